What follows belongs to an exercise in optimizing a design on an open flow for small area, a short achievable clock period and few clock cycles per item; a production flow would make more cautious choices. At most, simulation tests tie the RTL to the original design; equivalence was not proved. The runs stand in the order in which they began. Some may have run side by side, so a run need not build on the results above it, and the first need not be the original design. The series may have gaps, and a smaller design here may also do less where the tests do not look. The RTL of runs 2 to 8, 13, 14, 16, 22, 23, 26 and 33 was laid out without a check of its function. Power is estimated from default activity; no workload was simulated.

### design/flow/run.sh
#!/bin/bash
# synth_recipe.tcl (not shown) runs the flow's synth.tcl, then flattens the netlist and writes it again
# the make line also repeats each setting of config.mk as NAME=value (left out here)
make -C /OpenROAD-flow-scripts/flow DESIGN_CONFIG=/design/flow/config.mk WORK_HOME=/design/flow/orfs CLKGATE_MAP_FILE= SYNTH_SCRIPT=/design/flow/synth_recipe.tcl finish
### design/flow/config.mk
export PLATFORM = sky130hd
export DESIGN_NAME = tri_setup_top
export DESIGN_NICKNAME = tri_setup_top
export VERILOG_FILES = /design/flow/design.v
export SDC_FILE = /design/flow/constraint.sdc
export NUM_CORES = 4
export LEC_CHECK = 0
export CAP_MARGIN = 20
export CORE_MARGIN = 2
export CORE_UTILIZATION = 40
export SLEW_MARGIN = 20
### design/flow/constraint.sdc
create_clock -name core_clock -period 4.5 [get_ports {clk100}]
set_input_delay 0.9000 -clock core_clock [delete_from_list [all_inputs] [get_ports {clk100}]]
set_output_delay 0.9000 -clock core_clock [all_outputs]
set_load 0.01 [all_outputs]
### design/flow/design.v
package tri_setup_pkg;
	localparam int COORD_W     = 12;
	localparam int ROW_W       = 10;                     
	localparam int FRAC_W      = 10;
	localparam int SLOPE_W     = 24;                     
	localparam int QUOT_BITS   = 23;                     
	localparam int DIV_LATENCY = QUOT_BITS + 1;          
	localparam int SLOT_CYCLES = 4;
	localparam int POP_TO_PUSH = DIV_LATENCY + 4;
	localparam int HDR_W       = 2 * COORD_W + 3 * ROW_W;
	typedef logic [COORD_W-1:0] coord_t;
	typedef logic [ROW_W-1:0] row_t;
	typedef logic [COORD_W:0] delta_t;                   
	typedef logic [SLOPE_W-1:0] slope_t;
	typedef logic [6*COORD_W-1:0] vtx_word_t;
	typedef logic [HDR_W-1:0] tri_hdr_t;
	typedef logic [HDR_W+3*SLOPE_W-1:0] tri_word_t;
	typedef enum logic [1:0] {
		PH_FETCH,
		PH_LONG,
		PH_TOP,
		PH_BOTTOM
	} phase_t;
	typedef enum logic [1:0] {
		EDGE_LONG,
		EDGE_TOP,
		EDGE_BOTTOM
	} edge_t;
endpackage
`timescale 1ns/10ps
module setup_sequencer (
	input  logic                  clk100,
	input  logic                  rst_n,
	input  logic                  next_frame,
	input  logic                  vtx_empty,
	input  logic                  tri_wait,
	output tri_setup_pkg::phase_t phase,
	output logic                  vtx_pop
);
	always_ff @(posedge clk100 or negedge rst_n)
	begin
		if (!rst_n)
			phase <= tri_setup_pkg::PH_FETCH;
		else if (next_frame)
			phase <= tri_setup_pkg::PH_FETCH;           
		else
		begin
			case (phase)                 
				tri_setup_pkg::PH_FETCH: phase <= tri_setup_pkg::PH_LONG;
				tri_setup_pkg::PH_LONG:  phase <= tri_setup_pkg::PH_TOP;
				tri_setup_pkg::PH_TOP:   phase <= tri_setup_pkg::PH_BOTTOM;
				default:  phase <= tri_setup_pkg::PH_FETCH;
			endcase
		end
	end
	assign vtx_pop = (phase == tri_setup_pkg::PH_FETCH) && !vtx_empty && !tri_wait && !next_frame;
endmodule
`timescale 1ns/10ps
module vertex_sort (
	input  logic                     clk100,
	input  logic                     rst_n,
	input  logic                     next_frame,
	input  logic                     vtx_pop,
	input  tri_setup_pkg::vtx_word_t vtx_data,
	output logic                     sort_valid,
	output tri_setup_pkg::coord_t    x_top,
	output tri_setup_pkg::coord_t    x_mid,
	output tri_setup_pkg::coord_t    x_bot,
	output tri_setup_pkg::coord_t    y_top,
	output tri_setup_pkg::coord_t    y_mid,
	output tri_setup_pkg::coord_t    y_bot
);
	tri_setup_pkg::coord_t     vx [0:2];
	tri_setup_pkg::coord_t     vy [0:2];
	logic       a_le_b;
	logic       a_le_c;
	logic       b_le_c;
	logic [1:0] i_top;
	logic [1:0] i_mid;
	logic [1:0] i_bot;
	always_comb
	begin
		for (int i = 0; i < 3; i++)
		begin
			vx[i] = vtx_data[(5-i)*tri_setup_pkg::COORD_W +: tri_setup_pkg::COORD_W];
			vy[i] = vtx_data[(2-i)*tri_setup_pkg::COORD_W +: tri_setup_pkg::COORD_W];
		end
	end
	assign a_le_b = vy[0] <= vy[1];
	assign a_le_c = vy[0] <= vy[2];
	assign b_le_c = vy[1] <= vy[2];
	always_comb
	begin
		case ({a_le_b, a_le_c, b_le_c})
			3'b111:  {i_top, i_mid, i_bot} = {2'd0, 2'd1, 2'd2};
			3'b110:  {i_top, i_mid, i_bot} = {2'd0, 2'd2, 2'd1};
			3'b011:  {i_top, i_mid, i_bot} = {2'd1, 2'd0, 2'd2};
			3'b100:  {i_top, i_mid, i_bot} = {2'd2, 2'd0, 2'd1};
			3'b001:  {i_top, i_mid, i_bot} = {2'd1, 2'd2, 2'd0};
			3'b000:  {i_top, i_mid, i_bot} = {2'd2, 2'd1, 2'd0};
			default: {i_top, i_mid, i_bot} = {2'd0, 2'd1, 2'd2};   
		endcase
	end
	always_ff @(posedge clk100 or negedge rst_n)
	begin
		if (!rst_n)
			sort_valid <= 1'b0;
		else if (next_frame)
			sort_valid <= 1'b0;
		else
			sort_valid <= vtx_pop;
	end
	always_ff @(posedge clk100)
	begin
		if (vtx_pop)
		begin
			x_top <= vx[i_top];
			x_mid <= vx[i_mid];
			x_bot <= vx[i_bot];
			y_top <= vy[i_top];
			y_mid <= vy[i_mid];
			y_bot <= vy[i_bot];
		end
	end
endmodule
`timescale 1ns/10ps
module slope_issue (
	input  logic                    clk100,
	input  logic                    rst_n,
	input  logic                    next_frame,
	input  tri_setup_pkg::phase_t   phase,
	input  logic                    sort_valid,
	input  tri_setup_pkg::coord_t   x_top,
	input  tri_setup_pkg::coord_t   x_mid,
	input  tri_setup_pkg::coord_t   x_bot,
	input  tri_setup_pkg::coord_t   y_top,
	input  tri_setup_pkg::coord_t   y_mid,
	input  tri_setup_pkg::coord_t   y_bot,
	output logic                    div_valid,
	output tri_setup_pkg::delta_t   div_dividend,
	output tri_setup_pkg::delta_t   div_divisor,
	output tri_setup_pkg::edge_t    div_edge,
	output tri_setup_pkg::tri_hdr_t div_hdr
);
	tri_setup_pkg::delta_t   dx_long;
	tri_setup_pkg::delta_t   dy_long;
	tri_setup_pkg::delta_t   dx_top;
	tri_setup_pkg::delta_t   dy_top;
	tri_setup_pkg::delta_t   dx_bot;
	tri_setup_pkg::delta_t   dy_bot;
	tri_setup_pkg::row_t     row_top;
	tri_setup_pkg::row_t     row_mid;
	tri_setup_pkg::row_t     row_end;
	tri_setup_pkg::coord_t   x_right;
	tri_setup_pkg::tri_hdr_t hdr;
	logic     slot_live;
	logic     issue;
	assign dx_long = {1'b0, x_bot} - {1'b0, x_top};
	assign dy_long = {1'b0, y_bot} - {1'b0, y_top};
	assign dx_top  = {1'b0, x_mid} - {1'b0, x_top};
	assign dy_top  = {1'b0, y_mid} - {1'b0, y_top};
	assign dx_bot  = {1'b0, x_bot} - {1'b0, x_mid};
	assign dy_bot  = {1'b0, y_bot} - {1'b0, y_mid};
	assign row_top = y_top[tri_setup_pkg::COORD_W-1:2];
	assign row_mid = y_mid[tri_setup_pkg::COORD_W-1:2];
	assign row_end = y_bot[tri_setup_pkg::COORD_W-1:2];
	assign x_right = (row_top == row_mid) ? x_mid : x_top;
	assign hdr     = {x_top, x_right, row_top, row_mid, row_end};
	assign issue = (phase == tri_setup_pkg::PH_LONG) ? sort_valid : ((phase != tri_setup_pkg::PH_FETCH) && slot_live);
	always_ff @(posedge clk100 or negedge rst_n)
	begin
		if (!rst_n)
		begin
			slot_live <= 1'b0;
			div_valid <= 1'b0;
		end
		else if (next_frame)
		begin
			slot_live <= 1'b0;
			div_valid <= 1'b0;
		end
		else
		begin
			if (phase == tri_setup_pkg::PH_LONG)
				slot_live <= sort_valid;
			div_valid <= issue;
		end
	end
	always_ff @(posedge clk100)
	begin
		if (issue)
		begin
			case (phase)
				tri_setup_pkg::PH_LONG:
				begin
					div_dividend <= dx_long;
					div_divisor  <= dy_long;
					div_edge     <= tri_setup_pkg::EDGE_LONG;
				end
				tri_setup_pkg::PH_TOP:
				begin
					div_dividend <= dx_top;
					div_divisor  <= dy_top;
					div_edge     <= tri_setup_pkg::EDGE_TOP;
				end
				default:                     
				begin
					div_dividend <= dx_bot;
					div_divisor  <= dy_bot;
					div_edge     <= tri_setup_pkg::EDGE_BOTTOM;
				end
			endcase
			div_hdr <= hdr;
		end
	end
endmodule
`timescale 1ns/10ps
module slope_divider #(
	parameter int QUOT_BITS = tri_setup_pkg::QUOT_BITS,
	parameter int SIDE_W    = tri_setup_pkg::HDR_W
) (
	input  logic                  clk100,
	input  logic                  rst_n,
	input  logic                  next_frame,
	input  logic                  in_valid,
	input  tri_setup_pkg::delta_t dividend,
	input  tri_setup_pkg::delta_t divisor,
	input  tri_setup_pkg::edge_t  in_edge,
	input  logic [SIDE_W-1:0]     in_side,
	output logic                  out_valid,
	output tri_setup_pkg::slope_t quotient,
	output tri_setup_pkg::edge_t  out_edge,
	output logic [SIDE_W-1:0]     out_side
);
	localparam int MAG_W = tri_setup_pkg::COORD_W + 1;
	logic [MAG_W-1:0]     mag_dvd;
	logic [MAG_W-1:0]     mag_dvs;
	logic [QUOT_BITS-1:0] num_in;
	logic                 st_valid [0:QUOT_BITS-2];
	tri_setup_pkg::edge_t                st_edge  [0:QUOT_BITS-2];
	logic [SIDE_W-1:0]    st_side  [0:QUOT_BITS-2];
	logic [MAG_W-1:0]     st_rem   [0:QUOT_BITS-2];
	logic [QUOT_BITS-1:0] st_num   [0:QUOT_BITS-2];   
	logic [MAG_W-1:0]     st_dvs   [0:QUOT_BITS-2];
	logic                 st_neg   [0:QUOT_BITS-2];
	assign mag_dvd = dividend[MAG_W-1] ? (~dividend + 1'b1) : dividend;
	assign mag_dvs = divisor[MAG_W-1] ? (~divisor + 1'b1) : divisor;
	assign num_in  = QUOT_BITS'({mag_dvd, {tri_setup_pkg::FRAC_W{1'b0}}});    
	for (genvar k = 0; k < QUOT_BITS; k++)
	begin : g_stage
		logic                 p_valid;
		tri_setup_pkg::edge_t                p_edge;
		logic [SIDE_W-1:0]    p_side;
		logic [MAG_W-1:0]     p_rem;
		logic [QUOT_BITS-1:0] p_num;
		logic [MAG_W-1:0]     p_dvs;
		logic                 p_neg;
		logic [MAG_W:0]       trial;
		logic                 q_bit;
		logic [MAG_W-1:0]     n_rem;
		logic [QUOT_BITS-1:0] n_num;
		if (k == 0)
		begin : g_head
			assign p_valid = in_valid;
			assign p_edge  = in_edge;
			assign p_side  = in_side;
			assign p_rem   = '0;
			assign p_num   = num_in;
			assign p_dvs   = mag_dvs;
			assign p_neg   = dividend[MAG_W-1] ^ divisor[MAG_W-1];
		end
		else
		begin : g_link
			assign p_valid = st_valid[k-1];
			assign p_edge  = st_edge[k-1];
			assign p_side  = st_side[k-1];
			assign p_rem   = st_rem[k-1];
			assign p_num   = st_num[k-1];
			assign p_dvs   = st_dvs[k-1];
			assign p_neg   = st_neg[k-1];
		end
		assign trial = {p_rem, p_num[QUOT_BITS-1]};        
		assign q_bit = trial >= {1'b0, p_dvs};
		assign n_rem = MAG_W'(q_bit ? (trial - {1'b0, p_dvs}) : trial);
		assign n_num = {p_num[QUOT_BITS-2:0], q_bit};
		if (k < QUOT_BITS - 1)
		begin : g_mid
			always_ff @(posedge clk100 or negedge rst_n)
			begin
				if (!rst_n)
					st_valid[k] <= 1'b0;
				else if (next_frame)
					st_valid[k] <= 1'b0;
				else
					st_valid[k] <= p_valid;
			end
			always_ff @(posedge clk100)
			begin
				st_edge[k] <= p_edge;
				st_side[k] <= p_side;
				st_rem[k]  <= n_rem;
				st_num[k]  <= n_num;
				st_dvs[k]  <= p_dvs;
				st_neg[k]  <= p_neg;
			end
		end
		else
		begin : g_last
			always_ff @(posedge clk100 or negedge rst_n)
			begin
				if (!rst_n)
					out_valid <= 1'b0;
				else if (next_frame)
					out_valid <= 1'b0;
				else
					out_valid <= p_valid;
			end
			always_ff @(posedge clk100)
			begin
				out_edge <= p_edge;
				out_side <= p_side;
				if (p_dvs == '0)
					quotient <= '0;
				else if (p_neg)
					quotient <= -{{(tri_setup_pkg::SLOPE_W-QUOT_BITS){1'b0}}, n_num};
				else
					quotient <= {{(tri_setup_pkg::SLOPE_W-QUOT_BITS){1'b0}}, n_num};
			end
		end
	end
endmodule
`timescale 1ns/10ps
module slope_collect (
	input  logic                     clk100,
	input  logic                     rst_n,
	input  logic                     next_frame,
	input  logic                     res_valid,
	input  tri_setup_pkg::slope_t    res_slope,
	input  tri_setup_pkg::edge_t     res_edge,
	input  tri_setup_pkg::tri_hdr_t  res_hdr,
	output tri_setup_pkg::tri_word_t tri_data,
	output logic                     tri_push
);
	tri_setup_pkg::slope_t m_long;
	tri_setup_pkg::slope_t m_top;
	always_ff @(posedge clk100)
	begin
		if (res_valid)
		begin
			case (res_edge)
				tri_setup_pkg::EDGE_LONG:   m_long <= res_slope;
				tri_setup_pkg::EDGE_TOP:    m_top <= res_slope;
				tri_setup_pkg::EDGE_BOTTOM: tri_data <= {res_hdr, m_long, m_top, res_slope};
				default:     ;
			endcase
		end
	end
	always_ff @(posedge clk100 or negedge rst_n)
	begin
		if (!rst_n)
			tri_push <= 1'b0;
		else if (next_frame)
			tri_push <= 1'b0;
		else
			tri_push <= res_valid && (res_edge == tri_setup_pkg::EDGE_BOTTOM);
	end
endmodule
`timescale 1ns/10ps
module tri_setup_top (
	input  logic                     clk100,
	input  logic                     rst_n,
	input  logic                     next_frame,
	input  tri_setup_pkg::vtx_word_t vtx_data,
	input  logic                     vtx_empty,
	input  logic                     tri_wait,
	output logic                     vtx_pop,
	output tri_setup_pkg::tri_word_t tri_data,
	output logic                     tri_push
);
	tri_setup_pkg::phase_t   phase;
	logic     sort_valid;
	tri_setup_pkg::coord_t   x_top;
	tri_setup_pkg::coord_t   x_mid;
	tri_setup_pkg::coord_t   x_bot;
	tri_setup_pkg::coord_t   y_top;
	tri_setup_pkg::coord_t   y_mid;
	tri_setup_pkg::coord_t   y_bot;
	logic     div_valid;
	tri_setup_pkg::delta_t   div_dividend;
	tri_setup_pkg::delta_t   div_divisor;
	tri_setup_pkg::edge_t    div_edge;
	tri_setup_pkg::tri_hdr_t div_hdr;
	logic     res_valid;
	tri_setup_pkg::slope_t   res_slope;
	tri_setup_pkg::edge_t    res_edge;
	tri_setup_pkg::tri_hdr_t res_hdr;
	setup_sequencer u_seq (
		.clk100     (clk100),
		.rst_n      (rst_n),
		.next_frame (next_frame),
		.vtx_empty  (vtx_empty),
		.tri_wait   (tri_wait),
		.phase      (phase),
		.vtx_pop    (vtx_pop)
	);
	vertex_sort u_sort (
		.clk100     (clk100),
		.rst_n      (rst_n),
		.next_frame (next_frame),
		.vtx_pop    (vtx_pop),
		.vtx_data   (vtx_data),
		.sort_valid (sort_valid),
		.x_top      (x_top),
		.x_mid      (x_mid),
		.x_bot      (x_bot),
		.y_top      (y_top),
		.y_mid      (y_mid),
		.y_bot      (y_bot)
	);
	slope_issue u_issue (
		.clk100       (clk100),
		.rst_n        (rst_n),
		.next_frame   (next_frame),
		.phase        (phase),
		.sort_valid   (sort_valid),
		.x_top        (x_top),
		.x_mid        (x_mid),
		.x_bot        (x_bot),
		.y_top        (y_top),
		.y_mid        (y_mid),
		.y_bot        (y_bot),
		.div_valid    (div_valid),
		.div_dividend (div_dividend),
		.div_divisor  (div_divisor),
		.div_edge     (div_edge),
		.div_hdr      (div_hdr)
	);
	slope_divider #(
		.QUOT_BITS (tri_setup_pkg::QUOT_BITS),
		.SIDE_W    (tri_setup_pkg::HDR_W)
	) u_div (
		.clk100     (clk100),
		.rst_n      (rst_n),
		.next_frame (next_frame),
		.in_valid   (div_valid),
		.dividend   (div_dividend),
		.divisor    (div_divisor),
		.in_edge    (div_edge),
		.in_side    (div_hdr),
		.out_valid  (res_valid),
		.quotient   (res_slope),
		.out_edge   (res_edge),
		.out_side   (res_hdr)
	);
	slope_collect u_collect (
		.clk100     (clk100),
		.rst_n      (rst_n),
		.next_frame (next_frame),
		.res_valid  (res_valid),
		.res_slope  (res_slope),
		.res_edge   (res_edge),
		.res_hdr    (res_hdr),
		.tri_data   (tri_data),
		.tri_push   (tri_push)
	);
endmodule
==> metrics.cfg, run 1 <==
[synth]
synth_edf_count = 328
syn_inst = 5997
synth_xor_area_frac = 0.0264
syn_area_per_cell_sq_um = 13.1
synth_compound_area_frac = 0.0880
synth_cell_types = 86
synth_area_leader_cell = dfxtp_1
synth-simple-area-share = 0.0620
muxShareOfSynthArea = 0.0227
synth_fa_ha_area_frac = 0.0674
yosysTopAreaCellShare = 0.572
ys_seq_area_frac = 0.707
synth.area.top_cells = dfxtp_1 57%, edfxtp_1 13%, ha_1 6.1%, inv_1 2.2%, o21ai_0 2.1%
async_flop_share = 0.0112
ys_warn_count = 14
synth_ff_type = dfxtp_1
synthesis.nets = 6481
synth_comb_area_leader = compound AO/OA/AOI/OAI gates
syn_area_sq_mm = 0.0784
synth-seq-cells = 2594

[cells_and_area]
drive_above_1_share = 0.0939
area_growth_pct = 17.6
fin_area_sq_mm = 0.0921
final_cell_mix = 2,237 x dfxtp_1, 465 x inv_1, 382 x ha_1
postLayoutCoreUtil = 0.473
regArea_sq_mm = 0.0554
multiInputGateArea_sq_mm = 0.0210
nNetsFinal = 6880
fill_cells = 16985
final_common_cell = dfxtp_1

[die]
fp.coreArea_sq_mm = 0.195
die_h_um = 447
die_area_sq_mm = 0.199
die_w_um = 447
initial_core_util = 0.402
rows = 162
ioPinCount = 205

[global_routing]
grt_pass1_wl_um = 220000
grt_max_degree = 96
grt_use_total = 0.138
antenna_found_initial = 4
grt_pass1_vias = 42118
grt_overflow = 0

[route]
drt_first_pass_iters = 5
viasPerCell = 4.51
drt-initial-drc-count = 2141
detail_route.wl_per_cell_um = 14.9
routed_wl_um = 138000
vias = 41668
drc_errors = 0
postRouteAntennaNets = 0

[pwr]
p_leak_nw = 38.5
vdd_drop_max_mv = 0.466
swShare = 0.282
seqPwrFrac = 0.451
power.internal_mw = 44.6
pwr-share-clk = 0.328
power.switching_mw = 17.5
combPwrFrac = 0.221
powerDensity_mw_per_mm2 = 674
total_power_mw = 62.1

[clocking]
clk_pin_slew_ps = 60
cts_inserted_buffers = 238
cts_resized = 0
cts_tree = done
cts_setup_buffers = 0
clock_path_buffers = 3
cts.sinks = 2594
hold_buffers = 0
clkLatencyLatePin_ps = 890
htree_levels = 4
clockRootBuffer = clkbuf_16

[worst_setup_path]
path_buf_inv = 3
worstSetupPathType = flip-flop to output pin
r2r-end = u_issue.div_divisor[12]$_DFFE_PP_
rr_startpoint = u_seq.phase[0]$_DFF_PN0_
crit_path_max_incr_delay_ps = 570
arrival_ps = 3010
crit_fanout = 3
cp-end-kind = output pin
required_ps = 3600
path_cells = inv_1, ha_1, nor4b_4, buf_4, clkdlybuf4s50_1
startpoint = u_seq.phase[0]$_DFF_PN0_
crit_path_top_delay_cell = clkdlybuf4s50_1
cp-start-kind = flip-flop
r2r_slack_ps = 730
reg2reg_depth = 11
critPathTopFamily = buffers and inverters

[placed_design]
hpwlAfterDp_um = 98000
dp_slack_ps = 202
gp_congestion = 0.852
io_buffer_count = 204
place_area_sq_mm = 0.0838

[timing]
tightest_slew_ps = 1040
timing.fmax_ghz = 0.256
setup_viol_count_final = 0
period_needed_ps = 3910
slew_violations = 0
finalClockSkew_ps = 90.0
max-slew-margin-rel = 0.296
finalCritPeriodShare = 0.869
rsz0062_at_grt = false
final.setup.tns_ps = 0
fin_ws_ps = 589
report.final.hold_viol_count = 0

[worst_hold_path]
hp-class = input pin to async pin

[flow_run]
drv_cap = 0

[run_status]
outcome = finished clean

[worst max-delay path by stage]
stage	cells after the start	end	slack (ps)
final	5	vtx_pop	590
after global routing	5	vtx_pop	330
after CTS	5	vtx_pop	310
after detailed placement	12	u_sort.x_bot[3]$_DFFE_PP_	200
after global placement	12	u_sort.x_top[8]$_DFFE_PP_	120
after floorplan	2	vtx_pop	40
[per-layer routing]
metal	vias to the layer above	routed length [um]	global-route usage
met4	0	4500	0.0543
met3	289	5030	0.0259
met2	689	69100	0.248
li1	21331	-	-
met1	19359	59200	0.162
met5	-	0	0
[synth_stat cells, drive strengths merged, types with 14 or more instances]
library cell	count
nand2	296
ha	382
edfxtp	328
xor2	88
buf	24
nor2	223
o21bai	14
dfrtp	29
or3	27
a21oi	172
o31a	18
nand4	55
o21ai	340
and2	16
nand3	55
nor4	22
inv	463
fa	25
dfxtp	2237
a21o	85
clkbuf	67
o31ai	41
nand2b	63
a31oi	30
mux2	125
o21a	97
a211oi	27
and3	14
mux2i	37
a22oi	54
xnor2	148
a21boi	26
nor2b	87
a22o	24
nor3	72
o41ai	17
[state kept, by name, summed over array words and instances, names as in the netlist, 12 cells and up]
signal,flops
u_div.st_side,1188
u_div.st_num,331
u_div.st_dvs,286
u_div.st_rem,286
u_collect.tri_data,126
u_div.out_side,54
u_issue.div_hdr,54
u_div.st_edge,44
u_collect.m_long,24
u_collect.m_top,24
u_div.quotient,24
u_div.st_neg,22
u_div.st_valid,22
u_issue.div_dividend,13
u_issue.div_divisor,13
u_sort.x_bot,12
u_sort.x_mid,12
u_sort.x_top,12
u_sort.y_bot,12
u_sort.y_mid,12
u_sort.y_top,12
[per-stage QoR]
| step | instances | hold WS [ps] |
|---|---|---|
| 4_1_cts | 9229 | 105 |
| 3_5_place_dp | 8780 | 312 |
| 3_3_place_gp | 8780 | 310 |
| 5_1_grt | 9230 | 144 |
| 6_report | 9231 | 126 |
| 2_1_floorplan | 5997 | 310 |
[layout make-up]
cell class / instances / area share
multi-input combinational: 2849 / 0.227
clock buffer: 322 / 0.0744
timing repair buffer: 250 / 0.0264
inverter: 463 / 0.0189
antenna: 2 / 0.0000543
tap: 2624 / 0.0356
sequential: 2594 / 0.601
clock inverter: 127 / 0.0162
[power groups by stage]
stage / Sequential (mW) / Clock [mW] / Combinational [mW]
after detailed placement: 28.6 / 0 / 13.7
after floorplan: 27.9 / 0 / 10.7
after CTS: 28.1 / 21.0 / 13.8
after global routing: 28.3 / 22.0 / 15.5
final: 28.0 / 20.4 / 13.7
after global placement: 28.5 / 0 / 13.4
[kinds of logic after synthesis]
family,Yosys count
adder cells (fa/ha/maj),407
multiplexers,162
buffers and inverters,554
AND/OR/NAND/NOR,988
XOR/XNOR,236
flip-flops,2594
AO/OA/AOI/OAI,1056
Testbench counts, summed over its fixed seeds: cycles 25,600, items 800.
==> run 2, diff against run 1 <==
==> design/flow/design.v (replaced) <==
package tri_setup_pkg;
	localparam int COORD_W   = 12;
	localparam int ROW_W     = 10;                     
	localparam int FRAC_W    = 10;
	localparam int SLOPE_W   = 24;                     
	localparam int QUOT_BITS = 22;                     
	localparam int HDR_W     = 2 * COORD_W + 3 * ROW_W;
	localparam int STAGES    = 5;
	localparam int CNT_W     = $clog2((QUOT_BITS + STAGES - 1) / STAGES + 1);
	typedef logic [COORD_W-1:0] coord_t;
	typedef logic [ROW_W-1:0] row_t;
	typedef logic [COORD_W:0] delta_t;                   
	typedef logic [SLOPE_W-1:0] slope_t;
	typedef logic [QUOT_BITS-1:0] quot_t;
	typedef logic [6*COORD_W-1:0] vtx_word_t;
	typedef logic [HDR_W-1:0] tri_hdr_t;
	typedef logic [HDR_W+3*SLOPE_W-1:0] tri_word_t;
endpackage
`timescale 1ns/10ps
module setup_sequencer (
	input  logic clk100,
	input  logic rst_n,
	input  logic next_frame,
	input  logic vtx_empty,
	input  logic tri_wait,
	input  logic div_last,       
	output logic idle,           
	output logic run,
	output logic vtx_pop,
	output logic tri_push
);
	always_ff @(posedge clk100 or negedge rst_n)
	begin
		if (!rst_n)
		begin
			run      <= 1'b0;
			tri_push <= 1'b0;
		end
		else if (next_frame)
		begin
			run      <= 1'b0;
			tri_push <= 1'b0;
		end
		else
		begin
			run      <= vtx_pop || (run && !div_last);
			tri_push <= run && div_last;
		end
	end
	assign idle    = !run && !tri_push;
	assign vtx_pop = idle && !vtx_empty && !tri_wait && !next_frame;
endmodule
`timescale 1ns/10ps
module vertex_sort (
	input  logic                      clk100,
	input  logic                      idle,
	input  tri_setup_pkg::vtx_word_t  vtx_data,
	output logic [3*(tri_setup_pkg::COORD_W+1)-1:0] dx,   
	output logic [3*(tri_setup_pkg::COORD_W+1)-1:0] dy,
	output tri_setup_pkg::tri_hdr_t   hdr,
	output logic [2:0]                ord          
);
	tri_setup_pkg::coord_t vx [0:2];
	tri_setup_pkg::coord_t vy [0:2];
	tri_setup_pkg::row_t   vr [0:2];
	logic       a_le_b;
	logic       a_le_c;
	logic       b_le_c;
	logic [1:0] i_top;
	logic [1:0] i_mid;
	logic [1:0] i_bot;
	logic       same_row;
	tri_setup_pkg::tri_hdr_t hdr_d;
	always_comb
	begin
		for (int i = 0; i < 3; i++)
		begin
			vx[i] = vtx_data[(5-i)*tri_setup_pkg::COORD_W +: tri_setup_pkg::COORD_W];
			vy[i] = vtx_data[(2-i)*tri_setup_pkg::COORD_W +: tri_setup_pkg::COORD_W];
			vr[i] = vy[i][tri_setup_pkg::COORD_W-1:2];
		end
	end
	assign dx = {{1'b0, vx[1]} - {1'b0, vx[0]}, {1'b0, vx[2]} - {1'b0, vx[0]}, {1'b0, vx[2]} - {1'b0, vx[1]}};
	assign dy = {{1'b0, vy[1]} - {1'b0, vy[0]}, {1'b0, vy[2]} - {1'b0, vy[0]}, {1'b0, vy[2]} - {1'b0, vy[1]}};
	assign a_le_b = !dy[2*(tri_setup_pkg::COORD_W+1)+tri_setup_pkg::COORD_W];
	assign a_le_c = !dy[tri_setup_pkg::COORD_W+1+tri_setup_pkg::COORD_W];
	assign b_le_c = !dy[tri_setup_pkg::COORD_W];
	always_comb
	begin
		case ({a_le_b, a_le_c, b_le_c})
			3'b111:  {i_top, i_mid, i_bot} = {2'd0, 2'd1, 2'd2};
			3'b110:  {i_top, i_mid, i_bot} = {2'd0, 2'd2, 2'd1};
			3'b011:  {i_top, i_mid, i_bot} = {2'd1, 2'd0, 2'd2};
			3'b100:  {i_top, i_mid, i_bot} = {2'd2, 2'd0, 2'd1};
			3'b001:  {i_top, i_mid, i_bot} = {2'd1, 2'd2, 2'd0};
			3'b000:  {i_top, i_mid, i_bot} = {2'd2, 2'd1, 2'd0};
			default: {i_top, i_mid, i_bot} = {2'd0, 2'd1, 2'd2};   
		endcase
	end
	assign same_row = vr[i_top] == vr[i_mid];
	assign hdr_d = {vx[i_top], same_row ? vx[i_mid] : vx[i_top], vr[i_top], vr[i_mid], vr[i_bot]};
	always_ff @(posedge clk100)
	begin
		if (idle)
		begin
			hdr <= hdr_d;
			ord <= {a_le_b, a_le_c, b_le_c};
		end
	end
endmodule
`timescale 1ns/10ps
module slope_issue (
	input  tri_setup_pkg::delta_t dx,
	input  tri_setup_pkg::delta_t dy,
	output logic [tri_setup_pkg::COORD_W:0]   w_init,    
	output logic [tri_setup_pkg::COORD_W-2:0] dvs,       
	output logic [tri_setup_pkg::STAGES-2:0]  bring,     
	output logic [tri_setup_pkg::CNT_W-1:0]   cycles,    
	output logic                              neg
);
	localparam int W = tri_setup_pkg::COORD_W;
	localparam int K = tri_setup_pkg::STAGES;
	logic [W-1:0] a_abs;
	logic [W-1:0] d_abs;
	logic [W-1:0] a_n;
	logic [W-1:0] d_n;
	logic [3:0]   la;
	logic [3:0]   ld;
	logic [W:0]   dx_n;
	logic [W:0]   dy_n;
	logic [4:0]   c;
	logic [2:0]   p;
	assign dx_n  = -dx;
	assign dy_n  = -dy;
	assign a_abs = dx[W] ? dx_n[W-1:0] : dx[W-1:0];
	assign d_abs = dy[W] ? dy_n[W-1:0] : dy[W-1:0];
	assign neg   = dx[W] ^ dy[W];
	always_comb
	begin
		logic [W-1:0] v;
		v = a_abs;
		la[3] = v[W-1:W-8] == '0;  if (la[3]) v = v << 8;
		la[2] = v[W-1:W-4] == '0;  if (la[2]) v = v << 4;
		la[1] = v[W-1:W-2] == '0;  if (la[1]) v = v << 2;
		la[0] = !v[W-1];           if (la[0]) v = v << 1;
		a_n = v;
	end
	always_comb
	begin
		logic [W-1:0] v;
		v = d_abs;
		ld[3] = v[W-1:W-8] == '0;  if (ld[3]) v = v << 8;
		ld[2] = v[W-1:W-4] == '0;  if (ld[2]) v = v << 4;
		ld[1] = v[W-1:W-2] == '0;  if (ld[1]) v = v << 2;
		ld[0] = !v[W-1];           if (ld[0]) v = v << 1;
		d_n = v;
	end
	assign dvs = d_n[W-2:0];
	assign c = (a_n[W-1] && d_n[W-1]) ? 5'd11 + {1'b0, ld} - {1'b0, la} : 5'd0;
	always_comb
	begin
		p = '0;
		cycles = '0;
		for (int v = 0; v <= tri_setup_pkg::QUOT_BITS; v++)
			if (c == v)
			begin
				p = 3'((K - v % K) % K);
				cycles = tri_setup_pkg::CNT_W'((v + K - 1) / K);
			end
	end
	always_comb
	begin
		w_init = {1'b0, a_n};
		bring = '0;
		for (int pp = 1; pp < K; pp++)
			if (p == pp)
			begin
				w_init = {1'b0, a_n} >> pp;
				for (int j = 0; j < pp; j++)
					bring[j] = a_n[pp-1-j];
			end
	end
endmodule
`timescale 1ns/10ps
module slope_divider (
	input  logic                              clk100,
	input  logic                              idle,
	input  logic                              run,
	input  logic [tri_setup_pkg::COORD_W:0]   w_init,
	input  logic [tri_setup_pkg::COORD_W-2:0] dvs_init,
	input  logic [tri_setup_pkg::STAGES-2:0]  bring_init,
	input  logic [tri_setup_pkg::CNT_W-1:0]   cycles_init,
	input  logic                              neg_init,
	output logic                              last,      
	output tri_setup_pkg::quot_t              quot,
	output logic                              neg
);
	localparam int W = tri_setup_pkg::COORD_W;
	localparam int K = tri_setup_pkg::STAGES;
	logic [W:0]                       w;         
	logic [W-2:0]                     dvs;
	logic [K-2:0]                     bring;
	logic [tri_setup_pkg::CNT_W-1:0]  cnt;
	logic [W:0]                       w_nx;
	logic [K-1:0]                     q_nx;
	always_comb
	begin
		logic [W:0]   t;
		logic [W+1:0] r;
		t = w;
		for (int j = 0; j < K; j++)
		begin
			r = {1'b0, t} - {3'b001, dvs};
			q_nx[K-1-j] = !r[W+1];
			t = {(q_nx[K-1-j] ? r[W-1:0] : t[W-1:0]), (j < K - 1) ? bring[j] : 1'b0};
		end
		w_nx = t;
	end
	assign last = cnt <= 1;
	always_ff @(posedge clk100)
	begin
		if (idle)
		begin
			w     <= w_init;
			dvs   <= dvs_init;
			bring <= bring_init;
			cnt   <= cycles_init;
			neg   <= neg_init;
			quot  <= '0;
		end
		else if (run && cnt != 0)
		begin
			w     <= w_nx;
			bring <= '0;
			cnt   <= cnt - 1'b1;
			quot  <= {quot[tri_setup_pkg::QUOT_BITS-1-K:0], q_nx};
		end
	end
endmodule
`timescale 1ns/10ps
module slope_collect (
	input  logic [3*tri_setup_pkg::QUOT_BITS-1:0] quot,    
	input  logic [2:0]               neg,
	input  logic [2:0]               ord,
	input  tri_setup_pkg::tri_hdr_t  hdr,
	output tri_setup_pkg::tri_word_t tri_data
);
	tri_setup_pkg::slope_t s [0:2];
	tri_setup_pkg::slope_t m_long;
	tri_setup_pkg::slope_t m_top;
	tri_setup_pkg::slope_t m_bot;
	logic [1:0] i_top;
	logic [1:0] i_mid;
	logic [1:0] i_bot;
	always_comb
	begin
		tri_setup_pkg::slope_t q;
		for (int k = 0; k < 3; k++)
		begin
			q = {{(tri_setup_pkg::SLOPE_W-tri_setup_pkg::QUOT_BITS){1'b0}}, quot[k*tri_setup_pkg::QUOT_BITS +: tri_setup_pkg::QUOT_BITS]};
			s[k] = neg[k] ? -q : q;
		end
	end
	always_comb
	begin
		case (ord)
			3'b111:  {i_top, i_mid, i_bot} = {2'd0, 2'd1, 2'd2};
			3'b110:  {i_top, i_mid, i_bot} = {2'd0, 2'd2, 2'd1};
			3'b011:  {i_top, i_mid, i_bot} = {2'd1, 2'd0, 2'd2};
			3'b100:  {i_top, i_mid, i_bot} = {2'd2, 2'd0, 2'd1};
			3'b001:  {i_top, i_mid, i_bot} = {2'd1, 2'd2, 2'd0};
			3'b000:  {i_top, i_mid, i_bot} = {2'd2, 2'd1, 2'd0};
			default: {i_top, i_mid, i_bot} = {2'd0, 2'd1, 2'd2};
		endcase
	end
	always_comb
	begin
		case (i_mid)
			2'd0:    m_long = s[0];
			2'd1:    m_long = s[1];
			default: m_long = s[2];
		endcase
		case (i_bot)
			2'd0:    m_top = s[0];
			2'd1:    m_top = s[1];
			default: m_top = s[2];
		endcase
		case (i_top)
			2'd0:    m_bot = s[0];
			2'd1:    m_bot = s[1];
			default: m_bot = s[2];
		endcase
	end
	assign tri_data = {hdr, m_long, m_top, m_bot};
endmodule
`timescale 1ns/10ps
module tri_setup_top (
	input  logic                     clk100,
	input  logic                     rst_n,
	input  logic                     next_frame,
	input  tri_setup_pkg::vtx_word_t vtx_data,
	input  logic                     vtx_empty,
	input  logic                     tri_wait,
	output logic                     vtx_pop,
	output tri_setup_pkg::tri_word_t tri_data,
	output logic                     tri_push
);
	logic                    idle;
	logic                    run;
	logic [3*(tri_setup_pkg::COORD_W+1)-1:0] dx;
	logic [3*(tri_setup_pkg::COORD_W+1)-1:0] dy;
	tri_setup_pkg::tri_hdr_t hdr;
	logic [2:0]              ord;
	logic [2:0]              last;
	logic [3*tri_setup_pkg::QUOT_BITS-1:0] quot;
	logic [2:0]              neg;
	vertex_sort u_sort (
		.clk100   (clk100),
		.idle     (idle),
		.vtx_data (vtx_data),
		.dx       (dx),
		.dy       (dy),
		.hdr      (hdr),
		.ord      (ord)
	);
	for (genvar k = 0; k < 3; k++)
	begin : g_edge
		logic [tri_setup_pkg::COORD_W:0]   w_init;
		logic [tri_setup_pkg::COORD_W-2:0] dvs_init;
		logic [tri_setup_pkg::STAGES-2:0]  bring_init;
		logic [tri_setup_pkg::CNT_W-1:0]   cycles_init;
		logic                              neg_init;
		slope_issue u_issue (
			.dx     (dx[k*(tri_setup_pkg::COORD_W+1) +: tri_setup_pkg::COORD_W+1]),
			.dy     (dy[k*(tri_setup_pkg::COORD_W+1) +: tri_setup_pkg::COORD_W+1]),
			.w_init (w_init),
			.dvs    (dvs_init),
			.bring  (bring_init),
			.cycles (cycles_init),
			.neg    (neg_init)
		);
		slope_divider u_div (
			.clk100      (clk100),
			.idle        (idle),
			.run         (run),
			.w_init      (w_init),
			.dvs_init    (dvs_init),
			.bring_init  (bring_init),
			.cycles_init (cycles_init),
			.neg_init    (neg_init),
			.last        (last[k]),
			.quot        (quot[k*tri_setup_pkg::QUOT_BITS +: tri_setup_pkg::QUOT_BITS]),
			.neg         (neg[k])
		);
	end
	setup_sequencer u_seq (
		.clk100     (clk100),
		.rst_n      (rst_n),
		.next_frame (next_frame),
		.vtx_empty  (vtx_empty),
		.tri_wait   (tri_wait),
		.div_last   (&last),
		.idle       (idle),
		.run        (run),
		.vtx_pop    (vtx_pop),
		.tri_push   (tri_push)
	);
	slope_collect u_collect (
		.quot     (quot),
		.neg      (neg),
		.ord      (ord),
		.hdr      (hdr),
		.tri_data (tri_data)
	);
endmodule
==> run 2 against run 1 <==
Net effect: the layout now fails its checks (negative setup slack); routed wire length shrank 2.0%; register-to-register slack lost 8100 ps; sequential share of layout area shrank 49 points; global-route usage grew 16 points; highest routed layer unchanged.
==> metrics.cfg, run 2 <==
[run_status]
outcome = finished with violations  ; was finished clean
check.faults = negative setup slack

[die]
die_h_um = 290  ; was 447 um
ioPinCount = 205  ; unchanged
fp.coreArea_sq_mm = 0.0807  ; was 0.195 sq mm
initial_core_util = 0.405  ; was 0.402
rows = 104  ; was 162
die_w_um = 290  ; was 447 um
die_area_sq_mm = 0.0841  ; was 0.199 sq mm

[synth]
yosysTopAreaCellShare = 0.140  ; was 0.572
synth_ff_type = edfxtp_1  ; was dfxtp_1
synth_edf_count = 153  ; was 328
syn_area_per_cell_sq_um = 7.62  ; was 13.1 sq um
synth_area_leader_cell = edfxtp_1  ; was dfxtp_1
synthesis.nets = 4670  ; was 6,481
synth.area.top_cells = edfxtp_1 14%, ha_1 11%, nand2_1 4.8%, xnor2_1 4.7%, a21oi_1 4.7%  ; was dfxtp_1 57%, edfxtp_1 13%, ha_1 6.1%, inv_1 2.2%, o21ai_0 2.1%
ys_warn_count = 9  ; was 14
ys_seq_area_frac = 0.182  ; was 0.707
synth_cell_types = 118  ; was 86
synth-seq-cells = 221  ; was 2,594
syn_area_sq_mm = 0.0327  ; was 0.0784 sq mm
synth.most_common_cell = nand2_1  ; was dfxtp_1
syn_inst = 4289  ; was 5,997
synth_common_cells = 416 x nand2_1, 400 x nor2_1, 307 x a21oi_1  ; was 2,237 x dfxtp_1, 463 x inv_1, 382 x ha_1
async_flop_share = 0.00905  ; was 0.0112

[worst_setup_path]
crit_fanout = 5  ; was 3
worstSetupPathType = flip-flop to flip-flop  ; was flip-flop to output pin
crit_path_top_delay_cell = or4_1  ; was clkdlybuf4s50_1
crit_path_max_incr_delay_ps = 490  ; was 570 ps
cp-end-kind = flip-flop  ; was output pin
crit_end = g_edge[2].u_div.w[6]$_DFFE_PP_  ; was vtx_pop
reg2reg_depth = 62  ; was 11
cp-start-kind = flip-flop  ; unchanged
arrival_ps = 12220  ; was 3010 ps
startpoint = g_edge[2].u_div.w[9]$_DFFE_PP_  ; was u_seq.phase[0]$_DFF_PN0_
rr_startpoint = g_edge[2].u_div.w[9]$_DFFE_PP_  ; was u_seq.phase[0]$_DFF_PN0_
r2r_slack_ps = -7380  ; was 730 ps
required_ps = 4840  ; was 3600 ps
r2r-end = g_edge[2].u_div.w[6]$_DFFE_PP_  ; was u_issue.div_divisor[12]$_DFFE_PP_

[clocking]
clk_pin_slew_ps = 70  ; was 60 ps
clkLatencyLatePin_ps = 610  ; was 890 ps
cts_inserted_buffers = 30  ; was 238
cts_tree = done  ; unchanged
htree_levels = 1  ; was 4
hold_buffers = 0  ; unchanged
clock_path_buffers = 3  ; unchanged
cts.sinks = 221  ; was 2,594
clockRootBuffer = clkbuf_16  ; unchanged

[cells_and_area]
fill_cells = 6218  ; was 16,985
final_common_cell = buf_4  ; was dfxtp_1
nNetsFinal = 6487  ; was 6,880
largest_reg_flops = 66  ; was 1,188
top_regs = g_edge.u_div.quot (66), u_sort.hdr (54), g_edge.u_div.w (39)  ; was u_div.st_side (1188), u_div.st_num (331)
final_cell_mix = 1,604 x buf_4, 389 x nand2_1, 358 x nor2_1  ; was 2,237 x dfxtp_1, 465 x inv_1, 382 x ha_1
drive_above_1_share = 0.452  ; was 0.0939
top_register = g_edge.u_div.quot  ; was u_div.st_side
area_growth_pct = 70.9  ; was 17.6%

[timing]
timing.fmax_ghz = 0.0842  ; was 0.256 GHz
period_needed_ps = 11880  ; was 3910 ps
finalClockSkew_ps = 16.0  ; was 90.0 ps
slew_violations = 0  ; unchanged
hold_ws_ps = 449  ; was 126 ps
finalCritPeriodShare = 2.64  ; was 0.869
fin_ws_ps = -7380  ; was 589 ps
rsz0062_at_grt = true  ; was false
setup_viol_count_final = 83  ; was 0
tightest_slew_ps = 1190  ; was 1040 ps
max-slew-margin-rel = 0.208  ; was 0.296
final.setup.tns_ps = -316870  ; was 0 ps
report.final.hold_viol_count = 0  ; unchanged

[route]
viasPerCell = 5.59  ; was 4.51
drt-initial-drc-count = 2271  ; was 2,141
vias = 40236  ; was 41,668
routed_wl_um = 135000  ; was 138,000 um
drt_first_pass_iters = 5  ; unchanged
detail_route.wl_per_cell_um = 18.8  ; was 14.9 um
drc_errors = 0  ; unchanged
postRouteAntennaNets = 0  ; unchanged

[global_routing]
grt_pass1_wl_um = 206000  ; was 220,000 um
grt_use_total = 0.296  ; was 0.138
grt_max_degree = 78  ; was 96
grt_overflow = 0  ; unchanged
grt_pass1_vias = 39393  ; was 42,118
antenna_found_initial = 3  ; was 4

[placed_design]
io_buffer_count = 204  ; unchanged
gp_congestion = 0.976  ; was 0.852
hpwlAfterDp_um = 101000  ; was 98,000 um

[worst_hold_path]
hp-class = input pin to async pin  ; unchanged

[flow_run]
drv_cap = 0  ; unchanged

run 2: cell count changes in the layout (fill, tap and decap cells not counted), sizes merged, moves of 175 or more:
cell,previous run,this run
nor2,223,403
dfxtp,2237,66
edfxtp,328,153
inv,473,277
buf,47,1774
clkbuf,322,51
run 2: layout make-up:
cell class | instances | area, sq um | area share
Antenna cell | 4 | 10.0 | 0.000179
Timing Repair Buffer | 1956 | 15900 | 0.284
Sequential cell | 221 | 5970 | 0.107
Multi-Input combinational cell | 3620 | 30400 | 0.544
Tap cell | 1060 | 1330 | 0.0237
Clock buffer | 31 | 754 | 0.0135
Clock inverter | 25 | 435 | 0.00779
Inverter | 277 | 1140 | 0.0204
run 2: repair_timing:
item,4_1_cts,5_1_grt
endpoints found under the setup margin,146,146
gates resized for setup,556,592
pin swaps,295,305
gates cloned,5,1
setup buffers,254,136
run 2: cells by family (layout without fill, tap and decap cells):
| family | after synthesis | count (layout) | share of synthesized area |
|---|---|---|---|
| other cells | 0 | 4 | 0 |
| xor+xnor | 296 | 296 | 0.0795 |
| fa+ha+maj | 304 | 304 | 0.122 |
| buf+inv | 449 | 2289 | 0.0533 |
| compound gates | 1361 | 1362 | 0.283 |
| simple gates | 1451 | 1451 | 0.213 |
| flops | 221 | 221 | 0.182 |
| mux | 207 | 207 | 0.0670 |
run 2: through the flow:
step | cells | instance area, sq um | util | setup slack, ps
2_1_floorplan | 4289 | 34800 | - | -7270
3_3_place_gp | 6803 | 47800 | 0.593 | -7390
3_5_place_dp | 6803 | 47800 | 0.593 | -7670
4_1_cts | 7115 | 53100 | 0.658 | -7270
5_1_grt | 7191 | 55900 | 0.692 | -7960
6_report | 7194 | 55900 | 0.693 | -7380
run 2: routing by layer:
metal / wire length [um] / vias up / GRT usage
met4: 5410 / 0 / 0.0953
met3: 6940 / 305 / 0.0303
met1: 56900 / 19177 / 0.374
met5: 0 / - / 0
met2: 65800 / 1209 / 0.528
li1: - / 19545 / -
run 2: worst max-delay path, delay by kind of cell, from the launching register on:
kind / cells / cell delay [ps]
AOI/OAI and AO/OA: 36 / 6400
adders and majority gates: 5 / 980
buffers and inverters: 7 / 720
DFF: 1 / 390
muxes: 4 / 1140
and+or+nand+nor: 10 / 1960
run 2: worst min path at each step:
stage	startpoint	slack (ps)	endpoint	cells after the start
after floorplan	g_edge[1].u_div.quot[11]$_SDFFE_PP0P_	450	g_edge[1].u_div.quot[16]$_SDFFE_PP0P_	2
after global placement	g_edge[1].u_div.quot[18]$_SDFFE_PP0P_	470	g_edge[1].u_div.quot[18]$_SDFFE_PP0P_	2
after detailed placement	g_edge[1].u_div.quot[18]$_SDFFE_PP0P_	470	g_edge[1].u_div.quot[18]$_SDFFE_PP0P_	2
after CTS	rst_n	430	u_seq.tri_push$_DFF_PN0_	1
after global routing	rst_n	440	u_seq.tri_push$_DFF_PN0_	1
final	rst_n	450	u_seq.tri_push$_DFF_PN0_	1
Power of run 2 is left out: the tool's default activity adds up to more than one toggle a clock period on the data nets, which glitch-free logic cannot reach.
==> run 3, diff against run 2 <==
--- a/design/flow/design.v
+++ b/design/flow/design.v
@@ -7,3 +7,3 @@
 	localparam int HDR_W     = 2 * COORD_W + 3 * ROW_W;
-	localparam int STAGES    = 5;
+	localparam int STAGES    = 3;
 	localparam int CNT_W     = $clog2((QUOT_BITS + STAGES - 1) / STAGES + 1);
==> run 3 against run 2 <==
Net effect: the layout still fails its checks (negative setup slack); worst setup slack improved by 4700 ps; register-to-register slack improved by 4700 ps; largest cell class unchanged; synthesized cell count decreased by 13%; global-route usage decreased by 1.2 points.
==> metrics.cfg, run 3 <==
[placed_design]
hpwlAfterDp_um = 84700  ; was 101,000 um
io_buffer_count = 204  ; unchanged
dp_slack_ps = -2910  ; was -7670 ps
gp_congestion = 0.960  ; was 0.976
place_area_sq_mm = 0.0410  ; was 0.0478 sq mm

[worst_setup_path]
required_ps = 4840  ; about the same
cp_common_cell = a21o_1
rr_startpoint = g_edge[0].u_div.dvs[1]$_DFFE_PP_  ; was g_edge[2].u_div.w[9]$_DFFE_PP_
crit_path_max_incr_delay_ps = 460  ; was 490 ps
crit_path_top_delay_cell = edfxtp_1  ; was or4_1
r2r-end = g_edge[0].u_div.w[8]$_DFFE_PP_  ; was g_edge[2].u_div.w[6]$_DFFE_PP_
r2r_slack_ps = -2680  ; was -7380 ps
cp-start-kind = flip-flop  ; unchanged
path_buf_inv = 4  ; was 7
worstSetupPathType = flip-flop to flip-flop  ; unchanged
reg2reg_depth = 39  ; was 62
arrival_ps = 7520  ; was 12,220 ps
critPathTopFamily = compound AO/OA/AOI/OAI gates  ; unchanged
cp-end-kind = flip-flop  ; unchanged
crit_fanout = 5  ; unchanged

[run_status]
check.faults = negative setup slack  ; unchanged
outcome = finished with violations  ; unchanged

[synth]
synth.most_common_cell = nand2_1  ; unchanged
yosysTopAreaCellShare = 0.157  ; was 0.140
syn_area_sq_mm = 0.0286  ; was 0.0327 sq mm
synth_area_leader_cell = edfxtp_1  ; unchanged
syn_area_per_cell_sq_um = 7.70  ; was 7.62 sq um
synth_cell_types = 123  ; was 118
synth_ff_type = edfxtp_1  ; unchanged
synthesis.nets = 4022  ; was 4,670
async_flop_share = 0.00917  ; was 0.00905
synth_edf_count = 150  ; was 153
ys_warn_count = 9  ; unchanged
synth_common_cells = 401 x nand2_1, 329 x nor2_1, 260 x a21oi_1  ; was 416 x nand2_1, 400 x nor2_1, 307 x a21oi_1
synth.area.top_cells = edfxtp_1 16%, ha_1 9.2%, nand2_1 5.3%, xnor2_1 5.1%, dfxtp_1 4.6%  ; was edfxtp_1 14%, ha_1 11%, nand2_1 4.8%, xnor2_1 4.7%, a21oi_1 4.7%
ys_seq_area_frac = 0.205  ; was 0.182
synth-seq-cells = 218  ; was 221
syn_inst = 3716  ; was 4,289

[timing]
timing.fmax_ghz = 0.139  ; was 0.0842 GHz
report.final.hold_viol_count = 0  ; unchanged
fin_ws_ps = -2680  ; was -7380 ps
slew_violations = 0  ; unchanged
max-slew-margin-rel = 0.285  ; was 0.208
final.setup.tns_ps = -133200  ; was -316,870 ps
setup_viol_count_final = 87  ; was 83
finalClockSkew_ps = 29.2  ; was 16.0 ps
tightest_slew_ps = 1070  ; was 1190 ps
period_needed_ps = 7180  ; was 11,880 ps
rsz0062_at_grt = true  ; unchanged
finalCritPeriodShare = 1.60  ; was 2.64

[clocking]
hold_buffers = 0  ; unchanged
htree_levels = 1  ; unchanged
cts.sinks = 218  ; was 221
clk_pin_slew_ps = 60  ; was 70 ps
clkLatencyLatePin_ps = 610  ; about the same
cts_tree = done  ; unchanged
clock_path_buffers = 3  ; unchanged
cts_inserted_buffers = 28  ; was 30
clockRootBuffer = clkbuf_16  ; unchanged

[route]
detail_route.wl_per_cell_um = 18.6  ; was 18.8 um
drt_first_pass_iters = 6  ; was 5
postRouteAntennaNets = 0  ; unchanged
routed_wl_um = 115000  ; was 135,000 um
drt-initial-drc-count = 2278  ; was 2,271
viasPerCell = 5.58  ; was 5.59
vias = 34593  ; was 40,236
drc_errors = 0  ; unchanged

[die]
fp.coreArea_sq_mm = 0.0711  ; was 0.0807 sq mm
die_w_um = 271  ; was 290 um
die_area_sq_mm = 0.0737  ; was 0.0841 sq mm
initial_core_util = 0.402  ; was 0.405
ioPinCount = 205  ; unchanged
die_h_um = 271  ; was 290 um
rows = 98  ; was 104

[cells_and_area]
fin_area_sq_mm = 0.0480  ; was 0.0559 sq mm
nNetsFinal = 5525  ; was 6,487
top_register = g_edge.u_div.quot  ; unchanged
final_cell_mix = 1,298 x buf_4, 377 x nand2_1, 291 x nor2_1  ; was 1,604 x buf_4, 389 x nand2_1, 358 x nor2_1
drive_above_1_share = 0.439  ; was 0.452
postLayoutCoreUtil = 0.675  ; was 0.693
top_regs = g_edge.u_div.quot (66), u_sort.hdr (54), g_edge.u_div.w (39)  ; unchanged
area_growth_pct = 67.9  ; was 70.9%
largest_reg_flops = 66  ; unchanged
final_common_cell = buf_4  ; unchanged

[global_routing]
grt_use_met1 = 0.361  ; was 0.374
grt_pass1_wl_um = 172000  ; was 206,000 um
grt_use_total = 0.284  ; was 0.296
grt_pass1_vias = 32562  ; was 39,393
grt_overflow = 0  ; unchanged
grt_util_met2 = 0.498  ; was 0.528
grt_busiest_layer = met2  ; unchanged
met3_usage = 0.0321  ; was 0.0303
grt_max_degree = 67  ; was 78
antenna_found_initial = 6  ; was 3

[flow_run]
drv_cap = 0  ; unchanged

[worst_hold_path]
hp-start = g_edge[1].u_div.quot[5]$_SDFFE_PP0P_
hp-class = flip-flop to flip-flop  ; was input pin to async pin
hold_path_end = g_edge[1].u_div.quot[8]$_SDFFE_PP0P_
min_path_cells = 2

-- run 3: cell count changes after synthesis, sizes merged, moves of 16 or more --
cell	delta
o21a	-26
a21oi	-49
mux2	-29
inv	-59
nor2	-72
xor2	-16
o21ai	-58
o211ai	-21
ha	-69
-- run 3: worst max path at each step --
stage	cells past startpoint	start	end
floorplan	41	g_edge[2].u_div.dvs[1]$_DFFE_PP_	g_edge[2].u_div.w[4]$_DFFE_PP_
global placement	29	vtx_data[12]	g_edge[2].u_div.w[9]$_DFFE_PP_
detailed placement	30	vtx_data[12]	g_edge[2].u_div.w[9]$_DFFE_PP_
CTS	40	g_edge[2].u_div.dvs[1]$_DFFE_PP_	g_edge[2].u_div.w[8]$_DFFE_PP_
global route	39	g_edge[0].u_div.dvs[1]$_DFFE_PP_	g_edge[0].u_div.w[8]$_DFFE_PP_
finish	39	g_edge[0].u_div.dvs[1]$_DFFE_PP_	g_edge[0].u_div.w[8]$_DFFE_PP_
-- run 3: worst min-delay path, delay by kind of cell (launching register included) --
| kind | cells | cell delay [ps] |
|---|---|---|
| DFF | 1 | 340 |
| and+or+nand+nor | 2 | 100 |
-- run 3: what timing repair did --
item	in CTS	in global routing
setup buffers	176	127
pin swaps	219	212
resized for setup	582	489
endpoints found under the setup margin	139	126
gates cloned	3	4
-- run 3: stage by stage --
step	instances	hold slack, ps
after global placement	5852	472
after global routing	6196	476
after floorplan	3716	450
after CTS	6078	468
after detailed placement	5852	480
final	6197	481
-- run 3: cell families (layout without fill, tap and decap cells) --
| group | Yosys count | count (layout) | synth area share |
|---|---|---|---|
| AOI/OAI and AO/OA | 1145 | 1146 | 0.273 |
| xor gates and xnor gates | 270 | 270 | 0.0835 |
| adders and majority gates | 229 | 229 | 0.105 |
| buffers and inverters | 387 | 1911 | 0.0531 |
| DFF | 218 | 218 | 0.205 |
| muxes | 166 | 166 | 0.0614 |
| other | 0 | 6 | 0 |
| and+or+nand+nor | 1301 | 1301 | 0.219 |
-- run 3: layout make-up --
| type | count | area (sq um) |
|---|---|---|
| clock buffers | 36 | 792 |
| well taps | 950 | 1190 |
| repair buffers | 1641 | 13400 |
| multi-input cells | 3112 | 25700 |
| fillers | 5661 | 23100 |
| diodes | 6 | 15.0 |
| clock inverters | 16 | 176 |
| inverters | 218 | 896 |
| flip-flops and latches | 218 | 5880 |
-- run 3: routing by layer --
metal / part of all wire / wire length, um / up-vias
met4: 0.041 / 4770 / 0
met2: 0.48 / 55400 / 1098
met5: 0 / 0 / -
met3: 0.052 / 5940 / 263
met1: 0.43 / 48900 / 16476
li1: - / - / 16756
Power of run 3 is not shown: the default activity estimate is doubtful for this run.
==> run 4, diff against run 3 <==
--- a/design/flow/design.v
+++ b/design/flow/design.v
@@ -7,3 +7,3 @@
 	localparam int HDR_W     = 2 * COORD_W + 3 * ROW_W;
-	localparam int STAGES    = 3;
+	localparam int STAGES    = 2;
 	localparam int CNT_W     = $clog2((QUOT_BITS + STAGES - 1) / STAGES + 1);
==> run 4 against run 3 <==
Net effect: the layout still fails its checks (negative setup slack); area after synthesis is 8.1% lower; utilization is 0.34 points lower; clock-buffer cell count stayed put; cell count is 11% lower; non-clock buffer count is 249 lower; register-to-register slack better by 1700 ps; clock skew is 15 ps lower; die area is 8.0% lower; global-route usage is 0.71 points lower; critical path depth is 11 lower; largest cell class unchanged.
==> metrics.cfg, run 4 <==
[run_status]
outcome = finished with violations  ; unchanged
check.faults = negative setup slack  ; unchanged

[clocking]
clockRootBuffer = clkbuf_16  ; unchanged
cts_tree = done  ; unchanged
cts_inserted_buffers = 27  ; was 28
clkLatencyLatePin_ps = 580  ; was 610 ps
cts.sinks = 215  ; was 218
clock_path_buffers = 3  ; unchanged
htree_levels = 1  ; unchanged
clk_pin_slew_ps = 60  ; about the same
hold_buffers = 0  ; unchanged

[cells_and_area]
final_common_cell = buf_4  ; unchanged
drive_above_1_share = 0.423  ; was 0.439
nNetsFinal = 4941  ; was 5,525
top_register = g_edge.u_div.quot  ; unchanged
area_growth_pct = 65.3  ; was 67.9%
n_antenna_cell = 0  ; was 6
largest_reg_flops = 66  ; unchanged
final_cell_mix = 1,098 x buf_4, 374 x nand2_1, 229 x nor2_1  ; was 1,298 x buf_4, 377 x nand2_1, 291 x nor2_1
fin_cells = 5546  ; was 6,197
fill_cells = 5217  ; was 5,661
postLayoutCoreUtil = 0.672  ; was 0.675
top_regs = g_edge.u_div.quot (66), u_sort.hdr (54), g_edge.u_div.w (39)  ; unchanged

[die]
rows = 93  ; was 98
fp.coreArea_sq_mm = 0.0647  ; was 0.0711 sq mm
die_h_um = 260  ; was 271 um
initial_core_util = 0.406  ; was 0.402
ioPinCount = 205  ; unchanged
die_area_sq_mm = 0.0678  ; was 0.0737 sq mm
die_w_um = 260  ; was 271 um

[synth]
async_flop_share = 0.00930  ; was 0.00917
synth_ff_type = edfxtp_1  ; unchanged
ys_seq_area_frac = 0.220  ; was 0.205
synth_cell_types = 113  ; was 123
synth_area_leader_cell = edfxtp_1  ; unchanged
synth_edf_count = 147  ; was 150
synth_common_cells = 392 x nand2_1, 257 x a21oi_1, 247 x nor2_1  ; was 401 x nand2_1, 329 x nor2_1, 260 x a21oi_1
synth.area.top_cells = edfxtp_1 17%, ha_1 8.5%, nand2_1 5.6%, dfxtp_1 5.0%, a21oi_1 4.9%  ; was edfxtp_1 16%, ha_1 9.2%, nand2_1 5.3%, xnor2_1 5.1%, dfxtp_1 4.6%
synth.most_common_cell = nand2_1  ; unchanged
syn_inst = 3391  ; was 3,716
ys_warn_count = 9  ; unchanged
syn_area_per_cell_sq_um = 7.75  ; was 7.70 sq um
syn_area_sq_mm = 0.0263  ; was 0.0286 sq mm
yosysTopAreaCellShare = 0.168  ; was 0.157
synth-seq-cells = 215  ; was 218
synthesis.nets = 3661  ; was 4,022

[route]
vias = 31158  ; was 34,593
postRouteAntennaNets = 0  ; unchanged
drt-initial-drc-count = 2142  ; was 2,278
drc_errors = 0  ; unchanged
viasPerCell = 5.62  ; was 5.58
detail_route.wl_per_cell_um = 18.3  ; was 18.6 um
drt_first_pass_iters = 6  ; unchanged
routed_wl_um = 101000  ; was 115,000 um

[global_routing]
met3_usage = 0.0275  ; was 0.0321
grt_pass1_wl_um = 154000  ; was 172,000 um
grt_use_total = 0.277  ; was 0.284
grt_util_met2 = 0.473  ; was 0.498
grt_busiest_layer = met2  ; unchanged
grt_use_met1 = 0.367  ; was 0.361
grt_overflow = 0  ; unchanged
grt_max_degree = 88  ; was 67
antenna_found_initial = 0  ; was 6
grt_pass1_vias = 29302  ; was 32,562

[worst_setup_path]
cp-end-kind = flip-flop  ; unchanged
arrival_ps = 6310  ; was 7520 ps
worstSetupPathType = input pin to flip-flop  ; was flip-flop to flip-flop
cp-start-kind = input pin  ; was flip-flop
crit_fanout = 5  ; unchanged
required_ps = 4900  ; was 4840 ps

[placed_design]
place_inst = 5323  ; was 5,852
gp_congestion = 0.948  ; was 0.960
io_buffer_count = 204  ; unchanged
dp_slack_ps = -2480  ; was -2910 ps
hpwlAfterDp_um = 76900  ; was 84,700 um

[pwr]
powerDensity_mw_per_mm2 = 709
vdd_drop_max_mv = 0.523
p_leak_nw = 19.3

[worst_hold_path]
hp-class = input pin to async pin  ; was flip-flop to flip-flop

[timing]
finalCritPeriodShare = 1.31  ; was 1.60
timing.fmax_ghz = 0.169  ; was 0.139 GHz
slew_violations = 0  ; unchanged
finalClockSkew_ps = 14.1  ; was 29.2 ps
max-slew-margin-rel = 0.384  ; was 0.285
rsz0062_at_grt = true  ; unchanged
period_needed_ps = 5910  ; was 7180 ps
report.final.hold_viol_count = 0  ; unchanged
fin_ws_ps = -1410  ; was -2680 ps
setup_viol_count_final = 69  ; was 87
tightest_slew_ps = 904  ; was 1070 ps

[flow_run]
drv_cap = 0  ; unchanged

-- run 4: per-stage QoR --
stage / setup TNS, ps / hold slack, ps / total power, mW / instance area, sq um
final: -61900 / 480 / 30.8 / 43500
after detailed placement: -167630 / 472 / 24.6 / 37800
after floorplan: -81990 / 450 / 16.2 / 27700
after global placement: -159990 / 466 / 24.3 / 37800
after global routing: -73030 / 471 / 33.0 / 43500
after CTS: -57070 / 461 / 28.2 / 41200
-- run 4: per-layer routing --
layer,wire length [um],vias to the layer above
met3,5140,159
li1,-,15229
met1,44800,14810
met4,3080,0
met5,0,-
met2,48400,960
-- run 4: logic make-up after synthesis --
group,after synthesis,share of synthesized area
AND/OR/NAND/NOR,1143,0.207
AO/OA/AOI/OAI,1091,0.288
buffers and inverters,377,0.0550
XOR/XNOR,234,0.0783
flip-flops,215,0.220
adder cells (fa/ha/maj),193,0.0961
multiplexers,138,0.0550
-- run 4: where the power goes --
part | switching (mW) | internal [mW]
registers | 0.423 | 2.99
clock network | 0.932 | 1.40
logic | 12.2 | 12.8
total | 13.6 | 17.2
-- run 4: cell type report --
type / count / area (sq um) / share of cell area
Tap cell: 855 / 1070 / 0.0246
Clock buffer: 36 / 815 / 0.0187
Timing Repair Buffer: 1392 / 11400 / 0.261
Multi-Input combinational cell: 2801 / 23300 / 0.537
Inverter: 234 / 955 / 0.0220
Sequential cell: 215 / 5790 / 0.133
Clock inverter: 13 / 143 / 0.00328
-- run 4: path summary, 6_finish.rpt --
path	startpoint	end	slack, ps	depth (start not counted)
max	vtx_data[28]	g_edge[2].u_div.w[4]$_DFFE_PP_	-1410	28
max in group asynchronous	rst_n	u_seq.tri_push$_DFF_PN0_	3900	1
max reg2reg	g_edge[0].u_div.w[1]$_DFFE_PP_	g_edge[0].u_div.w[8]$_DFFE_PP_	-1000	28
min in group core_clock	g_edge[2].u_div.quot[6]$_SDFFE_PP0P_	g_edge[2].u_div.quot[8]$_SDFFE_PP0P_	480	2
min reg2reg	g_edge[2].u_div.quot[6]$_SDFFE_PP0P_	g_edge[2].u_div.quot[8]$_SDFFE_PP0P_	480	2
min	rst_n	u_seq.run$_DFF_PN0_	480	1
-- run 4: worst max-delay path: stages --
cell and delay [ps]:
buf_8 110, inv_6 50, ha_4 210, a21o_1 190, or4_4 550, buf_6 150
o21ai_4 150, xor2_2 190, nand4_1 180, o2111a_1 280, or4_4 430, nor3b_4 180
a41oi_2 240, o21ai_4 100, inv_4 100, ha_4 150, ha_4 150, inv_4 30
fa_2 580, inv_2 40, a21oi_2 120, o21ai_2 90, a41oi_2 180, buf_6 180
nand2_8 80, buf_8 170, mux2i_4 190, a221oi_2 320
-- run 4: what timing repair did --
item | 4_1_cts | 5_1_grt
cloned | 4 | 1
setup buffers | 95 | 94
pin swaps | 216 | 230
setup endpoints to repair | 128 | 124
resized for setup | 512 | 404
==> run 5, diff against run 4 <==
==> design/flow/design.v (replaced) <==
package tri_setup_pkg;
	localparam int COORD_W   = 12;
	localparam int ROW_W     = 10;                     
	localparam int FRAC_W    = 10;
	localparam int SLOPE_W   = 24;                     
	localparam int QUOT_BITS = 22;                     
	localparam int CNT_W     = 4;                      
	localparam int HDR_W     = 2 * COORD_W + 3 * ROW_W;
	typedef logic [COORD_W-1:0] coord_t;
	typedef logic [ROW_W-1:0] row_t;
	typedef logic [COORD_W:0] delta_t;                   
	typedef logic [SLOPE_W-1:0] slope_t;
	typedef logic [QUOT_BITS-1:0] quot_t;
	typedef logic [6*COORD_W-1:0] vtx_word_t;
	typedef logic [HDR_W-1:0] tri_hdr_t;
	typedef logic [HDR_W+3*SLOPE_W-1:0] tri_word_t;
endpackage
`timescale 1ns/10ps
module setup_sequencer (
	input  logic clk100,
	input  logic rst_n,
	input  logic next_frame,
	input  logic vtx_empty,
	input  logic tri_wait,
	input  logic div_last,       
	output logic idle,           
	output logic norm,           
	output logic spread,         
	output logic run,
	output logic vtx_pop,
	output logic tri_push
);
	always_ff @(posedge clk100 or negedge rst_n)
	begin
		if (!rst_n)
		begin
			norm     <= 1'b0;
			spread   <= 1'b0;
			run      <= 1'b0;
			tri_push <= 1'b0;
		end
		else if (next_frame)
		begin
			norm     <= 1'b0;
			spread   <= 1'b0;
			run      <= 1'b0;
			tri_push <= 1'b0;
		end
		else
		begin
			norm     <= vtx_pop;
			spread   <= norm;
			run      <= spread || (run && !div_last);
			tri_push <= run && div_last;
		end
	end
	assign idle    = !norm && !spread && !run && !tri_push;
	assign vtx_pop = idle && !vtx_empty && !tri_wait && !next_frame;
endmodule
`timescale 1ns/10ps
module vertex_sort (
	input  logic                      clk100,
	input  logic                      idle,
	input  tri_setup_pkg::vtx_word_t  vtx_data,
	output logic [3*(tri_setup_pkg::COORD_W+1)-1:0] dx,   
	output logic [3*(tri_setup_pkg::COORD_W+1)-1:0] dy,
	output tri_setup_pkg::tri_hdr_t   hdr,
	output logic [2:0]                ord          
);
	localparam int W = tri_setup_pkg::COORD_W;
	tri_setup_pkg::coord_t vx [0:2];
	tri_setup_pkg::coord_t vy [0:2];
	tri_setup_pkg::row_t   vr [0:2];
	logic       a_le_b;
	logic       a_le_c;
	logic       b_le_c;
	logic [1:0] i_top;
	logic [1:0] i_mid;
	logic [1:0] i_bot;
	logic       eq_ab;
	logic       eq_ac;
	logic       eq_bc;
	logic       same_row;
	tri_setup_pkg::tri_hdr_t hdr_d;
	always_comb
	begin
		for (int i = 0; i < 3; i++)
		begin
			vx[i] = vtx_data[(5-i)*W +: W];
			vy[i] = vtx_data[(2-i)*W +: W];
			vr[i] = vy[i][W-1:2];
		end
	end
	assign dx = {{1'b0, vx[1]} - {1'b0, vx[0]}, {1'b0, vx[2]} - {1'b0, vx[0]}, {1'b0, vx[2]} - {1'b0, vx[1]}};
	assign dy = {{1'b0, vy[1]} - {1'b0, vy[0]}, {1'b0, vy[2]} - {1'b0, vy[0]}, {1'b0, vy[2]} - {1'b0, vy[1]}};
	assign a_le_b = !dy[2*(W+1)+W];
	assign a_le_c = !dy[(W+1)+W];
	assign b_le_c = !dy[W];
	always_comb
	begin
		case ({a_le_b, a_le_c, b_le_c})
			3'b111:  {i_top, i_mid, i_bot} = {2'd0, 2'd1, 2'd2};
			3'b110:  {i_top, i_mid, i_bot} = {2'd0, 2'd2, 2'd1};
			3'b011:  {i_top, i_mid, i_bot} = {2'd1, 2'd0, 2'd2};
			3'b100:  {i_top, i_mid, i_bot} = {2'd2, 2'd0, 2'd1};
			3'b001:  {i_top, i_mid, i_bot} = {2'd1, 2'd2, 2'd0};
			3'b000:  {i_top, i_mid, i_bot} = {2'd2, 2'd1, 2'd0};
			default: {i_top, i_mid, i_bot} = {2'd0, 2'd1, 2'd2};   
		endcase
	end
	assign eq_ab = vr[0] == vr[1];
	assign eq_ac = vr[0] == vr[2];
	assign eq_bc = vr[1] == vr[2];
	assign same_row = (i_bot == 2'd0) ? eq_bc : ((i_bot == 2'd1) ? eq_ac : eq_ab);
	assign hdr_d = {vx[i_top], same_row ? vx[i_mid] : vx[i_top], vr[i_top], vr[i_mid], vr[i_bot]};
	always_ff @(posedge clk100)
	begin
		if (idle)
		begin
			hdr <= hdr_d;
			ord <= {a_le_b, a_le_c, b_le_c};
		end
	end
endmodule
`timescale 1ns/10ps
module slope_issue (
	input  tri_setup_pkg::delta_t            dx,
	input  tri_setup_pkg::delta_t            dy,
	output logic [tri_setup_pkg::COORD_W+1:0] w_init,    
	output logic [tri_setup_pkg::COORD_W-1:0] dvs,       
	output logic [tri_setup_pkg::CNT_W-1:0]   steps,     
	output logic                              neg
);
	localparam int W = tri_setup_pkg::COORD_W;
	logic [W-1:0] a_abs;
	logic [W-1:0] d_abs;
	logic [W-1:0] a_n;
	logic [W-1:0] d_n;
	logic [3:0]   la;
	logic [3:0]   ld;
	logic [W:0]   dx_n;
	logic [W:0]   dy_n;
	logic [4:0]   c;
	assign dx_n  = -dx;
	assign dy_n  = -dy;
	assign a_abs = dx[W] ? dx_n[W-1:0] : dx[W-1:0];
	assign d_abs = dy[W] ? dy_n[W-1:0] : dy[W-1:0];
	assign neg   = dx[W] ^ dy[W];
	always_comb
	begin
		logic [W-1:0] v;
		v = a_abs;
		la[3] = v[W-1:W-8] == '0;  if (la[3]) v = v << 8;
		la[2] = v[W-1:W-4] == '0;  if (la[2]) v = v << 4;
		la[1] = v[W-1:W-2] == '0;  if (la[1]) v = v << 2;
		la[0] = !v[W-1];           if (la[0]) v = v << 1;
		a_n = v;
	end
	always_comb
	begin
		logic [W-1:0] v;
		v = d_abs;
		ld[3] = v[W-1:W-8] == '0;  if (ld[3]) v = v << 8;
		ld[2] = v[W-1:W-4] == '0;  if (ld[2]) v = v << 4;
		ld[1] = v[W-1:W-2] == '0;  if (ld[1]) v = v << 2;
		ld[0] = !v[W-1];           if (ld[0]) v = v << 1;
		d_n = v;
	end
	assign dvs = d_n;
	assign c      = (a_n[W-1] && d_n[W-1]) ? 5'd11 + {1'b0, ld} - {1'b0, la} : 5'd0;
	assign steps  = tri_setup_pkg::CNT_W'((c + 5'd1) >> 1);
	assign w_init = (la[0] == ld[0]) ? {2'b00, a_n} : {1'b0, a_n, 1'b0};
endmodule
`timescale 1ns/10ps
module slope_divider (
	input  logic                               clk100,
	input  logic                               idle,
	input  logic                               norm,
	input  logic                               spread,
	input  logic                               run,
	input  tri_setup_pkg::delta_t              dx_in,
	input  tri_setup_pkg::delta_t              dy_in,
	input  logic [tri_setup_pkg::COORD_W+1:0]  w_norm,
	input  logic [tri_setup_pkg::COORD_W-1:0]  d_norm,
	input  logic [tri_setup_pkg::CNT_W-1:0]    cnt_norm,
	input  logic                               neg_norm,
	input  logic [tri_setup_pkg::COORD_W+1:0]  w_sel,
	input  logic [tri_setup_pkg::COORD_W:0]    d_sel,
	input  logic [tri_setup_pkg::CNT_W-1:0]    cnt_sel,
	input  logic                               neg_sel,
	output logic [tri_setup_pkg::COORD_W+1:0]  w,        
	output logic [tri_setup_pkg::COORD_W:0]    d,        
	output logic [tri_setup_pkg::CNT_W-1:0]    cnt,
	output logic                               neg,
	output logic                               last,     
	output tri_setup_pkg::quot_t               quot
);
	localparam int W = tri_setup_pkg::COORD_W;
	logic [W+1:0] d3;
	logic [W+2:0] r1;
	logic [W+2:0] r2;
	logic [W+2:0] r3;
	logic [1:0]   digit;
	logic [W-1:0] rest;
	assign r1 = {1'b0, w} - {3'b000, d[W-1:0]};
	assign r2 = {1'b0, w} - {2'b00, d[W-1:0], 1'b0};
	assign r3 = {1'b0, w} - {1'b0, d3};
	always_comb
	begin
		if (!r3[W+2])
		begin
			digit = 2'd3;
			rest  = r3[W-1:0];
		end
		else if (!r2[W+2])
		begin
			digit = 2'd2;
			rest  = r2[W-1:0];
		end
		else if (!r1[W+2])
		begin
			digit = 2'd1;
			rest  = r1[W-1:0];
		end
		else
		begin
			digit = 2'd0;
			rest  = w[W-1:0];
		end
	end
	assign last = cnt <= 1;
	always_ff @(posedge clk100)
	begin
		if (idle)
		begin
			w <= {dx_in[W], dx_in};
			d <= dy_in;
		end
		else if (norm)
		begin
			w    <= w_norm;
			d    <= {1'b0, d_norm};
			cnt  <= cnt_norm;
			neg  <= neg_norm;
			quot <= '0;
		end
		else if (spread)
		begin
			w   <= w_sel;
			d   <= d_sel;
			cnt <= cnt_sel;
			neg <= neg_sel;
			d3  <= {1'b0, d_sel[W-1:0]} + {d_sel[W-1:0], 1'b0};
		end
		else if (run && cnt != 0)
		begin
			w    <= {rest, 2'b00};
			cnt  <= cnt - 1'b1;
			quot <= {quot[tri_setup_pkg::QUOT_BITS-3:0], digit};
		end
	end
endmodule
`timescale 1ns/10ps
module slope_collect (
	input  logic [3*tri_setup_pkg::QUOT_BITS-1:0] quot,    
	input  logic [2:0]               neg,
	input  tri_setup_pkg::tri_hdr_t  hdr,
	output tri_setup_pkg::tri_word_t tri_data
);
	tri_setup_pkg::slope_t s [0:2];
	always_comb
	begin
		tri_setup_pkg::slope_t q;
		for (int k = 0; k < 3; k++)
		begin
			q = {{(tri_setup_pkg::SLOPE_W-tri_setup_pkg::QUOT_BITS){1'b0}}, quot[k*tri_setup_pkg::QUOT_BITS +: tri_setup_pkg::QUOT_BITS]};
			s[k] = neg[k] ? -q : q;
		end
	end
	assign tri_data = {hdr, s[2], s[1], s[0]};
endmodule
`timescale 1ns/10ps
module tri_setup_top (
	input  logic                     clk100,
	input  logic                     rst_n,
	input  logic                     next_frame,
	input  tri_setup_pkg::vtx_word_t vtx_data,
	input  logic                     vtx_empty,
	input  logic                     tri_wait,
	output logic                     vtx_pop,
	output tri_setup_pkg::tri_word_t tri_data,
	output logic                     tri_push
);
	localparam int W  = tri_setup_pkg::COORD_W;
	localparam int CW = tri_setup_pkg::CNT_W;
	logic                    idle;
	logic                    norm;
	logic                    spread;
	logic                    run;
	logic [3*(W+1)-1:0]      dx;
	logic [3*(W+1)-1:0]      dy;
	tri_setup_pkg::tri_hdr_t hdr;
	logic [2:0]              ord;
	logic [1:0]              i_top;
	logic [1:0]              i_mid;
	logic [1:0]              i_bot;
	logic [1:0]              src [0:2];
	logic [W+1:0]            w    [0:2];
	logic [W:0]              d    [0:2];
	logic [CW-1:0]           cnt  [0:2];
	logic [2:0]              neg;
	logic [2:0]              last;
	logic [3*tri_setup_pkg::QUOT_BITS-1:0] quot;
	vertex_sort u_sort (
		.clk100   (clk100),
		.idle     (idle),
		.vtx_data (vtx_data),
		.dx       (dx),
		.dy       (dy),
		.hdr      (hdr),
		.ord      (ord)
	);
	always_comb
	begin
		case (ord)
			3'b111:  {i_top, i_mid, i_bot} = {2'd0, 2'd1, 2'd2};
			3'b110:  {i_top, i_mid, i_bot} = {2'd0, 2'd2, 2'd1};
			3'b011:  {i_top, i_mid, i_bot} = {2'd1, 2'd0, 2'd2};
			3'b100:  {i_top, i_mid, i_bot} = {2'd2, 2'd0, 2'd1};
			3'b001:  {i_top, i_mid, i_bot} = {2'd1, 2'd2, 2'd0};
			3'b000:  {i_top, i_mid, i_bot} = {2'd2, 2'd1, 2'd0};
			default: {i_top, i_mid, i_bot} = {2'd0, 2'd1, 2'd2};
		endcase
	end
	assign src[2] = i_mid;
	assign src[1] = i_bot;
	assign src[0] = i_top;
	for (genvar k = 0; k < 3; k++)
	begin : g_edge
		logic [W+1:0]  w_norm;
		logic [W-1:0]  d_norm;
		logic [CW-1:0] cnt_norm;
		logic          neg_norm;
		logic [W+1:0]  w_sel;
		logic [W:0]    d_sel;
		logic [CW-1:0] cnt_sel;
		logic          neg_sel;
		slope_issue u_issue (
			.dx     (w[k][W:0]),
			.dy     (d[k]),
			.w_init (w_norm),
			.dvs    (d_norm),
			.steps  (cnt_norm),
			.neg    (neg_norm)
		);
		always_comb
		begin
			case (src[k])
				2'd0:    {w_sel, d_sel, cnt_sel, neg_sel} = {w[0], d[0], cnt[0], neg[0]};
				2'd1:    {w_sel, d_sel, cnt_sel, neg_sel} = {w[1], d[1], cnt[1], neg[1]};
				default: {w_sel, d_sel, cnt_sel, neg_sel} = {w[2], d[2], cnt[2], neg[2]};
			endcase
		end
		slope_divider u_div (
			.clk100   (clk100),
			.idle     (idle),
			.norm     (norm),
			.spread   (spread),
			.run      (run),
			.dx_in    (dx[k*(W+1) +: W+1]),
			.dy_in    (dy[k*(W+1) +: W+1]),
			.w_norm   (w_norm),
			.d_norm   (d_norm),
			.cnt_norm (cnt_norm),
			.neg_norm (neg_norm),
			.w_sel    (w_sel),
			.d_sel    (d_sel),
			.cnt_sel  (cnt_sel),
			.neg_sel  (neg_sel),
			.w        (w[k]),
			.d        (d[k]),
			.cnt      (cnt[k]),
			.neg      (neg[k]),
			.last     (last[k]),
			.quot     (quot[k*tri_setup_pkg::QUOT_BITS +: tri_setup_pkg::QUOT_BITS])
		);
	end
	setup_sequencer u_seq (
		.clk100     (clk100),
		.rst_n      (rst_n),
		.next_frame (next_frame),
		.vtx_empty  (vtx_empty),
		.tri_wait   (tri_wait),
		.div_last   (&last),
		.idle       (idle),
		.norm       (norm),
		.spread     (spread),
		.run        (run),
		.vtx_pop    (vtx_pop),
		.tri_push   (tri_push)
	);
	slope_collect u_collect (
		.quot     (quot),
		.neg      (neg),
		.hdr      (hdr),
		.tri_data (tri_data)
	);
endmodule
==> run 5 against run 4 <==
Net effect: fmax is 27% higher; sequential share of layout area is 7.4 points higher; area after synthesis is 15% higher; clock-buffer cell count is 5 higher; critical path type is now flip-flop to flip-flop; cell count is 8.4% lower; utilization is 16 points lower; sequential power is 17% higher; clock power is about 20% higher; synthesized cell count is 4.8% higher; still fails the layout checks on negative setup slack; critical endpoint is now g_edge[0].u_div.cnt[3]$_DFFE_PP_; sequential cell count is 50 higher; clock skew is 15 ps higher; register-to-register slack better by 850 ps.
==> metrics.cfg, run 5 <==
[synth]
async_flop_share = 0.0151  ; was 0.00930
synth-seq-cells = 265  ; was 215
synth_common_cells = 266 x ha_1, 261 x edfxtp_1, 242 x inv_1  ; was 392 x nand2_1, 257 x a21oi_1, 247 x nor2_1
synth.most_common_cell = ha_1  ; was nand2_1
ys_warn_count = 15  ; was 9
ys_seq_area_frac = 0.263  ; was 0.220
syn_area_sq_mm = 0.0302  ; was 0.0263 sq mm
syn_inst = 3553  ; was 3,391
synth_cell_types = 100  ; was 113
synth.area.top_cells = edfxtp_1 26%, ha_1 11%, xnor2_1 6.0%, o21ai_0 4.0%, a21oi_1 3.7%  ; was edfxtp_1 17%, ha_1 8.5%, nand2_1 5.6%, dfxtp_1 5.0%, a21oi_1 4.9%
synth_area_leader_cell = edfxtp_1  ; unchanged
syn_area_per_cell_sq_um = 8.50  ; was 7.75 sq um
synth_edf_count = 261  ; was 147
synthesis.nets = 3917  ; was 3,661
synth_ff_type = edfxtp_1  ; unchanged
yosysTopAreaCellShare = 0.259  ; was 0.168

[timing]
finalClockSkew_ps = 29.2  ; was 14.1 ps
final.setup.tns_ps = -256  ; was -61,900 ps
slew_violations = 0  ; unchanged
rsz0062_at_grt = true  ; unchanged
timing.fmax_ghz = 0.215  ; was 0.169 GHz
setup_viol_count_final = 4  ; was 69
max-slew-margin-rel = 0.268  ; was 0.384
report.final.hold_viol_count = 0  ; unchanged
finalCritPeriodShare = 1.03  ; was 1.31
tightest_slew_ps = 1090  ; was 904 ps
fin_ws_ps = -147  ; was -1410 ps
period_needed_ps = 4650  ; was 5910 ps

[global_routing]
grt_max_degree = 83  ; was 88
grt_use_total = 0.298  ; was 0.277
grt_overflow = 0  ; unchanged
grt_pass1_wl_um = 178000  ; was 154,000 um
grt_pass1_vias = 29017  ; was 29,302
antenna_found_initial = 1  ; was 0

[worst_hold_path]
hp-class = input pin to async pin  ; unchanged

[worst_setup_path]
arrival_ps = 4950  ; was 6310 ps
cp-end-kind = flip-flop  ; unchanged
cp-start-kind = flip-flop  ; was input pin
crit_path_max_incr_delay_ps = 510  ; was 580 ps
cp_common_cell = buf_4  ; was ha_4
crit_path_top_delay_cell = or4_1  ; was fa_2
crit_fanout = 7  ; was 5
critPathTopFamily = compound AO/OA/AOI/OAI gates  ; unchanged
path_buf_inv = 4  ; was 8
required_ps = 4800  ; was 4900 ps
path_cells = buf_4, buf_4, or2_2, or4_1, o311a_1, a211oi_4, buf_4, nand3_4, o211a_4, a21oi_4, inv_4, ha_4, ha_4, fa_2, xor2_2, nand3_2, xnor2_2, xnor2_1, nand3_1, o31ai_2
worstSetupPathType = flip-flop to flip-flop  ; was input pin to flip-flop
r2r_slack_ps = -150  ; was -1000 ps

[cells_and_area]
fin_cells = 5079  ; was 5,546
drive_above_1_share = 0.184  ; was 0.423
largest_reg_flops = 66  ; unchanged
top_register = g_edge.u_div.quot  ; unchanged
area_growth_pct = 26.6  ; was 65.3%
n_antenna_cell = 0  ; unchanged
final_cell_mix = 474 x buf_4, 261 x edfxtp_1, 250 x ha_1  ; was 1,098 x buf_4, 374 x nand2_1, 229 x nor2_1
top_regs = g_edge.u_div.quot (66), u_sort.hdr (54)  ; was g_edge.u_div.quot (66), u_sort.hdr (54), g_edge.u_div.w (39)
nNetsFinal = 4449  ; was 4,941
final_common_cell = buf_4  ; unchanged
postLayoutCoreUtil = 0.513  ; was 0.672

[die]
die_h_um = 279  ; was 260 um
rows = 100  ; was 93
die_area_sq_mm = 0.0778  ; was 0.0678 sq mm
initial_core_util = 0.405  ; was 0.406
die_w_um = 279  ; was 260 um
fp.coreArea_sq_mm = 0.0746  ; was 0.0647 sq mm
ioPinCount = 205  ; unchanged

[clocking]
clockRootBuffer = clkbuf_16  ; unchanged
cts_tree = done  ; unchanged
clkLatencyLatePin_ps = 590  ; was 580 ps
cts.sinks = 265  ; was 215
hold_buffers = 0  ; unchanged
clock_path_buffers = 3  ; unchanged
cts_inserted_buffers = 37  ; was 27
htree_levels = 2  ; was 1
clk_pin_slew_ps = 60  ; about the same

[run_status]
outcome = finished with violations  ; unchanged
check.faults = negative setup slack  ; unchanged

[route]
detail_route.wl_per_cell_um = 23.5  ; was 18.3 um
drt-initial-drc-count = 3046  ; was 2,142
drt_first_pass_iters = 8  ; was 6
vias = 30484  ; was 31,158
viasPerCell = 6.00  ; was 5.62
postRouteAntennaNets = 0  ; unchanged
routed_wl_um = 119000  ; was 101,000 um
drc_errors = 0  ; unchanged

[pwr]
vdd_drop_max_mv = 0.333  ; was 0.523 mV
powerDensity_mw_per_mm2 = 680  ; was 709 mW/mm^2
p_leak_nw = 16.0  ; was 19.3 nW
total_power_mw = 26.0  ; was 30.8 mW

[placed_design]
gp_congestion = 1.01  ; was 0.948
place_inst = 4972  ; was 5,323
hpwlAfterDp_um = 94700  ; was 76,900 um
dp_slack_ps = -504  ; was -2480 ps
io_buffer_count = 204  ; unchanged

[flow_run]
drv_cap = 0  ; unchanged

run 5: per-stage QoR:
stage,hold slack [ps],cell area (sq um)
after floorplan,533,30800
after global placement,582,36500
final,563,38300
after global routing,572,38300
after CTS,553,37700
after detailed placement,598,36500
run 5: final cells by class:
type | count | area [sq um]
tap | 969 | 1210
multi-input combinational | 2847 | 21300
inverter | 248 | 953
clock buffer | 41 | 941
clock inverter | 23 | 163
fill | 7103 | 36300
timing repair buffer | 686 | 5730
sequential | 265 | 7940
run 5: logic make-up after synthesis:
group,after synthesis,share of synthesized area
fa+ha+maj,287,0.124
mux,118,0.0406
xor+xnor,301,0.0877
simple gates,966,0.161
buf+inv,441,0.0566
flops,265,0.263
compound gates,1175,0.268
run 5: repair_timing:
item	4_1_cts	5_1_grt
setup buffers	13	31
endpoints found under the hold margin	0	0
pin swaps	5	45
endpoints found under the setup margin	9	59
gates resized for setup	11	65
cloned	0	0
run 5: final timing paths:
path / from / end / depth (start not counted)
max: g_edge[0].u_div.w[1]$_DFFE_PP_ / g_edge[0].u_div.cnt[3]$_DFFE_PP_ / 20
min: rst_n / u_seq.norm$_DFF_PN0_ / 1
max reg2reg: g_edge[0].u_div.w[1]$_DFFE_PP_ / g_edge[0].u_div.cnt[3]$_DFFE_PP_ / 20
min reg2reg: g_edge[2].u_div.quot[14]$_SDFFCE_PP0P_ / g_edge[2].u_div.quot[16]$_SDFFCE_PP0P_ / 1
max in group asynchronous: rst_n / u_seq.norm$_DFF_PN0_ / 1
min in group core_clock: g_edge[2].u_div.quot[14]$_SDFFCE_PP0P_ / g_edge[2].u_div.quot[16]$_SDFFCE_PP0P_ / 1
run 5: layer usage:
metal / up-vias / global-route usage / wire [um] / share of wire
met5: - / 0.0106 / 111 / 0.00093
met4: 2 / 0.133 / 6100 / 0.051
met3: 255 / 0.0515 / 9820 / 0.082
met2: 1425 / 0.463 / 51600 / 0.43
met1: 14450 / 0.405 / 51900 / 0.43
li1: 14352 / - / - / -
run 5: power breakdown:
part | leakage [nW] | switching [mW] | internal [mW] | total [mW]
Sequential | 2.62 | 0.448 | 3.54 | 3.99
Combinational | 12.8 | 11.0 | 8.29 | 19.2
Clock | 0.542 | 1.26 | 1.53 | 2.79
==> run 6, diff against run 5 <==
--- a/design/flow/design.v
+++ b/design/flow/design.v
@@ -27,4 +27,4 @@
 	output logic norm,           
-	output logic spread,         
 	output logic run,
+	output logic first,          
 	output logic vtx_pop,
@@ -37,3 +37,3 @@
 			norm     <= 1'b0;
-			spread   <= 1'b0;
+			first    <= 1'b0;
 			run      <= 1'b0;
@@ -44,3 +44,3 @@
 			norm     <= 1'b0;
-			spread   <= 1'b0;
+			first    <= 1'b0;
 			run      <= 1'b0;
@@ -51,4 +51,4 @@
 			norm     <= vtx_pop;
-			spread   <= norm;
-			run      <= spread || (run && !div_last);
+			first    <= norm;
+			run      <= norm || (run && !div_last);
 			tri_push <= run && div_last;
@@ -56,3 +56,3 @@
 	end
-	assign idle    = !norm && !spread && !run && !tri_push;
+	assign idle    = !norm && !run && !tri_push;
 	assign vtx_pop = idle && !vtx_empty && !tri_wait && !next_frame;
@@ -130,3 +130,5 @@
 	output logic [tri_setup_pkg::COORD_W-1:0] dvs,       
-	output logic [tri_setup_pkg::CNT_W-1:0]   steps,     
+	output logic [3:0]                        lz_a,      
+	output logic [3:0]                        lz_d,      
+	output logic                              nz,        
 	output logic                              neg
@@ -142,3 +144,2 @@
 	logic [W:0]   dy_n;
-	logic [4:0]   c;
 	assign dx_n  = -dx;
@@ -169,4 +170,5 @@
 	assign dvs = d_n;
-	assign c      = (a_n[W-1] && d_n[W-1]) ? 5'd11 + {1'b0, ld} - {1'b0, la} : 5'd0;
-	assign steps  = tri_setup_pkg::CNT_W'((c + 5'd1) >> 1);
+	assign lz_a   = la;
+	assign lz_d   = ld;
+	assign nz     = a_n[W-1] && d_n[W-1];
 	assign w_init = (la[0] == ld[0]) ? {2'b00, a_n} : {1'b0, a_n, 1'b0};
@@ -178,4 +180,4 @@
 	input  logic                               norm,
-	input  logic                               spread,
 	input  logic                               run,
+	input  logic                               first,    
 	input  tri_setup_pkg::delta_t              dx_in,
@@ -184,11 +186,8 @@
 	input  logic [tri_setup_pkg::COORD_W-1:0]  d_norm,
-	input  logic [tri_setup_pkg::CNT_W-1:0]    cnt_norm,
+	input  logic [3:0]                         lza_norm,
+	input  logic [3:0]                         lzd_norm,
+	input  logic                               nz_norm,
 	input  logic                               neg_norm,
-	input  logic [tri_setup_pkg::COORD_W+1:0]  w_sel,
-	input  logic [tri_setup_pkg::COORD_W:0]    d_sel,
-	input  logic [tri_setup_pkg::CNT_W-1:0]    cnt_sel,
-	input  logic                               neg_sel,
 	output logic [tri_setup_pkg::COORD_W+1:0]  w,        
 	output logic [tri_setup_pkg::COORD_W:0]    d,        
-	output logic [tri_setup_pkg::CNT_W-1:0]    cnt,
 	output logic                               neg,
@@ -204,2 +203,8 @@
 	logic [W-1:0] rest;
+	logic [3:0]   cnt;       
+	logic [3:0]   lza;
+	logic         nz;
+	logic [4:0]   c;
+	logic [3:0]   steps;
+	logic         hold;
 	assign r1 = {1'b0, w} - {3'b000, d[W-1:0]};
@@ -209,3 +214,3 @@
 	begin
-		if (!r3[W+2])
+		if (!r3[W+2] && !first)
 		begin
@@ -230,3 +235,6 @@
 	end
-	assign last = cnt <= 1;
+	assign c     = 5'd11 + {1'b0, cnt} - {1'b0, lza};
+	assign steps = 4'((c + 5'd1) >> 1);
+	assign hold  = nz && (cnt[0] != lza[0]);
+	assign last  = first ? (!nz || (!hold && steps == 4'd1)) : (cnt <= 1);
 	always_ff @(posedge clk100)
@@ -242,3 +250,5 @@
 			d    <= {1'b0, d_norm};
-			cnt  <= cnt_norm;
+			cnt  <= lzd_norm;
+			lza  <= lza_norm;
+			nz   <= nz_norm;
 			neg  <= neg_norm;
@@ -246,15 +256,24 @@
 		end
-		else if (spread)
+		else if (run)
 		begin
-			w   <= w_sel;
-			d   <= d_sel;
-			cnt <= cnt_sel;
-			neg <= neg_sel;
-			d3  <= {1'b0, d_sel[W-1:0]} + {d_sel[W-1:0], 1'b0};
-		end
-		else if (run && cnt != 0)
-		begin
-			w    <= {rest, 2'b00};
-			cnt  <= cnt - 1'b1;
-			quot <= {quot[tri_setup_pkg::QUOT_BITS-3:0], digit};
+			if (first)
+			begin
+				d3 <= {1'b0, d[W-1:0]} + {d[W-1:0], 1'b0};
+				if (!nz)
+					cnt <= '0;
+				else if (hold)
+					cnt <= steps;
+				else
+				begin
+					w    <= {rest, 2'b00};
+					cnt  <= steps - 1'b1;
+					quot <= {quot[tri_setup_pkg::QUOT_BITS-3:0], digit};
+				end
+			end
+			else if (cnt != 0)
+			begin
+				w    <= {rest, 2'b00};
+				cnt  <= cnt - 1'b1;
+				quot <= {quot[tri_setup_pkg::QUOT_BITS-3:0], digit};
+			end
 		end
@@ -266,2 +285,3 @@
 	input  logic [2:0]               neg,
+	input  logic [2:0]               ord,
 	input  tri_setup_pkg::tri_hdr_t  hdr,
@@ -270,2 +290,8 @@
 	tri_setup_pkg::slope_t s [0:2];
+	tri_setup_pkg::slope_t m_long;
+	tri_setup_pkg::slope_t m_top;
+	tri_setup_pkg::slope_t m_bot;
+	logic [1:0] i_top;
+	logic [1:0] i_mid;
+	logic [1:0] i_bot;
 	always_comb
@@ -279,3 +305,33 @@
 	end
-	assign tri_data = {hdr, s[2], s[1], s[0]};
+	always_comb
+	begin
+		case (ord)
+			3'b111:  {i_top, i_mid, i_bot} = {2'd0, 2'd1, 2'd2};
+			3'b110:  {i_top, i_mid, i_bot} = {2'd0, 2'd2, 2'd1};
+			3'b011:  {i_top, i_mid, i_bot} = {2'd1, 2'd0, 2'd2};
+			3'b100:  {i_top, i_mid, i_bot} = {2'd2, 2'd0, 2'd1};
+			3'b001:  {i_top, i_mid, i_bot} = {2'd1, 2'd2, 2'd0};
+			3'b000:  {i_top, i_mid, i_bot} = {2'd2, 2'd1, 2'd0};
+			default: {i_top, i_mid, i_bot} = {2'd0, 2'd1, 2'd2};
+		endcase
+	end
+	always_comb
+	begin
+		case (i_mid)
+			2'd0:    m_long = s[0];
+			2'd1:    m_long = s[1];
+			default: m_long = s[2];
+		endcase
+		case (i_bot)
+			2'd0:    m_top = s[0];
+			2'd1:    m_top = s[1];
+			default: m_top = s[2];
+		endcase
+		case (i_top)
+			2'd0:    m_bot = s[0];
+			2'd1:    m_bot = s[1];
+			default: m_bot = s[2];
+		endcase
+	end
+	assign tri_data = {hdr, m_long, m_top, m_bot};
 endmodule
@@ -297,4 +353,4 @@
 	logic                    norm;
-	logic                    spread;
 	logic                    run;
+	logic                    first;
 	logic [3*(W+1)-1:0]      dx;
@@ -303,9 +359,4 @@
 	logic [2:0]              ord;
-	logic [1:0]              i_top;
-	logic [1:0]              i_mid;
-	logic [1:0]              i_bot;
-	logic [1:0]              src [0:2];
 	logic [W+1:0]            w    [0:2];
 	logic [W:0]              d    [0:2];
-	logic [CW-1:0]           cnt  [0:2];
 	logic [2:0]              neg;
@@ -322,17 +373,2 @@
 	);
-	always_comb
-	begin
-		case (ord)
-			3'b111:  {i_top, i_mid, i_bot} = {2'd0, 2'd1, 2'd2};
-			3'b110:  {i_top, i_mid, i_bot} = {2'd0, 2'd2, 2'd1};
-			3'b011:  {i_top, i_mid, i_bot} = {2'd1, 2'd0, 2'd2};
-			3'b100:  {i_top, i_mid, i_bot} = {2'd2, 2'd0, 2'd1};
-			3'b001:  {i_top, i_mid, i_bot} = {2'd1, 2'd2, 2'd0};
-			3'b000:  {i_top, i_mid, i_bot} = {2'd2, 2'd1, 2'd0};
-			default: {i_top, i_mid, i_bot} = {2'd0, 2'd1, 2'd2};
-		endcase
-	end
-	assign src[2] = i_mid;
-	assign src[1] = i_bot;
-	assign src[0] = i_top;
 	for (genvar k = 0; k < 3; k++)
@@ -341,8 +377,6 @@
 		logic [W-1:0]  d_norm;
-		logic [CW-1:0] cnt_norm;
+		logic [3:0]    lza_norm;
+		logic [3:0]    lzd_norm;
+		logic          nz_norm;
 		logic          neg_norm;
-		logic [W+1:0]  w_sel;
-		logic [W:0]    d_sel;
-		logic [CW-1:0] cnt_sel;
-		logic          neg_sel;
 		slope_issue u_issue (
@@ -352,13 +386,7 @@
 			.dvs    (d_norm),
-			.steps  (cnt_norm),
+			.lz_a   (lza_norm),
+			.lz_d   (lzd_norm),
+			.nz     (nz_norm),
 			.neg    (neg_norm)
 		);
-		always_comb
-		begin
-			case (src[k])
-				2'd0:    {w_sel, d_sel, cnt_sel, neg_sel} = {w[0], d[0], cnt[0], neg[0]};
-				2'd1:    {w_sel, d_sel, cnt_sel, neg_sel} = {w[1], d[1], cnt[1], neg[1]};
-				default: {w_sel, d_sel, cnt_sel, neg_sel} = {w[2], d[2], cnt[2], neg[2]};
-			endcase
-		end
 		slope_divider u_div (
@@ -367,4 +395,4 @@
 			.norm     (norm),
-			.spread   (spread),
 			.run      (run),
+			.first    (first),
 			.dx_in    (dx[k*(W+1) +: W+1]),
@@ -373,11 +401,8 @@
 			.d_norm   (d_norm),
-			.cnt_norm (cnt_norm),
+			.lza_norm (lza_norm),
+			.lzd_norm (lzd_norm),
+			.nz_norm  (nz_norm),
 			.neg_norm (neg_norm),
-			.w_sel    (w_sel),
-			.d_sel    (d_sel),
-			.cnt_sel  (cnt_sel),
-			.neg_sel  (neg_sel),
 			.w        (w[k]),
 			.d        (d[k]),
-			.cnt      (cnt[k]),
 			.neg      (neg[k]),
@@ -396,4 +421,4 @@
 		.norm       (norm),
-		.spread     (spread),
 		.run        (run),
+		.first      (first),
 		.vtx_pop    (vtx_pop),
@@ -404,2 +429,3 @@
 		.neg      (neg),
+		.ord      (ord),
 		.hdr      (hdr),
==> run 6 against run 5 <==
Net effect: the layout still fails its checks (negative setup slack); first-iteration DRC count down 1.7%; global-route usage shrank 3.0 points; routed wire length shrank 8.5%; die area is 2.0% higher; worst setup slack worse by 85 ps; clock skew up 6.7 ps; combinational power shrank 15%; critical path type is now flip-flop to output pin; register-to-register slack improved by 480 ps; sequential power grew about 10%; synthesized cell count grew 2.6%; hold slack worse by 16 ps.
==> metrics.cfg, run 6 <==
[run_status]
outcome = finished with violations  ; unchanged
check.faults = negative setup slack  ; unchanged

[worst_setup_path]
crit_path_top_delay_cell = or4_4  ; was or4_1
arrival_ps = 3830  ; was 4950 ps
cp-start-kind = flip-flop  ; unchanged
crit_path_max_incr_delay_ps = 440  ; was 510 ps
crit_fanout = 4  ; was 7
r2r_slack_ps = 330  ; was -150 ps
r2r-end = g_edge[2].u_div.d[6]$_DFFE_PN_  ; was g_edge[0].u_div.cnt[3]$_DFFE_PP_
rr_startpoint = g_edge[2].u_div.d[2]$_DFFE_PN_  ; was g_edge[0].u_div.w[1]$_DFFE_PP_
reg2reg_depth = 13  ; was 20
cp-end-kind = output pin  ; was flip-flop
required_ps = 3600  ; was 4800 ps
worstSetupPathType = flip-flop to output pin  ; was flip-flop to flip-flop
path_cells = inv_2, ha_4, or3b_4, or4_4, or4_4, or3_4, o31ai_4, xnor2_2, buf_4, nor2_1, a21oi_1, nor2_1, a21oi_1, buf_2  ; was buf_4, buf_4, or2_2, or4_1, o311a_1, a211oi_4, buf_4, nand3_4, o211a_4, a21oi_4, inv_4, ha_4, ha_4, fa_2, xor2_2, nand3_2, xnor2_2, xnor2_1, nand3_1, o31ai_2

[placed_design]
gp_congestion = 0.960  ; was 1.01
hpwlAfterDp_um = 86100  ; was 94,700 um
place_inst = 4985  ; was 4,972
place_area_sq_mm = 0.0357  ; was 0.0365 sq mm
io_buffer_count = 204  ; unchanged
dp_slack_ps = -452  ; was -504 ps

[synth]
yosysTopAreaCellShare = 0.269  ; was 0.259
synth.most_common_cell = ha_1  ; unchanged
synth_common_cells = 301 x ha_1, 299 x nand2_1, 276 x edfxtp_1  ; was 266 x ha_1, 261 x edfxtp_1, 242 x inv_1
synth_cell_types = 103  ; was 100
synth_ff_type = edfxtp_1  ; unchanged
syn_inst = 3644  ; was 3,553
ys_warn_count = 12  ; was 15
synth_area_leader_cell = edfxtp_1  ; unchanged
async_flop_share = 0.0143  ; was 0.0151
synth-seq-cells = 280  ; was 265
syn_area_per_cell_sq_um = 8.46  ; was 8.50 sq um
synthesis.nets = 4043  ; was 3,917
synth_edf_count = 276  ; was 261
synth.area.top_cells = edfxtp_1 27%, ha_1 12%, xnor2_1 5.5%, a21oi_1 4.3%, o21ai_0 3.7%  ; was edfxtp_1 26%, ha_1 11%, xnor2_1 6.0%, o21ai_0 4.0%, a21oi_1 3.7%
ys_seq_area_frac = 0.272  ; was 0.263
syn_area_sq_mm = 0.0308  ; was 0.0302 sq mm

[die]
ioPinCount = 205  ; unchanged
fp.coreArea_sq_mm = 0.0761  ; was 0.0746 sq mm
initial_core_util = 0.405  ; about the same
die_h_um = 282  ; was 279 um
rows = 101  ; was 100
die_area_sq_mm = 0.0793  ; was 0.0778 sq mm
die_w_um = 282  ; was 279 um

[pwr]
pwr-share-clk = 0.135  ; was 0.107
power.switching_mw = 11.4  ; was 12.7 mW
power.internal_mw = 12.5  ; was 13.4 mW
p_leak_nw = 15.4  ; was 16.0 nW
powerDensity_mw_per_mm2 = 642  ; was 680 mW/mm^2
total_power_mw = 23.9  ; was 26.0 mW
seqPwrFrac = 0.184  ; was 0.153
swShare = 0.477  ; was 0.487
vdd_drop_max_mv = 0.281  ; was 0.333 mV
combPwrFrac = 0.681  ; was 0.740

[clocking]
cts_tree = done  ; unchanged
clockRootBuffer = clkbuf_16  ; unchanged
clock_path_buffers = 3  ; unchanged
clk_pin_slew_ps = 60  ; about the same
hold_buffers = 0  ; unchanged
clkLatencyLatePin_ps = 580  ; was 590 ps
htree_levels = 2  ; unchanged
cts.sinks = 280  ; was 265
cts_inserted_buffers = 40  ; was 37

[timing]
finalCritPeriodShare = 1.05  ; was 1.03
period_needed_ps = 4730  ; was 4650 ps
report.final.hold_viol_count = 0  ; unchanged
finalClockSkew_ps = 35.8  ; was 29.2 ps
timing.fmax_ghz = 0.211  ; was 0.215 GHz
tightest_slew_ps = 942  ; was 1090 ps
fin_ws_ps = -231  ; was -147 ps
max-slew-margin-rel = 0.372  ; was 0.268
setup_viol_count_final = 14  ; was 4
hold_ws_ps = 548  ; was 563 ps
slew_violations = 0  ; unchanged
rsz0062_at_grt = true  ; unchanged
final.setup.tns_ps = -1600  ; was -256 ps

[route]
drt_first_pass_iters = 5  ; was 8
detail_route.wl_per_cell_um = 21.5  ; was 23.5 um
drc_errors = 0  ; unchanged
routed_wl_um = 109000  ; was 119,000 um
postRouteAntennaNets = 0  ; unchanged
viasPerCell = 5.83  ; was 6.00
vias = 29611  ; was 30,484
drt-initial-drc-count = 2995  ; was 3,046

[cells_and_area]
drive_above_1_share = 0.124  ; was 0.184
top_regs = g_edge.u_div.quot (66), u_sort.hdr (54)  ; unchanged
nNetsFinal = 4408  ; was 4,449
postLayoutCoreUtil = 0.489  ; was 0.513
final_cell_mix = 298 x ha_1, 297 x nand2_1, 276 x edfxtp_1  ; was 474 x buf_4, 261 x edfxtp_1, 250 x ha_1
top_register = g_edge.u_div.quot  ; unchanged
fin_cells = 5077  ; was 5,079
area_growth_pct = 20.6  ; was 26.6%
final_common_cell = ha_1  ; was buf_4
largest_reg_flops = 66  ; unchanged
fill_cells = 7347  ; was 7,103
fin_area_sq_mm = 0.0372  ; was 0.0383 sq mm

[global_routing]
grt_use_total = 0.268  ; was 0.298
grt_overflow = 0  ; unchanged
grt_max_degree = 102  ; was 83
grt_pass1_vias = 27656  ; was 29,017
grt_pass1_wl_um = 164000  ; was 178,000 um
antenna_found_initial = 17  ; was 1

[worst_hold_path]
hp-class = input pin to async pin  ; unchanged

[flow_run]
drv_cap = 0  ; unchanged

-- run 6: changes by cell type in the layout (fill, tap and decap cells not counted), moves of 16 or more --
| cell | before | now |
|---|---|---|
| a21o_1 | 74 | 51 |
| a21oi_1 | 219 | 257 |
| a221o_1 | 38 | 19 |
| a22oi_1 | 52 | 34 |
| buf_4 | 474 | 272 |
| clkdlybuf4s50_1 | 199 | 176 |
| ha_1 | 250 | 298 |
| inv_1 | 226 | 269 |
| mux2i_1 | 84 | 64 |
| nand2_1 | 232 | 297 |
| nand2b_1 | 69 | 52 |
| nor2_1 | 211 | 267 |
| o211ai_1 | 37 | 54 |
| or3_1 | 47 | 31 |
-- run 6: worst max-delay path by stage --
stage	start	end	slack (ps)	depth (start not counted)
2_1_floorplan	vtx_data[0]	u_sort.hdr[36]$_DFFE_PP_	10	18
3_3_place_gp	vtx_data[12]	u_sort.hdr[31]$_DFFE_PP_	-430	17
3_5_place_dp	vtx_data[12]	u_sort.hdr[35]$_DFFE_PP_	-450	15
4_1_cts	g_edge[0].u_div.quot[0]$_SDFFCE_PP0P_	tri_data[64]	-250	14
5_1_grt	g_edge[0].u_div.quot[1]$_SDFFCE_PP0P_	tri_data[64]	-340	14
6_report	g_edge[0].u_div.quot[0]$_SDFFCE_PP0P_	tri_data[64]	-230	14
-- run 6: cells by family (layout without fill, tap and decap cells) --
group,count (synthesis),count (layout),share of synthesized area
adders and majority gates,322,322,0.136
buffers and inverters,436,831,0.0538
xor gates and xnor gates,297,297,0.0846
and+or+nand+nor,1088,1088,0.173
AOI/OAI and AO/OA,1117,1117,0.245
DFF,280,280,0.272
other,0,8,0
muxes,104,104,0.0353
-- run 6: area by class of cell --
class / count / area, sq um / share of cell area
Timing Repair Buffer: 480 / 4090 / 0.110
Clock buffer: 49 / 1030 / 0.0278
Clock inverter: 23 / 253 / 0.00680
Antenna cell: 8 / 20.0 / 0.000538
Inverter: 279 / 1050 / 0.0282
Sequential cell: 280 / 8390 / 0.226
Tap cell: 1030 / 1290 / 0.0347
Multi-Input combinational cell: 2928 / 21100 / 0.566
-- run 6: power by group through the flow --
stage | sequential [mW] | clock [mW] | combinational (mW)
after global routing | 4.47 | 3.36 | 17.8
after CTS | 4.37 | 3.28 | 16.0
final | 4.39 | 3.23 | 16.3
after detailed placement | 4.40 | 0 | 15.9
after global placement | 4.42 | 0 | 15.9
after floorplan | 4.25 | 0 | 11.0
-- run 6: timing repair --
item | 4_1_cts | 5_1_grt
pin swaps | 7 | 8
gates resized for setup | 92 | 28
endpoints found under the setup margin | 30 | 46
setup buffers | 5 | 7
-- run 6: layer usage --
metal | up-vias | wire length, um | track usage
met5 | - | 95 | 0
met4 | 14 | 3000 | 0.0738
met3 | 159 | 10500 | 0.0672
met2 | 1129 | 47000 | 0.412
met1 | 14065 | 48700 | 0.374
li1 | 14244 | - | -
-- run 6: critical path: cells and delay by family (launching register included) --
| family | cells | cell delay [ps] |
|---|---|---|
| DFF | 1 | 400 |
| xor gates and xnor gates | 1 | 160 |
| adders and majority gates | 1 | 130 |
| buffers and inverters | 3 | 380 |
| AOI/OAI and AO/OA | 3 | 460 |
| and+or+nand+nor | 6 | 1750 |
==> run 7, diff against run 6 <==
--- a/design/flow/design.v
+++ b/design/flow/design.v
@@ -285,3 +285,2 @@
 	input  logic [2:0]               neg,
-	input  logic [2:0]               ord,
 	input  tri_setup_pkg::tri_hdr_t  hdr,
@@ -290,8 +289,2 @@
 	tri_setup_pkg::slope_t s [0:2];
-	tri_setup_pkg::slope_t m_long;
-	tri_setup_pkg::slope_t m_top;
-	tri_setup_pkg::slope_t m_bot;
-	logic [1:0] i_top;
-	logic [1:0] i_mid;
-	logic [1:0] i_bot;
 	always_comb
@@ -305,33 +298,3 @@
 	end
-	always_comb
-	begin
-		case (ord)
-			3'b111:  {i_top, i_mid, i_bot} = {2'd0, 2'd1, 2'd2};
-			3'b110:  {i_top, i_mid, i_bot} = {2'd0, 2'd2, 2'd1};
-			3'b011:  {i_top, i_mid, i_bot} = {2'd1, 2'd0, 2'd2};
-			3'b100:  {i_top, i_mid, i_bot} = {2'd2, 2'd0, 2'd1};
-			3'b001:  {i_top, i_mid, i_bot} = {2'd1, 2'd2, 2'd0};
-			3'b000:  {i_top, i_mid, i_bot} = {2'd2, 2'd1, 2'd0};
-			default: {i_top, i_mid, i_bot} = {2'd0, 2'd1, 2'd2};
-		endcase
-	end
-	always_comb
-	begin
-		case (i_mid)
-			2'd0:    m_long = s[0];
-			2'd1:    m_long = s[1];
-			default: m_long = s[2];
-		endcase
-		case (i_bot)
-			2'd0:    m_top = s[0];
-			2'd1:    m_top = s[1];
-			default: m_top = s[2];
-		endcase
-		case (i_top)
-			2'd0:    m_bot = s[0];
-			2'd1:    m_bot = s[1];
-			default: m_bot = s[2];
-		endcase
-	end
-	assign tri_data = {hdr, m_long, m_top, m_bot};
+	assign tri_data = {hdr, s[2], s[1], s[0]};
 endmodule
@@ -359,2 +322,6 @@
 	logic [2:0]              ord;
+	logic [1:0]              i_top;
+	logic [1:0]              i_mid;
+	logic [1:0]              i_bot;
+	logic [1:0]              src [0:2];
 	logic [W+1:0]            w    [0:2];
@@ -373,2 +340,17 @@
 	);
+	always_comb
+	begin
+		case (ord)
+			3'b111:  {i_top, i_mid, i_bot} = {2'd0, 2'd1, 2'd2};
+			3'b110:  {i_top, i_mid, i_bot} = {2'd0, 2'd2, 2'd1};
+			3'b011:  {i_top, i_mid, i_bot} = {2'd1, 2'd0, 2'd2};
+			3'b100:  {i_top, i_mid, i_bot} = {2'd2, 2'd0, 2'd1};
+			3'b001:  {i_top, i_mid, i_bot} = {2'd1, 2'd2, 2'd0};
+			3'b000:  {i_top, i_mid, i_bot} = {2'd2, 2'd1, 2'd0};
+			default: {i_top, i_mid, i_bot} = {2'd0, 2'd1, 2'd2};
+		endcase
+	end
+	assign src[2] = i_mid;
+	assign src[1] = i_bot;
+	assign src[0] = i_top;
 	for (genvar k = 0; k < 3; k++)
@@ -381,5 +363,15 @@
 		logic          neg_norm;
+		logic [W:0]    dx_sel;
+		logic [W:0]    dy_sel;
+		always_comb
+		begin
+			case (src[k])
+				2'd0:    {dx_sel, dy_sel} = {w[0][W:0], d[0]};
+				2'd1:    {dx_sel, dy_sel} = {w[1][W:0], d[1]};
+				default: {dx_sel, dy_sel} = {w[2][W:0], d[2]};
+			endcase
+		end
 		slope_issue u_issue (
-			.dx     (w[k][W:0]),
-			.dy     (d[k]),
+			.dx     (dx_sel),
+			.dy     (dy_sel),
 			.w_init (w_norm),
@@ -429,3 +421,2 @@
 		.neg      (neg),
-		.ord      (ord),
 		.hdr      (hdr),
==> run 7 against run 6 <==
Net effect: global-route usage is 1.3 points higher; largest power group unchanged; via count rose by 11%; die area is 5.1% higher; utilization is 5.6 points higher; the layout still fails its checks (negative setup slack); area after synthesis increased by 5.2%.
==> metrics.cfg, run 7 <==
[run_status]
outcome = finished with violations  ; unchanged
check.faults = negative setup slack  ; unchanged

[clocking]
cts_inserted_buffers = 40  ; unchanged
cts.sinks = 280  ; unchanged
clk_pin_slew_ps = 70  ; was 60 ps
clock_path_buffers = 3  ; unchanged
clockRootBuffer = clkbuf_16  ; unchanged
htree_levels = 2  ; unchanged
clkLatencyLatePin_ps = 600  ; was 580 ps
hold_buffers = 0  ; unchanged
cts_tree = done  ; unchanged

[worst_setup_path]
required_ps = 4810  ; was 3600 ps
reg2reg_depth = 18  ; was 13
worstSetupPathType = flip-flop to flip-flop  ; was flip-flop to output pin
r2r-end = g_edge[1].u_div.w[11]$_DFFE_PP_  ; was g_edge[2].u_div.d[6]$_DFFE_PN_
cp-end-kind = flip-flop  ; was output pin
cp-start-kind = flip-flop  ; unchanged
arrival_ps = 4900  ; was 3830 ps
rr_startpoint = u_sort.ord[0]$_DFFE_PP_  ; was g_edge[2].u_div.d[2]$_DFFE_PN_
r2r_slack_ps = -90  ; was 330 ps
crit_fanout = 12  ; was 4

[pwr]
powerDensity_mw_per_mm2 = 766  ; was 642 mW/mm^2
combPwrFrac = 0.756  ; was 0.681
p_leak_nw = 18.4  ; was 15.4 nW
pwr-share-clk = 0.099  ; was 0.135
power.internal_mw = 17.6  ; was 12.5 mW
power.switching_mw = 16.0  ; was 11.4 mW
seqPwrFrac = 0.145  ; was 0.184
vdd_drop_max_mv = 0.411  ; was 0.281 mV
swShare = 0.476  ; was 0.477

[cells_and_area]
drive_above_1_share = 0.246  ; was 0.124
fill_cells = 7394  ; was 7,347
area_growth_pct = 35.0  ; was 20.6%
final_cell_mix = 644 x buf_4, 294 x nor2_1, 291 x inv_1  ; was 298 x ha_1, 297 x nand2_1, 276 x edfxtp_1
top_register = g_edge.u_div.quot  ; unchanged
final_common_cell = buf_4  ; was ha_1
multiInputGateArea_sq_mm = 0.0234  ; was 0.0211 sq mm
largest_reg_flops = 66  ; unchanged
postLayoutCoreUtil = 0.545  ; was 0.489
regArea_sq_mm = 0.00839  ; unchanged
top_regs = g_edge.u_div.quot (66), u_sort.hdr (54)  ; unchanged
nNetsFinal = 4934  ; was 4,408

[route]
drt_first_pass_iters = 6  ; was 5
routed_wl_um = 124000  ; was 109,000 um
drt-initial-drc-count = 3092  ; was 2,995
vias = 32991  ; was 29,611
viasPerCell = 5.83  ; about the same
postRouteAntennaNets = 0  ; unchanged
detail_route.wl_per_cell_um = 22.0  ; was 21.5 um
drc_errors = 0  ; unchanged

[global_routing]
grt_overflow = 0  ; unchanged
grt_pass1_wl_um = 183000  ; was 164,000 um
grt_pass1_vias = 31145  ; was 27,656
grt_use_total = 0.282  ; was 0.268
antenna_found_initial = 1  ; was 17
grt_max_degree = 107  ; was 102

[placed_design]
dp_slack_ps = -650  ; was -452 ps
gp_congestion = 0.989  ; was 0.960
io_buffer_count = 204  ; unchanged
hpwlAfterDp_um = 96000  ; was 86,100 um

[synth]
synth_common_cells = 309 x nor2_1, 296 x inv_1, 276 x edfxtp_1  ; was 301 x ha_1, 299 x nand2_1, 276 x edfxtp_1
synth_area_leader_cell = edfxtp_1  ; unchanged
yosysTopAreaCellShare = 0.255  ; was 0.269
syn_area_sq_mm = 0.0324  ; was 0.0308 sq mm
ys_seq_area_frac = 0.259  ; was 0.272
synth_cell_types = 123  ; was 103
synth_edf_count = 276  ; unchanged
synth.most_common_cell = nor2_1  ; was ha_1
async_flop_share = 0.0143  ; unchanged
synth-seq-cells = 280  ; unchanged
synth.area.top_cells = edfxtp_1 26%, ha_1 10%, xnor2_1 5.4%, mux2i_1 4.5%, nor2_1 3.6%  ; was edfxtp_1 27%, ha_1 12%, xnor2_1 5.5%, a21oi_1 4.3%, o21ai_0 3.7%
synth_ff_type = edfxtp_1  ; unchanged
syn_inst = 3752  ; was 3,644
ys_warn_count = 14  ; was 12
syn_area_per_cell_sq_um = 8.65  ; was 8.46 sq um
synthesis.nets = 4122  ; was 4,043

[die]
die_area_sq_mm = 0.0834  ; was 0.0793 sq mm
rows = 104  ; was 101
die_w_um = 289  ; was 282 um
fp.coreArea_sq_mm = 0.0804  ; was 0.0761 sq mm
initial_core_util = 0.403  ; was 0.405
ioPinCount = 205  ; unchanged
die_h_um = 289  ; was 282 um

[timing]
fin_ws_ps = -94.7  ; was -231 ps
finalCritPeriodShare = 1.02  ; was 1.05
max-slew-margin-rel = 0.430  ; was 0.372
rsz0062_at_grt = true  ; unchanged
setup_viol_count_final = 9  ; was 14
hold_ws_ps = 510  ; was 548 ps
timing.fmax_ghz = 0.218  ; was 0.211 GHz
final.setup.tns_ps = -302  ; was -1600 ps
tightest_slew_ps = 854  ; was 942 ps
finalClockSkew_ps = 38.9  ; was 35.8 ps
report.final.hold_viol_count = 0  ; unchanged
period_needed_ps = 4590  ; was 4730 ps
slew_violations = 0  ; unchanged

[flow_run]
drv_cap = 0  ; unchanged

[worst_hold_path]
hp-class = input pin to async pin  ; unchanged

==> run 7: power groups by stage <==
stage / Sequential, mW / Clock [mW] / Combinational, mW
after global routing: 4.88 / 3.45 / 27.3
after floorplan: 4.39 / 0 / 13.5
final: 4.87 / 3.33 / 25.4
after CTS: 4.81 / 3.36 / 22.8
after detailed placement: 4.85 / 0 / 22.2
after global placement: 4.86 / 0 / 22.1
==> run 7: metrics by stage <==
| step | total power [mW] | instances | area (sq um) |
|---|---|---|---|
| final | 33.6 | 5656 | 43800 |
| after detailed placement | 27.0 | 5496 | 40000 |
| after global routing | 35.6 | 5655 | 43800 |
| after CTS | 31.0 | 5585 | 41700 |
| after global placement | 26.9 | 5496 | 40000 |
| after floorplan | 17.9 | 3752 | 32500 |
==> run 7: how the worst max path moves through the flow <==
stage / from / endpoint / depth (start not counted)
2_1_floorplan: vtx_data[0] / u_sort.hdr[36]$_DFFE_PP_ / 20
3_3_place_gp: vtx_data[26] / u_sort.hdr[40]$_DFFE_PP_ / 18
3_5_place_dp: vtx_data[26] / u_sort.hdr[33]$_DFFE_PP_ / 18
4_1_cts: u_sort.ord[1]$_DFFE_PP_ / g_edge[2].u_div.d[5]$_DFFE_PN_ / 21
5_1_grt: u_sort.ord[0]$_DFFE_PP_ / g_edge[2].u_div.d[2]$_DFFE_PN_ / 20
6_report: u_sort.ord[0]$_DFFE_PP_ / g_edge[1].u_div.w[11]$_DFFE_PP_ / 18
==> run 7: critical path, cell delays in order (launching register included) <==
cell	delay [ps]
edfxtp_1	530
buf_6	190
buf_12	130
buf_8	140
mux2i_4	270
buf_12	160
o221ai_1	190
buf_4	200
nand3_1	150
mux2i_1	260
a32oi_2	170
a211o_1	350
buf_4	160
o31a_1	310
nand2b_1	180
o221a_2	320
o211ai_1	300
buf_4	180
o2111ai_1	130
==> run 7: repair_timing <==
action	4_1_cts	5_1_grt
pin swaps	15	81
resized for setup	49	300
setup buffers	15	62
endpoints found under the setup margin	89	113
gates cloned	1	10
==> run 7: per-layer routing <==
metal	up-vias	part of all wire	GRT usage
li1	15639	-	-
met1	15822	0.42	0.363
met2	1264	0.47	0.475
met3	264	0.064	0.0355
met4	2	0.045	0.121
met5	-	0.00010	0
==> run 7: cells by family (layout without fill, tap and decap cells) <==
logic type               Yosys count  count (layout)  synth area share
flip-flops                       280             280             0.259
multiplexers                     206             206            0.0695
XOR/XNOR                         268             268            0.0728
other                              0               1                 0
adder cells (fa/ha/maj)          293             293             0.118
AND/OR/NAND/NOR                 1113            1113             0.172
buffers and inverters            459            1302            0.0621
AO/OA/AOI/OAI                   1133            1133             0.247
==> run 7: cell type report <==
type | count | share of cell area
clock buffers | 44 | 0.0232
diodes | 1 | 0.0000571
repair buffers | 930 | 0.186
flip-flops and latches | 280 | 0.192
multi-input cells | 3013 | 0.535
inverters | 299 | 0.0258
well taps | 1060 | 0.0303
clock inverters | 29 | 0.00740
==> run 8, diff against run 7 <==
==> design/flow/design.v: back to that of run 6 <==
--- a/design/flow/config.mk
+++ b/design/flow/config.mk
@@ -10,2 +10,3 @@
 export CORE_UTILIZATION = 40
+export SETUP_SLACK_MARGIN = 0.3
 export SLEW_MARGIN = 20
==> run 8 against run 7 <==
Net effect: still fails the layout checks on negative setup slack; clock-buffer cell count up 1; sequential cell count unchanged; final area is 14% lower; clock skew fell by 3.0 ps; total power is 29% lower; cell count down 10%; critical path depth is 3 lower; fmax decreased by 2.0%; routed wire length decreased by 12%; via count decreased by 9.4%; largest cell class unchanged.
==> metrics.cfg, run 8 <==
[pwr]
powerDensity_mw_per_mm2 = 635  ; was 766 mW/mm^2
vdd_drop_max_mv = 0.317  ; was 0.411 mV
p_leak_nw = 15.6  ; was 18.4 nW

[route]
detail_route.wl_per_cell_um = 21.4  ; was 22.0 um
vias = 29906  ; was 32,991
drt_first_pass_iters = 6  ; unchanged
drc_errors = 0  ; unchanged
viasPerCell = 5.88  ; was 5.83
drt-initial-drc-count = 3221  ; was 3,092
routed_wl_um = 109000  ; was 124,000 um
postRouteAntennaNets = 0  ; unchanged

[timing]
rsz0062_at_grt = true  ; unchanged
max-slew-margin-rel = 0.368  ; was 0.430
finalClockSkew_ps = 35.9  ; was 38.9 ps
hold_ws_ps = 553  ; was 510 ps
slew_violations = 0  ; unchanged
report.final.hold_viol_count = 0  ; unchanged
tightest_slew_ps = 948  ; was 854 ps
period_needed_ps = 4690  ; was 4590 ps
setup_viol_count_final = 18  ; was 9
timing.fmax_ghz = 0.213  ; was 0.218 GHz
fin_ws_ps = -188  ; was -94.7 ps
finalCritPeriodShare = 1.04  ; was 1.02

[synth]
syn_inst = 3644  ; was 3,752
ys_warn_count = 12  ; was 14
yosysTopAreaCellShare = 0.269  ; was 0.255
async_flop_share = 0.0143  ; unchanged
synth_cell_types = 103  ; was 123
synth.most_common_cell = ha_1  ; was nor2_1
synth.area.top_cells = edfxtp_1 27%, ha_1 12%, xnor2_1 5.5%, a21oi_1 4.3%, o21ai_0 3.7%  ; was edfxtp_1 26%, ha_1 10%, xnor2_1 5.4%, mux2i_1 4.5%, nor2_1 3.6%
synth_common_cells = 301 x ha_1, 299 x nand2_1, 276 x edfxtp_1  ; was 309 x nor2_1, 296 x inv_1, 276 x edfxtp_1
syn_area_per_cell_sq_um = 8.46  ; was 8.65 sq um
syn_area_sq_mm = 0.0308  ; was 0.0324 sq mm
synthesis.nets = 4043  ; was 4,122
synth_area_leader_cell = edfxtp_1  ; unchanged
synth-seq-cells = 280  ; unchanged
synth_edf_count = 276  ; unchanged
ys_seq_area_frac = 0.272  ; was 0.259
synth_ff_type = edfxtp_1  ; unchanged

[placed_design]
gp_congestion = 0.971  ; was 0.989
place_inst = 4966  ; was 5,496
hpwlAfterDp_um = 84600  ; was 96,000 um
io_buffer_count = 204  ; unchanged

[clocking]
hold_buffers = 0  ; unchanged
cts_inserted_buffers = 39  ; was 40
cts_tree = done  ; unchanged
clkLatencyLatePin_ps = 590  ; was 600 ps
clock_path_buffers = 3  ; unchanged
cts.sinks = 280  ; unchanged
clk_pin_slew_ps = 60  ; was 70 ps
clockRootBuffer = clkbuf_16  ; unchanged
htree_levels = 2  ; unchanged

[cells_and_area]
top_register = g_edge.u_div.quot  ; unchanged
final_cell_mix = 295 x ha_1, 291 x nand2_1, 276 x edfxtp_1  ; was 644 x buf_4, 294 x nor2_1, 291 x inv_1
area_growth_pct = 22.3  ; was 35.0%
final_common_cell = ha_1  ; was buf_4
nNetsFinal = 4419  ; was 4,934
fill_cells = 7382  ; was 7,394
top_regs = g_edge.u_div.quot (66), u_sort.hdr (54)  ; unchanged
fin_cells = 5084  ; was 5,656
drive_above_1_share = 0.142  ; was 0.246
largest_reg_flops = 66  ; unchanged

[worst_setup_path]
r2r_slack_ps = 450  ; was -90 ps
reg2reg_depth = 12  ; was 18
worstSetupPathType = flip-flop to output pin  ; was flip-flop to flip-flop
cp-end-kind = output pin  ; was flip-flop
required_ps = 3600  ; was 4810 ps
cp-start-kind = flip-flop  ; unchanged
arrival_ps = 3790  ; was 4900 ps
crit_fanout = 3  ; was 12

[flow_run]
drv_cap = 0  ; unchanged

[run_status]
outcome = finished with violations  ; unchanged
check.faults = negative setup slack  ; unchanged

[die]
die_area_sq_mm = 0.0793  ; was 0.0834 sq mm
die_w_um = 282  ; was 289 um
rows = 101  ; was 104
fp.coreArea_sq_mm = 0.0761  ; was 0.0804 sq mm
ioPinCount = 205  ; unchanged
initial_core_util = 0.405  ; was 0.403
die_h_um = 282  ; was 289 um

[global_routing]
grt_use_total = 0.267  ; was 0.282
antenna_found_initial = 13  ; was 1
grt_pass1_vias = 27977  ; was 31,145
grt_pass1_wl_um = 165000  ; was 183,000 um
grt_max_degree = 102  ; was 107
grt_overflow = 0  ; unchanged

[worst_hold_path]
hp-class = input pin to async pin  ; unchanged

run 8: path summary, 6_finish.rpt:
kind	to	startpoint
max in group asynchronous	u_seq.norm$_DFF_PN0_	rst_n
worst min-delay path	u_seq.norm$_DFF_PN0_	rst_n
worst max-delay path	tri_data[60]	g_edge[0].u_div.quot[0]$_SDFFCE_PP0P_
min in group core_clock	u_seq.norm$_DFF_PN0_	u_seq.tri_push$_DFF_PN0_
worst min register to register	u_seq.norm$_DFF_PN0_	u_seq.tri_push$_DFF_PN0_
worst max register to register	g_edge[0].u_div.d[3]$_DFFE_PN_	g_edge[0].u_div.d[2]$_DFFE_PN_
run 8: worst max-delay path, cell delays in order (launching register included):
cell	delay, ps
edfxtp_1	400
inv_2	100
ha_4	130
or3b_4	370
or4_4	420
or4_4	450
buf_4	150
buf_6	110
o31ai_4	270
xnor2_2	150
buf_4	140
nor2_1	30
a21oi_1	120
nor2_1	80
a21oi_2	140
buf_2	150
run 8: area by class of cell:
class | instances | area (sq um) | area share
multi-input cells | 2928 | 21500 | 0.569
flip-flops and latches | 280 | 8390 | 0.222
repair buffers | 492 | 4260 | 0.113
well taps | 1030 | 1290 | 0.0342
inverters | 279 | 1060 | 0.0280
clock buffers | 45 | 998 | 0.0265
clock inverters | 26 | 262 | 0.00693
diodes | 4 | 10.0 | 0.000265
run 8: routing by layer:
metal,share of wire,vias up,global-route usage
met5,0.00098,-,0
met4,0.031,18,0.0758
met3,0.083,183,0.0493
met2,0.44,1161,0.419
li1,-,14265,-
met1,0.45,14279,0.373
run 8: stage by stage:
stage,TNS (ps),worst slack [ps],instance area (sq um),power (mW),utilization
CTS,-1860,-198,37300,23.6,0.491
floorplan,0,299,31000,15.3,-
global placement,-5390,-278,35700,20.2,0.469
detailed placement,-7510,-369,35700,20.3,0.469
global route,-4310,-327,37700,25.7,0.496
finish,-1860,-188,37700,24.0,0.496
run 8: report_power, final:
part / switching [mW] / internal, mW / total (mW) / leakage [nW]
clock: 1.33 / 1.83 / 3.16 / 0.610
sequential: 0.702 / 3.71 / 4.41 / 2.76
combinational: 9.44 / 6.95 / 16.4 / 12.3
total: 11.5 / 12.5 / 24.0 / 15.6
run 8: timing repair:
item | in CTS | in global routing
gates resized for setup | 175 | 77
endpoints found under the setup margin | 58 | 98
hold endpoints to repair | 0 | 0
cloned | 0 | 0
pin swaps | 30 | 22
setup buffers | 23 | 20
run 8: cells by family after synthesis:
kind of cell | share of synthesized area
AOI/OAI and AO/OA | 0.245
xor gates and xnor gates | 0.0846
adders and majority gates | 0.136
buffers and inverters | 0.0538
DFF | 0.272
muxes | 0.0353
and+or+nand+nor | 0.173
==> run 9, diff against run 8 <==
--- a/design/flow/design.v
+++ b/design/flow/design.v
@@ -194,3 +194,4 @@
 	output logic                               last,     
-	output tri_setup_pkg::quot_t               quot
+	output logic                               step,     
+	output logic [1:0]                         digit
 );
@@ -201,3 +202,2 @@
 	logic [W+2:0] r3;
-	logic [1:0]   digit;
 	logic [W-1:0] rest;
@@ -239,2 +239,3 @@
 	assign last  = first ? (!nz || (!hold && steps == 4'd1)) : (cnt <= 1);
+	assign step  = run && (first ? (nz && !hold) : (cnt != 0));
 	always_ff @(posedge clk100)
@@ -254,3 +255,2 @@
 			neg  <= neg_norm;
-			quot <= '0;
 		end
@@ -269,3 +269,2 @@
 					cnt  <= steps - 1'b1;
-					quot <= {quot[tri_setup_pkg::QUOT_BITS-3:0], digit};
 				end
@@ -276,3 +275,2 @@
 				cnt  <= cnt - 1'b1;
-				quot <= {quot[tri_setup_pkg::QUOT_BITS-3:0], digit};
 			end
@@ -283,3 +281,6 @@
 module slope_collect (
-	input  logic [3*tri_setup_pkg::QUOT_BITS-1:0] quot,    
+	input  logic                     clk100,
+	input  logic                     norm,      
+	input  logic [2:0]               step,      
+	input  logic [5:0]               digit,     
 	input  logic [2:0]               neg,
@@ -289,6 +290,4 @@
 );
-	tri_setup_pkg::slope_t s [0:2];
-	tri_setup_pkg::slope_t m_long;
-	tri_setup_pkg::slope_t m_top;
-	tri_setup_pkg::slope_t m_bot;
+	tri_setup_pkg::quot_t  quot [0:2];       
+	tri_setup_pkg::slope_t s    [0:2];
 	logic [1:0] i_top;
@@ -296,11 +295,3 @@
 	logic [1:0] i_bot;
-	always_comb
-	begin
-		tri_setup_pkg::slope_t q;
-		for (int k = 0; k < 3; k++)
-		begin
-			q = {{(tri_setup_pkg::SLOPE_W-tri_setup_pkg::QUOT_BITS){1'b0}}, quot[k*tri_setup_pkg::QUOT_BITS +: tri_setup_pkg::QUOT_BITS]};
-			s[k] = neg[k] ? -q : q;
-		end
-	end
+	logic [1:0] src [0:2];
 	always_comb
@@ -317,21 +308,30 @@
 	end
-	always_comb
-	begin
-		case (i_mid)
-			2'd0:    m_long = s[0];
-			2'd1:    m_long = s[1];
-			default: m_long = s[2];
-		endcase
-		case (i_bot)
-			2'd0:    m_top = s[0];
-			2'd1:    m_top = s[1];
-			default: m_top = s[2];
-		endcase
-		case (i_top)
-			2'd0:    m_bot = s[0];
-			2'd1:    m_bot = s[1];
-			default: m_bot = s[2];
-		endcase
+	assign src[2] = i_mid;
+	assign src[1] = i_bot;
+	assign src[0] = i_top;
+	for (genvar e = 0; e < 3; e++)
+	begin : g_quot
+		logic       e_step;
+		logic [1:0] e_digit;
+		logic       e_neg;
+		tri_setup_pkg::slope_t q;
+		always_comb
+		begin
+			case (src[e])
+				2'd0:    {e_step, e_digit, e_neg} = {step[0], digit[1:0], neg[0]};
+				2'd1:    {e_step, e_digit, e_neg} = {step[1], digit[3:2], neg[1]};
+				default: {e_step, e_digit, e_neg} = {step[2], digit[5:4], neg[2]};
+			endcase
+		end
+		always_ff @(posedge clk100)
+		begin
+			if (norm)
+				quot[e] <= '0;
+			else if (e_step)
+				quot[e] <= {quot[e][tri_setup_pkg::QUOT_BITS-3:0], e_digit};
+		end
+		assign q    = {{(tri_setup_pkg::SLOPE_W-tri_setup_pkg::QUOT_BITS){1'b0}}, quot[e]};
+		assign s[e] = e_neg ? -q : q;
 	end
-	assign tri_data = {hdr, m_long, m_top, m_bot};
+	assign tri_data = {hdr, s[2], s[1], s[0]};
 endmodule
@@ -363,3 +363,4 @@
 	logic [2:0]              last;
-	logic [3*tri_setup_pkg::QUOT_BITS-1:0] quot;
+	logic [2:0]              step;
+	logic [5:0]              digit;
 	vertex_sort u_sort (
@@ -409,3 +410,4 @@
 			.last     (last[k]),
-			.quot     (quot[k*tri_setup_pkg::QUOT_BITS +: tri_setup_pkg::QUOT_BITS])
+			.step     (step[k]),
+			.digit    (digit[2*k +: 2])
 		);
@@ -427,3 +429,6 @@
 	slope_collect u_collect (
-		.quot     (quot),
+		.clk100   (clk100),
+		.norm     (norm),
+		.step     (step),
+		.digit    (digit),
 		.neg      (neg),
--- a/design/flow/config.mk
+++ b/design/flow/config.mk
@@ -10,3 +10,2 @@
 export CORE_UTILIZATION = 40
-export SETUP_SLACK_MARGIN = 0.3
 export SLEW_MARGIN = 20
==> run 9 against run 8 <==
Net effect: global-route usage down 0.94 points; total power up 2.0%; cell count fell by 4.1%; critical path type is now input pin to flip-flop; now clean on timing, DRC and antenna; highest routed layer unchanged; largest power group unchanged; clock power grew 3%; clock skew grew 12 ps; die area fell by 3.6%; routed wire length decreased by 6.6%; via count fell by 5.1%; sequential power rose by 0.9%; synthesized cell count shrank 2.6%.
==> metrics.cfg, run 9 <==
[run_status]
outcome = finished clean  ; was finished with violations

[worst_hold_path]
hp-class = flip-flop to flip-flop  ; was input pin to async pin

[worst_setup_path]
required_ps = 4830  ; was 3600 ps
cp-end-kind = flip-flop  ; was output pin
worstSetupPathType = input pin to flip-flop  ; was flip-flop to output pin
cp-start-kind = input pin  ; was flip-flop
arrival_ps = 4610  ; was 3790 ps
crit_fanout = 24  ; was 3

[clocking]
clock_path_buffers = 3  ; unchanged
clockRootBuffer = clkbuf_16  ; unchanged
cts_setup_buffers = 0  ; was 23
cts.sinks = 280  ; unchanged
clk_pin_slew_ps = 50  ; was 60 ps
htree_levels = 2  ; unchanged
cts_tree = done  ; unchanged
cts_inserted_buffers = 40  ; was 39
clkLatencyLatePin_ps = 590  ; about the same

[cells_and_area]
fin_cells = 4878  ; was 5,084
top_regs = u_collect.quot (66), u_sort.hdr (54)  ; was g_edge.u_div.quot (66), u_sort.hdr (54)
nNetsFinal = 4282  ; was 4,419
drive_above_1_share = 0.101  ; was 0.142
final_common_cell = nor2_1  ; was ha_1
area_growth_pct = 19.8  ; was 22.3%
final_cell_mix = 298 x nor2_1, 297 x ha_1, 283 x inv_1  ; was 295 x ha_1, 291 x nand2_1, 276 x edfxtp_1
fill_cells = 7104  ; was 7,382
largest_reg_flops = 66  ; unchanged
top_register = u_collect.quot  ; was g_edge.u_div.quot

[timing]
period_needed_ps = 4280  ; was 4690 ps
setup_viol_count_final = 0  ; was 18
report.final.hold_viol_count = 0  ; unchanged
max-slew-margin-rel = 0.287  ; was 0.368
final.setup.tns_ps = 0  ; was -1860 ps
finalCritPeriodShare = 0.951  ; was 1.04
slew_violations = 0  ; unchanged
rsz0062_at_grt = false  ; was true
timing.fmax_ghz = 0.234  ; was 0.213 GHz
finalClockSkew_ps = 47.6  ; was 35.9 ps
tightest_slew_ps = 1050  ; was 948 ps
fin_ws_ps = 220  ; was -188 ps

[pwr]
p_leak_nw = 14.9  ; was 15.6 nW
powerDensity_mw_per_mm2 = 687  ; was 635 mW/mm^2
power.switching_mw = 11.7  ; was 11.5 mW
power.internal_mw = 12.8  ; was 12.5 mW
combPwrFrac = 0.685  ; was 0.684
vdd_drop_max_mv = 0.265  ; was 0.317 mV
seqPwrFrac = 0.182  ; was 0.184
swShare = 0.478  ; was 0.479
total_power_mw = 24.4  ; was 24.0 mW
pwr-share-clk = 0.133  ; was 0.132

[synth]
synth-seq-cells = 280  ; unchanged
synth_ff_type = edfxtp_1  ; unchanged
ys_seq_area_frac = 0.260  ; was 0.272
syn_area_per_cell_sq_um = 8.36  ; was 8.46 sq um
syn_area_sq_mm = 0.0297  ; was 0.0308 sq mm
ys_warn_count = 14  ; was 12
synthesis.nets = 3947  ; was 4,043
synth_common_cells = 300 x nor2_1, 298 x ha_1, 284 x inv_1  ; was 301 x ha_1, 299 x nand2_1, 276 x edfxtp_1
yosysTopAreaCellShare = 0.212  ; was 0.269
async_flop_share = 0.0143  ; unchanged
synth_edf_count = 210  ; was 276
synth.most_common_cell = nor2_1  ; was ha_1
synth_area_leader_cell = edfxtp_1  ; unchanged
synth.area.top_cells = edfxtp_1 21%, ha_1 13%, xnor2_1 5.6%, dfxtp_1 4.4%, a21oi_1 4.0%  ; was edfxtp_1 27%, ha_1 12%, xnor2_1 5.5%, a21oi_1 4.3%, o21ai_0 3.7%
synth_cell_types = 107  ; was 103
syn_inst = 3551  ; was 3,644

[die]
rows = 99  ; was 101
ioPinCount = 205  ; unchanged
die_h_um = 276  ; was 282 um
initial_core_util = 0.406  ; was 0.405
fp.coreArea_sq_mm = 0.0732  ; was 0.0761 sq mm
die_w_um = 276  ; was 282 um
die_area_sq_mm = 0.0764  ; was 0.0793 sq mm

[flow_run]
drv_cap = 0  ; unchanged

[route]
routed_wl_um = 102000  ; was 109,000 um
viasPerCell = 5.82  ; was 5.88
vias = 28376  ; was 29,906
drt-initial-drc-count = 2666  ; was 3,221
drt_first_pass_iters = 5  ; was 6
postRouteAntennaNets = 0  ; unchanged
drc_errors = 0  ; unchanged
detail_route.wl_per_cell_um = 20.8  ; was 21.4 um

[placed_design]
dp_slack_ps = -565  ; was -369 ps
gp_congestion = 0.983  ; was 0.971
hpwlAfterDp_um = 80500  ; was 84,600 um
place_inst = 4803  ; was 4,966
io_buffer_count = 204  ; unchanged

[global_routing]
grt_pass1_vias = 26804  ; was 27,977
grt_use_total = 0.257  ; was 0.267
grt_pass1_wl_um = 156000  ; was 165,000 um
grt_max_degree = 75  ; was 102
grt_overflow = 0  ; unchanged
antenna_found_initial = 14  ; was 13

run 9: cell count changes in the layout (fill, tap and decap cells not counted), moves of 46 or more:
cell             delta
clkdlybuf4s50_1    +46
dfxtp_1            +66
buf_4              -48
mux2i_1            +49
edfxtp_1           -66
nor2b_1            -56
run 9: area by class of cell:
class | instances | area [sq um] | area share
timing repair buffer | 433 | 3810 | 0.107
clock inverter | 23 | 249 | 0.00700
clock buffer | 50 | 1090 | 0.0307
sequential | 280 | 7730 | 0.217
inverter | 290 | 1100 | 0.0309
tap | 959 | 1200 | 0.0337
antenna | 2 | 5.00 | 0.000141
multi-input combinational | 2841 | 20400 | 0.573
run 9: metrics by stage:
step	hold WS, ps	instance area (sq um)	utilization
after global placement	447	34200	0.467
after CTS	457	35500	0.486
after global routing	497	35600	0.486
after floorplan	432	29700	-
final	453	35600	0.486
after detailed placement	449	34200	0.467
run 9: worst paths after layout:
kind                                                           end  slack [ps]                                from  cells past startpoint
worst min-delay path            u_collect.quot[1][21]$_SDFFE_PP0P_         450  u_collect.quot[1][19]$_SDFFE_PP0P_                      2
max in group asynchronous                     u_seq.norm$_DFF_PN0_        3820                               rst_n                      1
worst min register to register  u_collect.quot[1][21]$_SDFFE_PP0P_         450  u_collect.quot[1][19]$_SDFFE_PP0P_                      2
min in group asynchronous                     u_seq.norm$_DFF_PN0_         500                               rst_n                      1
worst max register to register      g_edge[0].u_div.w[9]$_DFFE_PP_         340      g_edge[0].u_div.w[0]$_DFFE_PP_                     15
worst max-delay path                      u_sort.hdr[38]$_DFFE_PP_         220                         vtx_data[0]                     16
run 9: power by group through the flow:
stage | logic, mW | registers, mW | clock network, mW
CTS | 16.6 | 4.43 | 3.32
floorplan | 11.2 | 4.20 | 0
global route | 18.4 | 4.53 | 3.41
finish | 16.7 | 4.45 | 3.26
global placement | 16.4 | 4.49 | 0
detailed placement | 16.5 | 4.47 | 0
run 9: kinds of logic after synthesis:
family / count (synthesis) / synth area share
xor gates and xnor gates: 295 / 0.0870
buffers and inverters: 430 / 0.0566
adders and majority gates: 319 / 0.140
AOI/OAI and AO/OA: 1078 / 0.244
muxes: 145 / 0.0501
DFF: 280 / 0.260
and+or+nand+nor: 1004 / 0.162
run 9: layer usage:
metal  share of wire  track usage
met5          0.0014            0
met4           0.021       0.0563
met3           0.090       0.0635
met2            0.44        0.406
met1            0.45        0.354
run 9: timing repair:
item	4_1_cts	5_1_grt
hold buffers	0	0
setup endpoints to repair	1	38
pin swaps	0	2
resized for setup	1	7
run 9: worst max-delay path, stage by stage:
cell,delay [ps]
clkdlybuf4s50_1,470
inv_1,90
ha_1,240
fa_1,380
nand2b_1,150
a21boi_0,240
o21ai_1,140
a21oi_2,240
a311oi_1,140
nor3_2,210
mux2_2,380
ha_2,280
buf_12,160
a221oi_1,260
a21oi_1,70
mux2_2,260
Testbench counts for the RTL of run 9, summed over its fixed seeds: cycles 8,061, items 800.
==> run 10, diff against run 9 <==
--- a/design/flow/config.mk
+++ b/design/flow/config.mk
@@ -7,2 +7,3 @@
 export LEC_CHECK = 0
+export ABC_AREA = 1
 export CAP_MARGIN = 20
==> run 10 against run 9 <==
Net effect: non-clock buffer count shrank 119; highest routed layer unchanged; largest cell class unchanged; sequential share of layout area grew 0.77 points; global-route usage grew 0.70 points; utilization shrank 1.4 points; fmax grew 1.3%; clock-buffer cell count shrank 1; register-to-register slack gained 350 ps; sequential cell count is the same; still clean on timing, DRC and antenna; clock skew shrank 19 ps; die area shrank 1.0%; critical endpoint is now tri_data[49]; hold slack gained 60 ps; sequential power grew 7.4%.
==> metrics.cfg, run 10 <==
[run_status]
outcome = finished clean  ; unchanged

[cells_and_area]
largest_reg_flops = 66  ; unchanged
area_growth_pct = 16.8  ; was 19.8%
top_register = u_collect.quot  ; unchanged
nNetsFinal = 4884  ; was 4,282
fin_cells = 5477  ; was 4,878
final_cell_mix = 1,023 x nand2_1, 560 x inv_1, 347 x nor2_1  ; was 298 x nor2_1, 297 x ha_1, 283 x inv_1
final_common_cell = nand2_1  ; was nor2_1
top_regs = u_collect.quot (66), u_sort.hdr (54)  ; unchanged
fin_area_sq_mm = 0.0343  ; was 0.0356 sq mm
postLayoutCoreUtil = 0.471  ; was 0.486
drive_above_1_share = 0.0675  ; was 0.101

[placed_design]
io_buffer_count = 204  ; unchanged
place_area_sq_mm = 0.0330  ; was 0.0342 sq mm
gp_congestion = 0.999  ; was 0.983
dp_slack_ps = -318  ; was -565 ps
hpwlAfterDp_um = 80500  ; about the same
place_inst = 5406  ; was 4,803

[worst_setup_path]
arrival_ps = 3330  ; was 4610 ps
crit_path_max_incr_delay_ps = 600  ; was 470 ps
cp_common_cell = inv_1  ; was mux2_2
worstSetupPathType = flip-flop to output pin  ; was input pin to flip-flop
crit_path_top_delay_cell = clkdlybuf4s50_1  ; unchanged
cp-end-kind = output pin  ; was flip-flop
required_ps = 3600  ; was 4830 ps
path_cells = inv_1, ha_1, inv_1, nor2_1, nand2_1, nand3_1, buf_4, inv_1, o21ai_0, clkdlybuf4s50_1  ; was clkdlybuf4s50_1, inv_1, ha_1, fa_1, nand2b_1, a21boi_0, o21ai_1, a21oi_2, a311oi_1, nor3_2, mux2_2, ha_2, buf_12, a221oi_1, a21oi_1, mux2_2
cp-start-kind = flip-flop  ; was input pin
crit_fanout = 14  ; was 24

[synth]
ys_warn_count = 14  ; unchanged
synth_edf_count = 210  ; unchanged
synth_cell_types = 73  ; was 107
ys_seq_area_frac = 0.263  ; was 0.260
synth-seq-cells = 280  ; unchanged
synth_area_leader_cell = edfxtp_1  ; unchanged
syn_area_per_cell_sq_um = 6.93  ; was 8.36 sq um
syn_inst = 4242  ; was 3,551
yosysTopAreaCellShare = 0.214  ; was 0.212
synth.area.top_cells = edfxtp_1 21%, nand2_1 13%, ha_1 13%, inv_1 7.2%, nand3_1 5.4%  ; was edfxtp_1 21%, ha_1 13%, xnor2_1 5.6%, dfxtp_1 4.4%, a21oi_1 4.0%
syn_area_sq_mm = 0.0294  ; was 0.0297 sq mm
synthesis.nets = 4638  ; was 3,947
async_flop_share = 0.0143  ; unchanged
synth.most_common_cell = nand2_1  ; was nor2_1
synth_common_cells = 1,023 x nand2_1, 564 x inv_1, 350 x nor2_1  ; was 300 x nor2_1, 298 x ha_1, 284 x inv_1
synth_ff_type = edfxtp_1  ; unchanged

[clocking]
clockRootBuffer = clkbuf_16  ; unchanged
hold_buffers = 0  ; unchanged
clkLatencyLatePin_ps = 580  ; was 590 ps
cts_inserted_buffers = 37  ; was 40
clk_pin_slew_ps = 60  ; was 50 ps
htree_levels = 2  ; unchanged
cts_tree = done  ; unchanged
clock_path_buffers = 3  ; unchanged
cts.sinks = 280  ; unchanged

[route]
detail_route.wl_per_cell_um = 18.5  ; was 20.8 um
vias = 29398  ; was 28,376
postRouteAntennaNets = 0  ; unchanged
drc_errors = 0  ; unchanged
drt_first_pass_iters = 6  ; was 5
routed_wl_um = 101000  ; was 102,000 um
drt-initial-drc-count = 2839  ; was 2,666
viasPerCell = 5.37  ; was 5.82

[timing]
setup_viol_count_final = 0  ; unchanged
hold_ws_ps = 513  ; was 453 ps
finalCritPeriodShare = 0.939  ; was 0.951
finalClockSkew_ps = 28.8  ; was 47.6 ps
slew_violations = 0  ; unchanged
report.final.hold_viol_count = 0  ; unchanged
rsz0062_at_grt = false  ; unchanged
max-slew-margin-rel = 0.381  ; was 0.287
timing.fmax_ghz = 0.237  ; was 0.234 GHz
fin_ws_ps = 274  ; was 220 ps
tightest_slew_ps = 928  ; was 1050 ps
period_needed_ps = 4230  ; was 4280 ps

[die]
initial_core_util = 0.404  ; was 0.406
die_area_sq_mm = 0.0757  ; was 0.0764 sq mm
die_w_um = 275  ; was 276 um
die_h_um = 275  ; was 276 um
rows = 99  ; unchanged
fp.coreArea_sq_mm = 0.0728  ; was 0.0732 sq mm
ioPinCount = 205  ; unchanged

[global_routing]
grt_max_degree = 60  ; was 75
grt_pass1_wl_um = 156000  ; about the same
grt_pass1_vias = 27538  ; was 26,804
antenna_found_initial = 15  ; was 14
grt_overflow = 0  ; unchanged
grt_use_total = 0.264  ; was 0.257

[worst_hold_path]
hp-class = flip-flop to flip-flop  ; unchanged

[pwr]
power.switching_mw = 11.1  ; was 11.7 mW
seqPwrFrac = 0.216  ; was 0.182
swShare = 0.499  ; was 0.478
p_leak_nw = 16.6  ; was 14.9 nW
power.internal_mw = 11.1  ; was 12.8 mW
vdd_drop_max_mv = 0.353  ; was 0.265 mV
powerDensity_mw_per_mm2 = 646  ; was 687 mW/mm^2
combPwrFrac = 0.645  ; was 0.685
pwr-share-clk = 0.140  ; was 0.133

[flow_run]
drv_cap = 0  ; unchanged

## run 10: layer usage
metal	up-vias	GRT usage	share of wire
met3	176	0.0539	0.076
met2	964	0.422	0.44
li1	14740	-	-
met4	26	0.0896	0.035
met1	13492	0.354	0.45
met5	-	0	0.0017
## run 10: path summary, 6_finish.rpt
check | start | to | slack (ps) | depth (start not counted)
min in group asynchronous | rst_n | u_seq.tri_push$_DFF_PN0_ | 570 | 1
max | u_sort.ord[0]$_DFFE_PP_ | tri_data[49] | 270 | 10
min | u_collect.quot[1][0]$_SDFFE_PP0P_ | u_collect.quot[1][2]$_SDFFE_PP0P_ | 510 | 2
min reg2reg | u_collect.quot[1][0]$_SDFFE_PP0P_ | u_collect.quot[1][2]$_SDFFE_PP0P_ | 510 | 2
max reg2reg | g_edge[2].u_div.d[1]$_DFFE_PN_ | g_edge[2].u_div.d[7]$_DFFE_PN_ | 690 | 19
max in group asynchronous | rst_n | u_seq.norm$_DFF_PN0_ | 3660 | 1
## run 10: cell families (layout without fill, tap and decap cells)
logic type               after synthesis  in the layout  synth area share
AO/OA/AOI/OAI                        863            863             0.170
XOR/XNOR                             208            208            0.0622
adder cells (fa/ha/maj)              319            319             0.141
buffers and inverters                699            973            0.0939
flip-flops                           280            280             0.263
multiplexers                           3              3           0.00102
other                                  0              2                 0
AND/OR/NAND/NOR                     1870           1870             0.269
## run 10: power by group through the flow
| stage | Sequential (mW) | Clock, mW | Combinational [mW] |
|---|---|---|---|
| 2_1_floorplan | 4.44 | 0 | 10.0 |
| 3_3_place_gp | 4.80 | 0 | 14.1 |
| 3_5_place_dp | 4.79 | 0 | 14.1 |
| 4_1_cts | 4.76 | 3.17 | 14.2 |
| 5_1_grt | 4.88 | 3.24 | 16.1 |
| 6_report | 4.78 | 3.10 | 14.3 |
## run 10: final cells by class
cell class	count	area, sq um
clock buffer	49	1040
multi-input combinational	3263	19000
clock inverter	18	195
timing repair buffer	314	2960
antenna	2	5.00
inverter	592	2230
fill	7444	38500
tap	959	1200
sequential	280	7730
## run 10: timing repair
action,CTS,global route
gates resized for setup,1,11
gates cloned,0,1
pin swaps,0,1
setup endpoints to repair,13,37
setup buffers,0,1
## run 10: through the flow
| stage | TNS, ps | power [mW] |
|---|---|---|
| after floorplan | 0 | 14.5 |
| after global routing | 0 | 24.2 |
| final | 0 | 22.2 |
| after detailed placement | -6470 | 18.9 |
| after CTS | 0 | 22.1 |
| after global placement | -5140 | 18.9 |
## run 10: worst max-delay path: cells and delay by family (launching register included)
kind                     cells  cell delay [ps]
AO/OA/AOI/OAI                1              320
adder cells (fa/ha/maj)      1              320
buffers and inverters        5             1200
flip-flops                   1              490
AND/OR/NAND/NOR              3              420
==> run 11, diff against run 10 <==
--- a/design/flow/config.mk
+++ b/design/flow/config.mk
@@ -11,2 +11,3 @@
 export CORE_UTILIZATION = 40
+export SETUP_SLACK_MARGIN = 1.0
 export SLEW_MARGIN = 20
==> run 11 against run 10 <==
Net effect: still clean on timing, DRC and antenna; register-to-register slack better by 390 ps; via count rose by 3.9%; die area unchanged; hold slack lost 3.5 ps; clock-buffer cell count is 3 lower; cell count grew 3.3%; global-route usage rose by 0.39 points; non-clock buffer count rose by 180; combinational power increased by 9.8%; total power rose by 6.6%; synthesized cell count stayed put; clock power is essentially flat.
==> metrics.cfg, run 11 <==
[synth]
synth.most_common_cell = nand2_1  ; unchanged
syn_area_sq_mm = 0.0294  ; unchanged
synth_edf_count = 210  ; unchanged
syn_inst = 4242  ; unchanged
synth_cell_types = 73  ; unchanged
synth_area_leader_cell = edfxtp_1  ; unchanged
synth.area.top_cells = edfxtp_1 21%, nand2_1 13%, ha_1 13%, inv_1 7.2%, nand3_1 5.4%  ; unchanged
synthesis.nets = 4638  ; unchanged
synth_common_cells = 1,023 x nand2_1, 564 x inv_1, 350 x nor2_1  ; unchanged
yosysTopAreaCellShare = 0.214  ; unchanged
ys_warn_count = 14  ; unchanged
async_flop_share = 0.0143  ; unchanged
synth-seq-cells = 280  ; unchanged
ys_seq_area_frac = 0.263  ; unchanged
synth_ff_type = edfxtp_1  ; unchanged
syn_area_per_cell_sq_um = 6.93  ; unchanged

[timing]
slew_violations = 0  ; unchanged
rsz0062_at_grt = true  ; was false
report.final.hold_viol_count = 0  ; unchanged
fin_ws_ps = 765  ; was 274 ps
tightest_slew_ps = 903  ; was 928 ps
finalCritPeriodShare = 0.830  ; was 0.939
timing.fmax_ghz = 0.268  ; was 0.237 GHz
setup_viol_count_final = 0  ; unchanged
period_needed_ps = 3730  ; was 4230 ps
max-slew-margin-rel = 0.398  ; was 0.381
finalClockSkew_ps = 19.2  ; was 28.8 ps

[global_routing]
grt_use_met1 = 0.354  ; about the same
grt_use_total = 0.268  ; was 0.264
grt_pass1_vias = 28242  ; was 27,538
grt_overflow = 0  ; unchanged
grt_util_met2 = 0.433  ; was 0.422
grt_busiest_layer = met2  ; unchanged
grt_max_degree = 60  ; unchanged
grt_pass1_wl_um = 159000  ; was 156,000 um
antenna_found_initial = 15  ; unchanged
met3_usage = 0.0518  ; was 0.0539

[die]
die_w_um = 275  ; unchanged
fp.coreArea_sq_mm = 0.0728  ; unchanged
rows = 99  ; unchanged
ioPinCount = 205  ; unchanged
initial_core_util = 0.404  ; unchanged
die_h_um = 275  ; unchanged
die_area_sq_mm = 0.0757  ; unchanged

[cells_and_area]
final_cell_mix = 959 x nand2_1, 492 x inv_1, 313 x nor2_1  ; was 1,023 x nand2_1, 560 x inv_1, 347 x nor2_1
final_common_cell = nand2_1  ; unchanged
fin_cells = 5660  ; was 5,477
top_regs = u_collect.quot (66), u_sort.hdr (54)  ; unchanged
area_growth_pct = 26.9  ; was 16.8%
top_register = u_collect.quot  ; unchanged
nNetsFinal = 5069  ; was 4,884
largest_reg_flops = 66  ; unchanged
fill_cells = 7248  ; was 7,444
drive_above_1_share = 0.178  ; was 0.0675

[worst_setup_path]
cp-end-kind = output pin  ; unchanged
arrival_ps = 2830  ; was 3330 ps
crit_path_max_incr_delay_ps = 350  ; was 600 ps
critPathTopFamily = simple AND/OR/NAND/NOR gates  ; was buffers and inverters
crit_path_top_delay_cell = dfxtp_2  ; was clkdlybuf4s50_1
required_ps = 3600  ; about the same
worstSetupPathType = flip-flop to output pin  ; unchanged
path_buf_inv = 2  ; was 5
crit_fanout = 4  ; was 14
cp-start-kind = flip-flop  ; unchanged
path_cells = nor3_4, nand2_2, nor3_4, nand2_2, nor3_2, nand2_1, nor3_2, nand3_1, buf_4, o31ai_4, xnor2_1, buf_2  ; was inv_1, ha_1, inv_1, nor2_1, nand2_1, nand3_1, buf_4, inv_1, o21ai_0, clkdlybuf4s50_1

[route]
drt_first_pass_iters = 6  ; unchanged
vias = 30550  ; was 29,398
viasPerCell = 5.40  ; was 5.37
routed_wl_um = 106000  ; was 101,000 um
postRouteAntennaNets = 0  ; unchanged
detail_route.wl_per_cell_um = 18.7  ; was 18.5 um
drc_errors = 0  ; unchanged
drt-initial-drc-count = 2581  ; was 2,839

[placed_design]
dp_slack_ps = -200  ; was -318 ps
io_buffer_count = 204  ; unchanged
gp_congestion = 0.974  ; was 0.999
place_inst = 5396  ; was 5,406
hpwlAfterDp_um = 80200  ; was 80,500 um

[clocking]
clockRootBuffer = clkbuf_16  ; unchanged
cts_inserted_buffers = 36  ; was 37
clock_path_buffers = 3  ; unchanged
cts_tree = done  ; unchanged
htree_levels = 2  ; unchanged
clk_pin_slew_ps = 60  ; about the same
cts.sinks = 280  ; unchanged
clkLatencyLatePin_ps = 570  ; was 580 ps

[run_status]
outcome = finished clean  ; unchanged

[pwr]
p_leak_nw = 17.9  ; was 16.6 nW
powerDensity_mw_per_mm2 = 634  ; was 646 mW/mm^2
vdd_drop_max_mv = 0.352  ; was 0.353 mV

[flow_run]
drv_cap = 0  ; unchanged

[worst_hold_path]
hp-class = flip-flop to flip-flop  ; unchanged

-- run 11: cell counts after synthesis --
No cell type changed its count.
-- run 11: repair_timing --
item,in CTS,in global routing
gates resized for setup,408,364
pin swaps,55,98
cloned,9,5
setup endpoints to repair,176,189
setup buffers,87,97
hold buffers,0,0
-- run 11: worst paths after layout --
| check | startpoint | to | slack, ps | cells after the start |
|---|---|---|---|---|
| max | u_collect.quot[2][2]$_SDFFE_PP0P_ | tri_data[69] | 770 | 12 |
| min | u_collect.quot[0][0]$_SDFFE_PP0P_ | u_collect.quot[0][2]$_SDFFE_PP0P_ | 510 | 2 |
| max reg2reg | u_sort.ord[2]$_DFFE_PP_ | u_collect.quot[1][20]$_SDFFE_PP0P_ | 1080 | 22 |
| min reg2reg | u_collect.quot[0][0]$_SDFFE_PP0P_ | u_collect.quot[0][2]$_SDFFE_PP0P_ | 510 | 2 |
| max in group asynchronous | rst_n | u_seq.norm$_DFF_PN0_ | 3680 | 1 |
| min in group asynchronous | rst_n | u_seq.norm$_DFF_PN0_ | 580 | 1 |
-- run 11: cells by family after synthesis --
kind of cell | after synthesis | share of synthesized area
AO/OA/AOI/OAI | 863 | 0.170
AND/OR/NAND/NOR | 1870 | 0.269
buffers and inverters | 699 | 0.0939
flip-flops | 280 | 0.263
adder cells (fa/ha/maj) | 319 | 0.141
multiplexers | 3 | 0.00102
XOR/XNOR | 208 | 0.0622
-- run 11: stage by stage --
stage / utilization / setup TNS (ps) / total power, mW / hold slack, ps / cell area (sq um)
floorplan: - / 0 / 14.5 / 472 / 29500
global placement: 0.453 / -2370 / 18.8 / 502 / 33000
detailed placement: 0.453 / -3410 / 18.9 / 508 / 33000
CTS: 0.486 / 0 / 22.3 / 509 / 35400
global route: 0.512 / 0 / 25.7 / 525 / 37300
finish: 0.512 / 0 / 23.6 / 510 / 37300
-- run 11: power by group --
part	switching [mW]	leakage (nW)	internal, mW
clock	1.28	0.603	1.83
sequential	1.03	2.70	3.76
combinational	9.60	14.6	6.15
-- run 11: layer usage --
layer	wire length, um	vias up
met3	7970	214
met1	45500	14139
met5	186	-
li1	-	15114
met4	4530	28
met2	47500	1055
-- run 11: worst min-delay path, cell delays in order (launching register included) --
cell,delay [ps]
dfxtp_4,350
inv_4,60
a21oi_1,60
-- run 11: area by class of cell --
type | count | area, sq um | share of cell area
inverter | 592 | 2320 | 0.0622
multi-input combinational | 3264 | 20300 | 0.545
timing repair inverter | 5 | 60.1 | 0.00161
clock buffer | 46 | 1000 | 0.0268
clock inverter | 19 | 239 | 0.00641
tap | 959 | 1200 | 0.0322
sequential | 280 | 7750 | 0.208
antenna | 1 | 2.50 | 0.0000671
timing repair buffer | 494 | 4400 | 0.118
==> run 12, diff against run 11 <==
--- a/design/flow/config.mk
+++ b/design/flow/config.mk
@@ -11,3 +11,3 @@
 export CORE_UTILIZATION = 40
-export SETUP_SLACK_MARGIN = 1.0
+export SETUP_SLACK_MARGIN = 1.5
 export SLEW_MARGIN = 20
==> run 12 against run 11 <==
Net effect: first-iteration DRC count grew 11%; via count grew 7.2%; hold slack lost 5.5 ps; synthesized cell count is the same; critical path depth shrank 1; register-to-register slack gained 160 ps; fmax shrank 0.17%; total power grew 21%; die area is the same; sequential share of layout area shrank 2.7 points; global-route usage grew 0.26 points; critical path type unchanged; largest power group unchanged.
==> metrics.cfg, run 12 <==
[worst_hold_path]
hp-class = flip-flop to flip-flop  ; unchanged

[synth]
syn_area_sq_mm = 0.0294  ; unchanged
synth_cell_types = 73  ; unchanged
synth_edf_count = 210  ; unchanged
async_flop_share = 0.0143  ; unchanged
syn_area_per_cell_sq_um = 6.93  ; unchanged
ys_warn_count = 14  ; unchanged
yosysTopAreaCellShare = 0.214  ; unchanged
ys_seq_area_frac = 0.263  ; unchanged
synth-seq-cells = 280  ; unchanged
synth_common_cells = 1,023 x nand2_1, 564 x inv_1, 350 x nor2_1  ; unchanged
synth.area.top_cells = edfxtp_1 21%, nand2_1 13%, ha_1 13%, inv_1 7.2%, nand3_1 5.4%  ; unchanged
synth_ff_type = edfxtp_1  ; unchanged
synth.most_common_cell = nand2_1  ; unchanged
synth_area_leader_cell = edfxtp_1  ; unchanged
syn_inst = 4242  ; unchanged
synthesis.nets = 4638  ; unchanged

[worst_setup_path]
crit_fanout = 4  ; unchanged
crit_path_max_incr_delay_ps = 360  ; was 350 ps
cp-end-kind = output pin  ; unchanged
required_ps = 3600  ; about the same
worstSetupPathType = flip-flop to output pin  ; unchanged
path_buf_inv = 1  ; was 2
r2r_slack_ps = 1240  ; was 1080 ps
cp_common_cell = nor3_4
path_cells = nor3_4, nand2_2, nor3_4, nand2_2, nor3_4, nand2_2, nor3_4, nand3_2, o31ai_4, xnor2_1, buf_2  ; was nor3_4, nand2_2, nor3_4, nand2_2, nor3_2, nand2_1, nor3_2, nand3_1, buf_4, o31ai_4, xnor2_1, buf_2
cp-start-kind = flip-flop  ; unchanged
arrival_ps = 2840  ; was 2830 ps
critPathTopFamily = simple AND/OR/NAND/NOR gates  ; unchanged
crit_path_top_delay_cell = dfxtp_4  ; was dfxtp_2

[cells_and_area]
top_register = u_collect.quot  ; unchanged
largest_reg_flops = 66  ; unchanged
nNetsFinal = 5347  ; was 5,069
final_common_cell = nand2_1  ; unchanged
top_regs = u_collect.quot (66), u_sort.hdr (54)  ; unchanged
area_growth_pct = 46.1  ; was 26.9%
drive_above_1_share = 0.334  ; was 0.178
final_cell_mix = 796 x nand2_1, 442 x inv_1, 416 x buf_4  ; was 959 x nand2_1, 492 x inv_1, 313 x nor2_1
fin_cells = 5945  ; was 5,660
fill_cells = 6584  ; was 7,248

[global_routing]
grt_use_total = 0.271  ; was 0.268
grt_pass1_vias = 28250  ; was 28,242
grt_max_degree = 58  ; was 60
grt_pass1_wl_um = 160000  ; was 159,000 um
antenna_found_initial = 14  ; was 15
grt_overflow = 0  ; unchanged

[pwr]
seqPwrFrac = 0.167  ; was 0.203
swShare = 0.502  ; was 0.504
combPwrFrac = 0.721  ; was 0.666
powerDensity_mw_per_mm2 = 664  ; was 634 mW/mm^2
pwr-share-clk = 0.112  ; was 0.131
p_leak_nw = 20.0  ; was 17.9 nW
power.switching_mw = 14.3  ; was 11.9 mW
power.internal_mw = 14.2  ; was 11.7 mW
vdd_drop_max_mv = 0.430  ; was 0.352 mV
total_power_mw = 28.5  ; was 23.6 mW

[die]
initial_core_util = 0.404  ; unchanged
die_w_um = 275  ; unchanged
die_h_um = 275  ; unchanged
ioPinCount = 205  ; unchanged
fp.coreArea_sq_mm = 0.0728  ; unchanged
rows = 99  ; unchanged
die_area_sq_mm = 0.0757  ; unchanged

[clocking]
cts_tree = done  ; unchanged
clock_path_buffers = 3  ; unchanged
clk_pin_slew_ps = 60  ; about the same
cts.sinks = 280  ; unchanged
clockRootBuffer = clkbuf_16  ; unchanged
clkLatencyLatePin_ps = 600  ; was 570 ps
htree_levels = 2  ; unchanged
cts_inserted_buffers = 38  ; was 36

[timing]
rsz0062_at_grt = true  ; unchanged
slew_violations = 0  ; unchanged
finalCritPeriodShare = 0.831  ; was 0.830
timing.fmax_ghz = 0.267  ; was 0.268 GHz
setup_viol_count_final = 0  ; unchanged
tightest_slew_ps = 1010  ; was 903 ps
max-slew-margin-rel = 0.325  ; was 0.398
report.final.hold_viol_count = 0  ; unchanged
period_needed_ps = 3740  ; was 3730 ps
finalClockSkew_ps = 26.1  ; was 19.2 ps

[route]
postRouteAntennaNets = 0  ; unchanged
routed_wl_um = 116000  ; was 106,000 um
vias = 32763  ; was 30,550
viasPerCell = 5.51  ; was 5.40
drt_first_pass_iters = 6  ; unchanged
drc_errors = 0  ; unchanged
drt-initial-drc-count = 2877  ; was 2,581
detail_route.wl_per_cell_um = 19.5  ; was 18.7 um

[flow_run]
drv_cap = 0  ; unchanged

[placed_design]
io_buffer_count = 204  ; unchanged
hpwlAfterDp_um = 80900  ; was 80,200 um
place_inst = 5402  ; was 5,396
gp_congestion = 0.975  ; was 0.974

[run_status]
outcome = finished clean  ; unchanged

run 12: power by group through the flow:
stage | Sequential, mW | Combinational, mW | Clock, mW
global route | 4.85 | 22.3 | 3.30
global placement | 4.82 | 14.1 | 0
floorplan | 4.44 | 10.1 | 0
CTS | 4.81 | 14.9 | 3.23
detailed placement | 4.81 | 14.1 | 0
finish | 4.77 | 20.6 | 3.18
run 12: worst paths after layout:
check | from | end | cells after the start
setup / recovery | u_collect.quot[2][0]$_SDFFE_PP0P_ | tri_data[69] | 11
hold / removal | u_collect.quot[0][0]$_SDFFE_PP0P_ | u_collect.quot[0][2]$_SDFFE_PP0P_ | 2
setup reg to reg | g_edge[0].u_div.d[2]$_DFFE_PN_ | g_edge[0].u_div.w[7]$_DFFE_PP_ | 22
hold reg to reg | u_collect.quot[0][0]$_SDFFE_PP0P_ | u_collect.quot[0][2]$_SDFFE_PP0P_ | 2
max in group asynchronous | rst_n | u_seq.norm$_DFF_PN0_ | 1
min in group asynchronous | rst_n | u_seq.run$_DFF_PN0_ | 1
run 12: metrics by stage:
| stage | TNS (ps) | utilization | hold slack (ps) | setup WS [ps] | cell area, sq um |
|---|---|---|---|---|---|
| after CTS | 0 | 0.496 | 507 | 863 | 36100 |
| after global placement | -2580 | 0.455 | 502 | -146 | 33200 |
| final | 0 | 0.590 | 504 | 759 | 42900 |
| after detailed placement | -3560 | 0.455 | 508 | -198 | 33200 |
| after floorplan | 0 | - | 472 | 529 | 29700 |
| after global routing | 0 | 0.589 | 514 | 602 | 42900 |
run 12: layout make-up:
type,instances,area (sq um),area share
well taps,959,1200,0.0279
clock buffers,49,1030,0.0241
repair buffers,762,6790,0.158
inverters,592,2430,0.0565
multi-input cells,3274,23400,0.546
flip-flops and latches,280,7750,0.180
diodes,5,12.5,0.000291
repair inverters,3,35.0,0.000816
clock inverters,21,262,0.00609
run 12: worst min-delay path, delay by kind of cell (launching register included):
kind                   cells  cell delay [ps]
DFF                        1              350
buffers and inverters      1               60
AOI/OAI and AO/OA          1               50
run 12: routing by layer:
layer / vias up / share of wire / GRT usage
li1: 15756 / - / -
met1: 15381 / 0.41 / 0.361
met2: 1298 / 0.46 / 0.430
met3: 312 / 0.085 / 0.0498
met4: 16 / 0.050 / 0.112
met5: - / 0.00081 / 0
run 12: cells by family (layout without fill, tap and decap cells):
logic type,Yosys count,after routing,share of synthesized area
AOI/OAI and AO/OA,863,864,0.170
xor gates and xnor gates,208,208,0.0622
adders and majority gates,319,319,0.141
buffers and inverters,699,1427,0.0939
DFF,280,280,0.263
muxes,3,3,0.00102
other,0,5,0
and+or+nand+nor,1870,1880,0.269
run 12: timing repair:
item / 4_1_cts / 5_1_grt
cloned: 6 / 23
pin swaps: 95 / 374
gates resized for setup: 567 / 1157
setup buffers: 116 / 323
hold buffers: 0 / 0
setup endpoints to repair: 229 / 269
==> run 13, diff against run 12 <==
--- a/design/flow/design.v
+++ b/design/flow/design.v
@@ -79,7 +79,6 @@
 	logic [1:0] i_bot;
-	logic       eq_ab;
-	logic       eq_ac;
-	logic       eq_bc;
 	logic       same_row;
-	tri_setup_pkg::tri_hdr_t hdr_d;
+	tri_setup_pkg::coord_t rx [0:2];                
+	tri_setup_pkg::row_t   rr [0:2];
+	logic [2:0]            req;                     
 	always_comb
@@ -98,5 +97,18 @@
 	assign b_le_c = !dy[W];
+	always_ff @(posedge clk100)
+	begin
+		if (idle)
+		begin
+			for (int i = 0; i < 3; i++)
+			begin
+				rx[i] <= vx[i];
+				rr[i] <= vr[i];
+			end
+			ord <= {a_le_b, a_le_c, b_le_c};
+			req <= {vr[0] == vr[1], vr[0] == vr[2], vr[1] == vr[2]};
+		end
+	end
 	always_comb
 	begin
-		case ({a_le_b, a_le_c, b_le_c})
+		case (ord)
 			3'b111:  {i_top, i_mid, i_bot} = {2'd0, 2'd1, 2'd2};
@@ -110,15 +122,4 @@
 	end
-	assign eq_ab = vr[0] == vr[1];
-	assign eq_ac = vr[0] == vr[2];
-	assign eq_bc = vr[1] == vr[2];
-	assign same_row = (i_bot == 2'd0) ? eq_bc : ((i_bot == 2'd1) ? eq_ac : eq_ab);
-	assign hdr_d = {vx[i_top], same_row ? vx[i_mid] : vx[i_top], vr[i_top], vr[i_mid], vr[i_bot]};
-	always_ff @(posedge clk100)
-	begin
-		if (idle)
-		begin
-			hdr <= hdr_d;
-			ord <= {a_le_b, a_le_c, b_le_c};
-		end
-	end
+	assign same_row = req[i_bot];
+	assign hdr = {rx[i_top], same_row ? rx[i_mid] : rx[i_top], rr[i_top], rr[i_mid], rr[i_bot]};
 endmodule
--- a/design/flow/config.mk
+++ b/design/flow/config.mk
@@ -11,3 +11,3 @@
 export CORE_UTILIZATION = 40
-export SETUP_SLACK_MARGIN = 1.5
+export SETUP_SLACK_MARGIN = 0.5
 export SLEW_MARGIN = 20
==> run 13 against run 12 <==
Net effect: critical path type unchanged; clock power shrank 5%; register-to-register slack lost 460 ps; non-clock buffer count shrank 464; highest routed layer unchanged; still clean on timing, DRC and antenna; sequential share of layout area grew 5.5 points.
==> metrics.cfg, run 13 <==
[run_status]
outcome = finished clean  ; unchanged

[synth]
synth_compound_area_frac = 0.178  ; was 0.170
muxShareOfSynthArea = 0.00439  ; was 0.00102
synth_ff_type = edfxtp_1  ; unchanged
synth.most_common_cell = nand2_1  ; unchanged
async_flop_share = 0.0136  ; was 0.0143
synth_cell_types = 69  ; was 73
ys_warn_count = 16  ; was 14
synth.area.top_cells = edfxtp_1 23%, ha_1 13%, nand2_1 11%, inv_1 7.7%, a21oi_1 5.3%  ; was edfxtp_1 21%, nand2_1 13%, ha_1 13%, inv_1 7.2%, nand3_1 5.4%
yosysTopAreaCellShare = 0.228  ; was 0.214
synth_xor_area_frac = 0.0614  ; was 0.0622
synthesis.nets = 4511  ; was 4,638
syn_area_per_cell_sq_um = 7.20  ; was 6.93 sq um
synth_common_cells = 866 x nand2_1, 609 x inv_1, 315 x a21oi_1  ; was 1,023 x nand2_1, 564 x inv_1, 350 x nor2_1
synth_area_leader_cell = edfxtp_1  ; unchanged
syn_inst = 4116  ; was 4,242
synth-simple-area-share = 0.241  ; was 0.269
synth_comb_area_leader = simple AND/OR/NAND/NOR gates  ; unchanged
synth_edf_count = 225  ; was 210
syn_area_sq_mm = 0.0296  ; was 0.0294 sq mm
synth_fa_ha_area_frac = 0.140  ; was 0.141
ys_seq_area_frac = 0.276  ; was 0.263
synth-seq-cells = 295  ; was 280

[timing]
rsz0062_at_grt = true  ; unchanged
finalCritPeriodShare = 0.913  ; was 0.831
max-slew-margin-rel = 0.366  ; was 0.325
slew_violations = 0  ; unchanged
timing.fmax_ghz = 0.244  ; was 0.267 GHz
finalClockSkew_ps = 37.0  ; was 26.1 ps
tightest_slew_ps = 950  ; was 1010 ps
final.setup.tns_ps = 0  ; unchanged
report.final.hold_viol_count = 0  ; unchanged
setup_viol_count_final = 0  ; unchanged
period_needed_ps = 4110  ; was 3740 ps
hold_ws_ps = 497  ; was 504 ps

[die]
die_w_um = 276  ; was 275 um
die_area_sq_mm = 0.0763  ; was 0.0757 sq mm
ioPinCount = 205  ; unchanged
initial_core_util = 0.405  ; was 0.404
die_h_um = 276  ; was 275 um
fp.coreArea_sq_mm = 0.0732  ; was 0.0728 sq mm
rows = 99  ; unchanged

[worst_setup_path]
arrival_ps = 3210  ; was 2840 ps
r2r_slack_ps = 780  ; was 1240 ps
required_ps = 3600  ; about the same
crit_path_max_incr_delay_ps = 570  ; was 360 ps
crit_fanout = 8  ; was 4
path_buf_inv = 7  ; was 1
cp_common_cell = buf_4  ; was nor3_4
cp-end-kind = output pin  ; unchanged
worstSetupPathType = flip-flop to output pin  ; unchanged
path_cells = inv_1, nor2_1, buf_4, inv_1, nor2_1, a21oi_2, ha_4, clkinvlp_4, buf_4, buf_4, o22ai_1, mux2i_1, o21ai_1, clkdlybuf4s50_1  ; was nor3_4, nand2_2, nor3_4, nand2_2, nor3_4, nand2_2, nor3_4, nand3_2, o31ai_4, xnor2_1, buf_2
critPathTopFamily = buffers and inverters  ; was simple AND/OR/NAND/NOR gates
cp-start-kind = flip-flop  ; unchanged
crit_path_top_delay_cell = clkdlybuf4s50_1  ; was dfxtp_4

[cells_and_area]
nNetsFinal = 4749  ; was 5,347
top_regs = u_collect.quot (66), g_edge.u_div.d3 (42), g_edge.u_div.w (42)  ; was u_collect.quot (66), u_sort.hdr (54)
top_register = u_collect.quot  ; unchanged
fin_cells = 5345  ; was 5,945
drive_above_1_share = 0.0970  ; was 0.334
fill_cells = 7330  ; was 6,584
final_common_cell = nand2_1  ; unchanged
final_cell_mix = 860 x nand2_1, 588 x inv_1, 310 x a21oi_1  ; was 796 x nand2_1, 442 x inv_1, 416 x buf_4
largest_reg_flops = 66  ; unchanged
fin_area_sq_mm = 0.0348  ; was 0.0429 sq mm
area_growth_pct = 17.4  ; was 46.1%

[clocking]
clkLatencyLatePin_ps = 580  ; was 600 ps
cts_tree = done  ; unchanged
cts.sinks = 295  ; was 280
clk_pin_slew_ps = 60  ; about the same
cts_inserted_buffers = 39  ; was 38
clock_path_buffers = 3  ; unchanged
clockRootBuffer = clkbuf_16  ; unchanged
htree_levels = 2  ; unchanged

[route]
detail_route.wl_per_cell_um = 18.5  ; was 19.5 um
routed_wl_um = 98700  ; was 116,000 um
drc_errors = 0  ; unchanged
drt_first_pass_iters = 5  ; was 6
viasPerCell = 5.41  ; was 5.51
drt-initial-drc-count = 2592  ; was 2,877
vias = 28896  ; was 32,763
postRouteAntennaNets = 0  ; unchanged

[pwr]
pwr-share-clk = 0.135  ; was 0.112
powerDensity_mw_per_mm2 = 643  ; was 664 mW/mm^2
power.switching_mw = 11.3  ; was 14.3 mW
combPwrFrac = 0.651  ; was 0.721
vdd_drop_max_mv = 0.228  ; was 0.430 mV
power.internal_mw = 11.0  ; was 14.2 mW
p_leak_nw = 16.7  ; was 20.0 nW
swShare = 0.507  ; was 0.502
seqPwrFrac = 0.214  ; was 0.167
total_power_mw = 22.4  ; was 28.5 mW

[placed_design]
place_area_sq_mm = 0.0328  ; was 0.0332 sq mm
hpwlAfterDp_um = 78200  ; was 80,900 um
place_inst = 5227  ; was 5,402
gp_congestion = 0.943  ; was 0.975
io_buffer_count = 204  ; unchanged

[global_routing]
grt_pass1_wl_um = 151000  ; was 160,000 um
grt_use_total = 0.250  ; was 0.271
antenna_found_initial = 6  ; was 14
grt_overflow = 0  ; unchanged
grt_max_degree = 64  ; was 58
grt_pass1_vias = 26521  ; was 28,250

[worst_hold_path]
hp-class = flip-flop to flip-flop  ; unchanged

[flow_run]
drv_cap = 0  ; unchanged

-- run 13: cell count changes after synthesis, sizes merged, moves of 16 or more --
cell    before  now
a21oi      288  321
inv        588  642
xnor2       75   48
xor2       133  158
nand2     1052  904
nor2       379  281
o221ai      34   50
-- run 13: layer usage --
metal  wire [um]  track usage  up-vias
li1            -            -    14396
met1       45900        0.356    13464
met2       43800        0.397      916
met3        6700       0.0321      118
met4        2310       0.0709        2
met5          13            0        -
-- run 13: timing repair --
| action | 4_1_cts | 5_1_grt |
|---|---|---|
| setup buffers | 22 | 21 |
| pin swaps | 12 | 35 |
| gates resized for setup | 106 | 153 |
| hold buffers | 0 | 0 |
| setup endpoints to repair | 90 | 120 |
| cloned | 2 | 0 |
-- run 13: power groups by stage --
| stage | clock (mW) | combinational, mW | sequential [mW] |
|---|---|---|---|
| 6_report | 3.01 | 14.6 | 4.79 |
| 5_1_grt | 3.15 | 16.3 | 4.88 |
| 4_1_cts | 3.06 | 14.3 | 4.72 |
| 3_5_place_dp | 0 | 14.3 | 4.73 |
| 3_3_place_gp | 0 | 14.2 | 4.74 |
| 2_1_floorplan | 0 | 10.3 | 4.36 |
-- run 13: logic make-up after synthesis --
| logic type | after synthesis |
|---|---|
| muxes | 13 |
| buffers and inverters | 751 |
| and+or+nand+nor | 1630 |
| DFF | 295 |
| AOI/OAI and AO/OA | 903 |
| adders and majority gates | 318 |
| xor gates and xnor gates | 206 |
-- run 13: path summary, 6_finish.rpt --
kind / startpoint / cells after the start / endpoint
max: u_sort.ord[2]$_DFFE_PP_ / 14 / tri_data[109]
min: u_collect.quot[0][17]$_SDFFE_PP0P_ / 2 / u_collect.quot[0][19]$_SDFFE_PP0P_
max reg2reg: g_edge[2].u_div.d[2]$_DFFE_PN_ / 20 / g_edge[2].u_div.w[3]$_DFFE_PP_
min reg2reg: u_collect.quot[0][17]$_SDFFE_PP0P_ / 2 / u_collect.quot[0][19]$_SDFFE_PP0P_
max in group asynchronous: rst_n / 1 / u_seq.norm$_DFF_PN0_
min in group asynchronous: rst_n / 1 / u_seq.first$_DFF_PN0_
-- run 13: worst reg2reg max path: stages, from the launching register on --
cell	delay [ps]
edfxtp_1	450
inv_1	260
ha_1	230
nand2_1	110
nand2_2	90
xor2_1	250
nand3_1	130
nor2_2	190
nand3_4	210
o21bai_2	240
nor2_4	70
nand2_4	150
o21ai_2	110
inv_2	90
nand2_4	110
inv_2	190
nand2_1	100
nand2_2	200
nand3_1	100
nand3_1	160
nand2_1	70
-- run 13: final cells by class --
| cell class | count | area, sq um | share of cell area |
|---|---|---|---|
| clock buffers | 52 | 1060 | 0.0304 |
| inverters | 648 | 2470 | 0.0710 |
| diodes | 3 | 7.51 | 0.000216 |
| flip-flops and latches | 295 | 8190 | 0.235 |
| repair inverters | 2 | 15.0 | 0.000432 |
| repair buffers | 298 | 2780 | 0.0798 |
| clock inverters | 18 | 148 | 0.00424 |
| multi-input cells | 3070 | 18900 | 0.544 |
| well taps | 959 | 1200 | 0.0345 |
-- run 13: stage by stage --
stage / utilization / worst slack, ps
floorplan: - / 818
global placement: 0.447 / 426
detailed placement: 0.448 / 396
CTS: 0.469 / 285
global route: 0.475 / 216
finish: 0.475 / 393
==> run 14, diff against run 13 <==
--- a/design/flow/design.v
+++ b/design/flow/design.v
@@ -92,4 +92,11 @@
 	end
-	assign dx = {{1'b0, vx[1]} - {1'b0, vx[0]}, {1'b0, vx[2]} - {1'b0, vx[0]}, {1'b0, vx[2]} - {1'b0, vx[1]}};
-	assign dy = {{1'b0, vy[1]} - {1'b0, vy[0]}, {1'b0, vy[2]} - {1'b0, vy[0]}, {1'b0, vy[2]} - {1'b0, vy[1]}};
+	function automatic tri_setup_pkg::delta_t sgn_mag(input tri_setup_pkg::coord_t a, input tri_setup_pkg::coord_t b);
+		tri_setup_pkg::delta_t fwd;
+		tri_setup_pkg::delta_t rev;
+		fwd = {1'b0, b} - {1'b0, a};
+		rev = {1'b0, a} - {1'b0, b};
+		sgn_mag = {fwd[W], fwd[W] ? rev[W-1:0] : fwd[W-1:0]};
+	endfunction
+	assign dx = {sgn_mag(vx[0], vx[1]), sgn_mag(vx[0], vx[2]), sgn_mag(vx[1], vx[2])};
+	assign dy = {sgn_mag(vy[0], vy[1]), sgn_mag(vy[0], vy[2]), sgn_mag(vy[1], vy[2])};
 	assign a_le_b = !dy[2*(W+1)+W];
@@ -143,8 +150,4 @@
 	logic [3:0]   ld;
-	logic [W:0]   dx_n;
-	logic [W:0]   dy_n;
-	assign dx_n  = -dx;
-	assign dy_n  = -dy;
-	assign a_abs = dx[W] ? dx_n[W-1:0] : dx[W-1:0];
-	assign d_abs = dy[W] ? dy_n[W-1:0] : dy[W-1:0];
+	assign a_abs = dx[W-1:0];
+	assign d_abs = dy[W-1:0];
 	assign neg   = dx[W] ^ dy[W];
@@ -245,3 +248,3 @@
 		begin
-			w <= {dx_in[W], dx_in};
+			w <= {1'b0, dx_in};
 			d <= dy_in;
==> run 14 against run 13 <==
Net effect: sequential share of layout area fell by 1.1 points; sequential power fell by 2%; utilization fell by 0.59 points; cell count rose by 8.0%; critical endpoint is now tri_data[110]; highest routed layer is now met4.
==> metrics.cfg, run 14 <==
[route]
drt-initial-drc-count = 2583  ; was 2,592
routed_wl_um = 110000  ; was 98,700 um
detail_route.wl_per_cell_um = 19.0  ; was 18.5 um
postRouteAntennaNets = 0  ; unchanged
drt_first_pass_iters = 6  ; was 5
viasPerCell = 5.38  ; was 5.41
vias = 31016  ; was 28,896
drc_errors = 0  ; unchanged

[worst_setup_path]
worstSetupPathType = flip-flop to output pin  ; unchanged
arrival_ps = 3180  ; was 3210 ps
rr_startpoint = g_edge[0].u_div.d[10]$_DFFE_PN_  ; was g_edge[2].u_div.d[2]$_DFFE_PN_
r2r_slack_ps = 810  ; was 780 ps
crit_path_max_incr_delay_ps = 550  ; was 570 ps
r2r-end = g_edge[0].u_div.d[5]$_DFFE_PN_  ; was g_edge[2].u_div.w[3]$_DFFE_PP_
crit_end = tri_data[110]  ; was tri_data[109]
reg2reg_depth = 15  ; was 20
crit_path_top_delay_cell = clkdlybuf4s50_1  ; unchanged
path_cells = buf_4, nor2_2, inv_2, nand2_4, o22ai_4, inv_2, ha_2, clkinvlp_4, buf_12, o22ai_1, mux2i_1, o21ai_0, clkdlybuf4s50_1  ; was inv_1, nor2_1, buf_4, inv_1, nor2_1, a21oi_2, ha_4, clkinvlp_4, buf_4, buf_4, o22ai_1, mux2i_1, o21ai_1, clkdlybuf4s50_1
required_ps = 3600  ; about the same
startpoint = u_sort.ord[0]$_DFFE_PP_  ; was u_sort.ord[2]$_DFFE_PP_
cp-end-kind = output pin  ; unchanged
crit_fanout = 17  ; was 8
cp-start-kind = flip-flop  ; unchanged
cp_common_cell = inv_2  ; was buf_4

[die]
ioPinCount = 205  ; unchanged
fp.coreArea_sq_mm = 0.0775  ; was 0.0732 sq mm
rows = 102  ; was 99
die_h_um = 284  ; was 276 um
die_area_sq_mm = 0.0806  ; was 0.0763 sq mm
initial_core_util = 0.405  ; about the same
die_w_um = 284  ; was 276 um

[placed_design]
hpwlAfterDp_um = 87600  ; was 78,200 um
dp_slack_ps = 118  ; was 396 ps
gp_congestion = 0.975  ; was 0.943
io_buffer_count = 204  ; unchanged

[timing]
fin_ws_ps = 419  ; was 393 ps
finalCritPeriodShare = 0.907  ; was 0.913
tightest_slew_ps = 1050  ; was 950 ps
hold_ws_ps = 485  ; was 497 ps
rsz0062_at_grt = true  ; unchanged
timing.fmax_ghz = 0.245  ; was 0.244 GHz
finalClockSkew_ps = 29.6  ; was 37.0 ps
setup_viol_count_final = 0  ; unchanged
period_needed_ps = 4080  ; was 4110 ps
final.setup.tns_ps = 0  ; unchanged
slew_violations = 0  ; unchanged
report.final.hold_viol_count = 0  ; unchanged
max-slew-margin-rel = 0.297  ; was 0.366

[clocking]
clk_pin_slew_ps = 60  ; about the same
htree_levels = 2  ; unchanged
hold_buffers = 0  ; unchanged
clockRootBuffer = clkbuf_16  ; unchanged
clock_path_buffers = 3  ; unchanged
cts_tree = done  ; unchanged
clkLatencyLatePin_ps = 580  ; about the same
cts_inserted_buffers = 39  ; unchanged
cts.sinks = 295  ; unchanged

[synth]
synth_common_cells = 1,081 x nand2_1, 635 x inv_1, 375 x a21oi_1  ; was 866 x nand2_1, 609 x inv_1, 315 x a21oi_1
yosysTopAreaCellShare = 0.213  ; was 0.228
synth_edf_count = 222  ; was 225
synth_area_leader_cell = edfxtp_1  ; unchanged
ys_warn_count = 16  ; unchanged
synth_cell_types = 59  ; was 69
syn_area_sq_mm = 0.0313  ; was 0.0296 sq mm
synthesis.nets = 4938  ; was 4,511
synth-seq-cells = 295  ; unchanged
async_flop_share = 0.0136  ; unchanged
syn_area_per_cell_sq_um = 6.98  ; was 7.20 sq um
synth.area.top_cells = edfxtp_1 21%, ha_1 14%, nand2_1 13%, inv_1 7.6%, a21oi_1 6.0%  ; was edfxtp_1 23%, ha_1 13%, nand2_1 11%, inv_1 7.7%, a21oi_1 5.3%
syn_inst = 4492  ; was 4,116
ys_seq_area_frac = 0.260  ; was 0.276
synth.most_common_cell = nand2_1  ; unchanged
synth_ff_type = edfxtp_1  ; unchanged

[pwr]
vdd_drop_max_mv = 0.280  ; was 0.228 mV
total_power_mw = 22.0  ; was 22.4 mW
p_leak_nw = 17.7  ; was 16.7 nW
powerDensity_mw_per_mm2 = 606  ; was 643 mW/mm^2

[cells_and_area]
top_regs = u_collect.quot (66), g_edge.u_div.d3 (42), g_edge.u_div.w (42)  ; unchanged
nNetsFinal = 5147  ; was 4,749
fill_cells = 7977  ; was 7,330
area_growth_pct = 16.0  ; was 17.4%
largest_reg_flops = 66  ; unchanged
top_register = u_collect.quot  ; unchanged
final_common_cell = nand2_1  ; unchanged
n_antenna_cell = 0  ; was 3
final_cell_mix = 1,078 x nand2_1, 626 x inv_1, 372 x a21oi_1  ; was 860 x nand2_1, 588 x inv_1, 310 x a21oi_1
drive_above_1_share = 0.0641  ; was 0.0970

[run_status]
outcome = finished clean  ; unchanged

[global_routing]
grt_use_total = 0.264  ; was 0.250
grt_overflow = 0  ; unchanged
grt_pass1_wl_um = 169000  ; was 151,000 um
grt_pass1_vias = 29065  ; was 26,521
antenna_found_initial = 0  ; was 6
grt_max_degree = 135  ; was 64

[flow_run]
drv_cap = 0  ; unchanged

[worst_hold_path]
hp-class = flip-flop to flip-flop  ; unchanged

run 14: cell count changes after synthesis, moves of 13 or more:
cell / delta
nor2_1: +47
o21ai_0: +32
xor2_1: -17
ha_1: +45
buf_2: +13
a21oi_1: +60
nand2_2: -15
nor3_1: -14
a21o_1: +17
inv_1: +26
o21ai_1: +20
nand2_1: +215
run 14: what timing repair did:
action                     CTS  global route
gates resized for setup     73            69
setup endpoints to repair   86            66
pin swaps                    9            14
setup buffers               16             8
run 14: per-stage QoR:
step                instance area, sq um  utilization  instances
floorplan                          31300            -       4492
detailed placement                 34600        0.447       5676
finish                             36400        0.469       5770
CTS                                36100        0.466       5762
global placement                   34600        0.447       5676
global route                       36400        0.469       5770
run 14: cell families (layout without fill, tap and decap cells):
logic type | Yosys count | after routing | share of synthesized area
buffers and inverters | 779 | 1017 | 0.0977
AOI/OAI and AO/OA | 1015 | 1015 | 0.186
and+or+nand+nor | 1832 | 1832 | 0.245
xor gates and xnor gates | 190 | 190 | 0.0531
DFF | 295 | 295 | 0.260
muxes | 12 | 12 | 0.00383
adders and majority gates | 369 | 369 | 0.154
run 14: worst min-delay path by stage:
stage,end,cells after the start,from
3_5_place_dp,u_collect.quot[0][19]$_SDFFE_PP0P_,2,u_collect.quot[0][17]$_SDFFE_PP0P_
3_3_place_gp,u_collect.quot[0][19]$_SDFFE_PP0P_,2,u_collect.quot[0][17]$_SDFFE_PP0P_
5_1_grt,u_collect.quot[0][19]$_SDFFE_PP0P_,2,u_collect.quot[0][17]$_SDFFE_PP0P_
6_report,u_collect.quot[0][19]$_SDFFE_PP0P_,2,u_collect.quot[0][17]$_SDFFE_PP0P_
2_1_floorplan,u_collect.quot[0][19]$_SDFFE_PP0P_,2,u_collect.quot[0][17]$_SDFFE_PP0P_
4_1_cts,u_collect.quot[0][19]$_SDFFE_PP0P_,2,u_collect.quot[0][17]$_SDFFE_PP0P_
run 14: cell type report:
cell class                 instances  area [sq um]  area share
clock inverter                    21           199     0.00547
clock buffer                      49          1080      0.0296
multi-input combinational       3418         20400       0.561
tap                             1040          1300      0.0358
sequential                       295          8150       0.224
timing repair buffer             292          2780      0.0763
inverter                         655          2470      0.0680
run 14: layer usage:
layer | routed length [um] | GRT usage | vias up | share of wire
met5 | 0 | 0 | - | 0
met4 | 3990 | 0.0940 | 0 | 0.036
met3 | 7690 | 0.0338 | 166 | 0.070
met2 | 48300 | 0.418 | 1127 | 0.44
met1 | 49800 | 0.369 | 14243 | 0.45
li1 | - | - | 15480 | -
run 14: worst max-delay path: cells and delay by family (launching register included):
family	cells	cell delay, ps
buffers and inverters	6	1190
AOI/OAI and AO/OA	3	410
DFF	1	390
and+or+nand+nor	2	250
adders and majority gates	1	250
muxes	1	90
run 14: power by group:
group	total (mW)	internal, mW	switching, mW
Clock	3.20	1.87	1.33
Sequential	4.71	3.78	0.936
Combinational	14.1	5.36	8.74
Total	22.0	11.0	11.0
==> run 15, diff against run 14 <==
==> design/flow/design.v: back to that of run 9 <==
==> run 15 against run 14 <==
Net effect: via count fell by 4.3%; highest routed layer is now met5; combinational power barely moved; critical path type unchanged; still clean; clock-buffer cell count decreased by 3.
==> metrics.cfg, run 15 <==
[global_routing]
grt_pass1_wl_um = 155000  ; was 169,000 um
grt_pass1_vias = 27664  ; was 29,065
antenna_found_initial = 13  ; was 0
grt_use_total = 0.263  ; was 0.264
grt_overflow = 0  ; unchanged
grt_max_degree = 85  ; was 135

[pwr]
vdd_drop_max_mv = 0.521  ; was 0.280 mV
p_leak_nw = 17.0  ; was 17.7 nW
powerDensity_mw_per_mm2 = 641  ; was 606 mW/mm^2

[die]
fp.coreArea_sq_mm = 0.0728  ; was 0.0775 sq mm
rows = 99  ; was 102
ioPinCount = 205  ; unchanged
die_h_um = 275  ; was 284 um
die_area_sq_mm = 0.0757  ; was 0.0806 sq mm
initial_core_util = 0.404  ; was 0.405
die_w_um = 275  ; was 284 um

[synth]
synth_ff_type = edfxtp_1  ; unchanged
synth.most_common_cell = nand2_1  ; unchanged
synth_cell_types = 73  ; was 59
syn_area_sq_mm = 0.0294  ; was 0.0313 sq mm
ys_warn_count = 14  ; was 16
synth_area_leader_cell = edfxtp_1  ; unchanged
synth_common_cells = 1,023 x nand2_1, 564 x inv_1, 350 x nor2_1  ; was 1,081 x nand2_1, 635 x inv_1, 375 x a21oi_1
synth_edf_count = 210  ; was 222
ys_seq_area_frac = 0.263  ; was 0.260
synthesis.nets = 4638  ; was 4,938
synth.area.top_cells = edfxtp_1 21%, nand2_1 13%, ha_1 13%, inv_1 7.2%, nand3_1 5.4%  ; was edfxtp_1 21%, ha_1 14%, nand2_1 13%, inv_1 7.6%, a21oi_1 6.0%
yosysTopAreaCellShare = 0.214  ; was 0.213
synth-seq-cells = 280  ; was 295
syn_area_per_cell_sq_um = 6.93  ; was 6.98 sq um
syn_inst = 4242  ; was 4,492
async_flop_share = 0.0143  ; was 0.0136

[timing]
fin_ws_ps = 637  ; was 419 ps
setup_viol_count_final = 0  ; unchanged
tightest_slew_ps = 960  ; was 1050 ps
rsz0062_at_grt = true  ; unchanged
slew_violations = 0  ; unchanged
timing.fmax_ghz = 0.259  ; was 0.245 GHz
period_needed_ps = 3860  ; was 4080 ps
max-slew-margin-rel = 0.354  ; was 0.297
finalCritPeriodShare = 0.858  ; was 0.907
report.final.hold_viol_count = 0  ; unchanged
finalClockSkew_ps = 27.6  ; was 29.6 ps

[cells_and_area]
final_cell_mix = 1,016 x nand2_1, 544 x inv_1, 336 x nor2_1  ; was 1,078 x nand2_1, 626 x inv_1, 372 x a21oi_1
regArea_sq_mm = 0.00773  ; was 0.00815 sq mm
area_growth_pct = 19.1  ; was 16.0%
postLayoutCoreUtil = 0.481  ; was 0.469
largest_reg_flops = 66  ; unchanged
top_register = u_collect.quot  ; unchanged
nNetsFinal = 4907  ; was 5,147
fill_cells = 7463  ; was 7,977
fin_cells = 5504  ; was 5,770
drive_above_1_share = 0.0870  ; was 0.0641
multiInputGateArea_sq_mm = 0.0193  ; was 0.0204 sq mm
top_regs = u_collect.quot (66), u_sort.hdr (54)  ; was u_collect.quot (66), g_edge.u_div.d3 (42), g_edge.u_div.w (42)
final_common_cell = nand2_1  ; unchanged

[clocking]
clockRootBuffer = clkbuf_16  ; unchanged
cts.sinks = 280  ; was 295
htree_levels = 2  ; unchanged
hold_buffers = 0  ; unchanged
clk_pin_slew_ps = 60  ; about the same
clock_path_buffers = 3  ; unchanged
cts_tree = done  ; unchanged
cts_inserted_buffers = 39  ; unchanged
clkLatencyLatePin_ps = 580  ; about the same

[worst_setup_path]
crit_path_top_delay_cell = clkdlybuf4s50_1  ; unchanged
crit_path_max_incr_delay_ps = 580  ; was 550 ps
cp_common_cell = buf_4  ; was inv_2
critPathTopFamily = buffers and inverters  ; unchanged
cp-end-kind = output pin  ; unchanged
path_cells = buf_4, nand2_1, inv_1, a21oi_2, o211ai_1, o21ai_1, buf_4, buf_4, nand2_1, xnor2_1, clkdlybuf4s50_1  ; was buf_4, nor2_2, inv_2, nand2_4, o22ai_4, inv_2, ha_2, clkinvlp_4, buf_12, o22ai_1, mux2i_1, o21ai_0, clkdlybuf4s50_1
worstSetupPathType = flip-flop to output pin  ; unchanged
cp-start-kind = flip-flop  ; unchanged
required_ps = 3600  ; about the same
arrival_ps = 2960  ; was 3180 ps
crit_fanout = 13  ; was 17
path_buf_inv = 5  ; was 6

[flow_run]
drv_cap = 0  ; unchanged

[placed_design]
dp_slack_ps = -135  ; was 118 ps
hpwlAfterDp_um = 79900  ; was 87,600 um
gp_congestion = 0.982  ; was 0.975
place_inst = 5395  ; was 5,676
io_buffer_count = 204  ; unchanged

[route]
drc_errors = 0  ; unchanged
viasPerCell = 5.39  ; was 5.38
vias = 29673  ; was 31,016
postRouteAntennaNets = 0  ; unchanged
drt-initial-drc-count = 2548  ; was 2,583
routed_wl_um = 102000  ; was 110,000 um
drt_first_pass_iters = 8  ; was 6
detail_route.wl_per_cell_um = 18.4  ; was 19.0 um

[worst_hold_path]
hp-class = flip-flop to flip-flop  ; unchanged

[run_status]
outcome = finished clean  ; unchanged

[run 15: changes by cell type in the layout (fill, tap and decap cells not counted), sizes merged, moves of 15 or more]
cell           change
a21oi             -95
inv               -68
nor2              +66
nand2             -49
o21ai             -48
ha                -44
buf               +37
xnor2             +24
nor3              +23
dlygate4sd2       -22
a31oi             +18
clkdlybuf4s50     +18
a21o              -16
o22ai             +15
[run 15: cells by family after synthesis]
logic type,share of synthesized area
xor+xnor,0.0622
flops,0.263
buf+inv,0.0939
mux,0.00102
simple gates,0.269
compound gates,0.170
fa+ha+maj,0.141
[run 15: cell type report]
class	instances	area share
timing repair inverter	2	0.000357
inverter	592	0.0643
tap	959	0.0343
clock inverter	25	0.00832
antenna	4	0.000286
timing repair buffer	333	0.0926
clock buffer	46	0.0289
sequential	280	0.221
multi-input combinational	3263	0.550
[run 15: metal layers]
layer	global-route usage	wire (um)	up-vias
li1	-	-	14788
met1	0.348	44300	13682
met2	0.429	45700	1003
met3	0.0506	7740	184
met4	0.0900	3710	16
met5	0	94	-
[run 15: stage by stage]
step / hold slack (ps) / total power [mW] / TNS, ps / instance area [sq um]
after detailed placement: 505 / 18.8 / -1390 / 33000
final: 529 / 22.5 / 0 / 35000
after global placement: 504 / 18.8 / -635 / 33000
after CTS: 524 / 22.2 / 0 / 34500
after global routing: 554 / 24.5 / 0 / 35000
after floorplan: 472 / 14.5 / 0 / 29500
[run 15: power breakdown]
| group | switching (mW) | total, mW | leakage, nW | internal [mW] |
|---|---|---|---|---|
| clock | 1.31 | 3.22 | 0.632 | 1.91 |
| sequential | 1.08 | 4.83 | 2.70 | 3.75 |
| combinational | 8.83 | 14.4 | 13.7 | 5.58 |
| total | 11.2 | 22.5 | 17.0 | 11.2 |
[run 15: worst paths after layout]
kind	startpoint	to	slack (ps)	cells past startpoint
max in group asynchronous	rst_n	u_seq.norm$_DFF_PN0_	3700	1
min in group asynchronous	rst_n	u_seq.norm$_DFF_PN0_	570	1
max	u_sort.ord[0]$_DFFE_PP_	tri_data[31]	640	11
max reg2reg	g_edge[0].u_div.w[0]$_DFFE_PP_	g_edge[0].u_div.w[6]$_DFFE_PP_	720	15
min	u_collect.quot[0][1]$_SDFFE_PP0P_	u_collect.quot[0][3]$_SDFFE_PP0P_	530	2
min reg2reg	u_collect.quot[0][1]$_SDFFE_PP0P_	u_collect.quot[0][3]$_SDFFE_PP0P_	530	2
[run 15: repair_timing]
action,in CTS,in global routing
pin swaps,0,23
endpoints found under the setup margin,50,116
resized for setup,36,106
hold endpoints to repair,0,0
gates cloned,2,3
setup buffers,10,19
[run 15: tightest hold or removal path: cells and delay by family (launching register included)]
kind            cells  cell delay (ps)
flops               1              330
buf+inv             1               90
compound gates      1               60
Testbench counts for the RTL of run 15, summed over its fixed seeds: cycles 8,061, items 800.
==> run 16, diff against run 15 <==
--- a/design/flow/design.v
+++ b/design/flow/design.v
@@ -325,2 +325,4 @@
 		end
+		logic [11:1] low;
+		logic [tri_setup_pkg::SLOPE_W-1:0] below;
 		always_ff @(posedge clk100)
@@ -328,8 +330,27 @@
 			if (norm)
+			begin
 				quot[e] <= '0;
+				low     <= '0;
+			end
 			else if (e_step)
+			begin
 				quot[e] <= {quot[e][tri_setup_pkg::QUOT_BITS-3:0], e_digit};
+				low     <= {low[10:1], 1'b0} | {11{e_digit != 2'd0}};
+			end
+		end
+		always_comb
+		begin
+			below[0] = 1'b0;
+			for (int i = 1; i < tri_setup_pkg::SLOPE_W; i++)
+				if (i >= 2 * 11)
+					below[i] = low[11];
+				else if (i % 2 == 0)
+					below[i] = low[i / 2];
+				else if (i == 1)
+					below[i] = quot[e][0];
+				else
+					below[i] = low[i / 2] || quot[e][i - 1];
 		end
 		assign q    = {{(tri_setup_pkg::SLOPE_W-tri_setup_pkg::QUOT_BITS){1'b0}}, quot[e]};
-		assign s[e] = e_neg ? -q : q;
+		assign s[e] = q ^ (below & {tri_setup_pkg::SLOPE_W{e_neg}});
 	end
--- a/design/flow/config.mk
+++ b/design/flow/config.mk
@@ -11,3 +11,3 @@
 export CORE_UTILIZATION = 40
-export SETUP_SLACK_MARGIN = 0.5
+export SETUP_SLACK_MARGIN = 0.8
 export SLEW_MARGIN = 20
==> run 16 against run 15 <==
Net effect: final area up 3.3%; non-clock buffer count grew 17; highest routed layer unchanged; critical endpoint is now tri_data[62]; critical path depth decreased by 3; largest cell class unchanged; routed wire length up 1.4%; critical path type unchanged; largest power group unchanged; combinational power increased by 3%; sequential cell count is 33 higher; fmax grew 2.0%; clock power about the same; still clean on timing, DRC and antenna; die area rose by 3.3%; sequential share of layout area up 1.1 points; first-iteration DRC count is 6.8% higher.
==> metrics.cfg, run 16 <==
[synth]
async_flop_share = 0.0128  ; was 0.0143
synth_common_cells = 1,039 x nand2_1, 551 x inv_1, 336 x a21oi_1  ; was 1,023 x nand2_1, 564 x inv_1, 350 x nor2_1
synth.most_common_cell = nand2_1  ; unchanged
synth_area_leader_cell = edfxtp_1  ; unchanged
synth-simple-area-share = 0.266  ; was 0.269
yosysTopAreaCellShare = 0.208  ; was 0.214
synthesis.nets = 4669  ; was 4,638
syn_area_per_cell_sq_um = 7.11  ; was 6.93 sq um
synth_comb_area_leader = simple AND/OR/NAND/NOR gates  ; unchanged
synth_edf_count = 210  ; unchanged
muxShareOfSynthArea = 0.000371  ; was 0.00102
synth_fa_ha_area_frac = 0.136  ; was 0.141
syn_area_sq_mm = 0.0304  ; was 0.0294 sq mm
ys_seq_area_frac = 0.276  ; was 0.263
syn_inst = 4275  ; was 4,242
synth_cell_types = 68  ; was 73
synth_compound_area_frac = 0.166  ; was 0.170
synth-seq-cells = 313  ; was 280
synth.area.top_cells = edfxtp_1 21%, nand2_1 13%, ha_1 12%, inv_1 6.8%, dfxtp_1 6.5%  ; was edfxtp_1 21%, nand2_1 13%, ha_1 13%, inv_1 7.2%, nand3_1 5.4%
synth_xor_area_frac = 0.0625  ; was 0.0622
ys_warn_count = 14  ; unchanged
synth_ff_type = edfxtp_1  ; unchanged

[route]
drc_errors = 0  ; unchanged
routed_wl_um = 103000  ; was 102,000 um
drt_first_pass_iters = 6  ; was 8
postRouteAntennaNets = 0  ; unchanged
drt-initial-drc-count = 2722  ; was 2,548
detail_route.wl_per_cell_um = 18.5  ; was 18.4 um
vias = 29624  ; was 29,673
viasPerCell = 5.33  ; was 5.39

[worst_hold_path]
hp-start = u_collect.quot[0][16]$_SDFFE_PP0P_  ; was u_collect.quot[0][1]$_SDFFE_PP0P_
hp-class = flip-flop to flip-flop  ; unchanged

[pwr]
vdd_drop_max_mv = 0.254  ; was 0.521 mV
power.internal_mw = 11.7  ; was 11.2 mW
powerDensity_mw_per_mm2 = 643  ; was 641 mW/mm^2
total_power_mw = 23.3  ; was 22.5 mW
seqPwrFrac = 0.223  ; was 0.215
combPwrFrac = 0.640  ; was 0.641
pwr-share-clk = 0.137  ; was 0.143
swShare = 0.495  ; was 0.500
p_leak_nw = 17.5  ; was 17.0 nW
power.switching_mw = 11.5  ; was 11.2 mW

[timing]
max-slew-margin-rel = 0.458  ; was 0.354
tightest_slew_ps = 813  ; was 960 ps
period_needed_ps = 3790  ; was 3860 ps
slew_violations = 0  ; unchanged
fin_ws_ps = 713  ; was 637 ps
finalClockSkew_ps = 24.7  ; was 27.6 ps
setup_viol_count_final = 0  ; unchanged
report.final.hold_viol_count = 0  ; unchanged
finalCritPeriodShare = 0.842  ; was 0.858
final.setup.tns_ps = 0  ; unchanged
timing.fmax_ghz = 0.264  ; was 0.259 GHz
rsz0062_at_grt = true  ; unchanged
hold_ws_ps = 486  ; was 529 ps

[placed_design]
place_area_sq_mm = 0.0339  ; was 0.0330 sq mm
hpwlAfterDp_um = 81000  ; was 79,900 um
io_buffer_count = 204  ; unchanged
dp_slack_ps = -96.1  ; was -135 ps
place_inst = 5436  ; was 5,395
gp_congestion = 0.994  ; was 0.982

[global_routing]
grt_util_met2 = 0.394  ; was 0.429
antenna_found_initial = 18  ; was 13
grt_use_met1 = 0.360  ; was 0.348
met3_usage = 0.0500  ; was 0.0506
grt_pass1_vias = 27188  ; was 27,664
grt_overflow = 0  ; unchanged
grt_pass1_wl_um = 157000  ; was 155,000 um
grt_busiest_layer = met2  ; unchanged
grt_use_total = 0.257  ; was 0.263
grt_max_degree = 63  ; was 85

[worst_setup_path]
crit_fanout = 10  ; was 13
r2r-end = g_edge[1].u_div.w[10]$_DFFE_PP_  ; was g_edge[0].u_div.w[6]$_DFFE_PP_
r2r_slack_ps = 980  ; was 720 ps
rr_startpoint = g_edge[1].u_div.w[0]$_DFFE_PP_  ; was g_edge[0].u_div.w[0]$_DFFE_PP_
reg2reg_depth = 17  ; was 15
cp-end-kind = output pin  ; unchanged
cp-start-kind = flip-flop  ; unchanged
required_ps = 3600  ; about the same
startpoint = u_sort.ord[2]$_DFFE_PP_  ; was u_sort.ord[0]$_DFFE_PP_
arrival_ps = 2890  ; was 2960 ps
worstSetupPathType = flip-flop to output pin  ; unchanged
crit_end = tri_data[62]  ; was tri_data[31]

[clocking]
htree_levels = 2  ; unchanged
clk_pin_slew_ps = 60  ; about the same
clock_path_buffers = 3  ; unchanged
cts_tree = done  ; unchanged
hold_buffers = 0  ; unchanged
cts_inserted_buffers = 41  ; was 39
clkLatencyLatePin_ps = 590  ; was 580 ps
clockRootBuffer = clkbuf_16  ; unchanged
cts.sinks = 313  ; was 280

[die]
ioPinCount = 205  ; unchanged
die_h_um = 280  ; was 275 um
die_w_um = 280  ; was 275 um
die_area_sq_mm = 0.0782  ; was 0.0757 sq mm
fp.coreArea_sq_mm = 0.0756  ; was 0.0728 sq mm
initial_core_util = 0.402  ; was 0.404
rows = 101  ; was 99

[cells_and_area]
postLayoutCoreUtil = 0.479  ; was 0.481
multiInputGateArea_sq_mm = 0.0197  ; was 0.0193 sq mm
fill_cells = 7564  ; was 7,463
top_regs = u_collect.quot (66), u_sort.hdr (54)  ; unchanged
nNetsFinal = 4943  ; was 4,907
drive_above_1_share = 0.114  ; was 0.0870
fin_area_sq_mm = 0.0362  ; was 0.0350 sq mm
top_register = u_collect.quot  ; unchanged
regArea_sq_mm = 0.00839  ; was 0.00773 sq mm
fin_cells = 5561  ; was 5,504
final_cell_mix = 1,021 x nand2_1, 505 x inv_1, 320 x a21oi_1  ; was 1,016 x nand2_1, 544 x inv_1, 336 x nor2_1
final_common_cell = nand2_1  ; unchanged
largest_reg_flops = 66  ; unchanged
area_growth_pct = 19.1  ; about the same

[run_status]
outcome = finished clean  ; unchanged

[flow_run]
drv_cap = 0  ; unchanged

[run 16: cell types whose count changed after synthesis, moves of 11 or more]
| cell | change |
|---|---|
| o21ai_0 | -11 |
| o211ai_1 | +13 |
| xnor2_1 | -14 |
| nor3_1 | -37 |
| xor2_1 | +20 |
| nor2_4 | +20 |
| nand2_2 | +13 |
| nor2_1 | -62 |
| o22ai_1 | -31 |
| nand2_1 | +16 |
| a21oi_1 | +53 |
| inv_1 | -13 |
| dfxtp_1 | +33 |
[run 16: cell families after synthesis]
kind of cell,after synthesis
simple gates,1839
compound gates,884
buf+inv,706
fa+ha+maj,317
flops,313
xor+xnor,215
mux,1
[run 16: what timing repair did]
item	4_1_cts	5_1_grt
pin swaps	8	28
endpoints found under the setup margin	160	193
setup buffers	17	27
gates resized for setup	84	193
gates cloned	2	2
[run 16: worst min path at each step]
stage / endpoint / cells past startpoint
2_1_floorplan: u_collect.quot[0][3]$_SDFFE_PP0P_ / 2
3_3_place_gp: u_collect.quot[0][3]$_SDFFE_PP0P_ / 2
3_5_place_dp: u_collect.quot[0][3]$_SDFFE_PP0P_ / 2
4_1_cts: u_seq.norm$_DFF_PN0_ / 1
5_1_grt: u_seq.tri_push$_DFF_PN0_ / 1
6_report: u_collect.quot[0][18]$_SDFFE_PP0P_ / 2
[run 16: final cells by class]
type                            count  share of cell area
Multi-Input combinational cell   3256               0.545
Tap cell                          978              0.0338
Inverter                          585              0.0622
Clock buffer                       52              0.0306
Clock inverter                     22             0.00436
Timing Repair inverter              2            0.000277
Sequential cell                   313               0.232
Antenna cell                        3            0.000207
Timing Repair Buffer              350              0.0913
[run 16: routing by layer]
layer  wire length, um  vias to the layer above
met5               166                        -
met1             47300                    13522
li1                  -                    14858
met3              8420                      183
met4              3160                       26
met2             44000                     1035
[run 16: power groups by stage]
stage,clock network (mW),registers [mW],logic [mW]
final,3.19,5.19,14.9
after global routing,3.36,5.30,16.7
after CTS,3.25,5.18,14.5
after detailed placement,0,5.23,14.5
after global placement,0,5.24,14.4
after floorplan,0,4.88,10.4
[run 16: critical path, stage by stage, from the launching register on]
cell,delay [ps]
edfxtp_1,530
ha_4,350
nand2_1,60
or2_2,280
nand3_2,110
buf_4,200
nor2_1,60
xor2_1,140
clkdlybuf4s50_1,560
==> run 17, diff against run 16 <==
--- a/design/flow/design.v
+++ b/design/flow/design.v
@@ -326,4 +326,7 @@
 		logic [11:1] low;
+		logic        neg_r;              
 		logic [tri_setup_pkg::SLOPE_W-1:0] below;
 		always_ff @(posedge clk100)
+			neg_r <= e_neg;
+		always_ff @(posedge clk100)
 		begin
@@ -354,3 +357,3 @@
 		assign q    = {{(tri_setup_pkg::SLOPE_W-tri_setup_pkg::QUOT_BITS){1'b0}}, quot[e]};
-		assign s[e] = q ^ (below & {tri_setup_pkg::SLOPE_W{e_neg}});
+		assign s[e] = q ^ (below & {tri_setup_pkg::SLOPE_W{neg_r}});
 	end
==> run 17 against run 16 <==
Net effect: still clean; via count increased by 0.58%; global-route usage increased by 0.077 points; fmax increased by 5.2%; critical path depth increased by 11; routed wire length increased by 0.40%; critical path type is now input pin to flip-flop; largest cell class unchanged.
==> metrics.cfg, run 17 <==
[worst_hold_path]
hp-class = flip-flop to flip-flop  ; unchanged
hp-start = u_collect.quot[2][20]$_SDFFE_PP0P_  ; was u_collect.quot[0][16]$_SDFFE_PP0P_

[timing]
slew_violations = 0  ; unchanged
rsz0062_at_grt = false  ; was true
fin_ws_ps = 899  ; was 713 ps
hold_ws_ps = 488  ; was 486 ps
tightest_slew_ps = 949  ; was 813 ps
report.final.hold_viol_count = 0  ; unchanged
max-slew-margin-rel = 0.366  ; was 0.458
finalCritPeriodShare = 0.800  ; was 0.842
setup_viol_count_final = 0  ; unchanged
timing.fmax_ghz = 0.278  ; was 0.264 GHz
period_needed_ps = 3600  ; was 3790 ps
finalClockSkew_ps = 29.4  ; was 24.7 ps

[cells_and_area]
fin_cells = 5530  ; was 5,561
fin_area_sq_mm = 0.0362  ; about the same
nNetsFinal = 4907  ; was 4,943
final_common_cell = nand2_1  ; unchanged
final_cell_mix = 1,021 x nand2_1, 478 x inv_1, 323 x nand3_1  ; was 1,021 x nand2_1, 505 x inv_1, 320 x a21oi_1
largest_reg_flops = 66  ; unchanged
top_register = u_collect.quot  ; unchanged
drive_above_1_share = 0.108  ; was 0.114
top_regs = u_collect.quot (66), u_sort.hdr (54)  ; unchanged
area_growth_pct = 19.3  ; was 19.1%

[placed_design]
dp_slack_ps = -245  ; was -96.1 ps
place_area_sq_mm = 0.0339  ; about the same
hpwlAfterDp_um = 80400  ; was 81,000 um
io_buffer_count = 204  ; unchanged
place_inst = 5401  ; was 5,436
gp_congestion = 0.973  ; was 0.994

[route]
drt-initial-drc-count = 2676  ; was 2,722
drc_errors = 0  ; unchanged
detail_route.wl_per_cell_um = 18.7  ; was 18.5 um
vias = 29795  ; was 29,624
viasPerCell = 5.39  ; was 5.33
drt_first_pass_iters = 6  ; unchanged
routed_wl_um = 103000  ; about the same
postRouteAntennaNets = 0  ; unchanged

[global_routing]
grt_pass1_vias = 27467  ; was 27,188
grt_overflow = 0  ; unchanged
grt_pass1_wl_um = 158000  ; was 157,000 um
grt_max_degree = 56  ; was 63
antenna_found_initial = 16  ; was 18
grt_use_total = 0.257  ; about the same

[synth]
synth_area_leader_cell = edfxtp_1  ; unchanged
synth_comb_area_leader = simple AND/OR/NAND/NOR gates  ; unchanged
synth-simple-area-share = 0.267  ; was 0.266
synth_cell_types = 64  ; was 68
synth_fa_ha_area_frac = 0.136  ; about the same
synth-seq-cells = 316  ; was 313
yosysTopAreaCellShare = 0.208  ; about the same
syn_inst = 4248  ; was 4,275
synth.area.top_cells = edfxtp_1 21%, nand2_1 13%, ha_1 12%, dfxtp_1 6.7%, inv_1 6.3%  ; was edfxtp_1 21%, nand2_1 13%, ha_1 12%, inv_1 6.8%, dfxtp_1 6.5%
synthesis.nets = 4642  ; was 4,669
syn_area_per_cell_sq_um = 7.15  ; was 7.11 sq um
ys_seq_area_frac = 0.278  ; was 0.276
synth_xor_area_frac = 0.0605  ; was 0.0625
synth_common_cells = 1,037 x nand2_1, 508 x inv_1, 331 x nand3_1  ; was 1,039 x nand2_1, 551 x inv_1, 336 x a21oi_1
synth_compound_area_frac = 0.163  ; was 0.166
synth.most_common_cell = nand2_1  ; unchanged
syn_area_sq_mm = 0.0304  ; about the same
synth_edf_count = 210  ; unchanged
synth_ff_type = edfxtp_1  ; unchanged
muxShareOfSynthArea = 0.00667  ; was 0.000371
ys_warn_count = 14  ; unchanged
async_flop_share = 0.0127  ; was 0.0128

[clocking]
clkLatencyLatePin_ps = 590  ; about the same
hold_buffers = 0  ; unchanged
clock_path_buffers = 3  ; unchanged
cts.sinks = 316  ; was 313
cts_tree = done  ; unchanged
clk_pin_slew_ps = 60  ; about the same
htree_levels = 2  ; unchanged
clockRootBuffer = clkbuf_16  ; unchanged
cts_inserted_buffers = 42  ; was 41

[pwr]
powerDensity_mw_per_mm2 = 649  ; was 643 mW/mm^2
total_power_mw = 23.5  ; was 23.3 mW
vdd_drop_max_mv = 0.273  ; was 0.254 mV
p_leak_nw = 17.0  ; was 17.5 nW

[worst_setup_path]
cp-end-kind = flip-flop  ; was output pin
startpoint = vtx_data[22]  ; was u_sort.ord[2]$_DFFE_PP_
arrival_ps = 4060  ; was 2890 ps
crit_fanout = 11  ; was 10
rr_startpoint = g_edge[1].u_div.d[0]$_DFFE_PN_  ; was g_edge[1].u_div.w[0]$_DFFE_PP_
required_ps = 4960  ; was 3600 ps
worstSetupPathType = input pin to flip-flop  ; was flip-flop to output pin
cp-start-kind = input pin  ; was flip-flop

[die]
die_w_um = 280  ; about the same
fp.coreArea_sq_mm = 0.0756  ; unchanged
ioPinCount = 205  ; unchanged
die_area_sq_mm = 0.0782  ; about the same
rows = 101  ; unchanged
die_h_um = 280  ; about the same
initial_core_util = 0.402  ; about the same

[run_status]
outcome = finished clean  ; unchanged

[flow_run]
drv_cap = 0  ; unchanged

-- run 17: cell types whose count changed after synthesis, moves of 10 or more --
cell,delta
a21oi_1,-67
inv_1,-43
mux2i_1,+18
nand3_1,+21
nor2_1,+20
nor2_4,-10
o21ai_0,+10
xnor2_1,+43
xor2_1,-46
-- run 17: per-stage QoR --
stage | setup TNS (ps) | util
after detailed placement | -4680 | 0.448
final | 0 | 0.479
after floorplan | 0 | -
after global placement | -4350 | 0.448
after CTS | 0 | 0.471
after global routing | 0 | 0.479
-- run 17: path summary, 6_finish.rpt --
kind | cells past startpoint | slack [ps] | to
worst max-delay path | 19 | 900 | u_sort.hdr[38]$_DFFE_PP_
worst min-delay path | 2 | 490 | u_collect.quot[2][20]$_SDFFE_PP0P_
worst max register to register | 20 | 1020 | g_edge[1].u_div.w[9]$_DFFE_PP_
max in group asynchronous | 1 | 3700 | u_seq.norm$_DFF_PN0_
worst min register to register | 2 | 490 | u_collect.quot[2][20]$_SDFFE_PP0P_
min in group asynchronous | 1 | 550 | u_seq.norm$_DFF_PN0_
-- run 17: cell families after synthesis --
logic type	Yosys count
AOI/OAI and AO/OA	846
buffers and inverters	671
xor gates and xnor gates	210
muxes	20
and+or+nand+nor	1868
DFF	316
adders and majority gates	317
-- run 17: layout make-up --
class | instances | area [sq um]
diodes | 6 | 15.0
clock buffers | 48 | 1100
clock inverters | 29 | 324
fillers | 7604 | 39300
inverters | 549 | 2100
multi-input cells | 3263 | 19800
flip-flops and latches | 316 | 8450
well taps | 978 | 1220
repair buffers | 341 | 3230
-- run 17: layer usage --
metal / wire (um) / global-route usage
met4: 3110 / 0.0775
met2: 43900 / 0.393
met3: 9280 / 0.0633
met1: 47000 / 0.358
met5: 118 / 0
-- run 17: power breakdown --
group / total, mW / internal (mW) / leakage (nW) / switching (mW)
combinational: 14.6 / 5.90 / 13.3 / 8.74
clock: 3.54 / 2.06 / 0.699 / 1.47
sequential: 5.35 / 4.23 / 3.00 / 1.11
-- run 17: what timing repair did --
item | CTS | global route
pin swaps | 11 | 24
setup endpoints to repair | 68 | 124
resized for setup | 40 | 122
setup buffers | 11 | 31
gates cloned | 4 | 0
-- run 17: worst max-delay path: stages --
cell and delay [ps]:
clkdlybuf4s50_1 700, inv_1 190, ha_1 380, nand2_1 60, inv_1 160, nand2_2 90, nand2_4 80, nor2_4 50
buf_12 120, bufbuf_16 270, o21ai_1 110, nand2_1 60, nand2_1 80, nand2_2 70, nor2_4 170, nand3_4 240
nand2_8 180, nand2_1 70, nand2_1 60
Testbench counts for the RTL of run 17, summed over its fixed seeds: cycles 8,061, items 800.
==> run 18, diff against run 17 <==
--- a/design/flow/config.mk
+++ b/design/flow/config.mk
@@ -11,3 +11,3 @@
 export CORE_UTILIZATION = 40
-export SETUP_SLACK_MARGIN = 0.8
+export SETUP_SLACK_MARGIN = 0.6
 export SLEW_MARGIN = 20
==> run 18 against run 17 <==
Net effect: global-route usage decreased by 0.64 points; combinational power hardly changed; routed wire length down 3.1%; total power is 1.4% lower; final area is 1.2% lower; first-iteration DRC count down 18%; critical path depth increased by 6; area after synthesis stayed put; largest cell class unchanged.
==> metrics.cfg, run 18 <==
[run_status]
outcome = finished clean  ; unchanged

[route]
postRouteAntennaNets = 0  ; unchanged
vias = 29125  ; was 29,795
viasPerCell = 5.28  ; was 5.39
detail_route.wl_per_cell_um = 18.2  ; was 18.7 um
routed_wl_um = 100000  ; was 103,000 um
wl_met1_um = 44000  ; was 47,000 um
drt-initial-drc-count = 2199  ; was 2,676
highest_layer = met5  ; unchanged
drt_first_pass_iters = 5  ; was 6
met3_length_um = 6500  ; was 9280 um
drc_errors = 0  ; unchanged
wl_met2_um = 46500  ; was 43,900 um

[worst_setup_path]
arrival_ps = 4080  ; was 4060 ps
worstSetupPathType = input pin to flip-flop  ; unchanged
crit_fanout = 11  ; unchanged
critPathTopFamily = buffers and inverters  ; unchanged
r2r_slack_ps = 830  ; was 1020 ps
required_ps = 4870  ; was 4960 ps
r2r-end = g_edge[2].u_div.w[11]$_DFFE_PP_  ; was g_edge[1].u_div.w[9]$_DFFE_PP_
rr_startpoint = g_edge[2].u_div.d[3]$_DFFE_PN_  ; was g_edge[1].u_div.d[0]$_DFFE_PN_
startpoint = vtx_data[25]  ; was vtx_data[22]
crit_path_top_delay_cell = clkdlybuf4s50_1  ; unchanged
path_depth = 25  ; was 19
cp-end-kind = flip-flop  ; unchanged
reg2reg_depth = 21  ; was 20
crit_path_max_incr_delay_ps = 570  ; was 700 ps
cp_common_cell = nand2_1  ; unchanged
path_buf_inv = 6  ; was 5
cp-start-kind = input pin  ; unchanged
crit_end = u_sort.hdr[30]$_DFFE_PP_  ; was u_sort.hdr[38]$_DFFE_PP_

[global_routing]
grt_pass1_wl_um = 155000  ; was 158,000 um
grt_use_total = 0.251  ; was 0.257
grt_overflow = 0  ; unchanged
grt_max_degree = 64  ; was 56
grt_pass1_vias = 27634  ; was 27,467
antenna_found_initial = 14  ; was 16

[cells_and_area]
top_register = u_collect.quot  ; unchanged
largest_reg_flops = 66  ; unchanged
nNetsFinal = 4893  ; was 4,907
top_regs = u_collect.quot (66), u_sort.hdr (54)  ; unchanged
final_common_cell = nand2_1  ; unchanged
final_cell_mix = 1,027 x nand2_1, 492 x inv_1, 330 x nand3_1  ; was 1,021 x nand2_1, 478 x inv_1, 323 x nand3_1
drive_above_1_share = 0.0929  ; was 0.108
area_growth_pct = 17.9  ; was 19.3%
postLayoutCoreUtil = 0.474  ; was 0.479

[synth]
ys_warn_count = 14  ; unchanged
synth.area.top_cells = edfxtp_1 21%, nand2_1 13%, ha_1 12%, dfxtp_1 6.7%, inv_1 6.3%  ; unchanged
synth_area_leader_cell = edfxtp_1  ; unchanged
syn_inst = 4248  ; unchanged
synth.most_common_cell = nand2_1  ; unchanged
synth_cell_types = 64  ; unchanged
syn_area_sq_mm = 0.0304  ; unchanged
ys_seq_area_frac = 0.278  ; unchanged
synth_common_cells = 1,037 x nand2_1, 508 x inv_1, 331 x nand3_1  ; unchanged
synth_edf_count = 210  ; unchanged
async_flop_share = 0.0127  ; unchanged
syn_area_per_cell_sq_um = 7.15  ; unchanged
synthesis.nets = 4642  ; unchanged
yosysTopAreaCellShare = 0.208  ; unchanged
synth-seq-cells = 316  ; unchanged
synth_ff_type = edfxtp_1  ; unchanged

[die]
initial_core_util = 0.402  ; unchanged
die_area_sq_mm = 0.0782  ; unchanged
fp.coreArea_sq_mm = 0.0756  ; unchanged
ioPinCount = 205  ; unchanged
die_w_um = 280  ; unchanged
rows = 101  ; unchanged
die_h_um = 280  ; unchanged

[pwr]
combPwrFrac = 0.625  ; was 0.622
swShare = 0.482  ; about the same
power.internal_mw = 12.0  ; was 12.2 mW
powerDensity_mw_per_mm2 = 648  ; was 649 mW/mm^2
vdd_drop_max_mv = 0.382  ; was 0.273 mV
power.switching_mw = 11.2  ; was 11.3 mW
seqPwrFrac = 0.226  ; was 0.227
pwr-share-clk = 0.148  ; was 0.150
p_leak_nw = 16.8  ; was 17.0 nW
total_power_mw = 23.2  ; was 23.5 mW

[timing]
fin_ws_ps = 785  ; was 899 ps
rsz0062_at_grt = false  ; unchanged
report.final.hold_viol_count = 0  ; unchanged
slew_violations = 0  ; unchanged
finalCritPeriodShare = 0.825  ; was 0.800
timing.fmax_ghz = 0.269  ; was 0.278 GHz
max-slew-margin-rel = 0.425  ; was 0.366
finalClockSkew_ps = 59.2  ; was 29.4 ps
setup_viol_count_final = 0  ; unchanged
period_needed_ps = 3710  ; was 3600 ps
tightest_slew_ps = 863  ; was 949 ps
hold_ws_ps = 488  ; about the same

[clocking]
clk_pin_slew_ps = 60  ; about the same
clock_path_buffers = 3  ; unchanged
cts.sinks = 316  ; unchanged
htree_levels = 2  ; unchanged
clockRootBuffer = clkbuf_16  ; unchanged
cts_tree = done  ; unchanged
clkLatencyLatePin_ps = 610  ; was 590 ps
cts_inserted_buffers = 41  ; was 42

[placed_design]
io_buffer_count = 204  ; unchanged
hpwlAfterDp_um = 79500  ; was 80,400 um
gp_congestion = 0.959  ; was 0.973
dp_slack_ps = -80.7  ; was -245 ps

[worst_hold_path]
min_path_cells = 2  ; unchanged
hp-class = flip-flop to flip-flop  ; unchanged

[flow_run]
drv_cap = 0  ; unchanged

[run 18: metrics by stage]
step	cells	cell area, sq um	setup TNS (ps)
final	5511	35800	0
after global routing	5509	35800	0
after CTS	5490	35300	0
after detailed placement	5415	33900	-927
after global placement	5415	33900	0
after floorplan	4248	30400	0
[run 18: how the worst min path moves through the flow]
stage	from	to	slack [ps]
2_1_floorplan	u_collect.quot[0][20]$_SDFFE_PP0P_	u_collect.quot[0][20]$_SDFFE_PP0P_	460
3_3_place_gp	u_collect.quot[2][20]$_SDFFE_PP0P_	u_collect.quot[2][20]$_SDFFE_PP0P_	470
3_5_place_dp	u_collect.quot[1][20]$_SDFFE_PP0P_	u_collect.quot[1][20]$_SDFFE_PP0P_	480
4_1_cts	rst_n	u_seq.first$_DFF_PN0_	470
5_1_grt	rst_n	u_seq.tri_push$_DFF_PN0_	510
6_report	u_collect.quot[2][20]$_SDFFE_PP0P_	u_collect.quot[2][20]$_SDFFE_PP0P_	490
[run 18: layer usage]
layer,GRT usage,vias to the layer above
met5,0,-
met4,0.0780,18
met3,0.0415,180
met2,0.423,851
met1,0.328,13306
li1,-,14770
[run 18: power groups by stage]
stage,combinational (mW),clock (mW),sequential [mW]
detailed placement,14.2,0,5.30
floorplan,10.3,0,4.95
global placement,14.1,0,5.30
CTS,14.3,3.52,5.25
finish,14.5,3.44,5.25
global route,16.3,3.61,5.39
[run 18: worst min-delay path, cell delays in order, from the launching register on]
cell and delay, ps:
dfxtp_1 300, inv_1 80, a21oi_1 60
[run 18: logic make-up (layout without fill, tap and decap cells)]
kind of cell             after synthesis  count (layout)  share of synthesized area
XOR/XNOR                             210             210                     0.0605
flip-flops                           316             316                      0.278
multiplexers                          20              20                    0.00667
buffers and inverters                671             953                     0.0891
adder cells (fa/ha/maj)              317             317                      0.136
AO/OA/AOI/OAI                        846             846                      0.163
AND/OR/NAND/NOR                     1868            1869                      0.267
other                                  0               2                          0
[run 18: what timing repair did]
item,CTS,global route
cloned,0,5
setup buffers,0,14
hold buffers,0,0
endpoints found under the hold margin,0,0
setup endpoints to repair,51,104
pin swaps,0,22
gates resized for setup,4,82
[run 18: layout make-up]
type | count | area, sq um
well taps | 978 | 1220
flip-flops and latches | 316 | 8450
clock inverters | 24 | 279
clock buffers | 51 | 1130
diodes | 2 | 5.00
fillers | 7647 | 39800
repair buffers | 329 | 3140
multi-input cells | 3262 | 19500
inverters | 549 | 2080
==> run 19, diff against run 18 <==
--- a/design/flow/config.mk
+++ b/design/flow/config.mk
@@ -8,6 +8,6 @@
 export ABC_AREA = 1
-export CAP_MARGIN = 20
+export CAP_MARGIN = 0
 export CORE_MARGIN = 2
 export CORE_UTILIZATION = 40
-export SETUP_SLACK_MARGIN = 0.6
-export SLEW_MARGIN = 20
+export SETUP_SLACK_MARGIN = 0.8
+export SLEW_MARGIN = 0
==> run 19 against run 18 <==
Net effect: global-route usage increased by 0.63 points; routed wire length increased by 2.8%; total power rose by 1.4%; synthesized cell count unchanged; cell count up 0.34%; non-clock buffer count increased by 11; critical endpoint is now u_sort.hdr[36]$_DFFE_PP_; largest cell class unchanged; largest power group unchanged.
==> metrics.cfg, run 19 <==
[run_status]
outcome = finished clean  ; unchanged

[worst_setup_path]
cp_common_cell = nand2_2  ; was nand2_1
cp-end-kind = flip-flop  ; unchanged
rr_startpoint = g_edge[0].u_div.w[0]$_DFFE_PP_  ; was g_edge[2].u_div.d[3]$_DFFE_PN_
required_ps = 4850  ; was 4870 ps
path_cells = clkdlybuf4s50_1, inv_1, ha_1, a21oi_1, o21ai_4, nand2_2, nand2_2, nor2_4, buf_12, buf_6, buf_4, o211ai_1, nand2_1, nand2_2, nor2_4, nand3_4, nand3_1, nand2_1
r2r-end = g_edge[0].u_div.w[10]$_DFFE_PP_  ; was g_edge[2].u_div.w[11]$_DFFE_PP_
path_buf_inv = 5  ; was 6
arrival_ps = 3970  ; was 4080 ps
crit_path_top_delay_cell = clkdlybuf4s50_1  ; unchanged
crit_path_max_incr_delay_ps = 600  ; was 570 ps
critPathTopFamily = buffers and inverters  ; unchanged
crit_fanout = 8  ; was 11
cp-start-kind = input pin  ; unchanged
worstSetupPathType = input pin to flip-flop  ; unchanged
r2r_slack_ps = 1060  ; was 830 ps
reg2reg_depth = 16  ; was 21

[worst_hold_path]
hold_path_end = u_collect.quot[0][20]$_SDFFE_PP0P_  ; was u_collect.quot[2][20]$_SDFFE_PP0P_
hp-start = u_collect.quot[0][20]$_SDFFE_PP0P_  ; was u_collect.quot[2][20]$_SDFFE_PP0P_
hp-class = flip-flop to flip-flop  ; unchanged
min_path_cells = 2  ; unchanged

[cells_and_area]
drive_above_1_share = 0.106  ; was 0.0929
fill_cells = 7657  ; was 7,647
regArea_sq_mm = 0.00845  ; unchanged
final_cell_mix = 1,021 x nand2_1, 477 x inv_1, 326 x nand3_1  ; was 1,027 x nand2_1, 492 x inv_1, 330 x nand3_1
top_register = u_collect.quot  ; unchanged
area_growth_pct = 19.1  ; was 17.9%
multiInputGateArea_sq_mm = 0.0197  ; was 0.0195 sq mm
nNetsFinal = 4907  ; was 4,893
fin_cells = 5530  ; was 5,511
top_regs = u_collect.quot (66), u_sort.hdr (54)  ; unchanged
largest_reg_flops = 66  ; unchanged
final_common_cell = nand2_1  ; unchanged

[die]
rows = 101  ; unchanged
die_area_sq_mm = 0.0782  ; unchanged
die_h_um = 280  ; unchanged
die_w_um = 280  ; unchanged
initial_core_util = 0.402  ; unchanged
ioPinCount = 205  ; unchanged
fp.coreArea_sq_mm = 0.0756  ; unchanged

[global_routing]
grt_pass1_wl_um = 157000  ; was 155,000 um
grt_use_total = 0.257  ; was 0.251
grt_pass1_vias = 27602  ; was 27,634
grt_overflow = 0  ; unchanged
antenna_found_initial = 14  ; unchanged
grt_max_degree = 56  ; was 64

[route]
vias = 29819  ; was 29,125
drt_first_pass_iters = 6  ; was 5
viasPerCell = 5.39  ; was 5.28
drt-initial-drc-count = 2441  ; was 2,199
drc_errors = 0  ; unchanged
postRouteAntennaNets = 0  ; unchanged
detail_route.wl_per_cell_um = 18.6  ; was 18.2 um
routed_wl_um = 103000  ; was 100,000 um

[synth]
async_flop_share = 0.0127  ; unchanged
synth_area_leader_cell = edfxtp_1  ; unchanged
synthesis.nets = 4642  ; unchanged
syn_inst = 4248  ; unchanged
muxShareOfSynthArea = 0.00667  ; unchanged
ys_seq_area_frac = 0.278  ; unchanged
synth_common_cells = 1,037 x nand2_1, 508 x inv_1, 331 x nand3_1  ; unchanged
synth-simple-area-share = 0.267  ; unchanged
synth_xor_area_frac = 0.0605  ; unchanged
synth.most_common_cell = nand2_1  ; unchanged
yosysTopAreaCellShare = 0.208  ; unchanged
synth-seq-cells = 316  ; unchanged
ys_warn_count = 14  ; unchanged
syn_area_per_cell_sq_um = 7.15  ; unchanged
synth_edf_count = 210  ; unchanged
synth_fa_ha_area_frac = 0.136  ; unchanged
synth.area.top_cells = edfxtp_1 21%, nand2_1 13%, ha_1 12%, dfxtp_1 6.7%, inv_1 6.3%  ; unchanged
syn_area_sq_mm = 0.0304  ; unchanged
synth_compound_area_frac = 0.163  ; unchanged
synth_ff_type = edfxtp_1  ; unchanged
synth_cell_types = 64  ; unchanged
synth_comb_area_leader = simple AND/OR/NAND/NOR gates  ; unchanged

[timing]
finalCritPeriodShare = 0.804  ; was 0.825
timing.fmax_ghz = 0.276  ; was 0.269 GHz
max-slew-margin-rel = 0.384  ; was 0.425
slew_violations = 0  ; unchanged
period_needed_ps = 3620  ; was 3710 ps
finalClockSkew_ps = 44.2  ; was 59.2 ps
final.setup.tns_ps = 0  ; unchanged
report.final.hold_viol_count = 0  ; unchanged
tightest_slew_ps = 923  ; was 863 ps
rsz0062_at_grt = false  ; unchanged
setup_viol_count_final = 0  ; unchanged

[pwr]
vdd_drop_max_mv = 0.278  ; was 0.382 mV
powerDensity_mw_per_mm2 = 650  ; was 648 mW/mm^2
p_leak_nw = 17.0  ; was 16.8 nW

[placed_design]
io_buffer_count = 204  ; unchanged
gp_congestion = 0.973  ; was 0.959
hpwlAfterDp_um = 80300  ; was 79,500 um
place_inst = 5401  ; was 5,415

[clocking]
clockRootBuffer = clkbuf_16  ; unchanged
clock_path_buffers = 3  ; unchanged
cts.sinks = 316  ; unchanged
htree_levels = 2  ; unchanged
clkLatencyLatePin_ps = 620  ; was 610 ps
cts_tree = done  ; unchanged
cts_inserted_buffers = 43  ; was 41
clk_pin_slew_ps = 60  ; about the same

[flow_run]
drv_cap = 0  ; unchanged

[run 19: worst max path at each step]
stage                            start                         endpoint  slack, ps  cells past startpoint
after global routing      vtx_data[16]         u_sort.hdr[38]$_DFFE_PP_        800                     24
after global placement     vtx_data[0]         u_sort.hdr[39]$_DFFE_PP_       -230                     22
after floorplan            vtx_data[0]         u_sort.hdr[34]$_DFFE_PP_        770                     26
final                     vtx_data[21]         u_sort.hdr[36]$_DFFE_PP_        880                     18
after detailed placement   vtx_data[0]         u_sort.hdr[30]$_DFFE_PP_       -260                     22
after CTS                 vtx_data[48]  g_edge[2].u_div.w[12]$_DFFE_PP_        790                     20
[run 19: cell families after synthesis]
logic type                 count (synthesis)
muxes                                     20
xor gates and xnor gates                 210
DFF                                      316
buffers and inverters                    671
adders and majority gates                317
AOI/OAI and AO/OA                        846
and+or+nand+nor                         1868
[run 19: routing by layer]
layer	global-route usage	share of wire	vias up
met5	0	0.0012	-
met4	0.0777	0.031	20
met3	0.0634	0.092	185
met2	0.392	0.42	1051
met1	0.358	0.45	13759
li1	-	-	14804
[run 19: worst reg2reg max path, delay by kind of cell, from the launching register on]
family	cells	cell delay, ps
AO/OA/AOI/OAI	7	1290
adder cells (fa/ha/maj)	2	660
AND/OR/NAND/NOR	5	490
flip-flops	1	420
buffers and inverters	2	330
[run 19: power by group]
group,switching [mW],internal (mW)
logic,8.73,5.88
clock network,1.50,2.07
registers,1.11,4.23
total,11.3,12.2
[run 19: cell type report]
class	instances	area share
Clock inverter	28	0.00764
Multi-Input combinational cell	3263	0.545
Timing Repair Buffer	340	0.0891
Sequential cell	316	0.234
Clock buffer	52	0.0327
Antenna cell	4	0.000277
Tap cell	978	0.0338
Inverter	549	0.0581
[run 19: timing repair]
action,CTS,global route
cloned,2,1
resized for setup,26,119
hold buffers,0,0
endpoints found under the setup margin,88,123
setup buffers,3,39
pin swaps,5,23
[run 19: stage by stage]
stage               cell area, sq um  utilization  total power [mW]  worst slack (ps)  hold slack, ps
floorplan                      30500            -              15.3               773             458
global placement               33900        0.448              19.4              -233             470
detailed placement             33900        0.448              19.5              -257             481
CTS                            35500        0.470              23.2               795             489
global route                   36200        0.479              25.6               796             502
finish                         36200        0.479              23.5               882             492
==> run 20, diff against run 19 <==
--- a/design/flow/config.mk
+++ b/design/flow/config.mk
@@ -8,6 +8,6 @@
 export ABC_AREA = 1
-export CAP_MARGIN = 0
+export CAP_MARGIN = 20
 export CORE_MARGIN = 2
 export CORE_UTILIZATION = 40
-export SETUP_SLACK_MARGIN = 0.8
-export SLEW_MARGIN = 0
+export SETUP_SLACK_MARGIN = 1.4
+export SLEW_MARGIN = 20
==> run 20 against run 19 <==
Net effect: via count is 7.3% higher; cell count is 5.9% higher; critical path depth is 10 higher; clock skew is 28 ps lower; hold slack better by 3.8 ps; non-clock buffer count is 324 higher; register-to-register slack better by 290 ps; final area is 17% higher; clock power is 4% lower; synthesized cell count stayed put; area after synthesis stayed put; critical path type unchanged.
==> metrics.cfg, run 20 <==
[global_routing]
grt_pass1_wl_um = 164000  ; was 157,000 um
grt_util_met2 = 0.440  ; was 0.392
grt_busiest_layer = met2  ; unchanged
antenna_found_initial = 2  ; was 14
grt_use_total = 0.266  ; was 0.257
grt_max_degree = 97  ; was 56
grt_use_met1 = 0.346  ; was 0.358
grt_overflow = 0  ; unchanged
grt_pass1_vias = 29320  ; was 27,602
met3_usage = 0.0324  ; was 0.0634

[synth]
ys_seq_area_frac = 0.278  ; unchanged
synth_ff_type = edfxtp_1  ; unchanged
async_flop_share = 0.0127  ; unchanged
synth_xor_area_frac = 0.0605  ; unchanged
synth_common_cells = 1,037 x nand2_1, 508 x inv_1, 331 x nand3_1  ; unchanged
synth_edf_count = 210  ; unchanged
synth-seq-cells = 316  ; unchanged
synth_fa_ha_area_frac = 0.136  ; unchanged
synth_compound_area_frac = 0.163  ; unchanged
synth_cell_types = 64  ; unchanged
synth.area.top_cells = edfxtp_1 21%, nand2_1 13%, ha_1 12%, dfxtp_1 6.7%, inv_1 6.3%  ; unchanged
synth.most_common_cell = nand2_1  ; unchanged
synth-simple-area-share = 0.267  ; unchanged
syn_area_per_cell_sq_um = 7.15  ; unchanged
synth_area_leader_cell = edfxtp_1  ; unchanged
muxShareOfSynthArea = 0.00667  ; unchanged
synth_comb_area_leader = simple AND/OR/NAND/NOR gates  ; unchanged
syn_area_sq_mm = 0.0304  ; unchanged
ys_warn_count = 14  ; unchanged
yosysTopAreaCellShare = 0.208  ; unchanged
synthesis.nets = 4642  ; unchanged
syn_inst = 4248  ; unchanged

[worst_setup_path]
worstSetupPathType = input pin to flip-flop  ; unchanged
cp-end-kind = flip-flop  ; unchanged
arrival_ps = 3610  ; was 3970 ps
required_ps = 4830  ; was 4850 ps
cp-start-kind = input pin  ; unchanged
crit_fanout = 4  ; was 8

[pwr]
total_power_mw = 28.4  ; was 23.5 mW
vdd_drop_max_mv = 0.401  ; was 0.278 mV
p_leak_nw = 19.3  ; was 17.0 nW
powerDensity_mw_per_mm2 = 673  ; was 650 mW/mm^2

[die]
ioPinCount = 205  ; unchanged
die_area_sq_mm = 0.0782  ; unchanged
die_h_um = 280  ; unchanged
fp.coreArea_sq_mm = 0.0756  ; unchanged
initial_core_util = 0.402  ; unchanged
rows = 101  ; unchanged
die_w_um = 280  ; unchanged

[clocking]
cts_tree = done  ; unchanged
clockRootBuffer = clkbuf_16  ; unchanged
cts_inserted_buffers = 41  ; was 43
clk_pin_slew_ps = 60  ; about the same
cts.sinks = 316  ; unchanged
clkLatencyLatePin_ps = 580  ; was 620 ps
clock_path_buffers = 3  ; unchanged
htree_levels = 2  ; unchanged

[timing]
final.setup.tns_ps = 0  ; unchanged
tightest_slew_ps = 994  ; was 923 ps
finalClockSkew_ps = 16.4  ; was 44.2 ps
rsz0062_at_grt = true  ; was false
finalCritPeriodShare = 0.729  ; was 0.804
timing.fmax_ghz = 0.305  ; was 0.276 GHz
slew_violations = 0  ; unchanged
report.final.hold_viol_count = 0  ; unchanged
max-slew-margin-rel = 0.336  ; was 0.384
period_needed_ps = 3280  ; was 3620 ps
setup_viol_count_final = 0  ; unchanged

[cells_and_area]
nNetsFinal = 5240  ; was 4,907
final_cell_mix = 871 x nand2_1, 426 x inv_1, 375 x buf_4  ; was 1,021 x nand2_1, 477 x inv_1, 326 x nand3_1
final_common_cell = nand2_1  ; unchanged
postLayoutCoreUtil = 0.559  ; was 0.479
drive_above_1_share = 0.277  ; was 0.106
fill_cells = 7020  ; was 7,657
largest_reg_flops = 66  ; unchanged
top_regs = u_collect.quot (66), u_sort.hdr (54)  ; unchanged
n_antenna_cell = 0  ; was 4
top_register = u_collect.quot  ; unchanged
fin_area_sq_mm = 0.0422  ; was 0.0362 sq mm
area_growth_pct = 39.1  ; was 19.1%

[route]
drt-initial-drc-count = 2323  ; was 2,441
routed_wl_um = 112000  ; was 103,000 um
drc_errors = 0  ; unchanged
viasPerCell = 5.46  ; was 5.39
detail_route.wl_per_cell_um = 19.1  ; was 18.6 um
vias = 32002  ; was 29,819
postRouteAntennaNets = 0  ; unchanged
drt_first_pass_iters = 5  ; was 6

[placed_design]
place_area_sq_mm = 0.0339  ; about the same
hpwlAfterDp_um = 79500  ; was 80,300 um
gp_congestion = 0.930  ; was 0.973
io_buffer_count = 204  ; unchanged

[worst_hold_path]
hp-class = flip-flop to flip-flop  ; unchanged

[flow_run]
drv_cap = 0  ; unchanged

[run_status]
outcome = finished clean  ; unchanged

[run 20: cell types whose count changed in the layout (fill, tap and decap cells not counted), sizes merged, moves of 3 or more]
| cell | delta |
|---|---|
| buf | +330 |
| clkbuf | +18 |
| clkdlybuf4s15 | +4 |
| clkdlybuf4s50 | -31 |
| clkinv | -5 |
| clkinvlp | -3 |
| diode | -4 |
| dlygate4sd2 | +22 |
| dlymetal6s2s | -12 |
| nand2 | +6 |
[run 20: logic make-up (layout without fill, tap and decap cells)]
group | count (synthesis) | in the layout
AO/OA/AOI/OAI | 846 | 847
XOR/XNOR | 210 | 210
adder cells (fa/ha/maj) | 317 | 317
buffers and inverters | 671 | 1291
flip-flops | 316 | 316
multiplexers | 20 | 20
AND/OR/NAND/NOR | 1868 | 1877
[run 20: metal layers]
layer | wire, um | part of all wire | vias to the layer above
met1 | 47400 | 0.42 | 15005
met4 | 5650 | 0.051 | 4
met3 | 6960 | 0.062 | 272
li1 | - | - | 15518
met2 | 51900 | 0.46 | 1203
met5 | 25 | 0.00022 | -
[run 20: cell type report]
cell class	count	area (sq um)	share of cell area
Multi-Input combinational cell	3271	22800	0.539
Sequential cell	316	8460	0.200
Timing Repair Buffer	664	6140	0.145
Inverter	549	2240	0.0530
Clock buffer	58	1270	0.0300
Tap cell	978	1220	0.0290
Clock inverter	17	125	0.00296
Timing Repair inverter	3	21.3	0.000503
[run 20: final timing paths]
path | slack (ps) | from | cells after the start | end
setup / recovery | 1220 | vtx_data[0] | 28 | u_sort.hdr[39]$_DFFE_PP_
hold / removal | 500 | u_collect.quot[1][20]$_SDFFE_PP0P_ | 2 | u_collect.quot[1][20]$_SDFFE_PP0P_
setup reg to reg | 1350 | g_edge[0].u_div.d[3]$_DFFE_PN_ | 18 | u_collect.g_quot[2].low[3]$_SDFFE_PP0P_
hold reg to reg | 500 | u_collect.quot[1][20]$_SDFFE_PP0P_ | 2 | u_collect.quot[1][20]$_SDFFE_PP0P_
max in group asynchronous | 3740 | rst_n | 1 | u_seq.norm$_DFF_PN0_
min in group asynchronous | 540 | rst_n | 1 | u_seq.first$_DFF_PN0_
[run 20: critical path: stages]
cell       delay, ps
buf_8             90
inv_12            30
ha_4             150
fa_2             350
inv_2             70
nand2_2           60
nand2_2           80
a21oi_4           70
o21ai_2          200
a31oi_4          120
o21ai_2          170
nand2_1           90
nand2_1           90
a21oi_2           80
inv_2             90
nor2_4            40
inv_2             70
nand2_4           60
nand2_4           80
inv_2             40
ha_4             190
clkbuf_16        160
nand2_1           50
o21ai_1           70
nand2_1           60
o21ai_1           50
nand2_1           60
nand2_1           60
[run 20: what timing repair did]
action                     CTS  global route
resized for setup          462           648
cloned                      11            12
setup endpoints to repair  281           165
setup buffers              166           192
hold buffers                 0             0
pin swaps                  128           287
[run 20: metrics by stage]
stage               hold WS, ps  setup slack, ps  instances
detailed placement          487             -149       5400
CTS                         496             1300       5652
global placement            475             -110       5400
finish                      496             1220       5856
global route                518             1080       5856
floorplan                   458              773       4248
[run 20: power breakdown]
part / switching (mW) / internal, mW / leakage (nW) / total (mW)
sequential: 0.907 / 4.23 / 3.00 / 5.14
clock: 1.41 / 2.03 / 0.695 / 3.43
combinational: 11.4 / 8.46 / 15.6 / 19.9
total: 13.7 / 14.7 / 19.3 / 28.4
==> run 21, diff against run 20 <==
--- a/design/flow/config.mk
+++ b/design/flow/config.mk
@@ -11,3 +11,3 @@
 export CORE_UTILIZATION = 40
-export SETUP_SLACK_MARGIN = 1.4
+export SETUP_SLACK_MARGIN = 1.1
 export SLEW_MARGIN = 20
==> run 21 against run 20 <==
Net effect: via count fell by 5.3%; die area did not move; fmax fell by 1.4%; non-clock buffer count fell by 229; synthesized cell count did not move; hold slack got worse by 9.7 ps; utilization fell by 6.3 points; final area fell by 11%; first-iteration DRC count rose by 18%; sequential cell count did not move; critical path depth fell by 5; routed wire length fell by 6.0%; critical path type unchanged; largest cell class unchanged; highest routed layer unchanged.
==> metrics.cfg, run 21 <==
[pwr]
seqPwrFrac = 0.217  ; was 0.181
swShare = 0.484  ; was 0.482
powerDensity_mw_per_mm2 = 649  ; was 673 mW/mm^2
p_leak_nw = 17.5  ; was 19.3 nW
total_power_mw = 24.3  ; was 28.4 mW
vdd_drop_max_mv = 0.289  ; was 0.401 mV
combPwrFrac = 0.644  ; was 0.698
pwr-share-clk = 0.140  ; was 0.121
power.switching_mw = 11.8  ; was 13.7 mW
power.internal_mw = 12.6  ; was 14.7 mW

[synth]
synth_cell_types = 64  ; unchanged
ys_seq_area_frac = 0.278  ; unchanged
yosysTopAreaCellShare = 0.208  ; unchanged
synth_ff_type = edfxtp_1  ; unchanged
syn_area_per_cell_sq_um = 7.15  ; unchanged
syn_area_sq_mm = 0.0304  ; unchanged
synth.area.top_cells = edfxtp_1 21%, nand2_1 13%, ha_1 12%, dfxtp_1 6.7%, inv_1 6.3%  ; unchanged
synth_edf_count = 210  ; unchanged
synth.most_common_cell = nand2_1  ; unchanged
synth-seq-cells = 316  ; unchanged
synthesis.nets = 4642  ; unchanged
syn_inst = 4248  ; unchanged
async_flop_share = 0.0127  ; unchanged
synth_area_leader_cell = edfxtp_1  ; unchanged
ys_warn_count = 14  ; unchanged
synth_common_cells = 1,037 x nand2_1, 508 x inv_1, 331 x nand3_1  ; unchanged

[clocking]
clock_path_buffers = 3  ; unchanged
clkLatencyLatePin_ps = 590  ; was 580 ps
cts_inserted_buffers = 42  ; was 41
htree_levels = 2  ; unchanged
cts.sinks = 316  ; unchanged
cts_tree = done  ; unchanged
clk_pin_slew_ps = 60  ; about the same
clockRootBuffer = clkbuf_16  ; unchanged
hold_buffers = 0  ; unchanged

[route]
drc_errors = 0  ; unchanged
detail_route.wl_per_cell_um = 18.7  ; was 19.1 um
routed_wl_um = 105000  ; was 112,000 um
vias = 30301  ; was 32,002
drt-initial-drc-count = 2752  ; was 2,323
viasPerCell = 5.39  ; was 5.46
postRouteAntennaNets = 0  ; unchanged
drt_first_pass_iters = 7  ; was 5

[placed_design]
gp_congestion = 0.967  ; was 0.930
dp_slack_ps = -80.2  ; was -149 ps
hpwlAfterDp_um = 81200  ; was 79,500 um
place_inst = 5395  ; was 5,400
io_buffer_count = 204  ; unchanged

[cells_and_area]
final_common_cell = nand2_1  ; unchanged
regArea_sq_mm = 0.00846  ; about the same
drive_above_1_share = 0.151  ; was 0.277
multiInputGateArea_sq_mm = 0.0203  ; was 0.0228 sq mm
largest_reg_flops = 66  ; unchanged
top_regs = u_collect.quot (66), u_sort.hdr (54)  ; unchanged
fin_cells = 5623  ; was 5,856
final_cell_mix = 1,007 x nand2_1, 445 x inv_1, 320 x nand3_1  ; was 871 x nand2_1, 426 x inv_1, 375 x buf_4
top_register = u_collect.quot  ; unchanged
nNetsFinal = 5002  ; was 5,240
fill_cells = 7560  ; was 7,020
area_growth_pct = 23.4  ; was 39.1%

[timing]
period_needed_ps = 3330  ; was 3280 ps
hold_ws_ps = 486  ; was 496 ps
tightest_slew_ps = 979  ; was 994 ps
finalCritPeriodShare = 0.740  ; was 0.729
fin_ws_ps = 1170  ; was 1220 ps
slew_violations = 0  ; unchanged
rsz0062_at_grt = true  ; unchanged
setup_viol_count_final = 0  ; unchanged
timing.fmax_ghz = 0.300  ; was 0.305 GHz
max-slew-margin-rel = 0.347  ; was 0.336
report.final.hold_viol_count = 0  ; unchanged
finalClockSkew_ps = 27.8  ; was 16.4 ps

[worst_setup_path]
worstSetupPathType = input pin to flip-flop  ; unchanged
cp-end-kind = flip-flop  ; unchanged
reg2reg_depth = 22  ; was 18
rr_startpoint = g_edge[0].u_div.d[3]$_DFFE_PN_  ; unchanged
crit_fanout = 3  ; was 4
r2r-end = g_edge[0].u_div.w[1]$_DFFE_PP_  ; was u_collect.g_quot[2].low[3]$_SDFFE_PP0P_
arrival_ps = 3650  ; was 3610 ps
cp-start-kind = input pin  ; unchanged
r2r_slack_ps = 1230  ; was 1350 ps
required_ps = 4830  ; about the same

[die]
die_area_sq_mm = 0.0782  ; unchanged
rows = 101  ; unchanged
ioPinCount = 205  ; unchanged
initial_core_util = 0.402  ; unchanged
die_h_um = 280  ; unchanged
fp.coreArea_sq_mm = 0.0756  ; unchanged
die_w_um = 280  ; unchanged

[global_routing]
grt_pass1_wl_um = 159000  ; was 164,000 um
grt_overflow = 0  ; unchanged
antenna_found_initial = 9  ; was 2
grt_use_total = 0.260  ; was 0.266
grt_max_degree = 73  ; was 97
grt_pass1_vias = 27886  ; was 29,320

[run_status]
outcome = finished clean  ; unchanged

[worst_hold_path]
hp-class = flip-flop to flip-flop  ; unchanged
hp-start = u_collect.quot[2][20]$_SDFFE_PP0P_  ; was u_collect.quot[1][20]$_SDFFE_PP0P_
hold_path_end = u_collect.quot[2][20]$_SDFFE_PP0P_  ; was u_collect.quot[1][20]$_SDFFE_PP0P_
min_path_cells = 2  ; unchanged

[flow_run]
drv_cap = 0  ; unchanged

[run 21: worst max-delay path by stage]
stage	from	to	slack, ps
after global routing	vtx_data[0]	u_sort.hdr[39]$_DFFE_PP_	1030
after global placement	vtx_data[0]	u_sort.hdr[19]$_DFFE_PP_	-5
final	vtx_data[26]	g_edge[1].u_div.d[10]$_DFFE_PN_	1170
after CTS	vtx_data[1]	g_edge[1].u_div.d[10]$_DFFE_PN_	1100
after detailed placement	vtx_data[0]	u_sort.hdr[11]$_DFFE_PP_	-80
after floorplan	vtx_data[0]	u_sort.hdr[34]$_DFFE_PP_	770
[run 21: cell families (layout without fill, tap and decap cells)]
family	count (synthesis)	after routing	synth area share
and+or+nand+nor	1868	1869	0.267
AOI/OAI and AO/OA	846	847	0.163
buffers and inverters	671	1062	0.0891
adders and majority gates	317	317	0.136
DFF	316	316	0.278
xor gates and xnor gates	210	210	0.0605
muxes	20	20	0.00667
other	0	4	0
[run 21: final cells by class]
class                           count  share of cell area
Multi-Input combinational cell   3263               0.542
Sequential cell                   316               0.226
Timing Repair Buffer              435               0.106
Inverter                          549              0.0568
Tap cell                          978              0.0326
Clock buffer                       50              0.0308
Clock inverter                     27             0.00577
Antenna cell                        4            0.000267
Timing Repair inverter              1            0.000134
[run 21: worst max-delay path: stages]
cell and delay (ps):
clkdlybuf4s15_1 200, inv_2 60, ha_4 250, nand2_2 70
nand2_2 60, a21oi_4 200, o21ai_2 90, a31oi_2 200
o21ai_1 110, buf_4 140, buf_6 110, buf_6 110
buf_6 100, buf_6 100, buf_6 100, buf_6 100
buf_6 100, buf_6 100, buf_4 120, buf_4 120
buf_6 110, nor2_4 90, o221ai_2 90
[run 21: routing by layer]
metal	GRT usage	vias to the layer above	share of wire
met3	0.0440	160	0.080
met5	0	-	0.00072
li1	-	15000	-
met4	0.0721	12	0.028
met2	0.405	1046	0.43
met1	0.370	14083	0.46
[run 21: metrics by stage]
step / util / setup TNS (ps) / area (sq um)
after global placement: 0.448 / -8.33 / 33800
after detailed placement: 0.448 / -744 / 33800
after CTS: 0.475 / 0 / 35900
after floorplan: - / 0 / 30500
final: 0.496 / 0 / 37500
after global routing: 0.496 / 0 / 37500
[run 21: power by group through the flow]
stage                     clock network, mW  logic, mW  registers (mW)
after global placement                    0       14.1            5.38
after detailed placement                  0       14.2            5.36
after global routing                   3.56       17.4            5.38
after CTS                              3.46       14.5            5.29
final                                  3.40       15.7            5.27
after floorplan                           0       10.3            4.95
[run 21: repair_timing]
| action | in CTS | in global routing |
|---|---|---|
| pin swaps | 24 | 74 |
| cloned | 0 | 4 |
| gates resized for setup | 153 | 263 |
| setup buffers | 44 | 99 |
| setup endpoints to repair | 176 | 171 |
==> run 22, diff against run 21 <==
--- a/design/flow/design.v
+++ b/design/flow/design.v
@@ -132,3 +132,2 @@
 	output logic [3:0]                        lz_d,      
-	output logic                              nz,        
 	output logic                              neg
@@ -172,3 +171,2 @@
 	assign lz_d   = ld;
-	assign nz     = a_n[W-1] && d_n[W-1];
 	assign w_init = (la[0] == ld[0]) ? {2'b00, a_n} : {1'b0, a_n, 1'b0};
@@ -188,3 +186,2 @@
 	input  logic [3:0]                         lzd_norm,
-	input  logic                               nz_norm,
 	input  logic                               neg_norm,
@@ -195,3 +192,4 @@
 	output logic                               step,     
-	output logic [1:0]                         digit
+	output logic [1:0]                         digit,
+	output logic                               dnz       
 );
@@ -209,2 +207,5 @@
 	logic         hold;
+	logic         ge1;       
+	logic         ge2;
+	logic         ge3;
 	assign r1 = {1'b0, w} - {3'b000, d[W-1:0]};
@@ -212,27 +213,11 @@
 	assign r3 = {1'b0, w} - {1'b0, d3};
-	always_comb
-	begin
-		if (!r3[W+2] && !first)
-		begin
-			digit = 2'd3;
-			rest  = r3[W-1:0];
-		end
-		else if (!r2[W+2])
-		begin
-			digit = 2'd2;
-			rest  = r2[W-1:0];
-		end
-		else if (!r1[W+2])
-		begin
-			digit = 2'd1;
-			rest  = r1[W-1:0];
-		end
-		else
-		begin
-			digit = 2'd0;
-			rest  = w[W-1:0];
-		end
-	end
+	assign ge1   = !r1[W+2];
+	assign ge2   = !r2[W+2];
+	assign ge3   = !r3[W+2] && !first;
+	assign digit = {ge2, ge3 || (ge1 && !ge2)};
+	assign dnz   = ge1;
+	assign rest  = ge3 ? r3[W-1:0] : (ge2 ? r2[W-1:0] : (ge1 ? r1[W-1:0] : w[W-1:0]));
 	assign c     = 5'd11 + {1'b0, cnt} - {1'b0, lza};
 	assign steps = 4'((c + 5'd1) >> 1);
+	assign nz    = d[W-1] && (w[W] || w[W-1]);
 	assign hold  = nz && (cnt[0] != lza[0]);
@@ -253,3 +238,2 @@
 			lza  <= lza_norm;
-			nz   <= nz_norm;
 			neg  <= neg_norm;
@@ -285,2 +269,3 @@
 	input  logic [5:0]               digit,     
+	input  logic [2:0]               dnz,       
 	input  logic [2:0]               neg,
@@ -315,2 +300,3 @@
 		logic [1:0] e_digit;
+		logic       e_dnz;
 		logic       e_neg;
@@ -320,5 +306,5 @@
 			case (src[e])
-				2'd0:    {e_step, e_digit, e_neg} = {step[0], digit[1:0], neg[0]};
-				2'd1:    {e_step, e_digit, e_neg} = {step[1], digit[3:2], neg[1]};
-				default: {e_step, e_digit, e_neg} = {step[2], digit[5:4], neg[2]};
+				2'd0:    {e_step, e_digit, e_dnz, e_neg} = {step[0], digit[1:0], dnz[0], neg[0]};
+				2'd1:    {e_step, e_digit, e_dnz, e_neg} = {step[1], digit[3:2], dnz[1], neg[1]};
+				default: {e_step, e_digit, e_dnz, e_neg} = {step[2], digit[5:4], dnz[2], neg[2]};
 			endcase
@@ -340,3 +326,3 @@
 				quot[e] <= {quot[e][tri_setup_pkg::QUOT_BITS-3:0], e_digit};
-				low     <= {low[10:1], 1'b0} | {11{e_digit != 2'd0}};
+				low     <= {low[10:1], 1'b0} | {11{e_dnz}};
 			end
@@ -389,2 +375,3 @@
 	logic [5:0]              digit;
+	logic [2:0]              dnz;
 	vertex_sort u_sort (
@@ -404,3 +391,2 @@
 		logic [3:0]    lzd_norm;
-		logic          nz_norm;
 		logic          neg_norm;
@@ -413,3 +399,2 @@
 			.lz_d   (lzd_norm),
-			.nz     (nz_norm),
 			.neg    (neg_norm)
@@ -428,3 +413,2 @@
 			.lzd_norm (lzd_norm),
-			.nz_norm  (nz_norm),
 			.neg_norm (neg_norm),
@@ -435,3 +419,4 @@
 			.step     (step[k]),
-			.digit    (digit[2*k +: 2])
+			.digit    (digit[2*k +: 2]),
+			.dnz      (dnz[k])
 		);
@@ -457,2 +442,3 @@
 		.digit    (digit),
+		.dnz      (dnz),
 		.neg      (neg),
==> run 22 against run 21 <==
Net effect: still clean; clock skew rose by 2.0 ps; global-route usage rose by 0.57 points; sequential share of layout area fell by 0.79 points; cell count rose by 2.9%; sequential cell count fell by 3; routed wire length rose by 3.1%; die area rose by 0.18%; hold slack got worse by 22 ps; final area rose by 2.6%; clock-buffer cell count rose by 2; fmax fell by 5.0%; clock power fell by 4%; critical endpoint is now u_sort.hdr[33]$_DFFE_PP_; largest cell class unchanged; highest routed layer unchanged.
==> metrics.cfg, run 22 <==
[synth]
muxShareOfSynthArea = 0  ; was 0.00667
synth_xor_area_frac = 0.0612  ; was 0.0605
synth_comb_area_leader = simple AND/OR/NAND/NOR gates  ; unchanged
async_flop_share = 0.0128  ; was 0.0127
synth_fa_ha_area_frac = 0.136  ; about the same
synth_ff_type = edfxtp_1  ; unchanged
ys_seq_area_frac = 0.275  ; was 0.278
synth-seq-cells = 313  ; was 316
ys_warn_count = 14  ; unchanged
synth-simple-area-share = 0.262  ; was 0.267
yosysTopAreaCellShare = 0.204  ; was 0.208
synth.area.top_cells = edfxtp_1 20%, nand2_1 13%, ha_1 12%, dfxtp_1 6.7%, inv_1 6.6%  ; was edfxtp_1 21%, nand2_1 13%, ha_1 12%, dfxtp_1 6.7%, inv_1 6.3%
synth_edf_count = 207  ; was 210
synth_area_leader_cell = edfxtp_1  ; unchanged
syn_area_per_cell_sq_um = 7.03  ; was 7.15 sq um
syn_area_sq_mm = 0.0304  ; about the same
synth_cell_types = 71  ; was 64
synthesis.nets = 4722  ; was 4,642
synth.most_common_cell = nand2_1  ; unchanged
syn_inst = 4328  ; was 4,248
synth_compound_area_frac = 0.175  ; was 0.163
synth_common_cells = 1,064 x nand2_1, 537 x inv_1, 339 x o21ai_0  ; was 1,037 x nand2_1, 508 x inv_1, 331 x nand3_1

[route]
detail_route.wl_per_cell_um = 18.7  ; about the same
drc_errors = 0  ; unchanged
routed_wl_um = 108000  ; was 105,000 um
viasPerCell = 5.37  ; was 5.39
vias = 31068  ; was 30,301
postRouteAntennaNets = 0  ; unchanged
drt_first_pass_iters = 6  ; was 7
drt-initial-drc-count = 2923  ; was 2,752

[cells_and_area]
area_growth_pct = 26.3  ; was 23.4%
final_cell_mix = 1,011 x nand2_1, 467 x inv_1, 322 x nor2_1  ; was 1,007 x nand2_1, 445 x inv_1, 320 x nand3_1
top_regs = u_collect.quot (66), u_sort.hdr (54)  ; unchanged
postLayoutCoreUtil = 0.509  ; was 0.496
largest_reg_flops = 66  ; unchanged
fill_cells = 7440  ; was 7,560
top_register = u_collect.quot  ; unchanged
nNetsFinal = 5162  ; was 5,002
drive_above_1_share = 0.163  ; was 0.151
final_common_cell = nand2_1  ; unchanged

[global_routing]
grt_pass1_vias = 28304  ; was 27,886
grt_pass1_wl_um = 163000  ; was 159,000 um
grt_use_total = 0.266  ; was 0.260
grt_overflow = 0  ; unchanged
grt_max_degree = 93  ; was 73
antenna_found_initial = 18  ; was 9

[die]
fp.coreArea_sq_mm = 0.0756  ; unchanged
initial_core_util = 0.403  ; was 0.402
die_area_sq_mm = 0.0783  ; was 0.0782 sq mm
die_h_um = 280  ; about the same
die_w_um = 280  ; about the same
rows = 101  ; unchanged
ioPinCount = 205  ; unchanged

[timing]
finalClockSkew_ps = 29.8  ; was 27.8 ps
tightest_slew_ps = 918  ; was 979 ps
report.final.hold_viol_count = 0  ; unchanged
rsz0062_at_grt = true  ; unchanged
hold_ws_ps = 464  ; was 486 ps
period_needed_ps = 3500  ; was 3330 ps
finalCritPeriodShare = 0.778  ; was 0.740
max-slew-margin-rel = 0.387  ; was 0.347
timing.fmax_ghz = 0.285  ; was 0.300 GHz
slew_violations = 0  ; unchanged
setup_viol_count_final = 0  ; unchanged

[clocking]
cts_inserted_buffers = 42  ; unchanged
clockRootBuffer = clkbuf_16  ; unchanged
clock_path_buffers = 3  ; unchanged
cts.sinks = 313  ; was 316
clkLatencyLatePin_ps = 600  ; was 590 ps
htree_levels = 2  ; unchanged
clk_pin_slew_ps = 60  ; about the same
cts_tree = done  ; unchanged

[worst_setup_path]
crit_fanout = 6  ; was 3
worstSetupPathType = input pin to flip-flop  ; unchanged
cp-start-kind = input pin  ; unchanged
cp-end-kind = flip-flop  ; unchanged
arrival_ps = 3860  ; was 3650 ps
required_ps = 4860  ; was 4830 ps

[placed_design]
gp_congestion = 0.989  ; was 0.967
io_buffer_count = 204  ; unchanged
hpwlAfterDp_um = 82500  ; was 81,200 um

[pwr]
vdd_drop_max_mv = 0.279  ; was 0.289 mV
powerDensity_mw_per_mm2 = 633  ; was 649 mW/mm^2
p_leak_nw = 18.1  ; was 17.5 nW
total_power_mw = 24.3  ; about the same

[run_status]
outcome = finished clean  ; unchanged

[worst_hold_path]
hp-class = flip-flop to flip-flop  ; unchanged

[flow_run]
drv_cap = 0  ; unchanged

## run 22: changes by cell type after synthesis, sizes merged, moves of 15 or more
cell and change:
a21oi +44, nand3 -27, nor2 +27, o211ai -21, inv +19, mux2i -18
nand2 +17, o21ai +17, o221ai +17, xor2 +17, xnor2 -16, nor3 +15
## run 22: path summary, 6_finish.rpt
path / from / endpoint / slack, ps / cells after the start
worst max-delay path: vtx_data[29] / u_sort.hdr[33]$_DFFE_PP_ / 1000 / 22
worst min-delay path: u_collect.g_quot[1].low[11]$_SDFFE_PP0P_ / u_collect.g_quot[1].low[11]$_SDFFE_PP0P_ / 460 / 2
worst max register to register: g_edge[1].u_div.d[2]$_DFFE_PN_ / g_edge[1].u_div.w[9]$_DFFE_PP_ / 1240 / 23
worst min register to register: u_collect.g_quot[1].low[11]$_SDFFE_PP0P_ / u_collect.g_quot[1].low[11]$_SDFFE_PP0P_ / 460 / 2
max in group asynchronous: rst_n / u_seq.norm$_DFF_PN0_ / 3710 / 1
min in group asynchronous: rst_n / u_seq.first$_DFF_PN0_ / 550 / 1
## run 22: timing repair
action	4_1_cts	5_1_grt
setup buffers	82	112
pin swaps	34	73
hold buffers	0	0
gates resized for setup	191	251
cloned	8	2
setup endpoints to repair	181	153
## run 22: critical path, stage by stage
cell	delay (ps)
clkdlybuf4s50_1	510
inv_2	120
ha_1	380
a21oi_2	90
o21ai_2	160
nand2_2	90
o21ai_2	130
buf_6	140
buf_12	110
nand2_8	70
o21ai_2	120
o21a_1	190
inv_2	60
ha_4	170
inv_6	70
buf_12	100
buf_16	100
o22ai_1	90
nand2_1	90
o21ai_2	70
nand2_4	70
nand2_2	40
## run 22: per-layer routing
| layer | share of wire | GRT usage |
|---|---|---|
| met1 | 0.45 | 0.373 |
| met2 | 0.43 | 0.416 |
| met3 | 0.086 | 0.0482 |
| met4 | 0.033 | 0.0793 |
| met5 | 0.00091 | 0 |
## run 22: power by group
part | switching [mW] | internal [mW] | total (mW)
Combinational | 9.30 | 6.52 | 15.8
Clock | 1.42 | 1.87 | 3.28
Sequential | 1.05 | 4.19 | 5.24
Total | 11.8 | 12.6 | 24.3
## run 22: cell families after synthesis
group,after synthesis
DFF,313
xor gates and xnor gates,211
AOI/OAI and AO/OA,917
buffers and inverters,694
adders and majority gates,317
and+or+nand+nor,1876
## run 22: final cells by class
type	instances	area, sq um	area share
tap	978	1220	0.0318
clock buffer	52	1100	0.0286
inverter	572	2230	0.0581
antenna	9	22.5	0.000586
clock inverter	24	218	0.00566
timing repair buffer	515	4710	0.122
sequential	313	8370	0.218
multi-input combinational	3322	20600	0.535
timing repair inverter	2	13.8	0.000358
## run 22: metrics by stage
step	worst slack (ps)	instances	TNS (ps)	cell area, sq um
CTS	1040	5664	0	36700
finish	997	5787	0	38400
global placement	-69.3	5498	-1010	34100
floorplan	674	4328	0	30600
global route	875	5778	0	38400
detailed placement	-124	5498	-2130	34100
==> run 23, diff against run 22 <==
--- a/design/flow/config.mk
+++ b/design/flow/config.mk
@@ -10,3 +10,3 @@
 export CORE_MARGIN = 2
-export CORE_UTILIZATION = 40
+export CORE_UTILIZATION = 55
 export SETUP_SLACK_MARGIN = 1.1
==> run 23 against run 22 <==
Net effect: still clean; clock power shrank 2%; via count hardly changed; critical endpoint is now u_sort.hdr[40]$_DFFE_PP_; total power is 1.8% lower; fmax about the same; routed wire length down 5.0%; sequential power shrank 0.8%; utilization is 16 points higher; synthesized cell count is the same; combinational power barely moved; final area shrank 3.9%; cell count decreased by 6.3%.
==> metrics.cfg, run 23 <==
[timing]
finalCritPeriodShare = 0.778  ; about the same
timing.fmax_ghz = 0.286  ; was 0.285 GHz
hold_ws_ps = 467  ; was 464 ps
report.final.hold_viol_count = 0  ; unchanged
final.setup.tns_ps = 0  ; unchanged
max-slew-margin-rel = 0.499  ; was 0.387
setup_viol_count_final = 0  ; unchanged
rsz0062_at_grt = true  ; unchanged
slew_violations = 0  ; unchanged
period_needed_ps = 3500  ; about the same
tightest_slew_ps = 751  ; was 918 ps
finalClockSkew_ps = 17.6  ; was 29.8 ps

[global_routing]
grt_pass1_vias = 28190  ; was 28,304
grt_use_total = 0.349  ; was 0.266
grt_util_met2 = 0.545  ; was 0.416
grt_max_degree = 56  ; was 93
met3_usage = 0.0731  ; was 0.0482
antenna_found_initial = 10  ; was 18
grt_overflow = 0  ; unchanged
grt_pass1_wl_um = 156000  ; was 163,000 um
grt_busiest_layer = met2  ; unchanged
grt_use_met1 = 0.475  ; was 0.373

[die]
initial_core_util = 0.555  ; was 0.403
ioPinCount = 205  ; unchanged
die_w_um = 239  ; was 280 um
die_area_sq_mm = 0.0572  ; was 0.0783 sq mm
fp.coreArea_sq_mm = 0.0549  ; was 0.0756 sq mm
die_h_um = 239  ; was 280 um
rows = 86  ; was 101

[synth]
synthesis.nets = 4722  ; unchanged
synth_cell_types = 71  ; unchanged
synth_common_cells = 1,064 x nand2_1, 537 x inv_1, 339 x o21ai_0  ; unchanged
synth.area.top_cells = edfxtp_1 20%, nand2_1 13%, ha_1 12%, dfxtp_1 6.7%, inv_1 6.6%  ; unchanged
yosysTopAreaCellShare = 0.204  ; unchanged
syn_inst = 4328  ; unchanged
syn_area_sq_mm = 0.0304  ; unchanged
async_flop_share = 0.0128  ; unchanged
synth_ff_type = edfxtp_1  ; unchanged
ys_seq_area_frac = 0.275  ; unchanged
synth-seq-cells = 313  ; unchanged
ys_warn_count = 14  ; unchanged
synth_edf_count = 207  ; unchanged
synth_area_leader_cell = edfxtp_1  ; unchanged
synth.most_common_cell = nand2_1  ; unchanged
syn_area_per_cell_sq_um = 7.03  ; unchanged

[worst_hold_path]
min_path_cells = 2  ; unchanged
hp-start = u_collect.g_quot[2].low[11]$_SDFFE_PP0P_  ; was u_collect.g_quot[1].low[11]$_SDFFE_PP0P_
hold_path_end = u_collect.g_quot[2].low[11]$_SDFFE_PP0P_  ; was u_collect.g_quot[1].low[11]$_SDFFE_PP0P_
hp-class = flip-flop to flip-flop  ; unchanged

[clocking]
cts_inserted_buffers = 39  ; was 42
clock_path_buffers = 3  ; unchanged
clkLatencyLatePin_ps = 590  ; was 600 ps
clockRootBuffer = clkbuf_16  ; unchanged
htree_levels = 2  ; unchanged
cts.sinks = 313  ; unchanged
clk_pin_slew_ps = 60  ; about the same
cts_tree = done  ; unchanged

[placed_design]
io_buffer_count = 204  ; unchanged
gp_congestion = 1.03  ; was 0.989
hpwlAfterDp_um = 78600  ; was 82,500 um

[pwr]
powerDensity_mw_per_mm2 = 647  ; was 633 mW/mm^2
p_leak_nw = 17.5  ; was 18.1 nW
vdd_drop_max_mv = 0.391  ; was 0.279 mV

[worst_setup_path]
rr_startpoint = g_edge[1].u_div.d[3]$_DFFE_PN_  ; was g_edge[1].u_div.d[2]$_DFFE_PN_
r2r_slack_ps = 1240  ; about the same
required_ps = 4840  ; was 4860 ps
cp-start-kind = input pin  ; unchanged
arrival_ps = 3840  ; was 3860 ps
critPathTopFamily = compound AO/OA/AOI/OAI gates  ; was buffers and inverters
crit_path_top_delay_cell = fa_2  ; was clkdlybuf4s50_1
cp-end-kind = flip-flop  ; unchanged
r2r-end = g_edge[1].u_div.d[7]$_DFFE_PN_  ; was g_edge[1].u_div.w[9]$_DFFE_PP_
path_buf_inv = 7  ; was 8
worstSetupPathType = input pin to flip-flop  ; unchanged
reg2reg_depth = 19  ; was 23
crit_fanout = 8  ; was 6
crit_path_max_incr_delay_ps = 370  ; was 510 ps
cp_common_cell = nand2_2  ; was o21ai_2

[route]
viasPerCell = 5.73  ; was 5.37
vias = 31072  ; was 31,068
drt_first_pass_iters = 5  ; was 6
drc_errors = 0  ; unchanged
routed_wl_um = 103000  ; was 108,000 um
detail_route.wl_per_cell_um = 19.0  ; was 18.7 um
postRouteAntennaNets = 0  ; unchanged
drt-initial-drc-count = 2879  ; was 2,923

[cells_and_area]
nNetsFinal = 5077  ; was 5,162
largest_reg_flops = 66  ; unchanged
final_common_cell = nand2_1  ; unchanged
area_growth_pct = 21.4  ; was 26.3%
final_cell_mix = 1,036 x nand2_1, 461 x inv_1, 320 x nor2_1  ; was 1,011 x nand2_1, 467 x inv_1, 322 x nor2_1
drive_above_1_share = 0.140  ; was 0.163
top_register = u_collect.quot  ; unchanged
postLayoutCoreUtil = 0.673  ; was 0.509
top_regs = u_collect.quot (66), u_sort.hdr (54)  ; unchanged

[flow_run]
drv_cap = 0  ; unchanged

[run_status]
outcome = finished clean  ; unchanged

==> run 23: cells by family (layout without fill, tap and decap cells) <==
logic type	Yosys count	in the layout	share of synthesized area
and+or+nand+nor	1876	1876	0.262
AOI/OAI and AO/OA	917	917	0.175
buffers and inverters	694	1079	0.0908
adders and majority gates	317	317	0.136
DFF	313	313	0.275
xor gates and xnor gates	211	211	0.0612
other	0	6	0
==> run 23: layer usage <==
metal | vias to the layer above | part of all wire
met3 | 242 | 0.092
met5 | - | 0.00039
met1 | 14323 | 0.43
li1 | 15222 | -
met4 | 6 | 0.041
met2 | 1279 | 0.44
==> run 23: area by class of cell <==
cell class                 count  area (sq um)
clock inverter                23           216
antenna                        6          15.0
clock buffer                  48          1080
inverter                     572          2220
multi-input combinational   3321         20200
fill                        4941         17900
sequential                   313          8370
timing repair inverter         2          12.5
timing repair buffer         434          3960
tap                          704           881
==> run 23: what timing repair did <==
item                       CTS  global route
setup endpoints to repair  152           174
hold buffers                 0             0
setup buffers               31           104
pin swaps                   23            53
resized for setup          139           221
cloned                       1             3
==> run 23: worst register-to-register path, cell delays in order (launching register included) <==
cell and delay, ps:
edfxtp_1 490, inv_2 150, ha_1 190, nand2_1 90, nor2_1 150, nand2_1 90
nand3_1 70, nand2_1 110, nor2_2 200, nand3_2 120, o21bai_2 200, nor2_4 60
nand3_1 80, nand2_2 90, nor2_4 280, clkinvlp_4 220, nand2_1 90, o21ai_1 110
nand2_1 80, o311ai_1 80
==> run 23: stage by stage <==
stage | setup slack, ps | power [mW] | area, sq um | std cells
3_3_place_gp | -83.2 | 19.2 | 33600 | 5207
5_1_grt | 898 | 25.8 | 36900 | 5420
6_report | 999 | 23.9 | 36900 | 5423
3_5_place_dp | -152 | 19.3 | 33600 | 5207
4_1_cts | 1100 | 22.8 | 35500 | 5310
2_1_floorplan | 674 | 15.0 | 30600 | 4328
==> run 23: worst max path at each step <==
stage / from / end / cells after the start
after global routing: vtx_data[16] / u_sort.hdr[40]$_DFFE_PP_ / 22
after global placement: vtx_data[12] / u_sort.hdr[35]$_DFFE_PP_ / 26
after CTS: g_edge[2].u_div.d[2]$_DFFE_PN_ / g_edge[2].u_div.w[6]$_DFFE_PP_ / 21
final: vtx_data[12] / u_sort.hdr[40]$_DFFE_PP_ / 25
after detailed placement: vtx_data[12] / u_sort.hdr[19]$_DFFE_PP_ / 24
after floorplan: vtx_data[12] / u_sort.hdr[36]$_DFFE_PP_ / 26
==> run 23: power by group <==
part / leakage [nW] / switching (mW) / total (mW) / internal (mW)
clock network: 0.633 / 1.38 / 3.22 / 1.84
registers: 2.98 / 1.02 / 5.20 / 4.18
logic: 13.9 / 9.21 / 15.5 / 6.26
total: 17.5 / 11.6 / 23.9 / 12.3
==> run 24, diff against run 23 <==
--- a/design/flow/design.v
+++ b/design/flow/design.v
@@ -63,2 +63,3 @@
 	input  logic                      idle,
+	input  logic                      norm,
 	input  tri_setup_pkg::vtx_word_t  vtx_data,
@@ -79,7 +80,6 @@
 	logic [1:0] i_bot;
-	logic       eq_ab;
-	logic       eq_ac;
-	logic       eq_bc;
 	logic       same_row;
-	tri_setup_pkg::tri_hdr_t hdr_d;
+	tri_setup_pkg::coord_t hx [0:2];
+	tri_setup_pkg::row_t   hr [0:2];
+	logic [2:0]            req;                     
 	always_comb
@@ -98,5 +98,26 @@
 	assign b_le_c = !dy[W];
+	always_ff @(posedge clk100)
+	begin
+		if (idle)
+		begin
+			for (int i = 0; i < 3; i++)
+			begin
+				hx[i] <= vx[i];
+				hr[i] <= vr[i];
+			end
+			req <= {vr[0] == vr[1], vr[0] == vr[2], vr[1] == vr[2]};
+			ord <= {a_le_b, a_le_c, b_le_c};
+		end
+		else if (norm)
+		begin
+			hx[0] <= hx[i_top];
+			hx[1] <= same_row ? hx[i_mid] : hx[i_top];
+			hr[0] <= hr[i_top];
+			hr[1] <= hr[i_mid];
+			hr[2] <= hr[i_bot];
+		end
+	end
 	always_comb
 	begin
-		case ({a_le_b, a_le_c, b_le_c})
+		case (ord)
 			3'b111:  {i_top, i_mid, i_bot} = {2'd0, 2'd1, 2'd2};
@@ -110,15 +131,4 @@
 	end
-	assign eq_ab = vr[0] == vr[1];
-	assign eq_ac = vr[0] == vr[2];
-	assign eq_bc = vr[1] == vr[2];
-	assign same_row = (i_bot == 2'd0) ? eq_bc : ((i_bot == 2'd1) ? eq_ac : eq_ab);
-	assign hdr_d = {vx[i_top], same_row ? vx[i_mid] : vx[i_top], vr[i_top], vr[i_mid], vr[i_bot]};
-	always_ff @(posedge clk100)
-	begin
-		if (idle)
-		begin
-			hdr <= hdr_d;
-			ord <= {a_le_b, a_le_c, b_le_c};
-		end
-	end
+	assign same_row = req[i_bot];
+	assign hdr = {hx[0], hx[1], hr[0], hr[1], hr[2]};
 endmodule
@@ -379,2 +389,3 @@
 		.idle     (idle),
+		.norm     (norm),
 		.vtx_data (vtx_data),
--- a/design/flow/config.mk
+++ b/design/flow/config.mk
@@ -7,6 +7,6 @@
 export LEC_CHECK = 0
-export ABC_AREA = 1
+export ABC_AREA = 0
 export CAP_MARGIN = 20
 export CORE_MARGIN = 2
-export CORE_UTILIZATION = 55
+export CORE_UTILIZATION = 40
 export SETUP_SLACK_MARGIN = 1.1
==> run 24 against run 23 <==
Net effect: synthesized cell count down 15%; clock skew up 41 ps; area after synthesis up 1.4%; combinational power up 28%; clock power up 9.0%; critical path type is now flip-flop to flip-flop; largest cell class unchanged.
==> metrics.cfg, run 24 <==
[placed_design]
io_buffer_count = 204  ; unchanged
gp_congestion = 0.963  ; was 1.03
hpwlAfterDp_um = 83100  ; was 78,600 um
place_inst = 4858  ; was 5,207
place_area_sq_mm = 0.0347  ; was 0.0336 sq mm

[synth]
yosysTopAreaCellShare = 0.216  ; was 0.204
synthesis.nets = 4077  ; was 4,722
synth_area_leader_cell = edfxtp_1  ; unchanged
synth.area.top_cells = edfxtp_1 22%, ha_1 12%, dfxtp_1 6.6%, xnor2_1 6.1%, nand2_1 5.1%  ; was edfxtp_1 20%, nand2_1 13%, ha_1 12%, dfxtp_1 6.7%, inv_1 6.6%
ys_seq_area_frac = 0.285  ; was 0.275
synth-seq-cells = 328  ; was 313
syn_area_per_cell_sq_um = 8.37  ; was 7.03 sq um
synth_common_cells = 419 x nand2_1, 291 x ha_1, 269 x a21oi_1  ; was 1,064 x nand2_1, 537 x inv_1, 339 x o21ai_0
synth_ff_type = edfxtp_1  ; unchanged
synth_cell_types = 105  ; was 71
syn_area_sq_mm = 0.0309  ; was 0.0304 sq mm
ys_warn_count = 16  ; was 14
synth_edf_count = 222  ; was 207
synth.most_common_cell = nand2_1  ; unchanged
async_flop_share = 0.0122  ; was 0.0128
syn_inst = 3688  ; was 4,328

[timing]
finalCritPeriodShare = 0.834  ; was 0.778
rsz0062_at_grt = true  ; unchanged
slew_violations = 0  ; unchanged
setup_viol_count_final = 0  ; unchanged
finalClockSkew_ps = 58.8  ; was 17.6 ps
report.final.hold_viol_count = 0  ; unchanged
period_needed_ps = 3750  ; was 3500 ps
final.setup.tns_ps = 0  ; unchanged
timing.fmax_ghz = 0.266  ; was 0.286 GHz
max-slew-margin-rel = 0.401  ; was 0.499
tightest_slew_ps = 875  ; was 751 ps

[worst_setup_path]
crit_fanout = 7  ; was 8
path_cells = or4_4, o41ai_4, xnor2_2, a211oi_4, nand2_2, o221a_1, a21boi_2, buf_6, mux2i_1, mux2i_1, a221o_1
cp-start-kind = flip-flop  ; was input pin
worstSetupPathType = flip-flop to flip-flop  ; was input pin to flip-flop
reg2reg_depth = 11  ; was 19
startpoint = g_edge[2].u_div.w[1]$_DFFE_PP_  ; was vtx_data[12]
cp_common_cell = mux2i_1  ; was nand2_2
crit_path_max_incr_delay_ps = 650  ; was 370 ps
r2r-end = g_edge[2].u_div.w[10]$_DFFE_PP_  ; was g_edge[1].u_div.d[7]$_DFFE_PN_
required_ps = 4860  ; was 4840 ps
r2r_slack_ps = 750  ; was 1240 ps
arrival_ps = 4110  ; was 3840 ps
rr_startpoint = g_edge[2].u_div.w[1]$_DFFE_PP_  ; was g_edge[1].u_div.d[3]$_DFFE_PN_
crit_path_top_delay_cell = or4_4  ; was fa_2
cp-end-kind = flip-flop  ; unchanged

[cells_and_area]
area_growth_pct = 30.3  ; was 21.4%
drive_above_1_share = 0.213  ; was 0.140
fill_cells = 7005  ; was 4,941
nNetsFinal = 4546  ; was 5,077
largest_reg_flops = 66  ; unchanged
fin_area_sq_mm = 0.0402  ; was 0.0369 sq mm
final_cell_mix = 408 x nand2_1, 323 x buf_4, 267 x ha_1  ; was 1,036 x nand2_1, 461 x inv_1, 320 x nor2_1
top_register = u_collect.quot  ; unchanged
top_regs = u_collect.quot (66), g_edge.u_div.d3 (42), g_edge.u_div.w (42)  ; was u_collect.quot (66), u_sort.hdr (54)
fin_cells = 5221  ; was 5,423
final_common_cell = nand2_1  ; unchanged

[clocking]
clockRootBuffer = clkbuf_16  ; unchanged
clk_pin_slew_ps = 70  ; was 60 ps
clkLatencyLatePin_ps = 620  ; was 590 ps
cts_inserted_buffers = 42  ; was 39
clock_path_buffers = 3  ; unchanged
htree_levels = 2  ; unchanged
cts_tree = done  ; unchanged
cts.sinks = 328  ; was 313

[route]
viasPerCell = 5.94  ; was 5.73
routed_wl_um = 116000  ; was 103,000 um
detail_route.wl_per_cell_um = 22.2  ; was 19.0 um
drc_errors = 0  ; unchanged
drt_first_pass_iters = 6  ; was 5
drt-initial-drc-count = 3026  ; was 2,879
postRouteAntennaNets = 0  ; unchanged
vias = 30989  ; was 31,072

[die]
initial_core_util = 0.405  ; was 0.555
fp.coreArea_sq_mm = 0.0762  ; was 0.0549 sq mm
die_area_sq_mm = 0.0794  ; was 0.0572 sq mm
ioPinCount = 205  ; unchanged
rows = 101  ; was 86
die_w_um = 282  ; was 239 um
die_h_um = 282  ; was 239 um

[global_routing]
grt_pass1_vias = 28317  ; was 28,190
grt_max_degree = 135  ; was 56
grt_pass1_wl_um = 169000  ; was 156,000 um
grt_use_total = 0.275  ; was 0.349
antenna_found_initial = 15  ; was 10
grt_overflow = 0  ; unchanged

[pwr]
vdd_drop_max_mv = 0.377  ; was 0.391 mV
powerDensity_mw_per_mm2 = 702  ; was 647 mW/mm^2
p_leak_nw = 16.3  ; was 17.5 nW
total_power_mw = 28.2  ; was 23.9 mW

[worst_hold_path]
min_path_cells = 2  ; unchanged
hp-class = flip-flop to flip-flop  ; unchanged
hp-start = u_collect.quot[0][21]$_SDFFE_PP0P_  ; was u_collect.g_quot[2].low[11]$_SDFFE_PP0P_
hold_path_end = u_collect.quot[0][21]$_SDFFE_PP0P_  ; was u_collect.g_quot[2].low[11]$_SDFFE_PP0P_

[flow_run]
drv_cap = 0  ; unchanged

[run_status]
outcome = finished clean  ; unchanged

==> run 24: cell types whose count changed in the layout (fill, tap and decap cells not counted), moves of 61 or more <==
| cell | delta |
|---|---|
| nand3_1 | -229 |
| buf_4 | +116 |
| a21oi_1 | -66 |
| nand2_1 | -628 |
| nor2_1 | -79 |
| xnor2_1 | +118 |
| o21ai_0 | -95 |
| inv_2 | -62 |
| inv_1 | -249 |
| mux2i_1 | +61 |
==> run 24: what timing repair did <==
action                                  in CTS  in global routing
hold buffers                                 0                  0
pin swaps                                   61                110
gates resized for setup                    227                249
gates cloned                                 7                  4
setup buffers                              165                109
endpoints found under the setup margin     118                136
==> run 24: worst max path at each step <==
| stage | end | slack [ps] | cells after the start |
|---|---|---|---|
| floorplan | g_edge[0].u_div.w[10]$_DFFE_PP_ | 680 | 15 |
| global placement | g_edge[1].u_div.w[11]$_DFFE_PP_ | 440 | 13 |
| detailed placement | g_edge[2].u_div.w[7]$_DFFE_PP_ | 460 | 11 |
| CTS | g_edge[0].u_div.w[10]$_DFFE_PP_ | 790 | 13 |
| global route | g_edge[0].u_div.w[10]$_DFFE_PP_ | 670 | 13 |
| finish | g_edge[2].u_div.w[10]$_DFFE_PP_ | 750 | 11 |
==> run 24: power by group <==
group	switching [mW]	internal, mW	total (mW)
Combinational	10.9	8.86	19.8
Sequential	0.853	4.12	4.97
Clock	1.48	2.03	3.51
==> run 24: layout make-up <==
cell class	instances	area, sq um	share of cell area
inverters	255	1000	0.0249
diodes	3	7.51	0.000187
repair inverters	1	6.26	0.000156
flip-flops and latches	328	8820	0.219
clock inverters	23	258	0.00641
well taps	1030	1290	0.0320
repair buffers	595	5410	0.135
clock buffers	52	1160	0.0288
multi-input cells	2934	22300	0.554
==> run 24: metrics by stage <==
step / util / hold slack, ps / worst slack [ps]
after floorplan: - / 444 / 684
after global placement: 0.455 / 452 / 440
after detailed placement: 0.455 / 461 / 459
after CTS: 0.503 / 470 / 790
after global routing: 0.528 / 477 / 670
final: 0.528 / 467 / 747
==> run 24: layer usage <==
metal | GRT usage | up-vias | wire length [um]
li1 | - | 14448 | -
met1 | 0.387 | 14711 | 50200
met2 | 0.416 | 1510 | 49200
met3 | 0.0564 | 298 | 11700
met4 | 0.0937 | 22 | 4750
met5 | 0 | - | 137
==> run 24: cell families (layout without fill, tap and decap cells) <==
kind of cell / after synthesis / count (layout) / share of synthesized area
compound gates: 1120 / 1124 / 0.245
xor+xnor: 287 / 287 / 0.0819
fa+ha+maj: 312 / 312 / 0.132
buf+inv: 431 / 926 / 0.0549
flops: 328 / 328 / 0.285
mux: 91 / 91 / 0.0305
other cells: 0 / 3 / 0
simple gates: 1119 / 1120 / 0.171
==> run 24: critical path, delay by kind of cell (launching register included) <==
family / cells / cell delay (ps)
compound gates: 5 / 1590
xor+xnor: 1 / 160
buf+inv: 1 / 180
flops: 1 / 490
mux: 2 / 280
simple gates: 2 / 780
Testbench counts for the RTL of run 24, summed over its fixed seeds: cycles 8,061, items 800.
==> run 25, diff against run 24 <==
--- a/design/flow/config.mk
+++ b/design/flow/config.mk
@@ -7,3 +7,3 @@
 export LEC_CHECK = 0
-export ABC_AREA = 0
+export ABC_AREA = 1
 export CAP_MARGIN = 20
@@ -11,3 +11,3 @@
 export CORE_UTILIZATION = 40
-export SETUP_SLACK_MARGIN = 1.1
+export SETUP_SLACK_MARGIN = 1.3
 export SLEW_MARGIN = 20
==> run 25 against run 24 <==
Net effect: area after synthesis is 0.94% lower; sequential power is 4.4% higher; non-clock buffer count shrank 99; synthesized cell count is 16% higher; critical path depth is 6 higher; still clean on timing, DRC and antenna; largest power group unchanged; clock skew down 35 ps; cell count up 9.3%; final area down 4.0%; die area is 0.93% lower; register-to-register slack better by 580 ps; combinational power shrank 15%.
==> metrics.cfg, run 25 <==
[clocking]
clockRootBuffer = clkbuf_16  ; unchanged
clock_path_buffers = 3  ; unchanged
cts_tree = done  ; unchanged
clkLatencyLatePin_ps = 600  ; was 620 ps
htree_levels = 2  ; unchanged
cts.sinks = 328  ; unchanged
cts_inserted_buffers = 44  ; was 42
clk_pin_slew_ps = 60  ; was 70 ps

[timing]
hold_ws_ps = 469  ; was 467 ps
rsz0062_at_grt = true  ; unchanged
fin_ws_ps = 1330  ; was 747 ps
max-slew-margin-rel = 0.373  ; was 0.401
timing.fmax_ghz = 0.315  ; was 0.266 GHz
setup_viol_count_final = 0  ; unchanged
finalClockSkew_ps = 24.1  ; was 58.8 ps
tightest_slew_ps = 941  ; was 875 ps
period_needed_ps = 3170  ; was 3750 ps
finalCritPeriodShare = 0.706  ; was 0.834
slew_violations = 0  ; unchanged
final.setup.tns_ps = 0  ; unchanged
report.final.hold_viol_count = 0  ; unchanged

[synth]
syn_area_per_cell_sq_um = 7.17  ; was 8.37 sq um
yosysTopAreaCellShare = 0.218  ; was 0.216
synth_edf_count = 222  ; unchanged
ys_seq_area_frac = 0.288  ; was 0.285
ys_warn_count = 16  ; unchanged
synth_common_cells = 968 x nand2_1, 549 x inv_1, 351 x a21oi_1  ; was 419 x nand2_1, 291 x ha_1, 269 x a21oi_1
synth-seq-cells = 328  ; unchanged
synth.area.top_cells = edfxtp_1 22%, ha_1 12%, nand2_1 12%, inv_1 6.7%, dfxtp_1 6.7%  ; was edfxtp_1 22%, ha_1 12%, dfxtp_1 6.6%, xnor2_1 6.1%, nand2_1 5.1%
synthesis.nets = 4656  ; was 4,077
synth_cell_types = 68  ; was 105
syn_area_sq_mm = 0.0306  ; was 0.0309 sq mm
synth_area_leader_cell = edfxtp_1  ; unchanged
synth.most_common_cell = nand2_1  ; unchanged
synth_ff_type = edfxtp_1  ; unchanged
syn_inst = 4267  ; was 3,688
async_flop_share = 0.0122  ; unchanged

[worst_setup_path]
cp-start-kind = flip-flop  ; unchanged
required_ps = 4840  ; was 4860 ps
crit_path_max_incr_delay_ps = 470  ; was 650 ps
cp-end-kind = flip-flop  ; unchanged
path_buf_inv = 3  ; was 1
crit_fanout = 5  ; was 7
arrival_ps = 3510  ; was 4110 ps
crit_path_top_delay_cell = edfxtp_1  ; was or4_4
worstSetupPathType = flip-flop to flip-flop  ; unchanged
path_cells = inv_4, ha_4, fa_2, o21ai_4, a21oi_2, o21bai_1, nand2_1, nand2_2, a21oi_4, o21ai_2, nand2_2, o21ai_4, buf_6, buf_12, nand3_2, a31oi_2, nand2_1  ; was or4_4, o41ai_4, xnor2_2, a211oi_4, nand2_2, o221a_1, a21boi_2, buf_6, mux2i_1, mux2i_1, a221o_1
critPathTopFamily = compound AO/OA/AOI/OAI gates  ; unchanged

[placed_design]
io_buffer_count = 204  ; unchanged
gp_congestion = 0.962  ; was 0.963
hpwlAfterDp_um = 79400  ; was 83,100 um
dp_slack_ps = 416  ; was 459 ps
place_area_sq_mm = 0.0336  ; was 0.0347 sq mm
place_inst = 5369  ; was 4,858

[cells_and_area]
top_register = u_collect.quot  ; unchanged
largest_reg_flops = 66  ; unchanged
final_cell_mix = 898 x nand2_1, 491 x inv_1, 325 x a21oi_1  ; was 408 x nand2_1, 323 x buf_4, 267 x ha_1
nNetsFinal = 5076  ; was 4,546
postLayoutCoreUtil = 0.509  ; was 0.528
fin_area_sq_mm = 0.0386  ; was 0.0402 sq mm
area_growth_pct = 26.3  ; was 30.3%
multiInputGateArea_sq_mm = 0.0203  ; was 0.0223 sq mm
fin_cells = 5706  ; was 5,221
final_common_cell = nand2_1  ; unchanged
top_regs = u_collect.quot (66), g_edge.u_div.d3 (42), g_edge.u_div.w (42)  ; unchanged
regArea_sq_mm = 0.00882  ; about the same
fill_cells = 7378  ; was 7,005
drive_above_1_share = 0.170  ; was 0.213

[die]
ioPinCount = 205  ; unchanged
initial_core_util = 0.403  ; was 0.405
rows = 101  ; unchanged
die_area_sq_mm = 0.0787  ; was 0.0794 sq mm
die_h_um = 280  ; was 282 um
die_w_um = 280  ; was 282 um
fp.coreArea_sq_mm = 0.0758  ; was 0.0762 sq mm

[global_routing]
grt_overflow = 0  ; unchanged
grt_use_total = 0.256  ; was 0.275
grt_max_degree = 86  ; was 135
antenna_found_initial = 18  ; was 15
grt_pass1_wl_um = 157000  ; was 169,000 um
grt_pass1_vias = 27887  ; was 28,317

[pwr]
vdd_drop_max_mv = 0.320  ; was 0.377 mV
p_leak_nw = 17.9  ; was 16.3 nW
powerDensity_mw_per_mm2 = 667  ; was 702 mW/mm^2
total_power_mw = 25.7  ; was 28.2 mW

[route]
vias = 30781  ; was 30,989
viasPerCell = 5.39  ; was 5.94
drt-initial-drc-count = 2716  ; was 3,026
drt_first_pass_iters = 5  ; was 6
drc_errors = 0  ; unchanged
postRouteAntennaNets = 0  ; unchanged
detail_route.wl_per_cell_um = 18.8  ; was 22.2 um
routed_wl_um = 107000  ; was 116,000 um

[worst_hold_path]
hp-class = flip-flop to flip-flop  ; unchanged

[flow_run]
drv_cap = 0  ; unchanged

[run_status]
outcome = finished clean  ; unchanged

-- run 25: path summary, 6_finish.rpt --
check | end | depth (start not counted) | slack [ps] | startpoint
min in group asynchronous | u_seq.tri_push$_DFF_PN0_ | 1 | 540 | rst_n
max in group asynchronous | u_seq.norm$_DFF_PN0_ | 1 | 3730 | rst_n
min reg2reg | u_collect.g_quot[1].low[11]$_SDFFE_PP0P_ | 2 | 470 | u_collect.g_quot[1].low[11]$_SDFFE_PP0P_
min | u_collect.g_quot[1].low[11]$_SDFFE_PP0P_ | 2 | 470 | u_collect.g_quot[1].low[11]$_SDFFE_PP0P_
max reg2reg | g_edge[0].u_div.w[6]$_DFFE_PP_ | 17 | 1330 | g_edge[0].u_div.w[0]$_DFFE_PP_
max | g_edge[0].u_div.w[6]$_DFFE_PP_ | 17 | 1330 | g_edge[0].u_div.w[0]$_DFFE_PP_
-- run 25: area by class of cell --
type                            instances  area share
Tap cell                              978      0.0317
Clock buffer                           65      0.0343
Clock inverter                         16     0.00489
Timing Repair Buffer                  496       0.116
Antenna cell                            6    0.000389
Inverter                              584      0.0597
Multi-Input combinational cell       3233       0.525
Sequential cell                       328       0.228
-- run 25: per-layer routing --
metal / track usage / routed length (um) / up-vias
met5: 0 / 112 / -
met4: 0.0926 / 3840 / 16
met3: 0.0573 / 10200 / 186
met2: 0.391 / 46100 / 1169
met1: 0.354 / 46900 / 14218
li1: - / - / 15192
-- run 25: timing repair --
item                                    in CTS  in global routing
resized for setup                          108                347
gates cloned                                 0                  9
setup buffers                               66                175
endpoints found under the setup margin     202                173
hold buffers                                 0                  0
pin swaps                                   15                118
hold endpoints to repair                     0                  0
-- run 25: cell families (layout without fill, tap and decap cells) --
logic type | after synthesis | in the layout | synth area share
other cells | 0 | 6 | 0
flops | 328 | 328 | 0.288
simple gates | 1747 | 1755 | 0.246
xor+xnor | 219 | 219 | 0.0632
buf+inv | 715 | 1161 | 0.0928
fa+ha+maj | 312 | 312 | 0.133
compound gates | 939 | 940 | 0.174
mux | 7 | 7 | 0.00233
-- run 25: worst register-to-register path, stage by stage (launching register included) --
cell	delay [ps]
edfxtp_1	470
inv_4	90
ha_4	180
fa_2	420
o21ai_4	200
a21oi_2	80
o21bai_1	200
nand2_1	100
nand2_2	110
a21oi_4	70
o21ai_2	170
nand2_2	90
o21ai_4	170
buf_6	150
buf_12	110
nand3_2	50
a31oi_2	200
nand2_1	80
-- run 25: where the power goes --
part / internal [mW] / switching (mW)
combinational: 6.93 / 9.91
clock: 2.23 / 1.49
sequential: 4.29 / 0.895
total: 13.4 / 12.3
==> run 26, diff against run 25 <==
--- a/design/flow/design.v
+++ b/design/flow/design.v
@@ -217,2 +217,3 @@
 	logic         hold;
+	logic [W+1:0] w_nx;
 	logic         ge1;       
@@ -235,2 +236,8 @@
 	assign step  = run && (first ? (nz && !hold) : (cnt != 0));
+	assign w_nx = ({(W+2){idle}} & {dx_in[W], dx_in})
+	            | ({(W+2){norm}} & w_norm)
+	            | ({(W+2){step}} & {rest, 2'b00});
+	always_ff @(posedge clk100)
+		if (idle || norm || step)
+			w <= w_nx;
 	always_ff @(posedge clk100)
@@ -238,9 +245,5 @@
 		if (idle)
-		begin
-			w <= {dx_in[W], dx_in};
 			d <= dy_in;
-		end
 		else if (norm)
 		begin
-			w    <= w_norm;
 			d    <= {1'b0, d_norm};
@@ -260,12 +263,6 @@
 				else
-				begin
-					w    <= {rest, 2'b00};
-					cnt  <= steps - 1'b1;
-				end
+					cnt <= steps - 1'b1;
 			end
 			else if (cnt != 0)
-			begin
-				w    <= {rest, 2'b00};
-				cnt  <= cnt - 1'b1;
-			end
+				cnt <= cnt - 1'b1;
 		end
--- a/design/flow/config.mk
+++ b/design/flow/config.mk
@@ -11,3 +11,3 @@
 export CORE_UTILIZATION = 40
-export SETUP_SLACK_MARGIN = 1.3
+export SETUP_SLACK_MARGIN = 1.1
 export SLEW_MARGIN = 20
==> run 26 against run 25 <==
Net effect: still clean; area after synthesis grew 0.79%; worst setup slack lost 170 ps; final area shrank 4.1%; clock power is essentially flat; sequential share of layout area grew 0.97 points; fmax shrank 5.0%; routed wire length shrank 2.2%; largest power group unchanged.
==> metrics.cfg, run 26 <==
[run_status]
outcome = finished clean  ; unchanged

[die]
die_w_um = 282  ; was 280 um
initial_core_util = 0.405  ; was 0.403
die_h_um = 282  ; was 280 um
die_area_sq_mm = 0.0793  ; was 0.0787 sq mm
fp.coreArea_sq_mm = 0.0761  ; was 0.0758 sq mm
rows = 101  ; unchanged
ioPinCount = 205  ; unchanged

[placed_design]
io_buffer_count = 204  ; unchanged
hpwlAfterDp_um = 80500  ; was 79,400 um
gp_congestion = 0.960  ; was 0.962
place_inst = 5504  ; was 5,369

[cells_and_area]
nNetsFinal = 5038  ; was 5,076
area_growth_pct = 20.1  ; was 26.3%
largest_reg_flops = 66  ; unchanged
postLayoutCoreUtil = 0.487  ; was 0.509
final_common_cell = nand2_1  ; unchanged
top_regs = u_collect.quot (66), g_edge.u_div.d3 (42), g_edge.u_div.w (42)  ; unchanged
final_cell_mix = 985 x nand2_1, 556 x inv_1, 370 x o21ai_0  ; was 898 x nand2_1, 491 x inv_1, 325 x a21oi_1
fin_cells = 5720  ; was 5,706
drive_above_1_share = 0.110  ; was 0.170
top_register = u_collect.quot  ; unchanged

[synth]
ys_seq_area_frac = 0.286  ; was 0.288
async_flop_share = 0.0122  ; unchanged
synth_edf_count = 222  ; unchanged
yosysTopAreaCellShare = 0.216  ; was 0.218
ys_warn_count = 16  ; unchanged
syn_area_sq_mm = 0.0308  ; was 0.0306 sq mm
synth.area.top_cells = edfxtp_1 22%, nand2_1 12%, ha_1 12%, inv_1 7.3%, dfxtp_1 6.6%  ; was edfxtp_1 22%, ha_1 12%, nand2_1 12%, inv_1 6.7%, dfxtp_1 6.7%
synthesis.nets = 4752  ; was 4,656
synth_cell_types = 64  ; was 68
synth_area_leader_cell = edfxtp_1  ; unchanged
syn_inst = 4363  ; was 4,267
synth-seq-cells = 328  ; unchanged
synth_ff_type = edfxtp_1  ; unchanged
synth.most_common_cell = nand2_1  ; unchanged
syn_area_per_cell_sq_um = 7.06  ; was 7.17 sq um
synth_common_cells = 1,019 x nand2_1, 601 x inv_1, 384 x o21ai_0  ; was 968 x nand2_1, 549 x inv_1, 351 x a21oi_1

[timing]
report.final.hold_viol_count = 0  ; unchanged
setup_viol_count_final = 0  ; unchanged
hold_ws_ps = 465  ; was 469 ps
timing.fmax_ghz = 0.299  ; was 0.315 GHz
final.setup.tns_ps = 0  ; unchanged
max-slew-margin-rel = 0.339  ; was 0.373
slew_violations = 0  ; unchanged
tightest_slew_ps = 987  ; was 941 ps
rsz0062_at_grt = true  ; unchanged
finalClockSkew_ps = 22.9  ; was 24.1 ps
period_needed_ps = 3340  ; was 3170 ps
finalCritPeriodShare = 0.743  ; was 0.706

[pwr]
vdd_drop_max_mv = 0.296  ; was 0.320 mV
total_power_mw = 24.1  ; was 25.7 mW
p_leak_nw = 17.3  ; was 17.9 nW
powerDensity_mw_per_mm2 = 652  ; was 667 mW/mm^2

[clocking]
cts_inserted_buffers = 43  ; was 44
cts_tree = done  ; unchanged
clock_path_buffers = 3  ; unchanged
clockRootBuffer = clkbuf_16  ; unchanged
clk_pin_slew_ps = 60  ; about the same
cts.sinks = 328  ; unchanged
clkLatencyLatePin_ps = 610  ; was 600 ps
hold_buffers = 0  ; unchanged
htree_levels = 2  ; unchanged

[worst_setup_path]
cp-end-kind = flip-flop  ; unchanged
worstSetupPathType = flip-flop to flip-flop  ; unchanged
arrival_ps = 3780  ; was 3510 ps
cp-start-kind = flip-flop  ; unchanged
required_ps = 4940  ; was 4840 ps
crit_fanout = 14  ; was 5

[route]
detail_route.wl_per_cell_um = 18.3  ; was 18.8 um
drc_errors = 0  ; unchanged
drt_first_pass_iters = 6  ; was 5
routed_wl_um = 105000  ; was 107,000 um
vias = 30359  ; was 30,781
postRouteAntennaNets = 0  ; unchanged
viasPerCell = 5.31  ; was 5.39
drt-initial-drc-count = 2385  ; was 2,716

[global_routing]
grt_pass1_wl_um = 158000  ; was 157,000 um
antenna_found_initial = 15  ; was 18
grt_pass1_vias = 27752  ; was 27,887
grt_use_total = 0.257  ; was 0.256
grt_overflow = 0  ; unchanged
grt_max_degree = 125  ; was 86

[worst_hold_path]
hp-class = flip-flop to flip-flop  ; unchanged

[flow_run]
drv_cap = 0  ; unchanged

[run 26: cell count changes after synthesis, moves of 14 or more]
cell,change
a21oi_1,+21
inv_1,+52
nand2_1,+51
nand2_2,+14
nand3_1,-63
nand4_1,+28
o211ai_1,+15
o21ai_0,+40
[run 26: area by class of cell]
class	instances	area [sq um]
Antenna cell	6	15.0
Clock buffer	57	1170
Clock inverter	23	312
Fill cell	7656	39100
Inverter	628	2410
Multi-Input combinational cell	3278	19600
Sequential cell	328	8810
Tap cell	1030	1290
Timing Repair Buffer	368	3370
Timing Repair inverter	2	15.0
[run 26: kinds of logic (layout without fill, tap and decap cells)]
| logic type | Yosys count | after routing | share of synthesized area |
|---|---|---|---|
| adder cells (fa/ha/maj) | 312 | 312 | 0.132 |
| other | 0 | 6 | 0 |
| buffers and inverters | 759 | 1078 | 0.0976 |
| AO/OA/AOI/OAI | 992 | 993 | 0.180 |
| flip-flops | 328 | 328 | 0.286 |
| AND/OR/NAND/NOR | 1766 | 1767 | 0.247 |
| XOR/XNOR | 206 | 206 | 0.0585 |
[run 26: routing by layer]
layer / routed length, um / up-vias / GRT usage
met5: 111 / - / 0
met4: 4020 / 18 / 0.0933
met3: 9870 / 187 / 0.0696
met2: 44900 / 1025 / 0.396
met1: 46000 / 13946 / 0.344
li1: - / 15183 / -
[run 26: where the power goes]
part	switching, mW	internal, mW	total, mW
Sequential	0.927	4.27	5.19
Combinational	9.26	5.98	15.2
Clock	1.52	2.20	3.72
[run 26: final timing paths]
kind                                                     startpoint                                        to  slack, ps  cells after the start
max                                         u_sort.ord[1]$_DFFE_PP_                 u_sort.hx[1][4]$_DFFE_PP_       1160                      9
min                        u_collect.g_quot[2].low[11]$_SDFFE_PP0P_  u_collect.g_quot[2].low[11]$_SDFFE_PP0P_        470                      2
max reg2reg                                 u_sort.ord[1]$_DFFE_PP_                 u_sort.hx[1][4]$_DFFE_PP_       1160                      9
min reg2reg                u_collect.g_quot[2].low[11]$_SDFFE_PP0P_  u_collect.g_quot[2].low[11]$_SDFFE_PP0P_        470                      2
max in group asynchronous                                     rst_n                      u_seq.norm$_DFF_PN0_       3680                      1
min in group asynchronous                                     rst_n                      u_seq.norm$_DFF_PN0_        570                      1
[run 26: what timing repair did]
| item | CTS | global route |
|---|---|---|
| setup endpoints to repair | 132 | 169 |
| setup buffers | 18 | 108 |
| gates resized for setup | 54 | 161 |
| gates cloned | 1 | 3 |
| pin swaps | 1 | 42 |
[run 26: worst max-delay path, stage by stage (launching register included)]
cell	delay, ps
edfxtp_1	530
nor2_1	240
nor2_1	720
inv_1	360
o21ai_1	220
buf_4	270
inv_1	320
a21oi_1	200
o21ai_0	100
o221ai_1	200
[run 26: per-stage QoR]
step	setup slack, ps	area (sq um)
after floorplan	1380	30800
after global placement	308	33800
after detailed placement	367	33800
after CTS	1100	35600
after global routing	959	37000
final	1160	37000
==> run 27, diff against run 26 <==
--- a/design/flow/design.v
+++ b/design/flow/design.v
@@ -217,3 +217,2 @@
 	logic         hold;
-	logic [W+1:0] w_nx;
 	logic         ge1;       
@@ -236,8 +235,2 @@
 	assign step  = run && (first ? (nz && !hold) : (cnt != 0));
-	assign w_nx = ({(W+2){idle}} & {dx_in[W], dx_in})
-	            | ({(W+2){norm}} & w_norm)
-	            | ({(W+2){step}} & {rest, 2'b00});
-	always_ff @(posedge clk100)
-		if (idle || norm || step)
-			w <= w_nx;
 	always_ff @(posedge clk100)
@@ -245,5 +238,9 @@
 		if (idle)
+		begin
+			w <= {dx_in[W], dx_in};
 			d <= dy_in;
+		end
 		else if (norm)
 		begin
+			w    <= w_norm;
 			d    <= {1'b0, d_norm};
@@ -263,6 +260,12 @@
 				else
-					cnt <= steps - 1'b1;
+				begin
+					w    <= {rest, 2'b00};
+					cnt  <= steps - 1'b1;
+				end
 			end
 			else if (cnt != 0)
-				cnt <= cnt - 1'b1;
+			begin
+				w    <= {rest, 2'b00};
+				cnt  <= cnt - 1'b1;
+			end
 		end
==> run 27 against run 26 <==
Net effect: largest cell class unchanged; critical endpoint is now g_edge[0].u_div.w[11]$_DFFE_PP_; combinational power about the same; fmax up 4.0%; clock-buffer cell count down 9; non-clock buffer count up 8; global-route usage down 0.068 points; sequential cell count unchanged; sequential power up 1%; die area down 0.77%; via count down 0.36%; critical path depth up 10; total power down 0.52%.
==> metrics.cfg, run 27 <==
[die]
fp.coreArea_sq_mm = 0.0758  ; was 0.0761 sq mm
die_h_um = 280  ; was 282 um
die_area_sq_mm = 0.0787  ; was 0.0793 sq mm
initial_core_util = 0.403  ; was 0.405
die_w_um = 280  ; was 282 um
ioPinCount = 205  ; unchanged
rows = 101  ; unchanged

[placed_design]
io_buffer_count = 204  ; unchanged
hpwlAfterDp_um = 80200  ; was 80,500 um
gp_congestion = 0.952  ; was 0.960
place_area_sq_mm = 0.0337  ; was 0.0338 sq mm

[worst_setup_path]
cp_common_cell = nand2_1
critPathTopFamily = simple AND/OR/NAND/NOR gates  ; unchanged
cp-start-kind = flip-flop  ; unchanged
r2r_slack_ps = 1290  ; was 1160 ps
crit_path_top_delay_cell = edfxtp_1  ; was nor2_1
r2r-end = g_edge[0].u_div.w[11]$_DFFE_PP_  ; was u_sort.hx[1][4]$_DFFE_PP_
reg2reg_depth = 19  ; was 9
arrival_ps = 3560  ; was 3780 ps
worstSetupPathType = flip-flop to flip-flop  ; unchanged
path_cells = inv_2, ha_1, nand4_1, nand2_1, nand2_1, nand2_1, inv_1, nand3_1, nor2_4, nand3_1, nand2_1, nor2_2, nand2_2, o21ai_0, nand2_1, nand2_1, nand3_1, nand3_1, nand3_1  ; was nor2_1, nor2_1, inv_1, o21ai_1, buf_4, inv_1, a21oi_1, o21ai_0, o221ai_1
crit_path_max_incr_delay_ps = 430  ; was 720 ps
crit_fanout = 11  ; was 14
cp-end-kind = flip-flop  ; unchanged
path_buf_inv = 2  ; was 3
rr_startpoint = g_edge[0].u_div.w[0]$_DFFE_PP_  ; was u_sort.ord[1]$_DFFE_PP_
required_ps = 4850  ; was 4940 ps

[run_status]
outcome = finished clean  ; unchanged

[synth]
syn_inst = 4267  ; was 4,363
yosysTopAreaCellShare = 0.218  ; was 0.216
synth_ff_type = edfxtp_1  ; unchanged
synth.area.top_cells = edfxtp_1 22%, ha_1 12%, nand2_1 12%, inv_1 6.7%, dfxtp_1 6.7%  ; was edfxtp_1 22%, nand2_1 12%, ha_1 12%, inv_1 7.3%, dfxtp_1 6.6%
synth_edf_count = 222  ; unchanged
syn_area_sq_mm = 0.0306  ; was 0.0308 sq mm
synthesis.nets = 4656  ; was 4,752
synth_cell_types = 68  ; was 64
synth.most_common_cell = nand2_1  ; unchanged
syn_area_per_cell_sq_um = 7.17  ; was 7.06 sq um
synth_area_leader_cell = edfxtp_1  ; unchanged
async_flop_share = 0.0122  ; unchanged
ys_warn_count = 16  ; unchanged
synth_common_cells = 968 x nand2_1, 549 x inv_1, 351 x a21oi_1  ; was 1,019 x nand2_1, 601 x inv_1, 384 x o21ai_0
synth-seq-cells = 328  ; unchanged
ys_seq_area_frac = 0.288  ; was 0.286

[route]
routed_wl_um = 104000  ; was 105,000 um
vias = 30251  ; was 30,359
viasPerCell = 5.42  ; was 5.31
drc_errors = 0  ; unchanged
drt_first_pass_iters = 6  ; unchanged
postRouteAntennaNets = 0  ; unchanged
detail_route.wl_per_cell_um = 18.6  ; was 18.3 um
drt-initial-drc-count = 2559  ; was 2,385

[worst_hold_path]
hp-class = flip-flop to flip-flop  ; unchanged
min_path_cells = 2  ; unchanged
hold_path_end = u_collect.g_quot[1].low[11]$_SDFFE_PP0P_  ; was u_collect.g_quot[2].low[11]$_SDFFE_PP0P_
hp-start = u_collect.g_quot[1].low[11]$_SDFFE_PP0P_  ; was u_collect.g_quot[2].low[11]$_SDFFE_PP0P_

[timing]
tightest_slew_ps = 1060  ; was 987 ps
final.setup.tns_ps = 0  ; unchanged
max-slew-margin-rel = 0.294  ; was 0.339
rsz0062_at_grt = true  ; unchanged
period_needed_ps = 3210  ; was 3340 ps
finalCritPeriodShare = 0.714  ; was 0.743
finalClockSkew_ps = 37.2  ; was 22.9 ps
report.final.hold_viol_count = 0  ; unchanged
timing.fmax_ghz = 0.311  ; was 0.299 GHz
setup_viol_count_final = 0  ; unchanged
slew_violations = 0  ; unchanged

[pwr]
vdd_drop_max_mv = 0.311  ; was 0.296 mV
p_leak_nw = 17.1  ; was 17.3 nW
powerDensity_mw_per_mm2 = 657  ; was 652 mW/mm^2

[clocking]
clock_path_buffers = 3  ; unchanged
cts_inserted_buffers = 43  ; unchanged
clockRootBuffer = clkbuf_16  ; unchanged
cts_tree = done  ; unchanged
clkLatencyLatePin_ps = 620  ; was 610 ps
hold_buffers = 0  ; unchanged
htree_levels = 2  ; unchanged
cts.sinks = 328  ; unchanged
clk_pin_slew_ps = 70  ; was 60 ps

[cells_and_area]
top_register = u_collect.quot  ; unchanged
fin_area_sq_mm = 0.0366  ; was 0.0370 sq mm
nNetsFinal = 4949  ; was 5,038
final_cell_mix = 950 x nand2_1, 504 x inv_1, 348 x a21oi_1  ; was 985 x nand2_1, 556 x inv_1, 370 x o21ai_0
final_common_cell = nand2_1  ; unchanged
drive_above_1_share = 0.112  ; was 0.110
area_growth_pct = 19.6  ; was 20.1%
top_regs = u_collect.quot (66), g_edge.u_div.d3 (42), g_edge.u_div.w (42)  ; unchanged
fill_cells = 7618  ; was 7,656
largest_reg_flops = 66  ; unchanged

[global_routing]
grt_overflow = 0  ; unchanged
grt_max_degree = 138  ; was 125
grt_pass1_wl_um = 157000  ; was 158,000 um
antenna_found_initial = 11  ; was 15
grt_pass1_vias = 27464  ; was 27,752
grt_use_total = 0.256  ; was 0.257

[flow_run]
drv_cap = 0  ; unchanged

run 27: tightest hold or removal path, stage by stage (launching register included):
cell and delay, ps:
dfxtp_1 310, nand2_1 60, a21oi_1 50
run 27: layout make-up:
type                       instances  area, sq um  area share
antenna                            5         12.5    0.000342
clock buffer                      48         1090      0.0299
clock inverter                    31          365     0.00999
inverter                         584         2250      0.0615
multi-input combinational       3227        19400       0.531
sequential                       328         8820       0.241
tap                              978         1220      0.0334
timing repair buffer             376         3410      0.0931
run 27: cells by family after synthesis:
logic type,after synthesis,synth area share
AND/OR/NAND/NOR,1747,0.246
AO/OA/AOI/OAI,939,0.174
buffers and inverters,715,0.0928
flip-flops,328,0.288
adder cells (fa/ha/maj),312,0.133
XOR/XNOR,219,0.0632
multiplexers,7,0.00233
run 27: power breakdown:
group	internal, mW	switching (mW)	leakage (nW)
clock	2.12	1.54	0.708
combinational	6.01	9.09	13.2
sequential	4.29	0.971	3.12
total	12.4	11.6	17.1
run 27: how the worst max path moves through the flow:
stage                                   start                              end  slack [ps]  cells past startpoint
6_report       g_edge[0].u_div.w[0]$_DFFE_PP_  g_edge[0].u_div.w[11]$_DFFE_PP_        1290                     19
5_1_grt                          vtx_data[37]  g_edge[0].u_div.w[10]$_DFFE_PP_        1050                     19
4_1_cts                  u_seq.norm$_DFF_PN0_                          vtx_pop        1090                      6
3_5_place_dp                     vtx_data[48]  g_edge[2].u_div.w[12]$_DFFE_PP_         610                     20
3_3_place_gp                     vtx_data[62]  g_edge[2].u_div.w[11]$_DFFE_PP_         620                     18
2_1_floorplan           u_seq.first$_DFF_PN0_  g_edge[0].u_div.d3[0]$_DFFE_PP_        1220                      5
run 27: what timing repair did:
action                                  4_1_cts  5_1_grt
resized for setup                            44      143
endpoints found under the setup margin       99      149
setup buffers                                15      101
pin swaps                                     1       31
cloned                                        0        3
run 27: metrics by stage:
| stage | setup slack [ps] | hold WS [ps] | std cells | power (mW) | util |
|---|---|---|---|---|---|
| final | 1290 | 463 | 5577 | 24.0 | 0.483 |
| after floorplan | 1220 | 445 | 4267 | 15.1 | - |
| after CTS | 1090 | 465 | 5468 | 23.1 | 0.466 |
| after global placement | 619 | 455 | 5374 | 19.2 | 0.444 |
| after global routing | 1050 | 493 | 5572 | 26.0 | 0.482 |
| after detailed placement | 610 | 456 | 5374 | 19.2 | 0.444 |
run 27: metal layers:
metal  routed length (um)  vias up  global-route usage
met5                   74        -                   0
met4                 3940       12              0.0910
met3                 8920      199              0.0525
met2                44000     1182               0.390
met1                47000    13947               0.358
li1                     -    14911                   -
Testbench counts for the RTL of run 27, summed over its fixed seeds: cycles 8,061, items 800.
==> run 28, diff against run 27 <==
--- a/design/flow/config.mk
+++ b/design/flow/config.mk
@@ -11,2 +11,3 @@
 export CORE_UTILIZATION = 40
+export CTS_BUF_LIST = sky130_fd_sc_hd__clkbuf_4 sky130_fd_sc_hd__clkbuf_8
 export SETUP_SLACK_MARGIN = 1.1
==> run 28 against run 27 <==
Net effect: clock-buffer cell count is 44 higher; highest routed layer unchanged; via count shrank 0.16%; synthesized cell count unchanged; utilization down 0.096 points; critical path depth rose by 2; non-clock buffer count decreased by 2; global-route usage about the same; sequential power hardly changed.
==> metrics.cfg, run 28 <==
[placed_design]
hpwlAfterDp_um = 80200  ; unchanged
place_area_sq_mm = 0.0337  ; unchanged
io_buffer_count = 204  ; unchanged
gp_congestion = 0.952  ; unchanged
place_inst = 5374  ; unchanged
dp_slack_ps = 610  ; unchanged

[synth]
syn_area_per_cell_sq_um = 7.17  ; unchanged
synth_cell_types = 68  ; unchanged
synth_ff_type = edfxtp_1  ; unchanged
syn_area_sq_mm = 0.0306  ; unchanged
ys_warn_count = 16  ; unchanged
syn_inst = 4267  ; unchanged
synth-seq-cells = 328  ; unchanged
yosysTopAreaCellShare = 0.218  ; unchanged
synth_edf_count = 222  ; unchanged
synth.most_common_cell = nand2_1  ; unchanged
synthesis.nets = 4656  ; unchanged
ys_seq_area_frac = 0.288  ; unchanged
synth_common_cells = 968 x nand2_1, 549 x inv_1, 351 x a21oi_1  ; unchanged
synth_area_leader_cell = edfxtp_1  ; unchanged
async_flop_share = 0.0122  ; unchanged
synth.area.top_cells = edfxtp_1 22%, ha_1 12%, nand2_1 12%, inv_1 6.7%, dfxtp_1 6.7%  ; unchanged

[cells_and_area]
area_growth_pct = 19.4  ; was 19.6%
fin_area_sq_mm = 0.0365  ; was 0.0366 sq mm
largest_reg_flops = 66  ; unchanged
top_register = u_collect.quot  ; unchanged
final_cell_mix = 953 x nand2_1, 505 x inv_1, 350 x a21oi_1  ; was 950 x nand2_1, 504 x inv_1, 348 x a21oi_1
drive_above_1_share = 0.119  ; was 0.112
top_regs = u_collect.quot (66), g_edge.u_div.d3 (42), g_edge.u_div.w (42)  ; unchanged
fin_cells = 5619  ; was 5,577
nNetsFinal = 4974  ; was 4,949
final_common_cell = nand2_1  ; unchanged

[timing]
tightest_slew_ps = 1050  ; was 1060 ps
slew_violations = 0  ; unchanged
report.final.hold_viol_count = 0  ; unchanged
final.setup.tns_ps = 0  ; unchanged
timing.fmax_ghz = 0.304  ; was 0.311 GHz
period_needed_ps = 3290  ; was 3210 ps
finalClockSkew_ps = 51.3  ; was 37.2 ps
max-slew-margin-rel = 0.298  ; was 0.294
finalCritPeriodShare = 0.731  ; was 0.714
rsz0062_at_grt = true  ; unchanged
fin_ws_ps = 1210  ; was 1290 ps
setup_viol_count_final = 0  ; unchanged

[global_routing]
grt_pass1_wl_um = 156000  ; was 157,000 um
grt_max_degree = 138  ; unchanged
grt_pass1_vias = 27607  ; was 27,464
grt_use_total = 0.257  ; was 0.256
antenna_found_initial = 13  ; was 11
grt_overflow = 0  ; unchanged

[worst_setup_path]
crit_fanout = 7  ; was 11
cp-start-kind = flip-flop  ; unchanged
cp-end-kind = flip-flop  ; unchanged
required_ps = 4920  ; was 4850 ps
arrival_ps = 3710  ; was 3560 ps
worstSetupPathType = flip-flop to flip-flop  ; unchanged

[route]
drt_first_pass_iters = 6  ; unchanged
drc_errors = 0  ; unchanged
viasPerCell = 5.38  ; was 5.42
postRouteAntennaNets = 0  ; unchanged
routed_wl_um = 104000  ; about the same
drt-initial-drc-count = 2299  ; was 2,559
detail_route.wl_per_cell_um = 18.5  ; was 18.6 um
vias = 30203  ; was 30,251

[die]
die_area_sq_mm = 0.0787  ; unchanged
ioPinCount = 205  ; unchanged
die_h_um = 280  ; unchanged
fp.coreArea_sq_mm = 0.0758  ; unchanged
rows = 101  ; unchanged
initial_core_util = 0.403  ; unchanged
die_w_um = 280  ; unchanged

[pwr]
p_leak_nw = 17.1  ; about the same
powerDensity_mw_per_mm2 = 653  ; was 657 mW/mm^2
total_power_mw = 23.9  ; was 24.0 mW
vdd_drop_max_mv = 0.255  ; was 0.311 mV

[clocking]
clk_pin_slew_ps = 60  ; was 70 ps
clkLatencyLatePin_ps = 700  ; was 620 ps
cts.sinks = 328  ; unchanged
htree_levels = 3  ; was 2
clock_path_buffers = 3  ; unchanged
cts_inserted_buffers = 70  ; was 43
cts_tree = done  ; unchanged
clockRootBuffer = clkbuf_8  ; was clkbuf_16
hold_buffers = 0  ; unchanged

[run_status]
outcome = finished clean  ; unchanged

[flow_run]
drv_cap = 0  ; unchanged

[worst_hold_path]
hp-class = input pin to async pin  ; was flip-flop to flip-flop

-- run 28: cell counts after synthesis --
Identical to the previous run, type by type.
-- run 28: cell families (layout without fill, tap and decap cells) --
| group | after synthesis | in the layout | share of synthesized area |
|---|---|---|---|
| mux | 7 | 7 | 0.00233 |
| buf+inv | 715 | 1084 | 0.0928 |
| flops | 328 | 328 | 0.288 |
| other cells | 0 | 2 | 0 |
| fa+ha+maj | 312 | 312 | 0.133 |
| compound gates | 939 | 939 | 0.174 |
| xor+xnor | 219 | 219 | 0.0632 |
| simple gates | 1747 | 1750 | 0.246 |
-- run 28: worst paths after layout --
path | depth (start not counted) | to | from | slack, ps
min reg2reg | 2 | u_collect.g_quot[1].low[11]$_SDFFE_PP0P_ | u_collect.g_quot[1].low[11]$_SDFFE_PP0P_ | 460
max reg2reg | 21 | g_edge[0].u_div.w[10]$_DFFE_PP_ | g_edge[0].u_div.d[5]$_DFFE_PN_ | 1210
min | 1 | u_seq.tri_push$_DFF_PN0_ | rst_n | 450
max | 21 | g_edge[0].u_div.w[10]$_DFFE_PP_ | g_edge[0].u_div.d[5]$_DFFE_PN_ | 1210
max in group asynchronous | 1 | u_seq.norm$_DFF_PN0_ | rst_n | 3790
min in group core_clock | 2 | u_collect.g_quot[1].low[11]$_SDFFE_PP0P_ | u_collect.g_quot[1].low[11]$_SDFFE_PP0P_ | 460
-- run 28: per-stage QoR --
stage	hold slack, ps	utilization
2_1_floorplan	445	-
3_3_place_gp	455	0.444
3_5_place_dp	456	0.444
4_1_cts	394	0.466
5_1_grt	423	0.482
6_report	451	0.482
-- run 28: what timing repair did --
item                                    4_1_cts  5_1_grt
setup buffers                                11      103
cloned                                        0        3
endpoints found under the setup margin      115      136
pin swaps                                     0       29
resized for setup                            41      122
-- run 28: power by group --
group          internal, mW  switching, mW
Combinational          6.00           9.07
Sequential             4.30          0.971
Clock                  1.93           1.59
-- run 28: layout make-up --
type	instances	area, sq um
well taps	978	1220
fillers	7670	39300
repair buffers	374	3380
multi-input cells	3227	19400
diodes	2	5.00
inverters	584	2240
clock buffers	92	1140
clock inverters	34	337
flip-flops and latches	328	8820
-- run 28: critical path, cell delays in order, from the launching register on --
cell and delay (ps):
edfxtp_1 480, inv_2 140, ha_1 200, nand2_1 90, o21ai_2 240, inv_1 60, nand2_1 60, nand2_1 90
nor2_2 180, nand4_1 120, nand2_1 110, nor2_2 60, nand2_2 130, o21bai_1 120, nand2_1 120, nand2_4 100
inv_2 160, nand3_2 150, nand2_4 140, nand3_1 90, nand3_2 140, nand2_1 60
-- run 28: per-layer routing --
| layer | vias to the layer above | track usage | part of all wire |
|---|---|---|---|
| met4 | 18 | 0.107 | 0.043 |
| met5 | - | 0 | 0.0011 |
| met3 | 231 | 0.0826 | 0.10 |
| met1 | 13794 | 0.338 | 0.44 |
| li1 | 14966 | - | - |
| met2 | 1194 | 0.385 | 0.42 |
==> run 29, diff against run 28 <==
--- a/design/flow/config.mk
+++ b/design/flow/config.mk
@@ -11,4 +11,3 @@
 export CORE_UTILIZATION = 40
-export CTS_BUF_LIST = sky130_fd_sc_hd__clkbuf_4 sky130_fd_sc_hd__clkbuf_8
-export SETUP_SLACK_MARGIN = 1.1
+export SETUP_SLACK_MARGIN = 1.2
 export SLEW_MARGIN = 20
==> run 29 against run 28 <==
Net effect: still clean on timing, DRC and antenna; non-clock buffer count grew 38; sequential cell count unchanged; synthesized cell count unchanged; via count increased by 0.82%; sequential share of layout area is 0.46 points lower.
==> metrics.cfg, run 29 <==
[run_status]
outcome = finished clean  ; unchanged

[synth]
synth_edf_count = 222  ; unchanged
syn_area_sq_mm = 0.0306  ; unchanged
ys_seq_area_frac = 0.288  ; unchanged
syn_inst = 4267  ; unchanged
synth.area.top_cells = edfxtp_1 22%, ha_1 12%, nand2_1 12%, inv_1 6.7%, dfxtp_1 6.7%  ; unchanged
syn_area_per_cell_sq_um = 7.17  ; unchanged
synth.most_common_cell = nand2_1  ; unchanged
synth-seq-cells = 328  ; unchanged
yosysTopAreaCellShare = 0.218  ; unchanged
synth_common_cells = 968 x nand2_1, 549 x inv_1, 351 x a21oi_1  ; unchanged
async_flop_share = 0.0122  ; unchanged
synthesis.nets = 4656  ; unchanged
ys_warn_count = 16  ; unchanged
synth_cell_types = 68  ; unchanged
synth_area_leader_cell = edfxtp_1  ; unchanged
synth_ff_type = edfxtp_1  ; unchanged

[die]
die_h_um = 280  ; unchanged
initial_core_util = 0.403  ; unchanged
fp.coreArea_sq_mm = 0.0758  ; unchanged
rows = 101  ; unchanged
die_area_sq_mm = 0.0787  ; unchanged
ioPinCount = 205  ; unchanged
die_w_um = 280  ; unchanged

[pwr]
seqPwrFrac = 0.213  ; was 0.221
swShare = 0.484  ; was 0.487
power.switching_mw = 11.9  ; was 11.6 mW
vdd_drop_max_mv = 0.328  ; was 0.255 mV
pwr-share-clk = 0.149  ; was 0.148
power.internal_mw = 12.7  ; was 12.2 mW
p_leak_nw = 17.3  ; was 17.1 nW
powerDensity_mw_per_mm2 = 660  ; was 653 mW/mm^2
combPwrFrac = 0.638  ; was 0.632

[timing]
report.final.hold_viol_count = 0  ; unchanged
period_needed_ps = 3190  ; was 3290 ps
tightest_slew_ps = 1040  ; was 1050 ps
finalClockSkew_ps = 37.7  ; was 51.3 ps
timing.fmax_ghz = 0.314  ; was 0.304 GHz
setup_viol_count_final = 0  ; unchanged
slew_violations = 0  ; unchanged
max-slew-margin-rel = 0.307  ; was 0.298
final.setup.tns_ps = 0  ; unchanged
rsz0062_at_grt = true  ; unchanged
finalCritPeriodShare = 0.709  ; was 0.731

[clocking]
clock_path_buffers = 3  ; unchanged
clkLatencyLatePin_ps = 620  ; was 700 ps
cts_inserted_buffers = 43  ; was 70
clockRootBuffer = clkbuf_16  ; was clkbuf_8
cts_tree = done  ; unchanged
htree_levels = 2  ; was 3
clk_pin_slew_ps = 60  ; about the same
cts.sinks = 328  ; unchanged

[route]
postRouteAntennaNets = 0  ; unchanged
drt-initial-drc-count = 2448  ; was 2,299
viasPerCell = 5.42  ; was 5.38
routed_wl_um = 105000  ; was 104,000 um
vias = 30450  ; was 30,203
detail_route.wl_per_cell_um = 18.7  ; was 18.5 um
drc_errors = 0  ; unchanged
drt_first_pass_iters = 5  ; was 6

[worst_hold_path]
hold_path_end = u_collect.g_quot[1].low[11]$_SDFFE_PP0P_
hp-class = flip-flop to flip-flop  ; was input pin to async pin
hp-start = u_collect.g_quot[1].low[11]$_SDFFE_PP0P_
min_path_cells = 2

[global_routing]
antenna_found_initial = 12  ; was 13
grt_overflow = 0  ; unchanged
grt_use_total = 0.257  ; about the same
grt_max_degree = 138  ; unchanged
grt_pass1_vias = 27557  ; was 27,607
grt_pass1_wl_um = 158000  ; was 156,000 um

[placed_design]
gp_congestion = 0.952  ; unchanged
place_inst = 5374  ; unchanged
hpwlAfterDp_um = 80200  ; unchanged
io_buffer_count = 204  ; unchanged

[worst_setup_path]
crit_path_max_incr_delay_ps = 470  ; was 480 ps
cp_common_cell = nand2_1  ; unchanged
crit_fanout = 5  ; was 7
reg2reg_depth = 20  ; was 21
arrival_ps = 3560  ; was 3710 ps
worstSetupPathType = flip-flop to flip-flop  ; unchanged
path_cells = inv_2, ha_1, nand2_1, o21ai_4, nand2_1, nand2_2, nor2_4, nand4_1, nand2_1, nor2_2, nand2_2, o21bai_2, nand2_1, nand2_4, buf_6, nand3_4, nand2_4, nand3_1, nand3_1, nand2_1  ; was inv_2, ha_1, nand2_1, o21ai_2, inv_1, nand2_1, nand2_1, nor2_2, nand4_1, nand2_1, nor2_2, nand2_2, o21bai_1, nand2_1, nand2_4, inv_2, nand3_2, nand2_4, nand3_1, nand3_2, nand2_1
cp-end-kind = flip-flop  ; unchanged
required_ps = 4870  ; was 4920 ps
rr_startpoint = g_edge[0].u_div.d[5]$_DFFE_PN_  ; unchanged
cp-start-kind = flip-flop  ; unchanged
r2r-end = g_edge[0].u_div.w[9]$_DFFE_PP_  ; was g_edge[0].u_div.w[10]$_DFFE_PP_
crit_path_top_delay_cell = edfxtp_1  ; unchanged
r2r_slack_ps = 1310  ; was 1210 ps

[cells_and_area]
largest_reg_flops = 66  ; unchanged
final_cell_mix = 934 x nand2_1, 498 x inv_1, 341 x a21oi_1  ; was 953 x nand2_1, 505 x inv_1, 350 x a21oi_1
drive_above_1_share = 0.131  ; was 0.119
final_common_cell = nand2_1  ; unchanged
nNetsFinal = 4989  ; was 4,974
fin_cells = 5615  ; was 5,619
top_regs = u_collect.quot (66), g_edge.u_div.d3 (42), g_edge.u_div.w (42)  ; unchanged
area_growth_pct = 21.7  ; was 19.4%
top_register = u_collect.quot  ; unchanged

[flow_run]
drv_cap = 0  ; unchanged

run 29: cell count changes in the layout (fill, tap and decap cells not counted), moves of 7 or more:
cell / previous run / this run
o21ai_0: 330 / 317
nand2_1: 953 / 934
inv_4: 12 / 19
clkbuf_8: 72 / 0
ha_1: 288 / 280
clkbuf_4: 20 / 0
a21oi_1: 350 / 341
clkbuf_16: 0 / 43
nand2_2: 35 / 54
a21oi_2: 1 / 10
inv_1: 505 / 498
buf_4: 162 / 194
run 29: per-stage QoR:
stage                      util  cell area [sq um]  power, mW  worst slack (ps)  hold WS (ps)
after floorplan               -              30600       15.1              1220           445
after global placement    0.444              33700       19.2               619           455
after detailed placement  0.444              33700       19.2               610           456
after CTS                 0.469              35500       23.3              1090           465
after global routing      0.491              37200       26.6              1090           493
final                     0.491              37200       24.6              1310           462
run 29: worst max path at each step:
| stage | startpoint | to | slack (ps) | cells after the start |
|---|---|---|---|---|
| floorplan | u_seq.first$_DFF_PN0_ | g_edge[0].u_div.d3[0]$_DFFE_PP_ | 1220 | 5 |
| global placement | vtx_data[62] | g_edge[2].u_div.w[11]$_DFFE_PP_ | 620 | 18 |
| detailed placement | vtx_data[48] | g_edge[2].u_div.w[12]$_DFFE_PP_ | 610 | 20 |
| CTS | u_seq.norm$_DFF_PN0_ | vtx_pop | 1090 | 6 |
| global route | g_edge[2].u_div.d[3]$_DFFE_PN_ | g_edge[2].u_div.w[6]$_DFFE_PP_ | 1090 | 21 |
| finish | g_edge[0].u_div.d[5]$_DFFE_PN_ | g_edge[0].u_div.w[9]$_DFFE_PP_ | 1310 | 20 |
run 29: cell families after synthesis:
| logic type | Yosys count | synth area share |
|---|---|---|
| AND/OR/NAND/NOR | 1747 | 0.246 |
| AO/OA/AOI/OAI | 939 | 0.174 |
| buffers and inverters | 715 | 0.0928 |
| flip-flops | 328 | 0.288 |
| adder cells (fa/ha/maj) | 312 | 0.133 |
| XOR/XNOR | 219 | 0.0632 |
| multiplexers | 7 | 0.00233 |
run 29: per-layer routing:
layer | track usage | share of wire | vias to the layer above | wire length (um)
met1 | 0.359 | 0.45 | 14095 | 47300
met4 | 0.0893 | 0.035 | 12 | 3730
met2 | 0.391 | 0.43 | 1159 | 44900
li1 | - | - | 14988 | -
met3 | 0.0525 | 0.088 | 196 | 9260
met5 | 0 | 0.00075 | - | 79
run 29: power by group through the flow:
stage          sequential (mW)  clock (mW)  combinational [mW]
2_1_floorplan             4.95           0                10.1
3_3_place_gp              5.39           0                13.8
3_5_place_dp              5.39           0                13.8
4_1_cts                   5.28        3.72                14.3
5_1_grt                   5.33        3.84                17.4
6_report                  5.23        3.67                15.7
run 29: cell type report:
class	instances	area, sq um
fillers	7564	38600
multi-input cells	3231	19700
flip-flops and latches	328	8820
repair buffers	412	3720
inverters	584	2270
well taps	978	1220
clock buffers	48	1090
clock inverters	31	365
diodes	3	7.51
run 29: timing repair:
item | CTS | global route
pin swaps | 6 | 55
gates cloned | 0 | 7
setup endpoints to repair | 148 | 135
setup buffers | 29 | 123
gates resized for setup | 69 | 209
hold buffers | 0 | 0
run 29: worst max-delay path, delay by kind of cell (launching register included):
family	cells	cell delay, ps
flops	1	470
fa+ha+maj	1	200
simple gates	15	1570
compound gates	2	410
buf+inv	2	290
==> run 30, diff against run 29 <==
--- a/design/flow/config.mk
+++ b/design/flow/config.mk
@@ -11,3 +11,3 @@
 export CORE_UTILIZATION = 40
-export SETUP_SLACK_MARGIN = 1.2
+export SETUP_SLACK_MARGIN = 1.0
 export SLEW_MARGIN = 20
==> run 30 against run 29 <==
Net effect: via count is 1.8% lower; die area unchanged; non-clock buffer count is 93 lower; synthesized cell count is the same; register-to-register slack got worse by 130 ps; clock skew rose by 2.1 ps; total power decreased by 4.1%; cell count is 1.8% lower.
==> metrics.cfg, run 30 <==
[run_status]
outcome = finished clean  ; unchanged

[worst_hold_path]
min_path_cells = 2  ; unchanged
hp-class = flip-flop to flip-flop  ; unchanged
hold_path_end = u_collect.g_quot[1].low[11]$_SDFFE_PP0P_  ; unchanged
hp-start = u_collect.g_quot[1].low[11]$_SDFFE_PP0P_  ; unchanged

[worst_setup_path]
crit_fanout = 4  ; was 5
cp-start-kind = flip-flop  ; unchanged
startpoint = u_seq.norm$_DFF_PN0_  ; was g_edge[0].u_div.d[5]$_DFFE_PN_
required_ps = 3600  ; was 4870 ps
worstSetupPathType = flip-flop to output pin  ; was flip-flop to flip-flop
rr_startpoint = g_edge[0].u_div.d[0]$_DFFE_PN_  ; was g_edge[0].u_div.d[5]$_DFFE_PN_
cp_common_cell = nor2_4  ; was nand2_1
path_buf_inv = 3  ; was 2
path_cells = nor2_4, inv_1, nor2_4, inv_4, nor4_2, clkdlybuf4s50_1  ; was inv_2, ha_1, nand2_1, o21ai_4, nand2_1, nand2_2, nor2_4, nand4_1, nand2_1, nor2_2, nand2_2, o21bai_2, nand2_1, nand2_4, buf_6, nand3_4, nand2_4, nand3_1, nand3_1, nand2_1
reg2reg_depth = 15  ; was 20
r2r-end = g_edge[0].u_div.w[13]$_DFFE_PP_  ; was g_edge[0].u_div.w[9]$_DFFE_PP_
path_depth = 6  ; was 20
crit_path_max_incr_delay_ps = 600  ; was 470 ps
crit_path_top_delay_cell = clkdlybuf4s50_1  ; was edfxtp_1
r2r_slack_ps = 1180  ; was 1310 ps
critPathTopFamily = buffers and inverters  ; was simple AND/OR/NAND/NOR gates
arrival_ps = 2460  ; was 3560 ps
cp-end-kind = output pin  ; was flip-flop

[timing]
report.final.hold_viol_count = 0  ; unchanged
slew_violations = 0  ; unchanged
finalCritPeriodShare = 0.746  ; was 0.709
finalClockSkew_ps = 39.9  ; was 37.7 ps
max-slew-margin-rel = 0.285  ; was 0.307
rsz0062_at_grt = true  ; unchanged
period_needed_ps = 3360  ; was 3190 ps
timing.fmax_ghz = 0.298  ; was 0.314 GHz
setup_viol_count_final = 0  ; unchanged
tightest_slew_ps = 1070  ; was 1040 ps
fin_ws_ps = 1140  ; was 1310 ps
final.setup.tns_ps = 0  ; unchanged

[placed_design]
gp_congestion = 0.952  ; unchanged
place_area_sq_mm = 0.0337  ; unchanged
dp_slack_ps = 610  ; unchanged
hpwlAfterDp_um = 80200  ; unchanged
io_buffer_count = 204  ; unchanged

[clocking]
clk_pin_slew_ps = 60  ; about the same
clockRootBuffer = clkbuf_16  ; unchanged
clock_path_buffers = 3  ; unchanged
hold_buffers = 0  ; unchanged
cts_inserted_buffers = 43  ; unchanged
clkLatencyLatePin_ps = 620  ; about the same
cts_tree = done  ; unchanged
cts.sinks = 328  ; unchanged
htree_levels = 2  ; unchanged

[cells_and_area]
final_common_cell = nand2_1  ; unchanged
drive_above_1_share = 0.0915  ; was 0.131
fin_area_sq_mm = 0.0359  ; was 0.0372 sq mm
fill_cells = 7693  ; was 7,564
final_cell_mix = 961 x nand2_1, 510 x inv_1, 350 x a21oi_1  ; was 934 x nand2_1, 498 x inv_1, 341 x a21oi_1
largest_reg_flops = 66  ; unchanged
area_growth_pct = 17.4  ; was 21.7%
nNetsFinal = 4889  ; was 4,989
top_register = u_collect.quot  ; unchanged
regArea_sq_mm = 0.00882  ; unchanged
multiInputGateArea_sq_mm = 0.0192  ; was 0.0197 sq mm
top_regs = u_collect.quot (66), g_edge.u_div.d3 (42), g_edge.u_div.w (42)  ; unchanged

[synth]
synth_cell_types = 68  ; unchanged
synth-seq-cells = 328  ; unchanged
synth.area.top_cells = edfxtp_1 22%, ha_1 12%, nand2_1 12%, inv_1 6.7%, dfxtp_1 6.7%  ; unchanged
syn_area_per_cell_sq_um = 7.17  ; unchanged
syn_area_sq_mm = 0.0306  ; unchanged
synth_area_leader_cell = edfxtp_1  ; unchanged
synth_edf_count = 222  ; unchanged
synthesis.nets = 4656  ; unchanged
syn_inst = 4267  ; unchanged
synth_ff_type = edfxtp_1  ; unchanged
ys_warn_count = 16  ; unchanged
synth.most_common_cell = nand2_1  ; unchanged
ys_seq_area_frac = 0.288  ; unchanged
synth_common_cells = 968 x nand2_1, 549 x inv_1, 351 x a21oi_1  ; unchanged
yosysTopAreaCellShare = 0.218  ; unchanged
async_flop_share = 0.0122  ; unchanged

[global_routing]
grt_use_total = 0.256  ; was 0.257
grt_pass1_vias = 27417  ; was 27,557
grt_overflow = 0  ; unchanged
grt_max_degree = 138  ; unchanged
grt_pass1_wl_um = 157000  ; was 158,000 um
antenna_found_initial = 9  ; was 12

[die]
fp.coreArea_sq_mm = 0.0758  ; unchanged
ioPinCount = 205  ; unchanged
rows = 101  ; unchanged
die_area_sq_mm = 0.0787  ; unchanged
die_h_um = 280  ; unchanged
initial_core_util = 0.403  ; unchanged
die_w_um = 280  ; unchanged

[route]
viasPerCell = 5.42  ; about the same
drc_errors = 0  ; unchanged
routed_wl_um = 103000  ; was 105,000 um
drt-initial-drc-count = 2405  ; was 2,448
vias = 29917  ; was 30,450
detail_route.wl_per_cell_um = 18.7  ; about the same
drt_first_pass_iters = 6  ; was 5
postRouteAntennaNets = 0  ; unchanged

[pwr]
powerDensity_mw_per_mm2 = 656  ; was 660 mW/mm^2
p_leak_nw = 16.7  ; was 17.3 nW
vdd_drop_max_mv = 0.325  ; was 0.328 mV

[flow_run]
drv_cap = 0  ; unchanged

run 30: how the worst max path moves through the flow:
stage / end / slack (ps)
3_5_place_dp: g_edge[2].u_div.w[12]$_DFFE_PP_ / 610
2_1_floorplan: g_edge[0].u_div.d3[0]$_DFFE_PP_ / 1220
3_3_place_gp: g_edge[2].u_div.w[11]$_DFFE_PP_ / 620
6_report: vtx_pop / 1140
5_1_grt: g_edge[1].u_div.w[8]$_DFFE_PP_ / 950
4_1_cts: u_collect.g_quot[0].low[1]$_SDFFE_PP0P_ / 930
run 30: stage by stage:
step / power (mW) / util / hold WS (ps) / cells
finish: 23.6 / 0.474 / 462 / 5515
CTS: 23.1 / 0.465 / 465 / 5460
detailed placement: 19.2 / 0.444 / 456 / 5374
floorplan: 15.1 / - / 445 / 4267
global route: 25.6 / 0.473 / 493 / 5512
global placement: 19.2 / 0.444 / 455 / 5374
run 30: final cells by class:
type	count	share of cell area
clock buffers	48	0.0305
multi-input cells	3224	0.535
well taps	978	0.0341
flip-flops and latches	328	0.246
clock inverters	31	0.0102
repair buffers	319	0.0824
inverters	584	0.0621
diodes	3	0.000209
run 30: worst min-delay path, cell delays in order (launching register included):
cell and delay [ps]:
dfxtp_1 310, nand2_1 60, a21oi_1 50
run 30: power by group:
part	internal (mW)	switching [mW]
sequential	4.29	1.02
combinational	5.74	8.85
clock	2.12	1.54
total	12.2	11.4
run 30: repair_timing:
item / in CTS / in global routing
setup buffers: 7 / 52
gates resized for setup: 24 / 94
endpoints found under the setup margin: 67 / 132
pin swaps: 0 / 13
run 30: cells by family (layout without fill, tap and decap cells):
logic type,count (synthesis),count (layout),synth area share
simple gates,1747,1747,0.246
other cells,0,3,0
buf+inv,715,982,0.0928
mux,7,7,0.00233
compound gates,939,939,0.174
fa+ha+maj,312,312,0.133
xor+xnor,219,219,0.0632
flops,328,328,0.288
run 30: routing by layer:
| layer | GRT usage | share of wire | up-vias |
|---|---|---|---|
| met5 | 0 | 0.00070 | - |
| met1 | 0.358 | 0.46 | 13841 |
| met3 | 0.0520 | 0.084 | 217 |
| li1 | - | - | 14775 |
| met4 | 0.0908 | 0.038 | 12 |
| met2 | 0.389 | 0.42 | 1072 |
==> run 31, diff against run 30 <==
--- a/design/flow/config.mk
+++ b/design/flow/config.mk
@@ -10,4 +10,4 @@
 export CORE_MARGIN = 2
-export CORE_UTILIZATION = 40
-export SETUP_SLACK_MARGIN = 1.0
+export CORE_UTILIZATION = 60
+export SETUP_SLACK_MARGIN = 1.1
 export SLEW_MARGIN = 20
==> run 31 against run 30 <==
Net effect: still clean on timing, DRC and antenna; register-to-register slack worse by 30 ps; synthesized cell count is the same; routed wire length shrank 3.4%; hold slack improved by 1.3 ps; fmax grew 0.25%; critical endpoint is now g_edge[0].u_div.w[1]$_DFFE_PP_; largest power group unchanged.
==> metrics.cfg, run 31 <==
[timing]
max-slew-margin-rel = 0.380  ; was 0.285
final.setup.tns_ps = 0  ; unchanged
tightest_slew_ps = 930  ; was 1070 ps
finalClockSkew_ps = 18.0  ; was 39.9 ps
period_needed_ps = 3350  ; was 3360 ps
finalCritPeriodShare = 0.744  ; was 0.746
setup_viol_count_final = 0  ; unchanged
timing.fmax_ghz = 0.299  ; was 0.298 GHz
hold_ws_ps = 464  ; was 462 ps
slew_violations = 0  ; unchanged
report.final.hold_viol_count = 0  ; unchanged
rsz0062_at_grt = true  ; unchanged

[flow_run]
drv_cap = 0  ; unchanged

[pwr]
power.switching_mw = 11.5  ; was 11.4 mW
p_leak_nw = 17.0  ; was 16.7 nW
swShare = 0.483  ; was 0.484
vdd_drop_max_mv = 0.407  ; was 0.325 mV
power.internal_mw = 12.3  ; was 12.2 mW
pwr-share-clk = 0.138  ; was 0.155
powerDensity_mw_per_mm2 = 660  ; was 656 mW/mm^2
combPwrFrac = 0.639  ; was 0.619
seqPwrFrac = 0.223  ; was 0.225

[synth]
synth.most_common_cell = nand2_1  ; unchanged
syn_inst = 4267  ; unchanged
syn_area_per_cell_sq_um = 7.17  ; unchanged
syn_area_sq_mm = 0.0306  ; unchanged
synth_cell_types = 68  ; unchanged
ys_warn_count = 16  ; unchanged
async_flop_share = 0.0122  ; unchanged
synth_edf_count = 222  ; unchanged
synth_area_leader_cell = edfxtp_1  ; unchanged
synth_ff_type = edfxtp_1  ; unchanged
ys_seq_area_frac = 0.288  ; unchanged
yosysTopAreaCellShare = 0.218  ; unchanged
synthesis.nets = 4656  ; unchanged
synth-seq-cells = 328  ; unchanged
synth.area.top_cells = edfxtp_1 22%, ha_1 12%, nand2_1 12%, inv_1 6.7%, dfxtp_1 6.7%  ; unchanged
synth_common_cells = 968 x nand2_1, 549 x inv_1, 351 x a21oi_1  ; unchanged

[cells_and_area]
largest_reg_flops = 66  ; unchanged
area_growth_pct = 17.9  ; was 17.4%
fill_cells = 4244  ; was 7,693
drive_above_1_share = 0.113  ; was 0.0915
final_cell_mix = 946 x nand2_1, 503 x inv_1, 346 x a21oi_1  ; was 961 x nand2_1, 510 x inv_1, 350 x a21oi_1
top_regs = u_collect.quot (66), g_edge.u_div.d3 (42), g_edge.u_div.w (42)  ; unchanged
final_common_cell = nand2_1  ; unchanged
nNetsFinal = 4939  ; was 4,889
top_register = u_collect.quot  ; unchanged
fin_cells = 5253  ; was 5,515

[global_routing]
grt_use_total = 0.362  ; was 0.256
grt_pass1_vias = 27283  ; was 27,417
grt_pass1_wl_um = 150000  ; was 157,000 um
grt_overflow = 0  ; unchanged
grt_max_degree = 87  ; was 138
antenna_found_initial = 9  ; unchanged

[worst_setup_path]
cp-start-kind = flip-flop  ; unchanged
cp-end-kind = flip-flop  ; was output pin
arrival_ps = 3670  ; was 2460 ps
required_ps = 4820  ; was 3600 ps
crit_fanout = 5  ; was 4
worstSetupPathType = flip-flop to flip-flop  ; was flip-flop to output pin

[placed_design]
io_buffer_count = 204  ; unchanged
place_inst = 5070  ; was 5,374
hpwlAfterDp_um = 75900  ; was 80,200 um
gp_congestion = 1.02  ; was 0.952

[die]
rows = 82  ; was 101
ioPinCount = 205  ; unchanged
die_w_um = 230  ; was 280 um
die_area_sq_mm = 0.0528  ; was 0.0787 sq mm
die_h_um = 230  ; was 280 um
initial_core_util = 0.608  ; was 0.403
fp.coreArea_sq_mm = 0.0503  ; was 0.0758 sq mm

[clocking]
cts.sinks = 328  ; unchanged
clock_path_buffers = 3  ; unchanged
clockRootBuffer = clkbuf_16  ; unchanged
cts_inserted_buffers = 39  ; was 43
hold_buffers = 0  ; unchanged
clkLatencyLatePin_ps = 570  ; was 620 ps
htree_levels = 2  ; unchanged
cts_tree = done  ; unchanged
clk_pin_slew_ps = 60  ; about the same

[route]
detail_route.wl_per_cell_um = 19.0  ; was 18.7 um
routed_wl_um = 99700  ; was 103,000 um
drc_errors = 0  ; unchanged
drt-initial-drc-count = 2853  ; was 2,405
postRouteAntennaNets = 0  ; unchanged
drt_first_pass_iters = 9  ; was 6
vias = 30516  ; was 29,917
viasPerCell = 5.81  ; was 5.42

[run_status]
outcome = finished clean  ; unchanged

[worst_hold_path]
hp-class = flip-flop to flip-flop  ; unchanged

==> run 31: critical path, stage by stage, from the launching register on <==
cell	delay, ps
edfxtp_1	470
inv_4	100
ha_1	220
nand2_1	100
o21ai_1	150
nand2_1	120
nand2_2	120
nand2_1	100
nor2_2	160
nand4_1	150
nand2_2	130
nor2_4	50
nand3_2	70
nand2_2	70
inv_2	80
nand2_1	90
nand2_4	100
clkinvlp_4	240
nand3_4	200
nand2_4	80
nand2_1	90
nand2_1	60
nand2_1	70
nand2_1	50
==> run 31: final cells by class <==
class | instances | area (sq um) | share of cell area
Sequential cell | 328 | 8820 | 0.244
Timing Repair Buffer | 370 | 3370 | 0.0935
Antenna cell | 5 | 12.5 | 0.000347
Clock inverter | 11 | 121 | 0.00337
Multi-Input combinational cell | 3227 | 19500 | 0.540
Clock buffer | 56 | 1190 | 0.0329
Tap cell | 672 | 841 | 0.0233
Inverter | 584 | 2250 | 0.0624
==> run 31: repair_timing <==
action | CTS | global route
setup buffers | 11 | 97
resized for setup | 34 | 171
setup endpoints to repair | 89 | 154
pin swaps | 2 | 47
gates cloned | 0 | 3
endpoints found under the hold margin | 0 | 0
==> run 31: final timing paths <==
kind                                                          start                                  endpoint  slack, ps  depth (start not counted)
min in group asynchronous                                     rst_n                      u_seq.norm$_DFF_PN0_        530                          1
setup / recovery                     g_edge[0].u_div.d[3]$_DFFE_PN_            g_edge[0].u_div.w[1]$_DFFE_PP_       1150                         23
hold reg to reg            u_collect.g_quot[0].low[11]$_SDFFE_PP0P_  u_collect.g_quot[0].low[11]$_SDFFE_PP0P_        460                          2
hold / removal             u_collect.g_quot[0].low[11]$_SDFFE_PP0P_  u_collect.g_quot[0].low[11]$_SDFFE_PP0P_        460                          2
setup reg to reg                     g_edge[0].u_div.d[3]$_DFFE_PN_            g_edge[0].u_div.w[1]$_DFFE_PP_       1150                         23
max in group asynchronous                                     rst_n                      u_seq.norm$_DFF_PN0_       3780                          1
==> run 31: per-layer routing <==
metal  global-route usage  part of all wire  up-vias
li1                     -                 -    14874
met1                0.501              0.42    13988
met5                    0           0.00027        -
met3               0.0954              0.11      220
met4                0.148             0.044        4
met2                0.536              0.42     1430
==> run 31: power by group through the flow <==
stage | clock (mW) | combinational, mW | sequential [mW]
after floorplan | 0 | 10.1 | 4.95
after global placement | 0 | 13.6 | 5.37
after detailed placement | 0 | 13.7 | 5.37
after CTS | 3.30 | 13.9 | 5.31
after global routing | 3.42 | 16.9 | 5.38
final | 3.29 | 15.2 | 5.31
==> run 31: per-stage QoR <==
step	utilization	total power [mW]	instance area, sq um	setup WS, ps
after global placement	0.662	19.0	33300	399
after detailed placement	0.662	19.1	33300	360
after CTS	0.692	22.6	34800	1100
after floorplan	-	15.1	30600	1220
after global routing	0.717	25.7	36100	952
final	0.717	23.8	36100	1150
==> run 31: kinds of logic after synthesis <==
logic type / synth area share
XOR/XNOR: 0.0632
adder cells (fa/ha/maj): 0.133
flip-flops: 0.288
AO/OA/AOI/OAI: 0.174
multiplexers: 0.00233
buffers and inverters: 0.0928
AND/OR/NAND/NOR: 0.246
==> run 32, diff against run 31 <==
--- a/design/flow/design.v
+++ b/design/flow/design.v
@@ -57,3 +57,3 @@
 	assign idle    = !norm && !run && !tri_push;
-	assign vtx_pop = idle && !vtx_empty && !tri_wait && !next_frame;
+	assign vtx_pop = idle && !vtx_empty && !tri_wait && !next_frame && rst_n;
 endmodule
--- a/design/flow/config.mk
+++ b/design/flow/config.mk
@@ -10,3 +10,3 @@
 export CORE_MARGIN = 2
-export CORE_UTILIZATION = 60
+export CORE_UTILIZATION = 40
 export SETUP_SLACK_MARGIN = 1.1
==> run 32 against run 31 <==
Net effect: area after synthesis is 0.12% higher; critical path depth is 19 lower; sequential power is 6.4% lower; register-to-register slack better by 110 ps; final area is 1.6% higher; critical endpoint is now vtx_pop; total power is 12% lower; non-clock buffer count is 4 lower; routed wire length is 4.8% higher; critical path type is now input pin to output pin; largest cell class unchanged; largest power group unchanged; sequential cell count stayed put; clock skew is 21 ps higher; die area is 49% higher; combinational power is 19% lower; highest routed layer unchanged.
==> metrics.cfg, run 32 <==
[run_status]
outcome = finished clean  ; unchanged

[synth]
synth-seq-cells = 328  ; unchanged
synth_ff_type = edfxtp_1  ; unchanged
ys_seq_area_frac = 0.288  ; about the same
yosysTopAreaCellShare = 0.218  ; about the same
synth_xor_area_frac = 0.0600  ; was 0.0632
synth_common_cells = 944 x nand2_1, 560 x inv_1, 377 x a21oi_1  ; was 968 x nand2_1, 549 x inv_1, 351 x a21oi_1
synth_compound_area_frac = 0.182  ; was 0.174
synth.area.top_cells = edfxtp_1 22%, ha_1 12%, nand2_1 12%, inv_1 6.9%, dfxtp_1 6.7%  ; was edfxtp_1 22%, ha_1 12%, nand2_1 12%, inv_1 6.7%, dfxtp_1 6.7%
synthesis.nets = 4625  ; was 4,656
synth-simple-area-share = 0.242  ; was 0.246
synth_fa_ha_area_frac = 0.133  ; about the same
muxShareOfSynthArea = 0.00266  ; was 0.00233
syn_area_sq_mm = 0.0306  ; about the same
synth_comb_area_leader = simple AND/OR/NAND/NOR gates  ; unchanged
synth_cell_types = 70  ; was 68
synth.most_common_cell = nand2_1  ; unchanged
syn_area_per_cell_sq_um = 7.23  ; was 7.17 sq um
ys_warn_count = 16  ; unchanged
synth_edf_count = 222  ; unchanged
async_flop_share = 0.0122  ; unchanged
synth_area_leader_cell = edfxtp_1  ; unchanged
syn_inst = 4236  ; was 4,267

[route]
detail_route.wl_per_cell_um = 18.8  ; was 19.0 um
vias = 29877  ; was 30,516
drc_errors = 0  ; unchanged
drt_first_pass_iters = 6  ; was 9
routed_wl_um = 104000  ; was 99,700 um
drt-initial-drc-count = 2413  ; was 2,853
postRouteAntennaNets = 0  ; unchanged
viasPerCell = 5.39  ; was 5.81

[die]
die_area_sq_mm = 0.0788  ; was 0.0528 sq mm
die_h_um = 281  ; was 230 um
ioPinCount = 205  ; unchanged
die_w_um = 281  ; was 230 um
fp.coreArea_sq_mm = 0.0758  ; was 0.0503 sq mm
rows = 101  ; was 82
initial_core_util = 0.404  ; was 0.608

[pwr]
swShare = 0.460  ; was 0.483
pwr-share-clk = 0.177  ; was 0.138
combPwrFrac = 0.586  ; was 0.639
seqPwrFrac = 0.237  ; was 0.223
power.switching_mw = 9.65  ; was 11.5 mW
vdd_drop_max_mv = 0.284  ; was 0.407 mV
total_power_mw = 21.0  ; was 23.8 mW
p_leak_nw = 16.9  ; was 17.0 nW
powerDensity_mw_per_mm2 = 572  ; was 660 mW/mm^2
power.internal_mw = 11.3  ; was 12.3 mW

[clocking]
cts.sinks = 328  ; unchanged
hold_buffers = 0  ; unchanged
clk_pin_slew_ps = 60  ; about the same
cts_tree = done  ; unchanged
clockRootBuffer = clkbuf_16  ; unchanged
htree_levels = 2  ; unchanged
clock_path_buffers = 3  ; unchanged
cts_inserted_buffers = 44  ; was 39
clkLatencyLatePin_ps = 600  ; was 570 ps

[flow_run]
drv_cap = 0  ; unchanged

[timing]
setup_viol_count_final = 0  ; unchanged
max-slew-margin-rel = 0.385  ; was 0.380
report.final.hold_viol_count = 0  ; unchanged
final.setup.tns_ps = 0  ; unchanged
rsz0062_at_grt = true  ; unchanged
timing.fmax_ghz = 0.305  ; was 0.299 GHz
finalCritPeriodShare = 0.728  ; was 0.744
tightest_slew_ps = 910  ; was 930 ps
hold_ws_ps = 471  ; was 464 ps
fin_ws_ps = 1220  ; was 1150 ps
finalClockSkew_ps = 38.6  ; was 18.0 ps
period_needed_ps = 3280  ; was 3350 ps
slew_violations = 0  ; unchanged

[placed_design]
place_area_sq_mm = 0.0337  ; was 0.0333 sq mm
gp_congestion = 0.979  ; was 1.02
dp_slack_ps = 496  ; was 360 ps
hpwlAfterDp_um = 80800  ; was 75,900 um
io_buffer_count = 204  ; unchanged

[worst_hold_path]
hp-class = flip-flop to flip-flop  ; unchanged

[worst_setup_path]
path_cells = clkdlybuf4s50_1, nand3b_1, nor3_1, clkdlybuf4s50_1  ; was inv_4, ha_1, nand2_1, o21ai_1, nand2_1, nand2_2, nand2_1, nor2_2, nand4_1, nand2_2, nor2_4, nand3_2, nand2_2, inv_2, nand2_1, nand2_4, clkinvlp_4, nand3_4, nand2_4, nand2_1, nand2_1, nand2_1, nand2_1
worstSetupPathType = input pin to output pin  ; was flip-flop to flip-flop
crit_path_top_delay_cell = clkdlybuf4s50_1  ; was edfxtp_1
cp-end-kind = output pin  ; was flip-flop
cp-start-kind = input pin  ; was flip-flop
crit_path_max_incr_delay_ps = 650  ; was 470 ps
required_ps = 3600  ; was 4820 ps
cp_common_cell = clkdlybuf4s50_1  ; was nand2_1
crit_fanout = 5  ; unchanged
arrival_ps = 2380  ; was 3670 ps

[global_routing]
grt_max_degree = 77  ; was 87
grt_pass1_wl_um = 157000  ; was 150,000 um
antenna_found_initial = 16  ; was 9
grt_overflow = 0  ; unchanged
grt_pass1_vias = 27548  ; was 27,283
grt_use_total = 0.256  ; was 0.362

[cells_and_area]
nNetsFinal = 4916  ; was 4,939
area_growth_pct = 19.6  ; was 17.9%
final_common_cell = nand2_1  ; unchanged
final_cell_mix = 916 x nand2_1, 521 x inv_1, 375 x a21oi_1  ; was 946 x nand2_1, 503 x inv_1, 346 x a21oi_1
top_register = u_collect.quot  ; unchanged
largest_reg_flops = 66  ; unchanged
drive_above_1_share = 0.116  ; was 0.113
top_regs = u_collect.quot (66), g_edge.u_div.d3 (42), g_edge.u_div.w (42)  ; unchanged
fin_area_sq_mm = 0.0366  ; was 0.0361 sq mm

## run 32: logic make-up (layout without fill, tap and decap cells)
logic type | after synthesis | count (layout)
and+or+nand+nor | 1681 | 1685
buffers and inverters | 720 | 1040
AOI/OAI and AO/OA | 978 | 978
adders and majority gates | 312 | 312
other | 0 | 5
muxes | 8 | 8
xor gates and xnor gates | 209 | 209
DFF | 328 | 328
## run 32: power groups by stage
| stage | Clock [mW] | Combinational (mW) | Sequential, mW |
|---|---|---|---|
| 5_1_grt | 3.89 | 13.7 | 5.06 |
| 2_1_floorplan | 0 | 8.06 | 4.69 |
| 6_report | 3.71 | 12.3 | 4.97 |
| 3_5_place_dp | 0 | 11.2 | 5.05 |
| 4_1_cts | 3.77 | 11.5 | 4.99 |
| 3_3_place_gp | 0 | 11.2 | 5.05 |
## run 32: final cells by class
cell class                 count  area [sq um]
fill                        7544         39200
multi-input combinational   3192         19500
sequential                   328          8820
timing repair buffer         366          3330
inverter                     594          2280
tap                          978          1220
clock buffer                  55          1180
clock inverter                24           320
antenna                        5          12.5
timing repair inverter         1          7.51
## run 32: path summary, 6_finish.rpt
kind                                                           from                                        to  slack [ps]  depth (start not counted)
setup / recovery                                              rst_n                                   vtx_pop        1220                          4
hold / removal             u_collect.g_quot[0].low[11]$_SDFFE_PP0P_  u_collect.g_quot[0].low[11]$_SDFFE_PP0P_         470                          2
setup reg to reg                     g_edge[1].u_div.d[0]$_DFFE_PN_            g_edge[1].u_div.w[9]$_DFFE_PP_        1260                         14
hold reg to reg            u_collect.g_quot[0].low[11]$_SDFFE_PP0P_  u_collect.g_quot[0].low[11]$_SDFFE_PP0P_         470                          2
max in group asynchronous                                     rst_n                  u_seq.tri_push$_DFF_PN0_        3690                          1
min in group asynchronous                                     rst_n                      u_seq.norm$_DFF_PN0_         550                          1
## run 32: critical path: cells and delay by family
kind / cells / cell delay, ps
buffers and inverters: 2 / 1210
and+or+nand+nor: 2 / 270
## run 32: metrics by stage
stage               std cells  utilization
detailed placement       5347        0.445
CTS                      5447        0.468
finish                   5543        0.483
floorplan                4236            -
global route             5538        0.483
global placement         5347        0.445
## run 32: what timing repair did
item / CTS / global route
setup endpoints to repair: 93 / 120
pin swaps: 2 / 36
gates cloned: 1 / 4
setup buffers: 20 / 87
resized for setup: 43 / 147
## run 32: layer usage
layer / wire length [um] / part of all wire / vias to the layer above / global-route usage
met4: 3470 / 0.033 / 16 / 0.0827
li1: - / - / 14872 / -
met5: 99 / 0.00095 / - / 0
met3: 10200 / 0.098 / 186 / 0.0673
met1: 46200 / 0.44 / 13714 / 0.348
met2: 44500 / 0.43 / 1089 / 0.395
Testbench counts for the RTL of run 32, summed over its fixed seeds: cycles 8,061, items 800.
==> run 33, diff against run 32 <==
--- a/design/flow/design.v
+++ b/design/flow/design.v
@@ -321,2 +321,3 @@
 		end
+		logic [3:0]  zeros;
 		logic [11:1] low;
@@ -331,3 +332,3 @@
 				quot[e] <= '0;
-				low     <= '0;
+				zeros   <= 4'd11;
 			end
@@ -336,3 +337,6 @@
 				quot[e] <= {quot[e][tri_setup_pkg::QUOT_BITS-3:0], e_digit};
-				low     <= {low[10:1], 1'b0} | {11{e_dnz}};
+				if (e_dnz)
+					zeros <= 4'd0;
+				else if (zeros != 4'd11)
+					zeros <= zeros + 1'b1;
 			end
@@ -340,2 +344,5 @@
 		always_comb
+			for (int k = 1; k <= 11; k++)
+				low[k] = zeros < k;
+		always_comb
 		begin
==> run 33 against run 32 <==
Net effect: hold slack worse by 220 ps; critical path type is now flip-flop to flip-flop; clock-buffer cell count down 9; largest power group unchanged; sequential power down 6.0%; critical path depth up 4.
==> metrics.cfg, run 33 <==
[clocking]
cts.sinks = 307  ; was 328
cts_tree = done  ; unchanged
htree_levels = 2  ; unchanged
clockRootBuffer = clkbuf_16  ; unchanged
cts_inserted_buffers = 41  ; was 44
clock_path_buffers = 3  ; unchanged
clkLatencyLatePin_ps = 600  ; about the same
clk_pin_slew_ps = 70  ; was 60 ps

[synth]
syn_inst = 4239  ; was 4,236
synthesis.nets = 4634  ; was 4,625
synth_cell_types = 68  ; was 70
synth_area_leader_cell = edfxtp_1  ; unchanged
synth-seq-cells = 307  ; was 328
ys_warn_count = 16  ; unchanged
synth_ff_type = edfxtp_1  ; unchanged
yosysTopAreaCellShare = 0.223  ; was 0.218
synth.most_common_cell = nand2_1  ; unchanged
syn_area_per_cell_sq_um = 7.06  ; was 7.23 sq um
syn_area_sq_mm = 0.0299  ; was 0.0306 sq mm
synth_common_cells = 978 x nand2_1, 579 x inv_1, 340 x a21oi_1  ; was 944 x nand2_1, 560 x inv_1, 377 x a21oi_1
synth.area.top_cells = edfxtp_1 22%, ha_1 12%, nand2_1 12%, inv_1 7.3%, a21oi_1 5.7%  ; was edfxtp_1 22%, ha_1 12%, nand2_1 12%, inv_1 6.9%, dfxtp_1 6.7%
async_flop_share = 0.0130  ; was 0.0122
ys_seq_area_frac = 0.280  ; was 0.288
synth_edf_count = 222  ; unchanged

[die]
ioPinCount = 205  ; unchanged
initial_core_util = 0.403  ; was 0.404
die_h_um = 277  ; was 281 um
fp.coreArea_sq_mm = 0.0742  ; was 0.0758 sq mm
die_w_um = 277  ; was 281 um
rows = 100  ; was 101
die_area_sq_mm = 0.0770  ; was 0.0788 sq mm

[placed_design]
dp_slack_ps = 227  ; was 496 ps
hpwlAfterDp_um = 79600  ; was 80,800 um
io_buffer_count = 204  ; unchanged
gp_congestion = 0.965  ; was 0.979

[worst_setup_path]
path_buf_inv = 3  ; was 2
crit_path_max_incr_delay_ps = 560  ; was 650 ps
arrival_ps = 3570  ; was 2380 ps
required_ps = 4770  ; was 3600 ps
cp_common_cell = nor2_1  ; was clkdlybuf4s50_1
r2r_slack_ps = 1200  ; was 1260 ps
path_cells = nor2_1, nor2_2, inv_1, o21ai_2, clkinvlp_4, nor2_1, buf_4, a21oi_4  ; was clkdlybuf4s50_1, nand3b_1, nor3_1, clkdlybuf4s50_1
cp-start-kind = flip-flop  ; was input pin
crit_fanout = 12  ; was 5
crit_path_top_delay_cell = o21ai_2  ; was clkdlybuf4s50_1
critPathTopFamily = buffers and inverters  ; unchanged
cp-end-kind = flip-flop  ; was output pin
worstSetupPathType = flip-flop to flip-flop  ; was input pin to output pin

[global_routing]
grt_use_total = 0.259  ; was 0.256
grt_pass1_vias = 27187  ; was 27,548
grt_overflow = 0  ; unchanged
grt_pass1_wl_um = 156000  ; was 157,000 um
grt_max_degree = 68  ; was 77
antenna_found_initial = 18  ; was 16

[cells_and_area]
final_cell_mix = 948 x nand2_1, 533 x inv_1, 335 x a21oi_1  ; was 916 x nand2_1, 521 x inv_1, 375 x a21oi_1
largest_reg_flops = 66  ; unchanged
top_regs = u_collect.quot (66), g_edge.u_div.d3 (42), g_edge.u_div.w (42)  ; unchanged
final_common_cell = nand2_1  ; unchanged
fill_cells = 7419  ; was 7,544
postLayoutCoreUtil = 0.484  ; was 0.483
top_register = u_collect.quot  ; unchanged
drive_above_1_share = 0.107  ; was 0.116
nNetsFinal = 4924  ; was 4,916
area_growth_pct = 20.1  ; was 19.6%

[timing]
report.final.hold_viol_count = 0  ; unchanged
period_needed_ps = 3300  ; was 3280 ps
slew_violations = 0  ; unchanged
finalCritPeriodShare = 0.734  ; was 0.728
finalClockSkew_ps = 33.1  ; was 38.6 ps
tightest_slew_ps = 960  ; was 910 ps
rsz0062_at_grt = true  ; unchanged
final.setup.tns_ps = 0  ; unchanged
setup_viol_count_final = 0  ; unchanged
max-slew-margin-rel = 0.358  ; was 0.385
hold_ws_ps = 248  ; was 471 ps
fin_ws_ps = 1200  ; was 1220 ps
timing.fmax_ghz = 0.303  ; was 0.305 GHz

[pwr]
p_leak_nw = 17.2  ; was 16.9 nW
vdd_drop_max_mv = 0.265  ; was 0.284 mV
total_power_mw = 20.4  ; was 21.0 mW
powerDensity_mw_per_mm2 = 569  ; was 572 mW/mm^2

[worst_hold_path]
hp-class = input pin to async pin  ; was flip-flop to flip-flop

[route]
routed_wl_um = 103000  ; was 104,000 um
drc_errors = 0  ; unchanged
postRouteAntennaNets = 0  ; unchanged
detail_route.wl_per_cell_um = 18.6  ; was 18.8 um
vias = 29607  ; was 29,877
viasPerCell = 5.35  ; was 5.39
drt_first_pass_iters = 5  ; was 6
drt-initial-drc-count = 2515  ; was 2,413

[flow_run]
drv_cap = 0  ; unchanged

[run_status]
outcome = finished clean  ; unchanged

## run 33: changes by cell type after synthesis, sizes merged, moves of 10 or more
cell	before	now
a21boi	1	11
a21oi	380	342
clkbuf	84	69
dfxtp	102	81
nand2	997	1009
nor2	276	346
o211ai	36	57
o21ai	364	347
xnor2	52	42
xor2	157	170
## run 33: worst paths after layout
path / cells past startpoint / startpoint / endpoint
setup / recovery: 8 / u_sort.ord[2]$_DFFE_PP_ / u_sort.hx[1][0]$_DFFE_PP_
hold / removal: 1 / rst_n / u_seq.tri_push$_DFF_PN0_
setup reg to reg: 8 / u_sort.ord[2]$_DFFE_PP_ / u_sort.hx[1][0]$_DFFE_PP_
hold reg to reg: 2 / u_collect.quot[1][5]$_SDFFE_PP0P_ / u_collect.quot[1][7]$_SDFFE_PP0P_
max in group asynchronous: 1 / rst_n / u_seq.norm$_DFF_PN0_
min in group core_clock: 2 / u_collect.quot[1][5]$_SDFFE_PP0P_ / u_collect.quot[1][7]$_SDFFE_PP0P_
## run 33: area by class of cell
class	count	area, sq um	share of cell area
Multi-Input combinational cell	3213	19300	0.538
Sequential cell	307	8400	0.234
Timing Repair Buffer	359	3300	0.0917
Inverter	605	2350	0.0654
Tap cell	969	1210	0.0337
Clock buffer	46	1070	0.0299
Clock inverter	29	250	0.00696
Timing Repair inverter	2	10.0	0.000279
Antenna cell	4	10.0	0.000279
## run 33: routing by layer
metal | track usage | share of wire | up-vias | wire (um)
met5 | 0 | 0.0017 | - | 177
met4 | 0.0759 | 0.033 | 28 | 3360
met3 | 0.0577 | 0.087 | 191 | 8990
met2 | 0.411 | 0.44 | 1042 | 45400
met1 | 0.350 | 0.44 | 13558 | 45200
li1 | - | - | 14788 | -
## run 33: power breakdown
part           switching, mW  total, mW  internal, mW
Sequential             0.787       4.67          3.88
Combinational           7.48       12.5          4.99
Clock                   1.44       3.30          1.86
Total                   9.71       20.4          10.7
## run 33: cell families after synthesis
logic type | after synthesis | synth area share
DFF | 307 | 0.280
and+or+nand+nor | 1745 | 0.245
buffers and inverters | 722 | 0.0948
adders and majority gates | 318 | 0.138
muxes | 4 | 0.00134
xor gates and xnor gates | 212 | 0.0623
AOI/OAI and AO/OA | 931 | 0.178
## run 33: through the flow
step           area [sq um]  cells
2_1_floorplan         29900   4239
3_3_place_gp          33100   5354
3_5_place_dp          33100   5354
4_1_cts               34700   5451
5_1_grt               35900   5532
6_report              35900   5534
## run 33: what timing repair did
item,CTS,global route
pin swaps,7,38
setup buffers,22,73
resized for setup,73,195
gates cloned,0,6
setup endpoints to repair,163,156
hold buffers,0,0
==> run 34, diff against run 33 <==
--- a/design/flow/design.v
+++ b/design/flow/design.v
@@ -321,3 +321,2 @@
 		end
-		logic [3:0]  zeros;
 		logic [11:1] low;
@@ -332,3 +331,3 @@
 				quot[e] <= '0;
-				zeros   <= 4'd11;
+				low     <= '0;
 			end
@@ -337,6 +336,3 @@
 				quot[e] <= {quot[e][tri_setup_pkg::QUOT_BITS-3:0], e_digit};
-				if (e_dnz)
-					zeros <= 4'd0;
-				else if (zeros != 4'd11)
-					zeros <= zeros + 1'b1;
+				low     <= {low[10:1], 1'b0} | {11{e_dnz}};
 			end
@@ -344,5 +340,2 @@
 		always_comb
-			for (int k = 1; k <= 11; k++)
-				low[k] = zeros < k;
-		always_comb
 		begin
--- a/design/flow/config.mk
+++ b/design/flow/config.mk
@@ -11,2 +11,3 @@
 export CORE_UTILIZATION = 40
+export PLACE_DENSITY = 0.75
 export SETUP_SLACK_MARGIN = 1.1
==> run 34 against run 33 <==
Net effect: combinational power about the same; fmax down 1.4%; final area up 1.5%; synthesized cell count about the same; register-to-register slack worse by 50 ps; clock skew down 5.5 ps; hold slack better by 220 ps; sequential power up 6.2%; clock power up 6.7%; critical endpoint is now g_edge[1].u_div.w[9]$_DFFE_PP_.
==> metrics.cfg, run 34 <==
[synth]
synth.most_common_cell = nand2_1  ; unchanged
syn_inst = 4236  ; was 4,239
syn_area_sq_mm = 0.0306  ; was 0.0299 sq mm
synth_edf_count = 222  ; unchanged
synthesis.nets = 4625  ; was 4,634
syn_area_per_cell_sq_um = 7.23  ; was 7.06 sq um
synth_common_cells = 944 x nand2_1, 560 x inv_1, 377 x a21oi_1  ; was 978 x nand2_1, 579 x inv_1, 340 x a21oi_1
synth_area_leader_cell = edfxtp_1  ; unchanged
ys_warn_count = 16  ; unchanged
async_flop_share = 0.0122  ; was 0.0130
synth.area.top_cells = edfxtp_1 22%, ha_1 12%, nand2_1 12%, inv_1 6.9%, dfxtp_1 6.7%  ; was edfxtp_1 22%, ha_1 12%, nand2_1 12%, inv_1 7.3%, a21oi_1 5.7%
ys_seq_area_frac = 0.288  ; was 0.280
synth_cell_types = 70  ; was 68
synth_ff_type = edfxtp_1  ; unchanged
yosysTopAreaCellShare = 0.218  ; was 0.223
synth-seq-cells = 328  ; was 307

[worst_setup_path]
startpoint = g_edge[1].u_div.d[0]$_DFFE_PN_  ; was u_sort.ord[2]$_DFFE_PP_
cp-end-kind = flip-flop  ; unchanged
reg2reg_depth = 22  ; was 8
worstSetupPathType = flip-flop to flip-flop  ; unchanged
crit_fanout = 8  ; was 12
r2r_slack_ps = 1150  ; was 1200 ps
cp-start-kind = flip-flop  ; unchanged
r2r-end = g_edge[1].u_div.w[9]$_DFFE_PP_  ; was u_sort.hx[1][0]$_DFFE_PP_
crit_end = g_edge[1].u_div.w[9]$_DFFE_PP_  ; was u_sort.hx[1][0]$_DFFE_PP_
rr_startpoint = g_edge[1].u_div.d[0]$_DFFE_PN_  ; was u_sort.ord[2]$_DFFE_PP_
required_ps = 4820  ; was 4770 ps
arrival_ps = 3670  ; was 3570 ps

[pwr]
vdd_drop_max_mv = 0.288  ; was 0.265 mV
powerDensity_mw_per_mm2 = 568  ; was 569 mW/mm^2
p_leak_nw = 16.9  ; was 17.2 nW

[placed_design]
gp_congestion = 0.986  ; was 0.965
place_area_sq_mm = 0.0337  ; was 0.0331 sq mm
hpwlAfterDp_um = 78300  ; was 79,600 um
dp_slack_ps = 394  ; was 227 ps
place_inst = 5343  ; was 5,354
io_buffer_count = 204  ; unchanged

[timing]
finalClockSkew_ps = 27.5  ; was 33.1 ps
period_needed_ps = 3350  ; was 3300 ps
report.final.hold_viol_count = 0  ; unchanged
fin_ws_ps = 1150  ; was 1200 ps
timing.fmax_ghz = 0.299  ; was 0.303 GHz
final.setup.tns_ps = 0  ; unchanged
max-slew-margin-rel = 0.464  ; was 0.358
slew_violations = 0  ; unchanged
rsz0062_at_grt = true  ; unchanged
setup_viol_count_final = 0  ; unchanged
tightest_slew_ps = 802  ; was 960 ps
finalCritPeriodShare = 0.744  ; was 0.734

[die]
rows = 101  ; was 100
die_h_um = 281  ; was 277 um
initial_core_util = 0.404  ; was 0.403
die_area_sq_mm = 0.0788  ; was 0.0770 sq mm
die_w_um = 281  ; was 277 um
fp.coreArea_sq_mm = 0.0758  ; was 0.0742 sq mm
ioPinCount = 205  ; unchanged

[cells_and_area]
fin_area_sq_mm = 0.0365  ; was 0.0359 sq mm
final_common_cell = nand2_1  ; unchanged
top_register = u_collect.quot  ; unchanged
final_cell_mix = 924 x nand2_1, 516 x inv_1, 375 x a21oi_1  ; was 948 x nand2_1, 533 x inv_1, 335 x a21oi_1
area_growth_pct = 19.2  ; was 20.1%
nNetsFinal = 4909  ; was 4,924
drive_above_1_share = 0.114  ; was 0.107
fin_cells = 5530  ; was 5,534
largest_reg_flops = 66  ; unchanged
top_regs = u_collect.quot (66), g_edge.u_div.d3 (42), g_edge.u_div.w (42)  ; unchanged

[route]
vias = 30495  ; was 29,607
drt-initial-drc-count = 3100  ; was 2,515
viasPerCell = 5.51  ; was 5.35
detail_route.wl_per_cell_um = 18.5  ; was 18.6 um
drc_errors = 0  ; unchanged
routed_wl_um = 103000  ; about the same
postRouteAntennaNets = 0  ; unchanged
drt_first_pass_iters = 6  ; was 5

[clocking]
clockRootBuffer = clkbuf_16  ; unchanged
cts_tree = done  ; unchanged
clock_path_buffers = 3  ; unchanged
cts.sinks = 328  ; was 307
htree_levels = 2  ; unchanged
cts_inserted_buffers = 41  ; unchanged
clk_pin_slew_ps = 60  ; was 70 ps
clkLatencyLatePin_ps = 580  ; was 600 ps

[flow_run]
drv_cap = 0  ; unchanged

[global_routing]
grt_busiest_layer = met2  ; unchanged
grt_max_degree = 62  ; was 68
grt_pass1_vias = 27806  ; was 27,187
grt_overflow = 0  ; unchanged
grt_pass1_wl_um = 154000  ; was 156,000 um
grt_util_met2 = 0.381  ; was 0.411
met3_usage = 0.0627  ; was 0.0577
antenna_found_initial = 5  ; was 18
grt_use_total = 0.249  ; was 0.259
grt_use_met1 = 0.337  ; was 0.350

[worst_hold_path]
hp-class = flip-flop to flip-flop  ; was input pin to async pin

[run_status]
outcome = finished clean  ; unchanged

-- run 34: changes by cell type after synthesis, moves of 13 or more --
cell      before  now
a21oi_1      340  377
clkbuf_1      69   84
dfxtp_1       81  102
inv_1        579  560
nand2_1      978  944
nand2_2       27   42
nand3_1      312  296
nand3_2        4   27
nor2_1       327  243
o211ai_1      57   36
o21ai_0      332  345
xor2_1       169  156
-- run 34: area by class of cell --
type,instances,area (sq um)
diodes,2,5.00
clock buffers,52,1170
clock inverters,21,235
fillers,7311,39300
inverters,594,2280
multi-input cells,3190,19400
flip-flops and latches,328,8820
well taps,978,1220
repair buffers,365,3370
-- run 34: timing repair --
item,4_1_cts,5_1_grt
cloned,0,2
setup endpoints to repair,87,127
resized for setup,37,144
hold buffers,0,0
pin swaps,3,26
setup buffers,22,88
-- run 34: cell families after synthesis --
kind of cell / count (synthesis) / share of synthesized area
buf+inv: 720 / 0.0935
simple gates: 1681 / 0.242
xor+xnor: 209 / 0.0600
fa+ha+maj: 312 / 0.133
flops: 328 / 0.288
mux: 8 / 0.00266
compound gates: 978 / 0.182
-- run 34: per-stage QoR --
step | util | total power [mW] | hold WS, ps
after floorplan | - | 12.8 | 445
after global placement | 0.445 | 16.1 | 456
after detailed placement | 0.445 | 16.2 | 456
after CTS | 0.466 | 19.9 | 465
after global routing | 0.481 | 22.2 | 479
final | 0.481 | 20.7 | 465
-- run 34: how the worst min path moves through the flow --
stage                                                    end  depth (start not counted)  slack [ps]                                      from
CTS                 u_collect.g_quot[2].low[11]$_SDFFE_PP0P_                          2         470  u_collect.g_quot[2].low[11]$_SDFFE_PP0P_
global route        u_collect.g_quot[0].low[11]$_SDFFE_PP0P_                          2         480  u_collect.g_quot[0].low[11]$_SDFFE_PP0P_
finish              u_collect.g_quot[2].low[11]$_SDFFE_PP0P_                          2         460  u_collect.g_quot[2].low[11]$_SDFFE_PP0P_
global placement    u_collect.g_quot[1].low[11]$_SDFFE_PP0P_                          2         460  u_collect.g_quot[1].low[11]$_SDFFE_PP0P_
floorplan           u_collect.g_quot[2].low[11]$_SDFFE_PP0P_                          2         440  u_collect.g_quot[2].low[11]$_SDFFE_PP0P_
detailed placement  u_collect.g_quot[2].low[11]$_SDFFE_PP0P_                          2         460  u_collect.g_quot[2].low[11]$_SDFFE_PP0P_
-- run 34: layer usage --
layer | vias to the layer above | wire length [um]
met1 | 14021 | 43300
met3 | 216 | 11900
met5 | - | 18
li1 | 14831 | -
met4 | 2 | 4040
met2 | 1425 | 43300
-- run 34: report_power, final --
part | internal [mW] | total [mW] | switching [mW] | leakage, nW
Combinational | 4.90 | 12.2 | 7.33 | 13.1
Sequential | 4.14 | 4.96 | 0.822 | 3.12
Clock | 2.08 | 3.52 | 1.44 | 0.694
-- run 34: critical path, cell delays in order, from the launching register on --
cell and delay, ps:
edfxtp_1 440, buf_4 170, buf_4 160, nor2_4 160, nand2_1 80, nand2_1 60
nand2_1 70, nand2_2 100, inv_2 60, nand2_1 100, nor2_4 50, nand4_1 80
nand2_1 110, nor2_4 210, nand2_8 130, o21ai_4 240, inv_2 110, nand2_4 150
nand3_2 170, nand2_4 130, nand3_1 90, nand3_1 160, nand2_1 60
Testbench counts for the RTL of run 34, summed over its fixed seeds: cycles 8,061, items 800.
==> run 35, diff against run 34 <==
--- a/design/flow/config.mk
+++ b/design/flow/config.mk
@@ -11,3 +11,3 @@
 export CORE_UTILIZATION = 40
-export PLACE_DENSITY = 0.75
+export GPL_ROUTABILITY_DRIVEN = 0
 export SETUP_SLACK_MARGIN = 1.1
==> run 35 against run 34 <==
Net effect: sequential share of layout area barely moved; clock-buffer cell count rose by 8; via count fell by 1.7%; critical path depth fell by 12; total power barely moved; synthesized cell count did not move; sequential power barely moved; sequential cell count did not move; combinational power barely moved; first-iteration DRC count fell by 18%; non-clock buffer count fell by 11; hold slack barely moved; critical path type unchanged; largest power group unchanged.
==> metrics.cfg, run 35 <==
[cells_and_area]
largest_reg_flops = 66  ; unchanged
top_register = u_collect.quot  ; unchanged
nNetsFinal = 4904  ; was 4,909
top_regs = u_collect.quot (66), g_edge.u_div.d3 (42), g_edge.u_div.w (42)  ; unchanged
drive_above_1_share = 0.109  ; was 0.114
final_cell_mix = 925 x nand2_1, 524 x inv_1, 376 x a21oi_1  ; was 924 x nand2_1, 516 x inv_1, 375 x a21oi_1
postLayoutCoreUtil = 0.481  ; about the same
area_growth_pct = 19.2  ; about the same
final_common_cell = nand2_1  ; unchanged

[clocking]
cts_inserted_buffers = 44  ; was 41
clkLatencyLatePin_ps = 600  ; was 580 ps
hold_buffers = 0  ; unchanged
cts_tree = done  ; unchanged
cts.sinks = 328  ; unchanged
clockRootBuffer = clkbuf_16  ; unchanged
clk_pin_slew_ps = 60  ; about the same
clock_path_buffers = 3  ; unchanged
htree_levels = 2  ; unchanged

[pwr]
seqPwrFrac = 0.240  ; about the same
vdd_drop_max_mv = 0.332  ; was 0.288 mV
swShare = 0.463  ; about the same
power.internal_mw = 11.1  ; about the same
p_leak_nw = 16.9  ; about the same
total_power_mw = 20.7  ; about the same
power.switching_mw = 9.58  ; about the same
powerDensity_mw_per_mm2 = 567  ; was 568 mW/mm^2
pwr-share-clk = 0.171  ; was 0.170
combPwrFrac = 0.589  ; was 0.590

[worst_setup_path]
r2r_slack_ps = 1190  ; was 1150 ps
path_buf_inv = 4  ; unchanged
rr_startpoint = u_sort.ord[2]$_DFFE_PP_  ; was g_edge[1].u_div.d[0]$_DFFE_PN_
crit_fanout = 9  ; was 8
cp-start-kind = flip-flop  ; unchanged
arrival_ps = 3650  ; was 3670 ps
crit_path_max_incr_delay_ps = 520  ; was 440 ps
r2r-end = u_sort.hx[1][8]$_DFFE_PP_  ; was g_edge[1].u_div.w[9]$_DFFE_PP_
worstSetupPathType = flip-flop to flip-flop  ; unchanged
critPathTopFamily = simple AND/OR/NAND/NOR gates  ; unchanged
path_depth = 10  ; was 22
path_cells = inv_1, nor2_2, nor2_1, a221oi_1, buf_4, inv_2, nor2_1, buf_4, o22ai_1, o21a_1  ; was buf_4, buf_4, nor2_4, nand2_1, nand2_1, nand2_1, nand2_2, inv_2, nand2_1, nor2_4, nand4_1, nand2_1, nor2_4, nand2_8, o21ai_4, inv_2, nand2_4, nand3_2, nand2_4, nand3_1, nand3_1, nand2_1
cp-end-kind = flip-flop  ; unchanged
required_ps = 4840  ; was 4820 ps
crit_path_top_delay_cell = edfxtp_1  ; unchanged
reg2reg_depth = 10  ; was 22

[synth]
ys_warn_count = 16  ; unchanged
synth.most_common_cell = nand2_1  ; unchanged
synth.area.top_cells = edfxtp_1 22%, ha_1 12%, nand2_1 12%, inv_1 6.9%, dfxtp_1 6.7%  ; unchanged
async_flop_share = 0.0122  ; unchanged
ys_seq_area_frac = 0.288  ; unchanged
synth_common_cells = 944 x nand2_1, 560 x inv_1, 377 x a21oi_1  ; unchanged
syn_inst = 4236  ; unchanged
yosysTopAreaCellShare = 0.218  ; unchanged
synth_cell_types = 70  ; unchanged
syn_area_sq_mm = 0.0306  ; unchanged
synthesis.nets = 4625  ; unchanged
synth-seq-cells = 328  ; unchanged
synth_area_leader_cell = edfxtp_1  ; unchanged
synth_ff_type = edfxtp_1  ; unchanged
synth_edf_count = 222  ; unchanged
syn_area_per_cell_sq_um = 7.23  ; unchanged

[die]
initial_core_util = 0.404  ; unchanged
rows = 101  ; unchanged
fp.coreArea_sq_mm = 0.0758  ; unchanged
die_h_um = 281  ; unchanged
die_w_um = 281  ; unchanged
die_area_sq_mm = 0.0788  ; unchanged
ioPinCount = 205  ; unchanged

[global_routing]
grt_use_met1 = 0.352  ; was 0.337
grt_overflow = 0  ; unchanged
grt_pass1_wl_um = 156000  ; was 154,000 um
grt_pass1_vias = 27333  ; was 27,806
grt_util_met2 = 0.395  ; was 0.381
met3_usage = 0.0535  ; was 0.0627
grt_max_degree = 60  ; was 62
antenna_found_initial = 16  ; was 5
grt_use_total = 0.254  ; was 0.249
grt_busiest_layer = met2  ; unchanged

[worst_hold_path]
hp-class = flip-flop to flip-flop  ; unchanged
min_path_cells = 2  ; unchanged
hp-start = u_collect.g_quot[2].low[11]$_SDFFE_PP0P_  ; unchanged
hold_path_end = u_collect.g_quot[2].low[11]$_SDFFE_PP0P_  ; unchanged

[route]
drc_errors = 0  ; unchanged
detail_route.wl_per_cell_um = 18.7  ; was 18.5 um
routed_wl_um = 104000  ; was 103,000 um
vias = 29965  ; was 30,495
drt_first_pass_iters = 7  ; was 6
postRouteAntennaNets = 0  ; unchanged
viasPerCell = 5.42  ; was 5.51
drt-initial-drc-count = 2552  ; was 3,100

[timing]
rsz0062_at_grt = false  ; was true
period_needed_ps = 3310  ; was 3350 ps
slew_violations = 0  ; unchanged
final.setup.tns_ps = 0  ; unchanged
setup_viol_count_final = 0  ; unchanged
report.final.hold_viol_count = 0  ; unchanged
tightest_slew_ps = 808  ; was 802 ps
hold_ws_ps = 465  ; about the same
timing.fmax_ghz = 0.302  ; was 0.299 GHz
max-slew-margin-rel = 0.454  ; was 0.464
finalClockSkew_ps = 31.6  ; was 27.5 ps
finalCritPeriodShare = 0.735  ; was 0.744

[flow_run]
drv_cap = 0  ; unchanged

[run_status]
outcome = finished clean  ; unchanged

[placed_design]
io_buffer_count = 204  ; unchanged
hpwlAfterDp_um = 80000  ; was 78,300 um

## run 35: cell counts after synthesis
No cell type changed its count.
## run 35: routing by layer
layer,routed length (um),part of all wire
met5,115,0.0011
met4,3320,0.032
met3,9980,0.096
met2,44200,0.43
met1,46000,0.44
## run 35: worst reg2reg max path, delay by kind of cell (launching register included)
family                 cells  cell delay [ps]
and+or+nand+nor            3             1200
buffers and inverters      4              780
DFF                        1              520
AOI/OAI and AO/OA          3              560
## run 35: how the worst max path moves through the flow
stage                                            to  slack [ps]                            from
floorplan           g_edge[0].u_div.d3[0]$_DFFE_PP_        1210           u_seq.first$_DFF_PN0_
CTS                                         vtx_pop         860            u_seq.norm$_DFF_PN0_
finish                    u_sort.hx[1][8]$_DFFE_PP_        1190         u_sort.ord[2]$_DFFE_PP_
detailed placement  g_edge[2].u_div.w[11]$_DFFE_PP_         470                    vtx_data[62]
global placement    g_edge[2].u_div.w[11]$_DFFE_PP_         520                    vtx_data[62]
global route        g_edge[1].u_div.w[10]$_DFFE_PP_        1040  g_edge[1].u_div.d[4]$_DFFE_PN_
## run 35: power groups by stage
stage	clock network, mW	logic (mW)	registers [mW]
finish	3.54	12.2	4.97
global route	3.71	13.5	5.07
CTS	3.60	11.4	4.97
detailed placement	0	11.2	5.04
global placement	0	11.2	5.04
floorplan	0	8.06	4.69
## run 35: repair_timing
action / 4_1_cts / 5_1_grt
setup buffers: 19 / 78
pin swaps: 1 / 38
cloned: 0 / 5
endpoints found under the setup margin: 95 / 115
gates resized for setup: 41 / 135
## run 35: area by class of cell
class	instances	area (sq um)
clock buffers	60	1250
multi-input cells	3193	19400
inverters	594	2280
diodes	2	5.00
clock inverters	20	196
repair buffers	354	3290
well taps	978	1220
fillers	7530	39300
flip-flops and latches	328	8820
## run 35: kinds of logic after synthesis
family | Yosys count | synth area share
flip-flops | 328 | 0.288
AND/OR/NAND/NOR | 1681 | 0.242
XOR/XNOR | 209 | 0.0600
multiplexers | 8 | 0.00266
buffers and inverters | 720 | 0.0935
adder cells (fa/ha/maj) | 312 | 0.133
AO/OA/AOI/OAI | 978 | 0.182
## run 35: per-stage QoR
step / instance area, sq um / std cells / setup slack (ps)
after floorplan: 30600 / 4236 / 1210
after global placement: 33700 / 5345 / 518
after detailed placement: 33700 / 5345 / 472
after CTS: 35400 / 5444 / 863
after global routing: 36500 / 5527 / 1040
final: 36500 / 5529 / 1190
==> run 36, diff against run 35 <==
--- a/design/flow/design.v
+++ b/design/flow/design.v
@@ -84,2 +84,7 @@
 	logic [2:0]            req;                     
+	tri_setup_pkg::coord_t x_top;
+	tri_setup_pkg::coord_t x_right;
+	tri_setup_pkg::row_t   r_top;
+	tri_setup_pkg::row_t   r_mid;
+	tri_setup_pkg::row_t   r_bot;
 	always_comb
@@ -112,7 +117,23 @@
 		begin
-			hx[0] <= hx[i_top];
-			hx[1] <= same_row ? hx[i_mid] : hx[i_top];
-			hr[0] <= hr[i_top];
-			hr[1] <= hr[i_mid];
-			hr[2] <= hr[i_bot];
+			hx[0] <= x_top;
+			hx[1] <= x_right;
+			hr[0] <= r_top;
+			hr[1] <= r_mid;
+			hr[2] <= r_bot;
+		end
+	end
+	always_comb
+	begin
+		x_top   = '0;
+		x_right = '0;
+		r_top   = '0;
+		r_mid   = '0;
+		r_bot   = '0;
+		for (int i = 0; i < 3; i++)
+		begin
+			x_top   = x_top   | ({W{i_top == i}} & hx[i]);
+			x_right = x_right | ({W{same_row ? (i_mid == i) : (i_top == i)}} & hx[i]);
+			r_top   = r_top   | ({(W-2){i_top == i}} & hr[i]);
+			r_mid   = r_mid   | ({(W-2){i_mid == i}} & hr[i]);
+			r_bot   = r_bot   | ({(W-2){i_bot == i}} & hr[i]);
 		end
@@ -321,2 +342,3 @@
 		end
+		logic [3:0]  zeros;
 		logic [11:1] low;
@@ -331,3 +353,3 @@
 				quot[e] <= '0;
-				low     <= '0;
+				zeros   <= 4'd11;
 			end
@@ -336,3 +358,6 @@
 				quot[e] <= {quot[e][tri_setup_pkg::QUOT_BITS-3:0], e_digit};
-				low     <= {low[10:1], 1'b0} | {11{e_dnz}};
+				if (e_dnz)
+					zeros <= 4'd0;
+				else if (zeros != 4'd11)
+					zeros <= zeros + 1'b1;
 			end
@@ -340,2 +365,5 @@
 		always_comb
+			for (int k = 1; k <= 11; k++)
+				low[k] = zeros < k;
+		always_comb
 		begin
--- a/design/flow/config.mk
+++ b/design/flow/config.mk
@@ -11,3 +11,2 @@
 export CORE_UTILIZATION = 40
-export GPL_ROUTABILITY_DRIVEN = 0
 export SETUP_SLACK_MARGIN = 1.1
==> run 36 against run 35 <==
Net effect: routed wire length is 2.3% higher; non-clock buffer count is 34 lower; synthesized cell count is 0.50% higher; clock skew is 11 ps lower; sequential cell count is 21 lower; hold slack worse by 280 ps; first-iteration DRC count is 10% higher; cell count is 0.27% lower; worst setup slack better by 7.0 ps; utilization hardly changed; clock-buffer cell count is 7 lower; area after synthesis is 0.96% lower; critical endpoint is now tri_data[69].
==> metrics.cfg, run 36 <==
[synth]
yosysTopAreaCellShare = 0.220  ; was 0.218
synth.area.top_cells = edfxtp_1 22%, nand2_1 13%, ha_1 12%, inv_1 6.8%, a21oi_1 5.6%  ; was edfxtp_1 22%, ha_1 12%, nand2_1 12%, inv_1 6.9%, dfxtp_1 6.7%
synth_edf_count = 222  ; unchanged
syn_area_per_cell_sq_um = 7.12  ; was 7.23 sq um
synth-seq-cells = 307  ; was 328
synth_area_leader_cell = edfxtp_1  ; unchanged
ys_seq_area_frac = 0.277  ; was 0.288
synth_compound_area_frac = 0.176  ; was 0.182
synth_xor_area_frac = 0.0617  ; was 0.0600
synth_common_cells = 1,017 x nand2_1, 549 x inv_1, 342 x a21oi_1  ; was 944 x nand2_1, 560 x inv_1, 377 x a21oi_1
synth_cell_types = 67  ; was 70
syn_area_sq_mm = 0.0303  ; was 0.0306 sq mm
synth_fa_ha_area_frac = 0.136  ; was 0.133
syn_inst = 4257  ; was 4,236
synth_comb_area_leader = simple AND/OR/NAND/NOR gates  ; unchanged
ys_warn_count = 16  ; unchanged
synth-simple-area-share = 0.256  ; was 0.242
synth.most_common_cell = nand2_1  ; unchanged
async_flop_share = 0.0130  ; was 0.0122
muxShareOfSynthArea = 0.000701  ; was 0.00266
synthesis.nets = 4652  ; was 4,625
synth_ff_type = edfxtp_1  ; unchanged

[placed_design]
gp_congestion = 0.983
io_buffer_count = 204  ; unchanged
hpwlAfterDp_um = 82900  ; was 80,000 um
place_inst = 5365  ; was 5,345

[global_routing]
antenna_found_initial = 16  ; unchanged
grt_max_degree = 106  ; was 60
grt_pass1_vias = 27657  ; was 27,333
grt_pass1_wl_um = 160000  ; was 156,000 um
grt_overflow = 0  ; unchanged
grt_use_total = 0.263  ; was 0.254

[cells_and_area]
fin_cells = 5514  ; was 5,529
postLayoutCoreUtil = 0.481  ; about the same
final_common_cell = nand2_1  ; unchanged
drive_above_1_share = 0.107  ; was 0.109
nNetsFinal = 4906  ; was 4,904
largest_reg_flops = 66  ; unchanged
final_cell_mix = 998 x nand2_1, 509 x inv_1, 334 x a21oi_1  ; was 925 x nand2_1, 524 x inv_1, 376 x a21oi_1
top_register = u_collect.quot  ; unchanged
area_growth_pct = 18.4  ; was 19.2%
top_regs = u_collect.quot (66), g_edge.u_div.d3 (42), g_edge.u_div.w (42)  ; unchanged
fill_cells = 7565  ; was 7,530

[timing]
timing.fmax_ghz = 0.303  ; was 0.302 GHz
hold_ws_ps = 180  ; was 465 ps
period_needed_ps = 3300  ; was 3310 ps
final.setup.tns_ps = 0  ; unchanged
max-slew-margin-rel = 0.403  ; was 0.454
report.final.hold_viol_count = 0  ; unchanged
tightest_slew_ps = 894  ; was 808 ps
slew_violations = 0  ; unchanged
finalCritPeriodShare = 0.733  ; was 0.735
rsz0062_at_grt = true  ; was false
finalClockSkew_ps = 21.1  ; was 31.6 ps
setup_viol_count_final = 0  ; unchanged

[route]
routed_wl_um = 106000  ; was 104,000 um
vias = 30001  ; was 29,965
drc_errors = 0  ; unchanged
drt-initial-drc-count = 2811  ; was 2,552
viasPerCell = 5.44  ; was 5.42
detail_route.wl_per_cell_um = 19.2  ; was 18.7 um
postRouteAntennaNets = 0  ; unchanged
drt_first_pass_iters = 6  ; was 7

[die]
die_w_um = 279  ; was 281 um
rows = 100  ; was 101
die_h_um = 279  ; was 281 um
fp.coreArea_sq_mm = 0.0747  ; was 0.0758 sq mm
die_area_sq_mm = 0.0780  ; was 0.0788 sq mm
ioPinCount = 205  ; unchanged
initial_core_util = 0.406  ; was 0.404

[clocking]
cts_inserted_buffers = 41  ; was 44
clockRootBuffer = clkbuf_16  ; unchanged
clk_pin_slew_ps = 60  ; about the same
clkLatencyLatePin_ps = 580  ; was 600 ps
clock_path_buffers = 3  ; unchanged
hold_buffers = 0  ; unchanged
htree_levels = 2  ; unchanged
cts.sinks = 307  ; was 328
cts_tree = done  ; unchanged

[pwr]
powerDensity_mw_per_mm2 = 566  ; was 567 mW/mm^2
vdd_drop_max_mv = 0.289  ; was 0.332 mV
p_leak_nw = 17.0  ; was 16.9 nW

[worst_setup_path]
cp-end-kind = output pin  ; was flip-flop
rr_startpoint = g_edge[0].u_div.w[3]$_DFFE_PP_  ; was u_sort.ord[2]$_DFFE_PP_
crit_fanout = 9  ; unchanged
cp-start-kind = flip-flop  ; unchanged
required_ps = 3600  ; was 4840 ps
worstSetupPathType = flip-flop to output pin  ; was flip-flop to flip-flop
startpoint = u_collect.g_quot[2].neg_r$_DFF_P_  ; was u_sort.ord[2]$_DFFE_PP_
arrival_ps = 2400  ; was 3650 ps

[worst_hold_path]
hp-class = input pin to async pin  ; was flip-flop to flip-flop

[run_status]
outcome = finished clean  ; unchanged

[flow_run]
drv_cap = 0  ; unchanged

-- run 36: cell count changes after synthesis, sizes merged, moves of 8 or more --
cell | before | now
a21oi | 380 | 346
clkbuf | 84 | 62
nand4 | 19 | 27
a221oi | 14 | 34
a31oi | 39 | 25
dfxtp | 102 | 81
nand2 | 997 | 1068
o21ai | 364 | 329
nand3 | 323 | 264
o211ai | 36 | 50
nor2 | 276 | 379
xor2 | 157 | 165
-- run 36: power breakdown --
group | internal (mW) | switching (mW)
combinational | 4.79 | 7.47
sequential | 3.86 | 0.830
clock | 2.03 | 1.34
total | 10.7 | 9.63
-- run 36: per-stage QoR --
| stage | power [mW] | area [sq um] | worst slack [ps] |
|---|---|---|---|
| 2_1_floorplan | 12.5 | 30300 | 1190 |
| 3_3_place_gp | 16.1 | 33400 | 565 |
| 3_5_place_dp | 16.2 | 33400 | 519 |
| 4_1_cts | 19.8 | 35000 | 908 |
| 5_1_grt | 21.9 | 35900 | 1040 |
| 6_report | 20.3 | 35900 | 1200 |
-- run 36: area by class of cell --
type,count,area (sq um),area share
repair buffers,320,3040,0.0846
diodes,6,15.0,0.000418
well taps,969,1210,0.0338
multi-input cells,3242,19600,0.545
clock inverters,18,195,0.00543
inverters,599,2330,0.0649
clock buffers,53,1150,0.0321
flip-flops and latches,307,8400,0.234
-- run 36: routing by layer --
metal	share of wire	global-route usage
met5	0.00092	0
met4	0.032	0.0760
met3	0.084	0.0489
met1	0.45	0.367
met2	0.43	0.414
-- run 36: logic make-up after synthesis --
group,after synthesis
flops,307
mux,2
xor+xnor,212
compound gates,914
buf+inv,710
fa+ha+maj,318
simple gates,1794
-- run 36: path summary, 6_finish.rpt --
kind	endpoint	slack (ps)	cells after the start
worst max-delay path	tri_data[69]	1200	8
worst min-delay path	u_seq.first$_DFF_PN0_	180	1
worst max register to register	g_edge[0].u_div.w[9]$_DFFE_PP_	1240	14
worst min register to register	u_collect.quot[2][20]$_SDFFE_PP0P_	490	2
max in group asynchronous	u_seq.norm$_DFF_PN0_	4080	1
min in group core_clock	u_collect.quot[2][20]$_SDFFE_PP0P_	490	2
-- run 36: worst max-delay path, cell delays in order (launching register included) --
cell and delay, ps:
dfxtp_4 380, clkinv_4 100, nor2_4 50, buf_4 150
buf_4 140, a31oi_2 200, o21ai_0 140, xor2_1 140
clkdlybuf4s50_1 550
-- run 36: repair_timing --
action,CTS,global route
endpoints found under the setup margin,150,119
pin swaps,6,33
cloned,0,2
setup buffers,17,53
resized for setup,42,162
Testbench counts for the RTL of run 36, summed over its fixed seeds: cycles 8,061, items 800.
==> run 37, diff against run 36 <==
--- a/design/flow/config.mk
+++ b/design/flow/config.mk
@@ -11,3 +11,3 @@
 export CORE_UTILIZATION = 40
-export SETUP_SLACK_MARGIN = 1.1
+export SETUP_SLACK_MARGIN = 1.0
 export SLEW_MARGIN = 20
==> run 37 against run 36 <==
Net effect: still clean; sequential share of layout area increased by 0.34 points; register-to-register slack lost 120 ps; final area down 1.5%; routed wire length shrank 1.0%; total power decreased by 1.4%; non-clock buffer count shrank 32; worst setup slack got worse by 76 ps; area after synthesis unchanged; global-route usage decreased by 0.058 points; critical path type is now flip-flop to flip-flop.
==> metrics.cfg, run 37 <==
[worst_setup_path]
startpoint = g_edge[2].u_div.cnt[2]$_DFFE_PP_  ; was u_collect.g_quot[2].neg_r$_DFF_P_
r2r_slack_ps = 1120  ; was 1240 ps
crit_path_top_delay_cell = a221oi_1  ; was clkdlybuf4s50_1
crit_path_max_incr_delay_ps = 700  ; was 550 ps
reg2reg_depth = 9  ; was 14
crit_fanout = 4  ; was 9
cp-start-kind = flip-flop  ; unchanged
critPathTopFamily = compound AO/OA/AOI/OAI gates  ; was buffers and inverters
rr_startpoint = g_edge[2].u_div.cnt[2]$_DFFE_PP_  ; was g_edge[0].u_div.w[3]$_DFFE_PP_
path_depth = 9  ; was 8
arrival_ps = 3780  ; was 2400 ps
r2r-end = u_seq.run$_DFF_PN0_  ; was g_edge[0].u_div.w[9]$_DFFE_PP_
required_ps = 4900  ; was 3600 ps
worstSetupPathType = flip-flop to flip-flop  ; was flip-flop to output pin
cp-end-kind = flip-flop  ; was output pin
path_cells = inv_1, ha_1, fa_1, xor2_1, nand2_1, nor3_1, o2bb2ai_1, a221oi_1, a211oi_1  ; was clkinv_4, nor2_4, buf_4, buf_4, a31oi_2, o21ai_0, xor2_1, clkdlybuf4s50_1
crit_end = u_seq.run$_DFF_PN0_  ; was tri_data[69]
path_buf_inv = 1  ; was 4

[die]
die_h_um = 279  ; unchanged
initial_core_util = 0.406  ; unchanged
die_w_um = 279  ; unchanged
fp.coreArea_sq_mm = 0.0747  ; unchanged
rows = 100  ; unchanged
die_area_sq_mm = 0.0780  ; unchanged
ioPinCount = 205  ; unchanged

[synth]
syn_area_sq_mm = 0.0303  ; unchanged
ys_warn_count = 16  ; unchanged
yosysTopAreaCellShare = 0.220  ; unchanged
synth_common_cells = 1,017 x nand2_1, 549 x inv_1, 342 x a21oi_1  ; unchanged
synth-seq-cells = 307  ; unchanged
synth_edf_count = 222  ; unchanged
synth.most_common_cell = nand2_1  ; unchanged
ys_seq_area_frac = 0.277  ; unchanged
syn_area_per_cell_sq_um = 7.12  ; unchanged
synth_ff_type = edfxtp_1  ; unchanged
synth_cell_types = 67  ; unchanged
synth.area.top_cells = edfxtp_1 22%, nand2_1 13%, ha_1 12%, inv_1 6.8%, a21oi_1 5.6%  ; unchanged
synth_area_leader_cell = edfxtp_1  ; unchanged
async_flop_share = 0.0130  ; unchanged
synthesis.nets = 4652  ; unchanged
syn_inst = 4257  ; unchanged

[route]
detail_route.wl_per_cell_um = 19.1  ; was 19.2 um
drc_errors = 0  ; unchanged
viasPerCell = 5.43  ; was 5.44
postRouteAntennaNets = 0  ; unchanged
drt-initial-drc-count = 2732  ; was 2,811
routed_wl_um = 105000  ; was 106,000 um
drt_first_pass_iters = 7  ; was 6
vias = 29754  ; was 30,001

[cells_and_area]
regArea_sq_mm = 0.00840  ; about the same
fill_cells = 7575  ; was 7,565
final_cell_mix = 1,010 x nand2_1, 529 x inv_1, 336 x a21oi_1  ; was 998 x nand2_1, 509 x inv_1, 334 x a21oi_1
fin_cells = 5478  ; was 5,514
final_common_cell = nand2_1  ; unchanged
area_growth_pct = 16.7  ; was 18.4%
multiInputGateArea_sq_mm = 0.0194  ; was 0.0196 sq mm
largest_reg_flops = 66  ; unchanged
drive_above_1_share = 0.0899  ; was 0.107
top_register = u_collect.quot  ; unchanged
nNetsFinal = 4872  ; was 4,906
top_regs = u_collect.quot (66), g_edge.u_div.d3 (42), g_edge.u_div.w (42)  ; unchanged

[timing]
setup_viol_count_final = 0  ; unchanged
fin_ws_ps = 1120  ; was 1200 ps
tightest_slew_ps = 978  ; was 894 ps
rsz0062_at_grt = true  ; unchanged
hold_ws_ps = 486  ; was 180 ps
period_needed_ps = 3380  ; was 3300 ps
report.final.hold_viol_count = 0  ; unchanged
max-slew-margin-rel = 0.341  ; was 0.403
finalClockSkew_ps = 17.9  ; was 21.1 ps
final.setup.tns_ps = 0  ; unchanged
finalCritPeriodShare = 0.750  ; was 0.733
timing.fmax_ghz = 0.296  ; was 0.303 GHz
slew_violations = 0  ; unchanged

[clocking]
cts_inserted_buffers = 41  ; unchanged
clockRootBuffer = clkbuf_16  ; unchanged
htree_levels = 2  ; unchanged
clock_path_buffers = 3  ; unchanged
clkLatencyLatePin_ps = 580  ; about the same
cts.sinks = 307  ; unchanged
cts_tree = done  ; unchanged
clk_pin_slew_ps = 60  ; about the same

[pwr]
seqPwrFrac = 0.234  ; was 0.231
total_power_mw = 20.0  ; was 20.3 mW
power.switching_mw = 9.49  ; was 9.63 mW
combPwrFrac = 0.599  ; was 0.604
power.internal_mw = 10.5  ; was 10.7 mW
vdd_drop_max_mv = 0.289  ; about the same
swShare = 0.474  ; about the same
powerDensity_mw_per_mm2 = 566  ; about the same
pwr-share-clk = 0.168  ; was 0.166
p_leak_nw = 16.7  ; was 17.0 nW

[global_routing]
grt_pass1_wl_um = 160000  ; about the same
grt_use_total = 0.263  ; about the same
grt_overflow = 0  ; unchanged
grt_pass1_vias = 27625  ; was 27,657
grt_max_degree = 106  ; unchanged
antenna_found_initial = 15  ; was 16

[worst_hold_path]
min_path_cells = 2
hp-class = flip-flop to flip-flop  ; was input pin to async pin

[flow_run]
drv_cap = 0  ; unchanged

[run_status]
outcome = finished clean  ; unchanged

[placed_design]
io_buffer_count = 204  ; unchanged
gp_congestion = 0.983  ; unchanged
dp_slack_ps = 519  ; unchanged
hpwlAfterDp_um = 82900  ; unchanged
place_inst = 5365  ; unchanged

run 37: cells by family after synthesis:
group,share of synthesized area
DFF,0.277
muxes,0.000701
buffers and inverters,0.0931
AOI/OAI and AO/OA,0.176
adders and majority gates,0.136
and+or+nand+nor,0.256
xor gates and xnor gates,0.0617
run 37: routing by layer:
layer	global-route usage	up-vias	wire, um
li1	-	14712	-
met4	0.0775	18	3030
met1	0.366	13856	47700
met5	0	-	111
met2	0.412	1001	45500
met3	0.0497	167	8570
run 37: layout make-up:
| cell class | count | share of cell area |
|---|---|---|
| antenna | 4 | 0.000283 |
| clock buffer | 53 | 0.0326 |
| clock inverter | 18 | 0.00552 |
| inverter | 599 | 0.0652 |
| multi-input combinational | 3240 | 0.547 |
| sequential | 307 | 0.237 |
| tap | 969 | 0.0343 |
| timing repair buffer | 288 | 0.0775 |
run 37: worst min-delay path, stage by stage (launching register included):
cell     delay (ps)
dfxtp_1         290
inv_1            80
a21oi_1          70
run 37: power by group through the flow:
| stage | Sequential (mW) | Clock (mW) | Combinational [mW] |
|---|---|---|---|
| finish | 4.68 | 3.36 | 12.0 |
| global route | 4.76 | 3.52 | 13.3 |
| CTS | 4.68 | 3.42 | 11.6 |
| detailed placement | 4.73 | 0 | 11.5 |
| global placement | 4.72 | 0 | 11.4 |
| floorplan | 4.39 | 0 | 8.12 |
run 37: how the worst min path moves through the flow:
stage,startpoint,end
floorplan,u_collect.quot[0][1]$_SDFFE_PP0P_,u_collect.quot[0][3]$_SDFFE_PP0P_
global placement,u_collect.quot[2][20]$_SDFFE_PP0P_,u_collect.quot[2][20]$_SDFFE_PP0P_
detailed placement,u_collect.quot[2][20]$_SDFFE_PP0P_,u_collect.quot[2][20]$_SDFFE_PP0P_
CTS,u_collect.quot[2][20]$_SDFFE_PP0P_,u_collect.quot[2][20]$_SDFFE_PP0P_
global route,u_collect.quot[0][19]$_SDFFE_PP0P_,u_collect.quot[0][21]$_SDFFE_PP0P_
finish,u_collect.quot[2][20]$_SDFFE_PP0P_,u_collect.quot[2][20]$_SDFFE_PP0P_
run 37: repair_timing:
action / 4_1_cts / 5_1_grt
setup endpoints to repair: 107 / 107
hold buffers: 0 / 0
pin swaps: 4 / 12
setup buffers: 12 / 26
resized for setup: 20 / 91
run 37: through the flow:
stage	utilization	area, sq um
finish	0.474	35400
floorplan	-	30300
CTS	0.468	34900
global route	0.474	35400
global placement	0.447	33400
detailed placement	0.447	33400
==> run 38, diff against run 37 <==
--- a/design/flow/config.mk
+++ b/design/flow/config.mk
@@ -11,3 +11,3 @@
 export CORE_UTILIZATION = 40
-export SETUP_SLACK_MARGIN = 1.0
+export SETUP_SLACK_MARGIN = 1.2
 export SLEW_MARGIN = 20
==> run 38 against run 37 <==
Net effect: hold slack gained 2.0 ps; largest power group unchanged; cell count rose by 2.0%; largest cell class unchanged; clock-buffer cell count is the same; still clean on timing, DRC and antenna.
==> metrics.cfg, run 38 <==
[cells_and_area]
postLayoutCoreUtil = 0.491  ; was 0.474
final_common_cell = nand2_1  ; unchanged
fill_cells = 7442  ; was 7,575
area_growth_pct = 21.0  ; was 16.7%
top_register = u_collect.quot  ; unchanged
largest_reg_flops = 66  ; unchanged
drive_above_1_share = 0.134  ; was 0.0899
top_regs = u_collect.quot (66), g_edge.u_div.d3 (42), g_edge.u_div.w (42)  ; unchanged
multiInputGateArea_sq_mm = 0.0198  ; was 0.0194 sq mm
nNetsFinal = 4983  ; was 4,872
regArea_sq_mm = 0.00840  ; about the same
fin_area_sq_mm = 0.0367  ; was 0.0354 sq mm
final_cell_mix = 985 x nand2_1, 504 x inv_1, 329 x a21oi_1  ; was 1,010 x nand2_1, 529 x inv_1, 336 x a21oi_1

[clocking]
clk_pin_slew_ps = 60  ; about the same
htree_levels = 2  ; unchanged
cts_inserted_buffers = 40  ; was 41
hold_buffers = 0  ; unchanged
clkLatencyLatePin_ps = 580  ; about the same
clock_path_buffers = 3  ; unchanged
cts.sinks = 307  ; unchanged
clockRootBuffer = clkbuf_16  ; unchanged
cts_tree = done  ; unchanged

[die]
ioPinCount = 205  ; unchanged
die_w_um = 279  ; unchanged
die_area_sq_mm = 0.0780  ; unchanged
die_h_um = 279  ; unchanged
fp.coreArea_sq_mm = 0.0747  ; unchanged
rows = 100  ; unchanged
initial_core_util = 0.406  ; unchanged

[worst_setup_path]
required_ps = 3600  ; was 4900 ps
crit_end = tri_data[28]  ; was u_seq.run$_DFF_PN0_
crit_fanout = 10  ; was 4
cp-end-kind = output pin  ; was flip-flop
r2r_slack_ps = 1270  ; was 1120 ps
cp-start-kind = flip-flop  ; unchanged
arrival_ps = 2370  ; was 3780 ps
startpoint = u_collect.g_quot[1].neg_r$_DFF_P_  ; was g_edge[2].u_div.cnt[2]$_DFFE_PP_
reg2reg_depth = 24  ; was 9
r2r-end = g_edge[1].u_div.w[6]$_DFFE_PP_  ; was u_seq.run$_DFF_PN0_
rr_startpoint = g_edge[1].u_div.d[0]$_DFFE_PN_  ; was g_edge[2].u_div.cnt[2]$_DFFE_PP_
worstSetupPathType = flip-flop to output pin  ; was flip-flop to flip-flop

[run_status]
outcome = finished clean  ; unchanged

[synth]
synth_ff_type = edfxtp_1  ; unchanged
synth_compound_area_frac = 0.176  ; unchanged
synth-simple-area-share = 0.256  ; unchanged
ys_seq_area_frac = 0.277  ; unchanged
synth_common_cells = 1,017 x nand2_1, 549 x inv_1, 342 x a21oi_1  ; unchanged
syn_area_sq_mm = 0.0303  ; unchanged
synth.area.top_cells = edfxtp_1 22%, nand2_1 13%, ha_1 12%, inv_1 6.8%, a21oi_1 5.6%  ; unchanged
syn_inst = 4257  ; unchanged
synth_edf_count = 222  ; unchanged
ys_warn_count = 16  ; unchanged
syn_area_per_cell_sq_um = 7.12  ; unchanged
synth_comb_area_leader = simple AND/OR/NAND/NOR gates  ; unchanged
synthesis.nets = 4652  ; unchanged
muxShareOfSynthArea = 0.000701  ; unchanged
synth-seq-cells = 307  ; unchanged
synth.most_common_cell = nand2_1  ; unchanged
synth_xor_area_frac = 0.0617  ; unchanged
yosysTopAreaCellShare = 0.220  ; unchanged
async_flop_share = 0.0130  ; unchanged
synth_area_leader_cell = edfxtp_1  ; unchanged
synth_fa_ha_area_frac = 0.136  ; unchanged
synth_cell_types = 67  ; unchanged

[placed_design]
io_buffer_count = 204  ; unchanged
hpwlAfterDp_um = 82500  ; was 82,900 um
gp_congestion = 0.984  ; was 0.983
place_area_sq_mm = 0.0334  ; unchanged

[timing]
tightest_slew_ps = 973  ; was 978 ps
setup_viol_count_final = 0  ; unchanged
max-slew-margin-rel = 0.351  ; was 0.341
report.final.hold_viol_count = 0  ; unchanged
finalCritPeriodShare = 0.726  ; was 0.750
period_needed_ps = 3270  ; was 3380 ps
final.setup.tns_ps = 0  ; unchanged
finalClockSkew_ps = 19.4  ; was 17.9 ps
rsz0062_at_grt = true  ; unchanged
hold_ws_ps = 488  ; was 486 ps
slew_violations = 0  ; unchanged
timing.fmax_ghz = 0.306  ; was 0.296 GHz

[route]
postRouteAntennaNets = 0  ; unchanged
drt_first_pass_iters = 6  ; was 7
vias = 30181  ; was 29,754
detail_route.wl_per_cell_um = 19.1  ; about the same
routed_wl_um = 107000  ; was 105,000 um
drt-initial-drc-count = 2748  ; was 2,732
viasPerCell = 5.40  ; was 5.43
drc_errors = 0  ; unchanged

[global_routing]
grt_use_total = 0.263  ; about the same
grt_overflow = 0  ; unchanged
grt_max_degree = 97  ; was 106
grt_pass1_wl_um = 160000  ; about the same
grt_pass1_vias = 27479  ; was 27,625
antenna_found_initial = 14  ; was 15

[pwr]
total_power_mw = 20.7  ; was 20.0 mW
power.switching_mw = 9.78  ; was 9.49 mW
pwr-share-clk = 0.163  ; was 0.168
vdd_drop_max_mv = 0.239  ; was 0.289 mV
seqPwrFrac = 0.224  ; was 0.234
p_leak_nw = 17.4  ; was 16.7 nW
combPwrFrac = 0.613  ; was 0.599
swShare = 0.473  ; was 0.474
power.internal_mw = 10.9  ; was 10.5 mW
powerDensity_mw_per_mm2 = 564  ; was 566 mW/mm^2

[worst_hold_path]
hp-class = flip-flop to flip-flop  ; unchanged

[flow_run]
drv_cap = 0  ; unchanged

-- run 38: cell counts after synthesis --
Identical to the previous run, type by type.
-- run 38: cells by family after synthesis --
family                   Yosys count
AND/OR/NAND/NOR                 1794
AO/OA/AOI/OAI                    914
multiplexers                       2
flip-flops                       307
buffers and inverters            710
XOR/XNOR                         212
adder cells (fa/ha/maj)          318
-- run 38: metal layers --
layer / track usage / vias to the layer above / routed length [um]
met2: 0.410 / 1062 / 46200
met3: 0.0576 / 184 / 9610
met1: 0.364 / 13993 / 47500
met5: 0 / - / 138
met4: 0.0795 / 22 / 3290
li1: - / 14920 / -
-- run 38: stage by stage --
| step | setup slack, ps | cells |
|---|---|---|
| floorplan | 1420 | 4257 |
| global placement | 527 | 5365 |
| detailed placement | 503 | 5365 |
| CTS | 1090 | 5465 |
| global route | 1060 | 5586 |
| finish | 1230 | 5587 |
-- run 38: area by class of cell --
| class | count | area share |
|---|---|---|
| multi-input combinational | 3241 | 0.540 |
| sequential | 307 | 0.229 |
| timing repair buffer | 399 | 0.0981 |
| inverter | 599 | 0.0635 |
| tap | 969 | 0.0330 |
| clock buffer | 53 | 0.0311 |
| clock inverter | 18 | 0.00556 |
| antenna | 1 | 0.0000682 |
-- run 38: power groups by stage --
stage / registers [mW] / logic (mW) / clock network (mW)
floorplan: 4.39 / 8.12 / 0
global placement: 4.73 / 11.4 / 0
detailed placement: 4.73 / 11.5 / 0
CTS: 4.67 / 11.6 / 3.43
global route: 4.69 / 14.1 / 3.51
finish: 4.63 / 12.7 / 3.37
-- run 38: worst min path at each step --
stage / endpoint / cells past startpoint / slack (ps) / startpoint
global placement: u_collect.quot[2][20]$_SDFFE_PP0P_ / 2 / 480 / u_collect.quot[2][20]$_SDFFE_PP0P_
CTS: u_collect.quot[2][8]$_SDFFE_PP0P_ / 2 / 480 / u_collect.quot[2][6]$_SDFFE_PP0P_
finish: u_collect.quot[0][15]$_SDFFE_PP0P_ / 2 / 490 / u_collect.quot[0][15]$_SDFFE_PP0P_
detailed placement: u_collect.quot[0][15]$_SDFFE_PP0P_ / 2 / 480 / u_collect.quot[0][15]$_SDFFE_PP0P_
global route: u_collect.quot[2][8]$_SDFFE_PP0P_ / 2 / 520 / u_collect.quot[2][6]$_SDFFE_PP0P_
floorplan: u_collect.quot[0][3]$_SDFFE_PP0P_ / 2 / 460 / u_collect.quot[0][1]$_SDFFE_PP0P_
-- run 38: what timing repair did --
action / in CTS / in global routing
gates cloned: 0 / 1
gates resized for setup: 82 / 218
pin swaps: 8 / 53
setup endpoints to repair: 154 / 121
endpoints found under the hold margin: 0 / 0
setup buffers: 29 / 120
-- run 38: worst max-delay path, stage by stage (launching register included) --
cell and delay [ps]:
dfxtp_4 410, clkinv_4 120, nor2_4 190, inv_1 90, nor2_2 170, nand2_1 100
xor2_1 150, clkdlybuf4s50_1 550

-- static timing again, ports no longer ideal --
The results above use ideal ports. As a check the final layouts listed here were re-extracted and re-timed, cells and wires unchanged. Step 1, drivers: a clkbuf_16 drives clk100 and a buf_2 each remaining input, both assumed. Step 2 moves the port delays by t, midway between the first and last clock arrival at a register: inputs arrive t later, outputs are due t later. That takes back most of the time a late clock gives input paths. Slacks: ideal / step 1 / step 2; pairs: ideal / step 1.
run | t (ns) | setup WS [ns] | clock arrival spread, ns | worst slew at a driven data input, ns
run 1 | 0.926 | 0.589 / 0.511 / 0.134 | 0.092 / 0.091 | 0.08
run 2 | 0.674 | -7.380 / -7.380 / -7.380 | 0.018 / 0.018 | 0.10
run 3 | 0.658 | -2.685 / -2.685 / -2.685 | 0.034 / 0.034 | 0.14
run 4 | 0.637 | -1.410 / -1.398 / -2.035 | 0.017 / 0.016 | 0.07
run 5 | 0.634 | -0.147 / -0.147 / -0.439 | 0.040 / 0.040 | 0.07
run 6 | 0.631 | -0.231 / -0.296 / -0.457 | 0.041 / 0.040 | 0.16
run 7 | 0.651 | -0.095 / -0.095 / -0.491 | 0.043 / 0.044 | 0.07
run 8 | 0.634 | -0.188 / -0.255 / -0.161 | 0.036 / 0.036 | 0.16
run 9 | 0.633 | 0.220 / 0.162 / -0.411 | 0.048 / 0.048 | 0.16
run 10 | 0.631 | 0.274 / 0.210 / -0.318 | 0.031 / 0.031 | 0.10
run 11 | 0.626 | 0.765 / 0.700 / 0.224 | 0.024 / 0.024 | 0.12
run 12 | 0.646 | 0.759 / 0.696 / 0.322 | 0.026 / 0.026 | 0.11
run 13 | 0.621 | 0.393 / 0.331 / 0.296 | 0.039 / 0.040 | 0.08
run 14 | 0.625 | 0.419 / 0.359 / 0.209 | 0.030 / 0.030 | 0.07
run 15 | 0.635 | 0.637 / 0.570 / 0.070 | 0.028 / 0.028 | 0.11
run 16 | 0.645 | 0.713 / 0.647 / 0.321 | 0.025 / 0.025 | 0.13
run 17 | 0.653 | 0.899 / 0.922 / 0.269 | 0.039 / 0.039 | 0.13
run 18 | 0.653 | 0.785 / 0.761 / 0.175 | 0.060 / 0.060 | 0.12
run 19 | 0.659 | 0.882 / 0.883 / 0.268 | 0.057 / 0.057 | 0.12
run 20 | 0.647 | 1.218 / 1.237 / 0.590 | 0.017 / 0.016 | 0.08
run 21 | 0.637 | 1.172 / 1.197 / 0.560 | 0.029 / 0.029 | 0.13
run 22 | 0.651 | 0.997 / 1.041 / 0.390 | 0.030 / 0.030 | 0.16
run 23 | 0.641 | 0.999 / 1.000 / 0.359 | 0.018 / 0.018 | 0.10
run 24 | 0.651 | 0.747 / 0.747 / 0.426 | 0.061 / 0.061 | 0.15
run 25 | 0.652 | 1.325 / 1.325 / 0.702 | 0.026 / 0.026 | 0.14
run 26 | 0.670 | 1.158 / 1.158 / 0.548 | 0.024 / 0.024 | 0.16
run 27 | 0.661 | 1.287 / 1.223 / 0.562 | 0.037 / 0.038 | 0.16
run 28 | 0.738 | 1.210 / 1.210 / 0.506 | 0.053 / 0.053 | 0.15
run 29 | 0.663 | 1.312 / 1.312 / 0.675 | 0.038 / 0.038 | 0.18
run 30 | 0.663 | 1.144 / 1.079 / 0.527 | 0.041 / 0.041 | 0.16
run 31 | 0.623 | 1.152 / 1.152 / 0.652 | 0.018 / 0.018 | 0.10
run 32 | 0.649 | 1.225 / 1.199 / 0.642 | 0.039 / 0.039 | 0.14
run 33 | 0.657 | 1.198 / 1.130 / 0.674 | 0.033 / 0.033 | 0.14
run 34 | 0.637 | 1.152 / 1.152 / 0.631 | 0.028 / 0.028 | 0.11
run 35 | 0.651 | 1.192 / 1.192 / 0.696 | 0.032 / 0.032 | 0.12
run 36 | 0.633 | 1.199 / 1.133 / 0.691 | 0.022 / 0.021 | 0.13
run 37 | 0.633 | 1.124 / 1.092 / 0.569 | 0.019 / 0.018 | 0.12
run 38 | 0.640 | 1.235 / 1.164 / 0.714 | 0.020 / 0.020 | 0.12
Met with ideal ports but missed after step 2: setup timing in run 9 and run 10. The setup slack of run 27, which loses most, moves by -0.064 ns with the drivers and by -0.725 ns with both steps.
